Background: an optimization exercise with open tools, aiming at small area and few clock cycles per item. Do not read the settings as production practice. Function was checked by simulation only, so behaviour that the tests miss may differ from the original. The runs stand in the order in which they began. Some may have run side by side, so a run need not build on the results above it, and the first need not be the original design. Not every run is shown, and edits may drop behaviour that the tests do not exercise. Power is estimated from default activity; no workload was simulated. The clock port is modelled as an ideal driver; clocking choices that lean on that would not hold on a real chip.

==> flow/design.v <==
package pbte_pkg;
    localparam int COLOR_W         = 32;
    localparam int TILE_W          = 8;
    localparam int PIXELS_PER_TILE = 8;
    localparam int POS_W           = 3;
    localparam int STORED_W        = 5;
    localparam int APB_DATA_W      = 32;
    localparam int APB_ADDR_W      = 3;
    localparam logic REG_LEARN_COLORS = 1'b0;
    typedef struct packed {
        logic                palette_overflow;
        logic [STORED_W-1:0] colors_stored;
        logic                high_bit;
        logic                low_bit;
    } pal_status_t;
    typedef struct packed {
        logic                palette_overflow;
        logic [STORED_W-1:0] colors_stored;
        logic [TILE_W-1:0]   plane_high;
        logic [TILE_W-1:0]   plane_low;
    } tile_t;
    localparam int TILE_BITS = 1 + STORED_W + 2 * TILE_W;   
    localparam int TDATA_W   = ((TILE_BITS + 7) / 8) * 8;
endpackage
module pbte_palette #(
    parameter int PALETTE_DEPTH = 16
) (
    input  logic                         aclk,
    input  logic                         aresetn,
    input  logic                         step,
    input  logic                         learn,
    input  logic [pbte_pkg::COLOR_W-1:0] color,
    input  logic                         clear,
    output pbte_pkg::pal_status_t        status
);
    localparam int IDX_W = $clog2(PALETTE_DEPTH);
    localparam int CNT_W = $clog2(PALETTE_DEPTH + 1);
    logic [pbte_pkg::COLOR_W-1:0] palette_reg [PALETTE_DEPTH];
    logic [CNT_W-1:0]             count_reg;
    logic [CNT_W-1:0]             count_next;
    logic                         overflow_reg;
    logic                         overflow_next;
    logic [CNT_W-1:0]                      count_eff;
    logic                                  ovf_eff;
    logic                                  hit;
    logic [IDX_W-1:0]                      idx;
    logic                                  full;
    logic                                  store;
    logic                                  coded;
    logic [IDX_W-1:0]                      code;
    logic [CNT_W+pbte_pkg::STORED_W-1:0]   cnt_ext;
    always_comb begin
        count_eff = clear ? '0 : count_reg;
        ovf_eff   = clear ? 1'b0 : overflow_reg;
        hit = 1'b0;
        idx = '0;
        for (int i = PALETTE_DEPTH - 1; i >= 0; i--) begin
            if ((CNT_W'(i) < count_eff) && (palette_reg[i] == color)) begin
                hit = 1'b1;
                idx = IDX_W'(i);
            end
        end
        full          = (count_eff >= CNT_W'(PALETTE_DEPTH));
        store         = !hit && learn && !full;
        count_next    = store ? count_eff + CNT_W'(1) : count_eff;
        overflow_next = ovf_eff | (!hit && learn && full);
        code  = store ? count_eff[IDX_W-1:0] : idx;
        coded = hit || store;
        cnt_ext = {{pbte_pkg::STORED_W{1'b0}}, count_next};
        status.low_bit          = coded && ((code == IDX_W'(1)) || (code == IDX_W'(3)));
        status.high_bit         = coded && ((code == IDX_W'(2)) || (code == IDX_W'(3)));
        status.colors_stored    = cnt_ext[pbte_pkg::STORED_W-1:0];
        status.palette_overflow = overflow_next;
    end
    always_ff @(posedge aclk) begin
        if (!aresetn) begin
            count_reg    <= '0;
            overflow_reg <= 1'b0;
        end else if (step) begin
            count_reg    <= count_next;
            overflow_reg <= overflow_next;
        end
    end
    always_ff @(posedge aclk) begin
        if (step && store) begin
            palette_reg[count_eff[IDX_W-1:0]] <= color;
        end
    end
endmodule
module pbte_planes (
    input  logic                        aclk,
    input  logic                        aresetn,
    input  logic                        step,
    input  logic                        clear,
    input  pbte_pkg::pal_status_t       status,
    output logic                        emit,
    output logic [pbte_pkg::TILE_W-1:0] plane_low,
    output logic [pbte_pkg::TILE_W-1:0] plane_high
);
    logic [pbte_pkg::POS_W-1:0]  bit_pos_reg;
    logic [pbte_pkg::POS_W-1:0]  bit_pos_next;
    logic [pbte_pkg::TILE_W-1:0] low_reg;
    logic [pbte_pkg::TILE_W-1:0] low_next;
    logic [pbte_pkg::TILE_W-1:0] high_reg;
    logic [pbte_pkg::TILE_W-1:0] high_next;
    logic [pbte_pkg::POS_W-1:0]  pos_eff;
    logic [pbte_pkg::TILE_W-1:0] low_eff;
    logic [pbte_pkg::TILE_W-1:0] high_eff;
    always_comb begin
        pos_eff  = clear ? '0 : bit_pos_reg;
        low_eff  = clear ? '0 : low_reg;
        high_eff = clear ? '0 : high_reg;
        plane_low  = {low_eff[pbte_pkg::TILE_W-2:0], status.low_bit};
        plane_high = {high_eff[pbte_pkg::TILE_W-2:0], status.high_bit};
        emit       = (pos_eff == pbte_pkg::POS_W'(pbte_pkg::PIXELS_PER_TILE - 1));
        if (emit) begin
            bit_pos_next = '0;
            low_next     = '0;
            high_next    = '0;
        end else begin
            bit_pos_next = pos_eff + pbte_pkg::POS_W'(1);
            low_next     = plane_low;
            high_next    = plane_high;
        end
    end
    always_ff @(posedge aclk) begin
        if (!aresetn) begin
            bit_pos_reg <= '0;
            low_reg     <= '0;
            high_reg    <= '0;
        end else if (step) begin
            bit_pos_reg <= bit_pos_next;
            low_reg     <= low_next;
            high_reg    <= high_next;
        end
    end
endmodule
module palette_bitplane_tile_encoder #(
    parameter int PALETTE_DEPTH = 16
) (
    input  logic                            aclk,
    input  logic                            aresetn,
    input  logic                            s_tvalid,
    output logic                            s_tready,
    input  logic [pbte_pkg::COLOR_W-1:0]    s_tdata,   
    input  logic                            s_tuser,   
    output logic                            m_tvalid,
    input  logic                            m_tready,
    output logic [pbte_pkg::TDATA_W-1:0]    m_tdata,
    input  logic                            psel,
    input  logic                            penable,
    input  logic                            pwrite,
    input  logic [pbte_pkg::APB_ADDR_W-1:0] paddr,
    input  logic [pbte_pkg::APB_DATA_W-1:0] pwdata,
    output logic [pbte_pkg::APB_DATA_W-1:0] prdata,
    output logic                            pready
);
    logic                         learn_reg;
    logic                         in_valid_reg;
    logic                         in_valid_next;
    logic [pbte_pkg::COLOR_W-1:0] pix_reg;
    logic                         clr_reg;
    logic                         m_valid_reg;
    logic                         m_valid_next;
    pbte_pkg::tile_t              m_data_reg;
    pbte_pkg::pal_status_t        status;
    logic                         emit;
    logic [pbte_pkg::TILE_W-1:0]  plane_low;
    logic [pbte_pkg::TILE_W-1:0]  plane_high;
    logic                         fire;
    logic                         s_accept;
    logic                         out_load;
    assign pready = 1'b1;
    always_comb begin
        prdata = '0;
        if (paddr[2] == pbte_pkg::REG_LEARN_COLORS) begin
            prdata[0] = learn_reg;
        end
    end
    always_ff @(posedge aclk) begin
        if (!aresetn) begin
            learn_reg <= 1'b1;
        end else if (psel && penable && pwrite && pready
                     && (paddr[2] == pbte_pkg::REG_LEARN_COLORS)) begin
            learn_reg <= pwdata[0];
        end
    end
    assign fire     = in_valid_reg && (!emit || !m_valid_reg || m_tready);
    assign s_tready = !in_valid_reg || fire;
    assign s_accept = s_tvalid && s_tready;
    assign out_load = fire && emit;
    always_comb begin
        in_valid_next = in_valid_reg;
        if (s_accept) begin
            in_valid_next = 1'b1;
        end else if (fire) begin
            in_valid_next = 1'b0;
        end
        m_valid_next = m_valid_reg;
        if (out_load) begin
            m_valid_next = 1'b1;
        end else if (m_tready) begin
            m_valid_next = 1'b0;
        end
    end
    always_ff @(posedge aclk) begin
        if (!aresetn) begin
            in_valid_reg <= 1'b0;
            m_valid_reg  <= 1'b0;
        end else begin
            in_valid_reg <= in_valid_next;
            m_valid_reg  <= m_valid_next;
        end
    end
    always_ff @(posedge aclk) begin
        if (s_accept) begin
            pix_reg <= s_tdata;
            clr_reg <= s_tuser;
        end
        if (out_load) begin
            m_data_reg.plane_low        <= plane_low;
            m_data_reg.plane_high       <= plane_high;
            m_data_reg.colors_stored    <= status.colors_stored;
            m_data_reg.palette_overflow <= status.palette_overflow;
        end
    end
    pbte_palette #(
        .PALETTE_DEPTH (PALETTE_DEPTH)
    ) u_palette (
        .aclk    (aclk),
        .aresetn (aresetn),
        .step    (fire),
        .learn   (learn_reg),
        .color   (pix_reg),
        .clear   (clr_reg),
        .status  (status)
    );
    pbte_planes u_planes (
        .aclk       (aclk),
        .aresetn    (aresetn),
        .step       (fire),
        .clear      (clr_reg),
        .status     (status),
        .emit       (emit),
        .plane_low  (plane_low),
        .plane_high (plane_high)
    );
    assign m_tvalid = m_valid_reg;
    assign m_tdata  = {{(pbte_pkg::TDATA_W - pbte_pkg::TILE_BITS){1'b0}}, m_data_reg};
endmodule
==> flow/run.sh <==
#!/bin/bash
# synth_recipe.tcl (not shown) runs the flow's synth.tcl, then flattens the netlist and writes it again
# the make line also repeats each setting of config.mk as NAME=value (left out here)
make -C /OpenROAD-flow-scripts/flow DESIGN_CONFIG=/design/flow/config.mk WORK_HOME=/design/flow/orfs CLKGATE_MAP_FILE= SYNTH_SCRIPT=/design/flow/synth_recipe.tcl finish
==> flow/config.mk <==
export PLATFORM = sky130hd
export DESIGN_NAME = palette_bitplane_tile_encoder
export DESIGN_NICKNAME = palette_bitplane_tile_encoder
export VERILOG_FILES = /design/flow/design.v
export SDC_FILE = /design/flow/constraint.sdc
export NUM_CORES = 4
export LEC_CHECK = 0
export CAP_MARGIN = 20
export CORE_MARGIN = 2
export CORE_UTILIZATION = 40
export SLEW_MARGIN = 20
==> flow/constraint.sdc <==
create_clock -name core_clock -period 5.0 [get_ports {aclk}]
set_input_delay 1.0000 -clock core_clock [delete_from_list [all_inputs] [get_ports {aclk}]]
set_output_delay 1.0000 -clock core_clock [all_outputs]
set_load 0.01 [all_outputs]
==> reports/metrics.json, run 1 <==
{
  "post_cts.resized_instances": {"value": 0},
  "netlist_top_cells_area": {"value": "sky130_fd_sc_hd__edfxtp_1 67%, sky130_fd_sc_hd__xor2_1 14%, sky130_fd_sc_hd__xnor2_1 3.9%"},
  "post-synth-top-area-cell": {"value": "sky130_fd_sc_hd__edfxtp_1"},
  "drive_above_1_share": {"value": 11.6, "unit": "%"},
  "max_cap_viol_count": {"value": 0},
  "post_synth.cell_area_avg": {"value": 15.9, "unit": "um2"},
  "clockBufferDepth": {"value": 3},
  "worst-endpoint-required": {"value": 5310, "unit": "ps"},
  "clockPowerShare": {"value": 39.6, "unit": "%"},
  "groute.usage.overall": {"value": 17.9, "unit": "%"},
  "unrepaired_setup_endpoints_after_global_routing": {"value": "false"},
  "synth_seq_area_share": {"value": 69.5, "unit": "%"},
  "finClkSkew": {"value": 24.8, "unit": "ps"},
  "internal-power": {"value": 0.00819, "unit": "W"},
  "worst_pin_slew": {"value": 1030, "unit": "ps"},
  "ant_nets": {"value": 0},
  "area_growth_syn_to_layout": {"value": 15.0, "unit": "%"},
  "fp.dieArea": {"value": 0.0651, "unit": "mm2"},
  "synth_enable_flop_cells": {"value": 567},
  "worst_slew_margin_rel": {"value": 29.9, "unit": "%"},
  "io-pin-count": {"value": 134},
  "largest_register_ffs": {"value": 512},
  "synth_cells": {"value": 1587},
  "global_route.overflow_total": {"value": 0},
  "dpl.hpwl": {"value": 36.0, "unit": "mm"},
  "yosys_most_used_dff": {"value": "sky130_fd_sc_hd__edfxtp_1"},
  "via_count": {"value": 13200},
  "antenna_cells_inserted": {"value": 0},
  "initial_antenna_violation_count": {"value": 0},
  "grt_pass1_wl": {"value": 85.3, "unit": "mm"},
  "switching_power": {"value": 0.00239, "unit": "W"},
  "whs": {"value": 455, "unit": "ps"},
  "drcViolationCount": {"value": 0},
  "post-route-cell-area": {"value": 0.0290, "unit": "mm2"},
  "initial_utilization": {"value": 40.2, "unit": "%"},
  "report.final.hold_viol_count": {"value": 0},
  "netlist_area": {"value": 0.0252, "unit": "mm2"},
  "die_w": {"value": 255, "unit": "um"},
  "power.density": {"value": 365, "unit": "mW/mm2"},
  "run_status": {"value": "complete, no violations"},
  "setup-violations-final": {"value": 0},
  "crit_path_class": {"value": "register to register"},
  "cp-end-kind": {"value": "register"},
  "port_buffers": {"value": 66},
  "drt-vias-per-instance": {"value": 5.04},
  "vias_in_the_first_global_route": {"value": 13300},
  "p_comb_share": {"value": 7.4, "unit": "%"},
  "post_cts.repair.setup_buffers": {"value": 0},
  "leading_cell_type_by_number_of_instances_after_synthesis": {"value": "sky130_fd_sc_hd__edfxtp_1"},
  "report.final.slew_viol_count": {"value": 0},
  "power.share.sequential": {"value": 52.9, "unit": "%"},
  "placement.cell_area": {"value": 0.0272, "unit": "mm2"},
  "clk_latency": {"value": 620, "unit": "ps"},
  "start_kind": {"value": "register"},
  "timing.final.crit_period": {"value": 4340, "unit": "ps"},
  "cellLeakagePower": {"value": 9.63, "unit": "nW"},
  "timing.critical_path.arrival": {"value": 4650, "unit": "ps"},
  "timing.fmax": {"value": 230, "unit": "MHz"},
  "async_reset_ff_share": {"value": 0, "unit": "%"},
  "root_buffer": {"value": "sky130_fd_sc_hd__clkbuf_16"},
  "ys_seq_elements": {"value": 593},
  "cts_hold_buf": {"value": 0},
  "largest_net_degree_at_the_start_of_global_routing": {"value": 34},
  "depth_of_the_cts_h_tree": {"value": 2},
  "cp_max_fo": {"value": 32},
  "final.setup.tns": {"value": 0, "unit": "ps"},
  "finalWirelength": {"value": 57.5, "unit": "mm"},
  "drt_first_iter_violations": {"value": 852},
  "worst_hold_path_type": {"value": "register to register"},
  "cts_inserted_buffers": {"value": 59},
  "worst_voltage_drop_across_the_vdd_grid": {"value": 0.274, "unit": "mV"},
  "timing.final.crit_share": {"value": 86.8, "unit": "%"},
  "clkSlewWorstSetupHoldPaths": {"value": 60, "unit": "ps"},
  "rows": {"value": 92},
  "synthesis.yosys.warnings": {"value": 3},
  "synth_cell_types": {"value": 59},
  "die-height": {"value": 255, "unit": "um"},
  "first_pass_iters": {"value": 5},
  "wl_per_cell": {"value": 21.9, "unit": "um"},
  "clock_sinks": {"value": 593},
  "synth_commonest_cells": {"value": "567 x sky130_fd_sc_hd__edfxtp_1, 404 x sky130_fd_sc_hd__xor2_1, 111 x sky130_fd_sc_hd__xnor2_1"},
  "yosysTopAreaCellShare": {"value": 67.5, "unit": "%"},
  "tritoncts_clock_tree": {"value": "done"},
  "netSwitchingFraction": {"value": 22.6, "unit": "%"},
  "finalWeightedCongestion": {"value": 0.818},
  "fillCellCount": {"value": 5446},
  "fin_nets": {"value": 1815},
  "coreArea": {"value": 0.0627, "unit": "mm2"}
}
[power by group through the flow]
stage                     registers (W)  logic [W]  clock network, W
after global routing            0.00560   0.000856           0.00447
after global placement          0.00570   0.000781                 0
after detailed placement        0.00571   0.000795                 0
after floorplan                 0.00569   0.000509                 0
final                           0.00560   0.000787           0.00420
after CTS                       0.00560   0.000799           0.00428
[cells by family (layout without fill, tap and decap cells)]
group                      after synthesis  count (layout)  share of synthesized area, %
and+or+nand+nor                        282             282                          6.49
muxes                                    3               3                         0.124
xor gates and xnor gates               515             515                          17.9
DFF                                    593             593                          69.5
buffers and inverters                  128             291                          3.98
adders and majority gates                6               6                         0.297
other                                    2              34                        0.0298
AOI/OAI and AO/OA                       58              58                          1.69
[area by class of cell]
type / instances / area [um2] / share of cell area, %
multi-input cells: 898 / 6970 / 24.0
clock inverters: 26 / 166 / 0.574
inverters: 12 / 45.0 / 0.155
repair buffers: 170 / 1580 / 5.44
well taps: 846 / 1060 / 3.65
flip-flops and latches: 593 / 17500 / 60.5
clock buffers: 83 / 1650 / 5.68
[critical path: stages, from the launching register on]
cell	delay [ps]
sky130_fd_sc_hd__edfxtp_1	850
sky130_fd_sc_hd__buf_4	380
sky130_fd_sc_hd__buf_4	180
sky130_fd_sc_hd__xor2_1	60
sky130_fd_sc_hd__or4_1	540
sky130_fd_sc_hd__nor3_1	620
sky130_fd_sc_hd__nor2_1	200
sky130_fd_sc_hd__nand4_2	200
sky130_fd_sc_hd__nor3_4	60
sky130_fd_sc_hd__nand2_2	180
sky130_fd_sc_hd__buf_4	350
sky130_fd_sc_hd__nor4_2	90
sky130_fd_sc_hd__buf_4	280
[per-stage QoR]
stage / cells / setup WS (ps) / util [%] / total power, W
after floorplan: 1619 / -883 / - / 0.00620
after global placement: 2519 / 696 / 43.4 / 0.00649
after detailed placement: 2519 / 653 / 43.4 / 0.00650
after CTS: 2628 / 609 / 46.2 / 0.0107
after global routing: 2628 / 318 / 46.2 / 0.0109
final: 2628 / 659 / 46.2 / 0.0106
[cells in the final DEF (no fill, tap or decap), types with 3 or more instances in the layout]
master                            Yosys  routed
sky130_fd_sc_hd__nand4_1             39      39
sky130_fd_sc_hd__nand2_1             21      21
sky130_fd_sc_hd__a22oi_1             12      12
sky130_fd_sc_hd__a21oi_1             10      10
sky130_fd_sc_hd__o21a_1               3       3
sky130_fd_sc_hd__edfxtp_1           567     567
sky130_fd_sc_hd__a31oi_1              6       5
sky130_fd_sc_hd__clkinv_2             0       7
sky130_fd_sc_hd__ha_1                 6       6
sky130_fd_sc_hd__dfxtp_1             26      26
sky130_fd_sc_hd__clkbuf_1            11      18
sky130_fd_sc_hd__and3_1               3       3
sky130_fd_sc_hd__conb_1               2      34
sky130_fd_sc_hd__buf_12               1      11
sky130_fd_sc_hd__a21o_1               3       3
sky130_fd_sc_hd__xnor2_1            111     111
sky130_fd_sc_hd__clkinv_1             1      16
sky130_fd_sc_hd__nor3_1              28      20
sky130_fd_sc_hd__clkbuf_8             0       4
sky130_fd_sc_hd__nor4_1             108     102
sky130_fd_sc_hd__nor3_4               1       9
sky130_fd_sc_hd__nand3_1             23      23
sky130_fd_sc_hd__buf_4               70      93
sky130_fd_sc_hd__clkbuf_16            0      61
sky130_fd_sc_hd__nor2_1              22      22
sky130_fd_sc_hd__nor2b_1             22      22
sky130_fd_sc_hd__clkdlybuf4s50_1      0      66
sky130_fd_sc_hd__xor2_1             404     404
sky130_fd_sc_hd__nor4_2               3       7
sky130_fd_sc_hd__inv_1               11      11
sky130_fd_sc_hd__o21ai_0              4       4
[metal layers]
metal | GRT usage [%] | share of wire, %
met5 | 0 | 0
met4 | 6.43 | 3.2
met3 | 3.01 | 4.6
met2 | 29.5 | 48
met1 | 24.1 | 44
[final timing paths]
kind	slack, ps	from	end	cells after the start
worst min-delay path	460	u_planes.bit_pos_reg[1]	u_planes.bit_pos_reg[1]	2
worst max register to register	660	pix_reg[7]	u_palette.palette_reg[15][5]	12
worst max-delay path	660	pix_reg[7]	u_palette.palette_reg[15][5]	12
worst min register to register	460	u_planes.bit_pos_reg[1]	u_planes.bit_pos_reg[1]	2
Testbench counts, summed over its fixed seeds: cycles 32,784, pixels 32,768.
==> run 2: changes to the inputs <==
==> flow/design.v (replaced) <==
package pbte_pkg;
    localparam int COLOR_W         = 32;
    localparam int TILE_W          = 8;
    localparam int PIXELS_PER_TILE = 8;
    localparam int POS_W           = 3;
    localparam int STORED_W        = 5;
    localparam int APB_DATA_W      = 32;
    localparam int APB_ADDR_W      = 3;
    localparam logic REG_LEARN_COLORS = 1'b0;
    typedef struct packed {
        logic                palette_overflow;
        logic [STORED_W-1:0] colors_stored;
        logic                high_bit;
        logic                low_bit;
    } pal_status_t;
    typedef struct packed {
        logic                palette_overflow;
        logic [STORED_W-1:0] colors_stored;
        logic [TILE_W-1:0]   plane_high;
        logic [TILE_W-1:0]   plane_low;
    } tile_t;
    localparam int TILE_BITS = 1 + STORED_W + 2 * TILE_W;   
    localparam int TDATA_W   = ((TILE_BITS + 7) / 8) * 8;
endpackage
module pbte_palette #(
    parameter int PALETTE_DEPTH = 16
) (
    input  logic                         aclk,
    input  logic                         aresetn,
    input  logic                         step,
    input  logic                         learn,
    input  logic [pbte_pkg::COLOR_W-1:0] color,
    input  logic                         clear,
    output logic                         busy,
    output logic [pbte_pkg::STORED_W-1:0] colors_stored,
    output logic                         palette_overflow,
    output logic                         low_bit,
    output logic                         high_bit
);
    localparam int SLOTS = PALETTE_DEPTH - 3;
    localparam int CNT_W = $clog2(PALETTE_DEPTH + 1);
    logic [pbte_pkg::COLOR_W-1:0] bank_reg [1:3];
    logic [pbte_pkg::COLOR_W-1:0] slot_reg [SLOTS];
    logic [SLOTS-1:0]             slot_vld;
    logic [pbte_pkg::COLOR_W-1:0] spare_reg;
    logic                         spare_vld;
    logic [CNT_W-1:0]             count_reg;
    logic                         overflow_reg;
    logic [CNT_W-1:0] count_eff;
    logic [3:1]       bank_hit;
    logic             other_hit;
    logic             hit;
    logic             full;
    logic             store;
    logic             to_bank;
    logic             to_ring;
    logic             gap;        
    logic             ins_new;
    logic             ins_spare;
    logic             clr;
    assign clr = step && clear;
    always_comb begin
        count_eff = clear ? '0 : count_reg;
        for (int i = 1; i <= 3; i++) begin
            bank_hit[i] = (CNT_W'(i) < count_eff) && (bank_reg[i] == color);
        end
        other_hit = !clear && spare_vld && (spare_reg == color);
        for (int i = 0; i < SLOTS; i++) begin
            if (!clear && slot_vld[i] && (slot_reg[i] == color)) other_hit = 1'b1;
        end
        hit = (|bank_hit) || other_hit;
        full    = (count_eff >= CNT_W'(PALETTE_DEPTH));
        store   = !hit && learn && !full;
        to_bank = store && (count_eff >= CNT_W'(1)) && (count_eff <= CNT_W'(3));
        to_ring = store && !to_bank;
        gap       = !slot_vld[SLOTS-1] || clear;
        ins_new   = step && to_ring && gap;
        ins_spare = spare_vld && !clr && gap && !(step && to_ring);
        low_bit  = bank_hit[1] || bank_hit[3]
                   || (to_bank && ((count_eff == CNT_W'(1)) || (count_eff == CNT_W'(3))));
        high_bit = bank_hit[2] || bank_hit[3]
                   || (to_bank && ((count_eff == CNT_W'(2)) || (count_eff == CNT_W'(3))));
    end
    assign busy = spare_vld && !gap && to_ring;
    assign colors_stored    = pbte_pkg::STORED_W'(count_reg);
    assign palette_overflow = overflow_reg;
    always_ff @(posedge aclk) begin
        if (!aresetn) begin
            count_reg    <= '0;
            overflow_reg <= 1'b0;
        end else if (step) begin
            count_reg    <= store ? count_eff + CNT_W'(1) : count_eff;
            overflow_reg <= (!clear && overflow_reg) || (!hit && learn && full);
        end
    end
    always_ff @(posedge aclk) begin
        for (int i = 1; i <= 3; i++) begin
            if (step && to_bank && (count_eff[1:0] == 2'(i))) bank_reg[i] <= color;
        end
    end
    always_ff @(posedge aclk) begin
        for (int i = 1; i < SLOTS; i++) slot_reg[i] <= slot_reg[i-1];
        if (ins_new)        slot_reg[0] <= color;
        else if (ins_spare) slot_reg[0] <= spare_reg;
        else                slot_reg[0] <= slot_reg[SLOTS-1];
    end
    always_ff @(posedge aclk) begin
        if (!aresetn) begin
            slot_vld <= '0;
        end else begin
            slot_vld <= {slot_vld[SLOTS-2:0] & {(SLOTS-1){!clr}},
                         ins_new || ins_spare || (slot_vld[SLOTS-1] && !clr)};
        end
    end
    always_ff @(posedge aclk) begin
        if (!aresetn || clr) begin
            spare_vld <= 1'b0;
        end else if (step && to_ring && !gap) begin
            spare_vld <= 1'b1;
        end else if (ins_spare) begin
            spare_vld <= 1'b0;
        end
    end
    always_ff @(posedge aclk) begin
        if (step && to_ring && !gap) spare_reg <= color;
    end
endmodule
module pbte_planes (
    input  logic                        aclk,
    input  logic                        aresetn,
    input  logic                        step,
    input  logic                        clear,
    input  logic                        low_bit,
    input  logic                        high_bit,
    output logic                        emit,
    output logic [pbte_pkg::TILE_W-1:0] plane_low,
    output logic [pbte_pkg::TILE_W-1:0] plane_high
);
    logic [pbte_pkg::POS_W-1:0] bit_pos_reg;
    logic [pbte_pkg::POS_W-1:0] pos_eff;
    assign pos_eff = clear ? '0 : bit_pos_reg;
    assign emit    = (pos_eff == pbte_pkg::POS_W'(pbte_pkg::PIXELS_PER_TILE - 1));
    always_ff @(posedge aclk) begin
        if (!aresetn) begin
            bit_pos_reg <= '0;
        end else if (step) begin
            bit_pos_reg <= pos_eff + pbte_pkg::POS_W'(1);
        end
    end
    always_ff @(posedge aclk) begin
        if (step) begin
            plane_low  <= {plane_low[pbte_pkg::TILE_W-2:0], low_bit};
            plane_high <= {plane_high[pbte_pkg::TILE_W-2:0], high_bit};
        end
    end
endmodule
module palette_bitplane_tile_encoder #(
    parameter int PALETTE_DEPTH = 16
) (
    input  logic                            aclk,
    input  logic                            aresetn,
    input  logic                            s_tvalid,
    output logic                            s_tready,
    input  logic [pbte_pkg::COLOR_W-1:0]    s_tdata,   
    input  logic                            s_tuser,   
    output logic                            m_tvalid,
    input  logic                            m_tready,
    output logic [pbte_pkg::TDATA_W-1:0]    m_tdata,
    input  logic                            psel,
    input  logic                            penable,
    input  logic                            pwrite,
    input  logic [pbte_pkg::APB_ADDR_W-1:0] paddr,
    input  logic [pbte_pkg::APB_DATA_W-1:0] pwdata,
    output logic [pbte_pkg::APB_DATA_W-1:0] prdata,
    output logic                            pready
);
    logic                          learn_reg;
    logic                          m_valid_reg;
    logic                          busy;
    logic                          step;
    logic                          emit;
    logic                          low_bit;
    logic                          high_bit;
    logic [pbte_pkg::TILE_W-1:0]   plane_low;
    logic [pbte_pkg::TILE_W-1:0]   plane_high;
    logic [pbte_pkg::STORED_W-1:0] colors_stored;
    logic                          palette_overflow;
    assign pready = 1'b1;
    always_comb begin
        prdata = '0;
        if (paddr[2] == pbte_pkg::REG_LEARN_COLORS) begin
            prdata[0] = learn_reg;
        end
    end
    always_ff @(posedge aclk) begin
        if (!aresetn) begin
            learn_reg <= 1'b1;
        end else if (psel && penable && pwrite
                     && (paddr[2] == pbte_pkg::REG_LEARN_COLORS)) begin
            learn_reg <= pwdata[0];
        end
    end
    assign s_tready = !busy && (!m_valid_reg || m_tready);
    assign step     = s_tvalid && s_tready;
    always_ff @(posedge aclk) begin
        if (!aresetn) begin
            m_valid_reg <= 1'b0;
        end else if (step && emit) begin
            m_valid_reg <= 1'b1;
        end else if (m_tready) begin
            m_valid_reg <= 1'b0;
        end
    end
    pbte_palette #(
        .PALETTE_DEPTH (PALETTE_DEPTH)
    ) u_palette (
        .aclk             (aclk),
        .aresetn          (aresetn),
        .step             (step),
        .learn            (learn_reg),
        .color            (s_tdata),
        .clear            (s_tuser),
        .busy             (busy),
        .colors_stored    (colors_stored),
        .palette_overflow (palette_overflow),
        .low_bit          (low_bit),
        .high_bit         (high_bit)
    );
    pbte_planes u_planes (
        .aclk       (aclk),
        .aresetn    (aresetn),
        .step       (step),
        .clear      (s_tuser),
        .low_bit    (low_bit),
        .high_bit   (high_bit),
        .emit       (emit),
        .plane_low  (plane_low),
        .plane_high (plane_high)
    );
    assign m_tvalid = m_valid_reg;
    assign m_tdata  = {{(pbte_pkg::TDATA_W - pbte_pkg::TILE_BITS){1'b0}},
                       palette_overflow, colors_stored, plane_high, plane_low};
endmodule
==> run 2 against run 1 <==
- maximum frequency decreased by 11%
- global-route usage up 4.7 points
- first-iteration DRC count rose by 43%
- combinational power up 49%
- register-to-register slack better by 540 ps
- sequential share of layout area fell by 10 points
==> reports/metrics.json, run 2 <==
{
  "run_status": {"value": "complete, no violations"},
  "timing.final.crit_period": {"value": 4890, "unit": "ps", "change": "+554 ps"},
  "fp.dieArea": {"value": 0.0552, "unit": "mm2", "change": "-15%"},
  "cp_max_fo": {"value": 7, "change": "-78%"},
  "timing.critical_path.arrival": {"value": 3890, "unit": "ps", "change": "-760 ps"},
  "cts_inserted_buffers": {"value": 57, "change": "-3.4%"},
  "clock_sinks": {"value": 585, "change": "-1.3%"},
  "worstSetupEndpoint": {"value": "s_tready"},
  "clockPowerShare": {"value": 39.2, "unit": "%", "change": "-0.4 points"},
  "finClkSkew": {"value": 19.8, "unit": "ps", "change": "-5.06 ps"},
  "crit_path_class": {"value": "input pin to output port"},
  "port_buffers": {"value": 66, "change": "unchanged"},
  "cts_hold_buf": {"value": 0, "change": "unchanged"},
  "timing.reg2reg.worst_path_depth": {"value": 11, "change": "-1"},
  "synth_comb_area_leader": {"value": "XOR/XNOR gates"},
  "finalPower": {"value": 0.0116, "unit": "W", "change": "+9.8%"},
  "setup-violations-final": {"value": 0, "change": "unchanged"},
  "cellLeakagePower": {"value": 10.4, "unit": "nW", "change": "+8.4%"},
  "rows": {"value": 84, "change": "-8.7%"},
  "max_cap_viol_count": {"value": 0, "change": "unchanged"},
  "fin_nets": {"value": 1958, "change": "+7.9%"},
  "cp.depth": {"value": 12, "change": "unchanged"},
  "drive_above_1_share": {"value": 17.2, "unit": "%", "change": "+5.6 points"},
  "initial_antenna_violation_count": {"value": 2, "change": "+2"},
  "coreArea": {"value": 0.0527, "unit": "mm2", "change": "-16%"},
  "final_common_cell": {"value": "sky130_fd_sc_hd__dfxtp_1"},
  "die_w": {"value": 235, "unit": "um", "change": "-8.0%"},
  "post_synth.cell_area_avg": {"value": 12.9, "unit": "um2", "change": "-19%"},
  "antenna_cells_inserted": {"value": 0, "change": "unchanged"},
  "worst_r2r_endpoint": {"value": "u_palette.slot_reg[0][27]"},
  "unrepaired_setup_endpoints_after_global_routing": {"value": "false"},
  "wl_per_cell": {"value": 24.3, "unit": "um", "change": "+11%"},
  "critical_path.startpoint": {"value": "s_tdata[16]"},
  "drt_first_iter_violations": {"value": 1215, "change": "+43%"},
  "synth_cells": {"value": 1648, "change": "+3.8%"},
  "start_kind": {"value": "input pin"},
  "report.final.slew_viol_count": {"value": 0, "change": "unchanged"},
  "worst-endpoint-required": {"value": 4000, "unit": "ps", "change": "-1310 ps"},
  "timing.final.crit_share": {"value": 97.9, "unit": "%", "change": "+11 points"},
  "ys_seq_elements": {"value": 585, "change": "-1.3%"},
  "async_reset_ff_share": {"value": 0, "unit": "%", "change": "unchanged"},
  "worst_slew_margin_rel": {"value": 29.0, "unit": "%", "change": "-0.97 points"},
  "die-height": {"value": 235, "unit": "um", "change": "-8.0%"},
  "timing.rr.start": {"value": "u_palette.spare_reg[16]"},
  "synth_adder_area_share": {"value": 0.293, "unit": "%", "change": "-0.0040 points"},
  "synth_commonest_cells": {"value": "441 x sky130_fd_sc_hd__dfxtp_1, 416 x sky130_fd_sc_hd__xor2_1, 144 x sky130_fd_sc_hd__edfxtp_1"},
  "global_route.overflow_total": {"value": 0, "change": "unchanged"},
  "number_of_standard_cells_in_the_final_layout_excluding_fillers": {"value": 2613, "change": "-0.57%"},
  "layout.cells.most_common_list": {"value": "441 x sky130_fd_sc_hd__dfxtp_1, 415 x sky130_fd_sc_hd__xor2_1, 144 x sky130_fd_sc_hd__edfxtp_1"},
  "root_buffer": {"value": "sky130_fd_sc_hd__clkbuf_16"},
  "grt_pass1_wl": {"value": 91.0, "unit": "mm", "change": "+6.7%"},
  "synth_seq_area_share": {"value": 61.7, "unit": "%", "change": "-7.8 points"},
  "yosysTopAreaCellShare": {"value": 41.4, "unit": "%", "change": "-26 points"},
  "synthesis.yosys.warnings": {"value": 5, "change": "+2"},
  "leading_cell_type_by_number_of_instances_after_synthesis": {"value": "sky130_fd_sc_hd__dfxtp_1"},
  "first_pass_iters": {"value": 5, "change": "unchanged"},
  "whs": {"value": 360, "unit": "ps", "change": "-95.7 ps"},
  "synth_compound_area_share": {"value": 2.44, "unit": "%", "change": "+0.74 points"},
  "synth_cell_types": {"value": 55, "change": "-6.8%"},
  "drcViolationCount": {"value": 0, "change": "unchanged"},
  "groute.usage.overall": {"value": 22.7, "unit": "%", "change": "+4.7 points"},
  "cp-end-kind": {"value": "output port"},
  "power.share.sequential": {"value": 50.6, "unit": "%", "change": "-2.3 points"},
  "netSwitchingFraction": {"value": 25.6, "unit": "%", "change": "+3.0 points"},
  "yosys.area_share.xor_xnor": {"value": 22.0, "unit": "%", "change": "+4.1 points"},
  "dpl.hpwl": {"value": 46.9, "unit": "mm", "change": "+30%"},
  "ordered_cell_list_for_the_critical_path": {"value": "clkdlybuf4s50_1, buf_12, buf_12, xor2_1, nor4_1, nand4_1, nor3_1, buf_4, or4_4, or4_4, o21a_1, dlygate4sd2_1"},
  "area_growth_syn_to_layout": {"value": 22.3, "unit": "%"},
  "netlist_top_cells_area": {"value": "sky130_fd_sc_hd__dfxtp_1 41%, sky130_fd_sc_hd__edfxtp_1 20%, sky130_fd_sc_hd__xor2_1 17%"},
  "initial_utilization": {"value": 40.5, "unit": "%", "change": "+0.26 points"},
  "internal-power": {"value": 0.00865, "unit": "W", "change": "+5.5%"},
  "largest_register_ffs": {"value": 416, "change": "-19%"},
  "slowest_delay": {"value": 560, "unit": "ps", "change": "-290 ps"},
  "drt-vias-per-instance": {"value": 5.01, "change": "-0.52%"},
  "netlist_area": {"value": 0.0213, "unit": "mm2", "change": "-16%"},
  "finalWirelength": {"value": 63.6, "unit": "mm", "change": "+11%"},
  "switching_power": {"value": 0.00297, "unit": "W", "change": "+24%"},
  "largest_net_degree_at_the_start_of_global_routing": {"value": 34, "change": "unchanged"},
  "report.final.hold_viol_count": {"value": 0, "change": "unchanged"},
  "final.setup.tns": {"value": 0, "unit": "ps", "change": "unchanged"},
  "dp_cells": {"value": 2503, "change": "-0.64%"},
  "setup_slack_on_the_worst_flop_to_flop_path": {"value": 1200, "unit": "ps", "change": "+540 ps"},
  "worst_voltage_drop_across_the_vdd_grid": {"value": 0.296, "unit": "mV", "change": "+8.2%"},
  "clk_latency": {"value": 630, "unit": "ps", "change": "about the same"},
  "synth.mux.area_fraction": {"value": 1.19, "unit": "%", "change": "+1.1 points"},
  "synth_simple_gate_area_share": {"value": 7.87, "unit": "%", "change": "+1.4 points"},
  "synth_enable_flop_cells": {"value": 144, "change": "-75%"},
  "vias_in_the_first_global_route": {"value": 13300, "change": "+0.28%"},
  "tritoncts_clock_tree": {"value": "done"},
  "ant_nets": {"value": 0, "change": "unchanged"},
  "timing.critical_path.slowest_stage_cell": {"value": "sky130_fd_sc_hd__or4_4"},
  "clockBufferDepth": {"value": 3, "change": "unchanged"},
  "finalWeightedCongestion": {"value": 0.909, "change": "+11%"},
  "io-pin-count": {"value": 134, "change": "unchanged"},
  "depth_of_the_cts_h_tree": {"value": 2, "change": "unchanged"},
  "post-synth-top-area-cell": {"value": "sky130_fd_sc_hd__dfxtp_1"},
  "power.density": {"value": 446, "unit": "mW/mm2", "change": "+22%"},
  "worst_hold_path_type": {"value": "register to register"},
  "critical-path-top-delay-family": {"value": "simple AND/OR/NAND/NOR gates"},
  "clkSlewWorstSetupHoldPaths": {"value": 60, "unit": "ps", "change": "about the same"},
  "cp_num_buf_inv": {"value": 5, "change": "+1"},
  "fillCellCount": {"value": 4597, "change": "-16%"},
  "via_count": {"value": 13100, "change": "-1.1%"},
  "p_comb_share": {"value": 10.1, "unit": "%", "change": "+2.7 points"},
  "worst_pin_slew": {"value": 1060, "unit": "ps", "change": "+26.1 ps"},
  "yosys_most_used_dff": {"value": "sky130_fd_sc_hd__dfxtp_1"},
  "timing.fmax": {"value": 204, "unit": "MHz", "change": "-11%"}
}
[run 2: cell types whose count changed in the layout (fill, tap and decap cells not counted), moves of 13 or more]
cell / delta
sky130_fd_sc_hd__buf_2: +13
sky130_fd_sc_hd__clkdlybuf4s50_1: -17
sky130_fd_sc_hd__edfxtp_1: -423
sky130_fd_sc_hd__inv_1: +27
sky130_fd_sc_hd__buf_12: +30
sky130_fd_sc_hd__a221o_1: +22
sky130_fd_sc_hd__clkinv_1: -15
sky130_fd_sc_hd__dfxtp_1: +415
sky130_fd_sc_hd__mux2_2: +18
sky130_fd_sc_hd__buf_4: +47
sky130_fd_sc_hd__nor2_1: +15
[run 2: per-layer routing]
metal / GRT usage (%) / wire length, um / part of all wire (%)
met1: 31.0 / 27900 / 44
met2: 35.6 / 28700 / 45
met3: 4.71 / 5020 / 7.9
met4: 8.13 / 2040 / 3.2
met5: 0 / 0 / 0
[run 2: final cells by class]
| cell class | instances | area (um2) | share of cell area (%) |
|---|---|---|---|
| inverter | 39 | 146 | 0.561 |
| clock buffer | 85 | 1760 | 6.74 |
| clock inverter | 21 | 273 | 1.05 |
| multi-input combinational | 945 | 7390 | 28.3 |
| tap | 688 | 861 | 3.30 |
| timing repair buffer | 250 | 2490 | 9.56 |
| sequential | 585 | 13200 | 50.4 |
[run 2: what timing repair did]
action	in CTS	in global routing
setup endpoints to repair	1	1
setup buffers	4	0
endpoints found under the hold margin	0	0
resized for setup	9	1
pin swaps	1	0
[run 2: logic make-up (layout without fill, tap and decap cells)]
kind of cell             Yosys count  count (layout)
adder cells (fa/ha/maj)            5               5
AND/OR/NAND/NOR                  288             288
other                              2              34
XOR/XNOR                         536             536
flip-flops                       585             585
multiplexers                      23              23
buffers and inverters            150             395
AO/OA/AOI/OAI                     59              59
[run 2: worst min-delay path by stage]
stage,start,end,slack [ps],cells past startpoint
finish,u_palette.slot_reg[11][5],u_palette.slot_reg[12][5],360,0
global route,u_palette.slot_reg[5][17],u_palette.slot_reg[6][17],360,0
CTS,u_palette.slot_reg[0][12],u_palette.slot_reg[1][12],350,0
detailed placement,u_palette.slot_reg[1][15],u_palette.slot_reg[2][15],350,0
global placement,u_palette.slot_reg[10][1],u_palette.slot_reg[11][1],350,0
floorplan,u_palette.slot_reg[10][1],u_palette.slot_reg[11][1],330,0
[run 2: metrics by stage]
stage	instance area, um2	utilization (%)	setup slack, ps
finish	26100	49.5	105
global route	26100	49.5	40.5
CTS	26100	49.5	109
detailed placement	23900	45.5	-199
global placement	23900	45.5	-212
floorplan	21500	-	136
[run 2: power by group through the flow]
stage	sequential [W]	clock (W)	combinational (W)
6_report	0.00588	0.00456	0.00117
5_1_grt	0.00592	0.00480	0.00126
4_1_cts	0.00587	0.00461	0.00117
3_5_place_dp	0.00596	0	0.00115
3_3_place_gp	0.00596	0	0.00115
2_1_floorplan	0.00575	0	0.000742
Testbench counts for the RTL of run 2, summed over its fixed seeds: cycles 33,106, pixels 32,768.
==> run 3: changes to the inputs <==
--- a/flow/design.v
+++ b/flow/design.v
@@ -55,7 +55,6 @@
     logic             to_bank;
     logic             to_ring;
+    logic             new_ring;   
     logic             gap;        
-    logic             ins_new;
-    logic             ins_spare;
     logic             clr;
     assign clr = step && clear;
@@ -70,11 +69,10 @@
         end
         hit = (|bank_hit) || other_hit;
-        full    = (count_eff >= CNT_W'(PALETTE_DEPTH));
-        store   = !hit && learn && !full;
-        to_bank = store && (count_eff >= CNT_W'(1)) && (count_eff <= CNT_W'(3));
-        to_ring = store && !to_bank;
-        gap       = !slot_vld[SLOTS-1] || clear;
-        ins_new   = step && to_ring && gap;
-        ins_spare = spare_vld && !clr && gap && !(step && to_ring);
+        full     = (count_eff >= CNT_W'(PALETTE_DEPTH));
+        store    = !hit && learn && !full;
+        to_bank  = store && (count_eff >= CNT_W'(1)) && (count_eff <= CNT_W'(3));
+        to_ring  = store && !to_bank;
+        new_ring = step && to_ring;
+        gap      = !slot_vld[SLOTS-1];
         low_bit  = bank_hit[1] || bank_hit[3]
                    || (to_bank && ((count_eff == CNT_W'(1)) || (count_eff == CNT_W'(3))));
@@ -96,12 +94,12 @@
     always_ff @(posedge aclk) begin
         for (int i = 1; i <= 3; i++) begin
-            if (step && to_bank && (count_eff[1:0] == 2'(i))) bank_reg[i] <= color;
+            if (count_reg == CNT_W'(i)) bank_reg[i] <= color;
         end
     end
     always_ff @(posedge aclk) begin
         for (int i = 1; i < SLOTS; i++) slot_reg[i] <= slot_reg[i-1];
-        if (ins_new)        slot_reg[0] <= color;
-        else if (ins_spare) slot_reg[0] <= spare_reg;
-        else                slot_reg[0] <= slot_reg[SLOTS-1];
+        if (!gap)           slot_reg[0] <= slot_reg[SLOTS-1];
+        else if (spare_vld) slot_reg[0] <= spare_reg;
+        else                slot_reg[0] <= color;
     end
     always_ff @(posedge aclk) begin
@@ -109,19 +107,20 @@
             slot_vld <= '0;
         end else begin
-            slot_vld <= {slot_vld[SLOTS-2:0] & {(SLOTS-1){!clr}},
-                         ins_new || ins_spare || (slot_vld[SLOTS-1] && !clr)};
-        end
-    end
-    always_ff @(posedge aclk) begin
-        if (!aresetn || clr) begin
+            slot_vld[SLOTS-1:1] <= slot_vld[SLOTS-2:0] & {(SLOTS-1){!clr}};
+            if (!gap)           slot_vld[0] <= slot_vld[SLOTS-1] && !clr;
+            else if (spare_vld) slot_vld[0] <= !clr;
+            else                slot_vld[0] <= new_ring;
+        end
+    end
+    always_ff @(posedge aclk) begin
+        if (!aresetn) begin
             spare_vld <= 1'b0;
-        end else if (step && to_ring && !gap) begin
-            spare_vld <= 1'b1;
-        end else if (ins_spare) begin
-            spare_vld <= 1'b0;
-        end
-    end
-    always_ff @(posedge aclk) begin
-        if (step && to_ring && !gap) spare_reg <= color;
+        end else begin
+            spare_vld <= (new_ring && (spare_vld || !gap))
+                         || (spare_vld && !gap && !clr);
+        end
+    end
+    always_ff @(posedge aclk) begin
+        if (!spare_vld || gap) spare_reg <= color;
     end
 endmodule
==> run 3 against run 2 <==
- still clean on timing, DRC and antenna
- cell count increased by 0.19%
- clock skew increased by 0.74 ps
- routed wire length decreased by 0.82%
- first-iteration DRC count decreased by 21%
- die area increased by 0.25%
- sequential power decreased by about 10%
- core utilization about the same
- final area about the same
- highest routed layer unchanged
==> reports/metrics.json, run 3 <==
{
  "run_status": {"value": "complete, no violations"},
  "worst_voltage_drop_across_the_vdd_grid": {"value": 0.296, "unit": "mV", "change": "about the same"},
  "finalWirelength": {"value": 63.1, "unit": "mm", "change": "-0.82%"},
  "initial_utilization": {"value": 40.6, "unit": "%", "change": "+0.10 points"},
  "vias_in_the_first_global_route": {"value": 13300, "change": "-0.43%"},
  "report.final.slew_viol_count": {"value": 0, "change": "unchanged"},
  "dp_cells": {"value": 2511, "change": "+0.32%"},
  "slowest_delay": {"value": 430, "unit": "ps", "change": "-130 ps"},
  "synth_cells": {"value": 1668, "change": "+1.2%"},
  "leading_cell_type_by_number_of_instances_after_synthesis": {"value": "sky130_fd_sc_hd__dfxtp_1"},
  "final_common_cell": {"value": "sky130_fd_sc_hd__dfxtp_1"},
  "area_growth_syn_to_layout": {"value": 21.9, "unit": "%"},
  "die_w": {"value": 235, "unit": "um", "change": "+0.12%"},
  "max_cap_viol_count": {"value": 0, "change": "unchanged"},
  "power.share.sequential": {"value": 50.1, "unit": "%", "change": "-0.5 points"},
  "ant_nets": {"value": 0, "change": "unchanged"},
  "fillCellCount": {"value": 4578, "change": "-0.41%"},
  "synthesis.yosys.warnings": {"value": 5, "change": "unchanged"},
  "netlist_area": {"value": 0.0214, "unit": "mm2", "change": "+0.25%"},
  "clk_latency": {"value": 630, "unit": "ps", "change": "about the same"},
  "p_comb_share": {"value": 8.4, "unit": "%", "change": "-1.7 points"},
  "layout.cells.most_common_list": {"value": "439 x sky130_fd_sc_hd__dfxtp_1, 357 x sky130_fd_sc_hd__xor2_1, 169 x sky130_fd_sc_hd__xnor2_1"},
  "finClkSkew": {"value": 20.5, "unit": "ps", "change": "+0.740 ps"},
  "start_kind": {"value": "input pin"},
  "ys_seq_elements": {"value": 585, "change": "unchanged"},
  "timing.critical_path.arrival": {"value": 3940, "unit": "ps", "change": "+50 ps"},
  "ordered_cell_list_for_the_critical_path": {"value": "clkdlybuf4s50_1, buf_6, buf_4, buf_12, xor2_1, nor4_1, nand4_1, nor4_2, buf_4, nand4_1, and4b_4, and3_4, a21oi_1, buf_2"},
  "dpl.hpwl": {"value": 47.5, "unit": "mm", "change": "+1.2%"},
  "finalCoreUtilization": {"value": 49.5, "unit": "%", "change": "about the same"},
  "fp.dieArea": {"value": 0.0553, "unit": "mm2", "change": "+0.25%"},
  "initial_antenna_violation_count": {"value": 2, "change": "unchanged"},
  "power.density": {"value": 404, "unit": "mW/mm2", "change": "-9.4%"},
  "report.final.hold_viol_count": {"value": 0, "change": "unchanged"},
  "drive_above_1_share": {"value": 16.8, "unit": "%", "change": "-0.41 points"},
  "worst_slew_margin_rel": {"value": 25.3, "unit": "%", "change": "-3.7 points"},
  "synth_cell_types": {"value": 59, "change": "+7.3%"},
  "timing.final.crit_share": {"value": 98.8, "unit": "%", "change": "+0.87 points"},
  "async_reset_ff_share": {"value": 0, "unit": "%", "change": "unchanged"},
  "finalWeightedCongestion": {"value": 0.913, "change": "+0.48%"},
  "grt_pass1_wl": {"value": 90.8, "unit": "mm", "change": "-0.24%"},
  "cellLeakagePower": {"value": 10.1, "unit": "nW", "change": "-3.4%"},
  "cts_inserted_buffers": {"value": 56, "change": "-1.8%"},
  "cp-end-kind": {"value": "output port"},
  "largest_net_degree_at_the_start_of_global_routing": {"value": 71, "change": "+110%"},
  "drcViolationCount": {"value": 0, "change": "unchanged"},
  "post-synth-top-area-cell": {"value": "sky130_fd_sc_hd__dfxtp_1"},
  "worst_hold_path_type": {"value": "register to register"},
  "synth_commonest_cells": {"value": "441 x sky130_fd_sc_hd__dfxtp_1, 358 x sky130_fd_sc_hd__xor2_1, 170 x sky130_fd_sc_hd__xnor2_1"},
  "clockBufferDepth": {"value": 3, "change": "unchanged"},
  "coreArea": {"value": 0.0527, "unit": "mm2", "change": "unchanged"},
  "number_of_standard_cells_in_the_final_layout_excluding_fillers": {"value": 2618, "change": "+0.19%"},
  "cp_max_fo": {"value": 14, "change": "+7"},
  "switching_power": {"value": 0.00250, "unit": "W", "change": "-16%"},
  "root_buffer": {"value": "sky130_fd_sc_hd__clkbuf_16"},
  "netSwitchingFraction": {"value": 23.8, "unit": "%", "change": "-1.8 points"},
  "drt-vias-per-instance": {"value": 4.98, "change": "-0.65%"},
  "yosysTopAreaCellShare": {"value": 41.3, "unit": "%", "change": "-0.10 points"},
  "first_pass_iters": {"value": 5, "change": "unchanged"},
  "internal-power": {"value": 0.00801, "unit": "W", "change": "-7.3%"},
  "depth_of_the_cts_h_tree": {"value": 2, "change": "unchanged"},
  "global_route.overflow_total": {"value": 0, "change": "unchanged"},
  "drt_first_iter_violations": {"value": 955, "change": "-21%"},
  "yosys_most_used_dff": {"value": "sky130_fd_sc_hd__dfxtp_1"},
  "largest_register_ffs": {"value": 416, "change": "unchanged"},
  "post_synth.cell_area_avg": {"value": 12.8, "unit": "um2", "change": "-0.95%"},
  "setup-violations-final": {"value": 0, "change": "unchanged"},
  "die-height": {"value": 235, "unit": "um", "change": "+0.12%"},
  "via_count": {"value": 13000, "change": "-0.46%"},
  "synth_seq_area_share": {"value": 61.5, "unit": "%", "change": "-0.16 points"},
  "rows": {"value": 84, "change": "unchanged"},
  "groute.usage.overall": {"value": 22.6, "unit": "%", "change": "-0.14 points"},
  "crit_path_class": {"value": "input pin to output port"},
  "synth_enable_flop_cells": {"value": 144, "change": "unchanged"},
  "fin_nets": {"value": 1964, "change": "+0.31%"},
  "io-pin-count": {"value": 134, "change": "unchanged"},
  "timing.critical_path.slowest_stage_cell": {"value": "sky130_fd_sc_hd__clkdlybuf4s50_1"},
  "netlist_top_cells_area": {"value": "sky130_fd_sc_hd__dfxtp_1 41%, sky130_fd_sc_hd__edfxtp_1 20%, sky130_fd_sc_hd__xor2_1 15%"},
  "port_buffers": {"value": 66, "change": "unchanged"},
  "timing.fmax": {"value": 202, "unit": "MHz", "change": "-0.88%"},
  "worst-endpoint-required": {"value": 4000, "unit": "ps", "change": "about the same"},
  "clock_sinks": {"value": 585, "change": "unchanged"},
  "tritoncts_clock_tree": {"value": "done"},
  "worst_pin_slew": {"value": 1110, "unit": "ps", "change": "+48.2 ps"},
  "wl_per_cell": {"value": 24.1, "unit": "um", "change": "-1.0%"},
  "clockPowerShare": {"value": 41.5, "unit": "%", "change": "+2.3 points"},
  "antenna_cells_inserted": {"value": 0, "change": "unchanged"},
  "timing.final.crit_period": {"value": 4940, "unit": "ps", "change": "+43.5 ps"},
  "clkSlewWorstSetupHoldPaths": {"value": 60, "unit": "ps", "change": "about the same"}
}
==> run 3: changes by cell type after synthesis, moves of 19 or more <==
cell,previous run,this run
sky130_fd_sc_hd__a221o_1,22,0
sky130_fd_sc_hd__buf_4,97,66
sky130_fd_sc_hd__inv_1,38,17
sky130_fd_sc_hd__mux2i_1,4,36
sky130_fd_sc_hd__nand2_1,13,53
sky130_fd_sc_hd__nor2_1,37,14
sky130_fd_sc_hd__nor4_1,108,89
sky130_fd_sc_hd__o21ai_0,2,34
sky130_fd_sc_hd__xnor2_1,120,170
sky130_fd_sc_hd__xor2_1,416,358
==> run 3: worst max-delay path: cells and delay by family <==
kind	cells	cell delay [ps]
AND/OR/NAND/NOR	6	1400
XOR/XNOR	1	190
AO/OA/AOI/OAI	1	140
buffers and inverters	6	1190
==> run 3: cells by family (layout without fill, tap and decap cells) <==
group	Yosys count	count (layout)	share of synthesized area [%]
adders and majority gates	5	5	0.293
muxes	38	38	1.79
AOI/OAI and AO/OA	78	78	2.58
and+or+nand+nor	296	296	7.85
xor gates and xnor gates	528	528	21.6
other	2	34	0.0351
DFF	585	585	61.5
buffers and inverters	136	366	4.28
==> run 3: metal layers <==
| layer | GRT usage (%) | up-vias | share of wire [%] |
|---|---|---|---|
| li1 | - | 6058 | - |
| met1 | 30.9 | 6511 | 45 |
| met2 | 36.5 | 391 | 47 |
| met3 | 3.59 | 83 | 5.9 |
| met4 | 7.21 | 0 | 2.6 |
| met5 | 0 | - | 0 |
==> run 3: path summary, 6_finish.rpt <==
kind                        startpoint  slack, ps                          to  cells past startpoint
max                        s_tdata[24]         60                    s_tready                     14
min          u_palette.slot_reg[9][20]        360  u_palette.slot_reg[10][20]                      0
max reg2reg     u_palette.count_reg[1]       1680      u_palette.slot_vld[12]                     15
min reg2reg  u_palette.slot_reg[9][20]        360  u_palette.slot_reg[10][20]                      0
==> run 3: layout make-up <==
class | instances | area [um2] | share of cell area, %
Inverter | 18 | 67.6 | 0.259
Multi-Input combinational cell | 979 | 7590 | 29.1
Tap cell | 688 | 861 | 3.30
Clock inverter | 15 | 138 | 0.528
Sequential cell | 585 | 13200 | 50.5
Clock buffer | 89 | 1810 | 6.93
Timing Repair Buffer | 244 | 2440 | 9.35
==> run 3: repair_timing <==
action | 4_1_cts | 5_1_grt
cloned | 0 | 0
gates resized for setup | 19 | 17
pin swaps | 9 | 5
setup buffers | 1 | 3
hold buffers | 0 | 0
setup endpoints to repair | 1 | 1
==> run 3: per-stage QoR <==
step	worst slack, ps	setup TNS (ps)	hold WS (ps)	cell area [um2]	power (W)
floorplan	737	0	331	21500	0.00581
global placement	-512	-512	344	23900	0.00622
detailed placement	-483	-483	348	23900	0.00623
CTS	6.48	0	358	25900	0.0106
global route	-2.46	-2.46	364	26100	0.0108
finish	61.7	0	357	26100	0.0105
==> run 3: power groups by stage <==
stage | clock network [W] | logic (W) | registers (W)
2_1_floorplan | 0 | 0.000511 | 0.00529
3_3_place_gp | 0 | 0.000855 | 0.00537
3_5_place_dp | 0 | 0.000858 | 0.00537
4_1_cts | 0.00441 | 0.000868 | 0.00527
5_1_grt | 0.00460 | 0.000938 | 0.00529
6_report | 0.00436 | 0.000880 | 0.00527
Testbench counts for the RTL of run 3, summed over its fixed seeds: cycles 33,098, pixels 32,768.
==> run 4: changes to the inputs <==
--- a/flow/config.mk
+++ b/flow/config.mk
@@ -9,3 +9,5 @@
 export CORE_MARGIN = 2
 export CORE_UTILIZATION = 40
+export CTS_BUF_LIST = sky130_fd_sc_hd__clkbuf_4 sky130_fd_sc_hd__clkbuf_8
+export CTS_CLUSTER_SIZE = 30
 export SLEW_MARGIN = 20
==> run 4 against run 3 <==
- final area down 0.41%
- clock-buffer cell count up 57
- first-iteration DRC count up 17%
- power down 1.7%
- combinational power down 0.6%
- routed wire length up 1.1%
- die area unchanged
- largest cell class unchanged
- highest routed layer is now met5
==> reports/metrics.json, run 4 <==
{
  "finalCoreUtilization": {"value": 49.3, "unit": "%", "change": "-0.20 points"},
  "finalWirelength": {"value": 63.8, "unit": "mm", "change": "+1.1%"},
  "ordered_cell_list_for_the_critical_path": {"value": "clkdlybuf4s50_1, buf_12, buf_4, inv_1, o22ai_1, nand3b_1, nor4_1, buf_4, or4_1, nor4_4, and3_4, a21oi_1, buf_2"},
  "cp.depth": {"value": 13, "change": "-1"},
  "antenna_cells_inserted": {"value": 0, "change": "unchanged"},
  "finClkSkew": {"value": 25.3, "unit": "ps", "change": "+4.78 ps"},
  "async_reset_ff_share": {"value": 0, "unit": "%", "change": "unchanged"},
  "timing.final.crit_period": {"value": 4920, "unit": "ps", "change": "-20.6 ps"},
  "synth_cell_types": {"value": 59, "change": "unchanged"},
  "timing.reg2reg.worst_path_depth": {"value": 11, "change": "-4"},
  "timing.critical_path.arrival": {"value": 3920, "unit": "ps", "change": "-20 ps"},
  "drcViolationCount": {"value": 0, "change": "unchanged"},
  "fin_nets": {"value": 1995, "change": "+1.6%"},
  "post-synth-top-area-cell": {"value": "sky130_fd_sc_hd__dfxtp_1"},
  "synth_adder_area_share": {"value": 0.293, "unit": "%", "change": "unchanged"},
  "crit_path_top_cell_by_count": {"value": "sky130_fd_sc_hd__buf_4"},
  "report.final.slew_viol_count": {"value": 0, "change": "unchanged"},
  "finalWeightedCongestion": {"value": 0.913, "change": "unchanged"},
  "first_pass_iters": {"value": 5, "change": "unchanged"},
  "timing.fmax": {"value": 203, "unit": "MHz", "change": "+0.42%"},
  "run_status": {"value": "complete, no violations"},
  "initial_antenna_violation_count": {"value": 6, "change": "+4"},
  "met3_usage_in_global_routing": {"value": 5.80, "unit": "%", "change": "+2.2 points"},
  "cts_inserted_buffers": {"value": 90, "change": "+61%"},
  "worst_voltage_drop_across_the_vdd_grid": {"value": 0.246, "unit": "mV", "change": "-17%"},
  "synth_simple_gate_area_share": {"value": 7.85, "unit": "%", "change": "unchanged"},
  "dpl.hpwl": {"value": 47.5, "unit": "mm", "change": "unchanged"},
  "clk_latency": {"value": 670, "unit": "ps", "change": "+40 ps"},
  "synth.mux.area_fraction": {"value": 1.79, "unit": "%", "change": "unchanged"},
  "globalRouteMet1Util": {"value": 29.7, "unit": "%", "change": "-1.2 points"},
  "ys_seq_elements": {"value": 585, "change": "unchanged"},
  "yosys.area_share.xor_xnor": {"value": 21.6, "unit": "%", "change": "unchanged"},
  "synth_cells": {"value": 1668, "change": "unchanged"},
  "critical-path-top-delay-family": {"value": "buffers and inverters"},
  "worst_r2r_endpoint": {"value": "u_planes.plane_low[5]"},
  "power.share.sequential": {"value": 51.0, "unit": "%", "change": "+0.9 points"},
  "wl_per_cell": {"value": 23.9, "unit": "um", "change": "-1.0%"},
  "drive_above_1_share": {"value": 18.8, "unit": "%", "change": "+1.9 points"},
  "worst_pin_slew": {"value": 1080, "unit": "ps", "change": "-25.5 ps"},
  "cp_num_buf_inv": {"value": 6, "change": "unchanged"},
  "via_count": {"value": 13300, "change": "+2.0%"},
  "internal-power": {"value": 0.00783, "unit": "W", "change": "-2.4%"},
  "fp.dieArea": {"value": 0.0553, "unit": "mm2", "change": "unchanged"},
  "worst-endpoint-required": {"value": 4000, "unit": "ps", "change": "about the same"},
  "unrepaired_setup_endpoints_after_global_routing": {"value": "false"},
  "clockBufferDepth": {"value": 3, "change": "unchanged"},
  "cp-end-kind": {"value": "output port"},
  "root_buffer": {"value": "sky130_fd_sc_hd__clkbuf_8"},
  "clockPowerShare": {"value": 40.5, "unit": "%", "change": "-1.0 points"},
  "placement.cell_area": {"value": 0.0239, "unit": "mm2", "change": "unchanged"},
  "netlist_area": {"value": 0.0214, "unit": "mm2", "change": "unchanged"},
  "tritoncts_clock_tree": {"value": "done"},
  "netlist_top_cells_area": {"value": "sky130_fd_sc_hd__dfxtp_1 41%, sky130_fd_sc_hd__edfxtp_1 20%, sky130_fd_sc_hd__xor2_1 15%"},
  "grt.busiest_layer": {"value": "met2"},
  "clock_sinks": {"value": 585, "change": "unchanged"},
  "final_common_cell": {"value": "sky130_fd_sc_hd__dfxtp_1"},
  "die_w": {"value": 235, "unit": "um", "change": "unchanged"},
  "port_buffers": {"value": 66, "change": "unchanged"},
  "cts_hold_buf": {"value": 0, "change": "unchanged"},
  "switching_power": {"value": 0.00252, "unit": "W", "change": "+0.49%"},
  "synth_comb_area_leader": {"value": "XOR/XNOR gates"},
  "netSwitchingFraction": {"value": 24.3, "unit": "%", "change": "+0.52 points"},
  "yosysTopAreaCellShare": {"value": 41.3, "unit": "%", "change": "unchanged"},
  "drt_first_iter_violations": {"value": 1114, "change": "+17%"},
  "cp_max_fo": {"value": 11, "change": "-3"},
  "depth_of_the_cts_h_tree": {"value": 3, "change": "+1"},
  "timing.critical_path.slowest_stage_cell": {"value": "sky130_fd_sc_hd__clkdlybuf4s50_1"},
  "synth_enable_flop_cells": {"value": 144, "change": "unchanged"},
  "ant_nets": {"value": 0, "change": "unchanged"},
  "worst_slew_margin_rel": {"value": 27.0, "unit": "%", "change": "+1.7 points"},
  "slowest_delay": {"value": 510, "unit": "ps", "change": "+80 ps"},
  "grt_pass1_wl": {"value": 91.1, "unit": "mm", "change": "+0.38%"},
  "timing.final.crit_share": {"value": 98.4, "unit": "%", "change": "-0.41 points"},
  "layout.cells.most_common_list": {"value": "439 x sky130_fd_sc_hd__dfxtp_1, 357 x sky130_fd_sc_hd__xor2_1, 170 x sky130_fd_sc_hd__xnor2_1"},
  "area_growth_syn_to_layout": {"value": 21.4, "unit": "%"},
  "worst_hold_path_type": {"value": "register to register"},
  "leading_cell_type_by_number_of_instances_after_synthesis": {"value": "sky130_fd_sc_hd__dfxtp_1"},
  "grt_util_met2": {"value": 35.8, "unit": "%", "change": "-0.69 points"},
  "synth_commonest_cells": {"value": "441 x sky130_fd_sc_hd__dfxtp_1, 358 x sky130_fd_sc_hd__xor2_1, 170 x sky130_fd_sc_hd__xnor2_1"},
  "clkSlewWorstSetupHoldPaths": {"value": 60, "unit": "ps", "change": "about the same"},
  "coreArea": {"value": 0.0527, "unit": "mm2", "change": "unchanged"},
  "largest_net_degree_at_the_start_of_global_routing": {"value": 71, "change": "unchanged"},
  "drt-vias-per-instance": {"value": 4.97, "change": "-0.21%"},
  "largest_register_ffs": {"value": 416, "change": "unchanged"},
  "timing.rr.start": {"value": "u_palette.spare_reg[9]"},
  "die-height": {"value": 235, "unit": "um", "change": "unchanged"},
  "io-pin-count": {"value": 134, "change": "unchanged"},
  "setup-violations-final": {"value": 0, "change": "unchanged"},
  "power.density": {"value": 398, "unit": "mW/mm2", "change": "-1.3%"},
  "post_synth.cell_area_avg": {"value": 12.8, "unit": "um2", "change": "unchanged"},
  "fillCellCount": {"value": 4620, "change": "+0.92%"},
  "initial_utilization": {"value": 40.6, "unit": "%", "change": "unchanged"},
  "p_comb_share": {"value": 8.5, "unit": "%", "change": "about the same"},
  "crit_path_class": {"value": "input pin to output port"},
  "global_route.overflow_total": {"value": 0, "change": "unchanged"},
  "setup_slack_on_the_worst_flop_to_flop_path": {"value": 1730, "unit": "ps", "change": "+50 ps"},
  "vias_in_the_first_global_route": {"value": 13500, "change": "+1.6%"},
  "post-route-cell-area": {"value": 0.0260, "unit": "mm2", "change": "-0.41%"},
  "start_kind": {"value": "input pin"},
  "synth_compound_area_share": {"value": 2.58, "unit": "%", "change": "unchanged"},
  "worstSetupEndpoint": {"value": "s_tready"},
  "report.final.hold_viol_count": {"value": 0, "change": "unchanged"},
  "synthesis.yosys.warnings": {"value": 5, "change": "unchanged"},
  "synth_seq_area_share": {"value": 61.5, "unit": "%", "change": "unchanged"},
  "yosys_most_used_dff": {"value": "sky130_fd_sc_hd__dfxtp_1"},
  "rows": {"value": 84, "change": "unchanged"},
  "max_cap_viol_count": {"value": 0, "change": "unchanged"},
  "critical_path.startpoint": {"value": "s_tdata[19]"},
  "groute.usage.overall": {"value": 22.8, "unit": "%", "change": "+0.26 points"},
  "cellLeakagePower": {"value": 10.1, "unit": "nW", "change": "+0.41%"}
}
run 4: timing repair:
action / in CTS / in global routing
endpoints found under the setup margin: 1 / 1
pin swaps: 9 / 4
setup buffers: 1 / 0
cloned: 0 / 0
resized for setup: 19 / 5
run 4: worst register-to-register path: stages, from the launching register on:
cell and delay, ps:
sky130_fd_sc_hd__edfxtp_1 430, sky130_fd_sc_hd__xnor2_1 370, sky130_fd_sc_hd__nand4_1 200, sky130_fd_sc_hd__nor4_1 360, sky130_fd_sc_hd__nand2_1 130, sky130_fd_sc_hd__o41ai_2 400
sky130_fd_sc_hd__buf_4 200, sky130_fd_sc_hd__nor4_4 60, sky130_fd_sc_hd__and3_4 210, sky130_fd_sc_hd__buf_4 180, sky130_fd_sc_hd__a21oi_4 220, sky130_fd_sc_hd__buf_12 180
run 4: worst min-delay path by stage:
stage,from,endpoint,cells after the start
after floorplan,u_palette.slot_reg[11][21],u_palette.slot_reg[12][21],0
after global placement,u_palette.slot_reg[8][24],u_palette.slot_reg[9][24],0
after detailed placement,u_palette.slot_reg[8][24],u_palette.slot_reg[9][24],0
after CTS,u_palette.slot_reg[10][8],u_palette.slot_reg[11][8],0
after global routing,u_palette.slot_reg[3][14],u_palette.slot_reg[4][14],0
final,u_palette.slot_reg[9][31],u_palette.slot_reg[10][31],0
run 4: cell families (layout without fill, tap and decap cells):
kind of cell	Yosys count	after routing
other	2	34
adder cells (fa/ha/maj)	5	5
flip-flops	585	585
XOR/XNOR	528	528
AND/OR/NAND/NOR	296	296
buffers and inverters	136	423
multiplexers	38	38
AO/OA/AOI/OAI	78	78
run 4: layout make-up:
cell class / count / area (um2) / share of cell area (%)
sequential: 585 / 13200 / 50.7
multi-input combinational: 979 / 7530 / 29.0
timing repair buffer: 241 / 2410 / 9.29
clock buffer: 146 / 1820 / 7.00
tap: 688 / 861 / 3.32
clock inverter: 18 / 115 / 0.444
inverter: 18 / 67.6 / 0.260
run 4: through the flow:
stage	worst slack, ps	setup TNS [ps]	hold WS (ps)	total power, W	instances
2_1_floorplan	737	0	331	0.00581	1700
3_3_place_gp	-512	-512	344	0.00622	2511
3_5_place_dp	-483	-483	348	0.00623	2511
4_1_cts	6.48	0	349	0.0104	2675
5_1_grt	2.62	0	364	0.0107	2675
6_report	82.3	0	352	0.0103	2675
run 4: power by group through the flow:
| stage | clock [W] | sequential, W | combinational [W] |
|---|---|---|---|
| 3_5_place_dp | 0 | 0.00537 | 0.000858 |
| 3_3_place_gp | 0 | 0.00537 | 0.000855 |
| 4_1_cts | 0.00424 | 0.00527 | 0.000869 |
| 6_report | 0.00419 | 0.00528 | 0.000875 |
| 2_1_floorplan | 0 | 0.00529 | 0.000511 |
| 5_1_grt | 0.00446 | 0.00529 | 0.000933 |
run 4: routing by layer:
metal / routed length (um) / vias up / share of wire [%]
met2: 29100 / 524 / 46
met5: 89 / - / 0.14
li1: - / 6125 / -
met4: 2420 / 8 / 3.8
met1: 27300 / 6510 / 43
met3: 4900 / 132 / 7.7
==> run 5: changes to the inputs <==
--- a/flow/design.v
+++ b/flow/design.v
@@ -39,4 +39,5 @@
 );
     localparam int SLOTS = PALETTE_DEPTH - 3;
+    localparam int HALF  = (SLOTS + 1) / 2;   
     localparam int CNT_W = $clog2(PALETTE_DEPTH + 1);
     logic [pbte_pkg::COLOR_W-1:0] bank_reg [1:3];
@@ -54,7 +55,8 @@
     logic             store;
     logic             to_bank;
-    logic             to_ring;
     logic             new_ring;   
-    logic             gap;        
+    logic             gap_a;      
+    logic             gap_b;      
+    logic             spare_b;    
     logic             clr;
     assign clr = step && clear;
@@ -72,7 +74,5 @@
         store    = !hit && learn && !full;
         to_bank  = store && (count_eff >= CNT_W'(1)) && (count_eff <= CNT_W'(3));
-        to_ring  = store && !to_bank;
-        new_ring = step && to_ring;
-        gap      = !slot_vld[SLOTS-1];
+        new_ring = step && store && !to_bank;
         low_bit  = bank_hit[1] || bank_hit[3]
                    || (to_bank && ((count_eff == CNT_W'(1)) || (count_eff == CNT_W'(3))));
@@ -80,5 +80,9 @@
                    || (to_bank && ((count_eff == CNT_W'(2)) || (count_eff == CNT_W'(3))));
     end
-    assign busy = spare_vld && !gap && to_ring;
+    assign gap_a   = !slot_vld[HALF-1];
+    assign gap_b   = !slot_vld[SLOTS-1];
+    assign spare_b = spare_vld && !gap_a;
+    assign busy    = spare_vld && !gap_a && !gap_b && learn
+                     && (count_reg < CNT_W'(PALETTE_DEPTH));
     assign colors_stored    = pbte_pkg::STORED_W'(count_reg);
     assign palette_overflow = overflow_reg;
@@ -98,8 +102,13 @@
     end
     always_ff @(posedge aclk) begin
-        for (int i = 1; i < SLOTS; i++) slot_reg[i] <= slot_reg[i-1];
-        if (!gap)           slot_reg[0] <= slot_reg[SLOTS-1];
+        for (int i = 1; i < SLOTS; i++) begin
+            if (i != HALF) slot_reg[i] <= slot_reg[i-1];
+        end
+        if (!gap_a)         slot_reg[0] <= slot_reg[HALF-1];
         else if (spare_vld) slot_reg[0] <= spare_reg;
         else                slot_reg[0] <= color;
+        if (!gap_b)         slot_reg[HALF] <= slot_reg[SLOTS-1];
+        else if (spare_b)   slot_reg[HALF] <= spare_reg;
+        else                slot_reg[HALF] <= color;
     end
     always_ff @(posedge aclk) begin
@@ -107,8 +116,13 @@
             slot_vld <= '0;
         end else begin
-            slot_vld[SLOTS-1:1] <= slot_vld[SLOTS-2:0] & {(SLOTS-1){!clr}};
-            if (!gap)           slot_vld[0] <= slot_vld[SLOTS-1] && !clr;
+            for (int i = 1; i < SLOTS; i++) begin
+                if (i != HALF) slot_vld[i] <= slot_vld[i-1] && !clr;
+            end
+            if (!gap_a)         slot_vld[0] <= slot_vld[HALF-1] && !clr;
             else if (spare_vld) slot_vld[0] <= !clr;
             else                slot_vld[0] <= new_ring;
+            if (!gap_b)         slot_vld[HALF] <= slot_vld[SLOTS-1] && !clr;
+            else if (spare_b)   slot_vld[HALF] <= !clr;
+            else                slot_vld[HALF] <= new_ring && (!gap_a || spare_vld);
         end
     end
@@ -116,11 +130,12 @@
         if (!aresetn) begin
             spare_vld <= 1'b0;
+        end else if (spare_vld) begin
+            spare_vld <= (gap_a && gap_b) ? 1'b0 : ((gap_a || gap_b || clr) ? new_ring : 1'b1);
         end else begin
-            spare_vld <= (new_ring && (spare_vld || !gap))
-                         || (spare_vld && !gap && !clr);
-        end
-    end
-    always_ff @(posedge aclk) begin
-        if (!spare_vld || gap) spare_reg <= color;
+            spare_vld <= new_ring && !gap_a && !gap_b;
+        end
+    end
+    always_ff @(posedge aclk) begin
+        if (!spare_vld || gap_a || gap_b || clr) spare_reg <= color;
     end
 endmodule
--- a/flow/config.mk
+++ b/flow/config.mk
@@ -9,5 +9,3 @@
 export CORE_MARGIN = 2
 export CORE_UTILIZATION = 40
-export CTS_BUF_LIST = sky130_fd_sc_hd__clkbuf_4 sky130_fd_sc_hd__clkbuf_8
-export CTS_CLUSTER_SIZE = 30
 export SLEW_MARGIN = 20
==> run 5 against run 4 <==
- area after synthesis is 4.3% higher
- maximum frequency up 31%
- clock skew is 0.68 ps lower
- via count fell by 1.9%
- cell count hardly changed
- critical path depth down 3
- sequential share of layout area increased by 0.37 points
- first-iteration DRC count fell by 6.3%
- critical path type is now input pin to register
- largest cell class unchanged
- largest power group unchanged
==> reports/metrics.json, run 5 <==
{
  "finalWirelength": {"value": 59.7, "unit": "mm", "change": "-6.4%"},
  "synth_seq_area_share": {"value": 59.0, "unit": "%", "change": "-2.5 points"},
  "final_common_cell": {"value": "sky130_fd_sc_hd__dfxtp_1"},
  "report.final.hold_viol_count": {"value": 0, "change": "unchanged"},
  "grt_pass1_wl": {"value": 86.2, "unit": "mm", "change": "-5.5%"},
  "netlist_top_cells_area": {"value": "sky130_fd_sc_hd__dfxtp_1 40%, sky130_fd_sc_hd__edfxtp_1 19%, sky130_fd_sc_hd__xor2_1 16%"},
  "timing.reg2reg.worst_path_depth": {"value": 11, "change": "unchanged"},
  "first_pass_iters": {"value": 4, "change": "-1"},
  "final.setup.tns": {"value": 0, "unit": "ps", "change": "unchanged"},
  "dr_wl_met3": {"value": 2.51, "unit": "mm", "change": "-49%"},
  "post_cts.resized_instances": {"value": 0, "change": "-19"},
  "cp_max_fo": {"value": 13, "change": "+2"},
  "vias_in_the_first_global_route": {"value": 13000, "change": "-3.5%"},
  "worst_hold_path_type": {"value": "register to register"},
  "yosysTopAreaCellShare": {"value": 39.6, "unit": "%", "change": "-1.7 points"},
  "netlist_area": {"value": 0.0223, "unit": "mm2", "change": "+4.3%"},
  "tritoncts_clock_tree": {"value": "done"},
  "groute.usage.overall": {"value": 20.7, "unit": "%", "change": "-2.1 points"},
  "setup_slack_on_the_worst_flop_to_flop_path": {"value": 2030, "unit": "ps", "change": "+300 ps"},
  "run_status": {"value": "complete, no violations"},
  "cts_inserted_buffers": {"value": 60, "change": "-33%"},
  "port_buffers": {"value": 66, "change": "unchanged"},
  "clkSlewWorstSetupHoldPaths": {"value": 60, "unit": "ps", "change": "about the same"},
  "post_cts.repair.setup_buffers": {"value": 0, "change": "-1"},
  "min_path_cells": {"value": 0, "change": "unchanged"},
  "layout.cells.most_common_list": {"value": "438 x sky130_fd_sc_hd__dfxtp_1, 400 x sky130_fd_sc_hd__xor2_1, 144 x sky130_fd_sc_hd__edfxtp_1"},
  "max_cap_viol_count": {"value": 0, "change": "unchanged"},
  "timing.critical_path.arrival": {"value": 4120, "unit": "ps", "change": "+200 ps"},
  "via_count": {"value": 13100, "change": "-1.9%"},
  "start_kind": {"value": "input pin"},
  "worst_r2r_endpoint": {"value": "u_palette.count_reg[0]"},
  "initial_antenna_violation_count": {"value": 4, "change": "-2"},
  "ys_seq_elements": {"value": 585, "change": "unchanged"},
  "worst-endpoint-required": {"value": 5360, "unit": "ps", "change": "+1360 ps"},
  "drt_first_iter_violations": {"value": 1044, "change": "-6.3%"},
  "synth_cell_types": {"value": 51, "change": "-14%"},
  "synth_enable_flop_cells": {"value": 144, "change": "unchanged"},
  "drive_above_1_share": {"value": 10.3, "unit": "%", "change": "-8.4 points"},
  "dpl.hpwl": {"value": 43.7, "unit": "mm", "change": "-8.0%"},
  "finalCoreUtilization": {"value": 46.8, "unit": "%", "change": "-2.5 points"},
  "number_of_standard_cells_in_the_final_layout_excluding_fillers": {"value": 2676, "change": "+0.037%"},
  "timing.final.crit_share": {"value": 75.3, "unit": "%", "change": "-23 points"},
  "worst_pin_slew": {"value": 781, "unit": "ps", "change": "-302 ps"},
  "coreArea": {"value": 0.0551, "unit": "mm2", "change": "+4.6%"},
  "wirelength_met1": {"value": 27.7, "unit": "mm", "change": "+1.5%"},
  "rows": {"value": 86, "change": "+2.4%"},
  "cp-end-kind": {"value": "register"},
  "crit_path_class": {"value": "input pin to register"},
  "largest_net_degree_at_the_start_of_global_routing": {"value": 70, "change": "-1.4%"},
  "top_signal_layer_used": {"value": "met4"},
  "global_route.overflow_total": {"value": 0, "change": "unchanged"},
  "setup-violations-final": {"value": 0, "change": "unchanged"},
  "largest_register_ffs": {"value": 416, "change": "unchanged"},
  "post_synth.cell_area_avg": {"value": 12.6, "unit": "um2", "change": "-1.6%"},
  "ant_nets": {"value": 0, "change": "unchanged"},
  "drcViolationCount": {"value": 0, "change": "unchanged"},
  "fp.dieArea": {"value": 0.0576, "unit": "mm2", "change": "+4.2%"},
  "finalWeightedCongestion": {"value": 0.871, "change": "-4.6%"},
  "die_w": {"value": 240, "unit": "um", "change": "+2.1%"},
  "fillCellCount": {"value": 4960, "change": "+7.4%"},
  "synth_cells": {"value": 1768, "change": "+6.0%"},
  "io-pin-count": {"value": 134, "change": "unchanged"},
  "worst_hold_path.endpoint": {"value": "u_palette.slot_reg[10][3]"},
  "fin_nets": {"value": 1956, "change": "-2.0%"},
  "finalPower": {"value": 0.0108, "unit": "W", "change": "+4.4%"},
  "dp_cells": {"value": 2562, "change": "+2.0%"},
  "die-height": {"value": 240, "unit": "um", "change": "+2.1%"},
  "root_buffer": {"value": "sky130_fd_sc_hd__clkbuf_16"},
  "depth_of_the_cts_h_tree": {"value": 2, "change": "-1"},
  "clock_sinks": {"value": 585, "change": "unchanged"},
  "report.final.slew_viol_count": {"value": 0, "change": "unchanged"},
  "clockBufferDepth": {"value": 3, "change": "unchanged"},
  "power.density": {"value": 419, "unit": "mW/mm2", "change": "+5.2%"},
  "hp-start": {"value": "u_palette.slot_reg[9][3]"},
  "cts_hold_buf": {"value": 0, "change": "unchanged"},
  "timing.final.crit_period": {"value": 3760, "unit": "ps", "change": "-1150 ps"},
  "drt-vias-per-instance": {"value": 4.88, "change": "-1.9%"},
  "area_growth_syn_to_layout": {"value": 15.6, "unit": "%"},
  "synth_commonest_cells": {"value": "441 x sky130_fd_sc_hd__dfxtp_1, 400 x sky130_fd_sc_hd__xor2_1, 144 x sky130_fd_sc_hd__edfxtp_1"},
  "cellLeakagePower": {"value": 9.66, "unit": "nW", "change": "-4.6%"},
  "yosys_most_used_dff": {"value": "sky130_fd_sc_hd__dfxtp_1"},
  "unrepaired_setup_endpoints_after_global_routing": {"value": "false"},
  "clk_latency": {"value": 630, "unit": "ps", "change": "-40 ps"},
  "worst_voltage_drop_across_the_vdd_grid": {"value": 0.308, "unit": "mV", "change": "+25%"},
  "route.met2.wl": {"value": 27.6, "unit": "mm", "change": "-4.9%"},
  "wl_per_cell": {"value": 22.3, "unit": "um", "change": "-6.5%"},
  "synthesis.yosys.warnings": {"value": 5, "change": "unchanged"},
  "leading_cell_type_by_number_of_instances_after_synthesis": {"value": "sky130_fd_sc_hd__dfxtp_1"},
  "initial_utilization": {"value": 40.5, "unit": "%", "change": "-0.14 points"},
  "post-synth-top-area-cell": {"value": "sky130_fd_sc_hd__dfxtp_1"},
  "timing.rr.start": {"value": "u_palette.count_reg[0]"},
  "worst_slew_margin_rel": {"value": 47.9, "unit": "%", "change": "+21 points"},
  "timing.fmax": {"value": 266, "unit": "MHz", "change": "+31%"},
  "finClkSkew": {"value": 24.6, "unit": "ps", "change": "-0.682 ps"},
  "async_reset_ff_share": {"value": 0, "unit": "%", "change": "unchanged"}
}
[run 5: through the flow]
step	cell area (um2)	setup WS [ps]	hold slack, ps
finish	25800	1240	344
global route	25800	1040	346
CTS	25800	1300	340
detailed placement	23600	646	353
global placement	23600	658	350
floorplan	22400	1320	348
[run 5: routing by layer]
metal  vias to the layer above  GRT usage, %
li1                       6197             -
met2                       341          33.3
met3                        89          2.51
met4                         0          7.21
met5                         -             0
met1                      6424          28.9
[run 5: area by class of cell]
class                           instances  area, um2  area share, %
Sequential cell                       585      13200           51.1
Multi-Input combinational cell       1079       8130           31.5
Clock buffer                           82       1730           6.72
Timing Repair Buffer                  144       1400           5.45
Tap cell                              748        936           3.63
Clock inverter                         30        385           1.50
Inverter                                6       22.5         0.0874
Antenna cell                            2       5.00         0.0194
[run 5: worst max-delay path, cell delays in order]
cell                              delay [ps]
sky130_fd_sc_hd__clkdlybuf4s50_1         890
sky130_fd_sc_hd__buf_4                   400
sky130_fd_sc_hd__xor2_1                  120
sky130_fd_sc_hd__nor4_1                  410
sky130_fd_sc_hd__nand4_1                 210
sky130_fd_sc_hd__nor3_1                  350
sky130_fd_sc_hd__nor4_4                   90
sky130_fd_sc_hd__nand4_4                 190
sky130_fd_sc_hd__nor4_1                   90
sky130_fd_sc_hd__or3_1                   350
[run 5: worst max path at each step]
stage	from	to	cells past startpoint
5_1_grt	s_tdata[10]	u_planes.plane_high[0]	10
3_3_place_gp	s_tdata[23]	u_planes.plane_high[0]	10
6_report	s_tdata[10]	u_planes.plane_high[0]	10
4_1_cts	s_tdata[15]	u_planes.plane_high[0]	10
3_5_place_dp	s_tdata[15]	u_planes.plane_high[0]	10
2_1_floorplan	u_palette.count_reg[4]	u_palette.bank_reg[2][0]	2
[run 5: where the power goes]
group	internal, W	total [W]	switching, W
combinational	0.000326	0.000795	0.000469
clock	0.00284	0.00475	0.00191
sequential	0.00508	0.00525	0.000175
total	0.00825	0.0108	0.00255
[run 5: logic make-up after synthesis]
group,count (synthesis),share of synthesized area (%)
adders and majority gates,6,0.326
other,2,0.0337
buffers and inverters,136,5.11
AOI/OAI and AO/OA,86,2.12
muxes,70,3.14
and+or+nand+nor,340,8.91
xor gates and xnor gates,543,21.3
DFF,585,59.0
Testbench counts for the RTL of run 5, summed over its fixed seeds: cycles 32,967, pixels 32,768.
==> run 6: changes to the inputs <==
--- a/flow/config.mk
+++ b/flow/config.mk
@@ -9,3 +9,4 @@
 export CORE_MARGIN = 2
 export CORE_UTILIZATION = 40
+export GPL_TIMING_DRIVEN = 0
 export SLEW_MARGIN = 20
==> run 6 against run 5 <==
- still clean on timing, DRC and antenna
- global-route usage is 3.6 points higher
- core utilization is 0.68 points higher
- area after synthesis stayed put
- sequential cell count stayed put
- via count is 3.3% higher
- cell count is 2.1% higher
- worst setup slack worse by 1100 ps
==> reports/metrics.json, run 6 <==
{
  "run_status": {"value": "complete, no violations"},
  "largest_net_degree_at_the_start_of_global_routing": {"value": 35, "change": "-50%"},
  "synth.mux.area_fraction": {"value": 3.14, "unit": "%", "change": "unchanged"},
  "ys_seq_elements": {"value": 585, "change": "unchanged"},
  "p_comb_share": {"value": 8.4, "unit": "%", "change": "+1.0 points"},
  "groute.usage.overall": {"value": 24.3, "unit": "%", "change": "+3.6 points"},
  "worst_hold_path_type": {"value": "register to register"},
  "clock_sinks": {"value": 585, "change": "unchanged"},
  "clk_latency": {"value": 650, "unit": "ps", "change": "+20 ps"},
  "post_cts.resized_instances": {"value": 0, "change": "unchanged"},
  "coreArea": {"value": 0.0551, "unit": "mm2", "change": "unchanged"},
  "synth_cell_types": {"value": 51, "change": "unchanged"},
  "max_cap_viol_count": {"value": 0, "change": "unchanged"},
  "cp_max_fo": {"value": 10, "change": "-3"},
  "report.final.hold_viol_count": {"value": 0, "change": "unchanged"},
  "final.setup.tns": {"value": 0, "unit": "ps", "change": "unchanged"},
  "finClkSkew": {"value": 40.4, "unit": "ps", "change": "+15.8 ps"},
  "area_growth_syn_to_layout": {"value": 17.3, "unit": "%"},
  "ant_nets": {"value": 0, "change": "unchanged"},
  "post-route-cell-area": {"value": 0.0261, "unit": "mm2", "change": "+1.5%"},
  "first_pass_iters": {"value": 5, "change": "+1"},
  "synth_simple_gate_area_share": {"value": 8.91, "unit": "%", "change": "unchanged"},
  "start_kind": {"value": "input pin"},
  "post-synth-top-area-cell": {"value": "sky130_fd_sc_hd__dfxtp_1"},
  "internal-power": {"value": 0.00809, "unit": "W", "change": "-1.9%"},
  "finalWeightedCongestion": {"value": 0.963, "change": "+11%"},
  "clkSlewWorstSetupHoldPaths": {"value": 60, "unit": "ps", "change": "about the same"},
  "placement.cell_area": {"value": 0.0241, "unit": "mm2", "change": "+2.0%"},
  "post_synth.cell_area_avg": {"value": 12.6, "unit": "um2", "change": "unchanged"},
  "via_count": {"value": 13500, "change": "+3.3%"},
  "finalWirelength": {"value": 70.1, "unit": "mm", "change": "+17%"},
  "netlist_area": {"value": 0.0223, "unit": "mm2", "change": "unchanged"},
  "dpl.hpwl": {"value": 56.1, "unit": "mm", "change": "+29%"},
  "async_reset_ff_share": {"value": 0, "unit": "%", "change": "unchanged"},
  "initial_antenna_violation_count": {"value": 0, "change": "-4"},
  "timing.final.crit_period": {"value": 4870, "unit": "ps", "change": "+1110 ps"},
  "final_common_cell": {"value": "sky130_fd_sc_hd__dfxtp_1"},
  "layout.cells.most_common_list": {"value": "441 x sky130_fd_sc_hd__dfxtp_1, 400 x sky130_fd_sc_hd__xor2_1, 144 x sky130_fd_sc_hd__edfxtp_1"},
  "power.density": {"value": 411, "unit": "mW/mm2", "change": "-2.0%"},
  "io-pin-count": {"value": 134, "change": "unchanged"},
  "drive_above_1_share": {"value": 11.1, "unit": "%", "change": "+0.81 points"},
  "clockBufferDepth": {"value": 3, "change": "unchanged"},
  "leading_cell_type_by_number_of_instances_after_synthesis": {"value": "sky130_fd_sc_hd__dfxtp_1"},
  "drt-vias-per-instance": {"value": 4.94, "change": "+1.2%"},
  "drcViolationCount": {"value": 0, "change": "unchanged"},
  "timing.final.crit_share": {"value": 97.5, "unit": "%", "change": "+22 points"},
  "rows": {"value": 86, "change": "unchanged"},
  "root_buffer": {"value": "sky130_fd_sc_hd__clkbuf_16"},
  "crit_path_class": {"value": "input pin to register"},
  "netSwitchingFraction": {"value": 24.7, "unit": "%", "change": "+1.0 points"},
  "wl_per_cell": {"value": 25.6, "unit": "um", "change": "+15%"},
  "worst_voltage_drop_across_the_vdd_grid": {"value": 0.303, "unit": "mV", "change": "-1.7%"},
  "die_w": {"value": 240, "unit": "um", "change": "unchanged"},
  "depth_of_the_cts_h_tree": {"value": 2, "change": "unchanged"},
  "initial_utilization": {"value": 40.5, "unit": "%", "change": "unchanged"},
  "cts_inserted_buffers": {"value": 60, "change": "unchanged"},
  "setup-violations-final": {"value": 0, "change": "unchanged"},
  "synth_seq_area_share": {"value": 59.0, "unit": "%", "change": "unchanged"},
  "power.share.sequential": {"value": 48.9, "unit": "%", "change": "+0.3 points"},
  "timing.fmax": {"value": 205, "unit": "MHz", "change": "-23%"},
  "whs": {"value": 357, "unit": "ps", "change": "+13.1 ps"},
  "cts_hold_buf": {"value": 0, "change": "unchanged"},
  "timing.critical_path.arrival": {"value": 5250, "unit": "ps", "change": "+1130 ps"},
  "report.final.slew_viol_count": {"value": 0, "change": "unchanged"},
  "cp-end-kind": {"value": "register"},
  "synth_enable_flop_cells": {"value": 144, "change": "unchanged"},
  "yosys_most_used_dff": {"value": "sky130_fd_sc_hd__dfxtp_1"},
  "grt_pass1_wl": {"value": 96.0, "unit": "mm", "change": "+11%"},
  "synth_cells": {"value": 1768, "change": "unchanged"},
  "tritoncts_clock_tree": {"value": "done"},
  "synth_adder_area_share": {"value": 0.326, "unit": "%", "change": "unchanged"},
  "setup_slack_on_the_worst_flop_to_flop_path": {"value": 1700, "unit": "ps", "change": "-330 ps"},
  "port_buffers": {"value": 65, "change": "-1.5%"},
  "netlist_top_cells_area": {"value": "sky130_fd_sc_hd__dfxtp_1 40%, sky130_fd_sc_hd__edfxtp_1 19%, sky130_fd_sc_hd__xor2_1 16%"},
  "unrepaired_setup_endpoints_after_global_routing": {"value": "false"},
  "dp_cells": {"value": 2622, "change": "+2.3%"},
  "post_cts.repair.setup_buffers": {"value": 0, "change": "unchanged"},
  "fp.dieArea": {"value": 0.0576, "unit": "mm2", "change": "unchanged"},
  "clockPowerShare": {"value": 42.7, "unit": "%", "change": "-1.3 points"},
  "largest_register_ffs": {"value": 416, "change": "unchanged"},
  "global_route.overflow_total": {"value": 0, "change": "unchanged"},
  "die-height": {"value": 240, "unit": "um", "change": "unchanged"},
  "worst_pin_slew": {"value": 949, "unit": "ps", "change": "+168 ps"},
  "switching_power": {"value": 0.00265, "unit": "W", "change": "+3.8%"},
  "drt_first_iter_violations": {"value": 1044, "change": "unchanged"},
  "synthesis.yosys.warnings": {"value": 5, "change": "unchanged"},
  "synth_comb_area_leader": {"value": "XOR/XNOR gates"},
  "cellLeakagePower": {"value": 9.86, "unit": "nW", "change": "+2.1%"},
  "worst_slew_margin_rel": {"value": 36.7, "unit": "%", "change": "-11 points"},
  "synth_commonest_cells": {"value": "441 x sky130_fd_sc_hd__dfxtp_1, 400 x sky130_fd_sc_hd__xor2_1, 144 x sky130_fd_sc_hd__edfxtp_1"},
  "number_of_standard_cells_in_the_final_layout_excluding_fillers": {"value": 2733, "change": "+2.1%"},
  "yosys.area_share.xor_xnor": {"value": 21.3, "unit": "%", "change": "unchanged"},
  "yosysTopAreaCellShare": {"value": 39.6, "unit": "%", "change": "unchanged"},
  "fin_nets": {"value": 2016, "change": "+3.1%"},
  "synth_compound_area_share": {"value": 2.12, "unit": "%", "change": "unchanged"},
  "vias_in_the_first_global_route": {"value": 13400, "change": "+2.9%"},
  "worst-endpoint-required": {"value": 5370, "unit": "ps", "change": "about the same"}
}
[run 6: final cells by class]
type                    count  area (um2)
clock inverters            24         273
fillers                  5059       29000
inverters                   6        22.5
repair buffers             74         746
diodes                      1        2.50
clock buffers              86        1750
well taps                 748         936
flip-flops and latches    585       13200
multi-input cells        1079        8140
plain buffers             130        1120
[run 6: final timing paths]
path | depth (start not counted) | to | start
worst max register to register | 12 | u_palette.spare_vld | u_palette.count_reg[1]
worst max-delay path | 13 | u_planes.plane_high[0] | s_tuser
worst min register to register | 0 | u_palette.slot_reg[12][7] | u_palette.slot_reg[11][7]
worst min-delay path | 0 | u_palette.slot_reg[12][7] | u_palette.slot_reg[11][7]
[run 6: power groups by stage]
stage                     sequential (W)  combinational, W  clock [W]
final                            0.00525          0.000906    0.00458
after global routing             0.00527          0.000953    0.00481
after CTS                        0.00524          0.000909    0.00461
after detailed placement         0.00534          0.000904          0
after global placement           0.00534          0.000896          0
after floorplan                  0.00529          0.000538          0
[run 6: kinds of logic (layout without fill, tap and decap cells)]
kind of cell | count (synthesis) | count (layout)
flip-flops | 585 | 585
XOR/XNOR | 543 | 543
AND/OR/NAND/NOR | 340 | 340
buffers and inverters | 136 | 320
AO/OA/AOI/OAI | 86 | 86
multiplexers | 70 | 70
adder cells (fa/ha/maj) | 6 | 6
other | 2 | 35
[run 6: metal layers]
metal | wire [um] | GRT usage [%]
met1 | 30400 | 32.4
met2 | 33100 | 40.0
met3 | 3500 | 2.97
met4 | 3020 | 10.2
met5 | 0 | 0
[run 6: critical path, cell delays in order]
cell,delay [ps]
sky130_fd_sc_hd__clkdlybuf4s50_1,1030
sky130_fd_sc_hd__clkbuf_1,610
sky130_fd_sc_hd__nand2b_1,240
sky130_fd_sc_hd__inv_1,90
sky130_fd_sc_hd__ha_1,280
sky130_fd_sc_hd__nand3b_1,190
sky130_fd_sc_hd__a21o_1,220
sky130_fd_sc_hd__nor3_1,390
sky130_fd_sc_hd__and4_1,330
sky130_fd_sc_hd__a41oi_1,150
sky130_fd_sc_hd__nand4_4,290
sky130_fd_sc_hd__nor4_1,80
sky130_fd_sc_hd__or3_1,370
[run 6: metrics by stage]
step | util, % | setup WS [ps] | total power (W)
floorplan | - | 1320 | 0.00583
global placement | 43.6 | -607 | 0.00624
detailed placement | 43.8 | -529 | 0.00625
CTS | 47.4 | 107 | 0.0108
global route | 47.4 | 44.1 | 0.0110
finish | 47.5 | 125 | 0.0107
==> run 7: changes to the inputs <==
==> flow/flow/run.sh (new file) <==
#!/bin/bash
# The standard layout, with the clock tree built without dummy loads.
set -euo pipefail
export CTS_ARGS="-sink_clustering_enable -repair_clock_nets -dont_use_dummy_load"
bash standard.sh > orfs_make.log 2>&1
==> flow/standard.sh (new file) <==
#!/bin/bash
# synth_recipe.tcl (not shown) runs the flow's synth.tcl, then flattens the netlist and writes it again
# the make line also repeats each setting of config.mk as NAME=value (left out here)
make -C /OpenROAD-flow-scripts/flow DESIGN_CONFIG=/design/flow/config.mk WORK_HOME=/design/flow/orfs CLKGATE_MAP_FILE= SYNTH_SCRIPT=/design/flow/synth_recipe.tcl "${@:-finish}"
--- a/flow/config.mk
+++ b/flow/config.mk
@@ -9,4 +9,3 @@
 export CORE_MARGIN = 2
 export CORE_UTILIZATION = 40
-export GPL_TIMING_DRIVEN = 0
 export SLEW_MARGIN = 20
removed: flow/run.sh
==> run 7 against run 6 <==
- area after synthesis did not move
- first-iteration DRC count rose by 3.9%
- global-route usage fell by 3.7 points
- clock skew rose by 30 ps
- hold slack got worse by 48 ps
- clock power fell by 18%
- critical path depth fell by 3
- clock-buffer cell count fell by 26
- critical path type unchanged
- largest cell class unchanged
==> reports/metrics.json, run 7 <==
{
  "run_status": {"value": "complete, no violations"},
  "post_cts.resized_instances": {"value": 0, "change": "unchanged"},
  "synth_commonest_cells": {"value": "441 x sky130_fd_sc_hd__dfxtp_1, 400 x sky130_fd_sc_hd__xor2_1, 144 x sky130_fd_sc_hd__edfxtp_1"},
  "drcViolationCount": {"value": 0, "change": "unchanged"},
  "yosysTopAreaCellShare": {"value": 39.6, "unit": "%", "change": "unchanged"},
  "largest_register_ffs": {"value": 416, "change": "unchanged"},
  "coreArea": {"value": 0.0551, "unit": "mm2", "change": "unchanged"},
  "grt_pass1_wl": {"value": 85.5, "unit": "mm", "change": "-11%"},
  "cp_max_fo": {"value": 13, "change": "+3"},
  "port_buffers": {"value": 66, "change": "+1.5%"},
  "io-pin-count": {"value": 134, "change": "unchanged"},
  "final_common_cell": {"value": "sky130_fd_sc_hd__dfxtp_1"},
  "timing.final.crit_period": {"value": 3770, "unit": "ps", "change": "-1100 ps"},
  "wl_per_cell": {"value": 22.6, "unit": "um", "change": "-12%"},
  "drt-vias-per-instance": {"value": 4.93, "change": "-0.18%"},
  "critical-path-top-delay-family": {"value": "simple AND/OR/NAND/NOR gates"},
  "finalWirelength": {"value": 59.3, "unit": "mm", "change": "-15%"},
  "global_route.overflow_total": {"value": 0, "change": "unchanged"},
  "layout.cells.most_common_list": {"value": "438 x sky130_fd_sc_hd__dfxtp_1, 400 x sky130_fd_sc_hd__xor2_1, 144 x sky130_fd_sc_hd__edfxtp_1"},
  "clock_sinks": {"value": 585, "change": "unchanged"},
  "synth_cells": {"value": 1768, "change": "unchanged"},
  "worst_slew_margin_rel": {"value": 47.7, "unit": "%", "change": "+11 points"},
  "finClkSkew": {"value": 70.1, "unit": "ps", "change": "+29.7 ps"},
  "crit_path_top_cell_by_count": {"value": "sky130_fd_sc_hd__nor4_1"},
  "fp.dieArea": {"value": 0.0576, "unit": "mm2", "change": "unchanged"},
  "yosys_most_used_dff": {"value": "sky130_fd_sc_hd__dfxtp_1"},
  "largest_net_degree_at_the_start_of_global_routing": {"value": 70, "change": "+100%"},
  "vias_in_the_first_global_route": {"value": 12900, "change": "-4.1%"},
  "cp-end-kind": {"value": "register"},
  "cts_inserted_buffers": {"value": 60, "change": "unchanged"},
  "cellLeakagePower": {"value": 9.35, "unit": "nW", "change": "-5.2%"},
  "netlist_area": {"value": 0.0223, "unit": "mm2", "change": "unchanged"},
  "finalWeightedCongestion": {"value": 0.871, "change": "-9.6%"},
  "initial_antenna_violation_count": {"value": 4, "change": "+4"},
  "ys_seq_elements": {"value": 585, "change": "unchanged"},
  "ordered_cell_list_for_the_critical_path": {"value": "clkdlybuf4s50_1, buf_4, xor2_1, nor4_1, nand4_1, nor3_1, nor4_4, nand4_4, nor4_1, or3_1"},
  "post_cts.repair.setup_buffers": {"value": 0, "change": "unchanged"},
  "post_synth.cell_area_avg": {"value": 12.6, "unit": "um2", "change": "unchanged"},
  "synthesis.yosys.warnings": {"value": 5, "change": "unchanged"},
  "worst_hold_path_type": {"value": "register to register"},
  "clk_latency": {"value": 630, "unit": "ps", "change": "-20 ps"},
  "first_pass_iters": {"value": 5, "change": "unchanged"},
  "cts_hold_buf": {"value": 0, "change": "unchanged"},
  "worst_voltage_drop_across_the_vdd_grid": {"value": 0.303, "unit": "mV", "change": "+0.27%"},
  "start_kind": {"value": "input pin"},
  "ant_nets": {"value": 0, "change": "unchanged"},
  "timing.fmax": {"value": 265, "unit": "MHz", "change": "+29%"},
  "netlist_top_cells_area": {"value": "sky130_fd_sc_hd__dfxtp_1 40%, sky130_fd_sc_hd__edfxtp_1 19%, sky130_fd_sc_hd__xor2_1 16%"},
  "fillCellCount": {"value": 5001, "change": "-1.1%"},
  "timing.final.crit_share": {"value": 75.4, "unit": "%", "change": "-22 points"},
  "clockBufferDepth": {"value": 3, "change": "unchanged"},
  "root_buffer": {"value": "sky130_fd_sc_hd__clkbuf_16"},
  "max_cap_viol_count": {"value": 0, "change": "unchanged"},
  "report.final.slew_viol_count": {"value": 0, "change": "unchanged"},
  "synth_seq_area_share": {"value": 59.0, "unit": "%", "change": "unchanged"},
  "initial_utilization": {"value": 40.5, "unit": "%", "change": "unchanged"},
  "final.setup.tns": {"value": 0, "unit": "ps", "change": "unchanged"},
  "groute.usage.overall": {"value": 20.6, "unit": "%", "change": "-3.7 points"},
  "dpl.hpwl": {"value": 43.7, "unit": "mm", "change": "-22%"},
  "worst_pin_slew": {"value": 785, "unit": "ps", "change": "-164 ps"},
  "die_w": {"value": 240, "unit": "um", "change": "unchanged"},
  "fin_nets": {"value": 1956, "change": "-3.0%"},
  "leading_cell_type_by_number_of_instances_after_synthesis": {"value": "sky130_fd_sc_hd__dfxtp_1"},
  "report.final.hold_viol_count": {"value": 0, "change": "unchanged"},
  "cp_num_buf_inv": {"value": 2, "change": "-1"},
  "unrepaired_setup_endpoints_after_global_routing": {"value": "false"},
  "drt_first_iter_violations": {"value": 1085, "change": "+3.9%"},
  "clkSlewWorstSetupHoldPaths": {"value": 60, "unit": "ps", "change": "about the same"},
  "rows": {"value": 86, "change": "unchanged"},
  "finalCoreUtilization": {"value": 45.6, "unit": "%", "change": "-1.8 points"},
  "drive_above_1_share": {"value": 8.27, "unit": "%", "change": "-2.9 points"},
  "async_reset_ff_share": {"value": 0, "unit": "%", "change": "unchanged"},
  "slowest_delay": {"value": 890, "unit": "ps", "change": "-140 ps"},
  "area_growth_syn_to_layout": {"value": 12.8, "unit": "%"},
  "synth_enable_flop_cells": {"value": 144, "change": "unchanged"},
  "die-height": {"value": 240, "unit": "um", "change": "unchanged"},
  "timing.critical_path.slowest_stage_cell": {"value": "sky130_fd_sc_hd__clkdlybuf4s50_1"},
  "setup-violations-final": {"value": 0, "change": "unchanged"},
  "worst-endpoint-required": {"value": 5370, "unit": "ps", "change": "about the same"},
  "power.density": {"value": 390, "unit": "mW/mm2", "change": "-5.0%"},
  "timing.critical_path.arrival": {"value": 4140, "unit": "ps", "change": "-1110 ps"},
  "post-synth-top-area-cell": {"value": "sky130_fd_sc_hd__dfxtp_1"},
  "tritoncts_clock_tree": {"value": "done"},
  "depth_of_the_cts_h_tree": {"value": 2, "change": "unchanged"},
  "via_count": {"value": 12900, "change": "-4.2%"},
  "synth_cell_types": {"value": 51, "change": "unchanged"},
  "crit_path_class": {"value": "input pin to register"}
}
run 7: cell count changes in the layout (fill, tap and decap cells not counted), sizes merged:
cell,before,now
inv,10,6
bufinv,4,0
clkinv,16,0
buf,113,79
clkbuf,112,60
run 7: layout make-up:
cell class | instances | area [um2] | share of cell area (%)
flip-flops and latches | 585 | 13200 | 52.3
multi-input cells | 1079 | 8130 | 32.3
clock buffers | 60 | 1500 | 5.97
repair buffers | 144 | 1400 | 5.58
well taps | 748 | 936 | 3.72
inverters | 6 | 22.5 | 0.0896
diodes | 1 | 2.50 | 0.00995
run 7: cells by family after synthesis:
kind of cell | after synthesis | synth area share, %
xor gates and xnor gates | 543 | 21.3
AOI/OAI and AO/OA | 86 | 2.12
adders and majority gates | 6 | 0.326
DFF | 585 | 59.0
and+or+nand+nor | 340 | 8.91
buffers and inverters | 136 | 5.11
muxes | 70 | 3.14
other | 2 | 0.0337
run 7: path summary, 6_finish.rpt:
| kind | from | endpoint | slack (ps) | cells after the start |
|---|---|---|---|---|
| hold / removal | u_palette.slot_reg[9][3] | u_palette.slot_reg[10][3] | 310 | 0 |
| setup reg to reg | u_palette.count_reg[0] | u_palette.count_reg[0] | 2040 | 11 |
| hold reg to reg | u_palette.slot_reg[9][3] | u_palette.slot_reg[10][3] | 310 | 0 |
| setup / recovery | s_tdata[10] | u_planes.plane_high[0] | 1230 | 10 |
run 7: where the power goes:
| group | leakage (nW) | switching (W) | internal [W] | total (W) |
|---|---|---|---|---|
| sequential | 5.09 | 0.000174 | 0.00508 | 0.00526 |
| combinational | 3.52 | 0.000468 | 0.000326 | 0.000794 |
| clock | 0.739 | 0.00168 | 0.00209 | 0.00376 |
| total | 9.35 | 0.00232 | 0.00749 | 0.00981 |
run 7: layer usage:
| layer | part of all wire, % | GRT usage, % | wire length (um) | vias to the layer above |
|---|---|---|---|---|
| li1 | - | - | - | 6134 |
| met1 | 46 | 28.9 | 27200 | 6329 |
| met2 | 47 | 33.3 | 27600 | 369 |
| met3 | 4.7 | 2.22 | 2760 | 90 |
| met4 | 2.9 | 6.98 | 1730 | 0 |
| met5 | 0 | 0 | 0 | - |
run 7: metrics by stage:
step | total power [W] | area [um2] | hold WS (ps) | std cells | setup slack (ps)
floorplan | 0.00583 | 22400 | 348 | 1800 | 1320
global placement | 0.00613 | 23600 | 350 | 2562 | 658
detailed placement | 0.00614 | 23600 | 353 | 2562 | 646
CTS | 0.00987 | 25100 | 304 | 2622 | 1310
global route | 0.0101 | 25100 | 311 | 2622 | 1050
finish | 0.00981 | 25100 | 308 | 2623 | 1230
==> run 8: changes to the inputs <==
==> flow/flow/run.sh (replaced) <==
#!/bin/bash
# The standard layout with two changes:
#  - synthesis maps the logic with an area-oriented ABC script (abc_area.script);
#    everything else in synthesis, registers included, is the standard one;
#  - the clock tree is built without dummy loads.
# make's output goes to orfs_make.log; each tool's own log is under orfs/logs/.
set -euo pipefail
here=$(pwd)
export MY_ABC_SCRIPT="$here/flow/abc_area.script"
export CTS_ARGS="-sink_clustering_enable -repair_clock_nets -dont_use_dummy_load"
bash standard.sh SYNTH_SCRIPT="$here/flow/synth_area.tcl" finish > orfs_make.log 2>&1
==> flow/flow/abc_area.script (new file) <==
strash
dch -f
amap -m
topo
dnsize -c
==> flow/flow/synth_area.tcl (new file) <==
# synth_recipe.tcl, with ABC run on the script that MY_ABC_SCRIPT names.
proc synth {args} { yosys synth -nofsm -noshare {*}$args }
proc abc {args} {
  set i [lsearch -exact $args -script]
  if { $i >= 0 && [info exists ::env(MY_ABC_SCRIPT)] } {
    lset args [expr {$i + 1}] $::env(MY_ABC_SCRIPT)
  }
  yosys abc {*}$args
}
source $::env(SCRIPTS_DIR)/synth.tcl
# left out here: clear keep_hierarchy, flatten, clean up, hide names made inside functions, write 1_2_yosys.v
==> run 8 against run 7 <==
- non-clock buffer count increased by 143
- final area rose by 3.4%
- power grew 2.3%
- largest cell class unchanged
- still clean on timing, DRC and antenna
==> reports/metrics.json, run 8 <==
{
  "clock_sinks": {"value": 585, "change": "unchanged"},
  "crit_path_class": {"value": "input pin to register"},
  "worst_slew_margin_rel": {"value": 32.8, "unit": "%", "change": "-15 points"},
  "die_w": {"value": 234, "unit": "um", "change": "-2.7%"},
  "placement.cell_area": {"value": 0.0245, "unit": "mm2", "change": "+3.7%"},
  "synthesis.yosys.warnings": {"value": 5, "change": "unchanged"},
  "whs": {"value": 333, "unit": "ps", "change": "+24.5 ps"},
  "hp-start": {"value": "u_palette.slot_reg[4][6]"},
  "grt_util_met2": {"value": 50.4, "unit": "%", "change": "+17 points"},
  "synth_enable_flop_cells": {"value": 144, "change": "unchanged"},
  "initial_utilization": {"value": 40.3, "unit": "%", "change": "-0.16 points"},
  "port_buffers": {"value": 66, "change": "unchanged"},
  "finalWeightedCongestion": {"value": 1.02, "change": "+17%"},
  "post_cts.repair.setup_buffers": {"value": 0, "change": "unchanged"},
  "synth_seq_area_share": {"value": 62.4, "unit": "%", "change": "+3.3 points"},
  "area_growth_syn_to_layout": {"value": 23.3, "unit": "%"},
  "synth_cell_types": {"value": 40, "change": "-22%"},
  "depth_of_the_cts_h_tree": {"value": 2, "change": "unchanged"},
  "timing.final.crit_period": {"value": 4760, "unit": "ps", "change": "+993 ps"},
  "run_status": {"value": "complete, no violations"},
  "finClkSkew": {"value": 40.2, "unit": "ps", "change": "-29.9 ps"},
  "timing.critical_path.arrival": {"value": 5260, "unit": "ps", "change": "+1120 ps"},
  "coreArea": {"value": 0.0523, "unit": "mm2", "change": "-5.0%"},
  "initial_antenna_violation_count": {"value": 1, "change": "-3"},
  "report.final.hold_viol_count": {"value": 0, "change": "unchanged"},
  "tritoncts_clock_tree": {"value": "done"},
  "setup-violations-final": {"value": 0, "change": "unchanged"},
  "unrepaired_setup_endpoints_after_global_routing": {"value": "false"},
  "netlist_area": {"value": 0.0211, "unit": "mm2", "change": "-5.4%"},
  "timing.final.crit_share": {"value": 95.3, "unit": "%", "change": "+20 points"},
  "worst-endpoint-required": {"value": 5490, "unit": "ps", "change": "+120 ps"},
  "drt-vias-per-instance": {"value": 6.10, "change": "+24%"},
  "worst_hold_path_type": {"value": "register to register"},
  "grt.busiest_layer": {"value": "met2"},
  "yosysTopAreaCellShare": {"value": 41.9, "unit": "%", "change": "+2.2 points"},
  "clk_latency": {"value": 640, "unit": "ps", "change": "about the same"},
  "report.final.slew_viol_count": {"value": 0, "change": "unchanged"},
  "max_cap_viol_count": {"value": 0, "change": "unchanged"},
  "via_count": {"value": 18900, "change": "+46%"},
  "fp.dieArea": {"value": 0.0546, "unit": "mm2", "change": "-5.3%"},
  "synth_commonest_cells": {"value": "441 x sky130_fd_sc_hd__dfxtp_1, 301 x sky130_fd_sc_hd__nand2_1, 296 x sky130_fd_sc_hd__o21ai_0"},
  "vias_in_the_first_global_route": {"value": 17700, "change": "+37%"},
  "preCtsSetupSlack": {"value": -285, "unit": "ps", "change": "-931 ps"},
  "rows": {"value": 84, "change": "-2.3%"},
  "final_common_cell": {"value": "sky130_fd_sc_hd__dfxtp_1"},
  "worst_pin_slew": {"value": 1000, "unit": "ps", "change": "+217 ps"},
  "cp-end-kind": {"value": "register"},
  "ant_nets": {"value": 0, "change": "unchanged"},
  "ys_seq_elements": {"value": 585, "change": "unchanged"},
  "global_route.overflow_total": {"value": 0, "change": "unchanged"},
  "leading_cell_type_by_number_of_instances_after_synthesis": {"value": "sky130_fd_sc_hd__dfxtp_1"},
  "cts_hold_buf": {"value": 0, "change": "unchanged"},
  "globalRouteMet1Util": {"value": 44.3, "unit": "%", "change": "+15 points"},
  "wl_per_cell": {"value": 29.3, "unit": "um", "change": "+30%"},
  "netlist_top_cells_area": {"value": "sky130_fd_sc_hd__dfxtp_1 42%, sky130_fd_sc_hd__edfxtp_1 21%, sky130_fd_sc_hd__o21ai_0 7.0%"},
  "drcViolationCount": {"value": 0, "change": "unchanged"},
  "largest_net_degree_at_the_start_of_global_routing": {"value": 36, "change": "-49%"},
  "synth_cells": {"value": 2065, "change": "+17%"},
  "layout.cells.most_common_list": {"value": "441 x sky130_fd_sc_hd__dfxtp_1, 301 x sky130_fd_sc_hd__nand2_1, 296 x sky130_fd_sc_hd__o21ai_0"},
  "drive_above_1_share": {"value": 11.8, "unit": "%", "change": "+3.5 points"},
  "async_reset_ff_share": {"value": 0, "unit": "%", "change": "unchanged"},
  "finalWirelength": {"value": 90.8, "unit": "mm", "change": "+53%"},
  "dpl.hpwl": {"value": 68.5, "unit": "mm", "change": "+57%"},
  "first_pass_iters": {"value": 6, "change": "+1"},
  "post-route-cell-area": {"value": 0.0260, "unit": "mm2", "change": "+3.4%"},
  "final.setup.tns": {"value": 0, "unit": "ps", "change": "unchanged"},
  "clockBufferDepth": {"value": 3, "change": "unchanged"},
  "setup_ws": {"value": 237, "unit": "ps", "change": "-993 ps"},
  "drt_first_iter_violations": {"value": 2345, "change": "+120%"},
  "post_cts.resized_instances": {"value": 0, "change": "unchanged"},
  "fin_nets": {"value": 2490, "change": "+27%"},
  "cts_inserted_buffers": {"value": 59, "change": "-1.7%"},
  "met3_usage_in_global_routing": {"value": 6.31, "unit": "%", "change": "+4.1 points"},
  "cp_max_fo": {"value": 9, "change": "-4"},
  "critical_path.startpoint": {"value": "s_tdata[17]"},
  "cellLeakagePower": {"value": 9.80, "unit": "nW", "change": "+4.8%"},
  "start_kind": {"value": "input pin"},
  "power.density": {"value": 386, "unit": "mW/mm2", "change": "-1.1%"},
  "root_buffer": {"value": "sky130_fd_sc_hd__clkbuf_16"},
  "post-synth-top-area-cell": {"value": "sky130_fd_sc_hd__dfxtp_1"},
  "yosys_most_used_dff": {"value": "sky130_fd_sc_hd__dfxtp_1"},
  "post_synth.cell_area_avg": {"value": 10.2, "unit": "um2", "change": "-19%"},
  "io-pin-count": {"value": 134, "change": "unchanged"},
  "clkSlewWorstSetupHoldPaths": {"value": 60, "unit": "ps", "change": "about the same"},
  "timing.fmax": {"value": 210, "unit": "MHz", "change": "-21%"},
  "die-height": {"value": 234, "unit": "um", "change": "-2.7%"},
  "groute.usage.overall": {"value": 33.0, "unit": "%", "change": "+12 points"},
  "worst_voltage_drop_across_the_vdd_grid": {"value": 0.267, "unit": "mV", "change": "-12%"},
  "timing.rr.start": {"value": "u_palette.slot_reg[8][12]"},
  "grt_pass1_wl": {"value": 127, "unit": "mm", "change": "+49%"},
  "largest_register_ffs": {"value": 416, "change": "unchanged"}
}
## run 8: final timing paths
kind	cells after the start	end	slack (ps)
worst max register to register	15	u_palette.count_reg[0]	1200
worst min register to register	0	u_palette.slot_reg[5][6]	330
worst max-delay path	18	u_palette.count_reg[0]	240
worst min-delay path	0	u_palette.slot_reg[5][6]	330
## run 8: cells by family (layout without fill, tap and decap cells)
family,Yosys count,count (layout),synth area share [%]
AOI/OAI and AO/OA,701,701,19.8
and+or+nand+nor,613,613,14.1
DFF,585,585,62.4
buffers and inverters,158,469,3.43
adders and majority gates,5,5,0.297
other,2,35,0.0356
xor gates and xnor gates,1,1,0.0415
## run 8: final cells by class
cell class | count | area, um2
fill | 4778 | 26300
sequential | 585 | 13200
multi-input combinational | 1354 | 7360
timing repair buffer | 287 | 2700
clock buffer | 59 | 1480
tap | 688 | 861
inverter | 123 | 462
antenna | 1 | 2.50
## run 8: stage by stage
stage          instances  power (W)  utilization [%]
3_3_place_gp        3037    0.00630             46.9
2_1_floorplan       2097    0.00569                -
3_5_place_dp        3037    0.00631             46.9
5_1_grt             3096     0.0103             49.7
4_1_cts             3096     0.0100             49.7
6_report            3097     0.0100             49.7
## run 8: power by group
part           total, W  leakage (nW)  switching [W]  internal, W
sequential      0.00531          5.09       0.000233      0.00508
combinational  0.000942          3.99       0.000574     0.000368
clock           0.00378         0.727        0.00173      0.00205
## run 8: layer usage
metal / vias to the layer above / share of wire (%)
met5: - / 0
met4: 0 / 6.0
met2: 1185 / 43
met1: 9094 / 41
met3: 261 / 10
li1: 8357 / -
## run 8: worst max-delay path, stage by stage
cell and delay, ps:
sky130_fd_sc_hd__clkdlybuf4s50_1 510, sky130_fd_sc_hd__clkinv_1 380, sky130_fd_sc_hd__buf_4 340, sky130_fd_sc_hd__a22o_1 180
sky130_fd_sc_hd__or4_1 410, sky130_fd_sc_hd__or4_1 540, sky130_fd_sc_hd__nand4b_1 230, sky130_fd_sc_hd__nor4_1 350
sky130_fd_sc_hd__or4_1 220, sky130_fd_sc_hd__nor2_1 50, sky130_fd_sc_hd__nor2b_1 170, sky130_fd_sc_hd__nor2b_1 150
sky130_fd_sc_hd__o21ai_0 90, sky130_fd_sc_hd__or2_0 230, sky130_fd_sc_hd__buf_4 150, sky130_fd_sc_hd__nor2_1 30
sky130_fd_sc_hd__a31oi_1 150, sky130_fd_sc_hd__nor2_1 50
==> run 9: changes to the inputs <==
==> flow/run.sh (new file) <==
#!/bin/bash
# synth_recipe.tcl (not shown) runs the flow's synth.tcl, then flattens the netlist and writes it again
# the make line also repeats each setting of config.mk as NAME=value (left out here)
make -C /OpenROAD-flow-scripts/flow DESIGN_CONFIG=/design/flow/config.mk WORK_HOME=/design/flow/orfs CLKGATE_MAP_FILE= SYNTH_SCRIPT=/design/flow/synth_recipe.tcl finish
--- a/flow/config.mk
+++ b/flow/config.mk
@@ -9,3 +9,5 @@
 export CORE_MARGIN = 2
 export CORE_UTILIZATION = 40
+export CTS_CLUSTER_DIAMETER = 100
+export CTS_CLUSTER_SIZE = 30
 export SLEW_MARGIN = 20
removed: flow/flow/run.sh
removed: flow/flow/abc_area.script
removed: flow/flow/synth_area.tcl
removed: flow/standard.sh
==> run 9 against run 8 <==
- register-to-register slack better by 840 ps
- cell count down 16%
- area after synthesis up 5.7%
- critical endpoint is now u_planes.plane_high[0]
==> reports/metrics.json, run 9 <==
{
  "cts_hold_buf": {"value": 0, "change": "unchanged"},
  "timing.critical_path.arrival": {"value": 4130, "unit": "ps", "change": "-1130 ps"},
  "finalWeightedCongestion": {"value": 0.871, "change": "-14%"},
  "async_reset_ff_share": {"value": 0, "unit": "%", "change": "unchanged"},
  "synth_commonest_cells": {"value": "441 x sky130_fd_sc_hd__dfxtp_1, 400 x sky130_fd_sc_hd__xor2_1, 144 x sky130_fd_sc_hd__edfxtp_1"},
  "coreArea": {"value": 0.0551, "unit": "mm2", "change": "+5.3%"},
  "worst-endpoint-required": {"value": 5370, "unit": "ps", "change": "-120 ps"},
  "port_buffers": {"value": 66, "change": "unchanged"},
  "synth_enable_flop_cells": {"value": 144, "change": "unchanged"},
  "cts_inserted_buffers": {"value": 23, "change": "-61%"},
  "synth_cells": {"value": 1768, "change": "-14%"},
  "synth_seq_area_share": {"value": 59.0, "unit": "%", "change": "-3.3 points"},
  "finalWirelength": {"value": 58.3, "unit": "mm", "change": "-36%"},
  "finClkSkew": {"value": 40.0, "unit": "ps", "change": "-0.219 ps"},
  "io-pin-count": {"value": 134, "change": "unchanged"},
  "dp_cells": {"value": 2562, "change": "-16%"},
  "clock_sinks": {"value": 585, "change": "unchanged"},
  "hp-start": {"value": "u_palette.slot_reg[4][20]"},
  "fin_nets": {"value": 1919, "change": "-23%"},
  "final.setup.tns": {"value": 0, "unit": "ps", "change": "unchanged"},
  "synthesis.yosys.warnings": {"value": 5, "change": "unchanged"},
  "yosys_most_used_dff": {"value": "sky130_fd_sc_hd__dfxtp_1"},
  "cellLeakagePower": {"value": 8.93, "unit": "nW", "change": "-8.9%"},
  "timing.final.crit_period": {"value": 3760, "unit": "ps", "change": "-1000 ps"},
  "die-height": {"value": 240, "unit": "um", "change": "+2.8%"},
  "ant_nets": {"value": 0, "change": "unchanged"},
  "timing.critical_path.slowest_stage_cell": {"value": "sky130_fd_sc_hd__clkdlybuf4s50_1"},
  "timing.rr.start": {"value": "u_palette.count_reg[0]"},
  "run_status": {"value": "complete, no violations"},
  "via_count": {"value": 12700, "change": "-33%"},
  "synth_cell_types": {"value": 51, "change": "+28%"},
  "critical_path.startpoint": {"value": "s_tdata[23]"},
  "max_cap_viol_count": {"value": 0, "change": "unchanged"},
  "report.final.slew_viol_count": {"value": 0, "change": "unchanged"},
  "wl_per_cell": {"value": 22.4, "unit": "um", "change": "-24%"},
  "report.final.hold_viol_count": {"value": 0, "change": "unchanged"},
  "critical-path-top-delay-family": {"value": "simple AND/OR/NAND/NOR gates"},
  "drive_above_1_share": {"value": 6.59, "unit": "%", "change": "-5.2 points"},
  "groute.usage.overall": {"value": 20.1, "unit": "%", "change": "-13 points"},
  "preCtsSetupSlack": {"value": 646, "unit": "ps", "change": "+931 ps"},
  "rows": {"value": 86, "change": "+2.4%"},
  "worst_voltage_drop_across_the_vdd_grid": {"value": 0.223, "unit": "mV", "change": "-16%"},
  "vias_in_the_first_global_route": {"value": 12500, "change": "-29%"},
  "largest_register_ffs": {"value": 416, "change": "unchanged"},
  "ys_seq_elements": {"value": 585, "change": "unchanged"},
  "area_growth_syn_to_layout": {"value": 9.08, "unit": "%"},
  "timing.final.crit_share": {"value": 75.2, "unit": "%", "change": "-20 points"},
  "cp_max_fo": {"value": 13, "change": "+4"},
  "clkSlewWorstSetupHoldPaths": {"value": 120, "unit": "ps", "change": "+60 ps"},
  "number_of_standard_cells_in_the_final_layout_excluding_fillers": {"value": 2601, "change": "-16%"},
  "leading_cell_type_by_number_of_instances_after_synthesis": {"value": "sky130_fd_sc_hd__dfxtp_1"},
  "initial_utilization": {"value": 40.5, "unit": "%", "change": "+0.16 points"},
  "global_route.overflow_total": {"value": 0, "change": "unchanged"},
  "crit_path_top_cell_by_count": {"value": "sky130_fd_sc_hd__nor4_1"},
  "netlist_top_cells_area": {"value": "sky130_fd_sc_hd__dfxtp_1 40%, sky130_fd_sc_hd__edfxtp_1 19%, sky130_fd_sc_hd__xor2_1 16%"},
  "post_cts.resized_instances": {"value": 0, "change": "unchanged"},
  "worst_hold_path.endpoint": {"value": "u_palette.slot_reg[5][20]"},
  "unrepaired_setup_endpoints_after_global_routing": {"value": "false"},
  "first_pass_iters": {"value": 5, "change": "-1"},
  "drt_first_iter_violations": {"value": 1047, "change": "-55%"},
  "tritoncts_clock_tree": {"value": "done"},
  "largest_net_degree_at_the_start_of_global_routing": {"value": 70, "change": "+94%"},
  "post_synth.cell_area_avg": {"value": 12.6, "unit": "um2", "change": "+23%"},
  "finalCoreUtilization": {"value": 44.1, "unit": "%", "change": "-5.6 points"},
  "post_cts.repair.setup_buffers": {"value": 0, "change": "unchanged"},
  "drcViolationCount": {"value": 0, "change": "unchanged"},
  "die_w": {"value": 240, "unit": "um", "change": "+2.8%"},
  "root_buffer": {"value": "sky130_fd_sc_hd__clkbuf_16"},
  "fp.dieArea": {"value": 0.0576, "unit": "mm2", "change": "+5.6%"},
  "setup_ws": {"value": 1240, "unit": "ps", "change": "+1000 ps"},
  "worst_pin_slew": {"value": 785, "unit": "ps", "change": "-217 ps"},
  "crit_path_class": {"value": "input pin to register"},
  "final_common_cell": {"value": "sky130_fd_sc_hd__dfxtp_1"},
  "worst_r2r_endpoint": {"value": "u_palette.count_reg[0]"},
  "cp-end-kind": {"value": "register"},
  "clk_latency": {"value": 610, "unit": "ps", "change": "-30 ps"},
  "power.density": {"value": 345, "unit": "mW/mm2", "change": "-10%"},
  "netlist_area": {"value": 0.0223, "unit": "mm2", "change": "+5.7%"},
  "layout.cells.most_common_list": {"value": "438 x sky130_fd_sc_hd__dfxtp_1, 400 x sky130_fd_sc_hd__xor2_1, 144 x sky130_fd_sc_hd__edfxtp_1"},
  "min_path_cells": {"value": 0, "change": "unchanged"},
  "post-synth-top-area-cell": {"value": "sky130_fd_sc_hd__dfxtp_1"},
  "setup-violations-final": {"value": 0, "change": "unchanged"},
  "worst_hold_path_type": {"value": "register to register"},
  "worst_slew_margin_rel": {"value": 47.7, "unit": "%", "change": "+15 points"},
  "timing.fmax": {"value": 266, "unit": "MHz", "change": "+27%"},
  "drt-vias-per-instance": {"value": 4.90, "change": "-20%"},
  "start_kind": {"value": "input pin"},
  "clockBufferDepth": {"value": 3, "change": "unchanged"},
  "timing.reg2reg.worst_path_depth": {"value": 11, "change": "-4"},
  "ordered_cell_list_for_the_critical_path": {"value": "clkdlybuf4s50_1, buf_4, xor2_1, nor4_1, nand4_1, nor3_1, nor4_4, nand4_4, nor4_1, or3_1"},
  "initial_antenna_violation_count": {"value": 5, "change": "+4"},
  "setup_slack_on_the_worst_flop_to_flop_path": {"value": 2040, "unit": "ps", "change": "+840 ps"},
  "dpl.hpwl": {"value": 43.7, "unit": "mm", "change": "-36%"},
  "cp_num_buf_inv": {"value": 2, "change": "-2"},
  "slowest_delay": {"value": 740, "unit": "ps", "change": "+200 ps"},
  "grt_pass1_wl": {"value": 83.7, "unit": "mm", "change": "-34%"},
  "yosysTopAreaCellShare": {"value": 39.6, "unit": "%", "change": "-2.2 points"},
  "depth_of_the_cts_h_tree": {"value": 1, "change": "-1"}
}
## run 9: cell types whose count changed after synthesis, moves of 69 or more
| cell | delta |
|---|---|
| sky130_fd_sc_hd__a21oi_1 | -69 |
| sky130_fd_sc_hd__clkinv_1 | -123 |
| sky130_fd_sc_hd__mux2i_1 | +70 |
| sky130_fd_sc_hd__nand2_1 | -224 |
| sky130_fd_sc_hd__nor2_1 | -103 |
| sky130_fd_sc_hd__nor4_1 | +78 |
| sky130_fd_sc_hd__o21ai_0 | -228 |
| sky130_fd_sc_hd__o22ai_1 | -227 |
| sky130_fd_sc_hd__or4_1 | -140 |
| sky130_fd_sc_hd__xnor2_1 | +142 |
| sky130_fd_sc_hd__xor2_1 | +400 |
## run 9: metal layers
metal  global-route usage [%]  share of wire (%)  up-vias
met3                     2.02                4.6       71
met1                     28.5                 46     6252
met5                        0                  0        -
li1                         -                  -     6059
met4                     6.55                3.3        0
met2                     32.2                 46      361
## run 9: cell families after synthesis
family | share of synthesized area, %
AOI/OAI and AO/OA | 2.12
xor gates and xnor gates | 21.3
adders and majority gates | 0.326
buffers and inverters | 5.11
DFF | 59.0
muxes | 3.14
other | 0.0337
and+or+nand+nor | 8.91
## run 9: how the worst max path moves through the flow
stage / end / slack [ps] / cells past startpoint
2_1_floorplan: u_palette.bank_reg[2][0] / 1320 / 2
3_3_place_gp: u_planes.plane_high[0] / 660 / 10
3_5_place_dp: u_planes.plane_high[0] / 650 / 10
4_1_cts: u_planes.plane_high[0] / 1300 / 10
5_1_grt: u_planes.plane_high[0] / 1050 / 10
6_report: u_planes.plane_high[0] / 1240 / 10
## run 9: stage by stage
step | hold slack, ps | power [W] | instance area (um2)
2_1_floorplan | 348 | 0.00583 | 22400
3_5_place_dp | 353 | 0.00614 | 23600
3_3_place_gp | 350 | 0.00613 | 23600
4_1_cts | 360 | 0.00843 | 24300
6_report | 362 | 0.00840 | 24300
5_1_grt | 366 | 0.00865 | 24300
## run 9: layout make-up
class	instances	area, um2
fillers	5078	30800
flip-flops and latches	585	13200
multi-input cells	1079	8130
repair buffers	144	1400
well taps	748	936
clock buffers	34	627
clock inverters	3	35.0
inverters	6	22.5
diodes	2	5.00
## run 9: report_power, final
group / switching [W] / internal [W] / leakage, nW
Combinational: 0.000466 / 0.000326 / 3.52
Clock: 0.00146 / 0.000899 / 0.321
Sequential: 0.000174 / 0.00507 / 5.09
Total: 0.00210 / 0.00630 / 8.93
==> run 10: changes to the inputs <==
==> flow/flow/run.sh (new file) <==
#!/bin/bash
# The standard layout, with the clock tree built without dummy loads.
# make's output goes to orfs_make.log; each tool's own log is under orfs/logs/.
set -euo pipefail
export CTS_ARGS="-sink_clustering_enable -repair_clock_nets -dont_use_dummy_load -sink_clustering_size 30 -sink_clustering_max_diameter 100"
bash standard.sh finish > orfs_make.log 2>&1
==> flow/standard.sh (new file) <==
#!/bin/bash
# synth_recipe.tcl (not shown) runs the flow's synth.tcl, then flattens the netlist and writes it again
# the make line also repeats each setting of config.mk as NAME=value (left out here)
make -C /OpenROAD-flow-scripts/flow DESIGN_CONFIG=/design/flow/config.mk WORK_HOME=/design/flow/orfs CLKGATE_MAP_FILE= SYNTH_SCRIPT=/design/flow/synth_recipe.tcl "${@:-finish}"
removed: flow/run.sh
==> run 10 against run 9 <==
- critical endpoint unchanged
- worst setup slack got worse by 40 ps
- critical path type unchanged
- final area decreased by 0.36%
- non-clock buffer count unchanged
- hold slack got worse by 43 ps
- routed wire length decreased by 0.37%
==> reports/metrics.json, run 10 <==
{
  "timing.final.crit_period": {"value": 3800, "unit": "ps", "change": "+40.2 ps"},
  "die_w": {"value": 240, "unit": "um", "change": "unchanged"},
  "max_cap_viol_count": {"value": 0, "change": "unchanged"},
  "timing.critical_path.arrival": {"value": 4170, "unit": "ps", "change": "+40 ps"},
  "worst_pin_slew": {"value": 780, "unit": "ps", "change": "-5.14 ps"},
  "async_reset_ff_share": {"value": 0, "unit": "%", "change": "unchanged"},
  "ys_seq_elements": {"value": 585, "change": "unchanged"},
  "slowest_delay": {"value": 740, "unit": "ps", "change": "about the same"},
  "cp_num_buf_inv": {"value": 2, "change": "unchanged"},
  "leading_cell_type_by_number_of_instances_after_synthesis": {"value": "sky130_fd_sc_hd__dfxtp_1"},
  "via_count": {"value": 12600, "change": "-0.77%"},
  "report.final.hold_viol_count": {"value": 0, "change": "unchanged"},
  "post_cts.resized_instances": {"value": 0, "change": "unchanged"},
  "initial_antenna_violation_count": {"value": 4, "change": "-1"},
  "final.setup.tns": {"value": 0, "unit": "ps", "change": "unchanged"},
  "timing.critical_path.slowest_stage_cell": {"value": "sky130_fd_sc_hd__clkdlybuf4s50_1"},
  "synth_cell_types": {"value": 51, "change": "unchanged"},
  "io-pin-count": {"value": 134, "change": "unchanged"},
  "post-synth-top-area-cell": {"value": "sky130_fd_sc_hd__dfxtp_1"},
  "drt-vias-per-instance": {"value": 4.89, "change": "-0.23%"},
  "root_buffer": {"value": "sky130_fd_sc_hd__clkbuf_16"},
  "first_pass_iters": {"value": 5, "change": "unchanged"},
  "tritoncts_clock_tree": {"value": "done"},
  "global_route.overflow_total": {"value": 0, "change": "unchanged"},
  "synth_seq_area_share": {"value": 59.0, "unit": "%", "change": "unchanged"},
  "die-height": {"value": 240, "unit": "um", "change": "unchanged"},
  "depth_of_the_cts_h_tree": {"value": 1, "change": "unchanged"},
  "finalCoreUtilization": {"value": 44.0, "unit": "%", "change": "-0.16 points"},
  "area_growth_syn_to_layout": {"value": 8.70, "unit": "%"},
  "yosys_most_used_dff": {"value": "sky130_fd_sc_hd__dfxtp_1"},
  "clockBufferDepth": {"value": 3, "change": "unchanged"},
  "netlist_top_cells_area": {"value": "sky130_fd_sc_hd__dfxtp_1 40%, sky130_fd_sc_hd__edfxtp_1 19%, sky130_fd_sc_hd__xor2_1 16%"},
  "largest_net_degree_at_the_start_of_global_routing": {"value": 70, "change": "unchanged"},
  "finClkSkew": {"value": 84.7, "unit": "ps", "change": "+44.7 ps"},
  "timing.fmax": {"value": 263, "unit": "MHz", "change": "-1.1%"},
  "worst_voltage_drop_across_the_vdd_grid": {"value": 0.226, "unit": "mV", "change": "+0.98%"},
  "cp-end-kind": {"value": "register"},
  "fp.dieArea": {"value": 0.0576, "unit": "mm2", "change": "unchanged"},
  "clkSlewWorstSetupHoldPaths": {"value": 120, "unit": "ps", "change": "about the same"},
  "wl_per_cell": {"value": 22.4, "unit": "um", "change": "+0.17%"},
  "worst_hold_path_type": {"value": "register to register"},
  "clock_sinks": {"value": 585, "change": "unchanged"},
  "synth_enable_flop_cells": {"value": 144, "change": "unchanged"},
  "largest_register_ffs": {"value": 416, "change": "unchanged"},
  "setup_slack_on_the_worst_flop_to_flop_path": {"value": 2030, "unit": "ps", "change": "about the same"},
  "yosysTopAreaCellShare": {"value": 39.6, "unit": "%", "change": "unchanged"},
  "cp_max_fo": {"value": 13, "change": "unchanged"},
  "crit_path_class": {"value": "input pin to register"},
  "drcViolationCount": {"value": 0, "change": "unchanged"},
  "synth_commonest_cells": {"value": "441 x sky130_fd_sc_hd__dfxtp_1, 400 x sky130_fd_sc_hd__xor2_1, 144 x sky130_fd_sc_hd__edfxtp_1"},
  "coreArea": {"value": 0.0551, "unit": "mm2", "change": "unchanged"},
  "vias_in_the_first_global_route": {"value": 12500, "change": "+0.024%"},
  "crit_path_top_cell_by_count": {"value": "sky130_fd_sc_hd__nor4_1"},
  "worst_slew_margin_rel": {"value": 48.0, "unit": "%", "change": "+0.34 points"},
  "initial_utilization": {"value": 40.5, "unit": "%", "change": "unchanged"},
  "report.final.slew_viol_count": {"value": 0, "change": "unchanged"},
  "final_common_cell": {"value": "sky130_fd_sc_hd__dfxtp_1"},
  "clk_latency": {"value": 610, "unit": "ps", "change": "about the same"},
  "layout.cells.most_common_list": {"value": "438 x sky130_fd_sc_hd__dfxtp_1, 400 x sky130_fd_sc_hd__xor2_1, 144 x sky130_fd_sc_hd__edfxtp_1"},
  "unrepaired_setup_endpoints_after_global_routing": {"value": "false"},
  "ant_nets": {"value": 0, "change": "unchanged"},
  "port_buffers": {"value": 66, "change": "unchanged"},
  "finalWeightedCongestion": {"value": 0.871, "change": "unchanged"},
  "ordered_cell_list_for_the_critical_path": {"value": "clkdlybuf4s50_1, buf_4, xor2_1, nor4_1, nand4_1, nor3_1, nor4_4, nand4_4, nor4_1, or3_1"},
  "synthesis.yosys.warnings": {"value": 5, "change": "unchanged"},
  "cellLeakagePower": {"value": 8.90, "unit": "nW", "change": "-0.42%"},
  "drt_first_iter_violations": {"value": 1038, "change": "-0.86%"},
  "post_synth.cell_area_avg": {"value": 12.6, "unit": "um2", "change": "unchanged"},
  "setup-violations-final": {"value": 0, "change": "unchanged"},
  "grt_pass1_wl": {"value": 83.5, "unit": "mm", "change": "-0.29%"},
  "run_status": {"value": "complete, no violations"},
  "rows": {"value": 86, "change": "unchanged"},
  "worst-endpoint-required": {"value": 5370, "unit": "ps", "change": "about the same"},
  "dpl.hpwl": {"value": 43.7, "unit": "mm", "change": "unchanged"},
  "power.density": {"value": 341, "unit": "mW/mm2", "change": "-1.3%"},
  "cts_inserted_buffers": {"value": 23, "change": "unchanged"},
  "start_kind": {"value": "input pin"},
  "drive_above_1_share": {"value": 6.42, "unit": "%", "change": "-0.17 points"},
  "critical-path-top-delay-family": {"value": "simple AND/OR/NAND/NOR gates"},
  "finalWirelength": {"value": 58.1, "unit": "mm", "change": "-0.37%"},
  "groute.usage.overall": {"value": 20.1, "unit": "%", "change": "-0.036 points"},
  "timing.final.crit_share": {"value": 76.0, "unit": "%", "change": "+0.80 points"},
  "fin_nets": {"value": 1919, "change": "unchanged"},
  "netlist_area": {"value": 0.0223, "unit": "mm2", "change": "unchanged"},
  "post_cts.repair.setup_buffers": {"value": 0, "change": "unchanged"},
  "synth_cells": {"value": 1768, "change": "unchanged"},
  "cts_hold_buf": {"value": 0, "change": "unchanged"}
}
run 10: cell counts after synthesis:
No cell type changed its count.
run 10: area by class of cell:
class	instances	area, um2
inverters	6	22.5
flip-flops and latches	585	13200
well taps	748	936
repair buffers	144	1400
multi-input cells	1079	8130
fillers	5083	30900
diodes	2	5.00
clock buffers	23	576
run 10: per-layer routing:
metal / track usage [%] / vias up / share of wire [%]
met3: 2.01 / 79 / 4.4
met2: 32.1 / 317 / 46
met4: 6.57 / 0 / 3.4
li1: - / 6057 / -
met5: 0 / - / 0
met1: 28.5 / 6192 / 47
run 10: logic make-up after synthesis:
family,after synthesis,synth area share [%]
fa+ha+maj,6,0.326
compound gates,86,2.12
simple gates,340,8.91
mux,70,3.14
xor+xnor,543,21.3
buf+inv,136,5.11
flops,585,59.0
other cells,2,0.0337
run 10: worst register-to-register path: stages (launching register included):
cell and delay, ps:
sky130_fd_sc_hd__dfxtp_1 600, sky130_fd_sc_hd__nand2b_1 180, sky130_fd_sc_hd__inv_1 130, sky130_fd_sc_hd__ha_1 250, sky130_fd_sc_hd__nand3b_1 130, sky130_fd_sc_hd__a21o_1 160
sky130_fd_sc_hd__nor3_1 70, sky130_fd_sc_hd__and4_1 230, sky130_fd_sc_hd__a41oi_1 310, sky130_fd_sc_hd__nand4_4 220, sky130_fd_sc_hd__or3_4 460, sky130_fd_sc_hd__mux2i_1 130
run 10: per-stage QoR:
step	hold slack, ps	setup slack (ps)	cell area, um2	total power [W]	cells
global route	341	1040	24200	0.00852	2585
floorplan	348	1320	22400	0.00583	1800
finish	319	1200	24200	0.00826	2587
CTS	324	1300	24200	0.00831	2585
global placement	350	658	23600	0.00613	2562
detailed placement	353	646	23600	0.00614	2562
run 10: worst paths after layout:
path | end | startpoint | cells after the start
setup / recovery | u_planes.plane_high[0] | s_tdata[23] | 10
setup reg to reg | u_palette.count_reg[0] | u_palette.count_reg[0] | 11
hold reg to reg | u_palette.slot_reg[1][27] | u_palette.slot_reg[0][27] | 0
hold / removal | u_palette.slot_reg[1][27] | u_palette.slot_reg[0][27] | 0
run 10: report_power, final:
group          switching (W)  internal (W)
logic               0.000465      0.000326
registers           0.000173       0.00507
clock network        0.00139      0.000834
total                0.00203       0.00623
==> run 11: changes to the inputs <==
--- a/flow/config.mk
+++ b/flow/config.mk
@@ -8,5 +8,5 @@
 export CAP_MARGIN = 20
 export CORE_MARGIN = 2
-export CORE_UTILIZATION = 40
+export CORE_UTILIZATION = 60
 export CTS_CLUSTER_DIAMETER = 100
 export CTS_CLUSTER_SIZE = 30
==> run 11 against run 10 <==
- highest routed layer unchanged
- die area down 33%
- synthesized cell count unchanged
- critical path type unchanged
- critical path depth unchanged
- worst setup slack worse by 120 ps
- clock power down 2%
- largest power group unchanged
- routed wire length down 1.2%
==> reports/metrics.json, run 11 <==
{
  "power.share.sequential": {"value": 63.8, "unit": "%", "change": "+0.3 points"},
  "crit_path_top_cell_by_count": {"value": "sky130_fd_sc_hd__nor4_1"},
  "rows": {"value": 70, "change": "-19%"},
  "timing.critical_path.arrival": {"value": 4230, "unit": "ps", "change": "+60 ps"},
  "finalWeightedCongestion": {"value": 0.914, "change": "+5.0%"},
  "hp-start": {"value": "u_palette.slot_reg[9][2]"},
  "critical_path.startpoint": {"value": "s_tdata[31]"},
  "worst_slew_margin_rel": {"value": 30.5, "unit": "%", "change": "-18 points"},
  "synth_cell_types": {"value": 51, "change": "unchanged"},
  "setup_ws": {"value": 1080, "unit": "ps", "change": "-116 ps"},
  "clock_sinks": {"value": 585, "change": "unchanged"},
  "final.setup.tns": {"value": 0, "unit": "ps", "change": "unchanged"},
  "tritoncts_clock_tree": {"value": "done"},
  "drt_first_iter_violations": {"value": 906, "change": "-13%"},
  "yosysTopAreaCellShare": {"value": 39.6, "unit": "%", "change": "unchanged"},
  "post-synth-top-area-cell": {"value": "sky130_fd_sc_hd__dfxtp_1"},
  "p_comb_share": {"value": 9.7, "unit": "%", "change": "about the same"},
  "clk_latency": {"value": 560, "unit": "ps", "change": "-50 ps"},
  "power.density": {"value": 344, "unit": "mW/mm2", "change": "+0.84%"},
  "wl_per_cell": {"value": 24.9, "unit": "um", "change": "+11%"},
  "ordered_cell_list_for_the_critical_path": {"value": "clkdlybuf4s50_1, buf_4, xor2_1, nor4_1, nand4b_1, nor3_1, nor4_4, nand4_4, nor4_1, or3_1"},
  "root_buffer": {"value": "sky130_fd_sc_hd__clkbuf_16"},
  "layout.cells.most_common_list": {"value": "438 x sky130_fd_sc_hd__dfxtp_1, 400 x sky130_fd_sc_hd__xor2_1, 144 x sky130_fd_sc_hd__edfxtp_1"},
  "final_common_cell": {"value": "sky130_fd_sc_hd__dfxtp_1"},
  "post_synth.cell_area_avg": {"value": 12.6, "unit": "um2", "change": "unchanged"},
  "io-pin-count": {"value": 134, "change": "unchanged"},
  "post_cts.repair.setup_buffers": {"value": 0, "change": "unchanged"},
  "preCtsSetupSlack": {"value": 587, "unit": "ps", "change": "-58.5 ps"},
  "finalWirelength": {"value": 57.4, "unit": "mm", "change": "-1.2%"},
  "footprint_of_the_multi_input_gates": {"value": 0.00813, "unit": "mm2", "change": "unchanged"},
  "clockPowerShare": {"value": 26.5, "unit": "%", "change": "-0.4 points"},
  "internal-power": {"value": 0.00623, "unit": "W", "change": "about the same"},
  "slowest_delay": {"value": 830, "unit": "ps", "change": "+90 ps"},
  "switching_power": {"value": 0.00199, "unit": "W", "change": "-1.9%"},
  "fp.dieArea": {"value": 0.0387, "unit": "mm2", "change": "-33%"},
  "initial_antenna_violation_count": {"value": 1, "change": "-3"},
  "port_buffers": {"value": 66, "change": "unchanged"},
  "cts_inserted_buffers": {"value": 23, "change": "unchanged"},
  "whs": {"value": 326, "unit": "ps", "change": "+6.66 ps"},
  "max_cap_viol_count": {"value": 0, "change": "unchanged"},
  "worst_voltage_drop_across_the_vdd_grid": {"value": 0.278, "unit": "mV", "change": "+23%"},
  "dpl.hpwl": {"value": 42.9, "unit": "mm", "change": "-1.8%"},
  "ant_nets": {"value": 0, "change": "unchanged"},
  "timing.final.crit_share": {"value": 78.3, "unit": "%", "change": "+2.3 points"},
  "initial_utilization": {"value": 60.9, "unit": "%", "change": "+20 points"},
  "yosys_most_used_dff": {"value": "sky130_fd_sc_hd__dfxtp_1"},
  "fin_nets": {"value": 1921, "change": "+0.10%"},
  "start_kind": {"value": "input pin"},
  "report.final.slew_viol_count": {"value": 0, "change": "unchanged"},
  "worst_pin_slew": {"value": 1040, "unit": "ps", "change": "+260 ps"},
  "drcViolationCount": {"value": 0, "change": "unchanged"},
  "unrepaired_setup_endpoints_after_global_routing": {"value": "false"},
  "netlist_top_cells_area": {"value": "sky130_fd_sc_hd__dfxtp_1 40%, sky130_fd_sc_hd__edfxtp_1 19%, sky130_fd_sc_hd__xor2_1 16%"},
  "drive_above_1_share": {"value": 6.47, "unit": "%", "change": "+0.047 points"},
  "sequential_cell_area": {"value": 0.0132, "unit": "mm2", "change": "unchanged"},
  "synthesis.yosys.warnings": {"value": 5, "change": "unchanged"},
  "netlist_area": {"value": 0.0223, "unit": "mm2", "change": "unchanged"},
  "cp_num_buf_inv": {"value": 2, "change": "unchanged"},
  "grt_pass1_wl": {"value": 81.8, "unit": "mm", "change": "-2.0%"},
  "first_pass_iters": {"value": 6, "change": "+1"},
  "depth_of_the_cts_h_tree": {"value": 1, "change": "unchanged"},
  "ys_seq_elements": {"value": 585, "change": "unchanged"},
  "min_path_cells": {"value": 0, "change": "unchanged"},
  "cp_max_fo": {"value": 9, "change": "-4"},
  "area_growth_syn_to_layout": {"value": 7.31, "unit": "%"},
  "via_count": {"value": 12700, "change": "+0.66%"},
  "groute.usage.overall": {"value": 29.7, "unit": "%", "change": "+9.6 points"},
  "largest_register_ffs": {"value": 416, "change": "unchanged"},
  "synth_enable_flop_cells": {"value": 144, "change": "unchanged"},
  "timing.fmax": {"value": 255, "unit": "MHz", "change": "-3.0%"},
  "vias_in_the_first_global_route": {"value": 12600, "change": "+0.69%"},
  "worst_hold_path_type": {"value": "register to register"},
  "worst_hold_path.endpoint": {"value": "u_palette.slot_reg[10][2]"},
  "finalCoreUtilization": {"value": 65.3, "unit": "%", "change": "+21 points"},
  "clockBufferDepth": {"value": 3, "change": "unchanged"},
  "die-height": {"value": 197, "unit": "um", "change": "-18%"},
  "coreArea": {"value": 0.0366, "unit": "mm2", "change": "-34%"},
  "leading_cell_type_by_number_of_instances_after_synthesis": {"value": "sky130_fd_sc_hd__dfxtp_1"},
  "timing.critical_path.slowest_stage_cell": {"value": "sky130_fd_sc_hd__clkdlybuf4s50_1"},
  "fillCellCount": {"value": 2881, "change": "-43%"},
  "setup_slack_on_the_worst_flop_to_flop_path": {"value": 1810, "unit": "ps", "change": "-220 ps"},
  "netSwitchingFraction": {"value": 24.2, "unit": "%", "change": "-0.35 points"},
  "timing.reg2reg.worst_path_depth": {"value": 11, "change": "unchanged"},
  "async_reset_ff_share": {"value": 0, "unit": "%", "change": "unchanged"},
  "cellLeakagePower": {"value": 8.92, "unit": "nW", "change": "+0.22%"},
  "drt-vias-per-instance": {"value": 5.51, "change": "+13%"},
  "run_status": {"value": "complete, no violations"},
  "clkSlewWorstSetupHoldPaths": {"value": 110, "unit": "ps", "change": "about the same"},
  "worst-endpoint-required": {"value": 5320, "unit": "ps", "change": "-50 ps"},
  "setup-violations-final": {"value": 0, "change": "unchanged"},
  "crit_path_class": {"value": "input pin to register"},
  "timing.rr.start": {"value": "u_palette.slot_vld[6]"},
  "report.final.hold_viol_count": {"value": 0, "change": "unchanged"},
  "finClkSkew": {"value": 37.0, "unit": "ps", "change": "-47.7 ps"},
  "worst_r2r_endpoint": {"value": "u_palette.spare_vld"},
  "die_w": {"value": 197, "unit": "um", "change": "-18%"},
  "cts_hold_buf": {"value": 0, "change": "unchanged"},
  "post_cts.resized_instances": {"value": 0, "change": "unchanged"},
  "cp-end-kind": {"value": "register"},
  "synth_commonest_cells": {"value": "441 x sky130_fd_sc_hd__dfxtp_1, 400 x sky130_fd_sc_hd__xor2_1, 144 x sky130_fd_sc_hd__edfxtp_1"},
  "synth_cells": {"value": 1768, "change": "unchanged"},
  "largest_net_degree_at_the_start_of_global_routing": {"value": 70, "change": "unchanged"},
  "timing.final.crit_period": {"value": 3920, "unit": "ps", "change": "+116 ps"},
  "critical-path-top-delay-family": {"value": "simple AND/OR/NAND/NOR gates"},
  "synth_seq_area_share": {"value": 59.0, "unit": "%", "change": "unchanged"},
  "global_route.overflow_total": {"value": 0, "change": "unchanged"}
}
-- run 11: changes by cell type in the layout (fill, tap and decap cells not counted), sizes merged --
cell / delta
buf: +1
clkdlybuf4s50: +1
diode: -1
-- run 11: logic make-up after synthesis --
| family | count (synthesis) | synth area share (%) |
|---|---|---|
| DFF | 585 | 59.0 |
| xor gates and xnor gates | 543 | 21.3 |
| and+or+nand+nor | 340 | 8.91 |
| buffers and inverters | 136 | 5.11 |
| AOI/OAI and AO/OA | 86 | 2.12 |
| muxes | 70 | 3.14 |
| adders and majority gates | 6 | 0.326 |
| other | 2 | 0.0337 |
-- run 11: stage by stage --
step | cells | power (W) | area, um2
after floorplan | 1800 | 0.00583 | 22400
after global placement | 2284 | 0.00613 | 23300
after detailed placement | 2284 | 0.00614 | 23300
after CTS | 2307 | 0.00826 | 23900
after global routing | 2307 | 0.00849 | 23900
final | 2308 | 0.00822 | 23900
-- run 11: worst max-delay path by stage --
stage / slack [ps] / endpoint / cells after the start
6_report: 1080 / u_planes.plane_high[0] / 10
4_1_cts: 1200 / u_planes.plane_high[0] / 10
5_1_grt: 940 / u_planes.plane_high[0] / 10
3_5_place_dp: 590 / u_planes.plane_high[0] / 10
3_3_place_gp: 670 / u_planes.plane_high[0] / 9
2_1_floorplan: 1320 / u_palette.bank_reg[2][0] / 2
-- run 11: power groups by stage --
stage / combinational (W) / sequential, W / clock (W)
floorplan: 0.000538 / 0.00529 / 0
global placement: 0.000788 / 0.00534 / 0
detailed placement: 0.000795 / 0.00535 / 0
CTS: 0.000799 / 0.00524 / 0.00222
global route: 0.000850 / 0.00527 / 0.00237
finish: 0.000796 / 0.00525 / 0.00218
-- run 11: layer usage --
metal	part of all wire, %	vias to the layer above	wire, um	GRT usage, %
met1	45	6150	25600	41.2
met2	44	394	25400	46.4
met5	0	-	0	0
met4	5.2	0	2980	14.0
met3	5.9	114	3400	4.12
li1	-	6070	-	-
-- run 11: final cells by class --
class | count | share of cell area [%]
Timing Repair Buffer | 146 | 6.06
Sequential cell | 585 | 55.0
Inverter | 6 | 0.0942
Clock buffer | 23 | 2.41
Antenna cell | 1 | 0.0105
Tap cell | 468 | 2.45
Multi-Input combinational cell | 1079 | 34.0
==> run 12: changes to the inputs <==
--- a/flow/design.v
+++ b/flow/design.v
@@ -29,4 +29,5 @@
     input  logic                         aresetn,
     input  logic                         step,
+    input  logic                         offer,   
     input  logic                         learn,
     input  logic [pbte_pkg::COLOR_W-1:0] color,
@@ -44,21 +45,19 @@
     logic [pbte_pkg::COLOR_W-1:0] slot_reg [SLOTS];
     logic [SLOTS-1:0]             slot_vld;
-    logic [pbte_pkg::COLOR_W-1:0] spare_reg;
-    logic                         spare_vld;
     logic [CNT_W-1:0]             count_reg;
     logic                         overflow_reg;
     logic [CNT_W-1:0] count_eff;
     logic [3:1]       bank_hit;
-    logic             other_hit;
+    logic             ring_hit;
     logic             hit;
     logic             full;
     logic             store;
     logic             to_bank;
+    logic             to_ring;
     logic             new_ring;   
     logic             gap_a;      
     logic             gap_b;      
-    logic             spare_b;    
     logic             clr;
-    assign clr = step && clear;
+    assign clr = offer && clear;   
     always_comb begin
         count_eff = clear ? '0 : count_reg;
@@ -66,13 +65,14 @@
             bank_hit[i] = (CNT_W'(i) < count_eff) && (bank_reg[i] == color);
         end
-        other_hit = !clear && spare_vld && (spare_reg == color);
+        ring_hit = 1'b0;
         for (int i = 0; i < SLOTS; i++) begin
-            if (!clear && slot_vld[i] && (slot_reg[i] == color)) other_hit = 1'b1;
-        end
-        hit = (|bank_hit) || other_hit;
+            if (!clear && slot_vld[i] && (slot_reg[i] == color)) ring_hit = 1'b1;
+        end
+        hit = (|bank_hit) || ring_hit;
         full     = (count_eff >= CNT_W'(PALETTE_DEPTH));
         store    = !hit && learn && !full;
         to_bank  = store && (count_eff >= CNT_W'(1)) && (count_eff <= CNT_W'(3));
-        new_ring = step && store && !to_bank;
+        to_ring  = store && !to_bank;
+        new_ring = step && to_ring;
         low_bit  = bank_hit[1] || bank_hit[3]
                    || (to_bank && ((count_eff == CNT_W'(1)) || (count_eff == CNT_W'(3))));
@@ -80,9 +80,7 @@
                    || (to_bank && ((count_eff == CNT_W'(2)) || (count_eff == CNT_W'(3))));
     end
-    assign gap_a   = !slot_vld[HALF-1];
-    assign gap_b   = !slot_vld[SLOTS-1];
-    assign spare_b = spare_vld && !gap_a;
-    assign busy    = spare_vld && !gap_a && !gap_b && learn
-                     && (count_reg < CNT_W'(PALETTE_DEPTH));
+    assign gap_a = !slot_vld[HALF-1];
+    assign gap_b = !slot_vld[SLOTS-1];
+    assign busy  = !gap_a && !gap_b && to_ring && !clear;
     assign colors_stored    = pbte_pkg::STORED_W'(count_reg);
     assign palette_overflow = overflow_reg;
@@ -105,10 +103,6 @@
             if (i != HALF) slot_reg[i] <= slot_reg[i-1];
         end
-        if (!gap_a)         slot_reg[0] <= slot_reg[HALF-1];
-        else if (spare_vld) slot_reg[0] <= spare_reg;
-        else                slot_reg[0] <= color;
-        if (!gap_b)         slot_reg[HALF] <= slot_reg[SLOTS-1];
-        else if (spare_b)   slot_reg[HALF] <= spare_reg;
-        else                slot_reg[HALF] <= color;
+        slot_reg[0]    <= (gap_a || clr) ? color : slot_reg[HALF-1];
+        slot_reg[HALF] <= gap_b ? color : slot_reg[SLOTS-1];
     end
     always_ff @(posedge aclk) begin
@@ -119,23 +113,8 @@
                 if (i != HALF) slot_vld[i] <= slot_vld[i-1] && !clr;
             end
-            if (!gap_a)         slot_vld[0] <= slot_vld[HALF-1] && !clr;
-            else if (spare_vld) slot_vld[0] <= !clr;
-            else                slot_vld[0] <= new_ring;
-            if (!gap_b)         slot_vld[HALF] <= slot_vld[SLOTS-1] && !clr;
-            else if (spare_b)   slot_vld[HALF] <= !clr;
-            else                slot_vld[HALF] <= new_ring && (!gap_a || spare_vld);
-        end
-    end
-    always_ff @(posedge aclk) begin
-        if (!aresetn) begin
-            spare_vld <= 1'b0;
-        end else if (spare_vld) begin
-            spare_vld <= (gap_a && gap_b) ? 1'b0 : ((gap_a || gap_b || clr) ? new_ring : 1'b1);
-        end else begin
-            spare_vld <= new_ring && !gap_a && !gap_b;
-        end
-    end
-    always_ff @(posedge aclk) begin
-        if (!spare_vld || gap_a || gap_b || clr) spare_reg <= color;
+            slot_vld[0]    <= (gap_a || clr) ? new_ring : slot_vld[HALF-1];
+            slot_vld[HALF] <= gap_b ? (new_ring && !gap_a && !clr)
+                                    : (slot_vld[SLOTS-1] && !clr);
+        end
     end
 endmodule
@@ -232,4 +211,5 @@
         .aresetn          (aresetn),
         .step             (step),
+        .offer            (s_tvalid && (!m_valid_reg || m_tready)),
         .learn            (learn_reg),
         .color            (s_tdata),
==> flow/run.sh (new file) <==
#!/bin/bash
# synth_recipe.tcl (not shown) runs the flow's synth.tcl, then flattens the netlist and writes it again
# the make line also repeats each setting of config.mk as NAME=value (left out here)
make -C /OpenROAD-flow-scripts/flow DESIGN_CONFIG=/design/flow/config.mk WORK_HOME=/design/flow/orfs CLKGATE_MAP_FILE= SYNTH_SCRIPT=/design/flow/synth_recipe.tcl finish
--- a/flow/config.mk
+++ b/flow/config.mk
@@ -8,5 +8,5 @@
 export CAP_MARGIN = 20
 export CORE_MARGIN = 2
-export CORE_UTILIZATION = 60
+export CORE_UTILIZATION = 40
 export CTS_CLUSTER_DIAMETER = 100
 export CTS_CLUSTER_SIZE = 30
removed: flow/flow/run.sh
removed: flow/standard.sh
==> run 12 against run 11 <==
- sequential share of layout area fell by 3.1 points
- maximum frequency fell by 19%
- final area fell by 2.0%
- critical path type is now input pin to output port
- sequential cell count fell by 33
- via count fell by 11%
- critical path depth rose by 2
- worst setup slack got worse by 910 ps
- combinational power rose by 14%
- first-iteration DRC count fell by 19%
==> reports/metrics.json, run 12 <==
{
  "worst_r2r_endpoint": {"value": "u_planes.plane_low[0]"},
  "final.setup.tns": {"value": 0, "unit": "ps", "change": "unchanged"},
  "synth_enable_flop_cells": {"value": 112, "change": "-22%"},
  "cts_inserted_buffers": {"value": 22, "change": "-4.3%"},
  "unrepaired_setup_endpoints_after_global_routing": {"value": "false"},
  "preCtsSetupSlack": {"value": -202, "unit": "ps", "change": "-789 ps"},
  "synth_cells": {"value": 1542, "change": "-13%"},
  "drive_above_1_share": {"value": 16.4, "unit": "%", "change": "+10 points"},
  "final_common_cell": {"value": "sky130_fd_sc_hd__dfxtp_1"},
  "ant_nets": {"value": 0, "change": "unchanged"},
  "port_buffers": {"value": 66, "change": "unchanged"},
  "setup_slack_on_the_worst_flop_to_flop_path": {"value": 2030, "unit": "ps", "change": "+220 ps"},
  "timing.fmax": {"value": 207, "unit": "MHz", "change": "-19%"},
  "timing.reg2reg.worst_path_depth": {"value": 13, "change": "+2"},
  "cp-end-kind": {"value": "output port"},
  "report.final.slew_viol_count": {"value": 0, "change": "unchanged"},
  "dpl.hpwl": {"value": 37.8, "unit": "mm", "change": "-12%"},
  "ys_seq_elements": {"value": 552, "change": "-5.6%"},
  "die_w": {"value": 229, "unit": "um", "change": "+16%"},
  "groute.usage.overall": {"value": 19.5, "unit": "%", "change": "-10 points"},
  "synthesis.yosys.warnings": {"value": 5, "change": "unchanged"},
  "drcViolationCount": {"value": 0, "change": "unchanged"},
  "die-height": {"value": 229, "unit": "um", "change": "+16%"},
  "rows": {"value": 82, "change": "+17%"},
  "fin_nets": {"value": 1795, "change": "-6.6%"},
  "synth_seq_area_share": {"value": 60.3, "unit": "%", "change": "+1.3 points"},
  "finalWeightedCongestion": {"value": 0.885, "change": "-3.2%"},
  "clockBufferDepth": {"value": 3, "change": "unchanged"},
  "synth_cell_types": {"value": 51, "change": "unchanged"},
  "netlist_top_cells_area": {"value": "sky130_fd_sc_hd__dfxtp_1 44%, sky130_fd_sc_hd__edfxtp_1 17%, sky130_fd_sc_hd__xnor2_1 14%"},
  "post-synth-top-area-cell": {"value": "sky130_fd_sc_hd__dfxtp_1"},
  "timing.final.crit_share": {"value": 96.5, "unit": "%", "change": "+18 points"},
  "timing.final.crit_period": {"value": 4820, "unit": "ps", "change": "+907 ps"},
  "crit_path_class": {"value": "input pin to output port"},
  "power.density": {"value": 342, "unit": "mW/mm2", "change": "-0.47%"},
  "area_growth_syn_to_layout": {"value": 16.1, "unit": "%"},
  "post_synth.cell_area_avg": {"value": 13.1, "unit": "um2", "change": "+3.8%"},
  "cp_max_fo": {"value": 12, "change": "+3"},
  "antenna_cells_inserted": {"value": 0, "change": "-1"},
  "drt_first_iter_violations": {"value": 735, "change": "-19%"},
  "clkSlewWorstSetupHoldPaths": {"value": 120, "unit": "ps", "change": "about the same"},
  "yosys_most_used_dff": {"value": "sky130_fd_sc_hd__dfxtp_1"},
  "netlist_area": {"value": 0.0202, "unit": "mm2", "change": "-9.5%"},
  "worst_slew_margin_rel": {"value": 31.1, "unit": "%", "change": "+0.61 points"},
  "cts_hold_buf": {"value": 0, "change": "unchanged"},
  "start_kind": {"value": "input pin"},
  "vias_in_the_first_global_route": {"value": 11600, "change": "-8.1%"},
  "io-pin-count": {"value": 134, "change": "unchanged"},
  "worst_pin_slew": {"value": 1030, "unit": "ps", "change": "-5.89 ps"},
  "via_count": {"value": 11400, "change": "-11%"},
  "worst_voltage_drop_across_the_vdd_grid": {"value": 0.196, "unit": "mV", "change": "-30%"},
  "initial_antenna_violation_count": {"value": 1, "change": "unchanged"},
  "setup_ws": {"value": 177, "unit": "ps", "change": "-907 ps"},
  "fp.dieArea": {"value": 0.0523, "unit": "mm2", "change": "+35%"},
  "largest_net_degree_at_the_start_of_global_routing": {"value": 35, "change": "-50%"},
  "largest_register_ffs": {"value": 416, "change": "unchanged"},
  "clk_latency": {"value": 580, "unit": "ps", "change": "+20 ps"},
  "critical_path.startpoint": {"value": "s_tdata[28]"},
  "timing.critical_path.arrival": {"value": 3820, "unit": "ps", "change": "-410 ps"},
  "max_cap_viol_count": {"value": 0, "change": "unchanged"},
  "finClkSkew": {"value": 21.5, "unit": "ps", "change": "-15.5 ps"},
  "finalWirelength": {"value": 51.2, "unit": "mm", "change": "-11%"},
  "hp-start": {"value": "u_palette.slot_reg[7][5]"},
  "yosysTopAreaCellShare": {"value": 43.7, "unit": "%", "change": "+4.0 points"},
  "depth_of_the_cts_h_tree": {"value": 1, "change": "unchanged"},
  "setup-violations-final": {"value": 0, "change": "unchanged"},
  "min_path_cells": {"value": 0, "change": "unchanged"},
  "report.final.hold_viol_count": {"value": 0, "change": "unchanged"},
  "synth_commonest_cells": {"value": "440 x sky130_fd_sc_hd__dfxtp_1, 315 x sky130_fd_sc_hd__xnor2_1, 197 x sky130_fd_sc_hd__xor2_1"},
  "global_route.overflow_total": {"value": 0, "change": "unchanged"},
  "async_reset_ff_share": {"value": 0, "unit": "%", "change": "unchanged"},
  "whs": {"value": 352, "unit": "ps", "change": "+25.8 ps"},
  "drt-vias-per-instance": {"value": 4.75, "change": "-14%"},
  "cellLeakagePower": {"value": 8.67, "unit": "nW", "change": "-2.7%"},
  "tritoncts_clock_tree": {"value": "done"},
  "first_pass_iters": {"value": 5, "change": "-1"},
  "initial_utilization": {"value": 40.4, "unit": "%", "change": "-20 points"},
  "worst_hold_path_type": {"value": "register to register"},
  "clock_sinks": {"value": 552, "change": "-5.6%"},
  "worst-endpoint-required": {"value": 4000, "unit": "ps", "change": "-1320 ps"},
  "wl_per_cell": {"value": 21.4, "unit": "um", "change": "-14%"},
  "run_status": {"value": "complete, no violations"},
  "grt_pass1_wl": {"value": 74.7, "unit": "mm", "change": "-8.7%"},
  "coreArea": {"value": 0.0500, "unit": "mm2", "change": "+36%"},
  "layout.cells.most_common_list": {"value": "439 x sky130_fd_sc_hd__dfxtp_1, 314 x sky130_fd_sc_hd__xnor2_1, 189 x sky130_fd_sc_hd__xor2_1"},
  "root_buffer": {"value": "sky130_fd_sc_hd__clkbuf_16"},
  "timing.rr.start": {"value": "u_palette.count_reg[0]"},
  "worstSetupEndpoint": {"value": "s_tready"},
  "leading_cell_type_by_number_of_instances_after_synthesis": {"value": "sky130_fd_sc_hd__dfxtp_1"}
}
[run 12: cell count changes in the layout (fill, tap and decap cells not counted), sizes merged, moves of 63 or more]
cell / delta
xor2: -203
xnor2: +172
o21ai: -68
mux2i: -63
buf: +87
mux2: +64
[run 12: area by class of cell]
cell class | count | area (um2)
inverters | 5 | 18.8
clock inverters | 2 | 21.3
multi-input cells | 900 | 7290
flip-flops and latches | 552 | 12200
clock buffers | 29 | 598
fillers | 4489 | 26500
repair buffers | 234 | 2500
well taps | 672 | 841
[run 12: timing repair]
item,4_1_cts,5_1_grt
resized for setup,24,0
setup buffers,6,0
setup endpoints to repair,1,0
[run 12: report_power, final]
part / total (W) / switching, W / internal [W]
sequential: 0.00491 / 0.000146 / 0.00476
clock: 0.00220 / 0.00134 / 0.000860
combinational: 0.000909 / 0.000466 / 0.000442
[run 12: cell families after synthesis]
kind of cell,share of synthesized area [%]
DFF,60.3
xor gates and xnor gates,22.2
buffers and inverters,4.88
and+or+nand+nor,7.49
other,0.0372
AOI/OAI and AO/OA,0.825
muxes,3.92
adders and majority gates,0.310
[run 12: layer usage]
metal  share of wire, %  vias up  global-route usage (%)
met4                2.5        0                    4.78
met1                 46     5607                    26.5
li1                   -     5490                       -
met5                  0        -                       0
met2                 47      230                    32.6
met3                4.4       53                    2.97
[run 12: stage by stage]
step / instances / total power [W] / area (um2) / util, %
CTS: 2394 / 0.00807 / 23400 / 46.9
global placement: 2356 / 0.00589 / 22600 / 45.2
detailed placement: 2356 / 0.00590 / 22600 / 45.2
global route: 2394 / 0.00829 / 23400 / 46.9
finish: 2394 / 0.00802 / 23400 / 46.9
floorplan: 1574 / 0.00551 / 20300 / -
[run 12: worst min-delay path by stage]
stage,end,slack [ps]
floorplan,u_palette.slot_reg[10][12],350
global placement,u_palette.slot_reg[3][15],350
detailed placement,u_palette.slot_reg[9][20],350
CTS,u_palette.slot_reg[2][3],350
global route,u_palette.slot_reg[2][3],350
finish,u_palette.slot_reg[8][5],350
[run 12: worst max-delay path, stage by stage]
cell	delay (ps)
sky130_fd_sc_hd__clkdlybuf4s50_1	500
sky130_fd_sc_hd__buf_12	170
sky130_fd_sc_hd__xor2_2	250
sky130_fd_sc_hd__nor4_1	120
sky130_fd_sc_hd__nand3_2	140
sky130_fd_sc_hd__o31ai_1	90
sky130_fd_sc_hd__buf_4	150
sky130_fd_sc_hd__or3_1	400
sky130_fd_sc_hd__a211o_1	300
sky130_fd_sc_hd__or2_1	230
sky130_fd_sc_hd__o21a_1	170
sky130_fd_sc_hd__dlygate4sd2_1	280
Testbench counts for the RTL of run 12, summed over its fixed seeds: cycles 33,665, pixels 32,768.
==> run 13: changes to the inputs <==
--- a/flow/design.v
+++ b/flow/design.v
@@ -29,5 +29,4 @@
     input  logic                         aresetn,
     input  logic                         step,
-    input  logic                         offer,   
     input  logic                         learn,
     input  logic [pbte_pkg::COLOR_W-1:0] color,
@@ -45,19 +44,21 @@
     logic [pbte_pkg::COLOR_W-1:0] slot_reg [SLOTS];
     logic [SLOTS-1:0]             slot_vld;
+    logic [pbte_pkg::COLOR_W-1:0] spare_reg;
+    logic                         spare_vld;
     logic [CNT_W-1:0]             count_reg;
     logic                         overflow_reg;
     logic [CNT_W-1:0] count_eff;
     logic [3:1]       bank_hit;
-    logic             ring_hit;
+    logic             other_hit;
     logic             hit;
     logic             full;
     logic             store;
     logic             to_bank;
-    logic             to_ring;
     logic             new_ring;   
     logic             gap_a;      
     logic             gap_b;      
+    logic             drain;      
     logic             clr;
-    assign clr = offer && clear;   
+    assign clr = step && clear;
     always_comb begin
         count_eff = clear ? '0 : count_reg;
@@ -65,14 +66,13 @@
             bank_hit[i] = (CNT_W'(i) < count_eff) && (bank_reg[i] == color);
         end
-        ring_hit = 1'b0;
+        other_hit = !clear && spare_vld && (spare_reg == color);
         for (int i = 0; i < SLOTS; i++) begin
-            if (!clear && slot_vld[i] && (slot_reg[i] == color)) ring_hit = 1'b1;
-        end
-        hit = (|bank_hit) || ring_hit;
+            if (!clear && slot_vld[i] && (slot_reg[i] == color)) other_hit = 1'b1;
+        end
+        hit = (|bank_hit) || other_hit;
         full     = (count_eff >= CNT_W'(PALETTE_DEPTH));
         store    = !hit && learn && !full;
         to_bank  = store && (count_eff >= CNT_W'(1)) && (count_eff <= CNT_W'(3));
-        to_ring  = store && !to_bank;
-        new_ring = step && to_ring;
+        new_ring = step && store && !to_bank;
         low_bit  = bank_hit[1] || bank_hit[3]
                    || (to_bank && ((count_eff == CNT_W'(1)) || (count_eff == CNT_W'(3))));
@@ -80,7 +80,9 @@
                    || (to_bank && ((count_eff == CNT_W'(2)) || (count_eff == CNT_W'(3))));
     end
-    assign gap_a = !slot_vld[HALF-1];
-    assign gap_b = !slot_vld[SLOTS-1];
-    assign busy  = !gap_a && !gap_b && to_ring && !clear;
+    assign gap_a   = !slot_vld[HALF-1];
+    assign gap_b   = !slot_vld[SLOTS-1];
+    assign drain   = gap_a || gap_b;
+    assign busy    = spare_vld && !drain && learn
+                     && (count_reg < CNT_W'(PALETTE_DEPTH));
     assign colors_stored    = pbte_pkg::STORED_W'(count_reg);
     assign palette_overflow = overflow_reg;
@@ -103,6 +105,6 @@
             if (i != HALF) slot_reg[i] <= slot_reg[i-1];
         end
-        slot_reg[0]    <= (gap_a || clr) ? color : slot_reg[HALF-1];
-        slot_reg[HALF] <= gap_b ? color : slot_reg[SLOTS-1];
+        slot_reg[0]    <= gap_a ? spare_reg : slot_reg[HALF-1];
+        slot_reg[HALF] <= gap_b ? spare_reg : slot_reg[SLOTS-1];
     end
     always_ff @(posedge aclk) begin
@@ -113,8 +115,18 @@
                 if (i != HALF) slot_vld[i] <= slot_vld[i-1] && !clr;
             end
-            slot_vld[0]    <= (gap_a || clr) ? new_ring : slot_vld[HALF-1];
-            slot_vld[HALF] <= gap_b ? (new_ring && !gap_a && !clr)
+            slot_vld[0]    <= gap_a ? (spare_vld && !clr) : (slot_vld[HALF-1] && !clr);
+            slot_vld[HALF] <= gap_b ? (spare_vld && !clr && !gap_a)
                                     : (slot_vld[SLOTS-1] && !clr);
         end
+    end
+    always_ff @(posedge aclk) begin
+        if (!aresetn) begin
+            spare_vld <= 1'b0;
+        end else if (!spare_vld || drain || clr) begin
+            spare_vld <= new_ring;
+        end
+    end
+    always_ff @(posedge aclk) begin
+        if (!spare_vld || drain || clr) spare_reg <= color;
     end
 endmodule
@@ -211,5 +223,4 @@
         .aresetn          (aresetn),
         .step             (step),
-        .offer            (s_tvalid && (!m_valid_reg || m_tready)),
         .learn            (learn_reg),
         .color            (s_tdata),
--- a/flow/config.mk
+++ b/flow/config.mk
@@ -6,8 +6,8 @@
 export NUM_CORES = 4
 export LEC_CHECK = 0
-export CAP_MARGIN = 20
+export CAP_MARGIN = 0
 export CORE_MARGIN = 2
 export CORE_UTILIZATION = 40
 export CTS_CLUSTER_DIAMETER = 100
 export CTS_CLUSTER_SIZE = 30
-export SLEW_MARGIN = 20
+export SLEW_MARGIN = 0
==> run 13 against run 12 <==
- first-iteration DRC count up 41%
- die area grew 7.2%
- clock skew rose by 6.5 ps
- clock-buffer cell count rose by 4
- clock power rose by 6%
- still clean
- cell count increased by 2.0%
- critical path depth shrank 2
==> reports/metrics.json, run 13 <==
{
  "run_status": {"value": "complete, no violations"},
  "post-synth-top-area-cell": {"value": "sky130_fd_sc_hd__dfxtp_1"},
  "yosys_most_used_dff": {"value": "sky130_fd_sc_hd__dfxtp_1"},
  "netSwitchingFraction": {"value": 24.5, "unit": "%", "change": "+0.15 points"},
  "cts_hold_buf": {"value": 0, "change": "unchanged"},
  "first_pass_iters": {"value": 5, "change": "unchanged"},
  "io-pin-count": {"value": 134, "change": "unchanged"},
  "finalCoreUtilization": {"value": 44.1, "unit": "%", "change": "-2.8 points"},
  "vias_in_the_first_global_route": {"value": 12100, "change": "+4.4%"},
  "number_of_standard_cells_in_the_final_layout_excluding_fillers": {"value": 2443, "change": "+2.0%"},
  "worst_slew_margin_rel": {"value": 35.3, "unit": "%", "change": "+4.2 points"},
  "min_path_cells": {"value": 0, "change": "unchanged"},
  "root_buffer": {"value": "sky130_fd_sc_hd__clkbuf_16"},
  "clock_sinks": {"value": 585, "change": "+6.0%"},
  "leading_cell_type_by_number_of_instances_after_synthesis": {"value": "sky130_fd_sc_hd__dfxtp_1"},
  "coreArea": {"value": 0.0537, "unit": "mm2", "change": "+7.5%"},
  "post_synth.cell_area_avg": {"value": 13.1, "unit": "um2", "change": "+0.42%"},
  "global_route.overflow_total": {"value": 0, "change": "unchanged"},
  "cellLeakagePower": {"value": 8.55, "unit": "nW", "change": "-1.4%"},
  "final.setup.tns": {"value": 0, "unit": "ps", "change": "unchanged"},
  "synth_adder_area_share": {"value": 0.289, "unit": "%", "change": "-0.021 points"},
  "yosysTopAreaCellShare": {"value": 40.8, "unit": "%", "change": "-2.9 points"},
  "report.final.slew_viol_count": {"value": 0, "change": "unchanged"},
  "ys_seq_elements": {"value": 585, "change": "+6.0%"},
  "synth_enable_flop_cells": {"value": 144, "change": "+29%"},
  "final_common_cell": {"value": "sky130_fd_sc_hd__dfxtp_1"},
  "start_kind": {"value": "input pin"},
  "worst_pin_slew": {"value": 967, "unit": "ps", "change": "-66.3 ps"},
  "cp-end-kind": {"value": "register"},
  "cts_inserted_buffers": {"value": 23, "change": "+4.5%"},
  "post_cts.resized_instances": {"value": 0, "change": "-100%"},
  "clkSlewWorstSetupHoldPaths": {"value": 120, "unit": "ps", "change": "about the same"},
  "report.final.hold_viol_count": {"value": 0, "change": "unchanged"},
  "timing.final.crit_share": {"value": 76.3, "unit": "%", "change": "-20 points"},
  "groute.usage.overall": {"value": 20.3, "unit": "%", "change": "+0.81 points"},
  "drt-vias-per-instance": {"value": 4.98, "change": "+4.7%"},
  "synth.mux.area_fraction": {"value": 3.32, "unit": "%", "change": "-0.60 points"},
  "synth_simple_gate_area_share": {"value": 7.83, "unit": "%", "change": "+0.34 points"},
  "whs": {"value": 351, "unit": "ps", "change": "-1.27 ps"},
  "cp_max_fo": {"value": 8, "change": "-4"},
  "footprint_of_the_multi_input_gates": {"value": 0.00763, "unit": "mm2", "change": "+4.7%"},
  "die_w": {"value": 237, "unit": "um", "change": "+3.5%"},
  "port_buffers": {"value": 66, "change": "unchanged"},
  "rows": {"value": 85, "change": "+3.7%"},
  "drt_first_iter_violations": {"value": 1040, "change": "+41%"},
  "sequential_cell_area": {"value": 0.0132, "unit": "mm2", "change": "+8.0%"},
  "grt_pass1_wl": {"value": 82.2, "unit": "mm", "change": "+10%"},
  "synthesis.yosys.warnings": {"value": 5, "change": "unchanged"},
  "synth_seq_area_share": {"value": 60.7, "unit": "%", "change": "+0.41 points"},
  "antenna_cells_inserted": {"value": 0, "change": "unchanged"},
  "largest_net_degree_at_the_start_of_global_routing": {"value": 37, "change": "+5.7%"},
  "drcViolationCount": {"value": 0, "change": "unchanged"},
  "depth_of_the_cts_h_tree": {"value": 1, "change": "unchanged"},
  "initial_utilization": {"value": 40.3, "unit": "%", "change": "-0.063 points"},
  "power.density": {"value": 355, "unit": "mW/mm2", "change": "+3.7%"},
  "yosys.area_share.xor_xnor": {"value": 21.9, "unit": "%", "change": "-0.30 points"},
  "dp_cells": {"value": 2407, "change": "+2.2%"},
  "post_cts.repair.setup_buffers": {"value": 0, "change": "-6"},
  "ant_nets": {"value": 0, "change": "unchanged"},
  "crit_path_class": {"value": "input pin to register"},
  "drive_above_1_share": {"value": 10.1, "unit": "%", "change": "-6.3 points"},
  "netlist_top_cells_area": {"value": "sky130_fd_sc_hd__dfxtp_1 41%, sky130_fd_sc_hd__edfxtp_1 20%, sky130_fd_sc_hd__xnor2_1 13%"},
  "initial_antenna_violation_count": {"value": 5, "change": "+4"},
  "finalPower": {"value": 0.00840, "unit": "W", "change": "+4.8%"},
  "fillCellCount": {"value": 4894, "change": "+9.0%"},
  "finalWeightedCongestion": {"value": 0.912, "change": "+3.1%"},
  "p_comb_share": {"value": 9.8, "unit": "%", "change": "-1.5 points"},
  "layout.cells.most_common_list": {"value": "441 x sky130_fd_sc_hd__dfxtp_1, 310 x sky130_fd_sc_hd__xnor2_1, 232 x sky130_fd_sc_hd__xor2_1"},
  "fin_nets": {"value": 1816, "change": "+1.2%"},
  "worst-endpoint-required": {"value": 5390, "unit": "ps", "change": "+1390 ps"},
  "switching_power": {"value": 0.00206, "unit": "W", "change": "+5.4%"},
  "synth_commonest_cells": {"value": "441 x sky130_fd_sc_hd__dfxtp_1, 310 x sky130_fd_sc_hd__xnor2_1, 232 x sky130_fd_sc_hd__xor2_1"},
  "die-height": {"value": 237, "unit": "um", "change": "+3.5%"},
  "fp.dieArea": {"value": 0.0560, "unit": "mm2", "change": "+7.2%"},
  "synth_cell_types": {"value": 51, "change": "unchanged"},
  "unrepaired_setup_endpoints_after_global_routing": {"value": "false"},
  "power.share.sequential": {"value": 62.5, "unit": "%", "change": "+1.3 points"},
  "clockPowerShare": {"value": 27.7, "unit": "%", "change": "+0.2 points"},
  "async_reset_ff_share": {"value": 0, "unit": "%", "change": "unchanged"},
  "finClkSkew": {"value": 28.0, "unit": "ps", "change": "+6.46 ps"},
  "via_count": {"value": 12200, "change": "+6.8%"},
  "area_growth_syn_to_layout": {"value": 9.32, "unit": "%"},
  "wl_per_cell": {"value": 23.4, "unit": "um", "change": "+9.2%"},
  "clockBufferDepth": {"value": 3, "change": "unchanged"},
  "worst_voltage_drop_across_the_vdd_grid": {"value": 0.285, "unit": "mV", "change": "+45%"},
  "synth_comb_area_leader": {"value": "XOR/XNOR gates"},
  "finalWirelength": {"value": 57.1, "unit": "mm", "change": "+11%"},
  "tritoncts_clock_tree": {"value": "done"},
  "timing.fmax": {"value": 262, "unit": "MHz", "change": "+26%"},
  "timing.critical_path.arrival": {"value": 4210, "unit": "ps", "change": "+390 ps"},
  "dpl.hpwl": {"value": 43.5, "unit": "mm", "change": "+15%"},
  "setup-violations-final": {"value": 0, "change": "unchanged"},
  "max_cap_viol_count": {"value": 0, "change": "unchanged"},
  "internal-power": {"value": 0.00634, "unit": "W", "change": "+4.6%"},
  "clk_latency": {"value": 600, "unit": "ps", "change": "+20 ps"},
  "largest_register_ffs": {"value": 416, "change": "unchanged"},
  "synth_compound_area_share": {"value": 1.25, "unit": "%", "change": "+0.43 points"},
  "synth_cells": {"value": 1648, "change": "+6.9%"},
  "timing.reg2reg.worst_path_depth": {"value": 8, "change": "-5"},
  "worst_hold_path_type": {"value": "register to register"},
  "timing.final.crit_period": {"value": 3820, "unit": "ps", "change": "-1010 ps"},
  "netlist_area": {"value": 0.0217, "unit": "mm2", "change": "+7.3%"}
}
==> run 13: cell count changes in the layout (fill, tap and decap cells not counted), moves of 4 or more <==
cell	delta
sky130_fd_sc_hd__inv_1	+5
sky130_fd_sc_hd__xor2_1	+43
sky130_fd_sc_hd__a21oi_1	+7
sky130_fd_sc_hd__buf_12	-39
sky130_fd_sc_hd__mux2i_1	-5
sky130_fd_sc_hd__xnor2_1	-4
sky130_fd_sc_hd__nand4_1	+7
sky130_fd_sc_hd__nor4_1	+11
sky130_fd_sc_hd__edfxtp_1	+32
sky130_fd_sc_hd__xor2_2	-7
sky130_fd_sc_hd__nor2b_1	+4
sky130_fd_sc_hd__nand2_1	+9
sky130_fd_sc_hd__o21ai_0	+9
sky130_fd_sc_hd__buf_4	-47
==> run 13: cells by family (layout without fill, tap and decap cells) <==
logic type,after synthesis,in the layout
other,2,34
adder cells (fa/ha/maj),5,5
multiplexers,64,64
buffers and inverters,125,192
flip-flops,585,585
AND/OR/NAND/NOR,284,284
AO/OA/AOI/OAI,41,41
XOR/XNOR,542,542
==> run 13: routing by layer <==
| metal | track usage [%] | part of all wire, % | vias up |
|---|---|---|---|
| li1 | - | - | 5725 |
| met1 | 29.0 | 47 | 5986 |
| met2 | 31.8 | 45 | 355 |
| met3 | 1.90 | 4.3 | 88 |
| met4 | 7.94 | 4.2 | 0 |
| met5 | 0 | 0 | - |
==> run 13: metrics by stage <==
step / worst slack [ps] / area, um2
after floorplan: 1500 / 21800
after global placement: 639 / 23000
after detailed placement: 637 / 23000
after CTS: 1270 / 23700
after global routing: 1130 / 23700
final: 1180 / 23700
==> run 13: area by class of cell <==
cell class                      instances  share of cell area, %
Multi-Input combinational cell        970                   32.2
Sequential cell                       585                   55.6
Timing Repair Buffer                  147                   5.62
Tap cell                              696                   3.68
Inverter                                9                  0.143
Clock buffer                           33                   2.68
Clock inverter                          3                 0.0951
==> run 13: worst paths after layout <==
check	start	to	slack [ps]
worst max register to register	u_palette.slot_reg[5][12]	u_planes.plane_low[0]	2080
worst max-delay path	s_tdata[18]	u_planes.plane_low[0]	1180
worst min-delay path	u_palette.slot_reg[4][8]	u_palette.slot_reg[5][8]	350
worst min register to register	u_palette.slot_reg[4][8]	u_palette.slot_reg[5][8]	350
==> run 13: worst max-delay path: stages <==
cell,delay [ps]
sky130_fd_sc_hd__clkdlybuf4s50_1,880
sky130_fd_sc_hd__buf_4,380
sky130_fd_sc_hd__xnor2_1,160
sky130_fd_sc_hd__nand4_1,120
sky130_fd_sc_hd__nor2_1,50
sky130_fd_sc_hd__nand4_1,80
sky130_fd_sc_hd__o211ai_1,240
sky130_fd_sc_hd__nor4_4,620
sky130_fd_sc_hd__nand2_1,270
sky130_fd_sc_hd__o31ai_1,380
==> run 13: power groups by stage <==
stage               sequential (W)  combinational (W)  clock (W)
global route               0.00528           0.000881    0.00252
detailed placement         0.00536           0.000825          0
floorplan                  0.00530           0.000564          0
CTS                        0.00525           0.000830    0.00237
global placement           0.00535           0.000826          0
finish                     0.00525           0.000823    0.00233
Testbench counts for the RTL of run 13, summed over its fixed seeds: cycles 33,319, pixels 32,768.
==> run 14: changes to the inputs <==
==> flow/flow/run.sh (new file) <==
#!/bin/bash
# The standard layout, except that synthesis maps the logic with an
# area-oriented ABC script (flow/abc_area.script); everything else in
# synthesis, registers included, is the standard one.
# make's output goes to orfs_make.log; each tool's own log is under orfs/logs/.
set -euo pipefail
here=$(pwd)
export MY_ABC_SCRIPT="$here/flow/abc_area.script"
bash standard.sh SYNTH_SCRIPT="$here/flow/synth_area.tcl" finish > orfs_make.log 2>&1
==> flow/flow/abc_area.script (new file) <==
&get -n
&st
&dch -f
&nf -R 1000 -a
&put
topo
dnsize -c
==> flow/flow/synth_area.tcl (new file) <==
# synth_recipe.tcl, with ABC run on the script that MY_ABC_SCRIPT names.
proc synth {args} { yosys synth -nofsm -noshare {*}$args }
proc abc {args} {
  set i [lsearch -exact $args -script]
  if { $i >= 0 && [info exists ::env(MY_ABC_SCRIPT)] } {
    lset args [expr {$i + 1}] $::env(MY_ABC_SCRIPT)
  }
  yosys abc {*}$args
}
source $::env(SCRIPTS_DIR)/synth.tcl
# left out here: clear keep_hierarchy, flatten, clean up, hide names made inside functions, write 1_2_yosys.v
==> flow/standard.sh (new file) <==
#!/bin/bash
# synth_recipe.tcl (not shown) runs the flow's synth.tcl, then flattens the netlist and writes it again
# the make line also repeats each setting of config.mk as NAME=value (left out here)
make -C /OpenROAD-flow-scripts/flow DESIGN_CONFIG=/design/flow/config.mk WORK_HOME=/design/flow/orfs CLKGATE_MAP_FILE= SYNTH_SCRIPT=/design/flow/synth_recipe.tcl "${@:-finish}"
--- a/flow/config.mk
+++ b/flow/config.mk
@@ -6,8 +6,8 @@
 export NUM_CORES = 4
 export LEC_CHECK = 0
-export CAP_MARGIN = 0
+export CAP_MARGIN = 20
 export CORE_MARGIN = 2
 export CORE_UTILIZATION = 40
 export CTS_CLUSTER_DIAMETER = 100
 export CTS_CLUSTER_SIZE = 30
-export SLEW_MARGIN = 0
+export SLEW_MARGIN = 20
removed: flow/run.sh
==> run 14 against run 13 <==
- still clean
- clock-buffer cell count is the same
- cell count rose by 5.9%
- clock skew fell by 8.7 ps
- die area fell by 5.1%
- sequential cell count unchanged
- clock power about the same
- worst setup slack lost 940 ps
- via count rose by 30%
- core utilization is 2.6 points higher
- largest cell class unchanged
==> reports/metrics.json, run 14 <==
{
  "placement.cell_area": {"value": 0.0232, "unit": "mm2", "change": "+0.58%"},
  "post-route-cell-area": {"value": 0.0238, "unit": "mm2", "change": "+0.48%"},
  "clkSlewWorstSetupHoldPaths": {"value": 110, "unit": "ps", "change": "about the same"},
  "grt_pass1_wl": {"value": 111, "unit": "mm", "change": "+35%"},
  "report.final.slew_viol_count": {"value": 0, "change": "unchanged"},
  "global_route.overflow_total": {"value": 0, "change": "unchanged"},
  "wl_per_cell": {"value": 30.5, "unit": "um", "change": "+31%"},
  "largest_net_degree_at_the_start_of_global_routing": {"value": 52, "change": "+41%"},
  "groute.usage.overall": {"value": 29.1, "unit": "%", "change": "+8.8 points"},
  "dpl.hpwl": {"value": 58.2, "unit": "mm", "change": "+34%"},
  "ys_seq_elements": {"value": 585, "change": "unchanged"},
  "rows": {"value": 83, "change": "-2.4%"},
  "drcViolationCount": {"value": 0, "change": "unchanged"},
  "fin_nets": {"value": 1976, "change": "+8.8%"},
  "preCtsSetupSlack": {"value": -202, "unit": "ps", "change": "-839 ps"},
  "clockBufferDepth": {"value": 3, "change": "unchanged"},
  "clk_latency": {"value": 590, "unit": "ps", "change": "about the same"},
  "finalWeightedCongestion": {"value": 1.01, "change": "+11%"},
  "worst_voltage_drop_across_the_vdd_grid": {"value": 0.233, "unit": "mV", "change": "-18%"},
  "dp_cells": {"value": 2551, "change": "+6.0%"},
  "synth_cells": {"value": 1678, "change": "+1.8%"},
  "cts_inserted_buffers": {"value": 23, "change": "unchanged"},
  "drt_first_iter_violations": {"value": 2462, "change": "+140%"},
  "post_synth.cell_area_avg": {"value": 12.2, "unit": "um2", "change": "-6.9%"},
  "async_reset_ff_share": {"value": 0, "unit": "%", "change": "unchanged"},
  "vias_in_the_first_global_route": {"value": 15000, "change": "+24%"},
  "port_buffers": {"value": 66, "change": "unchanged"},
  "die-height": {"value": 231, "unit": "um", "change": "-2.6%"},
  "timing.fmax": {"value": 210, "unit": "MHz", "change": "-20%"},
  "synth_enable_flop_cells": {"value": 144, "change": "unchanged"},
  "start_kind": {"value": "input pin"},
  "tritoncts_clock_tree": {"value": "done"},
  "synth_commonest_cells": {"value": "441 x sky130_fd_sc_hd__dfxtp_1, 166 x sky130_fd_sc_hd__clkinv_1, 144 x sky130_fd_sc_hd__edfxtp_1"},
  "layout.cells.most_common_list": {"value": "439 x sky130_fd_sc_hd__dfxtp_1, 166 x sky130_fd_sc_hd__clkinv_1, 144 x sky130_fd_sc_hd__edfxtp_1"},
  "synth_adder_area_share": {"value": 0.305, "unit": "%", "change": "+0.016 points"},
  "cts_hold_buf": {"value": 0, "change": "unchanged"},
  "synth_seq_area_share": {"value": 64.0, "unit": "%", "change": "+3.3 points"},
  "cellLeakagePower": {"value": 8.49, "unit": "nW", "change": "-0.68%"},
  "setup-violations-final": {"value": 0, "change": "unchanged"},
  "synth.mux.area_fraction": {"value": 1.63, "unit": "%", "change": "-1.7 points"},
  "final_common_cell": {"value": "sky130_fd_sc_hd__dfxtp_1"},
  "cp-end-kind": {"value": "register"},
  "synth_comb_area_leader": {"value": "compound AO/OA/AOI/OAI gates"},
  "report.final.hold_viol_count": {"value": 0, "change": "unchanged"},
  "netSwitchingFraction": {"value": 26.0, "unit": "%", "change": "+1.5 points"},
  "depth_of_the_cts_h_tree": {"value": 1, "change": "unchanged"},
  "synth_compound_area_share": {"value": 16.3, "unit": "%", "change": "+15 points"},
  "synth_cell_types": {"value": 45, "change": "-12%"},
  "drive_above_1_share": {"value": 8.39, "unit": "%", "change": "-1.7 points"},
  "ant_nets": {"value": 0, "change": "unchanged"},
  "finalPower": {"value": 0.00850, "unit": "W", "change": "+1.1%"},
  "netlist_top_cells_area": {"value": "sky130_fd_sc_hd__dfxtp_1 43%, sky130_fd_sc_hd__edfxtp_1 21%, sky130_fd_sc_hd__a221oi_1 5.8%"},
  "coreArea": {"value": 0.0510, "unit": "mm2", "change": "-5.1%"},
  "leading_cell_type_by_number_of_instances_after_synthesis": {"value": "sky130_fd_sc_hd__dfxtp_1"},
  "yosys.area_share.xor_xnor": {"value": 6.87, "unit": "%", "change": "-15 points"},
  "io-pin-count": {"value": 134, "change": "unchanged"},
  "post_cts.resized_instances": {"value": 0, "change": "unchanged"},
  "first_pass_iters": {"value": 7, "change": "+2"},
  "die_w": {"value": 231, "unit": "um", "change": "-2.6%"},
  "max_cap_viol_count": {"value": 0, "change": "unchanged"},
  "finClkSkew": {"value": 19.2, "unit": "ps", "change": "-8.72 ps"},
  "fp.dieArea": {"value": 0.0532, "unit": "mm2", "change": "-5.1%"},
  "worst_pin_slew": {"value": 1100, "unit": "ps", "change": "+136 ps"},
  "worst_hold_path_type": {"value": "register to register"},
  "post-synth-top-area-cell": {"value": "sky130_fd_sc_hd__dfxtp_1"},
  "finalWirelength": {"value": 79.0, "unit": "mm", "change": "+38%"},
  "power.density": {"value": 357, "unit": "mW/mm2", "change": "+0.63%"},
  "yosysTopAreaCellShare": {"value": 43.0, "unit": "%", "change": "+2.2 points"},
  "switching_power": {"value": 0.00221, "unit": "W", "change": "+7.2%"},
  "unrepaired_setup_endpoints_after_global_routing": {"value": "false"},
  "number_of_standard_cells_in_the_final_layout_excluding_fillers": {"value": 2587, "change": "+5.9%"},
  "drt-vias-per-instance": {"value": 6.12, "change": "+23%"},
  "post_cts.repair.setup_buffers": {"value": 0, "change": "unchanged"},
  "setup_ws": {"value": 248, "unit": "ps", "change": "-936 ps"},
  "synth_simple_gate_area_share": {"value": 6.48, "unit": "%", "change": "-1.4 points"},
  "initial_utilization": {"value": 40.3, "unit": "%", "change": "-0.049 points"},
  "crit_path_class": {"value": "input pin to register"},
  "netlist_area": {"value": 0.0205, "unit": "mm2", "change": "-5.2%"},
  "timing.critical_path.arrival": {"value": 5240, "unit": "ps", "change": "+1030 ps"},
  "worst_slew_margin_rel": {"value": 26.2, "unit": "%", "change": "-9.1 points"},
  "run_status": {"value": "complete, no violations"},
  "root_buffer": {"value": "sky130_fd_sc_hd__clkbuf_16"},
  "cp_max_fo": {"value": 7, "change": "-1"},
  "initial_antenna_violation_count": {"value": 0, "change": "-5"},
  "largest_register_ffs": {"value": 416, "change": "unchanged"},
  "p_comb_share": {"value": 10.4, "unit": "%", "change": "+0.6 points"},
  "synthesis.yosys.warnings": {"value": 5, "change": "unchanged"},
  "power.share.sequential": {"value": 62.3, "unit": "%", "change": "-0.2 points"},
  "yosys_most_used_dff": {"value": "sky130_fd_sc_hd__dfxtp_1"},
  "clock_sinks": {"value": 585, "change": "unchanged"},
  "clockPowerShare": {"value": 27.3, "unit": "%", "change": "-0.4 points"},
  "timing.final.crit_period": {"value": 4750, "unit": "ps", "change": "+936 ps"},
  "internal-power": {"value": 0.00628, "unit": "W", "change": "-0.87%"},
  "area_growth_syn_to_layout": {"value": 15.8, "unit": "%"},
  "via_count": {"value": 15800, "change": "+30%"},
  "worst-endpoint-required": {"value": 5490, "unit": "ps", "change": "+100 ps"},
  "timing.final.crit_share": {"value": 95.0, "unit": "%", "change": "+19 points"}
}
## run 14: area by class of cell
class | count | area [um2]
Antenna cell | 1 | 2.50
Clock buffer | 33 | 613
Clock inverter | 2 | 21.3
Fill cell | 4628 | 27200
Inverter | 166 | 623
Multi-Input combinational cell | 924 | 6640
Sequential cell | 585 | 13200
Tap cell | 680 | 851
Timing Repair Buffer | 196 | 1890
## run 14: cells by family (layout without fill, tap and decap cells)
group	count (synthesis)	in the layout
fa+ha+maj	5	5
xor+xnor	161	161
other cells	2	35
flops	585	585
buf+inv	201	397
mux	30	30
simple gates	246	246
compound gates	448	448
## run 14: worst paths after layout
kind                            start                        to  slack (ps)  cells past startpoint
min          u_palette.slot_reg[2][6]  u_palette.slot_reg[3][6]         350                      0
max reg2reg  u_palette.slot_reg[0][5]    u_palette.count_reg[2]        1250                     14
min reg2reg  u_palette.slot_reg[2][6]  u_palette.slot_reg[3][6]         350                      0
max                       s_tdata[22]    u_palette.count_reg[2]         250                     14
## run 14: metal layers
metal,global-route usage (%),vias to the layer above,part of all wire (%)
met5,0,-,0
met2,44.9,1127,44
li1,-,6773,-
met3,5.82,189,12
met4,11.8,0,4.6
met1,40.1,7735,40
## run 14: power groups by stage
stage / Sequential (W) / Clock, W / Combinational (W)
finish: 0.00529 / 0.00232 / 0.000885
CTS: 0.00528 / 0.00233 / 0.000861
global placement: 0.00538 / 0 / 0.000856
detailed placement: 0.00538 / 0 / 0.000856
global route: 0.00530 / 0.00250 / 0.000923
floorplan: 0.00529 / 0 / 0.000408
## run 14: worst max-delay path: stages
cell                              delay (ps)
sky130_fd_sc_hd__clkdlybuf4s50_1         550
sky130_fd_sc_hd__clkinv_1                560
sky130_fd_sc_hd__o22ai_1                 300
sky130_fd_sc_hd__nor4_1                  120
sky130_fd_sc_hd__nand3_1                 100
sky130_fd_sc_hd__nor4_1                   90
sky130_fd_sc_hd__buf_4                   160
sky130_fd_sc_hd__or4_1                   580
sky130_fd_sc_hd__nor4_1                  750
sky130_fd_sc_hd__a21boi_0                300
sky130_fd_sc_hd__and2_0                  260
sky130_fd_sc_hd__nand2_1                 120
sky130_fd_sc_hd__xor2_1                  170
sky130_fd_sc_hd__and2_0                  150
## run 14: metrics by stage
| stage | utilization, % | setup TNS [ps] | hold WS [ps] |
|---|---|---|---|
| floorplan | - | 0 | 338 |
| global placement | 45.4 | -953 | 341 |
| detailed placement | 45.4 | -897 | 342 |
| CTS | 46.6 | 0 | 355 |
| global route | 46.6 | 0 | 356 |
| finish | 46.7 | 0 | 353 |
==> run 15: changes to the inputs <==
==> flow/run.sh (new file) <==
#!/bin/bash
# synth_recipe.tcl (not shown) runs the flow's synth.tcl, then flattens the netlist and writes it again
# the make line also repeats each setting of config.mk as NAME=value (left out here)
make -C /OpenROAD-flow-scripts/flow DESIGN_CONFIG=/design/flow/config.mk WORK_HOME=/design/flow/orfs CLKGATE_MAP_FILE= SYNTH_SCRIPT=/design/flow/synth_recipe.tcl finish
--- a/flow/config.mk
+++ b/flow/config.mk
@@ -9,5 +9,5 @@
 export CORE_MARGIN = 2
 export CORE_UTILIZATION = 40
-export CTS_CLUSTER_DIAMETER = 100
-export CTS_CLUSTER_SIZE = 30
+export CTS_CLUSTER_DIAMETER = 80
+export CTS_CLUSTER_SIZE = 25
 export SLEW_MARGIN = 20
removed: flow/flow/run.sh
removed: flow/flow/abc_area.script
removed: flow/flow/synth_area.tcl
removed: flow/standard.sh
==> run 15 against run 14 <==
- die area is 5.4% higher
- maximum frequency is 23% higher
- sequential share of layout area is 0.41 points lower
- register-to-register slack better by 870 ps
- hold slack hardly changed
- clock-buffer cell count is 8 higher
- worst setup slack better by 880 ps
- final area is 0.74% higher
- synthesized cell count is 1.8% lower
- critical path depth is 4 lower
- area after synthesis is 5.5% higher
- critical path type unchanged
==> reports/metrics.json, run 15 <==
{
  "report.final.hold_viol_count": {"value": 0, "change": "unchanged"},
  "final_common_cell": {"value": "sky130_fd_sc_hd__dfxtp_1"},
  "worst_pin_slew": {"value": 944, "unit": "ps", "change": "-159 ps"},
  "initial_utilization": {"value": 40.3, "unit": "%", "change": "+0.049 points"},
  "start_kind": {"value": "input pin"},
  "synth_comb_area_leader": {"value": "XOR/XNOR gates"},
  "netlist_top_cells_area": {"value": "sky130_fd_sc_hd__dfxtp_1 41%, sky130_fd_sc_hd__edfxtp_1 20%, sky130_fd_sc_hd__xnor2_1 13%"},
  "groute.usage.overall": {"value": 20.4, "unit": "%", "change": "-8.7 points"},
  "finClkSkew": {"value": 32.6, "unit": "ps", "change": "+13.4 ps"},
  "initial_antenna_violation_count": {"value": 3, "change": "+3"},
  "finalWeightedCongestion": {"value": 0.912, "change": "-9.7%"},
  "synth_cells": {"value": 1648, "change": "-1.8%"},
  "post-route-cell-area": {"value": 0.0240, "unit": "mm2", "change": "+0.74%"},
  "synth_seq_area_share": {"value": 60.7, "unit": "%", "change": "-3.3 points"},
  "clockBufferDepth": {"value": 3, "change": "unchanged"},
  "port_buffers": {"value": 66, "change": "unchanged"},
  "global_route.overflow_total": {"value": 0, "change": "unchanged"},
  "timing.critical_path.slowest_stage_cell": {"value": "sky130_fd_sc_hd__clkdlybuf4s50_1"},
  "unrepaired_setup_endpoints_after_global_routing": {"value": "false"},
  "final.setup.tns": {"value": 0, "unit": "ps", "change": "unchanged"},
  "tritoncts_clock_tree": {"value": "done"},
  "drcViolationCount": {"value": 0, "change": "unchanged"},
  "grt_pass1_wl": {"value": 83.1, "unit": "mm", "change": "-25%"},
  "coreArea": {"value": 0.0537, "unit": "mm2", "change": "+5.3%"},
  "cts_hold_buf": {"value": 0, "change": "unchanged"},
  "yosys.area_share.xor_xnor": {"value": 21.9, "unit": "%", "change": "+15 points"},
  "depth_of_the_cts_h_tree": {"value": 1, "change": "unchanged"},
  "via_count": {"value": 12100, "change": "-23%"},
  "timing.fmax": {"value": 258, "unit": "MHz", "change": "+23%"},
  "finalWirelength": {"value": 57.6, "unit": "mm", "change": "-27%"},
  "power.density": {"value": 370, "unit": "mW/mm2", "change": "+3.5%"},
  "rows": {"value": 85, "change": "+2.4%"},
  "first_pass_iters": {"value": 5, "change": "-2"},
  "fp.dieArea": {"value": 0.0560, "unit": "mm2", "change": "+5.4%"},
  "setup-violations-final": {"value": 0, "change": "unchanged"},
  "vias_in_the_first_global_route": {"value": 12200, "change": "-19%"},
  "synth.mux.area_fraction": {"value": 3.32, "unit": "%", "change": "+1.7 points"},
  "ordered_cell_list_for_the_critical_path": {"value": "clkdlybuf4s50_1, buf_4, xnor2_1, nand4_1, nor4_1, nand4_1, o211ai_1, nor4_4, nand2_1, o31ai_1"},
  "drive_above_1_share": {"value": 10.9, "unit": "%", "change": "+2.6 points"},
  "crit_path_top_cell_by_count": {"value": "sky130_fd_sc_hd__nand4_1"},
  "netlist_area": {"value": 0.0217, "unit": "mm2", "change": "+5.5%"},
  "ant_nets": {"value": 0, "change": "unchanged"},
  "synthesis.yosys.warnings": {"value": 5, "change": "unchanged"},
  "clockPowerShare": {"value": 31.4, "unit": "%", "change": "+4.1 points"},
  "timing.final.crit_period": {"value": 3870, "unit": "ps", "change": "-881 ps"},
  "largest_register_ffs": {"value": 416, "change": "unchanged"},
  "cellLeakagePower": {"value": 8.69, "unit": "nW", "change": "+2.4%"},
  "die_w": {"value": 237, "unit": "um", "change": "+2.6%"},
  "leading_cell_type_by_number_of_instances_after_synthesis": {"value": "sky130_fd_sc_hd__dfxtp_1"},
  "synth_simple_gate_area_share": {"value": 7.83, "unit": "%", "change": "+1.4 points"},
  "die-height": {"value": 237, "unit": "um", "change": "+2.6%"},
  "timing.critical_path.arrival": {"value": 4210, "unit": "ps", "change": "-1030 ps"},
  "yosys_most_used_dff": {"value": "sky130_fd_sc_hd__dfxtp_1"},
  "fin_nets": {"value": 1823, "change": "-7.7%"},
  "worst_hold_path_type": {"value": "register to register"},
  "netSwitchingFraction": {"value": 25.1, "unit": "%", "change": "-0.92 points"},
  "crit_path_class": {"value": "input pin to register"},
  "cp_max_fo": {"value": 8, "change": "+1"},
  "async_reset_ff_share": {"value": 0, "unit": "%", "change": "unchanged"},
  "root_buffer": {"value": "sky130_fd_sc_hd__clkbuf_16"},
  "drt_first_iter_violations": {"value": 941, "change": "-62%"},
  "report.final.slew_viol_count": {"value": 0, "change": "unchanged"},
  "cp-end-kind": {"value": "register"},
  "placement.cell_area": {"value": 0.0230, "unit": "mm2", "change": "-0.57%"},
  "cts_inserted_buffers": {"value": 30, "change": "+30%"},
  "worst-endpoint-required": {"value": 5340, "unit": "ps", "change": "-150 ps"},
  "switching_power": {"value": 0.00222, "unit": "W", "change": "+0.59%"},
  "clock_sinks": {"value": 585, "change": "unchanged"},
  "yosysTopAreaCellShare": {"value": 40.8, "unit": "%", "change": "-2.2 points"},
  "power.share.sequential": {"value": 59.3, "unit": "%", "change": "-3.0 points"},
  "area_growth_syn_to_layout": {"value": 10.6, "unit": "%"},
  "dpl.hpwl": {"value": 43.5, "unit": "mm", "change": "-25%"},
  "internal-power": {"value": 0.00663, "unit": "W", "change": "+5.6%"},
  "post_cts.resized_instances": {"value": 0, "change": "unchanged"},
  "post_cts.repair.setup_buffers": {"value": 0, "change": "unchanged"},
  "synth_commonest_cells": {"value": "441 x sky130_fd_sc_hd__dfxtp_1, 310 x sky130_fd_sc_hd__xnor2_1, 232 x sky130_fd_sc_hd__xor2_1"},
  "synth_adder_area_share": {"value": 0.289, "unit": "%", "change": "-0.016 points"},
  "clkSlewWorstSetupHoldPaths": {"value": 90, "unit": "ps", "change": "-20 ps"},
  "ys_seq_elements": {"value": 585, "change": "unchanged"},
  "post_synth.cell_area_avg": {"value": 13.1, "unit": "um2", "change": "+7.4%"},
  "slowest_delay": {"value": 890, "unit": "ps", "change": "+140 ps"},
  "max_cap_viol_count": {"value": 0, "change": "unchanged"},
  "worst_voltage_drop_across_the_vdd_grid": {"value": 0.251, "unit": "mV", "change": "+7.6%"},
  "clk_latency": {"value": 620, "unit": "ps", "change": "+30 ps"},
  "post-synth-top-area-cell": {"value": "sky130_fd_sc_hd__dfxtp_1"},
  "synth_enable_flop_cells": {"value": 144, "change": "unchanged"},
  "timing.final.crit_share": {"value": 77.4, "unit": "%", "change": "-18 points"},
  "io-pin-count": {"value": 134, "change": "unchanged"},
  "synth_compound_area_share": {"value": 1.25, "unit": "%", "change": "-15 points"},
  "drt-vias-per-instance": {"value": 4.94, "change": "-19%"},
  "largest_net_degree_at_the_start_of_global_routing": {"value": 37, "change": "-29%"},
  "worst_slew_margin_rel": {"value": 36.8, "unit": "%", "change": "+11 points"},
  "layout.cells.most_common_list": {"value": "441 x sky130_fd_sc_hd__dfxtp_1, 310 x sky130_fd_sc_hd__xnor2_1, 232 x sky130_fd_sc_hd__xor2_1"},
  "p_comb_share": {"value": 9.3, "unit": "%", "change": "-1.1 points"},
  "run_status": {"value": "complete, no violations"},
  "synth_cell_types": {"value": 51, "change": "+13%"},
  "wl_per_cell": {"value": 23.4, "unit": "um", "change": "-23%"}
}
## run 15: layout make-up
class | count | area (um2)
Antenna cell | 1 | 2.50
Clock buffer | 41 | 823
Clock inverter | 11 | 119
Fill cell | 4899 | 29700
Inverter | 9 | 33.8
Multi-Input combinational cell | 970 | 7630
Sequential cell | 585 | 13200
Tap cell | 696 | 871
Timing Repair Buffer | 147 | 1330
## run 15: through the flow
stage               util (%)  setup slack (ps)  instances  power (W)  hold slack, ps
floorplan                  -              1500       1680    0.00586             331
global placement        42.9               639       2407    0.00618             352
detailed placement      42.9               637       2407    0.00618             353
CTS                     44.6              1270       2459    0.00891             353
global route            44.6              1140       2459    0.00914             350
finish                  44.6              1130       2460    0.00886             352
## run 15: power by group through the flow
stage / Combinational (W) / Sequential (W) / Clock, W
floorplan: 0.000564 / 0.00530 / 0
global placement: 0.000826 / 0.00535 / 0
detailed placement: 0.000825 / 0.00536 / 0
CTS: 0.000830 / 0.00525 / 0.00283
global route: 0.000881 / 0.00528 / 0.00298
finish: 0.000824 / 0.00525 / 0.00278
## run 15: per-layer routing
| layer | share of wire, % | vias to the layer above | wire length [um] | track usage [%] |
|---|---|---|---|---|
| met3 | 4.1 | 67 | 2390 | 1.74 |
| met5 | 0 | - | 0 | 0 |
| met4 | 2.8 | 0 | 1610 | 5.75 |
| met2 | 46 | 326 | 26600 | 33.2 |
| li1 | - | 5757 | - | - |
| met1 | 47 | 5993 | 27000 | 29.2 |
## run 15: kinds of logic after synthesis
| group | count (synthesis) |
|---|---|
| adders and majority gates | 5 |
| AOI/OAI and AO/OA | 41 |
| other | 2 |
| and+or+nand+nor | 284 |
| DFF | 585 |
| muxes | 64 |
| buffers and inverters | 125 |
| xor gates and xnor gates | 542 |
## run 15: critical path, delay by kind of cell
family,cells,cell delay [ps]
AO/OA/AOI/OAI,2,650
XOR/XNOR,1,220
buffers and inverters,2,1280
AND/OR/NAND/NOR,5,1040
## run 15: path summary, 6_finish.rpt
check | start | endpoint | slack (ps) | cells after the start
max | s_tdata[18] | u_planes.plane_low[0] | 1130 | 10
min | u_palette.slot_reg[2][13] | u_palette.slot_reg[3][13] | 350 | 0
max reg2reg | u_palette.slot_reg[5][12] | u_planes.plane_low[0] | 2120 | 8
min reg2reg | u_palette.slot_reg[2][13] | u_palette.slot_reg[3][13] | 350 | 0
==> run 16: changes to the inputs <==
--- a/flow/config.mk
+++ b/flow/config.mk
@@ -9,5 +9,5 @@
 export CORE_MARGIN = 2
 export CORE_UTILIZATION = 40
-export CTS_CLUSTER_DIAMETER = 80
-export CTS_CLUSTER_SIZE = 25
+export CTS_CLUSTER_DIAMETER = 60
+export CTS_CLUSTER_SIZE = 28
 export SLEW_MARGIN = 20
==> run 16 against run 15 <==
- register-to-register slack improved by 20 ps
- power increased by 8.3%
- clock power is 27% higher
- combinational power about the same
- sequential cell count stayed put
- worst setup slack lost 40 ps
- cell count rose by 0.77%
- largest power group unchanged
- die area unchanged
- highest routed layer unchanged
- area after synthesis unchanged
- clock-buffer cell count up 1
- still clean on timing, DRC and antenna
==> reports/metrics.json, run 16 <==
{
  "synth_seq_area_share": {"value": 60.7, "unit": "%", "change": "unchanged"},
  "worst_r2r_endpoint": {"value": "u_planes.plane_low[0]"},
  "final.setup.tns": {"value": 0, "unit": "ps", "change": "unchanged"},
  "global_route.overflow_total": {"value": 0, "change": "unchanged"},
  "finClkSkew": {"value": 35.8, "unit": "ps", "change": "+3.21 ps"},
  "rows": {"value": 85, "change": "unchanged"},
  "synth_commonest_cells": {"value": "441 x sky130_fd_sc_hd__dfxtp_1, 310 x sky130_fd_sc_hd__xnor2_1, 232 x sky130_fd_sc_hd__xor2_1"},
  "timing.rr.start": {"value": "u_palette.slot_reg[5][12]"},
  "synth.mux.area_fraction": {"value": 3.32, "unit": "%", "change": "unchanged"},
  "final_common_cell": {"value": "sky130_fd_sc_hd__dfxtp_1"},
  "timing.fmax": {"value": 256, "unit": "MHz", "change": "-1.0%"},
  "fp.dieArea": {"value": 0.0560, "unit": "mm2", "change": "unchanged"},
  "fin_nets": {"value": 1832, "change": "+0.49%"},
  "root_buffer": {"value": "sky130_fd_sc_hd__clkbuf_16"},
  "synth_adder_area_share": {"value": 0.289, "unit": "%", "change": "unchanged"},
  "drive_above_1_share": {"value": 12.4, "unit": "%", "change": "+1.4 points"},
  "start_kind": {"value": "input pin"},
  "yosys_most_used_dff": {"value": "sky130_fd_sc_hd__dfxtp_1"},
  "cellLeakagePower": {"value": 8.91, "unit": "nW", "change": "+2.5%"},
  "synthesis.yosys.warnings": {"value": 5, "change": "unchanged"},
  "fillCellCount": {"value": 4845, "change": "-1.1%"},
  "drcViolationCount": {"value": 0, "change": "unchanged"},
  "post-route-cell-area": {"value": 0.0244, "unit": "mm2", "change": "+1.8%"},
  "dpl.hpwl": {"value": 43.5, "unit": "mm", "change": "unchanged"},
  "vias_in_the_first_global_route": {"value": 12300, "change": "+0.85%"},
  "timing.critical_path.arrival": {"value": 4230, "unit": "ps", "change": "+20 ps"},
  "wl_per_cell": {"value": 23.4, "unit": "um", "change": "-0.27%"},
  "hp-start": {"value": "u_palette.slot_reg[2][23]"},
  "drt_first_iter_violations": {"value": 991, "change": "+5.3%"},
  "worst_pin_slew": {"value": 952, "unit": "ps", "change": "+7.71 ps"},
  "unrepaired_setup_endpoints_after_global_routing": {"value": "false"},
  "port_buffers": {"value": 66, "change": "unchanged"},
  "post-synth-top-area-cell": {"value": "sky130_fd_sc_hd__dfxtp_1"},
  "clkSlewWorstSetupHoldPaths": {"value": 90, "unit": "ps", "change": "about the same"},
  "first_pass_iters": {"value": 5, "change": "unchanged"},
  "finalWirelength": {"value": 57.9, "unit": "mm", "change": "+0.51%"},
  "power.density": {"value": 393, "unit": "mW/mm2", "change": "+6.4%"},
  "yosysTopAreaCellShare": {"value": 40.8, "unit": "%", "change": "unchanged"},
  "clock_sinks": {"value": 585, "change": "unchanged"},
  "synth_comb_area_leader": {"value": "XOR/XNOR gates"},
  "area_growth_syn_to_layout": {"value": 12.7, "unit": "%"},
  "antenna_cells_inserted": {"value": 0, "change": "-1"},
  "async_reset_ff_share": {"value": 0, "unit": "%", "change": "unchanged"},
  "report.final.hold_viol_count": {"value": 0, "change": "unchanged"},
  "setup_slack_on_the_worst_flop_to_flop_path": {"value": 2140, "unit": "ps", "change": "+20 ps"},
  "worst_hold_path.endpoint": {"value": "u_palette.slot_reg[3][23]"},
  "grt_pass1_wl": {"value": 83.7, "unit": "mm", "change": "+0.79%"},
  "timing.critical_path.slowest_stage_cell": {"value": "sky130_fd_sc_hd__clkdlybuf4s50_1"},
  "largest_register_ffs": {"value": 416, "change": "unchanged"},
  "drt-vias-per-instance": {"value": 4.93, "change": "-0.10%"},
  "clockBufferDepth": {"value": 3, "change": "unchanged"},
  "leading_cell_type_by_number_of_instances_after_synthesis": {"value": "sky130_fd_sc_hd__dfxtp_1"},
  "finalPower": {"value": 0.00960, "unit": "W", "change": "+8.3%"},
  "cp-end-kind": {"value": "register"},
  "setup-violations-final": {"value": 0, "change": "unchanged"},
  "post_cts.repair.setup_buffers": {"value": 0, "change": "unchanged"},
  "crit_path_class": {"value": "input pin to register"},
  "cp_max_fo": {"value": 8, "change": "unchanged"},
  "synth_enable_flop_cells": {"value": 144, "change": "unchanged"},
  "worst_hold_path_type": {"value": "register to register"},
  "post_cts.resized_instances": {"value": 0, "change": "unchanged"},
  "worst-endpoint-required": {"value": 5320, "unit": "ps", "change": "-20 ps"},
  "largest_net_degree_at_the_start_of_global_routing": {"value": 37, "change": "unchanged"},
  "placement.cell_area": {"value": 0.0230, "unit": "mm2", "change": "unchanged"},
  "cts_hold_buf": {"value": 0, "change": "unchanged"},
  "initial_utilization": {"value": 40.3, "unit": "%", "change": "unchanged"},
  "timing.final.crit_share": {"value": 78.2, "unit": "%", "change": "+0.80 points"},
  "initial_antenna_violation_count": {"value": 3, "change": "unchanged"},
  "ordered_cell_list_for_the_critical_path": {"value": "clkdlybuf4s50_1, buf_4, xnor2_1, nand4_1, nor4_1, nand3_1, o211a_1, nand2_1, o31ai_1"},
  "synth_cells": {"value": 1648, "change": "unchanged"},
  "io-pin-count": {"value": 134, "change": "unchanged"},
  "die-height": {"value": 237, "unit": "um", "change": "unchanged"},
  "yosys.area_share.xor_xnor": {"value": 21.9, "unit": "%", "change": "unchanged"},
  "layout.cells.most_common_list": {"value": "441 x sky130_fd_sc_hd__dfxtp_1, 310 x sky130_fd_sc_hd__xnor2_1, 232 x sky130_fd_sc_hd__xor2_1"},
  "report.final.slew_viol_count": {"value": 0, "change": "unchanged"},
  "slowest_delay": {"value": 910, "unit": "ps", "change": "+20 ps"},
  "timing.reg2reg.worst_path_depth": {"value": 8, "change": "unchanged"},
  "finalWeightedCongestion": {"value": 0.912, "change": "unchanged"},
  "clk_latency": {"value": 600, "unit": "ps", "change": "-20 ps"},
  "ant_nets": {"value": 0, "change": "unchanged"},
  "max_cap_viol_count": {"value": 0, "change": "unchanged"},
  "tritoncts_clock_tree": {"value": "done"},
  "synth_compound_area_share": {"value": 1.25, "unit": "%", "change": "unchanged"},
  "timing.final.crit_period": {"value": 3910, "unit": "ps", "change": "+40.0 ps"},
  "via_count": {"value": 12200, "change": "+0.67%"},
  "netlist_area": {"value": 0.0217, "unit": "mm2", "change": "unchanged"},
  "synth_simple_gate_area_share": {"value": 7.83, "unit": "%", "change": "unchanged"},
  "worst_slew_margin_rel": {"value": 36.3, "unit": "%", "change": "-0.52 points"},
  "worst_voltage_drop_across_the_vdd_grid": {"value": 0.306, "unit": "mV", "change": "+22%"},
  "netlist_top_cells_area": {"value": "sky130_fd_sc_hd__dfxtp_1 41%, sky130_fd_sc_hd__edfxtp_1 20%, sky130_fd_sc_hd__xnor2_1 13%"},
  "synth_cell_types": {"value": 51, "change": "unchanged"},
  "min_path_cells": {"value": 0, "change": "unchanged"},
  "run_status": {"value": "complete, no violations"},
  "die_w": {"value": 237, "unit": "um", "change": "unchanged"},
  "depth_of_the_cts_h_tree": {"value": 2, "change": "+1"},
  "whs": {"value": 353, "unit": "ps", "change": "+0.805 ps"},
  "ys_seq_elements": {"value": 585, "change": "unchanged"},
  "groute.usage.overall": {"value": 20.7, "unit": "%", "change": "+0.31 points"},
  "post_synth.cell_area_avg": {"value": 13.1, "unit": "um2", "change": "unchanged"},
  "cts_inserted_buffers": {"value": 39, "change": "+30%"},
  "coreArea": {"value": 0.0537, "unit": "mm2", "change": "unchanged"}
}
[run 16: cell types whose count changed in the layout (fill, tap and decap cells not counted), moves of 3 or more]
cell,delta
sky130_fd_sc_hd__inv_6,+8
sky130_fd_sc_hd__inv_12,+3
sky130_fd_sc_hd__clkbuf_1,-8
sky130_fd_sc_hd__clkbuf_16,+10
sky130_fd_sc_hd__inv_4,-3
sky130_fd_sc_hd__inv_8,+6
[run 16: cell families (layout without fill, tap and decap cells)]
kind of cell             count (synthesis)  count (layout)
flip-flops                             585             585
XOR/XNOR                               542             542
AND/OR/NAND/NOR                        284             284
buffers and inverters                  125             228
multiplexers                            64              64
AO/OA/AOI/OAI                           41              41
adder cells (fa/ha/maj)                  5               5
other                                    2              34
[run 16: per-stage QoR]
stage               utilization [%]  cells  worst slack [ps]
floorplan                         -   1680              1500
global placement               42.9   2407               639
detailed placement             42.9   2407               637
CTS                            45.4   2479              1250
global route                   45.4   2479              1100
finish                         45.4   2479              1090
[run 16: report_power, final]
| group | switching [W] | total (W) | internal (W) | leakage [nW] |
|---|---|---|---|---|
| registers | 0.000178 | 0.00525 | 0.00507 | 5.09 |
| clock network | 0.00188 | 0.00352 | 0.00164 | 0.676 |
| logic | 0.000464 | 0.000824 | 0.000360 | 3.15 |
[run 16: routing by layer]
layer	part of all wire [%]	wire length [um]	global-route usage, %
met3	4.9	2850	3.10
met5	0	0	0
met2	46	26900	33.4
met4	2.6	1530	6.18
met1	46	26700	28.8
[run 16: worst max-delay path by stage]
stage	from	to	slack, ps	cells after the start
after global placement	s_tdata[20]	u_planes.plane_low[0]	640	10
after detailed placement	s_tdata[5]	u_planes.plane_low[0]	640	9
final	s_tdata[18]	u_planes.plane_low[0]	1090	9
after CTS	s_tdata[20]	u_planes.plane_low[0]	1250	10
after global routing	s_tdata[18]	u_planes.plane_low[0]	1100	9
after floorplan	u_palette.count_reg[4]	u_palette.bank_reg[2][0]	1500	3
[run 16: layout make-up]
| cell class | count | area, um2 | area share (%) |
|---|---|---|---|
| inverters | 9 | 33.8 | 0.138 |
| multi-input cells | 970 | 7630 | 31.3 |
| clock buffers | 42 | 1030 | 4.22 |
| well taps | 696 | 871 | 3.57 |
| repair buffers | 147 | 1330 | 5.46 |
| clock inverters | 30 | 352 | 1.44 |
| flip-flops and latches | 585 | 13200 | 53.9 |
[run 16: worst max-delay path, delay by kind of cell]
kind / cells / cell delay [ps]
AO/OA/AOI/OAI: 2 / 440
XOR/XNOR: 1 / 440
buffers and inverters: 2 / 1320
AND/OR/NAND/NOR: 4 / 1020
==> run 17: changes to the inputs <==
--- a/flow/config.mk
+++ b/flow/config.mk
@@ -9,5 +9,5 @@
 export CORE_MARGIN = 2
 export CORE_UTILIZATION = 40
-export CTS_CLUSTER_DIAMETER = 60
-export CTS_CLUSTER_SIZE = 28
+export CTS_CLUSTER_DIAMETER = 100
+export CTS_CLUSTER_SIZE = 30
 export SLEW_MARGIN = 20
==> run 17 against run 16 <==
- die area is the same
- sequential power about the same
- clock skew is 7.9 ps lower
- clock power is 34% lower
- via count shrank 0.57%
- critical path type unchanged
- largest cell class unchanged
- clock-buffer cell count is 9 lower
==> reports/metrics.json, run 17 <==
{
  "synth_enable_flop_cells": {"value": 144, "change": "unchanged"},
  "finClkSkew": {"value": 28.0, "unit": "ps", "change": "-7.89 ps"},
  "post-synth-top-area-cell": {"value": "sky130_fd_sc_hd__dfxtp_1"},
  "port_buffers": {"value": 66, "change": "unchanged"},
  "report.final.hold_viol_count": {"value": 0, "change": "unchanged"},
  "setup-violations-final": {"value": 0, "change": "unchanged"},
  "dpl.hpwl": {"value": 43.5, "unit": "mm", "change": "unchanged"},
  "synth_cell_types": {"value": 51, "change": "unchanged"},
  "report.final.slew_viol_count": {"value": 0, "change": "unchanged"},
  "coreArea": {"value": 0.0537, "unit": "mm2", "change": "unchanged"},
  "drt_first_iter_violations": {"value": 1040, "change": "+4.9%"},
  "number_of_standard_cells_in_the_final_layout_excluding_fillers": {"value": 2443, "change": "-1.5%"},
  "rows": {"value": 85, "change": "unchanged"},
  "ys_seq_elements": {"value": 585, "change": "unchanged"},
  "crit_path_class": {"value": "input pin to register"},
  "timing.final.crit_share": {"value": 76.3, "unit": "%", "change": "-1.9 points"},
  "wl_per_cell": {"value": 23.4, "unit": "um", "change": "about the same"},
  "final.setup.tns": {"value": 0, "unit": "ps", "change": "unchanged"},
  "largest_register_ffs": {"value": 416, "change": "unchanged"},
  "tritoncts_clock_tree": {"value": "done"},
  "dp_cells": {"value": 2407, "change": "unchanged"},
  "timing.critical_path.arrival": {"value": 4210, "unit": "ps", "change": "-20 ps"},
  "io-pin-count": {"value": 134, "change": "unchanged"},
  "initial_utilization": {"value": 40.3, "unit": "%", "change": "unchanged"},
  "groute.usage.overall": {"value": 20.3, "unit": "%", "change": "-0.43 points"},
  "drt-vias-per-instance": {"value": 4.98, "change": "+0.89%"},
  "initial_antenna_violation_count": {"value": 5, "change": "+2"},
  "root_buffer": {"value": "sky130_fd_sc_hd__clkbuf_16"},
  "vias_in_the_first_global_route": {"value": 12100, "change": "-1.4%"},
  "worst_hold_path_type": {"value": "register to register"},
  "worst-endpoint-required": {"value": 5390, "unit": "ps", "change": "+70 ps"},
  "synth_seq_area_share": {"value": 60.7, "unit": "%", "change": "unchanged"},
  "clk_latency": {"value": 600, "unit": "ps", "change": "about the same"},
  "post_synth.cell_area_avg": {"value": 13.1, "unit": "um2", "change": "unchanged"},
  "finalWeightedCongestion": {"value": 0.912, "change": "unchanged"},
  "preCtsSetupSlack": {"value": 637, "unit": "ps", "change": "unchanged"},
  "start_kind": {"value": "input pin"},
  "switching_power": {"value": 0.00206, "unit": "W", "change": "-18%"},
  "top_signal_layer_used": {"value": "met4"},
  "layout.cells.most_common_list": {"value": "441 x sky130_fd_sc_hd__dfxtp_1, 310 x sky130_fd_sc_hd__xnor2_1, 232 x sky130_fd_sc_hd__xor2_1"},
  "drcViolationCount": {"value": 0, "change": "unchanged"},
  "cp-end-kind": {"value": "register"},
  "cts_hold_buf": {"value": 0, "change": "unchanged"},
  "area_growth_syn_to_layout": {"value": 9.32, "unit": "%"},
  "finalWirelength": {"value": 57.1, "unit": "mm", "change": "-1.4%"},
  "wirelength_met1": {"value": 26.6, "unit": "mm", "change": "-0.33%"},
  "max_cap_viol_count": {"value": 0, "change": "unchanged"},
  "power.share.sequential": {"value": 62.5, "unit": "%", "change": "+7.8 points"},
  "synth_cells": {"value": 1648, "change": "unchanged"},
  "power.density": {"value": 355, "unit": "mW/mm2", "change": "-9.8%"},
  "clockBufferDepth": {"value": 3, "change": "unchanged"},
  "finalPower": {"value": 0.00840, "unit": "W", "change": "-12%"},
  "die_w": {"value": 237, "unit": "um", "change": "unchanged"},
  "timing.fmax": {"value": 262, "unit": "MHz", "change": "+2.5%"},
  "cts_inserted_buffers": {"value": 23, "change": "-41%"},
  "timing.final.crit_period": {"value": 3820, "unit": "ps", "change": "-95.5 ps"},
  "worst_slew_margin_rel": {"value": 35.3, "unit": "%", "change": "-1.0 points"},
  "die-height": {"value": 237, "unit": "um", "change": "unchanged"},
  "synthesis.yosys.warnings": {"value": 5, "change": "unchanged"},
  "post_cts.repair.setup_buffers": {"value": 0, "change": "unchanged"},
  "route.met2.wl": {"value": 25.6, "unit": "mm", "change": "-4.5%"},
  "grt_pass1_wl": {"value": 82.2, "unit": "mm", "change": "-1.8%"},
  "yosysTopAreaCellShare": {"value": 40.8, "unit": "%", "change": "unchanged"},
  "worst_voltage_drop_across_the_vdd_grid": {"value": 0.285, "unit": "mV", "change": "-7.1%"},
  "dr_wl_met3": {"value": 2.44, "unit": "mm", "change": "-14%"},
  "unrepaired_setup_endpoints_after_global_routing": {"value": "false"},
  "fp.dieArea": {"value": 0.0560, "unit": "mm2", "change": "unchanged"},
  "clkSlewWorstSetupHoldPaths": {"value": 120, "unit": "ps", "change": "+30 ps"},
  "final_common_cell": {"value": "sky130_fd_sc_hd__dfxtp_1"},
  "global_route.overflow_total": {"value": 0, "change": "unchanged"},
  "netSwitchingFraction": {"value": 24.5, "unit": "%", "change": "-1.7 points"},
  "ant_nets": {"value": 0, "change": "unchanged"},
  "worst_pin_slew": {"value": 967, "unit": "ps", "change": "+15.1 ps"},
  "p_comb_share": {"value": 9.8, "unit": "%", "change": "+1.2 points"},
  "post_cts.resized_instances": {"value": 0, "change": "unchanged"},
  "internal-power": {"value": 0.00634, "unit": "W", "change": "-10%"},
  "yosys_most_used_dff": {"value": "sky130_fd_sc_hd__dfxtp_1"},
  "setup_ws": {"value": 1180, "unit": "ps", "change": "+95.5 ps"},
  "run_status": {"value": "complete, no violations"},
  "antenna_cells_inserted": {"value": 0, "change": "unchanged"},
  "first_pass_iters": {"value": 5, "change": "unchanged"},
  "netlist_area": {"value": 0.0217, "unit": "mm2", "change": "unchanged"},
  "leading_cell_type_by_number_of_instances_after_synthesis": {"value": "sky130_fd_sc_hd__dfxtp_1"},
  "cp_max_fo": {"value": 8, "change": "unchanged"},
  "fillCellCount": {"value": 4894, "change": "+1.0%"},
  "fin_nets": {"value": 1816, "change": "-0.87%"},
  "async_reset_ff_share": {"value": 0, "unit": "%", "change": "unchanged"},
  "clockPowerShare": {"value": 27.7, "unit": "%", "change": "-9.0 points"},
  "drive_above_1_share": {"value": 10.1, "unit": "%", "change": "-2.3 points"},
  "largest_net_degree_at_the_start_of_global_routing": {"value": 37, "change": "unchanged"},
  "synth_commonest_cells": {"value": "441 x sky130_fd_sc_hd__dfxtp_1, 310 x sky130_fd_sc_hd__xnor2_1, 232 x sky130_fd_sc_hd__xor2_1"},
  "netlist_top_cells_area": {"value": "sky130_fd_sc_hd__dfxtp_1 41%, sky130_fd_sc_hd__edfxtp_1 20%, sky130_fd_sc_hd__xnor2_1 13%"},
  "via_count": {"value": 12200, "change": "-0.57%"},
  "depth_of_the_cts_h_tree": {"value": 1, "change": "-1"},
  "clock_sinks": {"value": 585, "change": "unchanged"},
  "cellLeakagePower": {"value": 8.55, "unit": "nW", "change": "-4.0%"}
}
==> run 17: cell families (layout without fill, tap and decap cells) <==
family	count (synthesis)	after routing	synth area share, %
adders and majority gates	5	5	0.289
AOI/OAI and AO/OA	41	41	1.25
and+or+nand+nor	284	284	7.83
buffers and inverters	125	192	4.63
muxes	64	64	3.32
DFF	585	585	60.7
xor gates and xnor gates	542	542	21.9
other	2	34	0.0347
==> run 17: power groups by stage <==
stage	Combinational (W)	Clock (W)	Sequential (W)
3_5_place_dp	0.000825	0	0.00536
2_1_floorplan	0.000564	0	0.00530
3_3_place_gp	0.000826	0	0.00535
5_1_grt	0.000881	0.00252	0.00528
6_report	0.000823	0.00233	0.00525
4_1_cts	0.000830	0.00237	0.00525
==> run 17: cell type report <==
| class | instances | area (um2) | area share, % |
|---|---|---|---|
| clock buffers | 33 | 634 | 2.68 |
| clock inverters | 3 | 22.5 | 0.0951 |
| inverters | 9 | 33.8 | 0.143 |
| multi-input cells | 970 | 7630 | 32.2 |
| flip-flops and latches | 585 | 13200 | 55.6 |
| well taps | 696 | 871 | 3.68 |
| repair buffers | 147 | 1330 | 5.62 |
==> run 17: worst max-delay path, cell delays in order <==
cell and delay, ps:
sky130_fd_sc_hd__clkdlybuf4s50_1 880, sky130_fd_sc_hd__buf_4 380, sky130_fd_sc_hd__xnor2_1 160, sky130_fd_sc_hd__nand4_1 120
sky130_fd_sc_hd__nor2_1 50, sky130_fd_sc_hd__nand4_1 80, sky130_fd_sc_hd__o211ai_1 240, sky130_fd_sc_hd__nor4_4 620
sky130_fd_sc_hd__nand2_1 270, sky130_fd_sc_hd__o31ai_1 380
==> run 17: final timing paths <==
kind / startpoint / to / slack (ps) / cells after the start
setup / recovery: s_tdata[18] / u_planes.plane_low[0] / 1180 / 10
hold / removal: u_palette.slot_reg[4][8] / u_palette.slot_reg[5][8] / 350 / 0
setup reg to reg: u_palette.slot_reg[5][12] / u_planes.plane_low[0] / 2080 / 8
hold reg to reg: u_palette.slot_reg[4][8] / u_palette.slot_reg[5][8] / 350 / 0
==> run 17: metal layers <==
layer  vias up  track usage, %
met1      5986            29.0
met3        88            1.90
met4         0            7.94
met5         -               0
met2       355            31.8
li1       5725               -
==> run 17: stage by stage <==
step | utilization (%) | hold WS (ps) | instance area (um2)
floorplan | - | 331 | 21800
global placement | 42.9 | 352 | 23000
detailed placement | 42.9 | 353 | 23000
CTS | 44.1 | 353 | 23700
global route | 44.1 | 358 | 23700
finish | 44.1 | 351 | 23700
==> run 18: changes to the inputs <==
--- a/flow/config.mk
+++ b/flow/config.mk
@@ -11,3 +11,4 @@
 export CTS_CLUSTER_DIAMETER = 100
 export CTS_CLUSTER_SIZE = 30
+export PLACE_DENSITY = 0.8
 export SLEW_MARGIN = 20
==> run 18 against run 17 <==
- still clean
- power shrank 0.74%
- maximum frequency shrank 4.7%
- sequential cell count is the same
- worst setup slack lost 190 ps
- sequential power is essentially flat
- final area shrank 0.56%
- core utilization shrank 0.25 points
- non-clock buffer count shrank 8
- routed wire length shrank 0.91%
- combinational power shrank 0.6%
- clock power shrank 3%
- die area is the same
- highest routed layer unchanged
==> reports/metrics.json, run 18 <==
{
  "run_status": {"value": "complete, no violations"},
  "cellLeakagePower": {"value": 8.48, "unit": "nW", "change": "-0.82%"},
  "netlist_area": {"value": 0.0217, "unit": "mm2", "change": "unchanged"},
  "min_path_cells": {"value": 0, "change": "unchanged"},
  "initial_antenna_violation_count": {"value": 1, "change": "-4"},
  "layout.cells.most_common_list": {"value": "441 x sky130_fd_sc_hd__dfxtp_1, 310 x sky130_fd_sc_hd__xnor2_1, 232 x sky130_fd_sc_hd__xor2_1"},
  "port_buffers": {"value": 66, "change": "unchanged"},
  "slowest_delay": {"value": 870, "unit": "ps", "change": "about the same"},
  "synth_commonest_cells": {"value": "441 x sky130_fd_sc_hd__dfxtp_1, 310 x sky130_fd_sc_hd__xnor2_1, 232 x sky130_fd_sc_hd__xor2_1"},
  "synth_adder_area_share": {"value": 0.289, "unit": "%", "change": "unchanged"},
  "synth_cells": {"value": 1648, "change": "unchanged"},
  "synth_cell_types": {"value": 51, "change": "unchanged"},
  "worst_r2r_endpoint": {"value": "u_planes.plane_low[0]"},
  "cp.depth": {"value": 10, "change": "unchanged"},
  "clk_latency": {"value": 580, "unit": "ps", "change": "-20 ps"},
  "post-synth-top-area-cell": {"value": "sky130_fd_sc_hd__dfxtp_1"},
  "power.density": {"value": 354, "unit": "mW/mm2", "change": "-0.18%"},
  "final.setup.tns": {"value": 0, "unit": "ps", "change": "unchanged"},
  "globalRouteMet1Util": {"value": 26.6, "unit": "%", "change": "-2.5 points"},
  "drcViolationCount": {"value": 0, "change": "unchanged"},
  "timing.fmax": {"value": 250, "unit": "MHz", "change": "-4.7%"},
  "report.final.slew_viol_count": {"value": 0, "change": "unchanged"},
  "netlist_top_cells_area": {"value": "sky130_fd_sc_hd__dfxtp_1 41%, sky130_fd_sc_hd__edfxtp_1 20%, sky130_fd_sc_hd__xnor2_1 13%"},
  "start_kind": {"value": "input pin"},
  "largest_net_degree_at_the_start_of_global_routing": {"value": 37, "change": "unchanged"},
  "finalWeightedCongestion": {"value": 0.952, "change": "+4.4%"},
  "fin_nets": {"value": 1808, "change": "-0.44%"},
  "grt.busiest_layer": {"value": "met2"},
  "vias_in_the_first_global_route": {"value": 12900, "change": "+6.3%"},
  "drive_above_1_share": {"value": 9.61, "unit": "%", "change": "-0.52 points"},
  "worst_voltage_drop_across_the_vdd_grid": {"value": 0.256, "unit": "mV", "change": "-10%"},
  "worst-endpoint-required": {"value": 5330, "unit": "ps", "change": "-60 ps"},
  "grt_util_met2": {"value": 32.4, "unit": "%", "change": "+0.61 points"},
  "fp.dieArea": {"value": 0.0560, "unit": "mm2", "change": "unchanged"},
  "groute.usage.overall": {"value": 19.9, "unit": "%", "change": "-0.44 points"},
  "first_pass_iters": {"value": 6, "change": "+1"},
  "tritoncts_clock_tree": {"value": "done"},
  "rows": {"value": 85, "change": "unchanged"},
  "final_common_cell": {"value": "sky130_fd_sc_hd__dfxtp_1"},
  "post-route-cell-area": {"value": 0.0235, "unit": "mm2", "change": "-0.56%"},
  "hp-start": {"value": "u_palette.slot_reg[11][19]"},
  "io-pin-count": {"value": 134, "change": "unchanged"},
  "worst_hold_path.endpoint": {"value": "u_palette.slot_reg[12][19]"},
  "timing.reg2reg.worst_path_depth": {"value": 8, "change": "unchanged"},
  "synth_simple_gate_area_share": {"value": 7.83, "unit": "%", "change": "unchanged"},
  "cts_hold_buf": {"value": 0, "change": "unchanged"},
  "timing.final.crit_share": {"value": 80.1, "unit": "%", "change": "+3.8 points"},
  "crit_path_top_cell_by_count": {"value": "sky130_fd_sc_hd__buf_4"},
  "ant_nets": {"value": 0, "change": "unchanged"},
  "footprint_of_the_multi_input_gates": {"value": 0.00763, "unit": "mm2", "change": "unchanged"},
  "dpl.hpwl": {"value": 41.8, "unit": "mm", "change": "-4.0%"},
  "clockBufferDepth": {"value": 3, "change": "unchanged"},
  "cp-end-kind": {"value": "register"},
  "crit_path_class": {"value": "input pin to register"},
  "met3_usage_in_global_routing": {"value": 3.17, "unit": "%", "change": "+1.3 points"},
  "cp_num_buf_inv": {"value": 3, "change": "+1"},
  "synth_seq_area_share": {"value": 60.7, "unit": "%", "change": "unchanged"},
  "async_reset_ff_share": {"value": 0, "unit": "%", "change": "unchanged"},
  "ordered_cell_list_for_the_critical_path": {"value": "clkdlybuf4s50_1, buf_4, buf_4, xor2_1, nor4_1, nand4_1, o22ai_1, nor4_4, nand2_1, o31ai_1"},
  "area_growth_syn_to_layout": {"value": 8.71, "unit": "%"},
  "coreArea": {"value": 0.0537, "unit": "mm2", "change": "unchanged"},
  "timing.final.crit_period": {"value": 4000, "unit": "ps", "change": "+188 ps"},
  "fillCellCount": {"value": 4769, "change": "-2.6%"},
  "synth_comb_area_leader": {"value": "XOR/XNOR gates"},
  "post_synth.cell_area_avg": {"value": 13.1, "unit": "um2", "change": "unchanged"},
  "finalWirelength": {"value": 56.6, "unit": "mm", "change": "-0.91%"},
  "worst_slew_margin_rel": {"value": 38.9, "unit": "%", "change": "+3.6 points"},
  "timing.critical_path.slowest_stage_cell": {"value": "sky130_fd_sc_hd__clkdlybuf4s50_1"},
  "yosys_most_used_dff": {"value": "sky130_fd_sc_hd__dfxtp_1"},
  "die-height": {"value": 237, "unit": "um", "change": "unchanged"},
  "max_cap_viol_count": {"value": 0, "change": "unchanged"},
  "finClkSkew": {"value": 37.9, "unit": "ps", "change": "+9.93 ps"},
  "critical-path-top-delay-family": {"value": "buffers and inverters"},
  "antenna_cells_inserted": {"value": 0, "change": "unchanged"},
  "yosysTopAreaCellShare": {"value": 40.8, "unit": "%", "change": "unchanged"},
  "post_cts.resized_instances": {"value": 0, "change": "unchanged"},
  "synth_compound_area_share": {"value": 1.25, "unit": "%", "change": "unchanged"},
  "timing.rr.start": {"value": "u_palette.slot_reg[1][30]"},
  "cp_max_fo": {"value": 8, "change": "unchanged"},
  "leading_cell_type_by_number_of_instances_after_synthesis": {"value": "sky130_fd_sc_hd__dfxtp_1"},
  "timing.critical_path.arrival": {"value": 4340, "unit": "ps", "change": "+130 ps"},
  "sequential_cell_area": {"value": 0.0132, "unit": "mm2", "change": "unchanged"},
  "largest_register_ffs": {"value": 416, "change": "unchanged"},
  "synthesis.yosys.warnings": {"value": 5, "change": "unchanged"},
  "unrepaired_setup_endpoints_after_global_routing": {"value": "false"},
  "setup-violations-final": {"value": 0, "change": "unchanged"},
  "drt_first_iter_violations": {"value": 1317, "change": "+27%"},
  "drt-vias-per-instance": {"value": 5.25, "change": "+5.5%"},
  "ys_seq_elements": {"value": 585, "change": "unchanged"},
  "worst_pin_slew": {"value": 914, "unit": "ps", "change": "-53.6 ps"},
  "report.final.hold_viol_count": {"value": 0, "change": "unchanged"},
  "grt_pass1_wl": {"value": 82.7, "unit": "mm", "change": "+0.64%"},
  "clkSlewWorstSetupHoldPaths": {"value": 110, "unit": "ps", "change": "about the same"},
  "cts_inserted_buffers": {"value": 23, "change": "unchanged"},
  "root_buffer": {"value": "sky130_fd_sc_hd__clkbuf_16"},
  "placement.cell_area": {"value": 0.0229, "unit": "mm2", "change": "-0.48%"},
  "synth.mux.area_fraction": {"value": 3.32, "unit": "%", "change": "unchanged"},
  "via_count": {"value": 12800, "change": "+5.1%"},
  "wl_per_cell": {"value": 23.2, "unit": "um", "change": "-0.50%"},
  "initial_utilization": {"value": 40.3, "unit": "%", "change": "unchanged"},
  "clock_sinks": {"value": 585, "change": "unchanged"},
  "die_w": {"value": 237, "unit": "um", "change": "unchanged"},
  "global_route.overflow_total": {"value": 0, "change": "unchanged"},
  "worst_hold_path_type": {"value": "register to register"},
  "yosys.area_share.xor_xnor": {"value": 21.9, "unit": "%", "change": "unchanged"},
  "setup_slack_on_the_worst_flop_to_flop_path": {"value": 1970, "unit": "ps", "change": "-110 ps"},
  "synth_enable_flop_cells": {"value": 144, "change": "unchanged"},
  "post_cts.repair.setup_buffers": {"value": 0, "change": "unchanged"},
  "depth_of_the_cts_h_tree": {"value": 1, "change": "unchanged"}
}
[run 18: cell types whose count changed in the layout (fill, tap and decap cells not counted)]
cell and delta:
sky130_fd_sc_hd__buf_12 -4, sky130_fd_sc_hd__buf_4 -4, sky130_fd_sc_hd__clkinv_2 -1, sky130_fd_sc_hd__inv_12 +1, sky130_fd_sc_hd__inv_6 -1, sky130_fd_sc_hd__clkbuf_16 -1
[run 18: kinds of logic (layout without fill, tap and decap cells)]
kind of cell	after synthesis	after routing
DFF	585	585
xor gates and xnor gates	542	542
and+or+nand+nor	284	284
buffers and inverters	125	182
muxes	64	64
AOI/OAI and AO/OA	41	41
adders and majority gates	5	5
other	2	34
[run 18: layout make-up]
type / instances / area share (%)
flip-flops and latches: 585 / 55.9
multi-input cells: 970 / 32.4
repair buffers: 139 / 5.19
well taps: 696 / 3.70
clock buffers: 32 / 2.59
inverters: 9 / 0.143
clock inverters: 2 / 0.106
[run 18: metal layers]
metal  share of wire, %  up-vias
li1                   -     5677
met5                  0        -
met2                 46      654
met4                3.9        0
met3                8.3      121
met1                 42     6323
[run 18: where the power goes]
group | internal [W] | total [W] | switching, W
Sequential | 0.00508 | 0.00526 | 0.000185
Combinational | 0.000352 | 0.000818 | 0.000466
Clock | 0.000873 | 0.00226 | 0.00139
[run 18: per-stage QoR]
stage	cells	hold slack, ps	util [%]	worst slack [ps]	total power, W
6_report	2433	358	43.8	996	0.00834
5_1_grt	2433	367	43.8	948	0.00859
4_1_cts	2433	359	43.8	1160	0.00834
3_5_place_dp	2399	353	42.7	545	0.00616
3_3_place_gp	2399	351	42.7	616	0.00614
2_1_floorplan	1680	331	-	1500	0.00586
[run 18: worst max path at each step]
stage,from,end
2_1_floorplan,u_palette.count_reg[4],u_palette.bank_reg[2][0]
5_1_grt,s_tdata[2],u_planes.plane_low[0]
3_5_place_dp,s_tdata[2],u_planes.plane_low[0]
3_3_place_gp,s_tdata[18],u_planes.plane_low[0]
6_report,s_tdata[2],u_planes.plane_low[0]
4_1_cts,s_tdata[18],u_planes.plane_low[0]
==> run 19: changes to the inputs <==
==> flow/flow/run.sh (new file) <==
#!/bin/bash
# The standard layout with two changes: the ports are buffered with
# sky130_fd_sc_hd__buf_2 cells, and the clock tree is built without dummy loads.
# make's output goes to orfs_make.log; each tool's own log is under orfs/logs/.
set -euo pipefail
export BUFFER_PORTS_ARGS="-buffer_cell sky130_fd_sc_hd__buf_2"
export CTS_ARGS="-sink_clustering_enable -repair_clock_nets -dont_use_dummy_load -sink_clustering_size 30 -sink_clustering_max_diameter 100"
bash standard.sh finish > orfs_make.log 2>&1
==> flow/standard.sh (new file) <==
#!/bin/bash
# synth_recipe.tcl (not shown) runs the flow's synth.tcl, then flattens the netlist and writes it again
# the make line also repeats each setting of config.mk as NAME=value (left out here)
make -C /OpenROAD-flow-scripts/flow DESIGN_CONFIG=/design/flow/config.mk WORK_HOME=/design/flow/orfs CLKGATE_MAP_FILE= SYNTH_SCRIPT=/design/flow/synth_recipe.tcl "${@:-finish}"
removed: flow/run.sh
==> run 19 against run 18 <==
- final area fell by 2.7%
- sequential power barely moved
- largest power group unchanged
- via count rose by 0.16%
- register-to-register slack improved by 30 ps
- global-route usage rose by 0.26 points
- clock-buffer cell count fell by 9
- critical path type unchanged
- area after synthesis did not move
- core utilization fell by 1.2 points
- hold slack got worse by 1.0 ps
- first-iteration DRC count rose by 3.2%
- clock power fell by 3%
- still clean
- non-clock buffer count fell by 32
==> reports/metrics.json, run 19 <==
{
  "run_status": {"value": "complete, no violations"},
  "die-height": {"value": 237, "unit": "um", "change": "unchanged"},
  "synth_commonest_cells": {"value": "441 x sky130_fd_sc_hd__dfxtp_1, 310 x sky130_fd_sc_hd__xnor2_1, 232 x sky130_fd_sc_hd__xor2_1"},
  "final.setup.tns": {"value": 0, "unit": "ps", "change": "unchanged"},
  "setup_slack_on_the_worst_flop_to_flop_path": {"value": 2000, "unit": "ps", "change": "+30 ps"},
  "synth_cell_types": {"value": 51, "change": "unchanged"},
  "timing.fmax": {"value": 282, "unit": "MHz", "change": "+13%"},
  "tritoncts_clock_tree": {"value": "done"},
  "async_reset_ff_share": {"value": 0, "unit": "%", "change": "unchanged"},
  "initial_antenna_violation_count": {"value": 1, "change": "unchanged"},
  "layout.cells.most_common_list": {"value": "441 x sky130_fd_sc_hd__dfxtp_1, 310 x sky130_fd_sc_hd__xnor2_1, 232 x sky130_fd_sc_hd__xor2_1"},
  "leading_cell_type_by_number_of_instances_after_synthesis": {"value": "sky130_fd_sc_hd__dfxtp_1"},
  "worst_pin_slew": {"value": 941, "unit": "ps", "change": "+27.8 ps"},
  "cp-end-kind": {"value": "register"},
  "cts_inserted_buffers": {"value": 23, "change": "unchanged"},
  "fillCellCount": {"value": 4789, "change": "+0.42%"},
  "first_pass_iters": {"value": 8, "change": "+2"},
  "footprint_of_the_multi_input_gates": {"value": 0.00763, "unit": "mm2", "change": "unchanged"},
  "ant_nets": {"value": 0, "change": "unchanged"},
  "synth_cells": {"value": 1648, "change": "unchanged"},
  "finalWeightedCongestion": {"value": 0.996, "change": "+4.6%"},
  "worst_slew_margin_rel": {"value": 37.2, "unit": "%", "change": "-1.7 points"},
  "post_synth.cell_area_avg": {"value": 13.1, "unit": "um2", "change": "unchanged"},
  "max_cap_viol_count": {"value": 0, "change": "unchanged"},
  "clock_sinks": {"value": 585, "change": "unchanged"},
  "report.final.slew_viol_count": {"value": 0, "change": "unchanged"},
  "global_route.overflow_total": {"value": 0, "change": "unchanged"},
  "unrepaired_setup_endpoints_after_global_routing": {"value": "false"},
  "synth_enable_flop_cells": {"value": 144, "change": "unchanged"},
  "netlist_area": {"value": 0.0217, "unit": "mm2", "change": "unchanged"},
  "timing.critical_path.arrival": {"value": 3870, "unit": "ps", "change": "-470 ps"},
  "netlist_top_cells_area": {"value": "sky130_fd_sc_hd__dfxtp_1 41%, sky130_fd_sc_hd__edfxtp_1 20%, sky130_fd_sc_hd__xnor2_1 13%"},
  "dpl.hpwl": {"value": 41.7, "unit": "mm", "change": "-0.10%"},
  "synthesis.yosys.warnings": {"value": 5, "change": "unchanged"},
  "worst_voltage_drop_across_the_vdd_grid": {"value": 0.309, "unit": "mV", "change": "+21%"},
  "worst_hold_path_type": {"value": "register to register"},
  "clk_latency": {"value": 570, "unit": "ps", "change": "about the same"},
  "fp.dieArea": {"value": 0.0560, "unit": "mm2", "change": "unchanged"},
  "initial_utilization": {"value": 40.3, "unit": "%", "change": "unchanged"},
  "yosysTopAreaCellShare": {"value": 40.8, "unit": "%", "change": "unchanged"},
  "drt-vias-per-instance": {"value": 5.35, "change": "+1.9%"},
  "crit_path_class": {"value": "input pin to register"},
  "post-synth-top-area-cell": {"value": "sky130_fd_sc_hd__dfxtp_1"},
  "drive_above_1_share": {"value": 11.7, "unit": "%", "change": "+2.1 points"},
  "yosys_most_used_dff": {"value": "sky130_fd_sc_hd__dfxtp_1"},
  "via_count": {"value": 12800, "change": "+0.16%"},
  "post_cts.resized_instances": {"value": 0, "change": "unchanged"},
  "vias_in_the_first_global_route": {"value": 12400, "change": "-3.5%"},
  "worst-endpoint-required": {"value": 5310, "unit": "ps", "change": "-20 ps"},
  "wl_per_cell": {"value": 24.2, "unit": "um", "change": "+4.3%"},
  "area_growth_syn_to_layout": {"value": 5.75, "unit": "%"},
  "dp_cells": {"value": 2367, "change": "-1.3%"},
  "whs": {"value": 357, "unit": "ps", "change": "-1.01 ps"},
  "io-pin-count": {"value": 134, "change": "unchanged"},
  "finalPower": {"value": 0.00823, "unit": "W", "change": "-1.4%"},
  "fin_nets": {"value": 1776, "change": "-1.8%"},
  "finClkSkew": {"value": 31.2, "unit": "ps", "change": "-6.67 ps"},
  "cellLeakagePower": {"value": 8.32, "unit": "nW", "change": "-2.0%"},
  "synth_seq_area_share": {"value": 60.7, "unit": "%", "change": "unchanged"},
  "largest_net_degree_at_the_start_of_global_routing": {"value": 38, "change": "+2.7%"},
  "port_buffers": {"value": 66, "change": "unchanged"},
  "clkSlewWorstSetupHoldPaths": {"value": 110, "unit": "ps", "change": "about the same"},
  "final_common_cell": {"value": "sky130_fd_sc_hd__dfxtp_1"},
  "drcViolationCount": {"value": 0, "change": "unchanged"},
  "finalWirelength": {"value": 58.0, "unit": "mm", "change": "+2.5%"},
  "timing.final.crit_period": {"value": 3550, "unit": "ps", "change": "-453 ps"},
  "setup-violations-final": {"value": 0, "change": "unchanged"},
  "groute.usage.overall": {"value": 20.1, "unit": "%", "change": "+0.26 points"},
  "clockBufferDepth": {"value": 3, "change": "unchanged"},
  "report.final.hold_viol_count": {"value": 0, "change": "unchanged"},
  "power.density": {"value": 359, "unit": "mW/mm2", "change": "+1.4%"},
  "cts_hold_buf": {"value": 0, "change": "unchanged"},
  "root_buffer": {"value": "sky130_fd_sc_hd__clkbuf_16"},
  "post_cts.repair.setup_buffers": {"value": 0, "change": "unchanged"},
  "ys_seq_elements": {"value": 585, "change": "unchanged"},
  "coreArea": {"value": 0.0537, "unit": "mm2", "change": "unchanged"},
  "depth_of_the_cts_h_tree": {"value": 1, "change": "unchanged"},
  "sequential_cell_area": {"value": 0.0132, "unit": "mm2", "change": "unchanged"},
  "number_of_standard_cells_in_the_final_layout_excluding_fillers": {"value": 2391, "change": "-1.7%"},
  "die_w": {"value": 237, "unit": "um", "change": "unchanged"},
  "grt_pass1_wl": {"value": 82.5, "unit": "mm", "change": "-0.30%"},
  "rows": {"value": 85, "change": "unchanged"},
  "start_kind": {"value": "input pin"},
  "drt_first_iter_violations": {"value": 1359, "change": "+3.2%"},
  "cp_max_fo": {"value": 14, "change": "+6"},
  "timing.final.crit_share": {"value": 71.0, "unit": "%", "change": "-9.1 points"},
  "largest_register_ffs": {"value": 416, "change": "unchanged"},
  "finalCoreUtilization": {"value": 42.6, "unit": "%", "change": "-1.2 points"}
}
[run 19: cell counts after synthesis]
No cell type changed its count.
[run 19: worst paths after layout]
kind | startpoint | to | cells after the start
setup / recovery | s_tdata[20] | u_planes.plane_low[0] | 9
hold reg to reg | u_palette.slot_reg[7][26] | u_palette.slot_reg[8][26] | 0
setup reg to reg | u_palette.slot_reg[12][3] | u_planes.plane_low[0] | 8
hold / removal | u_palette.slot_reg[7][26] | u_palette.slot_reg[8][26] | 0
[run 19: cell families after synthesis]
family / synth area share, %
compound gates: 1.25
fa+ha+maj: 0.289
buf+inv: 4.63
xor+xnor: 21.9
simple gates: 7.83
other cells: 0.0347
flops: 60.7
mux: 3.32
[run 19: stage by stage]
| step | cell area (um2) | setup WS (ps) |
|---|---|---|
| finish | 22900 | 1450 |
| CTS | 22900 | 1630 |
| detailed placement | 22300 | 1050 |
| floorplan | 21800 | 1500 |
| global route | 22900 | 1450 |
| global placement | 22300 | 1080 |
[run 19: power breakdown]
part / leakage (nW) / internal, W / switching, W
registers: 5.09 / 0.00508 / 0.000194
logic: 2.95 / 0.000309 / 0.000448
clock network: 0.283 / 0.000833 / 0.00136
[run 19: routing by layer]
metal | GRT usage, % | wire length, um | up-vias
met2 | 31.6 | 25900 | 702
met3 | 2.73 | 5330 | 153
met4 | 9.26 | 2920 | 0
met5 | 0 | 0 | -
li1 | - | - | 5601
met1 | 27.6 | 23800 | 6340
[run 19: area by class of cell]
cell class | count | area share, %
Tap cell | 696 | 3.80
Clock buffer | 23 | 2.51
Multi-Input combinational cell | 970 | 33.3
Sequential cell | 585 | 57.4
Inverter | 9 | 0.148
Antenna cell | 1 | 0.0109
Timing Repair Buffer | 107 | 2.79
[run 19: worst max-delay path: stages]
cell and delay (ps):
sky130_fd_sc_hd__buf_2 550, sky130_fd_sc_hd__xor2_1 150, sky130_fd_sc_hd__nor4_1 600, sky130_fd_sc_hd__nand4_1 250
sky130_fd_sc_hd__o31ai_1 570, sky130_fd_sc_hd__a211oi_1 210, sky130_fd_sc_hd__o211a_1 220, sky130_fd_sc_hd__nand2_1 180
sky130_fd_sc_hd__o31ai_1 130
==> run 20: changes to the inputs <==
==> flow/flow/run.sh (replaced) <==
#!/bin/bash
# The standard layout with two changes: the ports are buffered with
# sky130_fd_sc_hd__buf_1 cells, and the clock tree is built without dummy loads.
# make's output goes to orfs_make.log; each tool's own log is under orfs/logs/.
set -euo pipefail
export BUFFER_PORTS_ARGS="-buffer_cell sky130_fd_sc_hd__buf_1"
export CTS_ARGS="-sink_clustering_enable -repair_clock_nets -dont_use_dummy_load -sink_clustering_size 30 -sink_clustering_max_diameter 100"
bash standard.sh finish > orfs_make.log 2>&1
==> run 20 against run 19 <==
- clock-buffer cell count did not move
- critical path depth unchanged
- hold slack got worse by 38 ps
- clock power about the same
- clock skew grew 8.1 ps
- global-route usage hardly changed
- synthesized cell count stayed put
- critical path type unchanged
- critical endpoint is now u_palette.count_reg[3]
==> reports/metrics.json, run 20 <==
{
  "slowest_delay": {"value": 600, "unit": "ps", "change": "about the same"},
  "rows": {"value": 85, "change": "unchanged"},
  "drcViolationCount": {"value": 0, "change": "unchanged"},
  "report.final.hold_viol_count": {"value": 0, "change": "unchanged"},
  "netlist_top_cells_area": {"value": "sky130_fd_sc_hd__dfxtp_1 41%, sky130_fd_sc_hd__edfxtp_1 20%, sky130_fd_sc_hd__xnor2_1 13%"},
  "timing.critical_path.arrival": {"value": 3910, "unit": "ps", "change": "+40 ps"},
  "timing.final.crit_period": {"value": 3450, "unit": "ps", "change": "-103 ps"},
  "preCtsSetupSlack": {"value": 1020, "unit": "ps", "change": "-31.3 ps"},
  "post_synth.cell_area_avg": {"value": 13.1, "unit": "um2", "change": "unchanged"},
  "timing.final.crit_share": {"value": 69.0, "unit": "%", "change": "-2.1 points"},
  "cts_inserted_buffers": {"value": 23, "change": "unchanged"},
  "cp-end-kind": {"value": "register"},
  "async_reset_ff_share": {"value": 0, "unit": "%", "change": "unchanged"},
  "die_w": {"value": 237, "unit": "um", "change": "unchanged"},
  "cp_max_fo": {"value": 21, "change": "+7"},
  "ys_seq_elements": {"value": 585, "change": "unchanged"},
  "drt-vias-per-instance": {"value": 5.37, "change": "+0.37%"},
  "yosysTopAreaCellShare": {"value": 40.8, "unit": "%", "change": "unchanged"},
  "crit_path_top_cell_by_count": {"value": "sky130_fd_sc_hd__nand4_1"},
  "global_route.overflow_total": {"value": 0, "change": "unchanged"},
  "finalWeightedCongestion": {"value": 0.963, "change": "-3.2%"},
  "tritoncts_clock_tree": {"value": "done"},
  "worst_voltage_drop_across_the_vdd_grid": {"value": 0.251, "unit": "mV", "change": "-19%"},
  "drive_above_1_share": {"value": 9.62, "unit": "%", "change": "-2.1 points"},
  "post_cts.resized_instances": {"value": 0, "change": "unchanged"},
  "netlist_area": {"value": 0.0217, "unit": "mm2", "change": "unchanged"},
  "timing.critical_path.slowest_stage_cell": {"value": "sky130_fd_sc_hd__clkbuf_2"},
  "yosys_most_used_dff": {"value": "sky130_fd_sc_hd__dfxtp_1"},
  "depth_of_the_cts_h_tree": {"value": 1, "change": "unchanged"},
  "clock_sinks": {"value": 585, "change": "unchanged"},
  "run_status": {"value": "complete, no violations"},
  "layout.cells.most_common_list": {"value": "441 x sky130_fd_sc_hd__dfxtp_1, 310 x sky130_fd_sc_hd__xnor2_1, 232 x sky130_fd_sc_hd__xor2_1"},
  "synth_cell_types": {"value": 51, "change": "unchanged"},
  "worst-endpoint-required": {"value": 5460, "unit": "ps", "change": "+150 ps"},
  "max_cap_viol_count": {"value": 0, "change": "unchanged"},
  "ordered_cell_list_for_the_critical_path": {"value": "clkbuf_2, xor2_1, nor4_1, nand4_1, o31ai_1, a211oi_1, and2_4, nand4_1, or3b_1"},
  "area_growth_syn_to_layout": {"value": 5.56, "unit": "%"},
  "power.density": {"value": 359, "unit": "mW/mm2", "change": "about the same"},
  "first_pass_iters": {"value": 6, "change": "-2"},
  "post-synth-top-area-cell": {"value": "sky130_fd_sc_hd__dfxtp_1"},
  "unrepaired_setup_endpoints_after_global_routing": {"value": "false"},
  "drt_first_iter_violations": {"value": 1554, "change": "+14%"},
  "timing.fmax": {"value": 290, "unit": "MHz", "change": "+3.0%"},
  "post_cts.repair.setup_buffers": {"value": 0, "change": "unchanged"},
  "synthesis.yosys.warnings": {"value": 5, "change": "unchanged"},
  "io-pin-count": {"value": 134, "change": "unchanged"},
  "synth_commonest_cells": {"value": "441 x sky130_fd_sc_hd__dfxtp_1, 310 x sky130_fd_sc_hd__xnor2_1, 232 x sky130_fd_sc_hd__xor2_1"},
  "setup_ws": {"value": 1550, "unit": "ps", "change": "+103 ps"},
  "coreArea": {"value": 0.0537, "unit": "mm2", "change": "unchanged"},
  "initial_utilization": {"value": 40.3, "unit": "%", "change": "unchanged"},
  "ant_nets": {"value": 0, "change": "unchanged"},
  "largest_net_degree_at_the_start_of_global_routing": {"value": 37, "change": "-2.6%"},
  "worst_pin_slew": {"value": 1100, "unit": "ps", "change": "+155 ps"},
  "worst_hold_path_type": {"value": "register to register"},
  "die-height": {"value": 237, "unit": "um", "change": "unchanged"},
  "setup-violations-final": {"value": 0, "change": "unchanged"},
  "cellLeakagePower": {"value": 8.22, "unit": "nW", "change": "-1.2%"},
  "finClkSkew": {"value": 39.3, "unit": "ps", "change": "+8.05 ps"},
  "port_buffers": {"value": 66, "change": "unchanged"},
  "finalWirelength": {"value": 57.6, "unit": "mm", "change": "-0.64%"},
  "clk_latency": {"value": 570, "unit": "ps", "change": "about the same"},
  "fp.dieArea": {"value": 0.0560, "unit": "mm2", "change": "unchanged"},
  "groute.usage.overall": {"value": 20.1, "unit": "%", "change": "about the same"},
  "critical-path-top-delay-family": {"value": "simple AND/OR/NAND/NOR gates"},
  "leading_cell_type_by_number_of_instances_after_synthesis": {"value": "sky130_fd_sc_hd__dfxtp_1"},
  "worst_slew_margin_rel": {"value": 26.9, "unit": "%", "change": "-10 points"},
  "root_buffer": {"value": "sky130_fd_sc_hd__clkbuf_16"},
  "grt_pass1_wl": {"value": 82.9, "unit": "mm", "change": "+0.44%"},
  "via_count": {"value": 12800, "change": "+0.37%"},
  "synth_enable_flop_cells": {"value": 144, "change": "unchanged"},
  "start_kind": {"value": "input pin"},
  "dpl.hpwl": {"value": 41.6, "unit": "mm", "change": "-0.30%"},
  "initial_antenna_violation_count": {"value": 4, "change": "+3"},
  "wl_per_cell": {"value": 24.1, "unit": "um", "change": "-0.64%"},
  "crit_path_class": {"value": "input pin to register"},
  "fin_nets": {"value": 1777, "change": "+0.056%"},
  "synth_seq_area_share": {"value": 60.7, "unit": "%", "change": "unchanged"},
  "final.setup.tns": {"value": 0, "unit": "ps", "change": "unchanged"},
  "clockBufferDepth": {"value": 3, "change": "unchanged"},
  "synth_cells": {"value": 1648, "change": "unchanged"},
  "antenna_cells_inserted": {"value": 0, "change": "-1"},
  "clkSlewWorstSetupHoldPaths": {"value": 110, "unit": "ps", "change": "about the same"},
  "cts_hold_buf": {"value": 0, "change": "unchanged"},
  "vias_in_the_first_global_route": {"value": 12500, "change": "+0.93%"},
  "final_common_cell": {"value": "sky130_fd_sc_hd__dfxtp_1"},
  "cp_num_buf_inv": {"value": 1, "change": "unchanged"},
  "largest_register_ffs": {"value": 416, "change": "unchanged"},
  "report.final.slew_viol_count": {"value": 0, "change": "unchanged"}
}
-- run 20: changes by cell type in the layout (fill, tap and decap cells not counted) --
cell	previous run	this run
sky130_fd_sc_hd__buf_2	66	0
sky130_fd_sc_hd__clkbuf_2	0	29
sky130_fd_sc_hd__buf_1	0	37
sky130_fd_sc_hd__diode_2	1	0
sky130_fd_sc_hd__buf_4	41	42
-- run 20: final cells by class --
type,instances,area [um2]
multi-input combinational,970,7630
fill,4814,30800
inverter,9,33.8
timing repair buffer,108,599
clock buffer,23,576
sequential,585,13200
tap,696,871
-- run 20: stage by stage --
step	hold slack (ps)	total power (W)	std cells	util [%]	cell area, um2
finish	319	0.00822	2391	42.6	22900
global route	329	0.00844	2391	42.6	22900
CTS	323	0.00821	2391	42.6	22900
detailed placement	354	0.00611	2368	41.5	22300
global placement	350	0.00609	2368	41.5	22300
floorplan	331	0.00586	1680	-	21800
-- run 20: layer usage --
metal / part of all wire, % / vias up / global-route usage (%)
met4: 4.6 / 0 / 8.42
met5: 0 / - / 0
li1: - / 5617 / -
met2: 44 / 744 / 31.0
met1: 42 / 6354 / 28.6
met3: 9.8 / 128 / 2.47
-- run 20: power by group --
group | total [W] | switching, W | internal (W)
logic | 0.000757 | 0.000451 | 0.000307
registers | 0.00527 | 0.000194 | 0.00508
clock network | 0.00219 | 0.00136 | 0.000832
-- run 20: cells by family after synthesis --
| group | Yosys count | synth area share, % |
|---|---|---|
| flops | 585 | 60.7 |
| fa+ha+maj | 5 | 0.289 |
| xor+xnor | 542 | 21.9 |
| mux | 64 | 3.32 |
| compound gates | 41 | 1.25 |
| other cells | 2 | 0.0347 |
| buf+inv | 125 | 4.63 |
| simple gates | 284 | 7.83 |
-- run 20: final timing paths --
| path | slack [ps] | end | from | cells past startpoint |
|---|---|---|---|---|
| setup / recovery | 1550 | u_palette.count_reg[3] | s_tdata[10] | 9 |
| hold / removal | 320 | u_palette.slot_reg[3][9] | u_palette.slot_reg[2][9] | 0 |
| setup reg to reg | 2210 | u_palette.count_reg[3] | u_palette.slot_reg[12][9] | 8 |
| hold reg to reg | 320 | u_palette.slot_reg[3][9] | u_palette.slot_reg[2][9] | 0 |
==> run 21: changes to the inputs <==
==> flow/design.v: back to that of run 12 <==
==> run 21 against run 20 <==
- still clean on timing, DRC and antenna
- die area down 6.7%
- final area down 5.4%
- critical path depth rose by 3
- maximum frequency fell by 23%
- synthesized cell count fell by 6.4%
- critical path type is now input pin to output port
- highest routed layer is now met5
==> reports/metrics.json, run 21 <==
{
  "run_status": {"value": "complete, no violations"},
  "route.met2.wl": {"value": 22.0, "unit": "mm", "change": "-13%"},
  "synth_cell_types": {"value": 51, "change": "unchanged"},
  "depth_of_the_cts_h_tree": {"value": 1, "change": "unchanged"},
  "worst_hold_path_type": {"value": "register to register"},
  "yosys_most_used_dff": {"value": "sky130_fd_sc_hd__dfxtp_1"},
  "dpl.hpwl": {"value": 33.9, "unit": "mm", "change": "-18%"},
  "initial_antenna_violation_count": {"value": 1, "change": "-3"},
  "clockBufferDepth": {"value": 3, "change": "unchanged"},
  "global_route.overflow_total": {"value": 0, "change": "unchanged"},
  "post_cts.resized_instances": {"value": 0, "change": "unchanged"},
  "timing.reg2reg.worst_path_depth": {"value": 12, "change": "+4"},
  "vias_in_the_first_global_route": {"value": 11400, "change": "-8.8%"},
  "antenna_cells_inserted": {"value": 0, "change": "unchanged"},
  "first_pass_iters": {"value": 5, "change": "-1"},
  "coreArea": {"value": 0.0500, "unit": "mm2", "change": "-7.0%"},
  "root_buffer": {"value": "sky130_fd_sc_hd__clkbuf_16"},
  "drive_above_1_share": {"value": 9.53, "unit": "%", "change": "-0.084 points"},
  "crit_path_class": {"value": "input pin to output port"},
  "synthesis.yosys.warnings": {"value": 5, "change": "unchanged"},
  "worst_r2r_endpoint": {"value": "u_planes.plane_high[0]"},
  "rows": {"value": 82, "change": "-3.5%"},
  "io-pin-count": {"value": 134, "change": "unchanged"},
  "clkSlewWorstSetupHoldPaths": {"value": 110, "unit": "ps", "change": "about the same"},
  "groute.usage.overall": {"value": 17.6, "unit": "%", "change": "-2.5 points"},
  "largest_net_degree_at_the_start_of_global_routing": {"value": 35, "change": "-5.4%"},
  "timing.final.crit_share": {"value": 89.8, "unit": "%", "change": "+21 points"},
  "die-height": {"value": 229, "unit": "um", "change": "-3.4%"},
  "cts_hold_buf": {"value": 0, "change": "unchanged"},
  "power.share.sequential": {"value": 63.5, "unit": "%", "change": "-0.6 points"},
  "worst-endpoint-required": {"value": 4000, "unit": "ps", "change": "-1460 ps"},
  "finalWeightedCongestion": {"value": 0.952, "change": "-1.2%"},
  "finClkSkew": {"value": 49.4, "unit": "ps", "change": "+10.1 ps"},
  "synth_adder_area_share": {"value": 0.310, "unit": "%", "change": "+0.021 points"},
  "post_synth.cell_area_avg": {"value": 13.1, "unit": "um2", "change": "-0.42%"},
  "p_comb_share": {"value": 9.6, "unit": "%", "change": "+0.4 points"},
  "timing.critical_path.slowest_stage_cell": {"value": "sky130_fd_sc_hd__nor3_1"},
  "layout.cells.most_common_list": {"value": "440 x sky130_fd_sc_hd__dfxtp_1, 315 x sky130_fd_sc_hd__xnor2_1, 197 x sky130_fd_sc_hd__xor2_1"},
  "wirelength_met1": {"value": 20.4, "unit": "mm", "change": "-15%"},
  "slowest_delay": {"value": 460, "unit": "ps", "change": "-140 ps"},
  "timing.rr.start": {"value": "u_palette.count_reg[1]"},
  "worst_pin_slew": {"value": 676, "unit": "ps", "change": "-420 ps"},
  "drt-vias-per-instance": {"value": 4.97, "change": "-7.4%"},
  "report.final.slew_viol_count": {"value": 0, "change": "unchanged"},
  "drt_first_iter_violations": {"value": 1035, "change": "-33%"},
  "fp.dieArea": {"value": 0.0523, "unit": "mm2", "change": "-6.7%"},
  "finalPower": {"value": 0.00773, "unit": "W", "change": "-5.9%"},
  "report.final.hold_viol_count": {"value": 0, "change": "unchanged"},
  "timing.critical_path.arrival": {"value": 3490, "unit": "ps", "change": "-420 ps"},
  "final_common_cell": {"value": "sky130_fd_sc_hd__dfxtp_1"},
  "internal-power": {"value": 0.00588, "unit": "W", "change": "-5.4%"},
  "wl_per_cell": {"value": 20.5, "unit": "um", "change": "-15%"},
  "final.setup.tns": {"value": 0, "unit": "ps", "change": "unchanged"},
  "timing.final.crit_period": {"value": 4490, "unit": "ps", "change": "+1040 ps"},
  "port_buffers": {"value": 66, "change": "unchanged"},
  "top_signal_layer_used": {"value": "met5"},
  "synth_commonest_cells": {"value": "440 x sky130_fd_sc_hd__dfxtp_1, 315 x sky130_fd_sc_hd__xnor2_1, 197 x sky130_fd_sc_hd__xor2_1"},
  "async_reset_ff_share": {"value": 0, "unit": "%", "change": "unchanged"},
  "synth.mux.area_fraction": {"value": 3.92, "unit": "%", "change": "+0.60 points"},
  "synth_cells": {"value": 1542, "change": "-6.4%"},
  "post_cts.repair.setup_buffers": {"value": 0, "change": "unchanged"},
  "cp_max_fo": {"value": 12, "change": "-43%"},
  "clk_latency": {"value": 580, "unit": "ps", "change": "about the same"},
  "ordered_cell_list_for_the_critical_path": {"value": "buf_1, buf_4, buf_4, xor2_1, nor4_1, nand4_1, nor3_1, or2_2, a211o_1, or2_1, o21a_1, buf_1"},
  "synth_comb_area_leader": {"value": "XOR/XNOR gates"},
  "synth_compound_area_share": {"value": 0.825, "unit": "%", "change": "-0.43 points"},
  "unrepaired_setup_endpoints_after_global_routing": {"value": "false"},
  "critical_path.startpoint": {"value": "s_tdata[20]"},
  "tritoncts_clock_tree": {"value": "done"},
  "dr_wl_met3": {"value": 2.87, "unit": "mm", "change": "-49%"},
  "cp-end-kind": {"value": "output port"},
  "via_count": {"value": 11300, "change": "-12%"},
  "start_kind": {"value": "input pin"},
  "netSwitchingFraction": {"value": 24.0, "unit": "%", "change": "-0.37 points"},
  "cellLeakagePower": {"value": 7.78, "unit": "nW", "change": "-5.3%"},
  "clock_sinks": {"value": 552, "change": "-5.6%"},
  "clockPowerShare": {"value": 26.9, "unit": "%", "change": "+0.3 points"},
  "largest_register_ffs": {"value": 416, "change": "unchanged"},
  "synth_simple_gate_area_share": {"value": 7.49, "unit": "%", "change": "-0.34 points"},
  "switching_power": {"value": 0.00186, "unit": "W", "change": "-7.3%"},
  "worst_slew_margin_rel": {"value": 54.5, "unit": "%", "change": "+28 points"},
  "drcViolationCount": {"value": 0, "change": "unchanged"},
  "grt_pass1_wl": {"value": 69.5, "unit": "mm", "change": "-16%"},
  "yosysTopAreaCellShare": {"value": 43.7, "unit": "%", "change": "+2.9 points"},
  "power.density": {"value": 357, "unit": "mW/mm2", "change": "-0.57%"},
  "worstSetupEndpoint": {"value": "s_tready"},
  "synth_enable_flop_cells": {"value": 112, "change": "-22%"},
  "area_growth_syn_to_layout": {"value": 7.22, "unit": "%"},
  "finalWirelength": {"value": 46.7, "unit": "mm", "change": "-19%"},
  "setup-violations-final": {"value": 0, "change": "unchanged"},
  "max_cap_viol_count": {"value": 0, "change": "unchanged"},
  "worst_voltage_drop_across_the_vdd_grid": {"value": 0.222, "unit": "mV", "change": "-12%"},
  "post-synth-top-area-cell": {"value": "sky130_fd_sc_hd__dfxtp_1"},
  "leading_cell_type_by_number_of_instances_after_synthesis": {"value": "sky130_fd_sc_hd__dfxtp_1"},
  "netlist_area": {"value": 0.0202, "unit": "mm2", "change": "-6.8%"},
  "timing.fmax": {"value": 223, "unit": "MHz", "change": "-23%"},
  "netlist_top_cells_area": {"value": "sky130_fd_sc_hd__dfxtp_1 44%, sky130_fd_sc_hd__edfxtp_1 17%, sky130_fd_sc_hd__xnor2_1 14%"},
  "setup_slack_on_the_worst_flop_to_flop_path": {"value": 1800, "unit": "ps", "change": "-410 ps"},
  "initial_utilization": {"value": 40.4, "unit": "%", "change": "+0.063 points"},
  "yosys.area_share.xor_xnor": {"value": 22.2, "unit": "%", "change": "+0.30 points"},
  "fin_nets": {"value": 1687, "change": "-5.1%"},
  "synth_seq_area_share": {"value": 60.3, "unit": "%", "change": "-0.41 points"},
  "ys_seq_elements": {"value": 552, "change": "-5.6%"},
  "cts_inserted_buffers": {"value": 22, "change": "-4.3%"},
  "die_w": {"value": 229, "unit": "um", "change": "-3.4%"},
  "ant_nets": {"value": 0, "change": "unchanged"}
}
## run 21: worst min-delay path by stage
stage,startpoint,to,slack (ps),depth (start not counted)
after floorplan,u_palette.slot_reg[9][12],u_palette.slot_reg[10][12],350,0
after global placement,u_palette.slot_reg[3][13],u_palette.slot_reg[4][13],350,0
after detailed placement,u_palette.slot_reg[2][7],u_palette.slot_reg[3][7],350,0
after CTS,u_palette.slot_reg[3][2],u_palette.slot_reg[4][2],310,0
after global routing,u_palette.slot_reg[2][11],u_palette.slot_reg[3][11],320,0
final,u_palette.slot_reg[2][11],u_palette.slot_reg[3][11],310,0
## run 21: power groups by stage
stage	logic, W	registers, W	clock network [W]
CTS	0.000742	0.00491	0.00209
floorplan	0.000545	0.00497	0
detailed placement	0.000735	0.00501	0
global route	0.000792	0.00493	0.00224
global placement	0.000721	0.00499	0
finish	0.000743	0.00491	0.00208
## run 21: worst max-delay path, delay by kind of cell
kind                      cells  cell delay (ps)
and+or+nand+nor               5             1330
xor gates and xnor gates      1              100
AOI/OAI and AO/OA             2              240
buffers and inverters         4              810
## run 21: layout make-up
type                    instances  area [um2]
fillers                      4497       28300
inverters                       5        18.8
clock buffers                  22         551
flip-flops and latches        552       12200
repair buffers                126         900
well taps                     672         841
multi-input cells             900        7160
## run 21: cell families after synthesis
kind of cell / Yosys count
AOI/OAI and AO/OA: 21
xor gates and xnor gates: 512
adders and majority gates: 5
buffers and inverters: 122
DFF: 552
muxes: 71
other: 2
and+or+nand+nor: 257
## run 21: stage by stage
stage	setup WS, ps	utilization, %	instance area (um2)	hold slack [ps]	cells
final	512	43.3	21600	312	2277
after global routing	316	43.3	21600	318	2277
after CTS	543	43.3	21600	314	2277
after detailed placement	541	42.2	21100	353	2255
after global placement	583	42.2	21100	350	2255
after floorplan	966	-	20300	349	1574
## run 21: metal layers
| metal | GRT usage [%] | vias to the layer above |
|---|---|---|
| met5 | 0 | - |
| met4 | 5.56 | 2 |
| met3 | 2.21 | 85 |
| met2 | 29.0 | 400 |
| met1 | 24.0 | 5599 |
| li1 | - | 5240 |
Testbench counts for the RTL of run 21, summed over its fixed seeds: cycles 33,665, pixels 32,768.
==> run 22: changes to the inputs <==
--- a/flow/config.mk
+++ b/flow/config.mk
@@ -11,4 +11,4 @@
 export CTS_CLUSTER_DIAMETER = 100
 export CTS_CLUSTER_SIZE = 30
-export PLACE_DENSITY = 0.8
+export PLACE_DENSITY = 0.9
 export SLEW_MARGIN = 20
==> run 22 against run 21 <==
- still clean
- cell count about the same
- hold slack improved by 9.1 ps
- critical path depth down 1
- routed wire length increased by 1.7%
- area after synthesis is the same
- die area unchanged
- global-route usage up 0.22 points
- critical path type unchanged
- largest power group unchanged
- highest routed layer unchanged
==> reports/metrics.json, run 22 <==
{
  "yosysTopAreaCellShare": {"value": 43.7, "unit": "%", "change": "unchanged"},
  "finalCoreUtilization": {"value": 43.3, "unit": "%", "change": "about the same"},
  "finalWeightedCongestion": {"value": 0.947, "change": "-0.43%"},
  "via_count": {"value": 11600, "change": "+2.3%"},
  "report.final.hold_viol_count": {"value": 0, "change": "unchanged"},
  "sequential_cell_area": {"value": 0.0122, "unit": "mm2", "change": "unchanged"},
  "leading_cell_type_by_number_of_instances_after_synthesis": {"value": "sky130_fd_sc_hd__dfxtp_1"},
  "placement.cell_area": {"value": 0.0211, "unit": "mm2", "change": "about the same"},
  "slowest_delay": {"value": 700, "unit": "ps", "change": "+240 ps"},
  "initial_utilization": {"value": 40.4, "unit": "%", "change": "unchanged"},
  "fin_nets": {"value": 1688, "change": "+0.059%"},
  "fillCellCount": {"value": 4419, "change": "-1.7%"},
  "ys_seq_elements": {"value": 552, "change": "unchanged"},
  "clkSlewWorstSetupHoldPaths": {"value": 110, "unit": "ps", "change": "about the same"},
  "post_cts.resized_instances": {"value": 0, "change": "unchanged"},
  "critical_path.startpoint": {"value": "s_tdata[29]"},
  "power.share.sequential": {"value": 63.5, "unit": "%", "change": "about the same"},
  "io-pin-count": {"value": 134, "change": "unchanged"},
  "synth_cells": {"value": 1542, "change": "unchanged"},
  "post-route-cell-area": {"value": 0.0216, "unit": "mm2", "change": "about the same"},
  "drcViolationCount": {"value": 0, "change": "unchanged"},
  "synth_enable_flop_cells": {"value": 112, "change": "unchanged"},
  "port_buffers": {"value": 66, "change": "unchanged"},
  "p_comb_share": {"value": 9.7, "unit": "%", "change": "about the same"},
  "start_kind": {"value": "input pin"},
  "timing.reg2reg.worst_path_depth": {"value": 13, "change": "+1"},
  "depth_of_the_cts_h_tree": {"value": 1, "change": "unchanged"},
  "footprint_of_the_multi_input_gates": {"value": 0.00716, "unit": "mm2", "change": "unchanged"},
  "layout.cells.most_common_list": {"value": "440 x sky130_fd_sc_hd__dfxtp_1, 315 x sky130_fd_sc_hd__xnor2_1, 197 x sky130_fd_sc_hd__xor2_1"},
  "final_common_cell": {"value": "sky130_fd_sc_hd__dfxtp_1"},
  "timing.fmax": {"value": 207, "unit": "MHz", "change": "-7.1%"},
  "die_w": {"value": 229, "unit": "um", "change": "unchanged"},
  "post_synth.cell_area_avg": {"value": 13.1, "unit": "um2", "change": "unchanged"},
  "tritoncts_clock_tree": {"value": "done"},
  "worst_pin_slew": {"value": 1120, "unit": "ps", "change": "+444 ps"},
  "netlist_top_cells_area": {"value": "sky130_fd_sc_hd__dfxtp_1 44%, sky130_fd_sc_hd__edfxtp_1 17%, sky130_fd_sc_hd__xnor2_1 14%"},
  "first_pass_iters": {"value": 7, "change": "+2"},
  "async_reset_ff_share": {"value": 0, "unit": "%", "change": "unchanged"},
  "netlist_area": {"value": 0.0202, "unit": "mm2", "change": "unchanged"},
  "final.setup.tns": {"value": 0, "unit": "ps", "change": "unchanged"},
  "synthesis.yosys.warnings": {"value": 5, "change": "unchanged"},
  "timing.final.crit_share": {"value": 96.6, "unit": "%", "change": "+6.9 points"},
  "vias_in_the_first_global_route": {"value": 11800, "change": "+3.4%"},
  "setup-violations-final": {"value": 0, "change": "unchanged"},
  "drive_above_1_share": {"value": 9.59, "unit": "%", "change": "+0.056 points"},
  "worst_slew_margin_rel": {"value": 25.3, "unit": "%", "change": "-29 points"},
  "largest_register_ffs": {"value": 416, "change": "unchanged"},
  "clk_latency": {"value": 570, "unit": "ps", "change": "about the same"},
  "drt_first_iter_violations": {"value": 1225, "change": "+18%"},
  "dpl.hpwl": {"value": 34.7, "unit": "mm", "change": "+2.2%"},
  "number_of_standard_cells_in_the_final_layout_excluding_fillers": {"value": 2278, "change": "+0.044%"},
  "power.density": {"value": 358, "unit": "mW/mm2", "change": "about the same"},
  "global_route.overflow_total": {"value": 0, "change": "unchanged"},
  "timing.critical_path.arrival": {"value": 3830, "unit": "ps", "change": "+340 ps"},
  "ant_nets": {"value": 0, "change": "unchanged"},
  "post-synth-top-area-cell": {"value": "sky130_fd_sc_hd__dfxtp_1"},
  "timing.final.crit_period": {"value": 4830, "unit": "ps", "change": "+344 ps"},
  "wl_per_cell": {"value": 20.9, "unit": "um", "change": "+1.7%"},
  "initial_antenna_violation_count": {"value": 1, "change": "unchanged"},
  "crit_path_class": {"value": "input pin to output port"},
  "report.final.slew_viol_count": {"value": 0, "change": "unchanged"},
  "synth_cell_types": {"value": 51, "change": "unchanged"},
  "coreArea": {"value": 0.0500, "unit": "mm2", "change": "unchanged"},
  "cts_inserted_buffers": {"value": 22, "change": "unchanged"},
  "die-height": {"value": 229, "unit": "um", "change": "unchanged"},
  "finClkSkew": {"value": 44.9, "unit": "ps", "change": "-4.47 ps"},
  "yosys_most_used_dff": {"value": "sky130_fd_sc_hd__dfxtp_1"},
  "drt-vias-per-instance": {"value": 5.09, "change": "+2.3%"},
  "rows": {"value": 82, "change": "unchanged"},
  "ordered_cell_list_for_the_critical_path": {"value": "buf_1, buf_4, xnor2_1, nand4_1, nor4_1, nand4_1, o22ai_1, or4_1, or2_1, o21a_1, buf_1"},
  "fp.dieArea": {"value": 0.0523, "unit": "mm2", "change": "unchanged"},
  "timing.critical_path.slowest_stage_cell": {"value": "sky130_fd_sc_hd__nor4_1"},
  "cellLeakagePower": {"value": 7.78, "unit": "nW", "change": "about the same"},
  "internal-power": {"value": 0.00588, "unit": "W", "change": "about the same"},
  "worst_voltage_drop_across_the_vdd_grid": {"value": 0.309, "unit": "mV", "change": "+40%"},
  "finalWirelength": {"value": 47.6, "unit": "mm", "change": "+1.7%"},
  "netSwitchingFraction": {"value": 24.1, "unit": "%", "change": "+0.054 points"},
  "cts_hold_buf": {"value": 0, "change": "unchanged"},
  "synth_commonest_cells": {"value": "440 x sky130_fd_sc_hd__dfxtp_1, 315 x sky130_fd_sc_hd__xnor2_1, 197 x sky130_fd_sc_hd__xor2_1"},
  "groute.usage.overall": {"value": 17.8, "unit": "%", "change": "+0.22 points"},
  "cp-end-kind": {"value": "output port"},
  "switching_power": {"value": 0.00186, "unit": "W", "change": "+0.32%"},
  "largest_net_degree_at_the_start_of_global_routing": {"value": 35, "change": "unchanged"},
  "post_cts.repair.setup_buffers": {"value": 0, "change": "unchanged"},
  "grt_pass1_wl": {"value": 70.4, "unit": "mm", "change": "+1.3%"},
  "worstSetupEndpoint": {"value": "s_tready"},
  "cp_max_fo": {"value": 7, "change": "-5"},
  "max_cap_viol_count": {"value": 0, "change": "unchanged"},
  "worst_r2r_endpoint": {"value": "u_planes.bit_pos_reg[2]"},
  "clockBufferDepth": {"value": 3, "change": "unchanged"},
  "antenna_cells_inserted": {"value": 0, "change": "unchanged"},
  "setup_slack_on_the_worst_flop_to_flop_path": {"value": 1870, "unit": "ps", "change": "+70 ps"},
  "clockPowerShare": {"value": 26.8, "unit": "%", "change": "about the same"},
  "root_buffer": {"value": "sky130_fd_sc_hd__clkbuf_16"},
  "worst_hold_path_type": {"value": "register to register"},
  "timing.rr.start": {"value": "u_palette.count_reg[1]"},
  "clock_sinks": {"value": 552, "change": "unchanged"},
  "run_status": {"value": "complete, no violations"},
  "unrepaired_setup_endpoints_after_global_routing": {"value": "false"},
  "synth_seq_area_share": {"value": 60.3, "unit": "%", "change": "unchanged"},
  "area_growth_syn_to_layout": {"value": 7.26, "unit": "%", "change": "about the same"},
  "worst-endpoint-required": {"value": 4000, "unit": "ps", "change": "about the same"},
  "dp_cells": {"value": 2256, "change": "+0.044%"},
  "finalPower": {"value": 0.00774, "unit": "W", "change": "about the same"}
}
## run 22: how the worst min path moves through the flow
stage                               from  cells past startpoint                    endpoint
3_3_place_gp   u_palette.slot_reg[8][14]                      0   u_palette.slot_reg[9][14]
2_1_floorplan  u_palette.slot_reg[9][12]                      0  u_palette.slot_reg[10][12]
3_5_place_dp   u_palette.slot_reg[4][19]                      0   u_palette.slot_reg[5][19]
6_report        u_palette.slot_reg[5][9]                      0    u_palette.slot_reg[6][9]
5_1_grt         u_palette.slot_reg[5][9]                      0    u_palette.slot_reg[6][9]
4_1_cts         u_palette.slot_reg[5][9]                      0    u_palette.slot_reg[6][9]
## run 22: worst max-delay path, delay by kind of cell
family | cells | cell delay (ps)
xor gates and xnor gates | 1 | 120
and+or+nand+nor | 5 | 1620
buffers and inverters | 3 | 770
AOI/OAI and AO/OA | 2 | 310
## run 22: layer usage
| layer | part of all wire, % | track usage (%) | up-vias |
|---|---|---|---|
| li1 | - | - | 5237 |
| met1 | 43 | 23.7 | 5753 |
| met2 | 46 | 29.2 | 495 |
| met3 | 6.9 | 2.43 | 104 |
| met4 | 4.1 | 7.15 | 2 |
| met5 | 0.019 | 0 | - |
## run 22: power by group through the flow
stage | Sequential [W] | Combinational, W | Clock [W]
global placement | 0.00500 | 0.000720 | 0
floorplan | 0.00497 | 0.000545 | 0
finish | 0.00492 | 0.000750 | 0.00208
detailed placement | 0.00501 | 0.000736 | 0
global route | 0.00494 | 0.000793 | 0.00223
CTS | 0.00491 | 0.000744 | 0.00207
## run 22: area by class of cell
| type | instances | area share, % |
|---|---|---|
| clock buffers | 22 | 2.54 |
| repair buffers | 127 | 4.19 |
| inverters | 5 | 0.0867 |
| flip-flops and latches | 552 | 56.2 |
| well taps | 672 | 3.88 |
| multi-input cells | 900 | 33.1 |
## run 22: through the flow
stage	setup WS [ps]	hold slack (ps)
floorplan	966	349
global placement	370	351
detailed placement	281	353
CTS	277	324
global route	27.8	320
finish	168	321
## run 22: cell families after synthesis
kind of cell	Yosys count	share of synthesized area, %
AND/OR/NAND/NOR	257	7.49
adder cells (fa/ha/maj)	5	0.310
other	2	0.0372
multiplexers	71	3.92
buffers and inverters	122	4.88
flip-flops	552	60.3
AO/OA/AOI/OAI	21	0.825
XOR/XNOR	512	22.2
==> run 23: changes to the inputs <==
==> flow/flow/run.sh (replaced) <==
#!/bin/bash
# The standard layout with three changes: the ports are buffered with
# sky130_fd_sc_hd__buf_1 cells, the clock tree is built without dummy loads,
# and the constant outputs share synthesis's single tie cell.
# make's output goes to orfs_make.log; each tool's own log is under orfs/logs/.
set -euo pipefail
export BUFFER_PORTS_ARGS="-buffer_cell sky130_fd_sc_hd__buf_1"
export CTS_ARGS="-sink_clustering_enable -repair_clock_nets -dont_use_dummy_load -sink_clustering_size 30 -sink_clustering_max_diameter 100"
export SKIP_REPAIR_TIE_FANOUT=1
bash standard.sh finish > orfs_make.log 2>&1
--- a/flow/config.mk
+++ b/flow/config.mk
@@ -11,4 +11,4 @@
 export CTS_CLUSTER_DIAMETER = 100
 export CTS_CLUSTER_SIZE = 30
-export PLACE_DENSITY = 0.9
+export PLACE_DENSITY = 0.8
 export SLEW_MARGIN = 20
==> run 23 against run 22 <==
- hold slack got worse by 7.9 ps
- area after synthesis did not move
- sequential power barely moved
- global-route usage fell by 0.086 points
- sequential cell count did not move
- maximum frequency rose by 3.8%
- core utilization fell by 0.23 points
- combinational power fell by 0.7%
- synthesized cell count did not move
- routed wire length fell by 1.1%
- critical path type unchanged
- largest cell class unchanged
- largest power group unchanged
==> reports/metrics.json, run 23 <==
{
  "die-height": {"value": 229, "unit": "um", "change": "unchanged"},
  "clock_sinks": {"value": 552, "change": "unchanged"},
  "synth_enable_flop_cells": {"value": 112, "change": "unchanged"},
  "netlist_area": {"value": 0.0202, "unit": "mm2", "change": "unchanged"},
  "finalWeightedCongestion": {"value": 0.918, "change": "-3.1%"},
  "clk_latency": {"value": 570, "unit": "ps", "change": "about the same"},
  "antenna_cells_inserted": {"value": 0, "change": "unchanged"},
  "cellLeakagePower": {"value": 7.68, "unit": "nW", "change": "-1.4%"},
  "global_route.overflow_total": {"value": 0, "change": "unchanged"},
  "depth_of_the_cts_h_tree": {"value": 1, "change": "unchanged"},
  "setup-violations-final": {"value": 0, "change": "unchanged"},
  "via_count": {"value": 11200, "change": "-3.5%"},
  "top_signal_layer_used": {"value": "met5"},
  "synth_cells": {"value": 1542, "change": "unchanged"},
  "slowest_delay": {"value": 600, "unit": "ps", "change": "-100 ps"},
  "ordered_cell_list_for_the_critical_path": {"value": "buf_1, buf_4, xnor2_1, nand4_1, nor4_1, nand4_1, o22ai_1, or4_1, or2_1, o21a_1, buf_1"},
  "timing.final.crit_share": {"value": 93.1, "unit": "%", "change": "-3.5 points"},
  "synth_commonest_cells": {"value": "440 x sky130_fd_sc_hd__dfxtp_1, 315 x sky130_fd_sc_hd__xnor2_1, 197 x sky130_fd_sc_hd__xor2_1"},
  "area_growth_syn_to_layout": {"value": 6.68, "unit": "%"},
  "worst_hold_path_type": {"value": "register to register"},
  "rows": {"value": 82, "change": "unchanged"},
  "report.final.slew_viol_count": {"value": 0, "change": "unchanged"},
  "cp_max_fo": {"value": 7, "change": "unchanged"},
  "unrepaired_setup_endpoints_after_global_routing": {"value": "false"},
  "post_synth.cell_area_avg": {"value": 13.1, "unit": "um2", "change": "unchanged"},
  "leading_cell_type_by_number_of_instances_after_synthesis": {"value": "sky130_fd_sc_hd__dfxtp_1"},
  "placement.cell_area": {"value": 0.0210, "unit": "mm2", "change": "-0.55%"},
  "async_reset_ff_share": {"value": 0, "unit": "%", "change": "unchanged"},
  "synth_seq_area_share": {"value": 60.3, "unit": "%", "change": "unchanged"},
  "yosys_most_used_dff": {"value": "sky130_fd_sc_hd__dfxtp_1"},
  "wirelength_met1": {"value": 20.4, "unit": "mm", "change": "+0.94%"},
  "root_buffer": {"value": "sky130_fd_sc_hd__clkbuf_16"},
  "ys_seq_elements": {"value": 552, "change": "unchanged"},
  "post_cts.repair.setup_buffers": {"value": 0, "change": "unchanged"},
  "coreArea": {"value": 0.0500, "unit": "mm2", "change": "unchanged"},
  "power.density": {"value": 359, "unit": "mW/mm2", "change": "+0.39%"},
  "first_pass_iters": {"value": 5, "change": "-2"},
  "footprint_of_the_multi_input_gates": {"value": 0.00704, "unit": "mm2", "change": "-1.7%"},
  "worst_voltage_drop_across_the_vdd_grid": {"value": 0.304, "unit": "mV", "change": "-1.7%"},
  "fp.dieArea": {"value": 0.0523, "unit": "mm2", "change": "unchanged"},
  "route.met2.wl": {"value": 22.0, "unit": "mm", "change": "-0.38%"},
  "initial_antenna_violation_count": {"value": 1, "change": "unchanged"},
  "sequential_cell_area": {"value": 0.0122, "unit": "mm2", "change": "unchanged"},
  "crit_path_class": {"value": "input pin to output port"},
  "port_buffers": {"value": 66, "change": "unchanged"},
  "vias_in_the_first_global_route": {"value": 11500, "change": "-2.4%"},
  "timing.critical_path.arrival": {"value": 3660, "unit": "ps", "change": "-170 ps"},
  "clkSlewWorstSetupHoldPaths": {"value": 110, "unit": "ps", "change": "about the same"},
  "clockBufferDepth": {"value": 3, "change": "unchanged"},
  "largest_net_degree_at_the_start_of_global_routing": {"value": 35, "change": "unchanged"},
  "cts_hold_buf": {"value": 0, "change": "unchanged"},
  "max_cap_viol_count": {"value": 0, "change": "unchanged"},
  "post-synth-top-area-cell": {"value": "sky130_fd_sc_hd__dfxtp_1"},
  "io-pin-count": {"value": 134, "change": "unchanged"},
  "tritoncts_clock_tree": {"value": "done"},
  "fillCellCount": {"value": 4580, "change": "+3.6%"},
  "drcViolationCount": {"value": 0, "change": "unchanged"},
  "finClkSkew": {"value": 46.6, "unit": "ps", "change": "+1.66 ps"},
  "cp_num_buf_inv": {"value": 3, "change": "unchanged"},
  "preCtsSetupSlack": {"value": 500, "unit": "ps", "change": "+219 ps"},
  "setup_ws": {"value": 343, "unit": "ps", "change": "+175 ps"},
  "ant_nets": {"value": 0, "change": "unchanged"},
  "report.final.hold_viol_count": {"value": 0, "change": "unchanged"},
  "yosysTopAreaCellShare": {"value": 43.7, "unit": "%", "change": "unchanged"},
  "worst_slew_margin_rel": {"value": 54.1, "unit": "%", "change": "+29 points"},
  "timing.fmax": {"value": 215, "unit": "MHz", "change": "+3.8%"},
  "timing.critical_path.slowest_stage_cell": {"value": "sky130_fd_sc_hd__nor4_1"},
  "critical-path-top-delay-family": {"value": "simple AND/OR/NAND/NOR gates"},
  "groute.usage.overall": {"value": 17.7, "unit": "%", "change": "-0.086 points"},
  "post_cts.resized_instances": {"value": 0, "change": "unchanged"},
  "finalWirelength": {"value": 47.0, "unit": "mm", "change": "-1.1%"},
  "final.setup.tns": {"value": 0, "unit": "ps", "change": "unchanged"},
  "drt-vias-per-instance": {"value": 4.99, "change": "-2.0%"},
  "grt_pass1_wl": {"value": 69.9, "unit": "mm", "change": "-0.74%"},
  "synth_cell_types": {"value": 51, "change": "unchanged"},
  "cts_inserted_buffers": {"value": 22, "change": "unchanged"},
  "worst_pin_slew": {"value": 683, "unit": "ps", "change": "-438 ps"},
  "whs": {"value": 313, "unit": "ps", "change": "-7.92 ps"},
  "netlist_top_cells_area": {"value": "sky130_fd_sc_hd__dfxtp_1 44%, sky130_fd_sc_hd__edfxtp_1 17%, sky130_fd_sc_hd__xnor2_1 14%"},
  "drive_above_1_share": {"value": 9.68, "unit": "%", "change": "+0.086 points"},
  "cp-end-kind": {"value": "output port"},
  "die_w": {"value": 229, "unit": "um", "change": "unchanged"},
  "initial_utilization": {"value": 40.4, "unit": "%", "change": "unchanged"},
  "synthesis.yosys.warnings": {"value": 5, "change": "unchanged"},
  "run_status": {"value": "complete, no violations"},
  "largest_register_ffs": {"value": 416, "change": "unchanged"},
  "drt_first_iter_violations": {"value": 871, "change": "-29%"},
  "worst-endpoint-required": {"value": 4000, "unit": "ps", "change": "about the same"},
  "post-route-cell-area": {"value": 0.0215, "unit": "mm2", "change": "-0.54%"},
  "dpl.hpwl": {"value": 34.1, "unit": "mm", "change": "-1.6%"},
  "wl_per_cell": {"value": 21.0, "unit": "um", "change": "+0.42%"},
  "layout.cells.most_common_list": {"value": "440 x sky130_fd_sc_hd__dfxtp_1, 315 x sky130_fd_sc_hd__xnor2_1, 197 x sky130_fd_sc_hd__xor2_1"},
  "timing.final.crit_period": {"value": 4660, "unit": "ps", "change": "-175 ps"},
  "fin_nets": {"value": 1653, "change": "-2.1%"},
  "dr_wl_met3": {"value": 2.83, "unit": "mm", "change": "-14%"},
  "start_kind": {"value": "input pin"},
  "final_common_cell": {"value": "sky130_fd_sc_hd__dfxtp_1"}
}
-- run 23: cell types whose count changed in the layout (fill, tap and decap cells not counted), sizes merged --
cell    previous run  this run
conb              34         2
buf              127       123
clkbuf            22        23
-- run 23: area by class of cell --
cell class | count | area share (%)
clock buffer | 22 | 2.56
inverter | 5 | 0.0872
multi-input combinational | 868 | 32.7
sequential | 552 | 56.5
tap | 672 | 3.91
timing repair buffer | 124 | 4.23
-- run 23: worst register-to-register path: cells and delay by family (launching register included) --
| family | cells | cell delay, ps |
|---|---|---|
| DFF | 1 | 560 |
| buffers and inverters | 3 | 450 |
| and+or+nand+nor | 5 | 960 |
| adders and majority gates | 1 | 290 |
| AOI/OAI and AO/OA | 3 | 840 |
-- run 23: kinds of logic (layout without fill, tap and decap cells) --
logic type | after synthesis | in the layout | synth area share (%)
buf+inv | 122 | 151 | 4.88
simple gates | 257 | 257 | 7.49
compound gates | 21 | 21 | 0.825
xor+xnor | 512 | 512 | 22.2
flops | 552 | 552 | 60.3
fa+ha+maj | 5 | 5 | 0.310
mux | 71 | 71 | 3.92
other cells | 2 | 2 | 0.0372
-- run 23: worst paths after layout --
kind | depth (start not counted) | end | from | slack, ps
worst max register to register | 12 | u_planes.plane_high[0] | u_palette.count_reg[0] | 1700
worst min register to register | 0 | u_palette.slot_reg[2][10] | u_palette.slot_reg[1][10] | 310
worst min-delay path | 0 | u_palette.slot_reg[2][10] | u_palette.slot_reg[1][10] | 310
worst max-delay path | 11 | s_tready | s_tdata[29] | 340
-- run 23: routing by layer --
metal	GRT usage, %	up-vias
met4	6.45	2
met1	23.2	5562
met3	2.87	89
met5	0	-
met2	29.5	322
li1	-	5213
-- run 23: through the flow --
stage	power (W)	cells	util, %
after global placement	0.00572	2221	42.0
final	0.00773	2243	43.1
after global routing	0.00796	2243	43.1
after detailed placement	0.00575	2221	42.0
after CTS	0.00773	2243	43.1
after floorplan	0.00551	1542	-
-- run 23: where the power goes --
part / switching, W / leakage, nW / internal, W
Sequential: 0.000149 / 4.74 / 0.00476
Clock: 0.00128 / 0.271 / 0.000798
Combinational: 0.000424 / 2.66 / 0.000321
Total: 0.00185 / 7.68 / 0.00588
==> run 24: changes to the inputs <==
--- a/flow/config.mk
+++ b/flow/config.mk
@@ -11,4 +11,4 @@
 export CTS_CLUSTER_DIAMETER = 100
 export CTS_CLUSTER_SIZE = 30
-export PLACE_DENSITY = 0.8
+export GPL_TIMING_DRIVEN = 0
 export SLEW_MARGIN = 20
==> run 24 against run 23 <==
- die area is the same
- combinational power is 15% higher
- critical path depth up 2
- core utilization is 1.0 points higher
- clock-buffer cell count unchanged
- via count is 4.7% higher
- register-to-register slack got worse by 100 ps
- power grew 2.3%
- non-clock buffer count up 67
- largest power group unchanged
- largest cell class unchanged
==> reports/metrics.json, run 24 <==
{
  "clockBufferDepth": {"value": 3, "change": "unchanged"},
  "via_count": {"value": 11700, "change": "+4.7%"},
  "largest_net_degree_at_the_start_of_global_routing": {"value": 34, "change": "-2.9%"},
  "finalWeightedCongestion": {"value": 0.962, "change": "+4.8%"},
  "worst-endpoint-required": {"value": 4000, "unit": "ps", "change": "about the same"},
  "yosysTopAreaCellShare": {"value": 43.7, "unit": "%", "change": "unchanged"},
  "timing.critical_path.arrival": {"value": 3970, "unit": "ps", "change": "+310 ps"},
  "cp-end-kind": {"value": "output port"},
  "drive_above_1_share": {"value": 13.3, "unit": "%", "change": "+3.6 points"},
  "timing.final.crit_period": {"value": 4970, "unit": "ps", "change": "+314 ps"},
  "root_buffer": {"value": "sky130_fd_sc_hd__clkbuf_16"},
  "first_pass_iters": {"value": 5, "change": "unchanged"},
  "worst_slew_margin_rel": {"value": 35.2, "unit": "%", "change": "-19 points"},
  "finalWirelength": {"value": 59.8, "unit": "mm", "change": "+27%"},
  "synth_seq_area_share": {"value": 60.3, "unit": "%", "change": "unchanged"},
  "fillCellCount": {"value": 4676, "change": "+2.1%"},
  "die-height": {"value": 229, "unit": "um", "change": "unchanged"},
  "depth_of_the_cts_h_tree": {"value": 1, "change": "unchanged"},
  "finalPower": {"value": 0.00790, "unit": "W", "change": "+2.3%"},
  "setup-violations-final": {"value": 0, "change": "unchanged"},
  "clk_latency": {"value": 580, "unit": "ps", "change": "about the same"},
  "yosys_most_used_dff": {"value": "sky130_fd_sc_hd__dfxtp_1"},
  "global_route.overflow_total": {"value": 0, "change": "unchanged"},
  "die_w": {"value": 229, "unit": "um", "change": "unchanged"},
  "worst_pin_slew": {"value": 972, "unit": "ps", "change": "+290 ps"},
  "port_buffers": {"value": 66, "change": "unchanged"},
  "clock_sinks": {"value": 552, "change": "unchanged"},
  "fin_nets": {"value": 1720, "change": "+4.1%"},
  "synth_commonest_cells": {"value": "440 x sky130_fd_sc_hd__dfxtp_1, 315 x sky130_fd_sc_hd__xnor2_1, 197 x sky130_fd_sc_hd__xor2_1"},
  "io-pin-count": {"value": 134, "change": "unchanged"},
  "grt_pass1_wl": {"value": 84.4, "unit": "mm", "change": "+21%"},
  "netlist_top_cells_area": {"value": "sky130_fd_sc_hd__dfxtp_1 44%, sky130_fd_sc_hd__edfxtp_1 17%, sky130_fd_sc_hd__xnor2_1 14%"},
  "ys_seq_elements": {"value": 552, "change": "unchanged"},
  "initial_utilization": {"value": 40.4, "unit": "%", "change": "unchanged"},
  "groute.usage.overall": {"value": 22.7, "unit": "%", "change": "+5.0 points"},
  "unrepaired_setup_endpoints_after_global_routing": {"value": "false"},
  "async_reset_ff_share": {"value": 0, "unit": "%", "change": "unchanged"},
  "post-synth-top-area-cell": {"value": "sky130_fd_sc_hd__dfxtp_1"},
  "synth_cells": {"value": 1542, "change": "unchanged"},
  "timing.final.crit_share": {"value": 99.4, "unit": "%", "change": "+6.3 points"},
  "synth_cell_types": {"value": 51, "change": "unchanged"},
  "coreArea": {"value": 0.0500, "unit": "mm2", "change": "unchanged"},
  "drt_first_iter_violations": {"value": 1163, "change": "+34%"},
  "layout.cells.most_common_list": {"value": "440 x sky130_fd_sc_hd__dfxtp_1, 315 x sky130_fd_sc_hd__xnor2_1, 197 x sky130_fd_sc_hd__xor2_1"},
  "run_status": {"value": "complete, no violations"},
  "cellLeakagePower": {"value": 7.96, "unit": "nW", "change": "+3.7%"},
  "final_common_cell": {"value": "sky130_fd_sc_hd__dfxtp_1"},
  "antenna_cells_inserted": {"value": 0, "change": "unchanged"},
  "report.final.hold_viol_count": {"value": 0, "change": "unchanged"},
  "leading_cell_type_by_number_of_instances_after_synthesis": {"value": "sky130_fd_sc_hd__dfxtp_1"},
  "crit_path_class": {"value": "input pin to output port"},
  "dpl.hpwl": {"value": 45.0, "unit": "mm", "change": "+32%"},
  "netlist_area": {"value": 0.0202, "unit": "mm2", "change": "unchanged"},
  "largest_register_ffs": {"value": 416, "change": "unchanged"},
  "ant_nets": {"value": 0, "change": "unchanged"},
  "post_cts.repair.setup_buffers": {"value": 0, "change": "unchanged"},
  "rows": {"value": 82, "change": "unchanged"},
  "max_cap_viol_count": {"value": 0, "change": "unchanged"},
  "finClkSkew": {"value": 30.0, "unit": "ps", "change": "-16.6 ps"},
  "tritoncts_clock_tree": {"value": "done"},
  "fp.dieArea": {"value": 0.0523, "unit": "mm2", "change": "unchanged"},
  "start_kind": {"value": "input pin"},
  "cts_inserted_buffers": {"value": 22, "change": "unchanged"},
  "clkSlewWorstSetupHoldPaths": {"value": 120, "unit": "ps", "change": "about the same"},
  "sequential_cell_area": {"value": 0.0122, "unit": "mm2", "change": "unchanged"},
  "report.final.slew_viol_count": {"value": 0, "change": "unchanged"},
  "worst_hold_path_type": {"value": "register to register"},
  "synth_enable_flop_cells": {"value": 112, "change": "unchanged"},
  "post_synth.cell_area_avg": {"value": 13.1, "unit": "um2", "change": "unchanged"},
  "wl_per_cell": {"value": 25.9, "unit": "um", "change": "+23%"},
  "timing.fmax": {"value": 201, "unit": "MHz", "change": "-6.3%"},
  "power.density": {"value": 359, "unit": "mW/mm2", "change": "-0.11%"},
  "worst_voltage_drop_across_the_vdd_grid": {"value": 0.288, "unit": "mV", "change": "-5.2%"},
  "drcViolationCount": {"value": 0, "change": "unchanged"},
  "vias_in_the_first_global_route": {"value": 11600, "change": "+0.82%"},
  "synthesis.yosys.warnings": {"value": 5, "change": "unchanged"},
  "area_growth_syn_to_layout": {"value": 9.22, "unit": "%"},
  "initial_antenna_violation_count": {"value": 0, "change": "-1"},
  "whs": {"value": 330, "unit": "ps", "change": "+16.4 ps"},
  "footprint_of_the_multi_input_gates": {"value": 0.00714, "unit": "mm2", "change": "+1.5%"},
  "drt-vias-per-instance": {"value": 5.07, "change": "+1.7%"},
  "cp_max_fo": {"value": 10, "change": "+3"}
}
==> run 24: changes by cell type in the layout (fill, tap and decap cells not counted), sizes merged <==
cell    previous run  this run
clkbuf            23        41
buf              123       172
==> run 24: per-stage QoR <==
stage | instances | area, um2 | setup TNS, ps | utilization (%) | setup slack, ps
after CTS | 2310 | 22000 | 0 | 44.0 | 3.03
after global routing | 2310 | 22000 | 0 | 44.1 | 2.10
final | 2310 | 22000 | 0 | 44.1 | 28.4
after global placement | 2280 | 21300 | -10100 | 42.6 | -472
after floorplan | 1542 | 20200 | 0 | - | 966
after detailed placement | 2288 | 21400 | -3380 | 42.8 | -464
==> run 24: area by class of cell <==
cell class	instances	area share, %
buffer	117	4.44
clock buffer	22	2.50
inverter	5	0.0852
multi-input combinational	868	32.4
sequential	552	55.2
tap	672	3.81
timing repair buffer	74	1.53
==> run 24: worst max-delay path, stage by stage <==
cell and delay [ps]:
sky130_fd_sc_hd__clkbuf_4 190, sky130_fd_sc_hd__buf_6 180, sky130_fd_sc_hd__buf_8 180, sky130_fd_sc_hd__xnor2_1 480
sky130_fd_sc_hd__nand4_1 230, sky130_fd_sc_hd__nor4_1 290, sky130_fd_sc_hd__nand3_1 300, sky130_fd_sc_hd__nand4_1 210
sky130_fd_sc_hd__or4_1 180, sky130_fd_sc_hd__buf_2 210, sky130_fd_sc_hd__or2_1 230, sky130_fd_sc_hd__o21a_1 130
sky130_fd_sc_hd__buf_1 140
==> run 24: kinds of logic after synthesis <==
family / count (synthesis) / synth area share (%)
AND/OR/NAND/NOR: 257 / 7.49
AO/OA/AOI/OAI: 21 / 0.825
XOR/XNOR: 512 / 22.2
other: 2 / 0.0372
flip-flops: 552 / 60.3
buffers and inverters: 122 / 4.88
multiplexers: 71 / 3.92
adder cells (fa/ha/maj): 5 / 0.310
==> run 24: worst paths after layout <==
check / start / endpoint / slack [ps] / depth (start not counted)
worst max register to register: u_palette.count_reg[0] / u_planes.plane_low[7] / 1600 / 10
worst max-delay path: s_tdata[11] / s_tready / 30 / 13
worst min register to register: u_palette.slot_reg[0][25] / u_palette.slot_reg[1][25] / 330 / 0
worst min-delay path: u_palette.slot_reg[0][25] / u_palette.slot_reg[1][25] / 330 / 0
==> run 24: per-layer routing <==
metal,share of wire (%),GRT usage (%),vias up,routed length [um]
met5,0,0,-,0
met4,3.3,7.03,0,1940
met3,5.9,2.69,69,3540
met2,45,36.2,389,27100
met1,45,32.1,5892,27200
li1,-,-,5366,-
==> run 24: power by group <==
part           internal [W]  switching (W)
registers           0.00476       0.000143
clock network      0.000799        0.00134
logic              0.000346       0.000513
==> run 24: what timing repair did <==
action,CTS,global route
pin swaps,1,0
hold buffers,0,0
gates cloned,0,0
endpoints found under the setup margin,1,1
gates resized for setup,11,14
==> run 25: changes to the inputs <==
==> flow/design.v: back to that of run 13 <==
--- a/flow/config.mk
+++ b/flow/config.mk
@@ -11,4 +11,4 @@
 export CTS_CLUSTER_DIAMETER = 100
 export CTS_CLUSTER_SIZE = 30
-export GPL_TIMING_DRIVEN = 0
+export PLACE_DENSITY = 0.8
 export SLEW_MARGIN = 20
==> run 25 against run 24 <==
- power up 3.6%
- critical path depth is 3 lower
- still clean
- routed wire length decreased by 8.9%
- sequential cell count is 33 higher
- critical path type is now input pin to register
- core utilization fell by 1.9 points
- final area up 2.8%
- sequential power grew 7.3%
- clock-buffer cell count grew 1
- non-clock buffer count down 96
==> reports/metrics.json, run 25 <==
{
  "run_status": {"value": "complete, no violations"},
  "worst_voltage_drop_across_the_vdd_grid": {"value": 0.296, "unit": "mV", "change": "+2.7%"},
  "max_cap_viol_count": {"value": 0, "change": "unchanged"},
  "report.final.slew_viol_count": {"value": 0, "change": "unchanged"},
  "depth_of_the_cts_h_tree": {"value": 1, "change": "unchanged"},
  "cts_inserted_buffers": {"value": 23, "change": "+4.5%"},
  "min_path_cells": {"value": 0, "change": "unchanged"},
  "async_reset_ff_share": {"value": 0, "unit": "%", "change": "unchanged"},
  "groute.usage.overall": {"value": 19.1, "unit": "%", "change": "-3.6 points"},
  "worst_hold_path.endpoint": {"value": "u_palette.slot_reg[4][23]"},
  "grt.busiest_layer": {"value": "met2"},
  "met3_usage_in_global_routing": {"value": 2.68, "unit": "%", "change": "-0.013 points"},
  "timing.final.crit_share": {"value": 69.0, "unit": "%", "change": "-30 points"},
  "synthesis.yosys.warnings": {"value": 5, "change": "unchanged"},
  "coreArea": {"value": 0.0537, "unit": "mm2", "change": "+7.5%"},
  "vias_in_the_first_global_route": {"value": 12200, "change": "+5.3%"},
  "dpl.hpwl": {"value": 39.4, "unit": "mm", "change": "-12%"},
  "yosys_most_used_dff": {"value": "sky130_fd_sc_hd__dfxtp_1"},
  "clkSlewWorstSetupHoldPaths": {"value": 110, "unit": "ps", "change": "about the same"},
  "drcViolationCount": {"value": 0, "change": "unchanged"},
  "synth_cell_types": {"value": 51, "change": "unchanged"},
  "final_common_cell": {"value": "sky130_fd_sc_hd__dfxtp_1"},
  "timing.critical_path.arrival": {"value": 3770, "unit": "ps", "change": "-200 ps"},
  "post_cts.repair.setup_buffers": {"value": 0, "change": "unchanged"},
  "post_synth.cell_area_avg": {"value": 13.1, "unit": "um2", "change": "+0.42%"},
  "timing.reg2reg.worst_path_depth": {"value": 11, "change": "+1"},
  "ys_seq_elements": {"value": 585, "change": "+6.0%"},
  "setup_slack_on_the_worst_flop_to_flop_path": {"value": 2170, "unit": "ps", "change": "+570 ps"},
  "finalWeightedCongestion": {"value": 0.960, "change": "-0.21%"},
  "setup-violations-final": {"value": 0, "change": "unchanged"},
  "rows": {"value": 85, "change": "+3.7%"},
  "wl_per_cell": {"value": 23.2, "unit": "um", "change": "-10%"},
  "worst_r2r_endpoint": {"value": "u_palette.overflow_reg"},
  "clock_sinks": {"value": 585, "change": "+6.0%"},
  "whs": {"value": 323, "unit": "ps", "change": "-6.67 ps"},
  "leading_cell_type_by_number_of_instances_after_synthesis": {"value": "sky130_fd_sc_hd__dfxtp_1"},
  "root_buffer": {"value": "sky130_fd_sc_hd__clkbuf_16"},
  "initial_utilization": {"value": 40.3, "unit": "%", "change": "-0.063 points"},
  "clockBufferDepth": {"value": 3, "change": "unchanged"},
  "clk_latency": {"value": 570, "unit": "ps", "change": "about the same"},
  "largest_register_ffs": {"value": 416, "change": "unchanged"},
  "grt_pass1_wl": {"value": 79.1, "unit": "mm", "change": "-6.3%"},
  "io-pin-count": {"value": 134, "change": "unchanged"},
  "synth_cells": {"value": 1648, "change": "+6.9%"},
  "setup_ws": {"value": 1550, "unit": "ps", "change": "+1520 ps"},
  "synth_enable_flop_cells": {"value": 144, "change": "+29%"},
  "post-synth-top-area-cell": {"value": "sky130_fd_sc_hd__dfxtp_1"},
  "worst_hold_path_type": {"value": "register to register"},
  "drt_first_iter_violations": {"value": 1655, "change": "+42%"},
  "timing.fmax": {"value": 290, "unit": "MHz", "change": "+44%"},
  "globalRouteMet1Util": {"value": 27.0, "unit": "%", "change": "-5.1 points"},
  "grt_util_met2": {"value": 30.1, "unit": "%", "change": "-6.2 points"},
  "area_growth_syn_to_layout": {"value": 4.58, "unit": "%"},
  "die-height": {"value": 237, "unit": "um", "change": "+3.5%"},
  "preCtsSetupSlack": {"value": 1100, "unit": "ps", "change": "+1560 ps"},
  "drt-vias-per-instance": {"value": 5.28, "change": "+4.2%"},
  "yosysTopAreaCellShare": {"value": 40.8, "unit": "%", "change": "-2.9 points"},
  "hp-start": {"value": "u_palette.slot_reg[3][23]"},
  "unrepaired_setup_endpoints_after_global_routing": {"value": "false"},
  "finClkSkew": {"value": 38.7, "unit": "ps", "change": "+8.66 ps"},
  "cts_hold_buf": {"value": 0, "change": "unchanged"},
  "largest_net_degree_at_the_start_of_global_routing": {"value": 38, "change": "+12%"},
  "global_route.overflow_total": {"value": 0, "change": "unchanged"},
  "timing.final.crit_period": {"value": 3450, "unit": "ps", "change": "-1520 ps"},
  "cp_max_fo": {"value": 8, "change": "-2"},
  "initial_antenna_violation_count": {"value": 0, "change": "unchanged"},
  "crit_path_class": {"value": "input pin to register"},
  "via_count": {"value": 12400, "change": "+5.9%"},
  "ant_nets": {"value": 0, "change": "unchanged"},
  "layout.cells.most_common_list": {"value": "441 x sky130_fd_sc_hd__dfxtp_1, 310 x sky130_fd_sc_hd__xnor2_1, 232 x sky130_fd_sc_hd__xor2_1"},
  "netlist_area": {"value": 0.0217, "unit": "mm2", "change": "+7.3%"},
  "report.final.hold_viol_count": {"value": 0, "change": "unchanged"},
  "timing.rr.start": {"value": "u_palette.slot_vld[12]"},
  "drive_above_1_share": {"value": 9.21, "unit": "%", "change": "-4.1 points"},
  "post_cts.resized_instances": {"value": 0, "change": "-11"},
  "tritoncts_clock_tree": {"value": "done"},
  "worst_slew_margin_rel": {"value": 31.3, "unit": "%", "change": "-3.9 points"},
  "fin_nets": {"value": 1732, "change": "+0.70%"},
  "final.setup.tns": {"value": 0, "unit": "ps", "change": "unchanged"},
  "synth_commonest_cells": {"value": "441 x sky130_fd_sc_hd__dfxtp_1, 310 x sky130_fd_sc_hd__xnor2_1, 232 x sky130_fd_sc_hd__xor2_1"},
  "cellLeakagePower": {"value": 8.05, "unit": "nW", "change": "+1.1%"},
  "worst_pin_slew": {"value": 1030, "unit": "ps", "change": "+58.9 ps"},
  "power.density": {"value": 362, "unit": "mW/mm2", "change": "+0.81%"},
  "die_w": {"value": 237, "unit": "um", "change": "+3.5%"},
  "start_kind": {"value": "input pin"},
  "netlist_top_cells_area": {"value": "sky130_fd_sc_hd__dfxtp_1 41%, sky130_fd_sc_hd__edfxtp_1 20%, sky130_fd_sc_hd__xnor2_1 13%"},
  "first_pass_iters": {"value": 5, "change": "unchanged"},
  "fp.dieArea": {"value": 0.0560, "unit": "mm2", "change": "+7.2%"},
  "synth_seq_area_share": {"value": 60.7, "unit": "%", "change": "+0.41 points"},
  "worst-endpoint-required": {"value": 5330, "unit": "ps", "change": "+1330 ps"},
  "finalWirelength": {"value": 54.5, "unit": "mm", "change": "-8.9%"},
  "cp-end-kind": {"value": "register"},
  "port_buffers": {"value": 66, "change": "unchanged"}
}
==> run 25: metrics by stage <==
| step | utilization, % | power [W] | std cells | instance area (um2) |
|---|---|---|---|---|
| 2_1_floorplan | - | 0.00586 | 1648 | 21700 |
| 3_3_place_gp | 41.1 | 0.00607 | 2323 | 22100 |
| 3_5_place_dp | 41.1 | 0.00609 | 2323 | 22100 |
| 4_1_cts | 42.2 | 0.00818 | 2346 | 22600 |
| 5_1_grt | 42.2 | 0.00841 | 2346 | 22600 |
| 6_report | 42.2 | 0.00819 | 2347 | 22600 |
==> run 25: how the worst max path moves through the flow <==
stage,start,endpoint,slack [ps],cells after the start
CTS,s_tdata[5],u_palette.count_reg[3],1700,10
global placement,s_tdata[5],u_planes.plane_low[0],1110,10
finish,s_tdata[5],u_planes.plane_low[0],1550,10
floorplan,u_palette.count_reg[4],u_palette.bank_reg[2][0],1500,3
detailed placement,s_tdata[5],u_planes.plane_low[0],1100,10
global route,s_tdata[5],u_planes.plane_low[0],1450,10
==> run 25: kinds of logic (layout without fill, tap and decap cells) <==
kind of cell             Yosys count  count (layout)  share of synthesized area (%)
AO/OA/AOI/OAI                     41              41                           1.25
XOR/XNOR                         542             542                           21.9
adder cells (fa/ha/maj)            5               5                          0.289
buffers and inverters            125             127                           4.63
flip-flops                       585             585                           60.7
multiplexers                      64              64                           3.32
other                              2               3                         0.0347
AND/OR/NAND/NOR                  284             284                           7.83
==> run 25: layout make-up <==
cell class / count / area, um2
Antenna cell: 1 / 2.50
Clock buffer: 23 / 576
Fill cell: 4823 / 31100
Inverter: 9 / 33.8
Multi-Input combinational cell: 938 / 7510
Sequential cell: 585 / 13200
Tap cell: 696 / 871
Timing Repair Buffer: 95 / 504
==> run 25: worst max-delay path: stages <==
cell and delay, ps:
sky130_fd_sc_hd__buf_1 620, sky130_fd_sc_hd__buf_4 320, sky130_fd_sc_hd__xnor2_1 140, sky130_fd_sc_hd__nand4_1 160, sky130_fd_sc_hd__nor4_1 420, sky130_fd_sc_hd__nand4_1 170, sky130_fd_sc_hd__o211ai_1 440, sky130_fd_sc_hd__nor4_4 160
sky130_fd_sc_hd__nand2_1 210, sky130_fd_sc_hd__o31ai_1 120
==> run 25: power by group <==
group	total (W)	internal, W	switching [W]
sequential	0.00526	0.00508	0.000181
clock	0.00218	0.000833	0.00135
combinational	0.000748	0.000300	0.000448
total	0.00819	0.00621	0.00198
==> run 25: layer usage <==
metal  vias to the layer above  wire (um)  part of all wire (%)
met4                         0       2130                   3.9
met3                       118       4670                   8.6
li1                       5563          -                     -
met1                      6104      23400                    43
met2                       617      24300                    45
met5                         -          0                     0
Testbench counts for the RTL of run 25, summed over its fixed seeds: cycles 33,319, pixels 32,768.

==> port drivers added, routing unchanged <==
The flow's constraints put no driver on any port. The routed layouts listed below were extracted and timed again, unchanged, in two steps.
Step 1: set_driving_cell puts a clkbuf_16 on aclk and a buf_2 on each other input, an assumption about the parent block.
Step 2 adds t to the input delays and takes it off the output delays; t is the mean of the earliest and latest rising clock arrival at the registers after step 1. Input paths then give back, and output paths get back, about the clock's delay inside the block.
Three values: no drivers, after step 1, after step 2; two values: the first two.
| run | shift t [ns] | setup slack, ns | worst hold slack (ns) | slew at the worst register clock pin (ns) |
|---|---|---|---|---|
| run 1 | 0.668 | 0.659 / 0.659 / 0.659 | 0.455 / 0.455 / 0.455 | 0.06 / 0.06 |
| run 2 | 0.676 | 0.105 / 0.081 / -0.175 | 0.360 / 0.360 / 0.360 | 0.07 / 0.07 |
| run 3 | 0.677 | 0.062 / 0.034 / 0.034 | 0.357 / 0.357 / 0.357 | 0.07 / 0.07 |
| run 4 | 0.706 | 0.082 / 0.052 / 0.052 | 0.352 / 0.352 / 0.352 | 0.07 / 0.07 |
| run 5 | 0.668 | 1.237 / 1.260 / 0.592 | 0.344 / 0.344 / 0.344 | 0.07 / 0.07 |
| run 6 | 0.682 | 0.125 / 0.156 / -0.527 | 0.357 / 0.357 / 0.357 | 0.07 / 0.07 |
| run 7 | 0.647 | 1.230 / 1.255 / 0.608 | 0.308 / 0.308 / 0.308 | 0.06 / 0.06 |
| run 8 | 0.669 | 0.237 / 0.272 / -0.397 | 0.333 / 0.333 / 0.333 | 0.07 / 0.07 |
| run 9 | 0.652 | 1.240 / 1.278 / 0.626 | 0.362 / 0.362 / 0.362 | 0.12 / 0.12 |
| run 10 | 0.631 | 1.200 / 1.237 / 0.607 | 0.319 / 0.319 / 0.319 | 0.12 / 0.12 |
| run 11 | 0.608 | 1.084 / 1.121 / 0.513 | 0.326 / 0.326 / 0.326 | 0.12 / 0.12 |
| run 12 | 0.619 | 0.177 / 0.141 / 0.141 | 0.352 / 0.352 / 0.352 | 0.12 / 0.12 |
| run 13 | 0.634 | 1.185 / 1.216 / 0.582 | 0.351 / 0.351 / 0.351 | 0.12 / 0.12 |
| run 14 | 0.637 | 0.248 / 0.275 / -0.361 | 0.353 / 0.353 / 0.353 | 0.12 / 0.12 |
| run 15 | 0.666 | 1.129 / 1.165 / 0.499 | 0.352 / 0.352 / 0.352 | 0.10 / 0.10 |
| run 16 | 0.643 | 1.089 / 1.125 / 0.482 | 0.353 / 0.353 / 0.353 | 0.10 / 0.10 |
| run 17 | 0.634 | 1.185 / 1.216 / 0.582 | 0.351 / 0.351 / 0.351 | 0.12 / 0.12 |
| run 18 | 0.617 | 0.996 / 1.018 / 0.401 | 0.358 / 0.358 / 0.358 | 0.12 / 0.12 |
| run 19 | 0.614 | 1.449 / 1.484 / 0.870 | 0.357 / 0.357 / 0.357 | 0.12 / 0.12 |
| run 20 | 0.611 | 1.552 / 1.582 / 0.971 | 0.319 / 0.319 / 0.319 | 0.12 / 0.12 |
| run 21 | 0.612 | 0.512 / 0.481 / 0.481 | 0.312 / 0.312 / 0.312 | 0.11 / 0.11 |
| run 22 | 0.605 | 0.168 / 0.143 / 0.143 | 0.321 / 0.321 / 0.321 | 0.11 / 0.11 |
| run 23 | 0.598 | 0.343 / 0.317 / 0.317 | 0.313 / 0.313 / 0.313 | 0.11 / 0.11 |
| run 24 | 0.622 | 0.028 / 0.008 / 0.008 | 0.330 / 0.330 / 0.330 | 0.12 / 0.12 |
| run 25 | 0.607 | 1.552 / 1.581 / 0.975 | 0.323 / 0.323 / 0.323 | 0.11 / 0.11 |
With both steps, setup timing fails in run 2, run 6, run 8 and run 14, where it was met with ideal ports. For run 6, which loses most, drivers alone change the setup slack by +0.031 ns; drivers and shift together by -0.652 ns.
